This design comes from an exercise in tuning for small area on the open sky130 flow, not from production work.
Where RTL was checked, it was by simulation tests only, not by an equivalence proof against the original.
Order is by start time. A run may have started before the one above it ended, and the first run may already hold edits.
The series may have gaps, and a smaller design here may also do less where the tests do not look.
Function not checked in runs 7 to 9: the RTL went through the layout flow alone.
Power and IR drop assume default switching activity.

==> flow/design.v <==
`default_nettype none
package decomp_pkg;
  localparam int unsigned COEFF_W = 64;
  localparam int unsigned NUM_LANES = 4;
  localparam int unsigned CNT_W = 7;
  localparam int unsigned LEVELS_W = 3;
  localparam int unsigned MAX_BASE_BITS = 32;
  localparam int unsigned DECOMP_LATENCY = 5;
  localparam int unsigned CFG_W = CNT_W + LEVELS_W;
  localparam int unsigned BUNDLE_W = NUM_LANES * COEFF_W + NUM_LANES;
endpackage
`default_nettype wire
`timescale 1ns/1ps
`default_nettype none
module delay_line #(
  parameter int unsigned WIDTH  = 1,
  parameter int unsigned CYCLES = 1
) (
  input  wire logic             clk,
  input  wire logic [WIDTH-1:0] d,
  output logic      [WIDTH-1:0] q
);
  logic [CYCLES-1:0][WIDTH-1:0] stage;
  always_ff @(posedge clk) begin
    stage[0] <= d;
    for (int i = 1; i < CYCLES; i++) begin
      stage[i] <= stage[i-1];
    end
  end
  assign q = stage[CYCLES-1];
endmodule
`default_nettype wire
`timescale 1ns/1ps
`default_nettype none
module elem_decomp (
  input  wire logic [63:0] c,
  input  wire logic [4:0]  t,
  input  wire logic [3:1]  en,
  output logic      [31:0] d1,
  output logic      [20:0] d2,
  output logic      [15:0] d3
);
  logic l1_n0;
  logic l1_n1;
  logic l1_n2;
  logic l1_n3;
  logic l1_n4;
  logic l1_n5;
  logic l1_n6;
  logic l1_n7;
  logic l1_n8;
  logic l1_n9;
  logic l1_n10;
  logic l1_n11;
  logic l1_n12;
  logic l1_n13;
  logic l1_n14;
  logic l1_n15;
  logic l1_n16;
  logic l1_n17;
  logic l1_n18;
  logic l1_n19;
  logic l1_n20;
  logic l1_n21;
  logic l1_n22;
  logic l1_n23;
  logic l1_n24;
  logic l1_n25;
  logic l1_n26;
  logic l1_n27;
  logic l1_n28;
  logic l1_n29;
  logic l1_n30;
  logic l1_n31;
  logic l1_n32;
  logic l1_n33;
  logic l1_n34;
  logic l1_n35;
  logic l1_n36;
  logic l1_n37;
  logic l1_n38;
  logic l1_n39;
  logic l1_n40;
  logic l1_n41;
  logic l1_n42;
  logic l1_n43;
  logic l1_n44;
  logic l1_n45;
  logic l1_n46;
  logic l1_n47;
  logic l1_n48;
  logic l1_n49;
  logic l1_n50;
  logic l1_n51;
  logic l1_n52;
  logic l1_n53;
  logic l1_n54;
  logic l1_n55;
  logic l1_n56;
  logic l1_n57;
  logic l1_n58;
  logic l1_n59;
  logic l1_n60;
  logic l1_n61;
  logic l1_n62;
  logic l1_n63;
  logic l1_n64;
  logic l1_n65;
  logic l1_n66;
  logic l1_n67;
  logic l1_n68;
  logic l1_n69;
  logic l1_n70;
  logic l1_n71;
  logic l1_n72;
  logic l1_n73;
  logic l1_n74;
  logic l1_n75;
  logic l1_n76;
  logic l1_n77;
  logic l1_n78;
  logic l1_n79;
  logic l1_n80;
  logic l1_n81;
  logic l1_n82;
  logic l1_n83;
  logic l1_n84;
  logic l1_n85;
  logic l1_n86;
  logic l1_n87;
  logic l1_n88;
  logic l1_n89;
  logic l1_n90;
  logic l1_n91;
  logic l1_n92;
  logic l1_n93;
  logic l1_n94;
  logic l1_n95;
  logic l1_n96;
  logic l1_n97;
  logic l1_n98;
  logic l1_n99;
  logic l1_n100;
  logic l1_n101;
  logic l1_n102;
  logic l1_n103;
  logic l1_n104;
  logic l1_n105;
  logic l1_n106;
  logic l1_n107;
  logic l1_n108;
  logic l1_n109;
  logic l1_n110;
  logic l1_n111;
  logic l1_n112;
  logic l1_n113;
  logic l1_n114;
  logic l1_n115;
  logic l1_n116;
  logic l1_n117;
  logic l1_n118;
  logic l1_n119;
  logic l1_n120;
  logic l1_n121;
  logic l1_n122;
  logic l1_n123;
  logic l1_n124;
  logic l1_n125;
  logic l1_n126;
  logic l1_n127;
  logic l1_n128;
  logic l1_n129;
  logic l1_n130;
  logic l1_n131;
  logic l1_n132;
  logic l1_n133;
  logic l1_n134;
  logic l1_n135;
  logic l1_n136;
  logic l1_n137;
  logic l1_n138;
  logic l1_n139;
  logic l1_n140;
  logic l1_n141;
  logic l1_n142;
  logic l1_n143;
  logic l1_n144;
  logic l1_n145;
  logic l1_n146;
  logic l1_n147;
  logic l1_n148;
  logic l1_n149;
  logic l1_n150;
  logic l1_n151;
  logic l1_n152;
  logic l1_n153;
  logic l1_n154;
  logic l2_n0;
  logic l2_n1;
  logic l2_n2;
  logic l2_n3;
  logic l2_n4;
  logic l2_n5;
  logic l2_n6;
  logic l2_n7;
  logic l2_n8;
  logic l2_n9;
  logic l2_n10;
  logic l2_n11;
  logic l2_n12;
  logic l2_n13;
  logic l2_n14;
  logic l2_n15;
  logic l2_n16;
  logic l2_n17;
  logic l2_n18;
  logic l2_n19;
  logic l2_n20;
  logic l2_n21;
  logic l2_n22;
  logic l2_n23;
  logic l2_n24;
  logic l2_n25;
  logic l2_n26;
  logic l2_n27;
  logic l2_n28;
  logic l2_n29;
  logic l2_n30;
  logic l2_n31;
  logic l2_n32;
  logic l2_n33;
  logic l2_n34;
  logic l2_n35;
  logic l2_n36;
  logic l2_n37;
  logic l2_n38;
  logic l2_n39;
  logic l2_n40;
  logic l2_n41;
  logic l2_n42;
  logic l2_n43;
  logic l2_n44;
  logic l2_n45;
  logic l2_n46;
  logic l2_n47;
  logic l2_n48;
  logic l2_n49;
  logic l2_n50;
  logic l2_n51;
  logic l2_n52;
  logic l2_n53;
  logic l2_n54;
  logic l2_n55;
  logic l2_n56;
  logic l2_n57;
  logic l2_n58;
  logic l2_n59;
  logic l2_n60;
  logic l2_n61;
  logic l2_n62;
  logic l2_n63;
  logic l2_n64;
  logic l2_n65;
  logic l2_n66;
  logic l2_n67;
  logic l2_n68;
  logic l2_n69;
  logic l2_n70;
  logic l2_n71;
  logic l2_n72;
  logic l2_n73;
  logic l2_n74;
  logic l2_n75;
  logic l2_n76;
  logic l2_n77;
  logic l2_n78;
  logic l2_n79;
  logic l2_n80;
  logic l2_n81;
  logic l2_n82;
  logic l2_n83;
  logic l2_n84;
  logic l2_n85;
  logic l2_n86;
  logic l2_n87;
  logic l2_n88;
  logic l2_n89;
  logic l2_n90;
  logic l2_n91;
  logic l2_n92;
  logic l2_n93;
  logic l2_n94;
  logic l2_n95;
  logic l2_n96;
  logic l2_n97;
  logic l2_n98;
  logic l2_n99;
  logic l2_n100;
  logic l2_n101;
  logic l2_n102;
  logic l2_n103;
  logic l2_n104;
  logic l2_n105;
  logic l2_n106;
  logic l2_n107;
  logic l2_n108;
  logic l2_n109;
  logic l3_n0;
  logic l3_n1;
  logic l3_n2;
  logic l3_n3;
  logic l3_n4;
  logic l3_n5;
  logic l3_n6;
  logic l3_n7;
  logic l3_n8;
  logic l3_n9;
  logic l3_n10;
  logic l3_n11;
  logic l3_n12;
  logic l3_n13;
  logic l3_n14;
  logic l3_n15;
  logic l3_n16;
  logic l3_n17;
  logic l3_n18;
  logic l3_n19;
  logic l3_n20;
  logic l3_n21;
  logic l3_n22;
  logic l3_n23;
  logic l3_n24;
  logic l3_n25;
  logic l3_n26;
  logic l3_n27;
  logic l3_n28;
  logic l3_n29;
  logic l3_n30;
  logic l3_n31;
  logic l3_n32;
  logic l3_n33;
  logic l3_n34;
  logic l3_n35;
  logic l3_n36;
  logic l3_n37;
  logic l3_n38;
  logic l3_n39;
  logic l3_n40;
  logic l3_n41;
  logic l3_n42;
  logic l3_n43;
  logic l3_n44;
  logic l3_n45;
  logic l3_n46;
  logic l3_n47;
  logic l3_n48;
  logic l3_n49;
  logic l3_n50;
  logic l3_n51;
  logic l3_n52;
  logic l3_n53;
  logic l3_n54;
  logic l3_n55;
  logic l3_n56;
  logic l3_n57;
  logic l3_n58;
  logic l3_n59;
  logic l3_n60;
  logic l3_n61;
  logic l3_n62;
  logic l3_n63;
  logic l3_n64;
  logic l3_n65;
  logic l3_n66;
  logic l3_n67;
  logic l3_n68;
  logic l3_n69;
  logic l3_n70;
  logic l3_n71;
  logic l3_n72;
  logic l3_n73;
  logic l3_n74;
  logic l3_n75;
  logic l3_n76;
  logic l3_n77;
  logic l3_n78;
  assign l1_n0 = t[4] ? c[17] : c[1];
  assign l1_n1 = t[4] ? c[25] : c[9];
  assign l1_n2 = t[3] ? l1_n1 : l1_n0;
  assign l1_n3 = t[4] ? c[21] : c[5];
  assign l1_n4 = t[4] ? c[29] : c[13];
  assign l1_n5 = t[3] ? l1_n4 : l1_n3;
  assign l1_n6 = t[2] ? l1_n5 : l1_n2;
  assign l1_n7 = t[4] ? c[19] : c[3];
  assign l1_n8 = t[4] ? c[27] : c[11];
  assign l1_n9 = t[3] ? l1_n8 : l1_n7;
  assign l1_n10 = t[4] ? c[23] : c[7];
  assign l1_n11 = t[4] ? c[31] : c[15];
  assign l1_n12 = t[3] ? l1_n11 : l1_n10;
  assign l1_n13 = t[2] ? l1_n12 : l1_n9;
  assign l1_n14 = t[1] ? l1_n13 : l1_n6;
  assign l1_n15 = t[4] ? c[18] : c[2];
  assign l1_n16 = t[4] ? c[26] : c[10];
  assign l1_n17 = t[3] ? l1_n16 : l1_n15;
  assign l1_n18 = t[4] ? c[22] : c[6];
  assign l1_n19 = t[4] ? c[30] : c[14];
  assign l1_n20 = t[3] ? l1_n19 : l1_n18;
  assign l1_n21 = t[2] ? l1_n20 : l1_n17;
  assign l1_n22 = t[4] ? c[20] : c[4];
  assign l1_n23 = t[4] ? c[28] : c[12];
  assign l1_n24 = t[3] ? l1_n23 : l1_n22;
  assign l1_n25 = t[4] ? c[24] : c[8];
  assign l1_n26 = t[4] ? c[32] : c[16];
  assign l1_n27 = t[3] ? l1_n26 : l1_n25;
  assign l1_n28 = t[2] ? l1_n27 : l1_n24;
  assign l1_n29 = t[1] ? l1_n28 : l1_n21;
  assign l1_n30 = t[0] ? l1_n29 : l1_n14;
  assign l1_n31 = t[4] ? c[33] : c[17];
  assign l1_n32 = t[3] ? l1_n31 : l1_n1;
  assign l1_n33 = t[2] ? l1_n32 : l1_n5;
  assign l1_n34 = t[1] ? l1_n33 : l1_n13;
  assign l1_n35 = t[0] ? l1_n34 : l1_n29;
  assign l1_n36 = t[4] ? c[34] : c[18];
  assign l1_n37 = t[3] ? l1_n36 : l1_n16;
  assign l1_n38 = t[2] ? l1_n37 : l1_n20;
  assign l1_n39 = t[1] ? l1_n38 : l1_n28;
  assign l1_n40 = t[0] ? l1_n39 : l1_n34;
  assign l1_n41 = t[4] ? c[35] : c[19];
  assign l1_n42 = t[3] ? l1_n41 : l1_n8;
  assign l1_n43 = t[2] ? l1_n42 : l1_n12;
  assign l1_n44 = t[1] ? l1_n43 : l1_n33;
  assign l1_n45 = t[0] ? l1_n44 : l1_n39;
  assign l1_n46 = t[4] ? c[36] : c[20];
  assign l1_n47 = t[3] ? l1_n46 : l1_n23;
  assign l1_n48 = t[2] ? l1_n47 : l1_n27;
  assign l1_n49 = t[1] ? l1_n48 : l1_n38;
  assign l1_n50 = t[0] ? l1_n49 : l1_n44;
  assign l1_n51 = t[4] ? c[37] : c[21];
  assign l1_n52 = t[3] ? l1_n51 : l1_n4;
  assign l1_n53 = t[2] ? l1_n52 : l1_n32;
  assign l1_n54 = t[1] ? l1_n53 : l1_n43;
  assign l1_n55 = t[0] ? l1_n54 : l1_n49;
  assign l1_n56 = t[4] ? c[38] : c[22];
  assign l1_n57 = t[3] ? l1_n56 : l1_n19;
  assign l1_n58 = t[2] ? l1_n57 : l1_n37;
  assign l1_n59 = t[1] ? l1_n58 : l1_n48;
  assign l1_n60 = t[0] ? l1_n59 : l1_n54;
  assign l1_n61 = t[4] ? c[39] : c[23];
  assign l1_n62 = t[3] ? l1_n61 : l1_n11;
  assign l1_n63 = t[2] ? l1_n62 : l1_n42;
  assign l1_n64 = t[1] ? l1_n63 : l1_n53;
  assign l1_n65 = t[0] ? l1_n64 : l1_n59;
  assign l1_n66 = t[4] ? c[40] : c[24];
  assign l1_n67 = t[3] ? l1_n66 : l1_n26;
  assign l1_n68 = t[2] ? l1_n67 : l1_n47;
  assign l1_n69 = t[1] ? l1_n68 : l1_n58;
  assign l1_n70 = t[0] ? l1_n69 : l1_n64;
  assign l1_n71 = t[4] ? c[41] : c[25];
  assign l1_n72 = t[3] ? l1_n71 : l1_n31;
  assign l1_n73 = t[2] ? l1_n72 : l1_n52;
  assign l1_n74 = t[1] ? l1_n73 : l1_n63;
  assign l1_n75 = t[0] ? l1_n74 : l1_n69;
  assign l1_n76 = t[4] ? c[42] : c[26];
  assign l1_n77 = t[3] ? l1_n76 : l1_n36;
  assign l1_n78 = t[2] ? l1_n77 : l1_n57;
  assign l1_n79 = t[1] ? l1_n78 : l1_n68;
  assign l1_n80 = t[0] ? l1_n79 : l1_n74;
  assign l1_n81 = t[4] ? c[43] : c[27];
  assign l1_n82 = t[3] ? l1_n81 : l1_n41;
  assign l1_n83 = t[2] ? l1_n82 : l1_n62;
  assign l1_n84 = t[1] ? l1_n83 : l1_n73;
  assign l1_n85 = t[0] ? l1_n84 : l1_n79;
  assign l1_n86 = t[4] ? c[44] : c[28];
  assign l1_n87 = t[3] ? l1_n86 : l1_n46;
  assign l1_n88 = t[2] ? l1_n87 : l1_n67;
  assign l1_n89 = t[1] ? l1_n88 : l1_n78;
  assign l1_n90 = t[0] ? l1_n89 : l1_n84;
  assign l1_n91 = t[4] ? c[45] : c[29];
  assign l1_n92 = t[3] ? l1_n91 : l1_n51;
  assign l1_n93 = t[2] ? l1_n92 : l1_n72;
  assign l1_n94 = t[1] ? l1_n93 : l1_n83;
  assign l1_n95 = t[0] ? l1_n94 : l1_n89;
  assign l1_n96 = t[4] ? c[46] : c[30];
  assign l1_n97 = t[3] ? l1_n96 : l1_n56;
  assign l1_n98 = t[2] ? l1_n97 : l1_n77;
  assign l1_n99 = t[1] ? l1_n98 : l1_n88;
  assign l1_n100 = t[0] ? l1_n99 : l1_n94;
  assign l1_n101 = t[4] ? c[47] : c[31];
  assign l1_n102 = t[3] ? l1_n101 : l1_n61;
  assign l1_n103 = t[2] ? l1_n102 : l1_n82;
  assign l1_n104 = t[1] ? l1_n103 : l1_n93;
  assign l1_n105 = t[0] ? l1_n104 : l1_n99;
  assign l1_n106 = t[3] ? c[48] : l1_n66;
  assign l1_n107 = t[2] ? l1_n106 : l1_n87;
  assign l1_n108 = t[1] ? l1_n107 : l1_n98;
  assign l1_n109 = t[0] ? l1_n108 : l1_n104;
  assign l1_n110 = t[3] ? c[49] : l1_n71;
  assign l1_n111 = t[2] ? l1_n110 : l1_n92;
  assign l1_n112 = t[1] ? l1_n111 : l1_n103;
  assign l1_n113 = t[0] ? l1_n112 : l1_n108;
  assign l1_n114 = t[3] ? c[50] : l1_n76;
  assign l1_n115 = t[2] ? l1_n114 : l1_n97;
  assign l1_n116 = t[1] ? l1_n115 : l1_n107;
  assign l1_n117 = t[0] ? l1_n116 : l1_n112;
  assign l1_n118 = t[3] ? c[51] : l1_n81;
  assign l1_n119 = t[2] ? l1_n118 : l1_n102;
  assign l1_n120 = t[1] ? l1_n119 : l1_n111;
  assign l1_n121 = t[0] ? l1_n120 : l1_n116;
  assign l1_n122 = t[3] ? c[52] : l1_n86;
  assign l1_n123 = t[2] ? l1_n122 : l1_n106;
  assign l1_n124 = t[1] ? l1_n123 : l1_n115;
  assign l1_n125 = t[0] ? l1_n124 : l1_n120;
  assign l1_n126 = t[3] ? c[53] : l1_n91;
  assign l1_n127 = t[2] ? l1_n126 : l1_n110;
  assign l1_n128 = t[1] ? l1_n127 : l1_n119;
  assign l1_n129 = t[0] ? l1_n128 : l1_n124;
  assign l1_n130 = t[3] ? c[54] : l1_n96;
  assign l1_n131 = t[2] ? l1_n130 : l1_n114;
  assign l1_n132 = t[1] ? l1_n131 : l1_n123;
  assign l1_n133 = t[0] ? l1_n132 : l1_n128;
  assign l1_n134 = t[3] ? c[55] : l1_n101;
  assign l1_n135 = t[2] ? l1_n134 : l1_n118;
  assign l1_n136 = t[1] ? l1_n135 : l1_n127;
  assign l1_n137 = t[0] ? l1_n136 : l1_n132;
  assign l1_n138 = t[2] ? c[56] : l1_n122;
  assign l1_n139 = t[1] ? l1_n138 : l1_n131;
  assign l1_n140 = t[0] ? l1_n139 : l1_n136;
  assign l1_n141 = t[2] ? c[57] : l1_n126;
  assign l1_n142 = t[1] ? l1_n141 : l1_n135;
  assign l1_n143 = t[0] ? l1_n142 : l1_n139;
  assign l1_n144 = t[2] ? c[58] : l1_n130;
  assign l1_n145 = t[1] ? l1_n144 : l1_n138;
  assign l1_n146 = t[0] ? l1_n145 : l1_n142;
  assign l1_n147 = t[2] ? c[59] : l1_n134;
  assign l1_n148 = t[1] ? l1_n147 : l1_n141;
  assign l1_n149 = t[0] ? l1_n148 : l1_n145;
  assign l1_n150 = t[1] ? c[60] : l1_n144;
  assign l1_n151 = t[0] ? l1_n150 : l1_n148;
  assign l1_n152 = t[1] ? c[61] : l1_n147;
  assign l1_n153 = t[0] ? l1_n152 : l1_n150;
  assign l1_n154 = t[0] ? c[62] : l1_n152;
  assign d1[0] = l1_n30 & en[1] & (t >= 5'd0);
  assign d1[1] = l1_n35 & en[1] & (t >= 5'd1);
  assign d1[2] = l1_n40 & en[1] & (t >= 5'd2);
  assign d1[3] = l1_n45 & en[1] & (t >= 5'd3);
  assign d1[4] = l1_n50 & en[1] & (t >= 5'd4);
  assign d1[5] = l1_n55 & en[1] & (t >= 5'd5);
  assign d1[6] = l1_n60 & en[1] & (t >= 5'd6);
  assign d1[7] = l1_n65 & en[1] & (t >= 5'd7);
  assign d1[8] = l1_n70 & en[1] & (t >= 5'd8);
  assign d1[9] = l1_n75 & en[1] & (t >= 5'd9);
  assign d1[10] = l1_n80 & en[1] & (t >= 5'd10);
  assign d1[11] = l1_n85 & en[1] & (t >= 5'd11);
  assign d1[12] = l1_n90 & en[1] & (t >= 5'd12);
  assign d1[13] = l1_n95 & en[1] & (t >= 5'd13);
  assign d1[14] = l1_n100 & en[1] & (t >= 5'd14);
  assign d1[15] = l1_n105 & en[1] & (t >= 5'd15);
  assign d1[16] = l1_n109 & en[1] & (t >= 5'd16);
  assign d1[17] = l1_n113 & en[1] & (t >= 5'd17);
  assign d1[18] = l1_n117 & en[1] & (t >= 5'd18);
  assign d1[19] = l1_n121 & en[1] & (t >= 5'd19);
  assign d1[20] = l1_n125 & en[1] & (t >= 5'd20);
  assign d1[21] = l1_n129 & en[1] & (t >= 5'd21);
  assign d1[22] = l1_n133 & en[1] & (t >= 5'd22);
  assign d1[23] = l1_n137 & en[1] & (t >= 5'd23);
  assign d1[24] = l1_n140 & en[1] & (t >= 5'd24);
  assign d1[25] = l1_n143 & en[1] & (t >= 5'd25);
  assign d1[26] = l1_n146 & en[1] & (t >= 5'd26);
  assign d1[27] = l1_n149 & en[1] & (t >= 5'd27);
  assign d1[28] = l1_n151 & en[1] & (t >= 5'd28);
  assign d1[29] = l1_n153 & en[1] & (t >= 5'd29);
  assign d1[30] = l1_n154 & en[1] & (t >= 5'd30);
  assign d1[31] = c[63] & en[1] & (t >= 5'd31);
  assign l2_n0 = t[4] ? c[34] : c[2];
  assign l2_n1 = t[4] ? c[50] : c[18];
  assign l2_n2 = t[3] ? l2_n1 : l2_n0;
  assign l2_n3 = t[4] ? c[42] : c[10];
  assign l2_n4 = t[3] ? c[26] : l2_n3;
  assign l2_n5 = t[2] ? l2_n4 : l2_n2;
  assign l2_n6 = t[4] ? c[38] : c[6];
  assign l2_n7 = t[4] ? c[54] : c[22];
  assign l2_n8 = t[3] ? l2_n7 : l2_n6;
  assign l2_n9 = t[4] ? c[46] : c[14];
  assign l2_n10 = t[3] ? c[30] : l2_n9;
  assign l2_n11 = t[2] ? l2_n10 : l2_n8;
  assign l2_n12 = t[1] ? l2_n11 : l2_n5;
  assign l2_n13 = t[4] ? c[36] : c[4];
  assign l2_n14 = t[4] ? c[52] : c[20];
  assign l2_n15 = t[3] ? l2_n14 : l2_n13;
  assign l2_n16 = t[4] ? c[44] : c[12];
  assign l2_n17 = t[3] ? c[28] : l2_n16;
  assign l2_n18 = t[2] ? l2_n17 : l2_n15;
  assign l2_n19 = t[4] ? c[40] : c[8];
  assign l2_n20 = t[3] ? c[24] : l2_n19;
  assign l2_n21 = t[4] ? c[48] : c[16];
  assign l2_n22 = t[3] ? c[32] : l2_n21;
  assign l2_n23 = t[2] ? l2_n22 : l2_n20;
  assign l2_n24 = t[1] ? l2_n23 : l2_n18;
  assign l2_n25 = t[0] ? l2_n24 : l2_n12;
  assign l2_n26 = t[4] ? c[35] : c[19];
  assign l2_n27 = t[4] ? c[43] : c[11];
  assign l2_n28 = t[3] ? c[27] : l2_n27;
  assign l2_n29 = t[2] ? l2_n28 : l2_n26;
  assign l2_n30 = t[4] ? c[39] : c[7];
  assign l2_n31 = t[4] ? c[55] : c[23];
  assign l2_n32 = t[3] ? l2_n31 : l2_n30;
  assign l2_n33 = t[4] ? c[47] : c[15];
  assign l2_n34 = t[3] ? c[31] : l2_n33;
  assign l2_n35 = t[2] ? l2_n34 : l2_n32;
  assign l2_n36 = t[1] ? l2_n35 : l2_n29;
  assign l2_n37 = t[4] ? c[37] : c[5];
  assign l2_n38 = t[4] ? c[53] : c[21];
  assign l2_n39 = t[3] ? l2_n38 : l2_n37;
  assign l2_n40 = t[4] ? c[45] : c[13];
  assign l2_n41 = t[3] ? c[29] : l2_n40;
  assign l2_n42 = t[2] ? l2_n41 : l2_n39;
  assign l2_n43 = t[4] ? c[41] : c[9];
  assign l2_n44 = t[3] ? c[25] : l2_n43;
  assign l2_n45 = t[4] ? c[49] : c[17];
  assign l2_n46 = t[3] ? c[33] : l2_n45;
  assign l2_n47 = t[2] ? l2_n46 : l2_n44;
  assign l2_n48 = t[1] ? l2_n47 : l2_n42;
  assign l2_n49 = t[0] ? l2_n48 : l2_n36;
  assign l2_n50 = t[3] ? c[34] : l2_n1;
  assign l2_n51 = t[2] ? l2_n50 : l2_n4;
  assign l2_n52 = t[1] ? l2_n51 : l2_n11;
  assign l2_n53 = t[0] ? l2_n52 : l2_n24;
  assign l2_n54 = t[4] ? c[51] : c[19];
  assign l2_n55 = t[3] ? c[35] : l2_n54;
  assign l2_n56 = t[2] ? l2_n55 : l2_n28;
  assign l2_n57 = t[1] ? l2_n56 : l2_n35;
  assign l2_n58 = t[0] ? l2_n57 : l2_n48;
  assign l2_n59 = t[3] ? c[36] : l2_n14;
  assign l2_n60 = t[2] ? l2_n59 : l2_n17;
  assign l2_n61 = t[1] ? l2_n60 : l2_n23;
  assign l2_n62 = t[0] ? l2_n61 : l2_n52;
  assign l2_n63 = t[3] ? c[37] : l2_n38;
  assign l2_n64 = t[2] ? l2_n63 : l2_n41;
  assign l2_n65 = t[1] ? l2_n64 : l2_n47;
  assign l2_n66 = t[0] ? l2_n65 : l2_n57;
  assign l2_n67 = t[3] ? c[38] : l2_n7;
  assign l2_n68 = t[2] ? l2_n67 : l2_n10;
  assign l2_n69 = t[1] ? l2_n68 : l2_n51;
  assign l2_n70 = t[0] ? l2_n69 : l2_n61;
  assign l2_n71 = t[3] ? c[39] : l2_n31;
  assign l2_n72 = t[2] ? l2_n71 : l2_n34;
  assign l2_n73 = t[1] ? l2_n72 : l2_n56;
  assign l2_n74 = t[0] ? l2_n73 : l2_n65;
  assign l2_n75 = t[4] ? c[56] : c[40];
  assign l2_n76 = t[2] ? l2_n75 : l2_n22;
  assign l2_n77 = t[1] ? l2_n76 : l2_n60;
  assign l2_n78 = t[0] ? l2_n77 : l2_n69;
  assign l2_n79 = t[4] ? c[57] : c[41];
  assign l2_n80 = t[2] ? l2_n79 : l2_n46;
  assign l2_n81 = t[1] ? l2_n80 : l2_n64;
  assign l2_n82 = t[0] ? l2_n81 : l2_n73;
  assign l2_n83 = t[4] ? c[58] : c[42];
  assign l2_n84 = t[2] ? l2_n83 : l2_n50;
  assign l2_n85 = t[1] ? l2_n84 : l2_n68;
  assign l2_n86 = t[0] ? l2_n85 : l2_n77;
  assign l2_n87 = t[4] ? c[59] : c[43];
  assign l2_n88 = t[2] ? l2_n87 : l2_n55;
  assign l2_n89 = t[1] ? l2_n88 : l2_n72;
  assign l2_n90 = t[0] ? l2_n89 : l2_n81;
  assign l2_n91 = t[4] ? c[60] : c[44];
  assign l2_n92 = t[2] ? l2_n91 : l2_n59;
  assign l2_n93 = t[1] ? l2_n92 : l2_n76;
  assign l2_n94 = t[0] ? l2_n93 : l2_n85;
  assign l2_n95 = t[4] ? c[53] : c[45];
  assign l2_n96 = t[1] ? l2_n95 : l2_n80;
  assign l2_n97 = t[0] ? l2_n96 : l2_n89;
  assign l2_n98 = t[4] ? c[54] : c[46];
  assign l2_n99 = t[1] ? l2_n98 : l2_n84;
  assign l2_n100 = t[0] ? l2_n99 : l2_n93;
  assign l2_n101 = t[4] ? c[55] : c[47];
  assign l2_n102 = t[1] ? l2_n101 : l2_n88;
  assign l2_n103 = t[0] ? l2_n102 : l2_n96;
  assign l2_n104 = t[1] ? c[56] : l2_n92;
  assign l2_n105 = t[0] ? l2_n104 : l2_n99;
  assign l2_n106 = t[1] ? c[57] : l2_n95;
  assign l2_n107 = t[0] ? l2_n106 : l2_n102;
  assign l2_n108 = t[0] ? c[58] : l2_n104;
  assign l2_n109 = t[2] ? c[61] : l2_n87;
  assign d2[0] = l2_n25 & en[2] & (t >= 5'd0);
  assign d2[1] = l2_n49 & en[2] & (t >= 5'd1);
  assign d2[2] = l2_n53 & en[2] & (t >= 5'd2);
  assign d2[3] = l2_n58 & en[2] & (t >= 5'd3);
  assign d2[4] = l2_n62 & en[2] & (t >= 5'd4);
  assign d2[5] = l2_n66 & en[2] & (t >= 5'd5);
  assign d2[6] = l2_n70 & en[2] & (t >= 5'd6);
  assign d2[7] = l2_n74 & en[2] & (t >= 5'd7);
  assign d2[8] = l2_n78 & en[2] & (t >= 5'd8);
  assign d2[9] = l2_n82 & en[2] & (t >= 5'd9);
  assign d2[10] = l2_n86 & en[2] & (t >= 5'd10);
  assign d2[11] = l2_n90 & en[2] & (t >= 5'd11);
  assign d2[12] = l2_n94 & en[2] & (t >= 5'd12);
  assign d2[13] = l2_n97 & en[2] & (t >= 5'd13);
  assign d2[14] = l2_n100 & en[2] & (t >= 5'd14);
  assign d2[15] = l2_n103 & en[2] & (t >= 5'd15);
  assign d2[16] = l2_n105 & en[2] & (t >= 5'd16);
  assign d2[17] = l2_n107 & en[2] & (t >= 5'd17);
  assign d2[18] = l2_n108 & en[2] & (t >= 5'd18);
  assign d2[19] = l2_n109 & en[2] & (t >= 5'd19);
  assign d2[20] = c[62] & en[2] & (t >= 5'd20);
  assign l3_n0 = t[3] ? c[27] : c[3];
  assign l3_n1 = t[3] ? c[39] : c[15];
  assign l3_n2 = t[2] ? l3_n1 : l3_n0;
  assign l3_n3 = t[3] ? c[33] : c[9];
  assign l3_n4 = t[3] ? c[45] : c[21];
  assign l3_n5 = t[2] ? l3_n4 : l3_n3;
  assign l3_n6 = t[1] ? l3_n5 : l3_n2;
  assign l3_n7 = t[3] ? c[30] : c[6];
  assign l3_n8 = t[3] ? c[42] : c[18];
  assign l3_n9 = t[2] ? l3_n8 : l3_n7;
  assign l3_n10 = t[3] ? c[36] : c[12];
  assign l3_n11 = t[3] ? c[48] : c[24];
  assign l3_n12 = t[2] ? l3_n11 : l3_n10;
  assign l3_n13 = t[1] ? l3_n12 : l3_n9;
  assign l3_n14 = t[0] ? l3_n13 : l3_n6;
  assign l3_n15 = t[3] ? c[40] : c[16];
  assign l3_n16 = t[2] ? l3_n15 : c[28];
  assign l3_n17 = t[3] ? c[34] : c[10];
  assign l3_n18 = t[3] ? c[46] : c[22];
  assign l3_n19 = t[2] ? l3_n18 : l3_n17;
  assign l3_n20 = t[1] ? l3_n19 : l3_n16;
  assign l3_n21 = t[3] ? c[31] : c[7];
  assign l3_n22 = t[3] ? c[43] : c[19];
  assign l3_n23 = t[2] ? l3_n22 : l3_n21;
  assign l3_n24 = t[3] ? c[37] : c[13];
  assign l3_n25 = t[3] ? c[49] : c[25];
  assign l3_n26 = t[2] ? l3_n25 : l3_n24;
  assign l3_n27 = t[1] ? l3_n26 : l3_n23;
  assign l3_n28 = t[0] ? l3_n27 : l3_n20;
  assign l3_n29 = t[3] ? c[41] : c[17];
  assign l3_n30 = t[2] ? l3_n29 : c[29];
  assign l3_n31 = t[3] ? c[35] : c[11];
  assign l3_n32 = t[3] ? c[47] : c[23];
  assign l3_n33 = t[2] ? l3_n32 : l3_n31;
  assign l3_n34 = t[1] ? l3_n33 : l3_n30;
  assign l3_n35 = t[3] ? c[44] : c[20];
  assign l3_n36 = t[2] ? l3_n35 : c[32];
  assign l3_n37 = t[3] ? c[38] : c[14];
  assign l3_n38 = t[3] ? c[50] : c[26];
  assign l3_n39 = t[2] ? l3_n38 : l3_n37;
  assign l3_n40 = t[1] ? l3_n39 : l3_n36;
  assign l3_n41 = t[0] ? l3_n40 : l3_n34;
  assign l3_n42 = t[3] ? c[51] : c[27];
  assign l3_n43 = t[2] ? l3_n42 : l3_n1;
  assign l3_n44 = t[1] ? l3_n43 : l3_n5;
  assign l3_n45 = t[0] ? l3_n44 : l3_n13;
  assign l3_n46 = t[3] ? c[52] : c[28];
  assign l3_n47 = t[2] ? l3_n46 : l3_n15;
  assign l3_n48 = t[1] ? l3_n47 : l3_n19;
  assign l3_n49 = t[0] ? l3_n48 : l3_n27;
  assign l3_n50 = t[3] ? c[53] : c[29];
  assign l3_n51 = t[2] ? l3_n50 : l3_n29;
  assign l3_n52 = t[1] ? l3_n51 : l3_n33;
  assign l3_n53 = t[0] ? l3_n52 : l3_n40;
  assign l3_n54 = t[3] ? c[54] : c[30];
  assign l3_n55 = t[2] ? l3_n54 : l3_n8;
  assign l3_n56 = t[1] ? l3_n55 : l3_n12;
  assign l3_n57 = t[0] ? l3_n56 : l3_n44;
  assign l3_n58 = t[3] ? c[55] : c[31];
  assign l3_n59 = t[2] ? l3_n58 : l3_n22;
  assign l3_n60 = t[1] ? l3_n59 : l3_n26;
  assign l3_n61 = t[0] ? l3_n60 : l3_n48;
  assign l3_n62 = t[2] ? c[56] : l3_n35;
  assign l3_n63 = t[1] ? l3_n62 : l3_n39;
  assign l3_n64 = t[0] ? l3_n63 : l3_n52;
  assign l3_n65 = t[2] ? c[57] : l3_n4;
  assign l3_n66 = t[1] ? l3_n65 : l3_n43;
  assign l3_n67 = t[0] ? l3_n66 : l3_n56;
  assign l3_n68 = t[2] ? c[58] : l3_n18;
  assign l3_n69 = t[1] ? l3_n68 : l3_n47;
  assign l3_n70 = t[0] ? l3_n69 : l3_n60;
  assign l3_n71 = t[2] ? c[59] : l3_n32;
  assign l3_n72 = t[1] ? l3_n71 : l3_n51;
  assign l3_n73 = t[0] ? l3_n72 : l3_n63;
  assign l3_n74 = t[1] ? c[60] : l3_n55;
  assign l3_n75 = t[0] ? l3_n74 : l3_n66;
  assign l3_n76 = t[1] ? c[61] : l3_n59;
  assign l3_n77 = t[0] ? l3_n76 : l3_n69;
  assign l3_n78 = t[0] ? c[62] : l3_n72;
  assign d3[0] = l3_n14 & en[3] & (t >= 5'd0);
  assign d3[1] = l3_n28 & en[3] & (t >= 5'd1);
  assign d3[2] = l3_n41 & en[3] & (t >= 5'd2);
  assign d3[3] = l3_n45 & en[3] & (t >= 5'd3);
  assign d3[4] = l3_n49 & en[3] & (t >= 5'd4);
  assign d3[5] = l3_n53 & en[3] & (t >= 5'd5);
  assign d3[6] = l3_n57 & en[3] & (t >= 5'd6);
  assign d3[7] = l3_n61 & en[3] & (t >= 5'd7);
  assign d3[8] = l3_n64 & en[3] & (t >= 5'd8);
  assign d3[9] = l3_n67 & en[3] & (t >= 5'd9);
  assign d3[10] = l3_n70 & en[3] & (t >= 5'd10);
  assign d3[11] = l3_n73 & en[3] & (t >= 5'd11);
  assign d3[12] = l3_n75 & en[3] & (t >= 5'd12);
  assign d3[13] = l3_n77 & en[3] & (t >= 5'd13);
  assign d3[14] = l3_n78 & en[3] & (t >= 5'd14);
  assign d3[15] = c[63] & en[3] & (t >= 5'd15);
endmodule
`default_nettype wire
`timescale 1ns/1ps
`default_nettype none
import decomp_pkg::*;
module decomp_ctrl (
  input  wire logic                  clk,
  input  wire logic                  arst_n,
  input  wire logic                  cfg_load,
  input  wire logic [CFG_W-1:0]      cfg,
  input  wire logic                  in_valid,
  output logic      [4:0]            tm1,        
  output logic      [NUM_LANES-1:0]  lane_en,    
  output logic                       out_valid,
  output logic                       cfg_busy,
  output logic                       cfg_reject
);
  logic [CNT_W-1:0]    cfg_b;
  logic [LEVELS_W-1:0] cfg_l;
  logic                cfg_ok;
  logic                cfg_accept;
  logic [DECOMP_LATENCY-1:0] vld;
  logic [4:0]          tm1_q;
  logic [2:1]          lvl_q;    
  assign cfg_b = cfg[CFG_W-1:LEVELS_W];
  assign cfg_l = cfg[LEVELS_W-1:0];
  always_comb begin
    cfg_ok = (cfg_b != '0) && (cfg_b <= 7'd32) && (cfg_l != '0) && (cfg_l <= 3'd4) &&
             !((cfg_l == 3'd3) && (cfg_b > 7'd21)) &&
             !((cfg_l == 3'd4) && (cfg_b > 7'd16));
    cfg_accept = cfg_load && cfg_ok && !cfg_busy && !in_valid;
  end
  logic [3:1] en_q;
  always_ff @(posedge clk or negedge arst_n) begin
    if (!arst_n) begin
      tm1_q      <= 5'd15;
      en_q       <= 3'b111;
      cfg_reject <= 1'b0;
      vld        <= '0;
    end else begin
      if (cfg_accept) begin
        tm1_q <= 5'(cfg_b - 7'd1);
        en_q  <= {cfg_l == 3'd4, cfg_l >= 3'd3, cfg_l >= 3'd2};
      end
      cfg_reject <= cfg_load && !cfg_accept;
      vld        <= {vld[DECOMP_LATENCY-2:0], in_valid};
    end
  end
  assign tm1       = tm1_q;
  assign lane_en   = {en_q, 1'b1};
  assign out_valid = vld[DECOMP_LATENCY-1];
  assign cfg_busy  = |vld;
endmodule
`default_nettype wire
`timescale 1ns/1ps
`default_nettype none
import decomp_pkg::*;
module decomp_unit (
  input  wire logic                  clk,
  input  wire logic                  arst_n,
  input  wire logic                  cfg_load,
  input  wire logic [CFG_W-1:0]      cfg,
  input  wire logic                  in_valid,
  input  wire logic                  in_last,
  input  wire logic [COEFF_W-1:0]    coeff,
  output logic                       out_valid,
  output logic                       out_last,
  output logic      [BUNDLE_W-1:0]   out,
  output logic                       cfg_busy,
  output logic                       cfg_reject
);
  logic [4:0]           tm1;
  logic [NUM_LANES-1:0] lane_en;
  logic [COEFF_W-1:0]   c_q;
  logic                 last_q;
  logic [31:0]          d0, d1;
  logic [20:0]          d2;
  logic [15:0]          d3;
  decomp_ctrl u_ctrl (
    .clk       (clk),
    .arst_n    (arst_n),
    .cfg_load  (cfg_load),
    .cfg       (cfg),
    .in_valid  (in_valid),
    .tm1       (tm1),
    .lane_en   (lane_en),
    .out_valid (out_valid),
    .cfg_busy  (cfg_busy),
    .cfg_reject(cfg_reject)
  );
  delay_line #(.WIDTH(COEFF_W), .CYCLES(DECOMP_LATENCY)) u_coeff_dly (
    .clk(clk), .d(coeff), .q(c_q)
  );
  delay_line #(.WIDTH(1), .CYCLES(DECOMP_LATENCY)) u_last_dly (
    .clk(clk), .d(in_last), .q(last_q)
  );
  always_comb begin
    for (int j = 0; j < 32; j++) begin
      d0[j] = c_q[j] & (5'(j) <= tm1);
    end
  end
  elem_decomp u_lanes (
    .c(c_q), .t(tm1), .en(lane_en[3:1]), .d1(d1), .d2(d2), .d3(d3));
  assign out_last = out_valid & last_q;
  assign out = {48'd0, d3, 43'd0, d2, 32'd0, d1, 32'd0, d0, lane_en & {NUM_LANES{out_valid}}};
endmodule
`default_nettype wire
==> flow/flow/run.sh <==
#!/bin/bash
# Own layout flow: the standard synthesis and ORFS flow, with three changes:
#  - ports are buffered with sky130_fd_sc_hd__buf_1 instead of the delay buffer
#    buffer_ports picks by default,
#  - CTS inserts no dummy clock loads,
#  - constant-0 output ports share tie cells in small groups of neighbouring pins
#    (flow/share_ties.tcl, run before global placement).
# Each tool's output goes to a log of its own in this folder; ORFS keeps its
# per-step logs under orfs/logs.
set -euo pipefail
here=$(pwd)
export PRE_GLOBAL_PLACE_TCL="$here/flow/share_ties.tcl"
export TIE_GROUP=${TIE_GROUP:-6}
export BUFFER_PORTS_ARGS="-buffer_cell sky130_fd_sc_hd__buf_1"
export CTS_ARGS="-sink_clustering_enable -repair_clock_nets -dont_use_dummy_load"
bash standard.sh synth > "$here/synth.log" 2>&1
bash standard.sh > "$here/layout.log" 2>&1
==> flow/flow/share_ties.tcl <==
# Let neighbouring constant-0 output ports share one tie cell.
# Each such port is driven by a tie of its own after floorplan (through the
# buffer that synthesis put in front of each port); the buffers are removed
# first, as global placement would do anyway, then the ports are sorted along
# the die edge and each run of TIE_GROUP ports keeps only its first tie.
remove_buffers
set block [ord::get_db_block]
set die [$block getDieArea]
set W [$die dx]
set H [$die dy]
set cands {}
foreach inst [$block getInsts] {
  if {[[$inst getMaster] getName] ne "sky130_fd_sc_hd__conb_1"} { continue }
  set lo [$inst findITerm LO]
  set hi [$inst findITerm HI]
  if {$lo eq "NULL" || [$lo getNet] eq "NULL"} { continue }
  if {$hi ne "NULL" && [$hi getNet] ne "NULL"} { continue }
  set net [$lo getNet]
  set bts [$net getBTerms]
  if {[llength $bts] != 1 || [llength [$net getITerms]] != 1} { continue }
  set bt [lindex $bts 0]
  if {[$bt getIoType] ne "OUTPUT"} { continue }
  set bb [$bt getBBox]
  set x [expr {([$bb xMin] + [$bb xMax]) / 2}]
  set y [expr {([$bb yMin] + [$bb yMax]) / 2}]
  # position along the die edge, counter-clockwise from the lower left corner
  if {$y <= 0 + 2000} {
    set p $x
  } elseif {$x >= $W - 2000} {
    set p [expr {$W + $y}]
  } elseif {$y >= $H - 2000} {
    set p [expr {$W + $H + ($W - $x)}]
  } else {
    set p [expr {2 * $W + $H + ($H - $y)}]
  }
  lappend cands [list $p $inst $net $bt]
}
set cands [lsort -real -index 0 $cands]
set k 0
set keep ""
set shared 0
foreach c $cands {
  lassign $c p inst net bt
  if {$k % $::env(TIE_GROUP) == 0} {
    set keep $net
  } else {
    $bt disconnect
    $bt connect $keep
    odb::dbInst_destroy $inst
    odb::dbNet_destroy $net
    incr shared
  }
  incr k
}
puts "share_ties: [llength $cands] constant ports, $shared ties removed"
==> flow/standard.sh <==
#!/bin/bash
# synth_recipe.tcl (not shown) runs the flow's synth.tcl, then flattens the netlist and writes it again
# the make line also repeats each setting of config.mk as NAME=value (left out here)
make -C /OpenROAD-flow-scripts/flow DESIGN_CONFIG=/design/flow/config.mk WORK_HOME=/design/flow/orfs CLKGATE_MAP_FILE= SYNTH_SCRIPT=/design/flow/synth_recipe.tcl "${@:-finish}"
==> flow/config.mk <==
export PLATFORM = sky130hd
export DESIGN_NAME = decomp_unit
export DESIGN_NICKNAME = decomp_unit
export VERILOG_FILES = /design/flow/design.v
export SDC_FILE = /design/flow/constraint.sdc
export NUM_CORES = 4
export LEC_CHECK = 0
export CAP_MARGIN = 20
export CORE_MARGIN = 2
export CORE_UTILIZATION = 40
export SLEW_MARGIN = 20
==> flow/constraint.sdc <==
create_clock -name core_clock -period 4.0 [get_ports {clk}]
set_input_delay 0.8000 -clock core_clock [delete_from_list [all_inputs] [get_ports {clk}]]
set_output_delay 0.8000 -clock core_clock [all_outputs]
set_load 0.01 [all_outputs]
==> summary.txt, run 1 <==
Status
  – Run status: no timing/DRC/antenna violations

Critical path
  – CP Class: flip-flop to output port
  – Worst EP arrival: 3120 ps
  – Worst setup EP type: output port
  – Worst EP required: 3200 ps
  – Critical Path Source Type: flip-flop
  – Critical path peak fanout: 51

STA
  – Slew HR: 32.6%
  – Worst setup margin: 84.6 ps
  – Final setup violation count: 0
  – Clock skew: 27.8 ps
  – Final slew viol count: 0
  – Final worst path period share: 97.9%
  – Worst Max-Slew Pin Slew: 1010 ps
  – Final min period: 3920 ps
  – Hold WS: 295 ps
  – Final hold violation count: 0
  – Max Clock Freq: 0.255 GHz

Detailed routing
  – DR vias: 9,333
  – Final ANT Viol Nets: 0
  – Pre-antenna DRT Iters: 5
  – WL per Instance: 22.9 um
  – WL final: 39.2 mm
  – Drt drc: 0
  – Vias per cell: 5.45
  – DRT iter0 DRCs: 1,064

Placement
  – Port Buf Inserts: 187
  – Placed wire-length estimate: 28.8 mm
  – Setup Slack @ Placement: 408 ps
  – GP Congestion: 0.959

Clocking
  – Clock Tree Root: clkbuf_16
  – Clk buf depth: 3
  – H-tree depth: 2
  – CTS tree: built
  – Clock slew at reported path FFs: 60 ps
  – CTS buffer count: 34
  – CTS sink cnt: 339
  – Clock Latency Late Sink: 500 ps

Global routing
  – Largest net degree at the start of global routing: 59
  – GRT overflow: 0
  – First-pass GRT wire length: 58.0 mm
  – Vias in the first global route: 9,014
  – Initial antenna violation count: 1
  – GRT Total Usage: 21.6%

Synthesis
  – Yosys cell types: 69
  – Multiplexer share of the synthesized area: 17.6%
  – Largest family of logic cells by synthesized area: multiplexers
  – Area contributors post-synth: dfxtp_1 48%, buf_4 9.6%, mux4_2 7.3%
  – Post-synthesis xor/xnor area fraction: 0.259%
  – Yosys top cell by area: dfxtp_1
  – Mapped Area: 13,500 um2
  – Syn_area_per_cell: 11.1 um2
  – Cell count after synthesis: 1,216
  – Synth async-reset ratio: 4.13%
  – Synth Flop Type: dfxtp_1
  – Yosys top cell area share: 48.1%
  – Post-synth EDFFs: 0
  – Synth warn: 4
  – Sequential-to-total area share from yosys stat: 50.8%
  – Post-synthesis compound-gate area fraction: 9.89%
  – Adder-cell share of the synthesized area: 0.185%
  – Simple-gate portion of the synthesized area: 8.91%
  – Synthesis-stage register bit count: 339

Flow run
  – Max-Cap Viols: 0

Power
  – P_sw: 0.00175 W
  – Lkg Pwr: 6.01 nW
  – Switching part of the total: 24.6%
  – Combinational Power Share: 11.5%
  – Int Pwr: 0.00537 W
  – Clk pwr share: 36.6%
  – Peak VDD IR: 0.265 mV
  – Final Power: 0.00712 W
  – Cell Pwr Density: 490 nW/um2
  – Flop pwr share: 51.8%

Floorplan
  – Die X: 188 um
  – # IOs: 343
  – Chip height: 188 um
  – Placeable Area: 33,400 um2
  – Rows: 67
  – Die ar.: 35,300 um2
  – Initial Util: 40.4%

Layout
  – Filler instances: 3,217
  – Layout cell share with drive strength beyond 1: 14.4%
  – N_diodes: 0
  – Area delta synth->final: 7.37%
  – Final-stage net count: 1,347

Worst hold path
  – Worst hold-check path type: flip-flop to flip-flop
## timing repair
item / 4_1_cts / 5_1_grt
cloned: 0 / 0
resized for setup: 1 / 6
hold buffers: 0 / 0
setup buffers: 2 / 1
setup endpoints to repair: 4 / 15
## area by class of cell
| class | instances | area [um2] | share of cell area [%] |
|---|---|---|---|
| Clock buffer | 34 | 851 | 5.86 |
| Inverter | 16 | 60.1 | 0.414 |
| Multi-Input combinational cell | 651 | 5100 | 35.1 |
| Sequential cell | 339 | 6880 | 47.3 |
| Tap cell | 448 | 561 | 3.86 |
| Timing Repair Buffer | 224 | 1080 | 7.43 |
## worst paths after layout
| check | startpoint | to | slack [ps] | cells past startpoint |
|---|---|---|---|---|
| max | u_ctrl.tm1_q[3] | out[73] | 80 | 7 |
| min | u_coeff_dly.stage[194] | u_coeff_dly.stage[258] | 300 | 0 |
| max reg2reg | u_ctrl.vld[4] | u_ctrl.tm1_q[4] | 1870 | 4 |
| min reg2reg | u_coeff_dly.stage[194] | u_coeff_dly.stage[258] | 300 | 0 |
| max in group asynchronous | arst_n | u_ctrl.tm1_q[4] | 2800 | 1 |
| min in group asynchronous | arst_n | u_ctrl.tm1_q[4] | 470 | 1 |
## per-layer routing
| metal | vias up | track usage [%] | share of wire (%) |
|---|---|---|---|
| met2 | 618 | 32.3 | 43 |
| met3 | 107 | 4.40 | 9.5 |
| met5 | - | 0 | 0.023 |
| li1 | 4171 | - | - |
| met1 | 4435 | 30.1 | 43 |
| met4 | 2 | 9.96 | 4.5 |
## metrics by stage
stage	std cells	util, %	instance area, um2	TNS (ps)
finish	1712	43.4	14500	0
floorplan	1370	-	14100	0
global placement	1675	40.7	13600	0
CTS	1711	43.3	14500	0
global route	1712	43.4	14500	-0.362
detailed placement	1675	40.7	13600	0
## critical path, cell delays in order, from the launching register on
cell	delay [ps]
dfstp_4	770
buf_12	300
mux2i_1	140
mux4_2	550
mux2i_1	310
nor2_1	100
a211oi_2	230
buf_1	200
## power by group through the flow
stage	combinational (W)	sequential [W]	clock, W
floorplan	0.000672	0.00369	0
global placement	0.000787	0.00376	0
detailed placement	0.000782	0.00377	0
CTS	0.000793	0.00369	0.00271
global route	0.000874	0.00371	0.00285
finish	0.000820	0.00369	0.00261
## flip-flops by register name, indices dropped and copies added, names as in the netlist
register           count
u_coeff_dly.stage    320
u_last_dly.stage       5
u_ctrl.tm1_q           5
u_ctrl.en_q            3
u_ctrl.cfg_reject      1
u_ctrl.vld             5
## cells in the mapped netlist, drive strengths merged, types with 3 or more instances
master   count
dfxtp      325
buf        201
nand2       88
mux2i       86
nor2        46
mux4        45
mux2        44
o21ai       36
clkbuf      34
a21oi       27
and2        27
a211oi      26
o22ai       26
nand3       24
inv         15
nand2b      15
and3        13
o211ai      13
nor3         8
a31oi        7
dfrtp        7
dfstp        7
nand4        7
nor2b        6
o32ai        6
or3          6
a21boi       5
o221ai       5
o31ai        5
o21a         4
o21bai       4
a2111oi      3
a21o         3
a221oi       3
a22oi        3
o2111ai      3
or2          3
xnor2        3
## logic make-up (layout without fill, tap and decap cells)
family,count (synthesis),in the layout
DFF,339,339
and+or+nand+nor,251,251
buffers and inverters,251,274
AOI/OAI and AO/OA,193,193
muxes,175,175
xor gates and xnor gates,4,4
adders and majority gates,2,2
other,1,26
## cell usage in the layout (no fill, tap or decap), types with 13 or more instances in the layout
master     synthesis  layout
mux2i_1           86      85
conb_1             1      26
nand2_1           88      88
mux4_2            44      44
a211oi_1          25      25
o211ai_1          13      13
and3_1            13      13
o21ai_0           34      32
mux2_2            43      43
dfxtp_1          325     325
inv_1             13      13
nand3_1           24      24
o22ai_1           26      26
nor2_1            46      46
clkbuf_16          0      34
buf_1              8     187
and2_1            26      26
a21oi_1           27      27
buf_4            173      28
nand2b_1          15      15
==> inputs of run 2 (changes only) <==
--- a/flow/flow/run.sh
+++ b/flow/flow/run.sh
@@ -14,3 +14,3 @@
 export BUFFER_PORTS_ARGS="-buffer_cell sky130_fd_sc_hd__buf_1"
-export CTS_ARGS="-sink_clustering_enable -repair_clock_nets -dont_use_dummy_load"
+export CTS_ARGS="-sink_clustering_enable -repair_clock_nets -dont_use_dummy_load -buf_list sky130_fd_sc_hd__clkbuf_4"
 bash standard.sh synth > "$here/synth.log" 2>&1
--- a/flow/config.mk
+++ b/flow/config.mk
@@ -9,3 +9,3 @@
 export CORE_MARGIN = 2
-export CORE_UTILIZATION = 40
+export CORE_UTILIZATION = 60
 export SLEW_MARGIN = 20
==> run 2 against run 1 <==
  * Non-clock buffer count increased by 9
  * Fmax decreased by 0.82%
  * Design area decreased by 2.1%
  * Largest cell class unchanged
  * Routed wire length decreased by 7.3%
  * Still clean
  * Combinational power about the same
  * Clock power decreased by 26%
  * Sequential cell count unchanged
  * Setup slack got worse by 32 ps
  * Sequential share of layout area increased by 1.0 points
  * Power decreased by 9.5%
==> summary.txt, run 2 <==
Global routing
  – GRT Total Usage: 30.1% (+8.4 points)
  – Vias in the first global route: 9,088 (+0.82%)
  – First-pass GRT wire length: 53.6 mm (-7.5%)
  – Largest net degree at the start of global routing: 77 (+31%)
  – Initial antenna violation count: 1 (unchanged)
  – GRT overflow: 0 (unchanged)

Synthesis
  – Most frequent cells after synthesis: 325 x dfxtp_1, 173 x buf_4, 88 x nand2_1, 86 x mux2i_1, 46 x nor2_1
  – Synth warn: 4 (unchanged)
  – Syn_area_per_cell: 11.1 um2 (unchanged)
  – Yosys top cell area share: 48.1% (unchanged)
  – Most common cell in the synthesized netlist: dfxtp_1
  – Post-synth EDFFs: 0 (unchanged)
  – Synth async-reset ratio: 4.13% (unchanged)
  – Yosys top cell by area: dfxtp_1
  – Cell count after synthesis: 1,216 (unchanged)
  – Sequential-to-total area share from yosys stat: 50.8% (unchanged)
  – Area contributors post-synth: dfxtp_1 48%, buf_4 9.6%, mux4_2 7.3%
  – Yosys cell types: 69 (unchanged)
  – Synth Flop Type: dfxtp_1
  – Synthesis-stage register bit count: 339 (unchanged)
  – Mapped Area: 13,500 um2 (unchanged)

Layout
  – Max reg flops: 320 (unchanged)
  – Most frequent cells in the layout: 325 x dfxtp_1, 187 x buf_1, 88 x nand2_1
  – Final-stage net count: 1,400 (+3.9%)
  – Layout cell share with drive strength beyond 1: 18.6% (+4.2 points)
  – Largest reg by FF count: u_coeff_dly.stage
  – Area delta synth->final: 5.12%
  – Final instance area: 14,200 um2 (-2.1%)
  – Non-Filler Instances: 1,599 (-6.6%)
  – Most common cell after layout, fill and taps aside: dfxtp_1

Detailed routing
  – DR vias: 9,506 (+1.9%)
  – WL per Instance: 22.7 um (-0.78%)
  – Met3 WL post-DR: 4.82 mm (+29%)
  – WL final: 36.3 mm (-7.3%)
  – Pre-antenna DRT Iters: 5 (unchanged)
  – Met1 wire length: 15.3 mm (-10%)
  – Met2 WL post-DR: 14.9 mm (-10%)
  – Drt drc: 0 (unchanged)
  – DRT iter0 DRCs: 1,195 (+12%)
  – Uppermost layer routed: met4
  – Final ANT Viol Nets: 0 (unchanged)
  – Vias per cell: 5.94 (+9.1%)

STA
  – Clock skew: 55.3 ps (+27.5 ps)
  – Final slew viol count: 0 (unchanged)
  – Final worst path period share: 98.7% (+0.81 points)
  – Worst Max-Slew Pin Slew: 954 ps (-57.6 ps)
  – Final min period: 3950 ps (+32.4 ps)
  – Final hold violation count: 0 (unchanged)
  – Max Clock Freq: 0.253 GHz (-0.82%)
  – Slew HR: 36.4% (+3.8 points)
  – RSZ-0062 raised after global routing: yes
  – Final setup violation count: 0 (unchanged)

Critical path
  – Worst path cell trace: inv_2 -> mux4_2 -> mux2_2 -> or3_1 -> o21ai_1 -> buf_1
  – Crit path max-delay cell type: dfstp_4
  – Crit-path leading delay family: multiplexers
  – CP bufs+invs: 2 (unchanged)
  – Worst EP arrival: 3150 ps (+30 ps)
  – Slowest Stage Delay on Critical Path: 780 ps (about the same)
  – Reg2reg path depth: 4 (unchanged)
  – Worst EP required: 3200 ps (about the same)
  – Worst setup EP type: output port
  – Crit path depth: 6 (-1)
  – Critical Path Source Type: flip-flop
  – CP Class: flip-flop to output port
  – Critical path peak fanout: 21 (-59%)

Clocking
  – Clk buf depth: 3 (unchanged)
  – Clock Latency Late Sink: 670 ps (+170 ps)
  – H-tree depth: 3 (+1)
  – Clock slew at reported path FFs: 60 ps (about the same)
  – Clock Tree Root: clkbuf_4
  – CTS tree: built
  – CTS sink cnt: 339 (unchanged)
  – CTS buffer count: 78 (+130%)

Placement
  – GP Congestion: 1.03 (+7.6%)
  – Port Buf Inserts: 187 (unchanged)
  – Dpl cells: 1,507 (-10%)
  – Placed inst area: 13,400 um2 (-1.6%)
  – Placed wire-length estimate: 26.1 mm (-9.3%)

Floorplan
  – # IOs: 343 (unchanged)
  – Rows: 54 (-19%)
  – Chip height: 154 um (-18%)
  – Die ar.: 23,800 um2 (-33%)
  – Initial Util: 61.6% (+21 points)
  – Placeable Area: 22,000 um2 (-34%)
  – Die X: 154 um (-18%)

Power
  – Lkg Pwr: 6.03 nW (+0.34%)
  – Cell Pwr Density: 453 nW/um2 (-7.6%)
  – Final Power: 0.00644 W (-9.5%)
  – Peak VDD IR: 0.379 mV (+43%)

Status
  – Run status: no timing/DRC/antenna violations

Worst hold path
  – Worst hold-check path type: input pin to flip-flop
  – Hold Path Cell Cnt: 1 (+1)

Flow run
  – Max-Cap Viols: 0 (unchanged)
run 2: cell counts after synthesis:
Identical to the previous run, type by type.
run 2: kinds of logic (layout without fill, tap and decap cells):
group / count (synthesis) / after routing / synth area share [%]
buffers and inverters: 251 / 327 / 12.4
AOI/OAI and AO/OA: 193 / 193 / 9.89
DFF: 339 / 339 / 50.8
other: 1 / 28 / 0.0277
xor gates and xnor gates: 4 / 4 / 0.259
and+or+nand+nor: 251 / 251 / 8.91
muxes: 175 / 175 / 17.6
adders and majority gates: 2 / 2 / 0.185
run 2: power by group:
| group | switching [W] | internal (W) |
|---|---|---|
| clock | 0.00104 | 0.000886 |
| combinational | 0.000506 | 0.000317 |
| sequential | 0.000121 | 0.00357 |
run 2: what timing repair did:
item | CTS | global route
hold buffers | 0 | 0
setup buffers | 10 | 1
resized for setup | 3 | 24
cloned | 1 | 0
setup endpoints to repair | 49 | 26
run 2: routing by layer:
layer | vias up | global-route usage (%)
met5 | - | 0
met4 | 0 | 12.1
met3 | 86 | 11.7
met2 | 692 | 42.2
met1 | 4430 | 41.7
li1 | 4298 | -
run 2: layout make-up:
class / count / area (um2)
fill: 1785 / 7740
sequential: 339 / 6880
multi-input combinational: 651 / 5150
timing repair buffer: 233 / 1180
clock buffer: 78 / 586
tap: 280 / 350
inverter: 16 / 66.3
antenna: 2 / 5.00
run 2: through the flow:
stage	util (%)	TNS (ps)	setup slack (ps)	hold WS (ps)
3_5_place_dp	61.0	0	463	312
3_3_place_gp	61.0	0	507	310
2_1_floorplan	-	0	1030	310
5_1_grt	64.7	-10.2	-8.68	124
6_report	64.8	0	52.2	213
4_1_cts	64.2	0	7.69	127
run 2: path summary, 6_finish.rpt:
| path | from | to | slack (ps) |
|---|---|---|---|
| worst max-delay path | u_ctrl.tm1_q[2] | out[84] | 50 |
| worst min-delay path | coeff[40] | u_coeff_dly.stage[40] | 210 |
| worst max register to register | u_ctrl.vld[4] | u_ctrl.tm1_q[3] | 1980 |
| worst min register to register | u_coeff_dly.stage[25] | u_coeff_dly.stage[89] | 290 |
| max in group asynchronous | arst_n | u_ctrl.tm1_q[4] | 3020 |
| min in group asynchronous | arst_n | u_ctrl.tm1_q[4] | 290 |
==> inputs of run 3 (changes only) <==
==> flow/design.v (replaced) <==
`default_nettype none
package decomp_pkg;
  localparam int unsigned COEFF_W = 64;
  localparam int unsigned NUM_LANES = 4;
  localparam int unsigned CNT_W = 7;
  localparam int unsigned LEVELS_W = 3;
  localparam int unsigned MAX_BASE_BITS = 32;
  localparam int unsigned DECOMP_LATENCY = 5;
  localparam int unsigned CFG_W = CNT_W + LEVELS_W;
  localparam int unsigned BUNDLE_W = NUM_LANES * COEFF_W + NUM_LANES;
endpackage
`default_nettype wire
`timescale 1ns/1ps
`default_nettype none
module delay_line #(
  parameter int unsigned WIDTH  = 1,
  parameter int unsigned CYCLES = 1
) (
  input  wire logic             clk,
  input  wire logic [WIDTH-1:0] d,
  output logic      [WIDTH-1:0] q
);
  logic [CYCLES-1:0][WIDTH-1:0] stage;
  always_ff @(posedge clk) begin
    stage[0] <= d;
    for (int i = 1; i < CYCLES; i++) begin
      stage[i] <= stage[i-1];
    end
  end
  assign q = stage[CYCLES-1];
endmodule
`default_nettype wire
`timescale 1ns/1ps
`default_nettype none
module elem_decomp (
  input  wire logic [63:0] c,
  input  wire logic [4:0]  t,
  input  wire logic [4:0]  tn,    
  input  wire logic [3:1]  en,
  output logic      [31:0] d1,
  output logic      [20:0] d2,
  output logic      [15:0] d3
);
  logic l1_n0;
  logic l1_n1;
  logic l1_n2;
  logic l1_n3;
  logic l1_n4;
  logic l1_n5;
  logic l1_n6;
  logic l1_n7;
  logic l1_n8;
  logic l1_n9;
  logic l1_n10;
  logic l1_n11;
  logic l1_n12;
  logic l1_n13;
  logic l1_n14;
  logic l1_n15;
  logic l1_n16;
  logic l1_n17;
  logic l1_n18;
  logic l1_n19;
  logic l1_n20;
  logic l1_n21;
  logic l1_n22;
  logic l1_n23;
  logic l1_n24;
  logic l1_n25;
  logic l1_n26;
  logic l1_n27;
  logic l1_n28;
  logic l1_n29;
  logic l1_n30;
  logic l1_n31;
  logic l1_n32;
  logic l1_n33;
  logic l1_n34;
  logic l1_n35;
  logic l1_n36;
  logic l1_n37;
  logic l1_n38;
  logic l1_n39;
  logic l1_n40;
  logic l1_n41;
  logic l1_n42;
  logic l1_n43;
  logic l1_n44;
  logic l1_n45;
  logic l1_n46;
  logic l1_n47;
  logic l1_n48;
  logic l1_n49;
  logic l1_n50;
  logic l1_n51;
  logic l1_n52;
  logic l1_n53;
  logic l1_n54;
  logic l1_n55;
  logic l1_n56;
  logic l1_n57;
  logic l1_n58;
  logic l1_n59;
  logic l1_n60;
  logic l1_n61;
  logic l1_n62;
  logic l1_n63;
  logic l1_n64;
  logic l1_n65;
  logic l1_n66;
  logic l1_n67;
  logic l1_n68;
  logic l1_n69;
  logic l1_n70;
  logic l1_n71;
  logic l1_n72;
  logic l1_n73;
  logic l1_n74;
  logic l1_n75;
  logic l1_n76;
  logic l1_n77;
  logic l1_n78;
  logic l1_n79;
  logic l1_n80;
  logic l1_n81;
  logic l1_n82;
  logic l1_n83;
  logic l1_n84;
  logic l1_n85;
  logic l1_n86;
  logic l1_n87;
  logic l1_n88;
  logic l1_n89;
  logic l1_n90;
  logic l1_n91;
  logic l1_n92;
  logic l1_n93;
  logic l1_n94;
  logic l1_n95;
  logic l1_n96;
  logic l1_n97;
  logic l1_n98;
  logic l1_n99;
  logic l1_n100;
  logic l1_n101;
  logic l1_n102;
  logic l1_n103;
  logic l1_n104;
  logic l1_n105;
  logic l1_n106;
  logic l1_n107;
  logic l1_n108;
  logic l1_n109;
  logic l1_n110;
  logic l1_n111;
  logic l1_n112;
  logic l1_n113;
  logic l1_n114;
  logic l1_n115;
  logic l1_n116;
  logic l1_n117;
  logic l1_n118;
  logic l1_n119;
  logic l1_n120;
  logic l1_n121;
  logic l1_n122;
  logic l1_n123;
  logic l1_n124;
  logic l1_n125;
  logic l1_n126;
  logic l1_n127;
  logic l1_n128;
  logic l1_n129;
  logic l1_n130;
  logic l1_n131;
  logic l1_n132;
  logic l1_n133;
  logic l1_n134;
  logic l1_n135;
  logic l1_n136;
  logic l1_n137;
  logic l1_n138;
  logic l1_n139;
  logic l1_n140;
  logic l1_n141;
  logic l1_n142;
  logic l1_n143;
  logic l1_n144;
  logic l1_n145;
  logic l1_n146;
  logic l1_n147;
  logic l1_n148;
  logic l1_n149;
  logic l1_n150;
  logic l1_n151;
  logic l1_n152;
  logic l1_n153;
  logic l1_n154;
  logic l2_n0;
  logic l2_n1;
  logic l2_n2;
  logic l2_n3;
  logic l2_n4;
  logic l2_n5;
  logic l2_n6;
  logic l2_n7;
  logic l2_n8;
  logic l2_n9;
  logic l2_n10;
  logic l2_n11;
  logic l2_n12;
  logic l2_n13;
  logic l2_n14;
  logic l2_n15;
  logic l2_n16;
  logic l2_n17;
  logic l2_n18;
  logic l2_n19;
  logic l2_n20;
  logic l2_n21;
  logic l2_n22;
  logic l2_n23;
  logic l2_n24;
  logic l2_n25;
  logic l2_n26;
  logic l2_n27;
  logic l2_n28;
  logic l2_n29;
  logic l2_n30;
  logic l2_n31;
  logic l2_n32;
  logic l2_n33;
  logic l2_n34;
  logic l2_n35;
  logic l2_n36;
  logic l2_n37;
  logic l2_n38;
  logic l2_n39;
  logic l2_n40;
  logic l2_n41;
  logic l2_n42;
  logic l2_n43;
  logic l2_n44;
  logic l2_n45;
  logic l2_n46;
  logic l2_n47;
  logic l2_n48;
  logic l2_n49;
  logic l2_n50;
  logic l2_n51;
  logic l2_n52;
  logic l2_n53;
  logic l2_n54;
  logic l2_n55;
  logic l2_n56;
  logic l2_n57;
  logic l2_n58;
  logic l2_n59;
  logic l2_n60;
  logic l2_n61;
  logic l2_n62;
  logic l2_n63;
  logic l2_n64;
  logic l2_n65;
  logic l2_n66;
  logic l2_n67;
  logic l2_n68;
  logic l2_n69;
  logic l2_n70;
  logic l2_n71;
  logic l2_n72;
  logic l2_n73;
  logic l2_n74;
  logic l2_n75;
  logic l2_n76;
  logic l2_n77;
  logic l2_n78;
  logic l2_n79;
  logic l2_n80;
  logic l2_n81;
  logic l2_n82;
  logic l2_n83;
  logic l2_n84;
  logic l2_n85;
  logic l2_n86;
  logic l2_n87;
  logic l2_n88;
  logic l2_n89;
  logic l2_n90;
  logic l2_n91;
  logic l2_n92;
  logic l2_n93;
  logic l2_n94;
  logic l2_n95;
  logic l2_n96;
  logic l2_n97;
  logic l2_n98;
  logic l2_n99;
  logic l2_n100;
  logic l2_n101;
  logic l2_n102;
  logic l2_n103;
  logic l2_n104;
  logic l2_n105;
  logic l2_n106;
  logic l2_n107;
  logic l2_n108;
  logic l2_n109;
  logic l3_n0;
  logic l3_n1;
  logic l3_n2;
  logic l3_n3;
  logic l3_n4;
  logic l3_n5;
  logic l3_n6;
  logic l3_n7;
  logic l3_n8;
  logic l3_n9;
  logic l3_n10;
  logic l3_n11;
  logic l3_n12;
  logic l3_n13;
  logic l3_n14;
  logic l3_n15;
  logic l3_n16;
  logic l3_n17;
  logic l3_n18;
  logic l3_n19;
  logic l3_n20;
  logic l3_n21;
  logic l3_n22;
  logic l3_n23;
  logic l3_n24;
  logic l3_n25;
  logic l3_n26;
  logic l3_n27;
  logic l3_n28;
  logic l3_n29;
  logic l3_n30;
  logic l3_n31;
  logic l3_n32;
  logic l3_n33;
  logic l3_n34;
  logic l3_n35;
  logic l3_n36;
  logic l3_n37;
  logic l3_n38;
  logic l3_n39;
  logic l3_n40;
  logic l3_n41;
  logic l3_n42;
  logic l3_n43;
  logic l3_n44;
  logic l3_n45;
  logic l3_n46;
  logic l3_n47;
  logic l3_n48;
  logic l3_n49;
  logic l3_n50;
  logic l3_n51;
  logic l3_n52;
  logic l3_n53;
  logic l3_n54;
  logic l3_n55;
  logic l3_n56;
  logic l3_n57;
  logic l3_n58;
  logic l3_n59;
  logic l3_n60;
  logic l3_n61;
  logic l3_n62;
  logic l3_n63;
  logic l3_n64;
  logic l3_n65;
  logic l3_n66;
  logic l3_n67;
  logic l3_n68;
  logic l3_n69;
  logic l3_n70;
  logic l3_n71;
  logic l3_n72;
  logic l3_n73;
  logic l3_n74;
  logic l3_n75;
  logic l3_n76;
  logic l3_n77;
  logic l3_n78;
  assign l1_n0 = (c[17] | tn[4]) & (c[1] | t[4]);
  assign l1_n1 = (c[25] | tn[4]) & (c[9] | t[4]);
  assign l1_n2 = (l1_n1 | tn[3]) & (l1_n0 | t[3]);
  assign l1_n3 = (c[21] | tn[4]) & (c[5] | t[4]);
  assign l1_n4 = (c[29] | tn[4]) & (c[13] | t[4]);
  assign l1_n5 = (l1_n4 | tn[3]) & (l1_n3 | t[3]);
  assign l1_n6 = (l1_n5 | tn[2]) & (l1_n2 | t[2]);
  assign l1_n7 = (c[19] | tn[4]) & (c[3] | t[4]);
  assign l1_n8 = (c[27] | tn[4]) & (c[11] | t[4]);
  assign l1_n9 = (l1_n8 | tn[3]) & (l1_n7 | t[3]);
  assign l1_n10 = (c[23] | tn[4]) & (c[7] | t[4]);
  assign l1_n11 = (c[31] | tn[4]) & (c[15] | t[4]);
  assign l1_n12 = (l1_n11 | tn[3]) & (l1_n10 | t[3]);
  assign l1_n13 = (l1_n12 | tn[2]) & (l1_n9 | t[2]);
  assign l1_n14 = (l1_n13 | tn[1]) & (l1_n6 | t[1]);
  assign l1_n15 = (c[18] | tn[4]) & (c[2] | t[4]);
  assign l1_n16 = (c[26] | tn[4]) & (c[10] | t[4]);
  assign l1_n17 = (l1_n16 | tn[3]) & (l1_n15 | t[3]);
  assign l1_n18 = (c[22] | tn[4]) & (c[6] | t[4]);
  assign l1_n19 = (c[30] | tn[4]) & (c[14] | t[4]);
  assign l1_n20 = (l1_n19 | tn[3]) & (l1_n18 | t[3]);
  assign l1_n21 = (l1_n20 | tn[2]) & (l1_n17 | t[2]);
  assign l1_n22 = (c[20] | tn[4]) & (c[4] | t[4]);
  assign l1_n23 = (c[28] | tn[4]) & (c[12] | t[4]);
  assign l1_n24 = (l1_n23 | tn[3]) & (l1_n22 | t[3]);
  assign l1_n25 = (c[24] | tn[4]) & (c[8] | t[4]);
  assign l1_n26 = (c[32] | tn[4]) & (c[16] | t[4]);
  assign l1_n27 = (l1_n26 | tn[3]) & (l1_n25 | t[3]);
  assign l1_n28 = (l1_n27 | tn[2]) & (l1_n24 | t[2]);
  assign l1_n29 = (l1_n28 | tn[1]) & (l1_n21 | t[1]);
  assign l1_n30 = (l1_n29 | tn[0]) & (l1_n14 | t[0]);
  assign l1_n31 = (c[33] | tn[4]) & (c[17] | t[4]);
  assign l1_n32 = (l1_n31 | tn[3]) & (l1_n1 | t[3]);
  assign l1_n33 = (l1_n32 | tn[2]) & (l1_n5 | t[2]);
  assign l1_n34 = (l1_n33 | tn[1]) & (l1_n13 | t[1]);
  assign l1_n35 = (l1_n34 | tn[0]) & (l1_n29 | t[0]);
  assign l1_n36 = (c[34] | tn[4]) & (c[18] | t[4]);
  assign l1_n37 = (l1_n36 | tn[3]) & (l1_n16 | t[3]);
  assign l1_n38 = (l1_n37 | tn[2]) & (l1_n20 | t[2]);
  assign l1_n39 = (l1_n38 | tn[1]) & (l1_n28 | t[1]);
  assign l1_n40 = (l1_n39 | tn[0]) & (l1_n34 | t[0]);
  assign l1_n41 = (c[35] | tn[4]) & (c[19] | t[4]);
  assign l1_n42 = (l1_n41 | tn[3]) & (l1_n8 | t[3]);
  assign l1_n43 = (l1_n42 | tn[2]) & (l1_n12 | t[2]);
  assign l1_n44 = (l1_n43 | tn[1]) & (l1_n33 | t[1]);
  assign l1_n45 = (l1_n44 | tn[0]) & (l1_n39 | t[0]);
  assign l1_n46 = (c[36] | tn[4]) & (c[20] | t[4]);
  assign l1_n47 = (l1_n46 | tn[3]) & (l1_n23 | t[3]);
  assign l1_n48 = (l1_n47 | tn[2]) & (l1_n27 | t[2]);
  assign l1_n49 = (l1_n48 | tn[1]) & (l1_n38 | t[1]);
  assign l1_n50 = (l1_n49 | tn[0]) & (l1_n44 | t[0]);
  assign l1_n51 = (c[37] | tn[4]) & (c[21] | t[4]);
  assign l1_n52 = (l1_n51 | tn[3]) & (l1_n4 | t[3]);
  assign l1_n53 = (l1_n52 | tn[2]) & (l1_n32 | t[2]);
  assign l1_n54 = (l1_n53 | tn[1]) & (l1_n43 | t[1]);
  assign l1_n55 = (l1_n54 | tn[0]) & (l1_n49 | t[0]);
  assign l1_n56 = (c[38] | tn[4]) & (c[22] | t[4]);
  assign l1_n57 = (l1_n56 | tn[3]) & (l1_n19 | t[3]);
  assign l1_n58 = (l1_n57 | tn[2]) & (l1_n37 | t[2]);
  assign l1_n59 = (l1_n58 | tn[1]) & (l1_n48 | t[1]);
  assign l1_n60 = (l1_n59 | tn[0]) & (l1_n54 | t[0]);
  assign l1_n61 = (c[39] | tn[4]) & (c[23] | t[4]);
  assign l1_n62 = (l1_n61 | tn[3]) & (l1_n11 | t[3]);
  assign l1_n63 = (l1_n62 | tn[2]) & (l1_n42 | t[2]);
  assign l1_n64 = (l1_n63 | tn[1]) & (l1_n53 | t[1]);
  assign l1_n65 = (l1_n64 | tn[0]) & (l1_n59 | t[0]);
  assign l1_n66 = (c[40] | tn[4]) & (c[24] | t[4]);
  assign l1_n67 = (l1_n66 | tn[3]) & (l1_n26 | t[3]);
  assign l1_n68 = (l1_n67 | tn[2]) & (l1_n47 | t[2]);
  assign l1_n69 = (l1_n68 | tn[1]) & (l1_n58 | t[1]);
  assign l1_n70 = (l1_n69 | tn[0]) & (l1_n64 | t[0]);
  assign l1_n71 = (c[41] | tn[4]) & (c[25] | t[4]);
  assign l1_n72 = (l1_n71 | tn[3]) & (l1_n31 | t[3]);
  assign l1_n73 = (l1_n72 | tn[2]) & (l1_n52 | t[2]);
  assign l1_n74 = (l1_n73 | tn[1]) & (l1_n63 | t[1]);
  assign l1_n75 = (l1_n74 | tn[0]) & (l1_n69 | t[0]);
  assign l1_n76 = (c[42] | tn[4]) & (c[26] | t[4]);
  assign l1_n77 = (l1_n76 | tn[3]) & (l1_n36 | t[3]);
  assign l1_n78 = (l1_n77 | tn[2]) & (l1_n57 | t[2]);
  assign l1_n79 = (l1_n78 | tn[1]) & (l1_n68 | t[1]);
  assign l1_n80 = (l1_n79 | tn[0]) & (l1_n74 | t[0]);
  assign l1_n81 = (c[43] | tn[4]) & (c[27] | t[4]);
  assign l1_n82 = (l1_n81 | tn[3]) & (l1_n41 | t[3]);
  assign l1_n83 = (l1_n82 | tn[2]) & (l1_n62 | t[2]);
  assign l1_n84 = (l1_n83 | tn[1]) & (l1_n73 | t[1]);
  assign l1_n85 = (l1_n84 | tn[0]) & (l1_n79 | t[0]);
  assign l1_n86 = (c[44] | tn[4]) & (c[28] | t[4]);
  assign l1_n87 = (l1_n86 | tn[3]) & (l1_n46 | t[3]);
  assign l1_n88 = (l1_n87 | tn[2]) & (l1_n67 | t[2]);
  assign l1_n89 = (l1_n88 | tn[1]) & (l1_n78 | t[1]);
  assign l1_n90 = (l1_n89 | tn[0]) & (l1_n84 | t[0]);
  assign l1_n91 = (c[45] | tn[4]) & (c[29] | t[4]);
  assign l1_n92 = (l1_n91 | tn[3]) & (l1_n51 | t[3]);
  assign l1_n93 = (l1_n92 | tn[2]) & (l1_n72 | t[2]);
  assign l1_n94 = (l1_n93 | tn[1]) & (l1_n83 | t[1]);
  assign l1_n95 = (l1_n94 | tn[0]) & (l1_n89 | t[0]);
  assign l1_n96 = (c[46] | tn[4]) & (c[30] | t[4]);
  assign l1_n97 = (l1_n96 | tn[3]) & (l1_n56 | t[3]);
  assign l1_n98 = (l1_n97 | tn[2]) & (l1_n77 | t[2]);
  assign l1_n99 = (l1_n98 | tn[1]) & (l1_n88 | t[1]);
  assign l1_n100 = (l1_n99 | tn[0]) & (l1_n94 | t[0]);
  assign l1_n101 = (c[47] | tn[4]) & (c[31] | t[4]);
  assign l1_n102 = (l1_n101 | tn[3]) & (l1_n61 | t[3]);
  assign l1_n103 = (l1_n102 | tn[2]) & (l1_n82 | t[2]);
  assign l1_n104 = (l1_n103 | tn[1]) & (l1_n93 | t[1]);
  assign l1_n105 = (l1_n104 | tn[0]) & (l1_n99 | t[0]);
  assign l1_n106 = (c[48] | tn[3]) & (l1_n66 | t[3]);
  assign l1_n107 = (l1_n106 | tn[2]) & (l1_n87 | t[2]);
  assign l1_n108 = (l1_n107 | tn[1]) & (l1_n98 | t[1]);
  assign l1_n109 = (l1_n108 | tn[0]) & (l1_n104 | t[0]);
  assign l1_n110 = (c[49] | tn[3]) & (l1_n71 | t[3]);
  assign l1_n111 = (l1_n110 | tn[2]) & (l1_n92 | t[2]);
  assign l1_n112 = (l1_n111 | tn[1]) & (l1_n103 | t[1]);
  assign l1_n113 = (l1_n112 | tn[0]) & (l1_n108 | t[0]);
  assign l1_n114 = (c[50] | tn[3]) & (l1_n76 | t[3]);
  assign l1_n115 = (l1_n114 | tn[2]) & (l1_n97 | t[2]);
  assign l1_n116 = (l1_n115 | tn[1]) & (l1_n107 | t[1]);
  assign l1_n117 = (l1_n116 | tn[0]) & (l1_n112 | t[0]);
  assign l1_n118 = (c[51] | tn[3]) & (l1_n81 | t[3]);
  assign l1_n119 = (l1_n118 | tn[2]) & (l1_n102 | t[2]);
  assign l1_n120 = (l1_n119 | tn[1]) & (l1_n111 | t[1]);
  assign l1_n121 = (l1_n120 | tn[0]) & (l1_n116 | t[0]);
  assign l1_n122 = (c[52] | tn[3]) & (l1_n86 | t[3]);
  assign l1_n123 = (l1_n122 | tn[2]) & (l1_n106 | t[2]);
  assign l1_n124 = (l1_n123 | tn[1]) & (l1_n115 | t[1]);
  assign l1_n125 = (l1_n124 | tn[0]) & (l1_n120 | t[0]);
  assign l1_n126 = (c[53] | tn[3]) & (l1_n91 | t[3]);
  assign l1_n127 = (l1_n126 | tn[2]) & (l1_n110 | t[2]);
  assign l1_n128 = (l1_n127 | tn[1]) & (l1_n119 | t[1]);
  assign l1_n129 = (l1_n128 | tn[0]) & (l1_n124 | t[0]);
  assign l1_n130 = (c[54] | tn[3]) & (l1_n96 | t[3]);
  assign l1_n131 = (l1_n130 | tn[2]) & (l1_n114 | t[2]);
  assign l1_n132 = (l1_n131 | tn[1]) & (l1_n123 | t[1]);
  assign l1_n133 = (l1_n132 | tn[0]) & (l1_n128 | t[0]);
  assign l1_n134 = (c[55] | tn[3]) & (l1_n101 | t[3]);
  assign l1_n135 = (l1_n134 | tn[2]) & (l1_n118 | t[2]);
  assign l1_n136 = (l1_n135 | tn[1]) & (l1_n127 | t[1]);
  assign l1_n137 = (l1_n136 | tn[0]) & (l1_n132 | t[0]);
  assign l1_n138 = (c[56] | tn[2]) & (l1_n122 | t[2]);
  assign l1_n139 = (l1_n138 | tn[1]) & (l1_n131 | t[1]);
  assign l1_n140 = (l1_n139 | tn[0]) & (l1_n136 | t[0]);
  assign l1_n141 = (c[57] | tn[2]) & (l1_n126 | t[2]);
  assign l1_n142 = (l1_n141 | tn[1]) & (l1_n135 | t[1]);
  assign l1_n143 = (l1_n142 | tn[0]) & (l1_n139 | t[0]);
  assign l1_n144 = (c[58] | tn[2]) & (l1_n130 | t[2]);
  assign l1_n145 = (l1_n144 | tn[1]) & (l1_n138 | t[1]);
  assign l1_n146 = (l1_n145 | tn[0]) & (l1_n142 | t[0]);
  assign l1_n147 = (c[59] | tn[2]) & (l1_n134 | t[2]);
  assign l1_n148 = (l1_n147 | tn[1]) & (l1_n141 | t[1]);
  assign l1_n149 = (l1_n148 | tn[0]) & (l1_n145 | t[0]);
  assign l1_n150 = (c[60] | tn[1]) & (l1_n144 | t[1]);
  assign l1_n151 = (l1_n150 | tn[0]) & (l1_n148 | t[0]);
  assign l1_n152 = (c[61] | tn[1]) & (l1_n147 | t[1]);
  assign l1_n153 = (l1_n152 | tn[0]) & (l1_n150 | t[0]);
  assign l1_n154 = (c[62] | tn[0]) & (l1_n152 | t[0]);
  assign d1[0] = l1_n30 & en[1] & (t >= 5'd0);
  assign d1[1] = l1_n35 & en[1] & (t >= 5'd1);
  assign d1[2] = l1_n40 & en[1] & (t >= 5'd2);
  assign d1[3] = l1_n45 & en[1] & (t >= 5'd3);
  assign d1[4] = l1_n50 & en[1] & (t >= 5'd4);
  assign d1[5] = l1_n55 & en[1] & (t >= 5'd5);
  assign d1[6] = l1_n60 & en[1] & (t >= 5'd6);
  assign d1[7] = l1_n65 & en[1] & (t >= 5'd7);
  assign d1[8] = l1_n70 & en[1] & (t >= 5'd8);
  assign d1[9] = l1_n75 & en[1] & (t >= 5'd9);
  assign d1[10] = l1_n80 & en[1] & (t >= 5'd10);
  assign d1[11] = l1_n85 & en[1] & (t >= 5'd11);
  assign d1[12] = l1_n90 & en[1] & (t >= 5'd12);
  assign d1[13] = l1_n95 & en[1] & (t >= 5'd13);
  assign d1[14] = l1_n100 & en[1] & (t >= 5'd14);
  assign d1[15] = l1_n105 & en[1] & (t >= 5'd15);
  assign d1[16] = l1_n109 & en[1] & (t >= 5'd16);
  assign d1[17] = l1_n113 & en[1] & (t >= 5'd17);
  assign d1[18] = l1_n117 & en[1] & (t >= 5'd18);
  assign d1[19] = l1_n121 & en[1] & (t >= 5'd19);
  assign d1[20] = l1_n125 & en[1] & (t >= 5'd20);
  assign d1[21] = l1_n129 & en[1] & (t >= 5'd21);
  assign d1[22] = l1_n133 & en[1] & (t >= 5'd22);
  assign d1[23] = l1_n137 & en[1] & (t >= 5'd23);
  assign d1[24] = l1_n140 & en[1] & (t >= 5'd24);
  assign d1[25] = l1_n143 & en[1] & (t >= 5'd25);
  assign d1[26] = l1_n146 & en[1] & (t >= 5'd26);
  assign d1[27] = l1_n149 & en[1] & (t >= 5'd27);
  assign d1[28] = l1_n151 & en[1] & (t >= 5'd28);
  assign d1[29] = l1_n153 & en[1] & (t >= 5'd29);
  assign d1[30] = l1_n154 & en[1] & (t >= 5'd30);
  assign d1[31] = c[63] & en[1] & (t >= 5'd31);
  assign l2_n0 = (c[34] | tn[4]) & (c[2] | t[4]);
  assign l2_n1 = (c[50] | tn[4]) & (c[18] | t[4]);
  assign l2_n2 = (l2_n1 | tn[3]) & (l2_n0 | t[3]);
  assign l2_n3 = (c[42] | tn[4]) & (c[10] | t[4]);
  assign l2_n4 = (c[26] | tn[3]) & (l2_n3 | t[3]);
  assign l2_n5 = (l2_n4 | tn[2]) & (l2_n2 | t[2]);
  assign l2_n6 = (c[38] | tn[4]) & (c[6] | t[4]);
  assign l2_n7 = (c[54] | tn[4]) & (c[22] | t[4]);
  assign l2_n8 = (l2_n7 | tn[3]) & (l2_n6 | t[3]);
  assign l2_n9 = (c[46] | tn[4]) & (c[14] | t[4]);
  assign l2_n10 = (c[30] | tn[3]) & (l2_n9 | t[3]);
  assign l2_n11 = (l2_n10 | tn[2]) & (l2_n8 | t[2]);
  assign l2_n12 = (l2_n11 | tn[1]) & (l2_n5 | t[1]);
  assign l2_n13 = (c[36] | tn[4]) & (c[4] | t[4]);
  assign l2_n14 = (c[52] | tn[4]) & (c[20] | t[4]);
  assign l2_n15 = (l2_n14 | tn[3]) & (l2_n13 | t[3]);
  assign l2_n16 = (c[44] | tn[4]) & (c[12] | t[4]);
  assign l2_n17 = (c[28] | tn[3]) & (l2_n16 | t[3]);
  assign l2_n18 = (l2_n17 | tn[2]) & (l2_n15 | t[2]);
  assign l2_n19 = (c[40] | tn[4]) & (c[8] | t[4]);
  assign l2_n20 = (c[24] | tn[3]) & (l2_n19 | t[3]);
  assign l2_n21 = (c[48] | tn[4]) & (c[16] | t[4]);
  assign l2_n22 = (c[32] | tn[3]) & (l2_n21 | t[3]);
  assign l2_n23 = (l2_n22 | tn[2]) & (l2_n20 | t[2]);
  assign l2_n24 = (l2_n23 | tn[1]) & (l2_n18 | t[1]);
  assign l2_n25 = (l2_n24 | tn[0]) & (l2_n12 | t[0]);
  assign l2_n26 = (c[35] | tn[4]) & (c[19] | t[4]);
  assign l2_n27 = (c[43] | tn[4]) & (c[11] | t[4]);
  assign l2_n28 = (c[27] | tn[3]) & (l2_n27 | t[3]);
  assign l2_n29 = (l2_n28 | tn[2]) & (l2_n26 | t[2]);
  assign l2_n30 = (c[39] | tn[4]) & (c[7] | t[4]);
  assign l2_n31 = (c[55] | tn[4]) & (c[23] | t[4]);
  assign l2_n32 = (l2_n31 | tn[3]) & (l2_n30 | t[3]);
  assign l2_n33 = (c[47] | tn[4]) & (c[15] | t[4]);
  assign l2_n34 = (c[31] | tn[3]) & (l2_n33 | t[3]);
  assign l2_n35 = (l2_n34 | tn[2]) & (l2_n32 | t[2]);
  assign l2_n36 = (l2_n35 | tn[1]) & (l2_n29 | t[1]);
  assign l2_n37 = (c[37] | tn[4]) & (c[5] | t[4]);
  assign l2_n38 = (c[53] | tn[4]) & (c[21] | t[4]);
  assign l2_n39 = (l2_n38 | tn[3]) & (l2_n37 | t[3]);
  assign l2_n40 = (c[45] | tn[4]) & (c[13] | t[4]);
  assign l2_n41 = (c[29] | tn[3]) & (l2_n40 | t[3]);
  assign l2_n42 = (l2_n41 | tn[2]) & (l2_n39 | t[2]);
  assign l2_n43 = (c[41] | tn[4]) & (c[9] | t[4]);
  assign l2_n44 = (c[25] | tn[3]) & (l2_n43 | t[3]);
  assign l2_n45 = (c[49] | tn[4]) & (c[17] | t[4]);
  assign l2_n46 = (c[33] | tn[3]) & (l2_n45 | t[3]);
  assign l2_n47 = (l2_n46 | tn[2]) & (l2_n44 | t[2]);
  assign l2_n48 = (l2_n47 | tn[1]) & (l2_n42 | t[1]);
  assign l2_n49 = (l2_n48 | tn[0]) & (l2_n36 | t[0]);
  assign l2_n50 = (c[34] | tn[3]) & (l2_n1 | t[3]);
  assign l2_n51 = (l2_n50 | tn[2]) & (l2_n4 | t[2]);
  assign l2_n52 = (l2_n51 | tn[1]) & (l2_n11 | t[1]);
  assign l2_n53 = (l2_n52 | tn[0]) & (l2_n24 | t[0]);
  assign l2_n54 = (c[51] | tn[4]) & (c[19] | t[4]);
  assign l2_n55 = (c[35] | tn[3]) & (l2_n54 | t[3]);
  assign l2_n56 = (l2_n55 | tn[2]) & (l2_n28 | t[2]);
  assign l2_n57 = (l2_n56 | tn[1]) & (l2_n35 | t[1]);
  assign l2_n58 = (l2_n57 | tn[0]) & (l2_n48 | t[0]);
  assign l2_n59 = (c[36] | tn[3]) & (l2_n14 | t[3]);
  assign l2_n60 = (l2_n59 | tn[2]) & (l2_n17 | t[2]);
  assign l2_n61 = (l2_n60 | tn[1]) & (l2_n23 | t[1]);
  assign l2_n62 = (l2_n61 | tn[0]) & (l2_n52 | t[0]);
  assign l2_n63 = (c[37] | tn[3]) & (l2_n38 | t[3]);
  assign l2_n64 = (l2_n63 | tn[2]) & (l2_n41 | t[2]);
  assign l2_n65 = (l2_n64 | tn[1]) & (l2_n47 | t[1]);
  assign l2_n66 = (l2_n65 | tn[0]) & (l2_n57 | t[0]);
  assign l2_n67 = (c[38] | tn[3]) & (l2_n7 | t[3]);
  assign l2_n68 = (l2_n67 | tn[2]) & (l2_n10 | t[2]);
  assign l2_n69 = (l2_n68 | tn[1]) & (l2_n51 | t[1]);
  assign l2_n70 = (l2_n69 | tn[0]) & (l2_n61 | t[0]);
  assign l2_n71 = (c[39] | tn[3]) & (l2_n31 | t[3]);
  assign l2_n72 = (l2_n71 | tn[2]) & (l2_n34 | t[2]);
  assign l2_n73 = (l2_n72 | tn[1]) & (l2_n56 | t[1]);
  assign l2_n74 = (l2_n73 | tn[0]) & (l2_n65 | t[0]);
  assign l2_n75 = (c[56] | tn[4]) & (c[40] | t[4]);
  assign l2_n76 = (l2_n75 | tn[2]) & (l2_n22 | t[2]);
  assign l2_n77 = (l2_n76 | tn[1]) & (l2_n60 | t[1]);
  assign l2_n78 = (l2_n77 | tn[0]) & (l2_n69 | t[0]);
  assign l2_n79 = (c[57] | tn[4]) & (c[41] | t[4]);
  assign l2_n80 = (l2_n79 | tn[2]) & (l2_n46 | t[2]);
  assign l2_n81 = (l2_n80 | tn[1]) & (l2_n64 | t[1]);
  assign l2_n82 = (l2_n81 | tn[0]) & (l2_n73 | t[0]);
  assign l2_n83 = (c[58] | tn[4]) & (c[42] | t[4]);
  assign l2_n84 = (l2_n83 | tn[2]) & (l2_n50 | t[2]);
  assign l2_n85 = (l2_n84 | tn[1]) & (l2_n68 | t[1]);
  assign l2_n86 = (l2_n85 | tn[0]) & (l2_n77 | t[0]);
  assign l2_n87 = (c[59] | tn[4]) & (c[43] | t[4]);
  assign l2_n88 = (l2_n87 | tn[2]) & (l2_n55 | t[2]);
  assign l2_n89 = (l2_n88 | tn[1]) & (l2_n72 | t[1]);
  assign l2_n90 = (l2_n89 | tn[0]) & (l2_n81 | t[0]);
  assign l2_n91 = (c[60] | tn[4]) & (c[44] | t[4]);
  assign l2_n92 = (l2_n91 | tn[2]) & (l2_n59 | t[2]);
  assign l2_n93 = (l2_n92 | tn[1]) & (l2_n76 | t[1]);
  assign l2_n94 = (l2_n93 | tn[0]) & (l2_n85 | t[0]);
  assign l2_n95 = (c[53] | tn[4]) & (c[45] | t[4]);
  assign l2_n96 = (l2_n95 | tn[1]) & (l2_n80 | t[1]);
  assign l2_n97 = (l2_n96 | tn[0]) & (l2_n89 | t[0]);
  assign l2_n98 = (c[54] | tn[4]) & (c[46] | t[4]);
  assign l2_n99 = (l2_n98 | tn[1]) & (l2_n84 | t[1]);
  assign l2_n100 = (l2_n99 | tn[0]) & (l2_n93 | t[0]);
  assign l2_n101 = (c[55] | tn[4]) & (c[47] | t[4]);
  assign l2_n102 = (l2_n101 | tn[1]) & (l2_n88 | t[1]);
  assign l2_n103 = (l2_n102 | tn[0]) & (l2_n96 | t[0]);
  assign l2_n104 = (c[56] | tn[1]) & (l2_n92 | t[1]);
  assign l2_n105 = (l2_n104 | tn[0]) & (l2_n99 | t[0]);
  assign l2_n106 = (c[57] | tn[1]) & (l2_n95 | t[1]);
  assign l2_n107 = (l2_n106 | tn[0]) & (l2_n102 | t[0]);
  assign l2_n108 = (c[58] | tn[0]) & (l2_n104 | t[0]);
  assign l2_n109 = (c[61] | tn[2]) & (l2_n87 | t[2]);
  assign d2[0] = l2_n25 & en[2] & (t >= 5'd0);
  assign d2[1] = l2_n49 & en[2] & (t >= 5'd1);
  assign d2[2] = l2_n53 & en[2] & (t >= 5'd2);
  assign d2[3] = l2_n58 & en[2] & (t >= 5'd3);
  assign d2[4] = l2_n62 & en[2] & (t >= 5'd4);
  assign d2[5] = l2_n66 & en[2] & (t >= 5'd5);
  assign d2[6] = l2_n70 & en[2] & (t >= 5'd6);
  assign d2[7] = l2_n74 & en[2] & (t >= 5'd7);
  assign d2[8] = l2_n78 & en[2] & (t >= 5'd8);
  assign d2[9] = l2_n82 & en[2] & (t >= 5'd9);
  assign d2[10] = l2_n86 & en[2] & (t >= 5'd10);
  assign d2[11] = l2_n90 & en[2] & (t >= 5'd11);
  assign d2[12] = l2_n94 & en[2] & (t >= 5'd12);
  assign d2[13] = l2_n97 & en[2] & (t >= 5'd13);
  assign d2[14] = l2_n100 & en[2] & (t >= 5'd14);
  assign d2[15] = l2_n103 & en[2] & (t >= 5'd15);
  assign d2[16] = l2_n105 & en[2] & (t >= 5'd16);
  assign d2[17] = l2_n107 & en[2] & (t >= 5'd17);
  assign d2[18] = l2_n108 & en[2] & (t >= 5'd18);
  assign d2[19] = l2_n109 & en[2] & (t >= 5'd19);
  assign d2[20] = c[62] & en[2] & (t >= 5'd20);
  assign l3_n0 = (c[27] | tn[3]) & (c[3] | t[3]);
  assign l3_n1 = (c[39] | tn[3]) & (c[15] | t[3]);
  assign l3_n2 = (l3_n1 | tn[2]) & (l3_n0 | t[2]);
  assign l3_n3 = (c[33] | tn[3]) & (c[9] | t[3]);
  assign l3_n4 = (c[45] | tn[3]) & (c[21] | t[3]);
  assign l3_n5 = (l3_n4 | tn[2]) & (l3_n3 | t[2]);
  assign l3_n6 = (l3_n5 | tn[1]) & (l3_n2 | t[1]);
  assign l3_n7 = (c[30] | tn[3]) & (c[6] | t[3]);
  assign l3_n8 = (c[42] | tn[3]) & (c[18] | t[3]);
  assign l3_n9 = (l3_n8 | tn[2]) & (l3_n7 | t[2]);
  assign l3_n10 = (c[36] | tn[3]) & (c[12] | t[3]);
  assign l3_n11 = (c[48] | tn[3]) & (c[24] | t[3]);
  assign l3_n12 = (l3_n11 | tn[2]) & (l3_n10 | t[2]);
  assign l3_n13 = (l3_n12 | tn[1]) & (l3_n9 | t[1]);
  assign l3_n14 = (l3_n13 | tn[0]) & (l3_n6 | t[0]);
  assign l3_n15 = (c[40] | tn[3]) & (c[16] | t[3]);
  assign l3_n16 = (l3_n15 | tn[2]) & (c[28] | t[2]);
  assign l3_n17 = (c[34] | tn[3]) & (c[10] | t[3]);
  assign l3_n18 = (c[46] | tn[3]) & (c[22] | t[3]);
  assign l3_n19 = (l3_n18 | tn[2]) & (l3_n17 | t[2]);
  assign l3_n20 = (l3_n19 | tn[1]) & (l3_n16 | t[1]);
  assign l3_n21 = (c[31] | tn[3]) & (c[7] | t[3]);
  assign l3_n22 = (c[43] | tn[3]) & (c[19] | t[3]);
  assign l3_n23 = (l3_n22 | tn[2]) & (l3_n21 | t[2]);
  assign l3_n24 = (c[37] | tn[3]) & (c[13] | t[3]);
  assign l3_n25 = (c[49] | tn[3]) & (c[25] | t[3]);
  assign l3_n26 = (l3_n25 | tn[2]) & (l3_n24 | t[2]);
  assign l3_n27 = (l3_n26 | tn[1]) & (l3_n23 | t[1]);
  assign l3_n28 = (l3_n27 | tn[0]) & (l3_n20 | t[0]);
  assign l3_n29 = (c[41] | tn[3]) & (c[17] | t[3]);
  assign l3_n30 = (l3_n29 | tn[2]) & (c[29] | t[2]);
  assign l3_n31 = (c[35] | tn[3]) & (c[11] | t[3]);
  assign l3_n32 = (c[47] | tn[3]) & (c[23] | t[3]);
  assign l3_n33 = (l3_n32 | tn[2]) & (l3_n31 | t[2]);
  assign l3_n34 = (l3_n33 | tn[1]) & (l3_n30 | t[1]);
  assign l3_n35 = (c[44] | tn[3]) & (c[20] | t[3]);
  assign l3_n36 = (l3_n35 | tn[2]) & (c[32] | t[2]);
  assign l3_n37 = (c[38] | tn[3]) & (c[14] | t[3]);
  assign l3_n38 = (c[50] | tn[3]) & (c[26] | t[3]);
  assign l3_n39 = (l3_n38 | tn[2]) & (l3_n37 | t[2]);
  assign l3_n40 = (l3_n39 | tn[1]) & (l3_n36 | t[1]);
  assign l3_n41 = (l3_n40 | tn[0]) & (l3_n34 | t[0]);
  assign l3_n42 = (c[51] | tn[3]) & (c[27] | t[3]);
  assign l3_n43 = (l3_n42 | tn[2]) & (l3_n1 | t[2]);
  assign l3_n44 = (l3_n43 | tn[1]) & (l3_n5 | t[1]);
  assign l3_n45 = (l3_n44 | tn[0]) & (l3_n13 | t[0]);
  assign l3_n46 = (c[52] | tn[3]) & (c[28] | t[3]);
  assign l3_n47 = (l3_n46 | tn[2]) & (l3_n15 | t[2]);
  assign l3_n48 = (l3_n47 | tn[1]) & (l3_n19 | t[1]);
  assign l3_n49 = (l3_n48 | tn[0]) & (l3_n27 | t[0]);
  assign l3_n50 = (c[53] | tn[3]) & (c[29] | t[3]);
  assign l3_n51 = (l3_n50 | tn[2]) & (l3_n29 | t[2]);
  assign l3_n52 = (l3_n51 | tn[1]) & (l3_n33 | t[1]);
  assign l3_n53 = (l3_n52 | tn[0]) & (l3_n40 | t[0]);
  assign l3_n54 = (c[54] | tn[3]) & (c[30] | t[3]);
  assign l3_n55 = (l3_n54 | tn[2]) & (l3_n8 | t[2]);
  assign l3_n56 = (l3_n55 | tn[1]) & (l3_n12 | t[1]);
  assign l3_n57 = (l3_n56 | tn[0]) & (l3_n44 | t[0]);
  assign l3_n58 = (c[55] | tn[3]) & (c[31] | t[3]);
  assign l3_n59 = (l3_n58 | tn[2]) & (l3_n22 | t[2]);
  assign l3_n60 = (l3_n59 | tn[1]) & (l3_n26 | t[1]);
  assign l3_n61 = (l3_n60 | tn[0]) & (l3_n48 | t[0]);
  assign l3_n62 = (c[56] | tn[2]) & (l3_n35 | t[2]);
  assign l3_n63 = (l3_n62 | tn[1]) & (l3_n39 | t[1]);
  assign l3_n64 = (l3_n63 | tn[0]) & (l3_n52 | t[0]);
  assign l3_n65 = (c[57] | tn[2]) & (l3_n4 | t[2]);
  assign l3_n66 = (l3_n65 | tn[1]) & (l3_n43 | t[1]);
  assign l3_n67 = (l3_n66 | tn[0]) & (l3_n56 | t[0]);
  assign l3_n68 = (c[58] | tn[2]) & (l3_n18 | t[2]);
  assign l3_n69 = (l3_n68 | tn[1]) & (l3_n47 | t[1]);
  assign l3_n70 = (l3_n69 | tn[0]) & (l3_n60 | t[0]);
  assign l3_n71 = (c[59] | tn[2]) & (l3_n32 | t[2]);
  assign l3_n72 = (l3_n71 | tn[1]) & (l3_n51 | t[1]);
  assign l3_n73 = (l3_n72 | tn[0]) & (l3_n63 | t[0]);
  assign l3_n74 = (c[60] | tn[1]) & (l3_n55 | t[1]);
  assign l3_n75 = (l3_n74 | tn[0]) & (l3_n66 | t[0]);
  assign l3_n76 = (c[61] | tn[1]) & (l3_n59 | t[1]);
  assign l3_n77 = (l3_n76 | tn[0]) & (l3_n69 | t[0]);
  assign l3_n78 = (c[62] | tn[0]) & (l3_n72 | t[0]);
  assign d3[0] = l3_n14 & en[3] & (t >= 5'd0);
  assign d3[1] = l3_n28 & en[3] & (t >= 5'd1);
  assign d3[2] = l3_n41 & en[3] & (t >= 5'd2);
  assign d3[3] = l3_n45 & en[3] & (t >= 5'd3);
  assign d3[4] = l3_n49 & en[3] & (t >= 5'd4);
  assign d3[5] = l3_n53 & en[3] & (t >= 5'd5);
  assign d3[6] = l3_n57 & en[3] & (t >= 5'd6);
  assign d3[7] = l3_n61 & en[3] & (t >= 5'd7);
  assign d3[8] = l3_n64 & en[3] & (t >= 5'd8);
  assign d3[9] = l3_n67 & en[3] & (t >= 5'd9);
  assign d3[10] = l3_n70 & en[3] & (t >= 5'd10);
  assign d3[11] = l3_n73 & en[3] & (t >= 5'd11);
  assign d3[12] = l3_n75 & en[3] & (t >= 5'd12);
  assign d3[13] = l3_n77 & en[3] & (t >= 5'd13);
  assign d3[14] = l3_n78 & en[3] & (t >= 5'd14);
  assign d3[15] = c[63] & en[3] & (t >= 5'd15);
endmodule
`default_nettype wire
`timescale 1ns/1ps
`default_nettype none
import decomp_pkg::*;
module decomp_ctrl (
  input  wire logic                  clk,
  input  wire logic                  arst_n,
  input  wire logic                  cfg_load,
  input  wire logic [CFG_W-1:0]      cfg,
  input  wire logic                  in_valid,
  output logic      [4:0]            tm1,        
  output logic      [4:0]            tm1_n,      
  output logic      [NUM_LANES-1:0]  lane_en,    
  output logic                       out_valid,
  output logic                       cfg_busy,
  output logic                       cfg_reject
);
  logic [CNT_W-1:0]    cfg_b;
  logic [LEVELS_W-1:0] cfg_l;
  logic                cfg_ok;
  logic                cfg_accept;
  logic [DECOMP_LATENCY-1:0] vld;
  logic [4:0]          tm1_q;
  logic [4:0]          tm1_n_q;
  logic [2:1]          lvl_q;    
  assign cfg_b = cfg[CFG_W-1:LEVELS_W];
  logic [CNT_W-1:0] cfg_bm1;
  logic [4:0]       cfg_tm1;
  assign cfg_bm1 = cfg_b - 7'd1;
  assign cfg_tm1 = cfg_bm1[4:0];
  assign cfg_l = cfg[LEVELS_W-1:0];
  always_comb begin
    cfg_ok = (cfg_b != '0) && (cfg_b <= 7'd32) && (cfg_l != '0) && (cfg_l <= 3'd4) &&
             !((cfg_l == 3'd3) && (cfg_b > 7'd21)) &&
             !((cfg_l == 3'd4) && (cfg_b > 7'd16));
    cfg_accept = cfg_load && cfg_ok && !cfg_busy && !in_valid;
  end
  logic [3:1] en_q;
  always_ff @(posedge clk or negedge arst_n) begin
    if (!arst_n) begin
      tm1_q      <= 5'd15;
      tm1_n_q    <= 5'd16;
      en_q       <= 3'b111;
      cfg_reject <= 1'b0;
      vld        <= '0;
    end else begin
      if (cfg_accept) begin
        tm1_q   <= cfg_tm1;
        tm1_n_q <= ~cfg_tm1;
        en_q  <= {cfg_l == 3'd4, cfg_l >= 3'd3, cfg_l >= 3'd2};
      end
      cfg_reject <= cfg_load && !cfg_accept;
      vld        <= {vld[DECOMP_LATENCY-2:0], in_valid};
    end
  end
  assign tm1       = tm1_q;
  assign tm1_n     = tm1_n_q;
  assign lane_en   = {en_q, 1'b1};
  assign out_valid = vld[DECOMP_LATENCY-1];
  assign cfg_busy  = |vld;
endmodule
`default_nettype wire
`timescale 1ns/1ps
`default_nettype none
import decomp_pkg::*;
module decomp_unit (
  input  wire logic                  clk,
  input  wire logic                  arst_n,
  input  wire logic                  cfg_load,
  input  wire logic [CFG_W-1:0]      cfg,
  input  wire logic                  in_valid,
  input  wire logic                  in_last,
  input  wire logic [COEFF_W-1:0]    coeff,
  output logic                       out_valid,
  output logic                       out_last,
  output logic      [BUNDLE_W-1:0]   out,
  output logic                       cfg_busy,
  output logic                       cfg_reject
);
  logic [4:0]           tm1;
  logic [4:0]           tm1_n;
  logic [NUM_LANES-1:0] lane_en;
  logic [COEFF_W-1:0]   c_q;
  logic                 last_q;
  logic [31:0]          d0, d1;
  logic [20:0]          d2;
  logic [15:0]          d3;
  decomp_ctrl u_ctrl (
    .clk       (clk),
    .arst_n    (arst_n),
    .cfg_load  (cfg_load),
    .cfg       (cfg),
    .in_valid  (in_valid),
    .tm1       (tm1),
    .tm1_n     (tm1_n),
    .lane_en   (lane_en),
    .out_valid (out_valid),
    .cfg_busy  (cfg_busy),
    .cfg_reject(cfg_reject)
  );
  delay_line #(.WIDTH(COEFF_W), .CYCLES(DECOMP_LATENCY)) u_coeff_dly (
    .clk(clk), .d(coeff), .q(c_q)
  );
  delay_line #(.WIDTH(1), .CYCLES(DECOMP_LATENCY)) u_last_dly (
    .clk(clk), .d(in_last), .q(last_q)
  );
  always_comb begin
    for (int j = 0; j < 32; j++) begin
      d0[j] = c_q[j] & (5'(j) <= tm1);
    end
  end
  elem_decomp u_lanes (
    .c(c_q), .t(tm1), .tn(tm1_n), .en(lane_en[3:1]), .d1(d1), .d2(d2), .d3(d3));
  assign out_last = out_valid & last_q;
  assign out = {48'd0, d3, 43'd0, d2, 32'd0, d1, 32'd0, d0, lane_en & {NUM_LANES{out_valid}}};
endmodule
`default_nettype wire
--- a/flow/flow/run.sh
+++ b/flow/flow/run.sh
@@ -14,3 +14,3 @@
 export BUFFER_PORTS_ARGS="-buffer_cell sky130_fd_sc_hd__buf_1"
-export CTS_ARGS="-sink_clustering_enable -repair_clock_nets -dont_use_dummy_load -buf_list sky130_fd_sc_hd__clkbuf_4"
+export CTS_ARGS="-sink_clustering_enable -repair_clock_nets -dont_use_dummy_load -buf_list sky130_fd_sc_hd__clkbuf_8 -sink_clustering_size 20 -sink_clustering_max_diameter 45"
 bash standard.sh synth > "$here/synth.log" 2>&1
--- a/flow/config.mk
+++ b/flow/config.mk
@@ -9,3 +9,5 @@
 export CORE_MARGIN = 2
-export CORE_UTILIZATION = 60
+export CORE_UTILIZATION = 50
+export GPL_TIMING_DRIVEN = 0
+export SETUP_SLACK_MARGIN = 0.1
 export SLEW_MARGIN = 20
==> run 3 against run 2 <==
  * Still clean on timing, DRC and antenna
  * Worst hold slack got worse by 5.6 ps
  * Critical path depth increased by 2
  * Synthesized cell count increased by 0.58%
  * First-iteration DRC count rose by 25%
  * Core utilization is 9.8 points lower
  * Critical endpoint unchanged
  * Non-clock buffer count up 16
==> summary.txt, run 3 <==
Critical path
  – Reg2reg path depth: 5 (+1)
  – Crit Reg-Reg Startpoint: u_ctrl.vld[4]
  – CP bufs+invs: 3 (+1)
  – Worst path cell trace: buf_6 -> buf_4 -> o22ai_2 -> a22o_1 -> nor2_2 -> o22ai_1 -> a211oi_1 -> buf_1
  – CP Class: flip-flop to output port
  – Crit-path leading delay family: compound AO/OA/AOI/OAI gates
  – Slowest Stage Delay on Critical Path: 750 ps (-30 ps)
  – Worst setup EP type: output port
  – Crit path depth: 8 (+2)
  – Worst EP arrival: 3150 ps (about the same)
  – Reg2reg end: u_ctrl.tm1_n_q[1]
  – Critical Path Source Type: flip-flop
  – Crit path max-delay cell type: dfstp_4
  – Critical path peak fanout: 10 (-52%)
  – Worst EP required: 3200 ps (about the same)
  – FF-to-FF setup slack: 1610 ps (-370 ps)

Power
  – Final Power: 0.00621 W (-3.6%)
  – Peak VDD IR: 0.392 mV (+3.4%)
  – Cell Pwr Density: 452 nW/um2 (-0.29%)
  – Lkg Pwr: 5.13 nW (-15%)

STA
  – Max Clock Freq: 0.253 GHz (about the same)
  – Slew HR: 29.8% (-6.6 points)
  – Hold WS: 207 ps (-5.58 ps)
  – Clock skew: 57.0 ps (+1.79 ps)
  – Final setup violation count: 0 (unchanged)
  – Worst setup margin: 54.8 ps (+2.61 ps)
  – Final slew viol count: 0 (unchanged)
  – Setup TNS: 0 ps (unchanged)
  – Final hold violation count: 0 (unchanged)
  – Worst Max-Slew Pin Slew: 1040 ps (+91.0 ps)
  – Final worst path period share: 98.6% (about the same)
  – Final min period: 3950 ps (-2.61 ps)
  – RSZ-0062 raised after global routing: yes

Layout
  – Largest reg by FF count: u_coeff_dly.stage
  – Most common cell after layout, fill and taps aside: dfxtp_1
  – Filler instances: 2,248 (+26%)
  – Most frequent cells in the layout: 325 x dfxtp_1, 184 x buf_1, 157 x o22ai_1
  – Area delta synth->final: 8.66%
  – Non-Filler Instances: 1,610 (+0.69%)
  – Max reg flops: 320 (unchanged)
  – Layout cell share with drive strength beyond 1: 14.2% (-4.4 points)
  – Final-stage net count: 1,362 (-2.7%)

Floorplan
  – Placeable Area: 25,000 um2 (+14%)
  – Die ar.: 26,600 um2 (+12%)
  – Rows: 58 (+7.4%)
  – Initial Util: 50.6% (-11 points)
  – # IOs: 343 (unchanged)
  – Chip height: 163 um (+5.8%)
  – Die X: 163 um (+5.8%)

Placement
  – Port Buf Inserts: 187 (unchanged)
  – GP Congestion: 0.934 (-9.5%)
  – Dpl cells: 1,520 (+0.86%)
  – Setup Slack @ Placement: -466 ps (-929 ps)
  – Placed wire-length estimate: 28.8 mm (+10%)

Synthesis
  – Yosys cell types: 68 (-1.4%)
  – Most common cell in the synthesized netlist: dfxtp_1
  – Yosys top cell area share: 51.4% (+3.3 points)
  – Post-synth EDFFs: 0 (unchanged)
  – Most frequent cells after synthesis: 325 x dfxtp_1, 168 x buf_4, 159 x o22ai_1, 72 x nor2_1, 59 x nand2_1
  – Synth warn: 4 (unchanged)
  – Synth Flop Type: dfxtp_1
  – Synth async-reset ratio: 5.52% (+1.4 points)
  – Mapped Area: 12,700 um2 (-6.4%)
  – Synthesis-stage register bit count: 344 (+1.5%)
  – Cell count after synthesis: 1,223 (+0.58%)
  – Area contributors post-synth: dfxtp_1 51%, buf_4 10%, o22ai_1 7.9%
  – Yosys top cell by area: dfxtp_1
  – Syn_area_per_cell: 10.4 um2 (-7.0%)
  – Sequential-to-total area share from yosys stat: 55.2% (+4.5 points)

Detailed routing
  – DR vias: 10,200 (+7.7%)
  – WL per Instance: 27.7 um (+22%)
  – Drt drc: 0 (unchanged)
  – WL final: 44.6 mm (+23%)
  – Final ANT Viol Nets: 0 (unchanged)
  – DRT iter0 DRCs: 1,495 (+25%)
  – Pre-antenna DRT Iters: 6 (+1)
  – Vias per cell: 6.36 (+7.0%)

Status
  – Run status: no timing/DRC/antenna violations

Clocking
  – Clock Tree Root: clkbuf_8
  – H-tree depth: 1 (-2)
  – Clock Latency Late Sink: 590 ps (-80 ps)
  – Clock slew at reported path FFs: 90 ps (+30 ps)
  – CTS sink cnt: 344 (+1.5%)
  – Clk buf depth: 3 (unchanged)
  – CTS tree: built
  – CTS buffer count: 26 (-67%)
  – Hold buffers post-CTS: 0 (unchanged)

Global routing
  – GRT overflow: 0 (unchanged)
  – Largest net degree at the start of global routing: 67 (-13%)
  – Initial antenna violation count: 1 (unchanged)
  – GRT Total Usage: 31.1% (+1.1 points)
  – Vias in the first global route: 9,115 (+0.30%)
  – First-pass GRT wire length: 61.0 mm (+14%)

Worst hold path
  – Worst hold-check path type: input pin to asynchronous set/reset pin

Flow run
  – Max-Cap Viols: 0 (unchanged)
==> run 3: cell count changes after synthesis, sizes merged, moves of 11 or more <==
cell	change
nor2	+26
nand2	-29
o22a	+24
mux4	-45
mux2	-39
o22ai	+134
a221oi	+30
nand2b	-11
clkbuf	+18
o21ai	-17
mux2i	-79
nor3	+12
nand3	-18
==> run 3: kinds of logic after synthesis <==
group | Yosys count | synth area share, %
AO/OA/AOI/OAI | 386 | 22.4
other | 1 | 0.0296
flip-flops | 344 | 55.2
adder cells (fa/ha/maj) | 2 | 0.198
AND/OR/NAND/NOR | 210 | 7.67
buffers and inverters | 264 | 13.2
XOR/XNOR | 4 | 0.277
multiplexers | 12 | 1.03
==> run 3: worst max-delay path by stage <==
stage / slack (ps) / to / startpoint
detailed placement: -470 / out[91] / u_ctrl.tm1_q[3]
global route: 20 / out[91] / u_ctrl.tm1_n_q[4]
CTS: -50 / out[91] / u_ctrl.tm1_q[0]
floorplan: 1100 / out[91] / u_ctrl.tm1_q[2]
finish: 50 / out[84] / u_ctrl.tm1_n_q[4]
global placement: -1820 / out[91] / u_ctrl.tm1_q[4]
==> run 3: per-stage QoR <==
| step | area [um2] | util [%] |
|---|---|---|
| after floorplan | 13200 | - |
| after global placement | 12300 | 49.0 |
| after detailed placement | 12400 | 49.4 |
| after CTS | 13300 | 53.1 |
| after global routing | 13800 | 54.9 |
| final | 13800 | 54.9 |
==> run 3: timing repair <==
| action | in CTS | in global routing |
|---|---|---|
| gates cloned | 2 | 2 |
| pin swaps | 12 | 8 |
| setup endpoints to repair | 74 | 42 |
| gates resized for setup | 54 | 22 |
| setup buffers | 27 | 32 |
==> run 3: routing by layer <==
metal  vias up  part of all wire, %  global-route usage, %
met4         0                  5.5                   14.0
met5         -                    0                      0
met2       864                   40                   44.6
met1      4829                   41                   44.1
li1       4394                    -                      -
met3       152                   13                   8.10
==> run 3: final cells by class <==
class / instances / area [um2] / share of cell area [%]
multi-input combinational: 642 / 4470 / 32.5
timing repair inverter: 1 / 5.00 / 0.0364
antenna: 1 / 2.50 / 0.0182
sequential: 344 / 7020 / 51.1
clock buffer: 26 / 358 / 2.60
tap: 330 / 413 / 3.00
inverter: 17 / 83.8 / 0.609
timing repair buffer: 249 / 1400 / 10.2
==> run 3: report_power, final <==
part	switching (W)	internal, W
Combinational	0.000615	0.000320
Clock	0.000935	0.000579
Sequential	0.000148	0.00362
==> inputs of run 4 (changes only) <==
--- a/flow/flow/run.sh
+++ b/flow/flow/run.sh
@@ -4,3 +4,3 @@
 #    buffer_ports picks by default,
-#  - CTS inserts no dummy clock loads,
+#  - CTS uses clkbuf_8 with larger sink clusters and inserts no dummy clock loads,
 #  - constant-0 output ports share tie cells in small groups of neighbouring pins
==> run 4 against run 3 <==
  * Still clean on timing, DRC and antenna
  * Sequential cell count unchanged
  * Area after synthesis stayed put
  * Final cell count unchanged
  * Die area stayed put
  * Global-route usage stayed put
  * Power is the same
  * Clock-buffer cell count stayed put
  * Fmax stayed put
  * Clock skew stayed put
  * Setup slack unchanged
  * Via count is the same
  * Critical path type unchanged
  * Critical endpoint unchanged
  * Largest power group unchanged
==> summary.txt, run 4 <==
Layout
  – Largest reg by FF count: u_coeff_dly.stage
  – Most frequent cells in the layout: 325 x dfxtp_1, 184 x buf_1, 157 x o22ai_1
  – Final-stage net count: 1,362 (unchanged)
  – Non-Filler Instances: 1,610 (unchanged)
  – Area delta synth->final: 8.66% (unchanged)
  – Max reg flops: 320 (unchanged)
  – Most common cell after layout, fill and taps aside: dfxtp_1
  – Layout cell share with drive strength beyond 1: 14.2% (unchanged)

Critical path
  – Worst setup EP type: output port
  – Worst EP arrival: 3150 ps (about the same)
  – Slowest Stage Delay on Critical Path: 750 ps (about the same)
  – Worst path cell trace: buf_6 -> buf_4 -> o22ai_2 -> a22o_1 -> nor2_2 -> o22ai_1 -> a211oi_1 -> buf_1
  – Critical path peak fanout: 10 (unchanged)
  – Critical Path Source Type: flip-flop
  – Crit-path leading delay family: compound AO/OA/AOI/OAI gates
  – CP bufs+invs: 3 (unchanged)
  – Worst EP required: 3200 ps (about the same)
  – CP Class: flip-flop to output port
  – Crit path max-delay cell type: dfstp_4

Synthesis
  – Yosys top cell by area: dfxtp_1
  – Mapped Area: 12,700 um2 (unchanged)
  – Syn_area_per_cell: 10.4 um2 (unchanged)
  – Synth warn: 4 (unchanged)
  – Most frequent cells after synthesis: 325 x dfxtp_1, 168 x buf_4, 159 x o22ai_1, 72 x nor2_1, 59 x nand2_1
  – Area contributors post-synth: dfxtp_1 51%, buf_4 10%, o22ai_1 7.9%
  – Cell count after synthesis: 1,223 (unchanged)
  – Most common cell in the synthesized netlist: dfxtp_1
  – Synth Flop Type: dfxtp_1
  – Post-synth EDFFs: 0 (unchanged)
  – Synth async-reset ratio: 5.52% (unchanged)
  – Yosys cell types: 68 (unchanged)
  – Sequential-to-total area share from yosys stat: 55.2% (unchanged)
  – Synthesis-stage register bit count: 344 (unchanged)
  – Yosys top cell area share: 51.4% (unchanged)

Global routing
  – Vias in the first global route: 9,115 (unchanged)
  – GRT Total Usage: 31.1% (unchanged)
  – GRT overflow: 0 (unchanged)
  – Largest net degree at the start of global routing: 67 (unchanged)
  – First-pass GRT wire length: 61.0 mm (unchanged)
  – Initial antenna violation count: 1 (unchanged)

Detailed routing
  – DRT iter0 DRCs: 1,495 (unchanged)
  – Drt drc: 0 (unchanged)
  – WL final: 44.6 mm (unchanged)
  – Pre-antenna DRT Iters: 6 (unchanged)
  – DR vias: 10,200 (unchanged)
  – Vias per cell: 6.36 (unchanged)
  – WL per Instance: 27.7 um (unchanged)
  – Final ANT Viol Nets: 0 (unchanged)

STA
  – Final slew viol count: 0 (unchanged)
  – Final worst path period share: 98.6% (unchanged)
  – Worst setup margin: 54.8 ps (unchanged)
  – Clock skew: 57.0 ps (unchanged)
  – Max Clock Freq: 0.253 GHz (unchanged)
  – Slew HR: 29.8% (unchanged)
  – Worst Max-Slew Pin Slew: 1040 ps (unchanged)
  – RSZ-0062 raised after global routing: yes
  – Final setup violation count: 0 (unchanged)
  – Final min period: 3950 ps (unchanged)
  – Final hold violation count: 0 (unchanged)

Clocking
  – CTS sink cnt: 344 (unchanged)
  – CTS tree: built
  – CTS buffer count: 26 (unchanged)
  – H-tree depth: 1 (unchanged)
  – Clock Tree Root: clkbuf_8
  – Clock slew at reported path FFs: 90 ps (about the same)
  – Clock Latency Late Sink: 590 ps (about the same)
  – Clk buf depth: 3 (unchanged)

Power
  – Final Power: 0.00621 W (unchanged)
  – Switching part of the total: 27.3% (unchanged)
  – Peak VDD IR: 0.392 mV (unchanged)
  – Clk pwr share: 24.4% (about the same)
  – Combinational Power Share: 15.0% (about the same)
  – Int Pwr: 0.00451 W (unchanged)
  – P_sw: 0.00170 W (unchanged)
  – Cell Pwr Density: 452 nW/um2 (unchanged)
  – Lkg Pwr: 5.13 nW (unchanged)
  – Flop pwr share: 60.6% (about the same)

Placement
  – GP Congestion: 0.934 (unchanged)
  – Setup Slack @ Placement: -466 ps (unchanged)
  – Port Buf Inserts: 187 (unchanged)
  – Placed wire-length estimate: 28.8 mm (unchanged)
  – Dpl cells: 1,520 (unchanged)

Status
  – Run status: no timing/DRC/antenna violations

Floorplan
  – Chip height: 163 um (unchanged)
  – Die ar.: 26,600 um2 (unchanged)
  – Rows: 58 (unchanged)
  – Initial Util: 50.6% (unchanged)
  – Placeable Area: 25,000 um2 (unchanged)
  – # IOs: 343 (unchanged)
  – Die X: 163 um (unchanged)

Flow run
  – Max-Cap Viols: 0 (unchanged)

Worst hold path
  – Worst hold-check path type: input pin to asynchronous set/reset pin
-- run 4: cell counts in the layout (fill, tap and decap cells not counted) --
Identical to the previous run, type by type.
-- run 4: kinds of logic after synthesis --
| family | synth area share, % |
|---|---|
| AO/OA/AOI/OAI | 22.4 |
| XOR/XNOR | 0.277 |
| AND/OR/NAND/NOR | 7.67 |
| flip-flops | 55.2 |
| buffers and inverters | 13.2 |
| multiplexers | 1.03 |
| other | 0.0296 |
| adder cells (fa/ha/maj) | 0.198 |
-- run 4: layout make-up --
type	instances	area (um2)
Fill cell	2248	11300
Sequential cell	344	7020
Multi-Input combinational cell	642	4470
Timing Repair Buffer	249	1400
Tap cell	330	413
Clock buffer	26	358
Inverter	17	83.8
Timing Repair inverter	1	5.00
Antenna cell	1	2.50
-- run 4: worst register-to-register path: stages, from the launching register on --
cell	delay, ps
dfrtp_1	470
nor3_1	230
nand2_1	120
a2111o_1	350
a221oi_4	680
mux2_2	410
-- run 4: what timing repair did --
| action | in CTS | in global routing |
|---|---|---|
| pin swaps | 12 | 8 |
| cloned | 2 | 2 |
| setup buffers | 27 | 32 |
| resized for setup | 54 | 22 |
| endpoints found under the setup margin | 74 | 42 |
| hold endpoints to repair | 0 | 0 |
| hold buffers | 0 | 0 |
-- run 4: power groups by stage --
stage	clock network [W]	logic, W	registers [W]
finish	0.00151	0.000934	0.00376
global route	0.00170	0.000965	0.00378
CTS	0.00158	0.000805	0.00377
detailed placement	0	0.000699	0.00386
global placement	0	0.000688	0.00387
floorplan	0	0.000629	0.00374
-- run 4: metrics by stage --
stage / hold WS (ps) / cell area [um2] / TNS, ps / utilization (%)
2_1_floorplan: 310 / 13200 / 0 / -
3_3_place_gp: 309 / 12300 / -87580 / 49.0
3_5_place_dp: 312 / 12400 / -4620 / 49.4
4_1_cts: 247 / 13300 / -45.3 / 53.1
5_1_grt: 223 / 13800 / 0 / 54.9
6_report: 207 / 13800 / 0 / 54.9
-- run 4: per-layer routing --
metal	share of wire [%]	global-route usage (%)	vias to the layer above
li1	-	-	4394
met3	13	8.10	152
met4	5.5	14.0	0
met5	0	0	-
met2	40	44.6	864
met1	41	44.1	4829
-- run 4: worst paths after layout --
kind	cells after the start	to	from	slack (ps)
max in group asynchronous	1	u_ctrl.tm1_n_q[1]	arst_n	3360
max	8	out[84]	u_ctrl.tm1_n_q[4]	50
max reg2reg	5	u_ctrl.tm1_n_q[1]	u_ctrl.vld[4]	1610
min in group core_clock	1	u_coeff_dly.stage[49]	coeff[49]	280
min	1	u_ctrl.tm1_n_q[3]	arst_n	210
min reg2reg	0	u_coeff_dly.stage[127]	u_coeff_dly.stage[63]	310
==> inputs of run 5 (changes only) <==
--- a/flow/design.v
+++ b/flow/design.v
@@ -198,2 +198,34 @@
   logic l1_n154;
+  logic s1_0_1_1;
+  logic s1_0_0_0;
+  logic s1_0_0_2;
+  logic s1_0_1_3;
+  logic s1_0_0_4;
+  logic s1_0_1_5;
+  logic s1_0_0_6;
+  logic s1_0_1_7;
+  logic s1_0_0_8;
+  logic s1_0_1_9;
+  logic s1_0_0_10;
+  logic s1_0_1_11;
+  logic s1_0_0_12;
+  logic s1_0_1_13;
+  logic s1_0_0_14;
+  logic s1_0_1_15;
+  logic s1_0_0_16;
+  logic s1_0_1_17;
+  logic s1_0_0_18;
+  logic s1_0_1_19;
+  logic s1_0_0_20;
+  logic s1_0_1_21;
+  logic s1_0_0_22;
+  logic s1_0_1_23;
+  logic s1_0_0_24;
+  logic s1_0_1_25;
+  logic s1_0_0_26;
+  logic s1_0_1_27;
+  logic s1_0_0_28;
+  logic s1_0_1_29;
+  logic s1_0_0_30;
+  logic s1_0_1_31;
   logic l2_n0;
@@ -308,2 +340,24 @@
   logic l2_n109;
+  logic s2_0_1_1;
+  logic s2_0_0_0;
+  logic s2_0_0_2;
+  logic s2_0_1_3;
+  logic s2_0_0_4;
+  logic s2_0_1_5;
+  logic s2_0_0_6;
+  logic s2_0_1_7;
+  logic s2_0_0_8;
+  logic s2_0_1_9;
+  logic s2_0_0_10;
+  logic s2_0_1_11;
+  logic s2_0_0_12;
+  logic s2_0_1_13;
+  logic s2_0_0_14;
+  logic s2_0_1_15;
+  logic s2_0_0_16;
+  logic s2_0_1_17;
+  logic s2_0_0_18;
+  logic s2_0_1_19;
+  logic s2_2_1_20;
+  logic s2_2_0_19;
   logic l3_n0;
@@ -387,2 +441,18 @@
   logic l3_n78;
+  logic s3_0_1_1;
+  logic s3_0_0_0;
+  logic s3_0_0_2;
+  logic s3_0_1_3;
+  logic s3_0_0_4;
+  logic s3_0_1_5;
+  logic s3_0_0_6;
+  logic s3_0_1_7;
+  logic s3_0_0_8;
+  logic s3_0_1_9;
+  logic s3_0_0_10;
+  logic s3_0_1_11;
+  logic s3_0_0_12;
+  logic s3_0_1_13;
+  logic s3_0_0_14;
+  logic s3_0_1_15;
   assign l1_n0 = (c[17] | tn[4]) & (c[1] | t[4]);
@@ -542,34 +612,66 @@
   assign l1_n154 = (c[62] | tn[0]) & (l1_n152 | t[0]);
-  assign d1[0] = l1_n30 & en[1] & (t >= 5'd0);
-  assign d1[1] = l1_n35 & en[1] & (t >= 5'd1);
-  assign d1[2] = l1_n40 & en[1] & (t >= 5'd2);
-  assign d1[3] = l1_n45 & en[1] & (t >= 5'd3);
-  assign d1[4] = l1_n50 & en[1] & (t >= 5'd4);
-  assign d1[5] = l1_n55 & en[1] & (t >= 5'd5);
-  assign d1[6] = l1_n60 & en[1] & (t >= 5'd6);
-  assign d1[7] = l1_n65 & en[1] & (t >= 5'd7);
-  assign d1[8] = l1_n70 & en[1] & (t >= 5'd8);
-  assign d1[9] = l1_n75 & en[1] & (t >= 5'd9);
-  assign d1[10] = l1_n80 & en[1] & (t >= 5'd10);
-  assign d1[11] = l1_n85 & en[1] & (t >= 5'd11);
-  assign d1[12] = l1_n90 & en[1] & (t >= 5'd12);
-  assign d1[13] = l1_n95 & en[1] & (t >= 5'd13);
-  assign d1[14] = l1_n100 & en[1] & (t >= 5'd14);
-  assign d1[15] = l1_n105 & en[1] & (t >= 5'd15);
-  assign d1[16] = l1_n109 & en[1] & (t >= 5'd16);
-  assign d1[17] = l1_n113 & en[1] & (t >= 5'd17);
-  assign d1[18] = l1_n117 & en[1] & (t >= 5'd18);
-  assign d1[19] = l1_n121 & en[1] & (t >= 5'd19);
-  assign d1[20] = l1_n125 & en[1] & (t >= 5'd20);
-  assign d1[21] = l1_n129 & en[1] & (t >= 5'd21);
-  assign d1[22] = l1_n133 & en[1] & (t >= 5'd22);
-  assign d1[23] = l1_n137 & en[1] & (t >= 5'd23);
-  assign d1[24] = l1_n140 & en[1] & (t >= 5'd24);
-  assign d1[25] = l1_n143 & en[1] & (t >= 5'd25);
-  assign d1[26] = l1_n146 & en[1] & (t >= 5'd26);
-  assign d1[27] = l1_n149 & en[1] & (t >= 5'd27);
-  assign d1[28] = l1_n151 & en[1] & (t >= 5'd28);
-  assign d1[29] = l1_n153 & en[1] & (t >= 5'd29);
-  assign d1[30] = l1_n154 & en[1] & (t >= 5'd30);
+  assign d1[0] = (l1_n29 & s1_0_1_1) | (l1_n14 & s1_0_0_0);
+  assign d1[1] = (l1_n34 & s1_0_1_1) | (l1_n29 & s1_0_0_2);
+  assign d1[2] = (l1_n39 & s1_0_1_3) | (l1_n34 & s1_0_0_2);
+  assign d1[3] = (l1_n44 & s1_0_1_3) | (l1_n39 & s1_0_0_4);
+  assign d1[4] = (l1_n49 & s1_0_1_5) | (l1_n44 & s1_0_0_4);
+  assign d1[5] = (l1_n54 & s1_0_1_5) | (l1_n49 & s1_0_0_6);
+  assign d1[6] = (l1_n59 & s1_0_1_7) | (l1_n54 & s1_0_0_6);
+  assign d1[7] = (l1_n64 & s1_0_1_7) | (l1_n59 & s1_0_0_8);
+  assign d1[8] = (l1_n69 & s1_0_1_9) | (l1_n64 & s1_0_0_8);
+  assign d1[9] = (l1_n74 & s1_0_1_9) | (l1_n69 & s1_0_0_10);
+  assign d1[10] = (l1_n79 & s1_0_1_11) | (l1_n74 & s1_0_0_10);
+  assign d1[11] = (l1_n84 & s1_0_1_11) | (l1_n79 & s1_0_0_12);
+  assign d1[12] = (l1_n89 & s1_0_1_13) | (l1_n84 & s1_0_0_12);
+  assign d1[13] = (l1_n94 & s1_0_1_13) | (l1_n89 & s1_0_0_14);
+  assign d1[14] = (l1_n99 & s1_0_1_15) | (l1_n94 & s1_0_0_14);
+  assign d1[15] = (l1_n104 & s1_0_1_15) | (l1_n99 & s1_0_0_16);
+  assign d1[16] = (l1_n108 & s1_0_1_17) | (l1_n104 & s1_0_0_16);
+  assign d1[17] = (l1_n112 & s1_0_1_17) | (l1_n108 & s1_0_0_18);
+  assign d1[18] = (l1_n116 & s1_0_1_19) | (l1_n112 & s1_0_0_18);
+  assign d1[19] = (l1_n120 & s1_0_1_19) | (l1_n116 & s1_0_0_20);
+  assign d1[20] = (l1_n124 & s1_0_1_21) | (l1_n120 & s1_0_0_20);
+  assign d1[21] = (l1_n128 & s1_0_1_21) | (l1_n124 & s1_0_0_22);
+  assign d1[22] = (l1_n132 & s1_0_1_23) | (l1_n128 & s1_0_0_22);
+  assign d1[23] = (l1_n136 & s1_0_1_23) | (l1_n132 & s1_0_0_24);
+  assign d1[24] = (l1_n139 & s1_0_1_25) | (l1_n136 & s1_0_0_24);
+  assign d1[25] = (l1_n142 & s1_0_1_25) | (l1_n139 & s1_0_0_26);
+  assign d1[26] = (l1_n145 & s1_0_1_27) | (l1_n142 & s1_0_0_26);
+  assign d1[27] = (l1_n148 & s1_0_1_27) | (l1_n145 & s1_0_0_28);
+  assign d1[28] = (l1_n150 & s1_0_1_29) | (l1_n148 & s1_0_0_28);
+  assign d1[29] = (l1_n152 & s1_0_1_29) | (l1_n150 & s1_0_0_30);
+  assign d1[30] = (c[62] & s1_0_1_31) | (l1_n152 & s1_0_0_30);
   assign d1[31] = c[63] & en[1] & (t >= 5'd31);
+  assign s1_0_1_1 = en[1] & t[0] & (t >= 5'd1);
+  assign s1_0_0_0 = en[1] & tn[0] & (t >= 5'd0);
+  assign s1_0_0_2 = en[1] & tn[0] & (t >= 5'd2);
+  assign s1_0_1_3 = en[1] & t[0] & (t >= 5'd3);
+  assign s1_0_0_4 = en[1] & tn[0] & (t >= 5'd4);
+  assign s1_0_1_5 = en[1] & t[0] & (t >= 5'd5);
+  assign s1_0_0_6 = en[1] & tn[0] & (t >= 5'd6);
+  assign s1_0_1_7 = en[1] & t[0] & (t >= 5'd7);
+  assign s1_0_0_8 = en[1] & tn[0] & (t >= 5'd8);
+  assign s1_0_1_9 = en[1] & t[0] & (t >= 5'd9);
+  assign s1_0_0_10 = en[1] & tn[0] & (t >= 5'd10);
+  assign s1_0_1_11 = en[1] & t[0] & (t >= 5'd11);
+  assign s1_0_0_12 = en[1] & tn[0] & (t >= 5'd12);
+  assign s1_0_1_13 = en[1] & t[0] & (t >= 5'd13);
+  assign s1_0_0_14 = en[1] & tn[0] & (t >= 5'd14);
+  assign s1_0_1_15 = en[1] & t[0] & (t >= 5'd15);
+  assign s1_0_0_16 = en[1] & tn[0] & (t >= 5'd16);
+  assign s1_0_1_17 = en[1] & t[0] & (t >= 5'd17);
+  assign s1_0_0_18 = en[1] & tn[0] & (t >= 5'd18);
+  assign s1_0_1_19 = en[1] & t[0] & (t >= 5'd19);
+  assign s1_0_0_20 = en[1] & tn[0] & (t >= 5'd20);
+  assign s1_0_1_21 = en[1] & t[0] & (t >= 5'd21);
+  assign s1_0_0_22 = en[1] & tn[0] & (t >= 5'd22);
+  assign s1_0_1_23 = en[1] & t[0] & (t >= 5'd23);
+  assign s1_0_0_24 = en[1] & tn[0] & (t >= 5'd24);
+  assign s1_0_1_25 = en[1] & t[0] & (t >= 5'd25);
+  assign s1_0_0_26 = en[1] & tn[0] & (t >= 5'd26);
+  assign s1_0_1_27 = en[1] & t[0] & (t >= 5'd27);
+  assign s1_0_0_28 = en[1] & tn[0] & (t >= 5'd28);
+  assign s1_0_1_29 = en[1] & t[0] & (t >= 5'd29);
+  assign s1_0_0_30 = en[1] & tn[0] & (t >= 5'd30);
+  assign s1_0_1_31 = en[1] & t[0] & (t >= 5'd31);
   assign l2_n0 = (c[34] | tn[4]) & (c[2] | t[4]);
@@ -684,23 +786,45 @@
   assign l2_n109 = (c[61] | tn[2]) & (l2_n87 | t[2]);
-  assign d2[0] = l2_n25 & en[2] & (t >= 5'd0);
-  assign d2[1] = l2_n49 & en[2] & (t >= 5'd1);
-  assign d2[2] = l2_n53 & en[2] & (t >= 5'd2);
-  assign d2[3] = l2_n58 & en[2] & (t >= 5'd3);
-  assign d2[4] = l2_n62 & en[2] & (t >= 5'd4);
-  assign d2[5] = l2_n66 & en[2] & (t >= 5'd5);
-  assign d2[6] = l2_n70 & en[2] & (t >= 5'd6);
-  assign d2[7] = l2_n74 & en[2] & (t >= 5'd7);
-  assign d2[8] = l2_n78 & en[2] & (t >= 5'd8);
-  assign d2[9] = l2_n82 & en[2] & (t >= 5'd9);
-  assign d2[10] = l2_n86 & en[2] & (t >= 5'd10);
-  assign d2[11] = l2_n90 & en[2] & (t >= 5'd11);
-  assign d2[12] = l2_n94 & en[2] & (t >= 5'd12);
-  assign d2[13] = l2_n97 & en[2] & (t >= 5'd13);
-  assign d2[14] = l2_n100 & en[2] & (t >= 5'd14);
-  assign d2[15] = l2_n103 & en[2] & (t >= 5'd15);
-  assign d2[16] = l2_n105 & en[2] & (t >= 5'd16);
-  assign d2[17] = l2_n107 & en[2] & (t >= 5'd17);
-  assign d2[18] = l2_n108 & en[2] & (t >= 5'd18);
-  assign d2[19] = l2_n109 & en[2] & (t >= 5'd19);
+  assign d2[0] = (l2_n24 & s2_0_1_1) | (l2_n12 & s2_0_0_0);
+  assign d2[1] = (l2_n48 & s2_0_1_1) | (l2_n36 & s2_0_0_2);
+  assign d2[2] = (l2_n52 & s2_0_1_3) | (l2_n24 & s2_0_0_2);
+  assign d2[3] = (l2_n57 & s2_0_1_3) | (l2_n48 & s2_0_0_4);
+  assign d2[4] = (l2_n61 & s2_0_1_5) | (l2_n52 & s2_0_0_4);
+  assign d2[5] = (l2_n65 & s2_0_1_5) | (l2_n57 & s2_0_0_6);
+  assign d2[6] = (l2_n69 & s2_0_1_7) | (l2_n61 & s2_0_0_6);
+  assign d2[7] = (l2_n73 & s2_0_1_7) | (l2_n65 & s2_0_0_8);
+  assign d2[8] = (l2_n77 & s2_0_1_9) | (l2_n69 & s2_0_0_8);
+  assign d2[9] = (l2_n81 & s2_0_1_9) | (l2_n73 & s2_0_0_10);
+  assign d2[10] = (l2_n85 & s2_0_1_11) | (l2_n77 & s2_0_0_10);
+  assign d2[11] = (l2_n89 & s2_0_1_11) | (l2_n81 & s2_0_0_12);
+  assign d2[12] = (l2_n93 & s2_0_1_13) | (l2_n85 & s2_0_0_12);
+  assign d2[13] = (l2_n96 & s2_0_1_13) | (l2_n89 & s2_0_0_14);
+  assign d2[14] = (l2_n99 & s2_0_1_15) | (l2_n93 & s2_0_0_14);
+  assign d2[15] = (l2_n102 & s2_0_1_15) | (l2_n96 & s2_0_0_16);
+  assign d2[16] = (l2_n104 & s2_0_1_17) | (l2_n99 & s2_0_0_16);
+  assign d2[17] = (l2_n106 & s2_0_1_17) | (l2_n102 & s2_0_0_18);
+  assign d2[18] = (c[58] & s2_0_1_19) | (l2_n104 & s2_0_0_18);
+  assign d2[19] = (c[61] & s2_2_1_20) | (l2_n87 & s2_2_0_19);
   assign d2[20] = c[62] & en[2] & (t >= 5'd20);
+  assign s2_0_1_1 = en[2] & t[0] & (t >= 5'd1);
+  assign s2_0_0_0 = en[2] & tn[0] & (t >= 5'd0);
+  assign s2_0_0_2 = en[2] & tn[0] & (t >= 5'd2);
+  assign s2_0_1_3 = en[2] & t[0] & (t >= 5'd3);
+  assign s2_0_0_4 = en[2] & tn[0] & (t >= 5'd4);
+  assign s2_0_1_5 = en[2] & t[0] & (t >= 5'd5);
+  assign s2_0_0_6 = en[2] & tn[0] & (t >= 5'd6);
+  assign s2_0_1_7 = en[2] & t[0] & (t >= 5'd7);
+  assign s2_0_0_8 = en[2] & tn[0] & (t >= 5'd8);
+  assign s2_0_1_9 = en[2] & t[0] & (t >= 5'd9);
+  assign s2_0_0_10 = en[2] & tn[0] & (t >= 5'd10);
+  assign s2_0_1_11 = en[2] & t[0] & (t >= 5'd11);
+  assign s2_0_0_12 = en[2] & tn[0] & (t >= 5'd12);
+  assign s2_0_1_13 = en[2] & t[0] & (t >= 5'd13);
+  assign s2_0_0_14 = en[2] & tn[0] & (t >= 5'd14);
+  assign s2_0_1_15 = en[2] & t[0] & (t >= 5'd15);
+  assign s2_0_0_16 = en[2] & tn[0] & (t >= 5'd16);
+  assign s2_0_1_17 = en[2] & t[0] & (t >= 5'd17);
+  assign s2_0_0_18 = en[2] & tn[0] & (t >= 5'd18);
+  assign s2_0_1_19 = en[2] & t[0] & (t >= 5'd19);
+  assign s2_2_1_20 = en[2] & t[2] & (t >= 5'd20);
+  assign s2_2_0_19 = en[2] & tn[2] & (t >= 5'd19);
   assign l3_n0 = (c[27] | tn[3]) & (c[3] | t[3]);
@@ -784,18 +908,34 @@
   assign l3_n78 = (c[62] | tn[0]) & (l3_n72 | t[0]);
-  assign d3[0] = l3_n14 & en[3] & (t >= 5'd0);
-  assign d3[1] = l3_n28 & en[3] & (t >= 5'd1);
-  assign d3[2] = l3_n41 & en[3] & (t >= 5'd2);
-  assign d3[3] = l3_n45 & en[3] & (t >= 5'd3);
-  assign d3[4] = l3_n49 & en[3] & (t >= 5'd4);
-  assign d3[5] = l3_n53 & en[3] & (t >= 5'd5);
-  assign d3[6] = l3_n57 & en[3] & (t >= 5'd6);
-  assign d3[7] = l3_n61 & en[3] & (t >= 5'd7);
-  assign d3[8] = l3_n64 & en[3] & (t >= 5'd8);
-  assign d3[9] = l3_n67 & en[3] & (t >= 5'd9);
-  assign d3[10] = l3_n70 & en[3] & (t >= 5'd10);
-  assign d3[11] = l3_n73 & en[3] & (t >= 5'd11);
-  assign d3[12] = l3_n75 & en[3] & (t >= 5'd12);
-  assign d3[13] = l3_n77 & en[3] & (t >= 5'd13);
-  assign d3[14] = l3_n78 & en[3] & (t >= 5'd14);
+  assign d3[0] = (l3_n13 & s3_0_1_1) | (l3_n6 & s3_0_0_0);
+  assign d3[1] = (l3_n27 & s3_0_1_1) | (l3_n20 & s3_0_0_2);
+  assign d3[2] = (l3_n40 & s3_0_1_3) | (l3_n34 & s3_0_0_2);
+  assign d3[3] = (l3_n44 & s3_0_1_3) | (l3_n13 & s3_0_0_4);
+  assign d3[4] = (l3_n48 & s3_0_1_5) | (l3_n27 & s3_0_0_4);
+  assign d3[5] = (l3_n52 & s3_0_1_5) | (l3_n40 & s3_0_0_6);
+  assign d3[6] = (l3_n56 & s3_0_1_7) | (l3_n44 & s3_0_0_6);
+  assign d3[7] = (l3_n60 & s3_0_1_7) | (l3_n48 & s3_0_0_8);
+  assign d3[8] = (l3_n63 & s3_0_1_9) | (l3_n52 & s3_0_0_8);
+  assign d3[9] = (l3_n66 & s3_0_1_9) | (l3_n56 & s3_0_0_10);
+  assign d3[10] = (l3_n69 & s3_0_1_11) | (l3_n60 & s3_0_0_10);
+  assign d3[11] = (l3_n72 & s3_0_1_11) | (l3_n63 & s3_0_0_12);
+  assign d3[12] = (l3_n74 & s3_0_1_13) | (l3_n66 & s3_0_0_12);
+  assign d3[13] = (l3_n76 & s3_0_1_13) | (l3_n69 & s3_0_0_14);
+  assign d3[14] = (c[62] & s3_0_1_15) | (l3_n72 & s3_0_0_14);
   assign d3[15] = c[63] & en[3] & (t >= 5'd15);
+  assign s3_0_1_1 = en[3] & t[0] & (t >= 5'd1);
+  assign s3_0_0_0 = en[3] & tn[0] & (t >= 5'd0);
+  assign s3_0_0_2 = en[3] & tn[0] & (t >= 5'd2);
+  assign s3_0_1_3 = en[3] & t[0] & (t >= 5'd3);
+  assign s3_0_0_4 = en[3] & tn[0] & (t >= 5'd4);
+  assign s3_0_1_5 = en[3] & t[0] & (t >= 5'd5);
+  assign s3_0_0_6 = en[3] & tn[0] & (t >= 5'd6);
+  assign s3_0_1_7 = en[3] & t[0] & (t >= 5'd7);
+  assign s3_0_0_8 = en[3] & tn[0] & (t >= 5'd8);
+  assign s3_0_1_9 = en[3] & t[0] & (t >= 5'd9);
+  assign s3_0_0_10 = en[3] & tn[0] & (t >= 5'd10);
+  assign s3_0_1_11 = en[3] & t[0] & (t >= 5'd11);
+  assign s3_0_0_12 = en[3] & tn[0] & (t >= 5'd12);
+  assign s3_0_1_13 = en[3] & t[0] & (t >= 5'd13);
+  assign s3_0_0_14 = en[3] & tn[0] & (t >= 5'd14);
+  assign s3_0_1_15 = en[3] & t[0] & (t >= 5'd15);
 endmodule
@@ -820,2 +960,4 @@
   logic [LEVELS_W-1:0] cfg_l;
+  logic [CNT_W-1:0]    cfg_bm1;
+  logic [4:0]          cfg_tm1;
   logic                cfg_ok;
@@ -823,11 +965,10 @@
   logic [DECOMP_LATENCY-1:0] vld;
-  logic [4:0]          tm1_q;
   logic [4:0]          tm1_n_q;
-  logic [2:1]          lvl_q;    
-  assign cfg_b = cfg[CFG_W-1:LEVELS_W];
-  logic [CNT_W-1:0] cfg_bm1;
-  logic [4:0]       cfg_tm1;
+  logic [4:0]          tm1_n_d;
+  logic [3:1]          dis_q;
+  logic [4:0]          tm1_q;
+  assign cfg_b   = cfg[CFG_W-1:LEVELS_W];
+  assign cfg_l   = cfg[LEVELS_W-1:0];
   assign cfg_bm1 = cfg_b - 7'd1;
   assign cfg_tm1 = cfg_bm1[4:0];
-  assign cfg_l = cfg[LEVELS_W-1:0];
   always_comb begin
@@ -837,9 +978,8 @@
     cfg_accept = cfg_load && cfg_ok && !cfg_busy && !in_valid;
+    tm1_n_d    = cfg_accept ? ~cfg_tm1 : tm1_n_q;
   end
-  logic [3:1] en_q;
   always_ff @(posedge clk or negedge arst_n) begin
     if (!arst_n) begin
-      tm1_q      <= 5'd15;
-      tm1_n_q    <= 5'd16;
-      en_q       <= 3'b111;
+      tm1_n_q    <= 5'b10000;
+      dis_q      <= 3'b000;
       cfg_reject <= 1'b0;
@@ -847,6 +987,5 @@
     end else begin
+      tm1_n_q <= tm1_n_d;
       if (cfg_accept) begin
-        tm1_q   <= cfg_tm1;
-        tm1_n_q <= ~cfg_tm1;
-        en_q  <= {cfg_l == 3'd4, cfg_l >= 3'd3, cfg_l >= 3'd2};
+        dis_q <= {cfg_l != 3'd4, cfg_l < 3'd3, cfg_l < 3'd2};
       end
@@ -856,5 +995,8 @@
   end
+  always_ff @(posedge clk) begin
+    tm1_q <= ~tm1_n_d;
+  end
   assign tm1       = tm1_q;
   assign tm1_n     = tm1_n_q;
-  assign lane_en   = {en_q, 1'b1};
+  assign lane_en   = {~dis_q, 1'b1};
   assign out_valid = vld[DECOMP_LATENCY-1];
--- a/flow/flow/share_ties.tcl
+++ b/flow/flow/share_ties.tcl
@@ -2,7 +2,24 @@
 # Each such port is driven by a tie of its own after floorplan (through the
-# buffer that synthesis put in front of each port); the buffers are removed
-# first, as global placement would do anyway, then the ports are sorted along
-# the die edge and each run of TIE_GROUP ports keeps only its first tie.
-remove_buffers
+# buffer that synthesis put in front of each port); those buffers are removed
+# first, then the ports are sorted along the die edge and each run of
+# TIE_GROUP ports keeps only its first tie.
 set block [ord::get_db_block]
+set tie_bufs {}
+foreach inst [$block getInsts] {
+  if {[[$inst getMaster] getName] ne "sky130_fd_sc_hd__conb_1"} { continue }
+  set lo [$inst findITerm LO]
+  if {$lo eq "NULL" || [$lo getNet] eq "NULL"} { continue }
+  foreach it [[$lo getNet] getITerms] {
+    set b [$it getInst]
+    if {$b eq $inst} { continue }
+    if {[string match "*__buf_*" [[$b getMaster] getName]]} {
+      set out [$b findITerm X]
+      if {$out ne "NULL" && [$out getNet] ne "NULL" && [llength [[$out getNet] getBTerms]] > 0} {
+        lappend tie_bufs [$b getName]
+      }
+    }
+  }
+}
+puts "tie buffers: [llength $tie_bufs]"
+if {[llength $tie_bufs]} { rsz::remove_buffers_cmd [get_cells $tie_bufs] }
 set die [$block getDieArea]
==> run 5 against run 4 <==
  * Register-to-register slack improved by 560 ps
  * Core utilization fell by 0.96 points
  * Routed wire length rose by 0.72%
  * Sequential share of layout area rose by 2.0 points
  * Setup slack improved by 92 ps
==> summary.txt, run 5 <==
Floorplan
  – Placeable Area: 24,300 um2 (-2.9%)
  – Rows: 57 (-1.7%)
  – Chip height: 162 um (-0.95%)
  – Die ar.: 26,100 um2 (-1.9%)
  – Initial Util: 51.0% (+0.48 points)
  – # IOs: 343 (unchanged)
  – Die X: 162 um (-0.95%)

Global routing
  – Largest net degree at the start of global routing: 21 (-69%)
  – Initial antenna violation count: 0 (-1)
  – First-pass GRT wire length: 63.7 mm (+4.5%)
  – GRT Total Usage: 33.2% (+2.1 points)
  – GRT met3 Usage: 11.3% (+3.2 points)
  – Layer with the highest usage: met2
  – Met2 Resource Use GR: 49.4% (+4.8 points)
  – GRT overflow: 0 (unchanged)
  – Met1 GRT Util: 44.7% (+0.63 points)
  – Vias in the first global route: 9,527 (+4.5%)

Layout
  – Most common cell after layout, fill and taps aside: dfxtp_1
  – Layout cell share with drive strength beyond 1: 10.6% (-3.6 points)
  – Area delta synth->final: 5.77%
  – Final instance area: 13,100 um2 (-4.6%)
  – N_diodes: 0 (-1)
  – Largest reg by FF count: u_coeff_dly.stage
  – Final-stage net count: 1,352 (-0.73%)
  – Most frequent cells in the layout: 330 x dfxtp_1, 192 x buf_1, 126 x o22ai_1
  – Max reg flops: 320 (unchanged)
  – Utilization after layout: 54.0% (-0.96 points)

STA
  – Clock skew: 59.1 ps (+2.06 ps)
  – Setup TNS: 0 ps (unchanged)
  – Final hold violation count: 0 (unchanged)
  – RSZ-0062 raised after global routing: yes
  – Final min period: 3850 ps (-92.2 ps)
  – Final setup violation count: 0 (unchanged)
  – Final worst path period share: 96.3% (-2.3 points)
  – Worst Max-Slew Pin Slew: 1030 ps (-9.79 ps)
  – Slew HR: 30.1% (+0.28 points)
  – Final slew viol count: 0 (unchanged)
  – Max Clock Freq: 0.260 GHz (+2.4%)

Critical path
  – Crit path max-delay cell type: a22oi_1
  – Worst path cell trace: buf_2 -> buf_2 -> clkbuf_4 -> o22ai_1 -> a22oi_1 -> o22ai_1 -> o22a_1 -> nor2_1 -> buf_1
  – Slowest Stage Delay on Critical Path: 410 ps (-340 ps)
  – Worst EP required: 3200 ps (about the same)
  – Reg2reg path depth: 5 (unchanged)
  – Crit path depth: 9 (+1)
  – Crit Reg-Reg Startpoint: u_ctrl.vld[1]
  – CP startpoint: u_ctrl.tm1_q[3]
  – CP Class: flip-flop to output port
  – Critical path peak fanout: 10 (unchanged)
  – Worst EP arrival: 3050 ps (-100 ps)
  – CP bufs+invs: 4 (+1)
  – Crit-path leading delay family: compound AO/OA/AOI/OAI gates
  – FF-to-FF setup slack: 2170 ps (+560 ps)
  – Critical path destination: out[204]
  – Worst setup EP type: output port
  – Critical Path Source Type: flip-flop

Synthesis
  – Yosys cell types: 62 (-8.8%)
  – Most frequent cells after synthesis: 330 x dfxtp_1, 158 x buf_4, 127 x o22ai_1, 85 x nor2_1, 69 x o22a_1
  – Most common cell in the synthesized netlist: dfxtp_1
  – Mapped Area: 12,400 um2 (-1.9%)
  – Synth Flop Type: dfxtp_1
  – Sequential-to-total area share from yosys stat: 56.1% (+0.82 points)
  – Cell count after synthesis: 1,177 (-3.8%)
  – Yosys top cell area share: 53.2% (+1.8 points)
  – Synthesis-stage register bit count: 344 (unchanged)
  – Area contributors post-synth: dfxtp_1 53%, buf_4 9.6%, o22ai_1 6.4%
  – Synth async-reset ratio: 4.07% (-1.5 points)
  – Post-synth EDFFs: 0 (unchanged)
  – Synth warn: 4 (unchanged)
  – Syn_area_per_cell: 10.5 um2 (+1.9%)
  – Yosys top cell by area: dfxtp_1

Placement
  – GP Congestion: 1.05 (+12%)
  – Placed inst area: 12,400 um2 (+0.76%)
  – Placed wire-length estimate: 33.8 mm (+17%)
  – Port Buf Inserts: 187 (unchanged)

Detailed routing
  – Final ANT Viol Nets: 0 (unchanged)
  – DRT iter0 DRCs: 1,554 (+3.9%)
  – WL per Instance: 28.2 um (+1.8%)
  – Drt drc: 0 (unchanged)
  – WL final: 44.9 mm (+0.72%)
  – Vias per cell: 6.30 (-1.0%)
  – DR vias: 10,000 (-2.1%)
  – Pre-antenna DRT Iters: 5 (-1)

Clocking
  – CTS buffer count: 27 (+3.8%)
  – H-tree depth: 1 (unchanged)
  – Clock slew at reported path FFs: 100 ps (about the same)
  – Hold buffers post-CTS: 0 (unchanged)
  – CTS tree: built
  – Clock Tree Root: clkbuf_8
  – Clk buf depth: 3 (unchanged)
  – CTS sink cnt: 344 (unchanged)
  – Clock Latency Late Sink: 580 ps (about the same)

Power
  – Final Power: 0.00623 W (+0.34%)
  – Peak VDD IR: 0.447 mV (+14%)
  – Cell Pwr Density: 475 nW/um2 (+5.1%)
  – Lkg Pwr: 5.18 nW (+0.99%)

Worst hold path
  – Worst hold-check path type: input pin to asynchronous set/reset pin

Flow run
  – Max-Cap Viols: 0 (unchanged)

Status
  – Run status: no timing/DRC/antenna violations
[run 5: cell families after synthesis]
logic type	share of synthesized area (%)
DFF	56.1
and+or+nand+nor	7.08
muxes	1.25
buffers and inverters	12.6
other	0.0302
adders and majority gates	0.202
xor gates and xnor gates	0.212
AOI/OAI and AO/OA	22.6
[run 5: what timing repair did]
action                     4_1_cts  5_1_grt
setup buffers                    9        2
pin swaps                       10        2
setup endpoints to repair       73       55
gates cloned                     0        0
resized for setup               45       37
[run 5: how the worst min path moves through the flow]
| stage | from | end | slack [ps] | cells after the start |
|---|---|---|---|---|
| final | arst_n | u_ctrl.cfg_reject | 280 | 1 |
| after global routing | coeff[47] | u_coeff_dly.stage[47] | 270 | 1 |
| after CTS | coeff[25] | u_coeff_dly.stage[25] | 260 | 1 |
| after detailed placement | u_coeff_dly.stage[49] | u_coeff_dly.stage[113] | 310 | 0 |
| after global placement | u_coeff_dly.stage[226] | u_coeff_dly.stage[290] | 310 | 0 |
| after floorplan | u_coeff_dly.stage[36] | u_coeff_dly.stage[100] | 310 | 0 |
[run 5: cell type report]
cell class                 count  area [um2]
tap                          324         405
buffer                        80         433
multi-input combinational    610        4140
sequential                   344        6960
inverter                      10        37.5
clock buffer                  27         372
fill                        2226       11200
timing repair buffer         198         785
[run 5: per-stage QoR]
step                cells  hold WS, ps  setup WS [ps]
floorplan            1331          310           1310
global route         1593          271           76.8
finish               1593          279            147
CTS                  1592          264            101
global placement     1558          310           63.5
detailed placement   1558          312            117
[run 5: metal layers]
metal  wire, um  share of wire, %
met1      17800                40
met2      18500                41
met3       6460                14
met5          0                 0
met4       2130               4.7
[run 5: worst reg2reg max path: cells and delay by family, from the launching register on]
family                 cells  cell delay [ps]
multiplexers               1              310
flip-flops                 1              380
AO/OA/AOI/OAI              1              430
AND/OR/NAND/NOR            2              330
buffers and inverters      1              260
[run 5: report_power, final]
group	internal [W]	switching, W	leakage [nW]
registers	0.00361	0.000104	2.96
logic	0.000311	0.000662	2.03
clock network	0.000601	0.000944	0.194
total	0.00452	0.00171	5.18
==> inputs of run 6 (changes only) <==
--- a/flow/flow/share_ties.tcl
+++ b/flow/flow/share_ties.tcl
@@ -2,24 +2,7 @@
 # Each such port is driven by a tie of its own after floorplan (through the
-# buffer that synthesis put in front of each port); those buffers are removed
-# first, then the ports are sorted along the die edge and each run of
-# TIE_GROUP ports keeps only its first tie.
+# buffer that synthesis put in front of each port); the buffers are removed
+# first, as global placement would do anyway, then the ports are sorted along
+# the die edge and each run of TIE_GROUP ports keeps only its first tie.
+remove_buffers
 set block [ord::get_db_block]
-set tie_bufs {}
-foreach inst [$block getInsts] {
-  if {[[$inst getMaster] getName] ne "sky130_fd_sc_hd__conb_1"} { continue }
-  set lo [$inst findITerm LO]
-  if {$lo eq "NULL" || [$lo getNet] eq "NULL"} { continue }
-  foreach it [[$lo getNet] getITerms] {
-    set b [$it getInst]
-    if {$b eq $inst} { continue }
-    if {[string match "*__buf_*" [[$b getMaster] getName]]} {
-      set out [$b findITerm X]
-      if {$out ne "NULL" && [$out getNet] ne "NULL" && [llength [[$out getNet] getBTerms]] > 0} {
-        lappend tie_bufs [$b getName]
-      }
-    }
-  }
-}
-puts "tie buffers: [llength $tie_bufs]"
-if {[llength $tie_bufs]} { rsz::remove_buffers_cmd [get_cells $tie_bufs] }
 set die [$block getDieArea]
==> run 6 against run 5 <==
  * Still clean on timing, DRC and antenna
  * Via count is 6.7% lower
  * Non-clock buffer count is 74 lower
  * Clock power about the same
  * Die area did not move
  * Fmax decreased by 2.2%
  * Critical path depth fell by 2
  * Core utilization shrank 0.98 points
  * Sequential cell count stayed put
  * Global-route usage fell by 6.0 points
  * Sequential power is essentially flat
  * Critical endpoint is now out[83]
  * Largest cell class unchanged
  * Highest routed layer unchanged
==> summary.txt, run 6 <==
Clocking
  – CTS tree: built
  – H-tree depth: 1 (unchanged)
  – Clock Latency Late Sink: 580 ps (about the same)
  – Clock Tree Root: clkbuf_8
  – CTS buffer count: 26 (-3.7%)
  – Clk buf depth: 3 (unchanged)
  – CTS sink cnt: 344 (unchanged)
  – Clock slew at reported path FFs: 100 ps (about the same)

Global routing
  – Initial antenna violation count: 0 (unchanged)
  – GRT overflow: 0 (unchanged)
  – Vias in the first global route: 8,593 (-9.8%)
  – Largest net degree at the start of global routing: 64 (+200%)
  – First-pass GRT wire length: 53.8 mm (-16%)
  – GRT Total Usage: 27.2% (-6.0 points)

Detailed routing
  – Drt drc: 0 (unchanged)
  – Met3 WL post-DR: 4.67 mm (-28%)
  – Pre-antenna DRT Iters: 8 (+3)
  – WL per Instance: 24.5 um (-13%)
  – Uppermost layer routed: met4
  – DRT iter0 DRCs: 1,384 (-11%)
  – Met2 WL post-DR: 14.9 mm (-19%)
  – Final ANT Viol Nets: 0 (unchanged)
  – Met1 wire length: 16.5 mm (-7.5%)
  – Vias per cell: 6.16 (-2.1%)
  – DR vias: 9,354 (-6.7%)
  – WL final: 37.2 mm (-17%)

Floorplan
  – Die X: 162 um (unchanged)
  – # IOs: 343 (unchanged)
  – Placeable Area: 24,300 um2 (unchanged)
  – Chip height: 162 um (unchanged)
  – Rows: 57 (unchanged)
  – Initial Util: 51.0% (unchanged)
  – Die ar.: 26,100 um2 (unchanged)

Layout
  – Largest reg by FF count: u_coeff_dly.stage
  – Multi-input gate area: 4080 um2 (-1.5%)
  – Final instance area: 12,900 um2 (-1.8%)
  – Most common cell after layout, fill and taps aside: dfxtp_1
  – Final-stage net count: 1,277 (-5.5%)
  – Max reg flops: 320 (unchanged)
  – Reg area: 6980 um2 (+0.32%)
  – N_diodes: 0 (unchanged)
  – Area delta synth->final: 3.85%
  – Most frequent cells in the layout: 326 x dfxtp_1, 187 x buf_1, 127 x o22ai_1
  – Layout cell share with drive strength beyond 1: 7.29% (-3.4 points)
  – Filler instances: 2,213 (-0.58%)

Synthesis
  – Syn_area_per_cell: 10.5 um2 (unchanged)
  – Post-synthesis xor/xnor area fraction: 0.212% (unchanged)
  – Sequential-to-total area share from yosys stat: 56.1% (unchanged)
  – Mapped Area: 12,400 um2 (unchanged)
  – Most common cell in the synthesized netlist: dfxtp_1
  – Synthesis-stage register bit count: 344 (unchanged)
  – Yosys top cell by area: dfxtp_1
  – Post-synth EDFFs: 0 (unchanged)
  – Adder-cell share of the synthesized area: 0.202% (unchanged)
  – Cell count after synthesis: 1,177 (unchanged)
  – Synth async-reset ratio: 4.07% (unchanged)
  – Post-synthesis compound-gate area fraction: 22.6% (unchanged)
  – Multiplexer share of the synthesized area: 1.25% (unchanged)
  – Most frequent cells after synthesis: 330 x dfxtp_1, 158 x buf_4, 127 x o22ai_1, 85 x nor2_1, 69 x o22a_1
  – Synth warn: 4 (unchanged)
  – Synth Flop Type: dfxtp_1
  – Yosys cell types: 62 (unchanged)
  – Yosys top cell area share: 53.2% (unchanged)
  – Largest family of logic cells by synthesized area: compound AO/OA/AOI/OAI gates
  – Area contributors post-synth: dfxtp_1 53%, buf_4 9.6%, o22ai_1 6.4%
  – Simple-gate portion of the synthesized area: 7.08% (unchanged)

Critical path
  – Worst setup EP type: output port
  – Worst EP arrival: 3140 ps (+90 ps)
  – Worst EP required: 3200 ps (about the same)
  – CP Class: flip-flop to output port
  – Critical path peak fanout: 19 (+9)
  – Critical Path Source Type: flip-flop

STA
  – Clock skew: 77.4 ps (+18.3 ps)
  – Worst Max-Slew Pin Slew: 993 ps (-42.3 ps)
  – Slew HR: 33.7% (+3.6 points)
  – Max Clock Freq: 0.254 GHz (-2.2%)
  – RSZ-0062 raised after global routing: yes
  – Worst setup margin: 58.4 ps (-88.7 ps)
  – Final slew viol count: 0 (unchanged)
  – Setup TNS: 0 ps (unchanged)
  – Final min period: 3940 ps (+88.7 ps)
  – Final setup violation count: 0 (unchanged)
  – Final hold violation count: 0 (unchanged)
  – Final worst path period share: 98.5% (+2.2 points)

Power
  – Peak VDD IR: 0.502 mV (+12%)
  – Cell Pwr Density: 475 nW/um2 (about the same)
  – Lkg Pwr: 4.98 nW (-3.9%)
  – Final Power: 0.00612 W (-1.8%)

Flow run
  – Max-Cap Viols: 0 (unchanged)

Placement
  – Port Buf Inserts: 187 (unchanged)
  – Placed inst area: 12,300 um2 (-1.0%)
  – Setup Slack @ Placement: 203 ps (+86.2 ps)
  – GP Congestion: 0.981 (-6.2%)
  – Placed wire-length estimate: 26.8 mm (-21%)

Worst hold path
  – Worst hold-check path type: flip-flop to flip-flop

Status
  – Run status: no timing/DRC/antenna violations
==> run 6: worst paths after layout <==
| check | from | endpoint | slack (ps) | cells after the start |
|---|---|---|---|---|
| max | flip-flop | out[83] | 60 | 7 |
| min | u_coeff_dly.stage[197] | u_coeff_dly.stage[261] | 250 | 0 |
| max reg2reg | u_ctrl.vld[1] | u_ctrl.dis_q[3] | 2040 | 5 |
| min reg2reg | u_coeff_dly.stage[197] | u_coeff_dly.stage[261] | 250 | 0 |
| max in group asynchronous | arst_n | asynchronous set/reset pin | 3050 | 1 |
| min in group asynchronous | arst_n | u_ctrl.cfg_reject | 350 | 1 |
==> run 6: what timing repair did <==
action / 4_1_cts / 5_1_grt
setup buffers: 4 / 3
setup endpoints to repair: 45 / 45
pin swaps: 2 / 0
resized for setup: 10 / 18
hold buffers: 0 / 0
==> run 6: worst max-delay path: stages, from the launching register on <==
cell	delay, ps
dfstp_4	800
clkbuf_16	260
o22a_1	170
o22ai_1	80
a221oi_1	620
o22a_1	280
a32o_1	200
buf_1	180
==> run 6: kinds of logic (layout without fill, tap and decap cells) <==
group                    Yosys count  after routing
buffers and inverters            248            240
XOR/XNOR                           3              3
other                              1             26
flip-flops                       344            344
AO/OA/AOI/OAI                    377            377
AND/OR/NAND/NOR                  189            189
adder cells (fa/ha/maj)            2              2
multiplexers                      13             13
==> run 6: power breakdown <==
part / internal (W) / switching (W)
combinational: 0.000297 / 0.000584
clock: 0.000579 / 0.000929
sequential: 0.00361 / 0.000120
==> run 6: layout make-up <==
type                    instances  area share, %
repair buffers                204           7.95
multi-input cells             610           31.6
clock buffers                  26           2.78
flip-flops and latches        344           54.2
well taps                     324           3.15
inverters                      10          0.349
==> run 6: metrics by stage <==
step                util, %  hold WS, ps  instances
floorplan                 -          310       1331
global placement       49.7          310       1475
detailed placement     50.7          312       1484
CTS                    52.5          244       1514
global route           53.0          242       1518
finish                 53.0          249       1518
==> run 6: layer usage <==
| metal | GRT usage, % | vias to the layer above |
|---|---|---|
| met5 | 0 | - |
| met4 | 6.98 | 0 |
| met1 | 40.8 | 4427 |
| li1 | - | 4119 |
| met2 | 39.2 | 709 |
| met3 | 6.86 | 99 |
==> inputs of run 7 (changes only) <==
==> flow/design.v (replaced) <==
`default_nettype none
package decomp_pkg;
  localparam int unsigned COEFF_W = 64;
  localparam int unsigned NUM_LANES = 4;
  localparam int unsigned CNT_W = 7;
  localparam int unsigned LEVELS_W = 3;
  localparam int unsigned MAX_BASE_BITS = 32;
  localparam int unsigned DECOMP_LATENCY = 5;
  localparam int unsigned CFG_W = CNT_W + LEVELS_W;
  localparam int unsigned BUNDLE_W = NUM_LANES * COEFF_W + NUM_LANES;
endpackage
`default_nettype wire
`timescale 1ns/1ps
`default_nettype none
module delay_line #(
  parameter int unsigned WIDTH  = 1,
  parameter int unsigned CYCLES = 1
) (
  input  wire logic             clk,
  input  wire logic [WIDTH-1:0] d,
  output logic      [WIDTH-1:0] q
);
  logic [CYCLES-1:0][WIDTH-1:0] stage;
  always_ff @(posedge clk) begin
    stage[0] <= d;
    for (int i = 1; i < CYCLES; i++) begin
      stage[i] <= stage[i-1];
    end
  end
  assign q = stage[CYCLES-1];
endmodule
`default_nettype wire
`timescale 1ns/1ps
`default_nettype none
module elem_decomp (
  input  wire logic [63:0] c,
  input  wire logic [4:0]  t,
  input  wire logic [4:0]  tn,    
  input  wire logic [3:1]  en,
  output logic      [31:0] d1,
  output logic      [20:0] d2,
  output logic      [15:0] d3
);
  logic l1_n0;
  logic l1_n1;
  logic l1_n2;
  logic l1_n3;
  logic l1_n4;
  logic l1_n5;
  logic l1_n6;
  logic l1_n7;
  logic l1_n8;
  logic l1_n9;
  logic l1_n10;
  logic l1_n11;
  logic l1_n12;
  logic l1_n13;
  logic l1_n14;
  logic l1_n15;
  logic l1_n16;
  logic l1_n17;
  logic l1_n18;
  logic l1_n19;
  logic l1_n20;
  logic l1_n21;
  logic l1_n22;
  logic l1_n23;
  logic l1_n24;
  logic l1_n25;
  logic l1_n26;
  logic l1_n27;
  logic l1_n28;
  logic l1_n29;
  logic l1_n30;
  logic l1_n31;
  logic l1_n32;
  logic l1_n33;
  logic l1_n34;
  logic l1_n35;
  logic l1_n36;
  logic l1_n37;
  logic l1_n38;
  logic l1_n39;
  logic l1_n40;
  logic l1_n41;
  logic l1_n42;
  logic l1_n43;
  logic l1_n44;
  logic l1_n45;
  logic l1_n46;
  logic l1_n47;
  logic l1_n48;
  logic l1_n49;
  logic l1_n50;
  logic l1_n51;
  logic l1_n52;
  logic l1_n53;
  logic l1_n54;
  logic l1_n55;
  logic l1_n56;
  logic l1_n57;
  logic l1_n58;
  logic l1_n59;
  logic l1_n60;
  logic l1_n61;
  logic l1_n62;
  logic l1_n63;
  logic l1_n64;
  logic l1_n65;
  logic l1_n66;
  logic l1_n67;
  logic l1_n68;
  logic l1_n69;
  logic l1_n70;
  logic l1_n71;
  logic l1_n72;
  logic l1_n73;
  logic l1_n74;
  logic l1_n75;
  logic l1_n76;
  logic l1_n77;
  logic l1_n78;
  logic l1_n79;
  logic l1_n80;
  logic l1_n81;
  logic l1_n82;
  logic l1_n83;
  logic l1_n84;
  logic l1_n85;
  logic l1_n86;
  logic l1_n87;
  logic l1_n88;
  logic l1_n89;
  logic l1_n90;
  logic l1_n91;
  logic l1_n92;
  logic l1_n93;
  logic l1_n94;
  logic l1_n95;
  logic l1_n96;
  logic l1_n97;
  logic l1_n98;
  logic l1_n99;
  logic l1_n100;
  logic l1_n101;
  logic l1_n102;
  logic l1_n103;
  logic l1_n104;
  logic l1_n105;
  logic l1_n106;
  logic l1_n107;
  logic l1_n108;
  logic l1_n109;
  logic l1_n110;
  logic l1_n111;
  logic l1_n112;
  logic l1_n113;
  logic l1_n114;
  logic l1_n115;
  logic l1_n116;
  logic l1_n117;
  logic l1_n118;
  logic l1_n119;
  logic l1_n120;
  logic l1_n121;
  logic l1_n122;
  logic l1_n123;
  logic l1_n124;
  logic l1_n125;
  logic l1_n126;
  logic l1_n127;
  logic l1_n128;
  logic l1_n129;
  logic l1_n130;
  logic l1_n131;
  logic l1_n132;
  logic l1_n133;
  logic l1_n134;
  logic l1_n135;
  logic l1_n136;
  logic l1_n137;
  logic l1_n138;
  logic l1_n139;
  logic l1_n140;
  logic l1_n141;
  logic l1_n142;
  logic l1_n143;
  logic l1_n144;
  logic l1_n145;
  logic l1_n146;
  logic l1_n147;
  logic l1_n148;
  logic l1_n149;
  logic l1_n150;
  logic l1_n151;
  logic l1_n152;
  logic l1_n153;
  logic l1_n154;
  logic s1_0_1_1;
  logic s1_0_0_0;
  logic s1_0_0_2;
  logic s1_0_1_3;
  logic s1_0_0_4;
  logic s1_0_1_5;
  logic s1_0_0_6;
  logic s1_0_1_7;
  logic s1_0_0_8;
  logic s1_0_1_9;
  logic s1_0_0_10;
  logic s1_0_1_11;
  logic s1_0_0_12;
  logic s1_0_1_13;
  logic s1_0_0_14;
  logic s1_0_1_15;
  logic s1_0_0_16;
  logic s1_0_1_17;
  logic s1_0_0_18;
  logic s1_0_1_19;
  logic s1_0_0_20;
  logic s1_0_1_21;
  logic s1_0_0_22;
  logic s1_0_1_23;
  logic s1_0_0_24;
  logic s1_0_1_25;
  logic s1_0_0_26;
  logic s1_0_1_27;
  logic s1_0_0_28;
  logic s1_0_1_29;
  logic s1_0_0_30;
  logic s1_0_1_31;
  logic l2_n0;
  logic l2_n1;
  logic l2_n2;
  logic l2_n3;
  logic l2_n4;
  logic l2_n5;
  logic l2_n6;
  logic l2_n7;
  logic l2_n8;
  logic l2_n9;
  logic l2_n10;
  logic l2_n11;
  logic l2_n12;
  logic l2_n13;
  logic l2_n14;
  logic l2_n15;
  logic l2_n16;
  logic l2_n17;
  logic l2_n18;
  logic l2_n19;
  logic l2_n20;
  logic l2_n21;
  logic l2_n22;
  logic l2_n23;
  logic l2_n24;
  logic l2_n25;
  logic l2_n26;
  logic l2_n27;
  logic l2_n28;
  logic l2_n29;
  logic l2_n30;
  logic l2_n31;
  logic l2_n32;
  logic l2_n33;
  logic l2_n34;
  logic l2_n35;
  logic l2_n36;
  logic l2_n37;
  logic l2_n38;
  logic l2_n39;
  logic l2_n40;
  logic l2_n41;
  logic l2_n42;
  logic l2_n43;
  logic l2_n44;
  logic l2_n45;
  logic l2_n46;
  logic l2_n47;
  logic l2_n48;
  logic l2_n49;
  logic l2_n50;
  logic l2_n51;
  logic l2_n52;
  logic l2_n53;
  logic l2_n54;
  logic l2_n55;
  logic l2_n56;
  logic l2_n57;
  logic l2_n58;
  logic l2_n59;
  logic l2_n60;
  logic l2_n61;
  logic l2_n62;
  logic l2_n63;
  logic l2_n64;
  logic l2_n65;
  logic l2_n66;
  logic l2_n67;
  logic l2_n68;
  logic l2_n69;
  logic l2_n70;
  logic l2_n71;
  logic l2_n72;
  logic l2_n73;
  logic l2_n74;
  logic l2_n75;
  logic l2_n76;
  logic l2_n77;
  logic l2_n78;
  logic l2_n79;
  logic l2_n80;
  logic l2_n81;
  logic l2_n82;
  logic l2_n83;
  logic l2_n84;
  logic l2_n85;
  logic l2_n86;
  logic l2_n87;
  logic l2_n88;
  logic l2_n89;
  logic l2_n90;
  logic l2_n91;
  logic l2_n92;
  logic l2_n93;
  logic l2_n94;
  logic l2_n95;
  logic l2_n96;
  logic l2_n97;
  logic l2_n98;
  logic l2_n99;
  logic l2_n100;
  logic l2_n101;
  logic l2_n102;
  logic l2_n103;
  logic l2_n104;
  logic l2_n105;
  logic l2_n106;
  logic l2_n107;
  logic l2_n108;
  logic l2_n109;
  logic s2_0_1_1;
  logic s2_0_0_0;
  logic s2_0_0_2;
  logic s2_0_1_3;
  logic s2_0_0_4;
  logic s2_0_1_5;
  logic s2_0_0_6;
  logic s2_0_1_7;
  logic s2_0_0_8;
  logic s2_0_1_9;
  logic s2_0_0_10;
  logic s2_0_1_11;
  logic s2_0_0_12;
  logic s2_0_1_13;
  logic s2_0_0_14;
  logic s2_0_1_15;
  logic s2_0_0_16;
  logic s2_0_1_17;
  logic s2_0_0_18;
  logic s2_0_1_19;
  logic s2_2_1_20;
  logic s2_2_0_19;
  logic l3_n0;
  logic l3_n1;
  logic l3_n2;
  logic l3_n3;
  logic l3_n4;
  logic l3_n5;
  logic l3_n6;
  logic l3_n7;
  logic l3_n8;
  logic l3_n9;
  logic l3_n10;
  logic l3_n11;
  logic l3_n12;
  logic l3_n13;
  logic l3_n14;
  logic l3_n15;
  logic l3_n16;
  logic l3_n17;
  logic l3_n18;
  logic l3_n19;
  logic l3_n20;
  logic l3_n21;
  logic l3_n22;
  logic l3_n23;
  logic l3_n24;
  logic l3_n25;
  logic l3_n26;
  logic l3_n27;
  logic l3_n28;
  logic l3_n29;
  logic l3_n30;
  logic l3_n31;
  logic l3_n32;
  logic l3_n33;
  logic l3_n34;
  logic l3_n35;
  logic l3_n36;
  logic l3_n37;
  logic l3_n38;
  logic l3_n39;
  logic l3_n40;
  logic l3_n41;
  logic l3_n42;
  logic l3_n43;
  logic l3_n44;
  logic l3_n45;
  logic l3_n46;
  logic l3_n47;
  logic l3_n48;
  logic l3_n49;
  logic l3_n50;
  logic l3_n51;
  logic l3_n52;
  logic l3_n53;
  logic l3_n54;
  logic l3_n55;
  logic l3_n56;
  logic l3_n57;
  logic l3_n58;
  logic l3_n59;
  logic l3_n60;
  logic l3_n61;
  logic l3_n62;
  logic l3_n63;
  logic l3_n64;
  logic l3_n65;
  logic l3_n66;
  logic l3_n67;
  logic l3_n68;
  logic l3_n69;
  logic l3_n70;
  logic l3_n71;
  logic l3_n72;
  logic l3_n73;
  logic l3_n74;
  logic l3_n75;
  logic l3_n76;
  logic l3_n77;
  logic l3_n78;
  logic s3_0_1_1;
  logic s3_0_0_0;
  logic s3_0_0_2;
  logic s3_0_1_3;
  logic s3_0_0_4;
  logic s3_0_1_5;
  logic s3_0_0_6;
  logic s3_0_1_7;
  logic s3_0_0_8;
  logic s3_0_1_9;
  logic s3_0_0_10;
  logic s3_0_1_11;
  logic s3_0_0_12;
  logic s3_0_1_13;
  logic s3_0_0_14;
  logic s3_0_1_15;
  assign l1_n0 = ~((c[17] | tn[4]) & (c[1] | t[4]));
  assign l1_n1 = ~((c[25] | tn[4]) & (c[9] | t[4]));
  assign l1_n2 = ~((l1_n1 & t[3]) | (l1_n0 & tn[3]));
  assign l1_n3 = ~((c[21] | tn[4]) & (c[5] | t[4]));
  assign l1_n4 = ~((c[29] | tn[4]) & (c[13] | t[4]));
  assign l1_n5 = ~((l1_n4 & t[3]) | (l1_n3 & tn[3]));
  assign l1_n6 = ~((l1_n5 | tn[2]) & (l1_n2 | t[2]));
  assign l1_n7 = ~((c[19] | tn[4]) & (c[3] | t[4]));
  assign l1_n8 = ~((c[27] | tn[4]) & (c[11] | t[4]));
  assign l1_n9 = ~((l1_n8 & t[3]) | (l1_n7 & tn[3]));
  assign l1_n10 = ~((c[23] | tn[4]) & (c[7] | t[4]));
  assign l1_n11 = ~((c[31] | tn[4]) & (c[15] | t[4]));
  assign l1_n12 = ~((l1_n11 & t[3]) | (l1_n10 & tn[3]));
  assign l1_n13 = ~((l1_n12 | tn[2]) & (l1_n9 | t[2]));
  assign l1_n14 = ~((l1_n13 & t[1]) | (l1_n6 & tn[1]));
  assign l1_n15 = ~((c[18] | tn[4]) & (c[2] | t[4]));
  assign l1_n16 = ~((c[26] | tn[4]) & (c[10] | t[4]));
  assign l1_n17 = ~((l1_n16 & t[3]) | (l1_n15 & tn[3]));
  assign l1_n18 = ~((c[22] | tn[4]) & (c[6] | t[4]));
  assign l1_n19 = ~((c[30] | tn[4]) & (c[14] | t[4]));
  assign l1_n20 = ~((l1_n19 & t[3]) | (l1_n18 & tn[3]));
  assign l1_n21 = ~((l1_n20 | tn[2]) & (l1_n17 | t[2]));
  assign l1_n22 = ~((c[20] | tn[4]) & (c[4] | t[4]));
  assign l1_n23 = ~((c[28] | tn[4]) & (c[12] | t[4]));
  assign l1_n24 = ~((l1_n23 & t[3]) | (l1_n22 & tn[3]));
  assign l1_n25 = ~((c[24] | tn[4]) & (c[8] | t[4]));
  assign l1_n26 = ~((c[32] | tn[4]) & (c[16] | t[4]));
  assign l1_n27 = ~((l1_n26 & t[3]) | (l1_n25 & tn[3]));
  assign l1_n28 = ~((l1_n27 | tn[2]) & (l1_n24 | t[2]));
  assign l1_n29 = ~((l1_n28 & t[1]) | (l1_n21 & tn[1]));
  assign l1_n30 = ~((l1_n29 | tn[0]) & (l1_n14 | t[0]));
  assign l1_n31 = ~((c[33] | tn[4]) & (c[17] | t[4]));
  assign l1_n32 = ~((l1_n31 & t[3]) | (l1_n1 & tn[3]));
  assign l1_n33 = ~((l1_n32 | tn[2]) & (l1_n5 | t[2]));
  assign l1_n34 = ~((l1_n33 & t[1]) | (l1_n13 & tn[1]));
  assign l1_n35 = ~((l1_n34 | tn[0]) & (l1_n29 | t[0]));
  assign l1_n36 = ~((c[34] | tn[4]) & (c[18] | t[4]));
  assign l1_n37 = ~((l1_n36 & t[3]) | (l1_n16 & tn[3]));
  assign l1_n38 = ~((l1_n37 | tn[2]) & (l1_n20 | t[2]));
  assign l1_n39 = ~((l1_n38 & t[1]) | (l1_n28 & tn[1]));
  assign l1_n40 = ~((l1_n39 | tn[0]) & (l1_n34 | t[0]));
  assign l1_n41 = ~((c[35] | tn[4]) & (c[19] | t[4]));
  assign l1_n42 = ~((l1_n41 & t[3]) | (l1_n8 & tn[3]));
  assign l1_n43 = ~((l1_n42 | tn[2]) & (l1_n12 | t[2]));
  assign l1_n44 = ~((l1_n43 & t[1]) | (l1_n33 & tn[1]));
  assign l1_n45 = ~((l1_n44 | tn[0]) & (l1_n39 | t[0]));
  assign l1_n46 = ~((c[36] | tn[4]) & (c[20] | t[4]));
  assign l1_n47 = ~((l1_n46 & t[3]) | (l1_n23 & tn[3]));
  assign l1_n48 = ~((l1_n47 | tn[2]) & (l1_n27 | t[2]));
  assign l1_n49 = ~((l1_n48 & t[1]) | (l1_n38 & tn[1]));
  assign l1_n50 = ~((l1_n49 | tn[0]) & (l1_n44 | t[0]));
  assign l1_n51 = ~((c[37] | tn[4]) & (c[21] | t[4]));
  assign l1_n52 = ~((l1_n51 & t[3]) | (l1_n4 & tn[3]));
  assign l1_n53 = ~((l1_n52 | tn[2]) & (l1_n32 | t[2]));
  assign l1_n54 = ~((l1_n53 & t[1]) | (l1_n43 & tn[1]));
  assign l1_n55 = ~((l1_n54 | tn[0]) & (l1_n49 | t[0]));
  assign l1_n56 = ~((c[38] | tn[4]) & (c[22] | t[4]));
  assign l1_n57 = ~((l1_n56 & t[3]) | (l1_n19 & tn[3]));
  assign l1_n58 = ~((l1_n57 | tn[2]) & (l1_n37 | t[2]));
  assign l1_n59 = ~((l1_n58 & t[1]) | (l1_n48 & tn[1]));
  assign l1_n60 = ~((l1_n59 | tn[0]) & (l1_n54 | t[0]));
  assign l1_n61 = ~((c[39] | tn[4]) & (c[23] | t[4]));
  assign l1_n62 = ~((l1_n61 & t[3]) | (l1_n11 & tn[3]));
  assign l1_n63 = ~((l1_n62 | tn[2]) & (l1_n42 | t[2]));
  assign l1_n64 = ~((l1_n63 & t[1]) | (l1_n53 & tn[1]));
  assign l1_n65 = ~((l1_n64 | tn[0]) & (l1_n59 | t[0]));
  assign l1_n66 = ~((c[40] | tn[4]) & (c[24] | t[4]));
  assign l1_n67 = ~((l1_n66 & t[3]) | (l1_n26 & tn[3]));
  assign l1_n68 = ~((l1_n67 | tn[2]) & (l1_n47 | t[2]));
  assign l1_n69 = ~((l1_n68 & t[1]) | (l1_n58 & tn[1]));
  assign l1_n70 = ~((l1_n69 | tn[0]) & (l1_n64 | t[0]));
  assign l1_n71 = ~((c[41] | tn[4]) & (c[25] | t[4]));
  assign l1_n72 = ~((l1_n71 & t[3]) | (l1_n31 & tn[3]));
  assign l1_n73 = ~((l1_n72 | tn[2]) & (l1_n52 | t[2]));
  assign l1_n74 = ~((l1_n73 & t[1]) | (l1_n63 & tn[1]));
  assign l1_n75 = ~((l1_n74 | tn[0]) & (l1_n69 | t[0]));
  assign l1_n76 = ~((c[42] | tn[4]) & (c[26] | t[4]));
  assign l1_n77 = ~((l1_n76 & t[3]) | (l1_n36 & tn[3]));
  assign l1_n78 = ~((l1_n77 | tn[2]) & (l1_n57 | t[2]));
  assign l1_n79 = ~((l1_n78 & t[1]) | (l1_n68 & tn[1]));
  assign l1_n80 = ~((l1_n79 | tn[0]) & (l1_n74 | t[0]));
  assign l1_n81 = ~((c[43] | tn[4]) & (c[27] | t[4]));
  assign l1_n82 = ~((l1_n81 & t[3]) | (l1_n41 & tn[3]));
  assign l1_n83 = ~((l1_n82 | tn[2]) & (l1_n62 | t[2]));
  assign l1_n84 = ~((l1_n83 & t[1]) | (l1_n73 & tn[1]));
  assign l1_n85 = ~((l1_n84 | tn[0]) & (l1_n79 | t[0]));
  assign l1_n86 = ~((c[44] | tn[4]) & (c[28] | t[4]));
  assign l1_n87 = ~((l1_n86 & t[3]) | (l1_n46 & tn[3]));
  assign l1_n88 = ~((l1_n87 | tn[2]) & (l1_n67 | t[2]));
  assign l1_n89 = ~((l1_n88 & t[1]) | (l1_n78 & tn[1]));
  assign l1_n90 = ~((l1_n89 | tn[0]) & (l1_n84 | t[0]));
  assign l1_n91 = ~((c[45] | tn[4]) & (c[29] | t[4]));
  assign l1_n92 = ~((l1_n91 & t[3]) | (l1_n51 & tn[3]));
  assign l1_n93 = ~((l1_n92 | tn[2]) & (l1_n72 | t[2]));
  assign l1_n94 = ~((l1_n93 & t[1]) | (l1_n83 & tn[1]));
  assign l1_n95 = ~((l1_n94 | tn[0]) & (l1_n89 | t[0]));
  assign l1_n96 = ~((c[46] | tn[4]) & (c[30] | t[4]));
  assign l1_n97 = ~((l1_n96 & t[3]) | (l1_n56 & tn[3]));
  assign l1_n98 = ~((l1_n97 | tn[2]) & (l1_n77 | t[2]));
  assign l1_n99 = ~((l1_n98 & t[1]) | (l1_n88 & tn[1]));
  assign l1_n100 = ~((l1_n99 | tn[0]) & (l1_n94 | t[0]));
  assign l1_n101 = ~((c[47] | tn[4]) & (c[31] | t[4]));
  assign l1_n102 = ~((l1_n101 & t[3]) | (l1_n61 & tn[3]));
  assign l1_n103 = ~((l1_n102 | tn[2]) & (l1_n82 | t[2]));
  assign l1_n104 = ~((l1_n103 & t[1]) | (l1_n93 & tn[1]));
  assign l1_n105 = ~((l1_n104 | tn[0]) & (l1_n99 | t[0]));
  assign l1_n106 = ~((c[48] | tn[3]) & (~l1_n66 | t[3]));
  assign l1_n107 = ~((~l1_n106 | tn[2]) & (l1_n87 | t[2]));
  assign l1_n108 = ~((l1_n107 & t[1]) | (l1_n98 & tn[1]));
  assign l1_n109 = ~((l1_n108 | tn[0]) & (l1_n104 | t[0]));
  assign l1_n110 = ~((c[49] | tn[3]) & (~l1_n71 | t[3]));
  assign l1_n111 = ~((~l1_n110 | tn[2]) & (l1_n92 | t[2]));
  assign l1_n112 = ~((l1_n111 & t[1]) | (l1_n103 & tn[1]));
  assign l1_n113 = ~((l1_n112 | tn[0]) & (l1_n108 | t[0]));
  assign l1_n114 = ~((c[50] | tn[3]) & (~l1_n76 | t[3]));
  assign l1_n115 = ~((~l1_n114 | tn[2]) & (l1_n97 | t[2]));
  assign l1_n116 = ~((l1_n115 & t[1]) | (l1_n107 & tn[1]));
  assign l1_n117 = ~((l1_n116 | tn[0]) & (l1_n112 | t[0]));
  assign l1_n118 = ~((c[51] | tn[3]) & (~l1_n81 | t[3]));
  assign l1_n119 = ~((~l1_n118 | tn[2]) & (l1_n102 | t[2]));
  assign l1_n120 = ~((l1_n119 & t[1]) | (l1_n111 & tn[1]));
  assign l1_n121 = ~((l1_n120 | tn[0]) & (l1_n116 | t[0]));
  assign l1_n122 = ~((c[52] | tn[3]) & (~l1_n86 | t[3]));
  assign l1_n123 = ~((l1_n122 & t[2]) | (l1_n106 & tn[2]));
  assign l1_n124 = ~((l1_n123 | tn[1]) & (~l1_n115 | t[1]));
  assign l1_n125 = ~((~l1_n124 | tn[0]) & (l1_n120 | t[0]));
  assign l1_n126 = ~((c[53] | tn[3]) & (~l1_n91 | t[3]));
  assign l1_n127 = ~((l1_n126 & t[2]) | (l1_n110 & tn[2]));
  assign l1_n128 = ~((l1_n127 | tn[1]) & (~l1_n119 | t[1]));
  assign l1_n129 = ~((l1_n128 & t[0]) | (l1_n124 & tn[0]));
  assign l1_n130 = ~((c[54] | tn[3]) & (~l1_n96 | t[3]));
  assign l1_n131 = ~((l1_n130 & t[2]) | (l1_n114 & tn[2]));
  assign l1_n132 = ~((l1_n131 | tn[1]) & (l1_n123 | t[1]));
  assign l1_n133 = ~((l1_n132 & t[0]) | (l1_n128 & tn[0]));
  assign l1_n134 = ~((c[55] | tn[3]) & (~l1_n101 | t[3]));
  assign l1_n135 = ~((l1_n134 & t[2]) | (l1_n118 & tn[2]));
  assign l1_n136 = ~((l1_n135 | tn[1]) & (l1_n127 | t[1]));
  assign l1_n137 = ~((l1_n136 & t[0]) | (l1_n132 & tn[0]));
  assign l1_n138 = ~((c[56] | tn[2]) & (~l1_n122 | t[2]));
  assign l1_n139 = ~((~l1_n138 | tn[1]) & (l1_n131 | t[1]));
  assign l1_n140 = ~((l1_n139 & t[0]) | (l1_n136 & tn[0]));
  assign l1_n141 = ~((c[57] | tn[2]) & (~l1_n126 | t[2]));
  assign l1_n142 = ~((~l1_n141 | tn[1]) & (l1_n135 | t[1]));
  assign l1_n143 = ~((l1_n142 & t[0]) | (l1_n139 & tn[0]));
  assign l1_n144 = ~((c[58] | tn[2]) & (~l1_n130 | t[2]));
  assign l1_n145 = ~((l1_n144 & t[1]) | (l1_n138 & tn[1]));
  assign l1_n146 = ~((l1_n145 | tn[0]) & (~l1_n142 | t[0]));
  assign l1_n147 = ~((c[59] | tn[2]) & (~l1_n134 | t[2]));
  assign l1_n148 = ~((l1_n147 & t[1]) | (l1_n141 & tn[1]));
  assign l1_n149 = ~((l1_n148 | tn[0]) & (l1_n145 | t[0]));
  assign l1_n150 = ~((c[60] | tn[1]) & (~l1_n144 | t[1]));
  assign l1_n151 = ~((~l1_n150 | tn[0]) & (l1_n148 | t[0]));
  assign l1_n152 = ~((c[61] | tn[1]) & (~l1_n147 | t[1]));
  assign l1_n153 = ~((l1_n152 & t[0]) | (l1_n150 & tn[0]));
  assign l1_n154 = ~((c[62] | tn[0]) & (~l1_n152 | t[0]));
  assign d1[0] = (l1_n29 & s1_0_1_1) | (l1_n14 & s1_0_0_0);
  assign d1[1] = (l1_n34 & s1_0_1_1) | (l1_n29 & s1_0_0_2);
  assign d1[2] = (l1_n39 & s1_0_1_3) | (l1_n34 & s1_0_0_2);
  assign d1[3] = (l1_n44 & s1_0_1_3) | (l1_n39 & s1_0_0_4);
  assign d1[4] = (l1_n49 & s1_0_1_5) | (l1_n44 & s1_0_0_4);
  assign d1[5] = (l1_n54 & s1_0_1_5) | (l1_n49 & s1_0_0_6);
  assign d1[6] = (l1_n59 & s1_0_1_7) | (l1_n54 & s1_0_0_6);
  assign d1[7] = (l1_n64 & s1_0_1_7) | (l1_n59 & s1_0_0_8);
  assign d1[8] = (l1_n69 & s1_0_1_9) | (l1_n64 & s1_0_0_8);
  assign d1[9] = (l1_n74 & s1_0_1_9) | (l1_n69 & s1_0_0_10);
  assign d1[10] = (l1_n79 & s1_0_1_11) | (l1_n74 & s1_0_0_10);
  assign d1[11] = (l1_n84 & s1_0_1_11) | (l1_n79 & s1_0_0_12);
  assign d1[12] = (l1_n89 & s1_0_1_13) | (l1_n84 & s1_0_0_12);
  assign d1[13] = (l1_n94 & s1_0_1_13) | (l1_n89 & s1_0_0_14);
  assign d1[14] = (l1_n99 & s1_0_1_15) | (l1_n94 & s1_0_0_14);
  assign d1[15] = (l1_n104 & s1_0_1_15) | (l1_n99 & s1_0_0_16);
  assign d1[16] = (l1_n108 & s1_0_1_17) | (l1_n104 & s1_0_0_16);
  assign d1[17] = (l1_n112 & s1_0_1_17) | (l1_n108 & s1_0_0_18);
  assign d1[18] = (l1_n116 & s1_0_1_19) | (l1_n112 & s1_0_0_18);
  assign d1[19] = (l1_n120 & s1_0_1_19) | (l1_n116 & s1_0_0_20);
  assign d1[20] = (~l1_n124 & s1_0_1_21) | (l1_n120 & s1_0_0_20);
  assign d1[21] = (~l1_n128 & s1_0_1_21) | (~l1_n124 & s1_0_0_22);
  assign d1[22] = (~l1_n132 & s1_0_1_23) | (~l1_n128 & s1_0_0_22);
  assign d1[23] = (~l1_n136 & s1_0_1_23) | (~l1_n132 & s1_0_0_24);
  assign d1[24] = (~l1_n139 & s1_0_1_25) | (~l1_n136 & s1_0_0_24);
  assign d1[25] = (~l1_n142 & s1_0_1_25) | (~l1_n139 & s1_0_0_26);
  assign d1[26] = (l1_n145 & s1_0_1_27) | (~l1_n142 & s1_0_0_26);
  assign d1[27] = (l1_n148 & s1_0_1_27) | (l1_n145 & s1_0_0_28);
  assign d1[28] = (~l1_n150 & s1_0_1_29) | (l1_n148 & s1_0_0_28);
  assign d1[29] = (~l1_n152 & s1_0_1_29) | (~l1_n150 & s1_0_0_30);
  assign d1[30] = (c[62] & s1_0_1_31) | (~l1_n152 & s1_0_0_30);
  assign d1[31] = c[63] & en[1] & (t >= 5'd31);
  assign s1_0_1_1 = en[1] & t[0] & (t >= 5'd1);
  assign s1_0_0_0 = en[1] & tn[0] & (t >= 5'd0);
  assign s1_0_0_2 = en[1] & tn[0] & (t >= 5'd2);
  assign s1_0_1_3 = en[1] & t[0] & (t >= 5'd3);
  assign s1_0_0_4 = en[1] & tn[0] & (t >= 5'd4);
  assign s1_0_1_5 = en[1] & t[0] & (t >= 5'd5);
  assign s1_0_0_6 = en[1] & tn[0] & (t >= 5'd6);
  assign s1_0_1_7 = en[1] & t[0] & (t >= 5'd7);
  assign s1_0_0_8 = en[1] & tn[0] & (t >= 5'd8);
  assign s1_0_1_9 = en[1] & t[0] & (t >= 5'd9);
  assign s1_0_0_10 = en[1] & tn[0] & (t >= 5'd10);
  assign s1_0_1_11 = en[1] & t[0] & (t >= 5'd11);
  assign s1_0_0_12 = en[1] & tn[0] & (t >= 5'd12);
  assign s1_0_1_13 = en[1] & t[0] & (t >= 5'd13);
  assign s1_0_0_14 = en[1] & tn[0] & (t >= 5'd14);
  assign s1_0_1_15 = en[1] & t[0] & (t >= 5'd15);
  assign s1_0_0_16 = en[1] & tn[0] & (t >= 5'd16);
  assign s1_0_1_17 = en[1] & t[0] & (t >= 5'd17);
  assign s1_0_0_18 = en[1] & tn[0] & (t >= 5'd18);
  assign s1_0_1_19 = en[1] & t[0] & (t >= 5'd19);
  assign s1_0_0_20 = en[1] & tn[0] & (t >= 5'd20);
  assign s1_0_1_21 = en[1] & t[0] & (t >= 5'd21);
  assign s1_0_0_22 = en[1] & tn[0] & (t >= 5'd22);
  assign s1_0_1_23 = en[1] & t[0] & (t >= 5'd23);
  assign s1_0_0_24 = en[1] & tn[0] & (t >= 5'd24);
  assign s1_0_1_25 = en[1] & t[0] & (t >= 5'd25);
  assign s1_0_0_26 = en[1] & tn[0] & (t >= 5'd26);
  assign s1_0_1_27 = en[1] & t[0] & (t >= 5'd27);
  assign s1_0_0_28 = en[1] & tn[0] & (t >= 5'd28);
  assign s1_0_1_29 = en[1] & t[0] & (t >= 5'd29);
  assign s1_0_0_30 = en[1] & tn[0] & (t >= 5'd30);
  assign s1_0_1_31 = en[1] & t[0] & (t >= 5'd31);
  assign l2_n0 = ~((c[34] | tn[4]) & (c[2] | t[4]));
  assign l2_n1 = ~((c[50] | tn[4]) & (c[18] | t[4]));
  assign l2_n2 = ~((l2_n1 & t[3]) | (l2_n0 & tn[3]));
  assign l2_n3 = ~((c[42] | tn[4]) & (c[10] | t[4]));
  assign l2_n4 = ~((c[26] | tn[3]) & (~l2_n3 | t[3]));
  assign l2_n5 = ~((~l2_n4 | tn[2]) & (l2_n2 | t[2]));
  assign l2_n6 = ~((c[38] | tn[4]) & (c[6] | t[4]));
  assign l2_n7 = ~((c[54] | tn[4]) & (c[22] | t[4]));
  assign l2_n8 = ~((l2_n7 & t[3]) | (l2_n6 & tn[3]));
  assign l2_n9 = ~((c[46] | tn[4]) & (c[14] | t[4]));
  assign l2_n10 = ~((c[30] | tn[3]) & (~l2_n9 | t[3]));
  assign l2_n11 = ~((~l2_n10 | tn[2]) & (l2_n8 | t[2]));
  assign l2_n12 = ~((l2_n11 & t[1]) | (l2_n5 & tn[1]));
  assign l2_n13 = ~((c[36] | tn[4]) & (c[4] | t[4]));
  assign l2_n14 = ~((c[52] | tn[4]) & (c[20] | t[4]));
  assign l2_n15 = ~((l2_n14 & t[3]) | (l2_n13 & tn[3]));
  assign l2_n16 = ~((c[44] | tn[4]) & (c[12] | t[4]));
  assign l2_n17 = ~((c[28] | tn[3]) & (~l2_n16 | t[3]));
  assign l2_n18 = ~((~l2_n17 | tn[2]) & (l2_n15 | t[2]));
  assign l2_n19 = ~((c[40] | tn[4]) & (c[8] | t[4]));
  assign l2_n20 = ~((c[24] | tn[3]) & (~l2_n19 | t[3]));
  assign l2_n21 = ~((c[48] | tn[4]) & (c[16] | t[4]));
  assign l2_n22 = ~((c[32] | tn[3]) & (~l2_n21 | t[3]));
  assign l2_n23 = ~((l2_n22 & t[2]) | (l2_n20 & tn[2]));
  assign l2_n24 = ~((l2_n23 | tn[1]) & (~l2_n18 | t[1]));
  assign l2_n25 = ~((~l2_n24 | tn[0]) & (l2_n12 | t[0]));
  assign l2_n26 = ~((c[35] | tn[4]) & (c[19] | t[4]));
  assign l2_n27 = ~((c[43] | tn[4]) & (c[11] | t[4]));
  assign l2_n28 = ~((c[27] | tn[3]) & (~l2_n27 | t[3]));
  assign l2_n29 = ~((l2_n28 & t[2]) | (l2_n26 & tn[2]));
  assign l2_n30 = ~((c[39] | tn[4]) & (c[7] | t[4]));
  assign l2_n31 = ~((c[55] | tn[4]) & (c[23] | t[4]));
  assign l2_n32 = ~((l2_n31 & t[3]) | (l2_n30 & tn[3]));
  assign l2_n33 = ~((c[47] | tn[4]) & (c[15] | t[4]));
  assign l2_n34 = ~((c[31] | tn[3]) & (~l2_n33 | t[3]));
  assign l2_n35 = ~((~l2_n34 | tn[2]) & (l2_n32 | t[2]));
  assign l2_n36 = ~((~l2_n35 | tn[1]) & (l2_n29 | t[1]));
  assign l2_n37 = ~((c[37] | tn[4]) & (c[5] | t[4]));
  assign l2_n38 = ~((c[53] | tn[4]) & (c[21] | t[4]));
  assign l2_n39 = ~((l2_n38 & t[3]) | (l2_n37 & tn[3]));
  assign l2_n40 = ~((c[45] | tn[4]) & (c[13] | t[4]));
  assign l2_n41 = ~((c[29] | tn[3]) & (~l2_n40 | t[3]));
  assign l2_n42 = ~((~l2_n41 | tn[2]) & (l2_n39 | t[2]));
  assign l2_n43 = ~((c[41] | tn[4]) & (c[9] | t[4]));
  assign l2_n44 = ~((c[25] | tn[3]) & (~l2_n43 | t[3]));
  assign l2_n45 = ~((c[49] | tn[4]) & (c[17] | t[4]));
  assign l2_n46 = ~((c[33] | tn[3]) & (~l2_n45 | t[3]));
  assign l2_n47 = ~((l2_n46 & t[2]) | (l2_n44 & tn[2]));
  assign l2_n48 = ~((l2_n47 | tn[1]) & (~l2_n42 | t[1]));
  assign l2_n49 = ~((l2_n48 & t[0]) | (l2_n36 & tn[0]));
  assign l2_n50 = ~((c[34] | tn[3]) & (~l2_n1 | t[3]));
  assign l2_n51 = ~((l2_n50 & t[2]) | (l2_n4 & tn[2]));
  assign l2_n52 = ~((l2_n51 | tn[1]) & (~l2_n11 | t[1]));
  assign l2_n53 = ~((l2_n52 & t[0]) | (l2_n24 & tn[0]));
  assign l2_n54 = ~((c[51] | tn[4]) & (c[19] | t[4]));
  assign l2_n55 = ~((c[35] | tn[3]) & (~l2_n54 | t[3]));
  assign l2_n56 = ~((l2_n55 & t[2]) | (l2_n28 & tn[2]));
  assign l2_n57 = ~((l2_n56 | tn[1]) & (~l2_n35 | t[1]));
  assign l2_n58 = ~((l2_n57 & t[0]) | (l2_n48 & tn[0]));
  assign l2_n59 = ~((c[36] | tn[3]) & (~l2_n14 | t[3]));
  assign l2_n60 = ~((l2_n59 & t[2]) | (l2_n17 & tn[2]));
  assign l2_n61 = ~((l2_n60 | tn[1]) & (l2_n23 | t[1]));
  assign l2_n62 = ~((l2_n61 & t[0]) | (l2_n52 & tn[0]));
  assign l2_n63 = ~((c[37] | tn[3]) & (~l2_n38 | t[3]));
  assign l2_n64 = ~((l2_n63 & t[2]) | (l2_n41 & tn[2]));
  assign l2_n65 = ~((l2_n64 | tn[1]) & (l2_n47 | t[1]));
  assign l2_n66 = ~((l2_n65 & t[0]) | (l2_n57 & tn[0]));
  assign l2_n67 = ~((c[38] | tn[3]) & (~l2_n7 | t[3]));
  assign l2_n68 = ~((l2_n67 & t[2]) | (l2_n10 & tn[2]));
  assign l2_n69 = ~((l2_n68 | tn[1]) & (l2_n51 | t[1]));
  assign l2_n70 = ~((l2_n69 & t[0]) | (l2_n61 & tn[0]));
  assign l2_n71 = ~((c[39] | tn[3]) & (~l2_n31 | t[3]));
  assign l2_n72 = ~((l2_n71 & t[2]) | (l2_n34 & tn[2]));
  assign l2_n73 = ~((l2_n72 | tn[1]) & (l2_n56 | t[1]));
  assign l2_n74 = ~((l2_n73 & t[0]) | (l2_n65 & tn[0]));
  assign l2_n75 = ~((c[56] | tn[4]) & (c[40] | t[4]));
  assign l2_n76 = ~((l2_n75 & t[2]) | (l2_n22 & tn[2]));
  assign l2_n77 = ~((l2_n76 | tn[1]) & (l2_n60 | t[1]));
  assign l2_n78 = ~((l2_n77 & t[0]) | (l2_n69 & tn[0]));
  assign l2_n79 = ~((c[57] | tn[4]) & (c[41] | t[4]));
  assign l2_n80 = ~((l2_n79 & t[2]) | (l2_n46 & tn[2]));
  assign l2_n81 = ~((l2_n80 | tn[1]) & (l2_n64 | t[1]));
  assign l2_n82 = ~((l2_n81 & t[0]) | (l2_n73 & tn[0]));
  assign l2_n83 = ~((c[58] | tn[4]) & (c[42] | t[4]));
  assign l2_n84 = ~((l2_n83 & t[2]) | (l2_n50 & tn[2]));
  assign l2_n85 = ~((l2_n84 | tn[1]) & (l2_n68 | t[1]));
  assign l2_n86 = ~((l2_n85 & t[0]) | (l2_n77 & tn[0]));
  assign l2_n87 = ~((c[59] | tn[4]) & (c[43] | t[4]));
  assign l2_n88 = ~((l2_n87 & t[2]) | (l2_n55 & tn[2]));
  assign l2_n89 = ~((l2_n88 | tn[1]) & (l2_n72 | t[1]));
  assign l2_n90 = ~((l2_n89 & t[0]) | (l2_n81 & tn[0]));
  assign l2_n91 = ~((c[60] | tn[4]) & (c[44] | t[4]));
  assign l2_n92 = ~((l2_n91 & t[2]) | (l2_n59 & tn[2]));
  assign l2_n93 = ~((l2_n92 | tn[1]) & (l2_n76 | t[1]));
  assign l2_n94 = ~((l2_n93 & t[0]) | (l2_n85 & tn[0]));
  assign l2_n95 = ~((c[53] | tn[4]) & (c[45] | t[4]));
  assign l2_n96 = ~((~l2_n95 | tn[1]) & (l2_n80 | t[1]));
  assign l2_n97 = ~((l2_n96 & t[0]) | (l2_n89 & tn[0]));
  assign l2_n98 = ~((c[54] | tn[4]) & (c[46] | t[4]));
  assign l2_n99 = ~((~l2_n98 | tn[1]) & (l2_n84 | t[1]));
  assign l2_n100 = ~((l2_n99 & t[0]) | (l2_n93 & tn[0]));
  assign l2_n101 = ~((c[55] | tn[4]) & (c[47] | t[4]));
  assign l2_n102 = ~((~l2_n101 | tn[1]) & (l2_n88 | t[1]));
  assign l2_n103 = ~((l2_n102 & t[0]) | (l2_n96 & tn[0]));
  assign l2_n104 = ~((c[56] | tn[1]) & (l2_n92 | t[1]));
  assign l2_n105 = ~((l2_n104 & t[0]) | (l2_n99 & tn[0]));
  assign l2_n106 = ~((c[57] | tn[1]) & (~l2_n95 | t[1]));
  assign l2_n107 = ~((l2_n106 & t[0]) | (l2_n102 & tn[0]));
  assign l2_n108 = ~((c[58] | tn[0]) & (~l2_n104 | t[0]));
  assign l2_n109 = ~((c[61] | tn[2]) & (~l2_n87 | t[2]));
  assign d2[0] = (~l2_n24 & s2_0_1_1) | (l2_n12 & s2_0_0_0);
  assign d2[1] = (~l2_n48 & s2_0_1_1) | (~l2_n36 & s2_0_0_2);
  assign d2[2] = (~l2_n52 & s2_0_1_3) | (~l2_n24 & s2_0_0_2);
  assign d2[3] = (~l2_n57 & s2_0_1_3) | (~l2_n48 & s2_0_0_4);
  assign d2[4] = (~l2_n61 & s2_0_1_5) | (~l2_n52 & s2_0_0_4);
  assign d2[5] = (~l2_n65 & s2_0_1_5) | (~l2_n57 & s2_0_0_6);
  assign d2[6] = (~l2_n69 & s2_0_1_7) | (~l2_n61 & s2_0_0_6);
  assign d2[7] = (~l2_n73 & s2_0_1_7) | (~l2_n65 & s2_0_0_8);
  assign d2[8] = (~l2_n77 & s2_0_1_9) | (~l2_n69 & s2_0_0_8);
  assign d2[9] = (~l2_n81 & s2_0_1_9) | (~l2_n73 & s2_0_0_10);
  assign d2[10] = (~l2_n85 & s2_0_1_11) | (~l2_n77 & s2_0_0_10);
  assign d2[11] = (~l2_n89 & s2_0_1_11) | (~l2_n81 & s2_0_0_12);
  assign d2[12] = (~l2_n93 & s2_0_1_13) | (~l2_n85 & s2_0_0_12);
  assign d2[13] = (~l2_n96 & s2_0_1_13) | (~l2_n89 & s2_0_0_14);
  assign d2[14] = (~l2_n99 & s2_0_1_15) | (~l2_n93 & s2_0_0_14);
  assign d2[15] = (~l2_n102 & s2_0_1_15) | (~l2_n96 & s2_0_0_16);
  assign d2[16] = (~l2_n104 & s2_0_1_17) | (~l2_n99 & s2_0_0_16);
  assign d2[17] = (~l2_n106 & s2_0_1_17) | (~l2_n102 & s2_0_0_18);
  assign d2[18] = (c[58] & s2_0_1_19) | (~l2_n104 & s2_0_0_18);
  assign d2[19] = (c[61] & s2_2_1_20) | (~l2_n87 & s2_2_0_19);
  assign d2[20] = c[62] & en[2] & (t >= 5'd20);
  assign s2_0_1_1 = en[2] & t[0] & (t >= 5'd1);
  assign s2_0_0_0 = en[2] & tn[0] & (t >= 5'd0);
  assign s2_0_0_2 = en[2] & tn[0] & (t >= 5'd2);
  assign s2_0_1_3 = en[2] & t[0] & (t >= 5'd3);
  assign s2_0_0_4 = en[2] & tn[0] & (t >= 5'd4);
  assign s2_0_1_5 = en[2] & t[0] & (t >= 5'd5);
  assign s2_0_0_6 = en[2] & tn[0] & (t >= 5'd6);
  assign s2_0_1_7 = en[2] & t[0] & (t >= 5'd7);
  assign s2_0_0_8 = en[2] & tn[0] & (t >= 5'd8);
  assign s2_0_1_9 = en[2] & t[0] & (t >= 5'd9);
  assign s2_0_0_10 = en[2] & tn[0] & (t >= 5'd10);
  assign s2_0_1_11 = en[2] & t[0] & (t >= 5'd11);
  assign s2_0_0_12 = en[2] & tn[0] & (t >= 5'd12);
  assign s2_0_1_13 = en[2] & t[0] & (t >= 5'd13);
  assign s2_0_0_14 = en[2] & tn[0] & (t >= 5'd14);
  assign s2_0_1_15 = en[2] & t[0] & (t >= 5'd15);
  assign s2_0_0_16 = en[2] & tn[0] & (t >= 5'd16);
  assign s2_0_1_17 = en[2] & t[0] & (t >= 5'd17);
  assign s2_0_0_18 = en[2] & tn[0] & (t >= 5'd18);
  assign s2_0_1_19 = en[2] & t[0] & (t >= 5'd19);
  assign s2_2_1_20 = en[2] & t[2] & (t >= 5'd20);
  assign s2_2_0_19 = en[2] & tn[2] & (t >= 5'd19);
  assign l3_n0 = ~((c[27] | tn[3]) & (c[3] | t[3]));
  assign l3_n1 = ~((c[39] | tn[3]) & (c[15] | t[3]));
  assign l3_n2 = ~((l3_n1 & t[2]) | (l3_n0 & tn[2]));
  assign l3_n3 = ~((c[33] | tn[3]) & (c[9] | t[3]));
  assign l3_n4 = ~((c[45] | tn[3]) & (c[21] | t[3]));
  assign l3_n5 = ~((l3_n4 & t[2]) | (l3_n3 & tn[2]));
  assign l3_n6 = ~((l3_n5 | tn[1]) & (l3_n2 | t[1]));
  assign l3_n7 = ~((c[30] | tn[3]) & (c[6] | t[3]));
  assign l3_n8 = ~((c[42] | tn[3]) & (c[18] | t[3]));
  assign l3_n9 = ~((l3_n8 & t[2]) | (l3_n7 & tn[2]));
  assign l3_n10 = ~((c[36] | tn[3]) & (c[12] | t[3]));
  assign l3_n11 = ~((c[48] | tn[3]) & (c[24] | t[3]));
  assign l3_n12 = ~((l3_n11 & t[2]) | (l3_n10 & tn[2]));
  assign l3_n13 = ~((l3_n12 | tn[1]) & (l3_n9 | t[1]));
  assign l3_n14 = ~((l3_n13 & t[0]) | (l3_n6 & tn[0]));
  assign l3_n15 = ~((c[40] | tn[3]) & (c[16] | t[3]));
  assign l3_n16 = ~((~l3_n15 | tn[2]) & (c[28] | t[2]));
  assign l3_n17 = ~((c[34] | tn[3]) & (c[10] | t[3]));
  assign l3_n18 = ~((c[46] | tn[3]) & (c[22] | t[3]));
  assign l3_n19 = ~((l3_n18 & t[2]) | (l3_n17 & tn[2]));
  assign l3_n20 = ~((l3_n19 | tn[1]) & (~l3_n16 | t[1]));
  assign l3_n21 = ~((c[31] | tn[3]) & (c[7] | t[3]));
  assign l3_n22 = ~((c[43] | tn[3]) & (c[19] | t[3]));
  assign l3_n23 = ~((l3_n22 & t[2]) | (l3_n21 & tn[2]));
  assign l3_n24 = ~((c[37] | tn[3]) & (c[13] | t[3]));
  assign l3_n25 = ~((c[49] | tn[3]) & (c[25] | t[3]));
  assign l3_n26 = ~((l3_n25 & t[2]) | (l3_n24 & tn[2]));
  assign l3_n27 = ~((l3_n26 | tn[1]) & (l3_n23 | t[1]));
  assign l3_n28 = ~((l3_n27 & t[0]) | (l3_n20 & tn[0]));
  assign l3_n29 = ~((c[41] | tn[3]) & (c[17] | t[3]));
  assign l3_n30 = ~((~l3_n29 | tn[2]) & (c[29] | t[2]));
  assign l3_n31 = ~((c[35] | tn[3]) & (c[11] | t[3]));
  assign l3_n32 = ~((c[47] | tn[3]) & (c[23] | t[3]));
  assign l3_n33 = ~((l3_n32 & t[2]) | (l3_n31 & tn[2]));
  assign l3_n34 = ~((l3_n33 | tn[1]) & (~l3_n30 | t[1]));
  assign l3_n35 = ~((c[44] | tn[3]) & (c[20] | t[3]));
  assign l3_n36 = ~((~l3_n35 | tn[2]) & (c[32] | t[2]));
  assign l3_n37 = ~((c[38] | tn[3]) & (c[14] | t[3]));
  assign l3_n38 = ~((c[50] | tn[3]) & (c[26] | t[3]));
  assign l3_n39 = ~((l3_n38 & t[2]) | (l3_n37 & tn[2]));
  assign l3_n40 = ~((l3_n39 | tn[1]) & (~l3_n36 | t[1]));
  assign l3_n41 = ~((l3_n40 & t[0]) | (l3_n34 & tn[0]));
  assign l3_n42 = ~((c[51] | tn[3]) & (c[27] | t[3]));
  assign l3_n43 = ~((l3_n42 & t[2]) | (l3_n1 & tn[2]));
  assign l3_n44 = ~((l3_n43 | tn[1]) & (l3_n5 | t[1]));
  assign l3_n45 = ~((l3_n44 & t[0]) | (l3_n13 & tn[0]));
  assign l3_n46 = ~((c[52] | tn[3]) & (c[28] | t[3]));
  assign l3_n47 = ~((l3_n46 & t[2]) | (l3_n15 & tn[2]));
  assign l3_n48 = ~((l3_n47 | tn[1]) & (l3_n19 | t[1]));
  assign l3_n49 = ~((l3_n48 & t[0]) | (l3_n27 & tn[0]));
  assign l3_n50 = ~((c[53] | tn[3]) & (c[29] | t[3]));
  assign l3_n51 = ~((l3_n50 & t[2]) | (l3_n29 & tn[2]));
  assign l3_n52 = ~((l3_n51 | tn[1]) & (l3_n33 | t[1]));
  assign l3_n53 = ~((l3_n52 & t[0]) | (l3_n40 & tn[0]));
  assign l3_n54 = ~((c[54] | tn[3]) & (c[30] | t[3]));
  assign l3_n55 = ~((l3_n54 & t[2]) | (l3_n8 & tn[2]));
  assign l3_n56 = ~((l3_n55 | tn[1]) & (l3_n12 | t[1]));
  assign l3_n57 = ~((l3_n56 & t[0]) | (l3_n44 & tn[0]));
  assign l3_n58 = ~((c[55] | tn[3]) & (c[31] | t[3]));
  assign l3_n59 = ~((l3_n58 & t[2]) | (l3_n22 & tn[2]));
  assign l3_n60 = ~((l3_n59 | tn[1]) & (l3_n26 | t[1]));
  assign l3_n61 = ~((l3_n60 & t[0]) | (l3_n48 & tn[0]));
  assign l3_n62 = ~((c[56] | tn[2]) & (~l3_n35 | t[2]));
  assign l3_n63 = ~((~l3_n62 | tn[1]) & (l3_n39 | t[1]));
  assign l3_n64 = ~((l3_n63 & t[0]) | (l3_n52 & tn[0]));
  assign l3_n65 = ~((c[57] | tn[2]) & (~l3_n4 | t[2]));
  assign l3_n66 = ~((~l3_n65 | tn[1]) & (l3_n43 | t[1]));
  assign l3_n67 = ~((l3_n66 & t[0]) | (l3_n56 & tn[0]));
  assign l3_n68 = ~((c[58] | tn[2]) & (~l3_n18 | t[2]));
  assign l3_n69 = ~((~l3_n68 | tn[1]) & (l3_n47 | t[1]));
  assign l3_n70 = ~((l3_n69 & t[0]) | (l3_n60 & tn[0]));
  assign l3_n71 = ~((c[59] | tn[2]) & (~l3_n32 | t[2]));
  assign l3_n72 = ~((~l3_n71 | tn[1]) & (l3_n51 | t[1]));
  assign l3_n73 = ~((l3_n72 & t[0]) | (l3_n63 & tn[0]));
  assign l3_n74 = ~((c[60] | tn[1]) & (l3_n55 | t[1]));
  assign l3_n75 = ~((l3_n74 & t[0]) | (l3_n66 & tn[0]));
  assign l3_n76 = ~((c[61] | tn[1]) & (l3_n59 | t[1]));
  assign l3_n77 = ~((l3_n76 & t[0]) | (l3_n69 & tn[0]));
  assign l3_n78 = ~((c[62] | tn[0]) & (~l3_n72 | t[0]));
  assign d3[0] = (~l3_n13 & s3_0_1_1) | (~l3_n6 & s3_0_0_0);
  assign d3[1] = (~l3_n27 & s3_0_1_1) | (~l3_n20 & s3_0_0_2);
  assign d3[2] = (~l3_n40 & s3_0_1_3) | (~l3_n34 & s3_0_0_2);
  assign d3[3] = (~l3_n44 & s3_0_1_3) | (~l3_n13 & s3_0_0_4);
  assign d3[4] = (~l3_n48 & s3_0_1_5) | (~l3_n27 & s3_0_0_4);
  assign d3[5] = (~l3_n52 & s3_0_1_5) | (~l3_n40 & s3_0_0_6);
  assign d3[6] = (~l3_n56 & s3_0_1_7) | (~l3_n44 & s3_0_0_6);
  assign d3[7] = (~l3_n60 & s3_0_1_7) | (~l3_n48 & s3_0_0_8);
  assign d3[8] = (~l3_n63 & s3_0_1_9) | (~l3_n52 & s3_0_0_8);
  assign d3[9] = (~l3_n66 & s3_0_1_9) | (~l3_n56 & s3_0_0_10);
  assign d3[10] = (~l3_n69 & s3_0_1_11) | (~l3_n60 & s3_0_0_10);
  assign d3[11] = (~l3_n72 & s3_0_1_11) | (~l3_n63 & s3_0_0_12);
  assign d3[12] = (~l3_n74 & s3_0_1_13) | (~l3_n66 & s3_0_0_12);
  assign d3[13] = (~l3_n76 & s3_0_1_13) | (~l3_n69 & s3_0_0_14);
  assign d3[14] = (c[62] & s3_0_1_15) | (~l3_n72 & s3_0_0_14);
  assign d3[15] = c[63] & en[3] & (t >= 5'd15);
  assign s3_0_1_1 = en[3] & t[0] & (t >= 5'd1);
  assign s3_0_0_0 = en[3] & tn[0] & (t >= 5'd0);
  assign s3_0_0_2 = en[3] & tn[0] & (t >= 5'd2);
  assign s3_0_1_3 = en[3] & t[0] & (t >= 5'd3);
  assign s3_0_0_4 = en[3] & tn[0] & (t >= 5'd4);
  assign s3_0_1_5 = en[3] & t[0] & (t >= 5'd5);
  assign s3_0_0_6 = en[3] & tn[0] & (t >= 5'd6);
  assign s3_0_1_7 = en[3] & t[0] & (t >= 5'd7);
  assign s3_0_0_8 = en[3] & tn[0] & (t >= 5'd8);
  assign s3_0_1_9 = en[3] & t[0] & (t >= 5'd9);
  assign s3_0_0_10 = en[3] & tn[0] & (t >= 5'd10);
  assign s3_0_1_11 = en[3] & t[0] & (t >= 5'd11);
  assign s3_0_0_12 = en[3] & tn[0] & (t >= 5'd12);
  assign s3_0_1_13 = en[3] & t[0] & (t >= 5'd13);
  assign s3_0_0_14 = en[3] & tn[0] & (t >= 5'd14);
  assign s3_0_1_15 = en[3] & t[0] & (t >= 5'd15);
endmodule
`default_nettype wire
`timescale 1ns/1ps
`default_nettype none
import decomp_pkg::*;
module decomp_ctrl (
  input  wire logic                  clk,
  input  wire logic                  arst_n,
  input  wire logic                  cfg_load,
  input  wire logic [CFG_W-1:0]      cfg,
  input  wire logic                  in_valid,
  output logic      [4:0]            tm1,        
  output logic      [4:0]            tm1_n,      
  output logic      [NUM_LANES-1:0]  lane_en,    
  output logic                       out_valid,
  output logic                       cfg_busy,
  output logic                       cfg_reject
);
  logic [CNT_W-1:0]    cfg_b;
  logic [LEVELS_W-1:0] cfg_l;
  logic [CNT_W-1:0]    cfg_bm1;
  logic [4:0]          cfg_tm1;
  logic                cfg_ok;
  logic                cfg_accept;
  logic [DECOMP_LATENCY-1:0] vld;
  logic [4:0]          tm1_n_q;
  logic [4:0]          tm1_n_d;
  logic [3:1]          dis_q;
  logic [4:0]          tm1_q;
  assign cfg_b   = cfg[CFG_W-1:LEVELS_W];
  assign cfg_l   = cfg[LEVELS_W-1:0];
  assign cfg_bm1 = cfg_b - 7'd1;
  assign cfg_tm1 = cfg_bm1[4:0];
  always_comb begin
    cfg_ok = (cfg_b != '0) && (cfg_b <= 7'd32) && (cfg_l != '0) && (cfg_l <= 3'd4) &&
             !((cfg_l == 3'd3) && (cfg_b > 7'd21)) &&
             !((cfg_l == 3'd4) && (cfg_b > 7'd16));
    cfg_accept = cfg_load && cfg_ok && !cfg_busy && !in_valid;
    tm1_n_d    = cfg_accept ? ~cfg_tm1 : tm1_n_q;
  end
  always_ff @(posedge clk or negedge arst_n) begin
    if (!arst_n) begin
      tm1_n_q    <= 5'b10000;
      dis_q      <= 3'b000;
      cfg_reject <= 1'b0;
      vld        <= '0;
    end else begin
      tm1_n_q <= tm1_n_d;
      if (cfg_accept) begin
        dis_q <= {cfg_l != 3'd4, cfg_l < 3'd3, cfg_l < 3'd2};
      end
      cfg_reject <= cfg_load && !cfg_accept;
      vld        <= {vld[DECOMP_LATENCY-2:0], in_valid};
    end
  end
  always_ff @(posedge clk) begin
    tm1_q <= ~tm1_n_d;
  end
  assign tm1       = tm1_q;
  assign tm1_n     = tm1_n_q;
  assign lane_en   = {~dis_q, 1'b1};
  assign out_valid = vld[DECOMP_LATENCY-1];
  assign cfg_busy  = |vld;
endmodule
`default_nettype wire
`timescale 1ns/1ps
`default_nettype none
import decomp_pkg::*;
module decomp_unit (
  input  wire logic                  clk,
  input  wire logic                  arst_n,
  input  wire logic                  cfg_load,
  input  wire logic [CFG_W-1:0]      cfg,
  input  wire logic                  in_valid,
  input  wire logic                  in_last,
  input  wire logic [COEFF_W-1:0]    coeff,
  output logic                       out_valid,
  output logic                       out_last,
  output logic      [BUNDLE_W-1:0]   out,
  output logic                       cfg_busy,
  output logic                       cfg_reject
);
  logic [4:0]           tm1;
  logic [4:0]           tm1_n;
  logic [NUM_LANES-1:0] lane_en;
  logic [COEFF_W-1:0]   c_q;
  logic                 last_q;
  logic [31:0]          d0, d1;
  logic [20:0]          d2;
  logic [15:0]          d3;
  decomp_ctrl u_ctrl (
    .clk       (clk),
    .arst_n    (arst_n),
    .cfg_load  (cfg_load),
    .cfg       (cfg),
    .in_valid  (in_valid),
    .tm1       (tm1),
    .tm1_n     (tm1_n),
    .lane_en   (lane_en),
    .out_valid (out_valid),
    .cfg_busy  (cfg_busy),
    .cfg_reject(cfg_reject)
  );
  delay_line #(.WIDTH(COEFF_W), .CYCLES(DECOMP_LATENCY)) u_coeff_dly (
    .clk(clk), .d(coeff), .q(c_q)
  );
  delay_line #(.WIDTH(1), .CYCLES(DECOMP_LATENCY)) u_last_dly (
    .clk(clk), .d(in_last), .q(last_q)
  );
  always_comb begin
    for (int j = 0; j < 32; j++) begin
      d0[j] = c_q[j] & (5'(j) <= tm1);
    end
  end
  elem_decomp u_lanes (
    .c(c_q), .t(tm1), .tn(tm1_n), .en(lane_en[3:1]), .d1(d1), .d2(d2), .d3(d3));
  assign out_last = out_valid & last_q;
  assign out = {48'd0, d3, 43'd0, d2, 32'd0, d1, 32'd0, d0, lane_en & {NUM_LANES{out_valid}}};
endmodule
`default_nettype wire
==> run 7 against run 6 <==
  * First-iteration DRC count down 6.6%
  * Largest cell class unchanged
  * Via count down 2.0%
  * Fmax up 1.2%
  * Non-clock buffer count down 1
  * Still clean
  * Register-to-register slack worse by 50 ps
  * Setup slack better by 48 ps
  * Global-route usage up 0.32 points
  * Critical path type unchanged
  * Die area down 0.90%
  * Sequential cell count unchanged
==> summary.txt, run 7 <==
STA
  – Final slew viol count: 0 (unchanged)
  – Clock skew: 64.2 ps (-13.2 ps)
  – Final setup violation count: 0 (unchanged)
  – Final worst path period share: 97.3% (-1.2 points)
  – Setup TNS: 0 ps (unchanged)
  – Worst setup margin: 107 ps (+48.2 ps)
  – RSZ-0062 raised after global routing: yes
  – Final hold violation count: 0 (unchanged)
  – Hold WS: 287 ps (+38.7 ps)
  – Slew HR: 32.5% (-1.2 points)
  – Max Clock Freq: 0.257 GHz (+1.2%)
  – Worst Max-Slew Pin Slew: 1010 ps (+15.8 ps)
  – Final min period: 3890 ps (-48.2 ps)

Synthesis
  – Most frequent cells after synthesis: 330 x dfxtp_1, 159 x buf_4, 142 x o22ai_1, 76 x a22oi_1, 55 x nand2_1
  – Syn_area_per_cell: 10.6 um2 (+0.28%)
  – Synth warn: 4 (unchanged)
  – Yosys top cell area share: 53.7% (+0.49 points)
  – Most common cell in the synthesized netlist: dfxtp_1
  – Yosys top cell by area: dfxtp_1
  – Synth async-reset ratio: 4.07% (unchanged)
  – Area contributors post-synth: dfxtp_1 54%, buf_4 9.7%, o22ai_1 7.2%
  – Cell count after synthesis: 1,163 (-1.2%)
  – Synth Flop Type: dfxtp_1
  – Synthesis-stage register bit count: 344 (unchanged)
  – Mapped Area: 12,300 um2 (-0.92%)
  – Post-synth EDFFs: 0 (unchanged)
  – Sequential-to-total area share from yosys stat: 56.6% (+0.52 points)
  – Yosys cell types: 62 (unchanged)

Global routing
  – GRT Total Usage: 27.6% (+0.32 points)
  – GRT overflow: 0 (unchanged)
  – First-pass GRT wire length: 53.2 mm (-1.2%)
  – Initial antenna violation count: 3 (+3)
  – Largest net degree at the start of global routing: 80 (+25%)
  – Vias in the first global route: 8,273 (-3.7%)

Layout
  – Max reg flops: 320 (unchanged)
  – Most common cell after layout, fill and taps aside: dfxtp_1
  – Final-stage net count: 1,264 (-1.0%)
  – Area delta synth->final: 2.99%
  – Layout cell share with drive strength beyond 1: 6.35% (-0.94 points)
  – Largest reg by FF count: u_coeff_dly.stage
  – Most frequent cells in the layout: 325 x dfxtp_1, 187 x buf_1, 142 x o22ai_1
  – Utilization after layout: 52.2% (-0.77 points)

Detailed routing
  – Drt drc: 0 (unchanged)
  – DRT iter0 DRCs: 1,293 (-6.6%)
  – WL final: 37.9 mm (+1.7%)
  – Pre-antenna DRT Iters: 6 (-2)
  – Vias per cell: 6.08 (-1.3%)
  – DR vias: 9,164 (-2.0%)
  – WL per Instance: 25.1 um (+2.5%)
  – Final ANT Viol Nets: 0 (unchanged)

Power
  – Int Pwr: 0.00444 W (-0.93%)
  – Clk pwr share: 24.6% (about the same)
  – Flop pwr share: 61.3% (+0.3 points)
  – Lkg Pwr: 5.06 nW (+1.6%)
  – Peak VDD IR: 0.409 mV (-19%)
  – P_sw: 0.00164 W (+0.37%)
  – Cell Pwr Density: 480 nW/um2 (+1.2%)
  – Switching part of the total: 26.9% (+0.26 points)
  – Final Power: 0.00608 W (-0.58%)
  – Combinational Power Share: 14.1% (-0.3 points)

Clocking
  – CTS sink cnt: 344 (unchanged)
  – H-tree depth: 1 (unchanged)
  – Clock Tree Root: clkbuf_8
  – Clk buf depth: 3 (unchanged)
  – Clock slew at reported path FFs: 110 ps (about the same)
  – CTS tree: built
  – CTS buffer count: 25 (-3.8%)
  – Clock Latency Late Sink: 580 ps (about the same)

Critical path
  – CP Class: flip-flop to output port
  – Critical Path Source Type: flip-flop
  – Critical path peak fanout: 18 (-1)
  – Worst setup EP type: output port
  – Worst EP required: 3200 ps (about the same)
  – Worst EP arrival: 3090 ps (-50 ps)

Status
  – Run status: no timing/DRC/antenna violations

Placement
  – Placed wire-length estimate: 26.4 mm (-1.7%)
  – Setup Slack @ Placement: -71.9 ps (-275 ps)
  – Port Buf Inserts: 187 (unchanged)
  – GP Congestion: 0.974 (-0.74%)

Floorplan
  – Initial Util: 50.7% (-0.32 points)
  – # IOs: 343 (unchanged)
  – Die X: 161 um (-0.45%)
  – Die ar.: 25,900 um2 (-0.90%)
  – Placeable Area: 24,200 um2 (-0.29%)
  – Rows: 57 (unchanged)
  – Chip height: 161 um (-0.45%)

Flow run
  – Max-Cap Viols: 0 (unchanged)

Worst hold path
  – Worst hold-check path type: input pin to flip-flop
-- run 7: changes by cell type after synthesis, moves of 7 or more --
cell	change
nor2b_1	+7
nor2_1	-35
a221oi_1	-17
o22a_1	-54
a22o_1	-12
a22oi_1	+62
a2bb2o_1	+9
o21ai_0	-9
o22ai_1	+15
nand2_1	+17
-- run 7: final timing paths --
kind	slack [ps]	end	cells past startpoint	startpoint
min reg2reg	310	u_coeff_dly.stage[273]	0	u_coeff_dly.stage[209]
max in group asynchronous	3040	asynchronous set/reset pin	1	arst_n
min in group asynchronous	310	asynchronous set/reset pin	1	arst_n
max	110	out[81]	7	flip-flop
max reg2reg	1990	u_ctrl.dis_q[3]	5	u_ctrl.vld[1]
min	290	u_coeff_dly.stage[48]	1	coeff[48]
-- run 7: layout make-up --
class | instances | area [um2]
inverters | 9 | 40.0
repair buffers | 203 | 985
clock buffers | 25 | 344
multi-input cells | 600 | 3900
flip-flops and latches | 344 | 6990
fillers | 2274 | 11600
well taps | 324 | 405
diodes | 1 | 2.50
-- run 7: metrics by stage --
| step | cell area, um2 | instances |
|---|---|---|
| finish | 12700 | 1506 |
| floorplan | 12900 | 1317 |
| global route | 12700 | 1505 |
| CTS | 12600 | 1500 |
| detailed placement | 12100 | 1468 |
| global placement | 12000 | 1464 |
-- run 7: power groups by stage --
stage	Sequential, W	Clock, W	Combinational [W]
after global routing	0.00374	0.00168	0.000909
after global placement	0.00384	0	0.000756
final	0.00373	0.00150	0.000860
after CTS	0.00373	0.00156	0.000811
after detailed placement	0.00382	0	0.000782
after floorplan	0.00373	0	0.000660
-- run 7: routing by layer --
metal / wire length (um) / global-route usage [%] / vias up
li1: - / - / 4071
met1: 16500 / 39.7 / 4337
met2: 15000 / 38.3 / 638
met3: 4850 / 9.68 / 114
met4: 1500 / 9.50 / 4
met5: 24 / 0 / -
-- run 7: cells by family (layout without fill, tap and decap cells) --
group	after synthesis	after routing	synth area share, %
other	1	27	0.0305
multiplexers	13	13	1.26
XOR/XNOR	3	3	0.214
adder cells (fa/ha/maj)	2	2	0.203
AND/OR/NAND/NOR	177	177	6.93
AO/OA/AOI/OAI	379	379	22.1
flip-flops	344	344	56.6
buffers and inverters	244	237	12.7
-- run 7: timing repair --
action                                  in CTS  in global routing
setup buffers                                7                  4
resized for setup                            5                  6
hold buffers                                 0                  0
endpoints found under the setup margin      61                 43
gates cloned                                 0                  1
endpoints found under the hold margin        0                  0
pin swaps                                    0                  2
-- run 7: critical path, cell delays in order, from the launching register on --
cell,delay [ps]
dfstp_4,820
buf_16,210
o22ai_1,150
a22oi_1,260
o22ai_1,190
a22oi_1,430
a32o_1,290
buf_1,170
==> inputs of run 8 (changes only) <==
--- a/flow/flow/run.sh
+++ b/flow/flow/run.sh
@@ -12,3 +12,3 @@
 export PRE_GLOBAL_PLACE_TCL="$here/flow/share_ties.tcl"
-export TIE_GROUP=${TIE_GROUP:-6}
+export TIE_GROUP=${TIE_GROUP:-12}
 export BUFFER_PORTS_ARGS="-buffer_cell sky130_fd_sc_hd__buf_1"
--- a/flow/config.mk
+++ b/flow/config.mk
@@ -9,3 +9,3 @@
 export CORE_MARGIN = 2
-export CORE_UTILIZATION = 50
+export CORE_UTILIZATION = 55
 export GPL_TIMING_DRIVEN = 0
==> run 8 against run 7 <==
  * Clock power about the same
  * Setup slack improved by 36 ps
  * Critical path depth did not move
  * Worst hold slack got worse by 31 ps
  * Clock skew down 12 ps
  * Via count shrank 0.56%
  * Core utilization rose by 5.3 points
  * Clock-buffer cell count did not move
==> summary.txt, run 8 <==
Critical path
  – Worst EP arrival: 3060 ps (-30 ps)
  – Worst path cell trace: buf_8 -> o22ai_1 -> a2bb2o_1 -> a2bb2oi_1 -> o22ai_1 -> o22ai_1 -> buf_1
  – Crit path max-delay cell type: dfstp_4
  – CP Class: flip-flop to output port
  – Cell mode on critical path: o22ai_1
  – Worst EP required: 3200 ps (about the same)
  – Crit path depth: 7 (unchanged)
  – Critical Path Source Type: flip-flop
  – Crit-path leading delay family: compound AO/OA/AOI/OAI gates
  – CP bufs+invs: 2 (unchanged)
  – Critical path peak fanout: 18 (unchanged)
  – Slowest Stage Delay on Critical Path: 810 ps (about the same)
  – Worst setup EP type: output port
  – Reg2reg path depth: 5 (unchanged)

Synthesis
  – Mapped Area: 12,300 um2 (unchanged)
  – Synthesis-stage register bit count: 344 (unchanged)
  – Cell count after synthesis: 1,163 (unchanged)
  – Synth warn: 4 (unchanged)
  – Synth async-reset ratio: 4.07% (unchanged)
  – Most frequent cells after synthesis: 330 x dfxtp_1, 159 x buf_4, 142 x o22ai_1, 76 x a22oi_1, 55 x nand2_1
  – Most common cell in the synthesized netlist: dfxtp_1
  – Yosys top cell by area: dfxtp_1
  – Synth Flop Type: dfxtp_1
  – Area contributors post-synth: dfxtp_1 54%, buf_4 9.7%, o22ai_1 7.2%
  – Post-synth EDFFs: 0 (unchanged)
  – Syn_area_per_cell: 10.6 um2 (unchanged)
  – Yosys cell types: 62 (unchanged)
  – Sequential-to-total area share from yosys stat: 56.6% (unchanged)
  – Yosys top cell area share: 53.7% (unchanged)

Power
  – Clk pwr share: 24.7% (about the same)
  – P_sw: 0.00163 W (-0.51%)
  – Combinational Power Share: 14.2% (about the same)
  – Switching part of the total: 26.8% (-0.12 points)
  – Lkg Pwr: 5.03 nW (-0.53%)
  – Peak VDD IR: 0.482 mV (+18%)
  – Cell Pwr Density: 482 nW/um2 (+0.47%)
  – Flop pwr share: 61.2% (about the same)
  – Int Pwr: 0.00445 W (+0.11%)

Clocking
  – CTS sink cnt: 344 (unchanged)
  – Clk buf depth: 3 (unchanged)
  – Hold buffers post-CTS: 0 (unchanged)
  – CTS buffer count: 25 (unchanged)
  – Clock slew at reported path FFs: 100 ps (about the same)
  – Clock Tree Root: clkbuf_8
  – Clock Latency Late Sink: 570 ps (about the same)
  – H-tree depth: 1 (unchanged)
  – CTS tree: built

Global routing
  – GRT overflow: 0 (unchanged)
  – First-pass GRT wire length: 51.0 mm (-4.1%)
  – Met2 Resource Use GR: 38.2% (-0.14 points)
  – Layer with the highest usage: met1
  – Initial antenna violation count: 1 (-2)
  – Largest net degree at the start of global routing: 80 (unchanged)
  – Vias in the first global route: 8,186 (-1.1%)
  – Met1 GRT Util: 41.3% (+1.6 points)
  – GRT Total Usage: 28.3% (+0.74 points)
  – GRT met3 Usage: 10.2% (+0.52 points)

Detailed routing
  – DR vias: 9,113 (-0.56%)
  – Final ANT Viol Nets: 0 (unchanged)
  – Drt drc: 0 (unchanged)
  – Vias per cell: 6.27 (+3.0%)
  – WL per Instance: 24.6 um (-2.1%)
  – WL final: 35.8 mm (-5.5%)
  – Pre-antenna DRT Iters: 8 (+2)
  – DRT iter0 DRCs: 1,237 (-4.3%)

Worst hold path
  – Worst hold-check path type: input pin to asynchronous set/reset pin

STA
  – Final worst path period share: 96.4% (-0.89 points)
  – Final setup violation count: 0 (unchanged)
  – Final slew viol count: 0 (unchanged)
  – Setup TNS: 0 ps (unchanged)
  – Clock skew: 52.2 ps (-12.0 ps)
  – Final min period: 3860 ps (-35.7 ps)
  – Hold WS: 256 ps (-31.0 ps)
  – Worst Max-Slew Pin Slew: 1160 ps (+149 ps)
  – RSZ-0062 raised after global routing: no
  – Slew HR: 22.5% (-10 points)
  – Final hold violation count: 0 (unchanged)
  – Max Clock Freq: 0.259 GHz (+0.93%)

Layout
  – Area delta synth->final: 2.45%
  – Most common cell after layout, fill and taps aside: dfxtp_1
  – Layout cell share with drive strength beyond 1: 7.16% (+0.80 points)
  – N_diodes: 0 (-1)
  – Utilization after layout: 57.6% (+5.3 points)
  – Max reg flops: 320 (unchanged)
  – Final-stage net count: 1,257 (-0.55%)
  – Most frequent cells in the layout: 325 x dfxtp_1, 187 x buf_1, 140 x o22ai_1
  – Largest reg by FF count: u_coeff_dly.stage

Placement
  – Port Buf Inserts: 187 (unchanged)
  – Placed wire-length estimate: 25.0 mm (-5.3%)
  – GP Congestion: 0.971 (-0.28%)

Floorplan
  – Die ar.: 23,600 um2 (-8.9%)
  – Placeable Area: 21,900 um2 (-9.7%)
  – Rows: 54 (-5.3%)
  – # IOs: 343 (unchanged)
  – Chip height: 154 um (-4.5%)
  – Die X: 154 um (-4.5%)
  – Initial Util: 56.2% (+5.5 points)

Status
  – Run status: no timing/DRC/antenna violations

Flow run
  – Max-Cap Viols: 0 (unchanged)
## run 8: cell counts after synthesis
Identical to the previous run, type by type.
## run 8: cell type report
| class | instances | area [um2] |
|---|---|---|
| clock buffer | 25 | 344 |
| fill | 1944 | 9290 |
| inverter | 9 | 40.0 |
| multi-input combinational | 587 | 3890 |
| sequential | 344 | 6980 |
| tap | 280 | 350 |
| timing repair buffer | 208 | 986 |
| timing repair inverter | 1 | 7.51 |
## run 8: stage by stage
step	std cells	worst slack [ps]	instance area [um2]	total power, W
2_1_floorplan	1317	1260	12900	0.00439
3_3_place_gp	1407	-2020	11900	0.00457
3_5_place_dp	1411	-63.7	12000	0.00458
4_1_cts	1447	26.3	12500	0.00608
5_1_grt	1454	112	12600	0.00632
6_report	1454	142	12600	0.00608
## run 8: cells by family (layout without fill, tap and decap cells)
| kind of cell | count (synthesis) | after routing | share of synthesized area [%] |
|---|---|---|---|
| compound gates | 379 | 379 | 22.1 |
| flops | 344 | 344 | 56.6 |
| buf+inv | 244 | 243 | 12.7 |
| simple gates | 177 | 177 | 6.93 |
| mux | 13 | 13 | 1.26 |
| xor+xnor | 3 | 3 | 0.214 |
| fa+ha+maj | 2 | 2 | 0.203 |
| other cells | 1 | 13 | 0.0305 |
## run 8: routing by layer
metal / vias up / share of wire, % / routed length, um
met5: - / 0.036 / 13
met4: 2 / 4.4 / 1580
met3: 104 / 15 / 5250
met2: 704 / 39 / 13800
met1: 4243 / 42 / 15100
li1: 4060 / - / -
## run 8: repair_timing
| action | CTS | global route |
|---|---|---|
| setup buffers | 10 | 7 |
| pin swaps | 0 | 1 |
| endpoints found under the setup margin | 59 | 35 |
| resized for setup | 8 | 7 |
| cloned | 1 | 0 |
## run 8: path summary, 6_finish.rpt
| path | start | to | slack (ps) |
|---|---|---|---|
| max in group asynchronous | arst_n | asynchronous set/reset pin | 3180 |
| setup / recovery | flip-flop | out[90] | 140 |
| hold / removal | arst_n | asynchronous set/reset pin | 260 |
| hold reg to reg | u_coeff_dly.stage[245] | u_coeff_dly.stage[309] | 270 |
| setup reg to reg | u_ctrl.vld[1] | u_ctrl.dis_q[2] | 2020 |
| min in group core_clock | u_coeff_dly.stage[245] | u_coeff_dly.stage[309] | 270 |
## run 8: power by group through the flow
| stage | registers, W | logic, W | clock network (W) |
|---|---|---|---|
| after CTS | 0.00372 | 0.000804 | 0.00156 |
| after global placement | 0.00383 | 0.000747 | 0 |
| after detailed placement | 0.00381 | 0.000771 | 0 |
| after floorplan | 0.00373 | 0.000660 | 0 |
| final | 0.00372 | 0.000862 | 0.00150 |
| after global routing | 0.00374 | 0.000911 | 0.00168 |
==> inputs of run 9 (changes only) <==
--- a/flow/config.mk
+++ b/flow/config.mk
@@ -9,5 +9,5 @@
 export CORE_MARGIN = 2
-export CORE_UTILIZATION = 55
+export CORE_UTILIZATION = 50
 export GPL_TIMING_DRIVEN = 0
-export SETUP_SLACK_MARGIN = 0.1
+export SETUP_SLACK_MARGIN = 0.05
 export SLEW_MARGIN = 20
==> run 9 against run 8 <==
  * Non-clock buffer count decreased by 6
  * Critical path depth increased by 1
  * Core utilization decreased by 5.6 points
  * Worst hold slack improved by 37 ps
  * Still clean on timing, DRC and antenna
  * Design area about the same
  * Power increased by 0.30%
  * First-iteration DRC count decreased by 0.16%
  * Sequential share of layout area about the same
  * Fmax decreased by 0.62%
  * Combinational power about the same
  * Clock skew increased by 25 ps
  * Clock power about the same
==> summary.txt, run 9 <==
Clocking
  – CTS buffer count: 26 (+4.0%)
  – Clock Latency Late Sink: 590 ps (+20 ps)
  – Clk buf depth: 3 (unchanged)
  – Clock Tree Root: clkbuf_8
  – Clock slew at reported path FFs: 110 ps (about the same)
  – CTS tree: built
  – CTS sink cnt: 344 (unchanged)
  – H-tree depth: 1 (unchanged)

Placement
  – Placed wire-length estimate: 27.0 mm (+8.0%)
  – GP Congestion: 0.964 (-0.73%)
  – Dpl cells: 1,455 (+3.1%)
  – Port Buf Inserts: 187 (unchanged)

STA
  – Final min period: 3880 ps (+24.0 ps)
  – Final hold violation count: 0 (unchanged)
  – Final worst path period share: 97.0% (+0.60 points)
  – Final slew viol count: 0 (unchanged)
  – Clock skew: 77.1 ps (+24.9 ps)
  – Max Clock Freq: 0.258 GHz (-0.62%)
  – RSZ-0062 raised after global routing: no
  – Hold WS: 294 ps (+37.1 ps)
  – Slew HR: 32.2% (+9.7 points)
  – Final setup violation count: 0 (unchanged)
  – Worst Max-Slew Pin Slew: 1010 ps (-145 ps)

Floorplan
  – Die X: 161 um (+4.8%)
  – # IOs: 343 (unchanged)
  – Initial Util: 50.7% (-5.5 points)
  – Chip height: 161 um (+4.8%)
  – Rows: 57 (+5.6%)
  – Placeable Area: 24,200 um2 (+11%)
  – Die ar.: 25,900 um2 (+9.7%)

Power
  – Peak VDD IR: 0.497 mV (+3.0%)
  – Lkg Pwr: 5.01 nW (-0.45%)
  – Cell Pwr Density: 484 nW/um2 (+0.31%)

Global routing
  – Vias in the first global route: 8,379 (+2.4%)
  – GRT overflow: 0 (unchanged)
  – First-pass GRT wire length: 54.0 mm (+5.9%)
  – Initial antenna violation count: 0 (-1)
  – GRT Total Usage: 27.9% (-0.36 points)
  – Largest net degree at the start of global routing: 80 (unchanged)

Critical path
  – Crit path max-delay cell type: dfxtp_4
  – Slowest Stage Delay on Critical Path: 510 ps (-300 ps)
  – Worst EP arrival: 3080 ps (+20 ps)
  – Critical Path Source Type: flip-flop
  – CP startpoint: u_ctrl.tm1_q[3]
  – Worst setup EP type: output port
  – FF-to-FF setup slack: 1980 ps (-40 ps)
  – Crit Reg-Reg Startpoint: u_ctrl.vld[1]
  – Reg2reg path depth: 5 (unchanged)
  – Worst path cell trace: buf_16 -> clkinvlp_4 -> buf_4 -> a2bb2o_1 -> a2bb2oi_1 -> o22ai_1 -> o32ai_2 -> buf_1
  – CP Class: flip-flop to output port
  – Reg2reg end: u_ctrl.dis_q[1]
  – Critical path destination: out[138]
  – Critical path peak fanout: 56 (+38)
  – Worst EP required: 3200 ps (about the same)

Synthesis
  – Mapped Area: 12,300 um2 (unchanged)
  – Cell count after synthesis: 1,163 (unchanged)
  – Area contributors post-synth: dfxtp_1 54%, buf_4 9.7%, o22ai_1 7.2%
  – Synth Flop Type: dfxtp_1
  – Most common cell in the synthesized netlist: dfxtp_1
  – Post-synth EDFFs: 0 (unchanged)
  – Yosys cell types: 62 (unchanged)
  – Most frequent cells after synthesis: 330 x dfxtp_1, 159 x buf_4, 142 x o22ai_1, 76 x a22oi_1, 55 x nand2_1
  – Synthesis-stage register bit count: 344 (unchanged)
  – Syn_area_per_cell: 10.6 um2 (unchanged)
  – Synth async-reset ratio: 4.07% (unchanged)
  – Yosys top cell area share: 53.7% (unchanged)
  – Sequential-to-total area share from yosys stat: 56.6% (unchanged)
  – Yosys top cell by area: dfxtp_1
  – Synth warn: 4 (unchanged)

Detailed routing
  – Final ANT Viol Nets: 0 (unchanged)
  – DR vias: 9,131 (+0.20%)
  – WL final: 38.3 mm (+7.0%)
  – Drt drc: 0 (unchanged)
  – WL per Instance: 25.7 um (+4.3%)
  – Vias per cell: 6.12 (-2.4%)
  – Pre-antenna DRT Iters: 6 (-2)
  – DRT iter0 DRCs: 1,235 (-0.16%)

Layout
  – Area delta synth->final: 2.44% (about the same)
  – Max reg flops: 320 (unchanged)
  – Final-stage net count: 1,251 (-0.48%)
  – Most common cell after layout, fill and taps aside: dfxtp_1
  – Most frequent cells in the layout: 325 x dfxtp_1, 187 x buf_1, 141 x o22ai_1
  – N_diodes: 0 (unchanged)
  – Utilization after layout: 52.0% (-5.6 points)
  – Non-Filler Instances: 1,492 (+2.6%)
  – Layout cell share with drive strength beyond 1: 6.42% (-0.73 points)
  – Largest reg by FF count: u_coeff_dly.stage

Worst hold path
  – Worst hold-check path type: input pin to flip-flop

Status
  – Run status: no timing/DRC/antenna violations

Flow run
  – Max-Cap Viols: 0 (unchanged)
[run 9: power by group]
group	switching [W]	internal [W]	total [W]
clock network	0.000929	0.000579	0.00151
logic	0.000584	0.000276	0.000860
registers	0.000120	0.00361	0.00373
total	0.00163	0.00446	0.00610
[run 9: what timing repair did]
action | 4_1_cts | 5_1_grt
gates resized for setup | 4 | 6
cloned | 0 | 0
hold endpoints to repair | 0 | 0
hold buffers | 0 | 0
setup buffers | 7 | 4
endpoints found under the setup margin | 58 | 31
[run 9: stage by stage]
stage	instance area, um2	power (W)	setup WS, ps	TNS [ps]
after global placement	11900	0.00459	-2170	-130310
after CTS	12500	0.00612	55.0	0
after global routing	12600	0.00637	54.5	0
final	12600	0.00610	118	0
after floorplan	12900	0.00439	1260	0
after detailed placement	12000	0.00460	-53.9	-53.9
[run 9: logic make-up after synthesis]
| kind of cell | Yosys count | synth area share (%) |
|---|---|---|
| flip-flops | 344 | 56.6 |
| buffers and inverters | 244 | 12.7 |
| AO/OA/AOI/OAI | 379 | 22.1 |
| multiplexers | 13 | 1.26 |
| AND/OR/NAND/NOR | 177 | 6.93 |
| XOR/XNOR | 3 | 0.214 |
| other | 1 | 0.0305 |
| adder cells (fa/ha/maj) | 2 | 0.203 |
[run 9: final cells by class]
class                           instances  area [um2]
Clock buffer                           26         358
Fill cell                            2281       11600
Tap cell                              324         405
Multi-Input combinational cell        587        3860
Sequential cell                       344        6980
Inverter                                9        40.0
Timing Repair Buffer                  202         952
[run 9: worst max-delay path: cells and delay by family, from the launching register on]
kind	cells	cell delay, ps
flops	1	510
buf+inv	4	800
compound gates	4	1180
[run 9: layer usage]
layer	global-route usage [%]	wire length, um	vias up
met5	0	0	-
met2	39.5	15400	679
met3	6.38	4520	73
li1	-	-	4041
met4	8.08	1150	0
met1	42.5	17200	4338
[run 9: worst min-delay path by stage]
stage	from	end	slack, ps	cells after the start
2_1_floorplan	u_coeff_dly.stage[36]	u_coeff_dly.stage[100]	310	0
3_3_place_gp	u_last_dly.stage[1]	u_last_dly.stage[2]	310	0
3_5_place_dp	u_coeff_dly.stage[45]	u_coeff_dly.stage[109]	310	0
4_1_cts	coeff[5]	u_coeff_dly.stage[5]	250	1
5_1_grt	coeff[10]	u_coeff_dly.stage[10]	250	1
6_report	coeff[5]	u_coeff_dly.stage[5]	290	1
==> inputs of run 10 (changes only) <==
--- a/flow/design.v
+++ b/flow/design.v
@@ -459,6 +459,6 @@
   assign l1_n1 = ~((c[25] | tn[4]) & (c[9] | t[4]));
-  assign l1_n2 = ~((l1_n1 & t[3]) | (l1_n0 & tn[3]));
+  assign l1_n2 = ~((l1_n1 | tn[3]) & (l1_n0 | t[3]));
   assign l1_n3 = ~((c[21] | tn[4]) & (c[5] | t[4]));
   assign l1_n4 = ~((c[29] | tn[4]) & (c[13] | t[4]));
-  assign l1_n5 = ~((l1_n4 & t[3]) | (l1_n3 & tn[3]));
+  assign l1_n5 = ~((l1_n4 | tn[3]) & (l1_n3 | t[3]));
   assign l1_n6 = ~((l1_n5 | tn[2]) & (l1_n2 | t[2]));
@@ -466,14 +466,14 @@
   assign l1_n8 = ~((c[27] | tn[4]) & (c[11] | t[4]));
-  assign l1_n9 = ~((l1_n8 & t[3]) | (l1_n7 & tn[3]));
+  assign l1_n9 = ~((l1_n8 | tn[3]) & (l1_n7 | t[3]));
   assign l1_n10 = ~((c[23] | tn[4]) & (c[7] | t[4]));
   assign l1_n11 = ~((c[31] | tn[4]) & (c[15] | t[4]));
-  assign l1_n12 = ~((l1_n11 & t[3]) | (l1_n10 & tn[3]));
+  assign l1_n12 = ~((l1_n11 | tn[3]) & (l1_n10 | t[3]));
   assign l1_n13 = ~((l1_n12 | tn[2]) & (l1_n9 | t[2]));
-  assign l1_n14 = ~((l1_n13 & t[1]) | (l1_n6 & tn[1]));
+  assign l1_n14 = ~((l1_n13 | tn[1]) & (l1_n6 | t[1]));
   assign l1_n15 = ~((c[18] | tn[4]) & (c[2] | t[4]));
   assign l1_n16 = ~((c[26] | tn[4]) & (c[10] | t[4]));
-  assign l1_n17 = ~((l1_n16 & t[3]) | (l1_n15 & tn[3]));
+  assign l1_n17 = ~((l1_n16 | tn[3]) & (l1_n15 | t[3]));
   assign l1_n18 = ~((c[22] | tn[4]) & (c[6] | t[4]));
   assign l1_n19 = ~((c[30] | tn[4]) & (c[14] | t[4]));
-  assign l1_n20 = ~((l1_n19 & t[3]) | (l1_n18 & tn[3]));
+  assign l1_n20 = ~((l1_n19 | tn[3]) & (l1_n18 | t[3]));
   assign l1_n21 = ~((l1_n20 | tn[2]) & (l1_n17 | t[2]));
@@ -481,83 +481,83 @@
   assign l1_n23 = ~((c[28] | tn[4]) & (c[12] | t[4]));
-  assign l1_n24 = ~((l1_n23 & t[3]) | (l1_n22 & tn[3]));
+  assign l1_n24 = ~((l1_n23 | tn[3]) & (l1_n22 | t[3]));
   assign l1_n25 = ~((c[24] | tn[4]) & (c[8] | t[4]));
   assign l1_n26 = ~((c[32] | tn[4]) & (c[16] | t[4]));
-  assign l1_n27 = ~((l1_n26 & t[3]) | (l1_n25 & tn[3]));
+  assign l1_n27 = ~((l1_n26 | tn[3]) & (l1_n25 | t[3]));
   assign l1_n28 = ~((l1_n27 | tn[2]) & (l1_n24 | t[2]));
-  assign l1_n29 = ~((l1_n28 & t[1]) | (l1_n21 & tn[1]));
+  assign l1_n29 = ~((l1_n28 | tn[1]) & (l1_n21 | t[1]));
   assign l1_n30 = ~((l1_n29 | tn[0]) & (l1_n14 | t[0]));
   assign l1_n31 = ~((c[33] | tn[4]) & (c[17] | t[4]));
-  assign l1_n32 = ~((l1_n31 & t[3]) | (l1_n1 & tn[3]));
+  assign l1_n32 = ~((l1_n31 | tn[3]) & (l1_n1 | t[3]));
   assign l1_n33 = ~((l1_n32 | tn[2]) & (l1_n5 | t[2]));
-  assign l1_n34 = ~((l1_n33 & t[1]) | (l1_n13 & tn[1]));
+  assign l1_n34 = ~((l1_n33 | tn[1]) & (l1_n13 | t[1]));
   assign l1_n35 = ~((l1_n34 | tn[0]) & (l1_n29 | t[0]));
   assign l1_n36 = ~((c[34] | tn[4]) & (c[18] | t[4]));
-  assign l1_n37 = ~((l1_n36 & t[3]) | (l1_n16 & tn[3]));
+  assign l1_n37 = ~((l1_n36 | tn[3]) & (l1_n16 | t[3]));
   assign l1_n38 = ~((l1_n37 | tn[2]) & (l1_n20 | t[2]));
-  assign l1_n39 = ~((l1_n38 & t[1]) | (l1_n28 & tn[1]));
+  assign l1_n39 = ~((l1_n38 | tn[1]) & (l1_n28 | t[1]));
   assign l1_n40 = ~((l1_n39 | tn[0]) & (l1_n34 | t[0]));
   assign l1_n41 = ~((c[35] | tn[4]) & (c[19] | t[4]));
-  assign l1_n42 = ~((l1_n41 & t[3]) | (l1_n8 & tn[3]));
+  assign l1_n42 = ~((l1_n41 | tn[3]) & (l1_n8 | t[3]));
   assign l1_n43 = ~((l1_n42 | tn[2]) & (l1_n12 | t[2]));
-  assign l1_n44 = ~((l1_n43 & t[1]) | (l1_n33 & tn[1]));
+  assign l1_n44 = ~((l1_n43 | tn[1]) & (l1_n33 | t[1]));
   assign l1_n45 = ~((l1_n44 | tn[0]) & (l1_n39 | t[0]));
   assign l1_n46 = ~((c[36] | tn[4]) & (c[20] | t[4]));
-  assign l1_n47 = ~((l1_n46 & t[3]) | (l1_n23 & tn[3]));
+  assign l1_n47 = ~((l1_n46 | tn[3]) & (l1_n23 | t[3]));
   assign l1_n48 = ~((l1_n47 | tn[2]) & (l1_n27 | t[2]));
-  assign l1_n49 = ~((l1_n48 & t[1]) | (l1_n38 & tn[1]));
+  assign l1_n49 = ~((l1_n48 | tn[1]) & (l1_n38 | t[1]));
   assign l1_n50 = ~((l1_n49 | tn[0]) & (l1_n44 | t[0]));
   assign l1_n51 = ~((c[37] | tn[4]) & (c[21] | t[4]));
-  assign l1_n52 = ~((l1_n51 & t[3]) | (l1_n4 & tn[3]));
+  assign l1_n52 = ~((l1_n51 | tn[3]) & (l1_n4 | t[3]));
   assign l1_n53 = ~((l1_n52 | tn[2]) & (l1_n32 | t[2]));
-  assign l1_n54 = ~((l1_n53 & t[1]) | (l1_n43 & tn[1]));
+  assign l1_n54 = ~((l1_n53 | tn[1]) & (l1_n43 | t[1]));
   assign l1_n55 = ~((l1_n54 | tn[0]) & (l1_n49 | t[0]));
   assign l1_n56 = ~((c[38] | tn[4]) & (c[22] | t[4]));
-  assign l1_n57 = ~((l1_n56 & t[3]) | (l1_n19 & tn[3]));
+  assign l1_n57 = ~((l1_n56 | tn[3]) & (l1_n19 | t[3]));
   assign l1_n58 = ~((l1_n57 | tn[2]) & (l1_n37 | t[2]));
-  assign l1_n59 = ~((l1_n58 & t[1]) | (l1_n48 & tn[1]));
+  assign l1_n59 = ~((l1_n58 | tn[1]) & (l1_n48 | t[1]));
   assign l1_n60 = ~((l1_n59 | tn[0]) & (l1_n54 | t[0]));
   assign l1_n61 = ~((c[39] | tn[4]) & (c[23] | t[4]));
-  assign l1_n62 = ~((l1_n61 & t[3]) | (l1_n11 & tn[3]));
+  assign l1_n62 = ~((l1_n61 | tn[3]) & (l1_n11 | t[3]));
   assign l1_n63 = ~((l1_n62 | tn[2]) & (l1_n42 | t[2]));
-  assign l1_n64 = ~((l1_n63 & t[1]) | (l1_n53 & tn[1]));
+  assign l1_n64 = ~((l1_n63 | tn[1]) & (l1_n53 | t[1]));
   assign l1_n65 = ~((l1_n64 | tn[0]) & (l1_n59 | t[0]));
   assign l1_n66 = ~((c[40] | tn[4]) & (c[24] | t[4]));
-  assign l1_n67 = ~((l1_n66 & t[3]) | (l1_n26 & tn[3]));
+  assign l1_n67 = ~((l1_n66 | tn[3]) & (l1_n26 | t[3]));
   assign l1_n68 = ~((l1_n67 | tn[2]) & (l1_n47 | t[2]));
-  assign l1_n69 = ~((l1_n68 & t[1]) | (l1_n58 & tn[1]));
+  assign l1_n69 = ~((l1_n68 | tn[1]) & (l1_n58 | t[1]));
   assign l1_n70 = ~((l1_n69 | tn[0]) & (l1_n64 | t[0]));
   assign l1_n71 = ~((c[41] | tn[4]) & (c[25] | t[4]));
-  assign l1_n72 = ~((l1_n71 & t[3]) | (l1_n31 & tn[3]));
+  assign l1_n72 = ~((l1_n71 | tn[3]) & (l1_n31 | t[3]));
   assign l1_n73 = ~((l1_n72 | tn[2]) & (l1_n52 | t[2]));
-  assign l1_n74 = ~((l1_n73 & t[1]) | (l1_n63 & tn[1]));
+  assign l1_n74 = ~((l1_n73 | tn[1]) & (l1_n63 | t[1]));
   assign l1_n75 = ~((l1_n74 | tn[0]) & (l1_n69 | t[0]));
   assign l1_n76 = ~((c[42] | tn[4]) & (c[26] | t[4]));
-  assign l1_n77 = ~((l1_n76 & t[3]) | (l1_n36 & tn[3]));
+  assign l1_n77 = ~((l1_n76 | tn[3]) & (l1_n36 | t[3]));
   assign l1_n78 = ~((l1_n77 | tn[2]) & (l1_n57 | t[2]));
-  assign l1_n79 = ~((l1_n78 & t[1]) | (l1_n68 & tn[1]));
+  assign l1_n79 = ~((l1_n78 | tn[1]) & (l1_n68 | t[1]));
   assign l1_n80 = ~((l1_n79 | tn[0]) & (l1_n74 | t[0]));
   assign l1_n81 = ~((c[43] | tn[4]) & (c[27] | t[4]));
-  assign l1_n82 = ~((l1_n81 & t[3]) | (l1_n41 & tn[3]));
+  assign l1_n82 = ~((l1_n81 | tn[3]) & (l1_n41 | t[3]));
   assign l1_n83 = ~((l1_n82 | tn[2]) & (l1_n62 | t[2]));
-  assign l1_n84 = ~((l1_n83 & t[1]) | (l1_n73 & tn[1]));
+  assign l1_n84 = ~((l1_n83 | tn[1]) & (l1_n73 | t[1]));
   assign l1_n85 = ~((l1_n84 | tn[0]) & (l1_n79 | t[0]));
   assign l1_n86 = ~((c[44] | tn[4]) & (c[28] | t[4]));
-  assign l1_n87 = ~((l1_n86 & t[3]) | (l1_n46 & tn[3]));
+  assign l1_n87 = ~((l1_n86 | tn[3]) & (l1_n46 | t[3]));
   assign l1_n88 = ~((l1_n87 | tn[2]) & (l1_n67 | t[2]));
-  assign l1_n89 = ~((l1_n88 & t[1]) | (l1_n78 & tn[1]));
+  assign l1_n89 = ~((l1_n88 | tn[1]) & (l1_n78 | t[1]));
   assign l1_n90 = ~((l1_n89 | tn[0]) & (l1_n84 | t[0]));
   assign l1_n91 = ~((c[45] | tn[4]) & (c[29] | t[4]));
-  assign l1_n92 = ~((l1_n91 & t[3]) | (l1_n51 & tn[3]));
+  assign l1_n92 = ~((l1_n91 | tn[3]) & (l1_n51 | t[3]));
   assign l1_n93 = ~((l1_n92 | tn[2]) & (l1_n72 | t[2]));
-  assign l1_n94 = ~((l1_n93 & t[1]) | (l1_n83 & tn[1]));
+  assign l1_n94 = ~((l1_n93 | tn[1]) & (l1_n83 | t[1]));
   assign l1_n95 = ~((l1_n94 | tn[0]) & (l1_n89 | t[0]));
   assign l1_n96 = ~((c[46] | tn[4]) & (c[30] | t[4]));
-  assign l1_n97 = ~((l1_n96 & t[3]) | (l1_n56 & tn[3]));
+  assign l1_n97 = ~((l1_n96 | tn[3]) & (l1_n56 | t[3]));
   assign l1_n98 = ~((l1_n97 | tn[2]) & (l1_n77 | t[2]));
-  assign l1_n99 = ~((l1_n98 & t[1]) | (l1_n88 & tn[1]));
+  assign l1_n99 = ~((l1_n98 | tn[1]) & (l1_n88 | t[1]));
   assign l1_n100 = ~((l1_n99 | tn[0]) & (l1_n94 | t[0]));
   assign l1_n101 = ~((c[47] | tn[4]) & (c[31] | t[4]));
-  assign l1_n102 = ~((l1_n101 & t[3]) | (l1_n61 & tn[3]));
+  assign l1_n102 = ~((l1_n101 | tn[3]) & (l1_n61 | t[3]));
   assign l1_n103 = ~((l1_n102 | tn[2]) & (l1_n82 | t[2]));
-  assign l1_n104 = ~((l1_n103 & t[1]) | (l1_n93 & tn[1]));
+  assign l1_n104 = ~((l1_n103 | tn[1]) & (l1_n93 | t[1]));
   assign l1_n105 = ~((l1_n104 | tn[0]) & (l1_n99 | t[0]));
@@ -565,3 +565,3 @@
   assign l1_n107 = ~((~l1_n106 | tn[2]) & (l1_n87 | t[2]));
-  assign l1_n108 = ~((l1_n107 & t[1]) | (l1_n98 & tn[1]));
+  assign l1_n108 = ~((l1_n107 | tn[1]) & (l1_n98 | t[1]));
   assign l1_n109 = ~((l1_n108 | tn[0]) & (l1_n104 | t[0]));
@@ -569,3 +569,3 @@
   assign l1_n111 = ~((~l1_n110 | tn[2]) & (l1_n92 | t[2]));
-  assign l1_n112 = ~((l1_n111 & t[1]) | (l1_n103 & tn[1]));
+  assign l1_n112 = ~((l1_n111 | tn[1]) & (l1_n103 | t[1]));
   assign l1_n113 = ~((l1_n112 | tn[0]) & (l1_n108 | t[0]));
@@ -573,3 +573,3 @@
   assign l1_n115 = ~((~l1_n114 | tn[2]) & (l1_n97 | t[2]));
-  assign l1_n116 = ~((l1_n115 & t[1]) | (l1_n107 & tn[1]));
+  assign l1_n116 = ~((l1_n115 | tn[1]) & (l1_n107 | t[1]));
   assign l1_n117 = ~((l1_n116 | tn[0]) & (l1_n112 | t[0]));
@@ -577,6 +577,6 @@
   assign l1_n119 = ~((~l1_n118 | tn[2]) & (l1_n102 | t[2]));
-  assign l1_n120 = ~((l1_n119 & t[1]) | (l1_n111 & tn[1]));
+  assign l1_n120 = ~((l1_n119 | tn[1]) & (l1_n111 | t[1]));
   assign l1_n121 = ~((l1_n120 | tn[0]) & (l1_n116 | t[0]));
   assign l1_n122 = ~((c[52] | tn[3]) & (~l1_n86 | t[3]));
-  assign l1_n123 = ~((l1_n122 & t[2]) | (l1_n106 & tn[2]));
+  assign l1_n123 = ~((l1_n122 | tn[2]) & (l1_n106 | t[2]));
   assign l1_n124 = ~((l1_n123 | tn[1]) & (~l1_n115 | t[1]));
@@ -584,24 +584,24 @@
   assign l1_n126 = ~((c[53] | tn[3]) & (~l1_n91 | t[3]));
-  assign l1_n127 = ~((l1_n126 & t[2]) | (l1_n110 & tn[2]));
+  assign l1_n127 = ~((l1_n126 | tn[2]) & (l1_n110 | t[2]));
   assign l1_n128 = ~((l1_n127 | tn[1]) & (~l1_n119 | t[1]));
-  assign l1_n129 = ~((l1_n128 & t[0]) | (l1_n124 & tn[0]));
+  assign l1_n129 = ~((l1_n128 | tn[0]) & (l1_n124 | t[0]));
   assign l1_n130 = ~((c[54] | tn[3]) & (~l1_n96 | t[3]));
-  assign l1_n131 = ~((l1_n130 & t[2]) | (l1_n114 & tn[2]));
+  assign l1_n131 = ~((l1_n130 | tn[2]) & (l1_n114 | t[2]));
   assign l1_n132 = ~((l1_n131 | tn[1]) & (l1_n123 | t[1]));
-  assign l1_n133 = ~((l1_n132 & t[0]) | (l1_n128 & tn[0]));
+  assign l1_n133 = ~((l1_n132 | tn[0]) & (l1_n128 | t[0]));
   assign l1_n134 = ~((c[55] | tn[3]) & (~l1_n101 | t[3]));
-  assign l1_n135 = ~((l1_n134 & t[2]) | (l1_n118 & tn[2]));
+  assign l1_n135 = ~((l1_n134 | tn[2]) & (l1_n118 | t[2]));
   assign l1_n136 = ~((l1_n135 | tn[1]) & (l1_n127 | t[1]));
-  assign l1_n137 = ~((l1_n136 & t[0]) | (l1_n132 & tn[0]));
+  assign l1_n137 = ~((l1_n136 | tn[0]) & (l1_n132 | t[0]));
   assign l1_n138 = ~((c[56] | tn[2]) & (~l1_n122 | t[2]));
   assign l1_n139 = ~((~l1_n138 | tn[1]) & (l1_n131 | t[1]));
-  assign l1_n140 = ~((l1_n139 & t[0]) | (l1_n136 & tn[0]));
+  assign l1_n140 = ~((l1_n139 | tn[0]) & (l1_n136 | t[0]));
   assign l1_n141 = ~((c[57] | tn[2]) & (~l1_n126 | t[2]));
   assign l1_n142 = ~((~l1_n141 | tn[1]) & (l1_n135 | t[1]));
-  assign l1_n143 = ~((l1_n142 & t[0]) | (l1_n139 & tn[0]));
+  assign l1_n143 = ~((l1_n142 | tn[0]) & (l1_n139 | t[0]));
   assign l1_n144 = ~((c[58] | tn[2]) & (~l1_n130 | t[2]));
-  assign l1_n145 = ~((l1_n144 & t[1]) | (l1_n138 & tn[1]));
+  assign l1_n145 = ~((l1_n144 | tn[1]) & (l1_n138 | t[1]));
   assign l1_n146 = ~((l1_n145 | tn[0]) & (~l1_n142 | t[0]));
   assign l1_n147 = ~((c[59] | tn[2]) & (~l1_n134 | t[2]));
-  assign l1_n148 = ~((l1_n147 & t[1]) | (l1_n141 & tn[1]));
+  assign l1_n148 = ~((l1_n147 | tn[1]) & (l1_n141 | t[1]));
   assign l1_n149 = ~((l1_n148 | tn[0]) & (l1_n145 | t[0]));
@@ -610,3 +610,3 @@
   assign l1_n152 = ~((c[61] | tn[1]) & (~l1_n147 | t[1]));
-  assign l1_n153 = ~((l1_n152 & t[0]) | (l1_n150 & tn[0]));
+  assign l1_n153 = ~((l1_n152 | tn[0]) & (l1_n150 | t[0]));
   assign l1_n154 = ~((c[62] | tn[0]) & (~l1_n152 | t[0]));
@@ -678,3 +678,3 @@
   assign l2_n1 = ~((c[50] | tn[4]) & (c[18] | t[4]));
-  assign l2_n2 = ~((l2_n1 & t[3]) | (l2_n0 & tn[3]));
+  assign l2_n2 = ~((l2_n1 | tn[3]) & (l2_n0 | t[3]));
   assign l2_n3 = ~((c[42] | tn[4]) & (c[10] | t[4]));
@@ -684,3 +684,3 @@
   assign l2_n7 = ~((c[54] | tn[4]) & (c[22] | t[4]));
-  assign l2_n8 = ~((l2_n7 & t[3]) | (l2_n6 & tn[3]));
+  assign l2_n8 = ~((l2_n7 | tn[3]) & (l2_n6 | t[3]));
   assign l2_n9 = ~((c[46] | tn[4]) & (c[14] | t[4]));
@@ -688,6 +688,6 @@
   assign l2_n11 = ~((~l2_n10 | tn[2]) & (l2_n8 | t[2]));
-  assign l2_n12 = ~((l2_n11 & t[1]) | (l2_n5 & tn[1]));
+  assign l2_n12 = ~((l2_n11 | tn[1]) & (l2_n5 | t[1]));
   assign l2_n13 = ~((c[36] | tn[4]) & (c[4] | t[4]));
   assign l2_n14 = ~((c[52] | tn[4]) & (c[20] | t[4]));
-  assign l2_n15 = ~((l2_n14 & t[3]) | (l2_n13 & tn[3]));
+  assign l2_n15 = ~((l2_n14 | tn[3]) & (l2_n13 | t[3]));
   assign l2_n16 = ~((c[44] | tn[4]) & (c[12] | t[4]));
@@ -699,3 +699,3 @@
   assign l2_n22 = ~((c[32] | tn[3]) & (~l2_n21 | t[3]));
-  assign l2_n23 = ~((l2_n22 & t[2]) | (l2_n20 & tn[2]));
+  assign l2_n23 = ~((l2_n22 | tn[2]) & (l2_n20 | t[2]));
   assign l2_n24 = ~((l2_n23 | tn[1]) & (~l2_n18 | t[1]));
@@ -705,6 +705,6 @@
   assign l2_n28 = ~((c[27] | tn[3]) & (~l2_n27 | t[3]));
-  assign l2_n29 = ~((l2_n28 & t[2]) | (l2_n26 & tn[2]));
+  assign l2_n29 = ~((l2_n28 | tn[2]) & (l2_n26 | t[2]));
   assign l2_n30 = ~((c[39] | tn[4]) & (c[7] | t[4]));
   assign l2_n31 = ~((c[55] | tn[4]) & (c[23] | t[4]));
-  assign l2_n32 = ~((l2_n31 & t[3]) | (l2_n30 & tn[3]));
+  assign l2_n32 = ~((l2_n31 | tn[3]) & (l2_n30 | t[3]));
   assign l2_n33 = ~((c[47] | tn[4]) & (c[15] | t[4]));
@@ -715,3 +715,3 @@
   assign l2_n38 = ~((c[53] | tn[4]) & (c[21] | t[4]));
-  assign l2_n39 = ~((l2_n38 & t[3]) | (l2_n37 & tn[3]));
+  assign l2_n39 = ~((l2_n38 | tn[3]) & (l2_n37 | t[3]));
   assign l2_n40 = ~((c[45] | tn[4]) & (c[13] | t[4]));
@@ -723,63 +723,63 @@
   assign l2_n46 = ~((c[33] | tn[3]) & (~l2_n45 | t[3]));
-  assign l2_n47 = ~((l2_n46 & t[2]) | (l2_n44 & tn[2]));
+  assign l2_n47 = ~((l2_n46 | tn[2]) & (l2_n44 | t[2]));
   assign l2_n48 = ~((l2_n47 | tn[1]) & (~l2_n42 | t[1]));
-  assign l2_n49 = ~((l2_n48 & t[0]) | (l2_n36 & tn[0]));
+  assign l2_n49 = ~((l2_n48 | tn[0]) & (l2_n36 | t[0]));
   assign l2_n50 = ~((c[34] | tn[3]) & (~l2_n1 | t[3]));
-  assign l2_n51 = ~((l2_n50 & t[2]) | (l2_n4 & tn[2]));
+  assign l2_n51 = ~((l2_n50 | tn[2]) & (l2_n4 | t[2]));
   assign l2_n52 = ~((l2_n51 | tn[1]) & (~l2_n11 | t[1]));
-  assign l2_n53 = ~((l2_n52 & t[0]) | (l2_n24 & tn[0]));
+  assign l2_n53 = ~((l2_n52 | tn[0]) & (l2_n24 | t[0]));
   assign l2_n54 = ~((c[51] | tn[4]) & (c[19] | t[4]));
   assign l2_n55 = ~((c[35] | tn[3]) & (~l2_n54 | t[3]));
-  assign l2_n56 = ~((l2_n55 & t[2]) | (l2_n28 & tn[2]));
+  assign l2_n56 = ~((l2_n55 | tn[2]) & (l2_n28 | t[2]));
   assign l2_n57 = ~((l2_n56 | tn[1]) & (~l2_n35 | t[1]));
-  assign l2_n58 = ~((l2_n57 & t[0]) | (l2_n48 & tn[0]));
+  assign l2_n58 = ~((l2_n57 | tn[0]) & (l2_n48 | t[0]));
   assign l2_n59 = ~((c[36] | tn[3]) & (~l2_n14 | t[3]));
-  assign l2_n60 = ~((l2_n59 & t[2]) | (l2_n17 & tn[2]));
+  assign l2_n60 = ~((l2_n59 | tn[2]) & (l2_n17 | t[2]));
   assign l2_n61 = ~((l2_n60 | tn[1]) & (l2_n23 | t[1]));
-  assign l2_n62 = ~((l2_n61 & t[0]) | (l2_n52 & tn[0]));
+  assign l2_n62 = ~((l2_n61 | tn[0]) & (l2_n52 | t[0]));
   assign l2_n63 = ~((c[37] | tn[3]) & (~l2_n38 | t[3]));
-  assign l2_n64 = ~((l2_n63 & t[2]) | (l2_n41 & tn[2]));
+  assign l2_n64 = ~((l2_n63 | tn[2]) & (l2_n41 | t[2]));
   assign l2_n65 = ~((l2_n64 | tn[1]) & (l2_n47 | t[1]));
-  assign l2_n66 = ~((l2_n65 & t[0]) | (l2_n57 & tn[0]));
+  assign l2_n66 = ~((l2_n65 | tn[0]) & (l2_n57 | t[0]));
   assign l2_n67 = ~((c[38] | tn[3]) & (~l2_n7 | t[3]));
-  assign l2_n68 = ~((l2_n67 & t[2]) | (l2_n10 & tn[2]));
+  assign l2_n68 = ~((l2_n67 | tn[2]) & (l2_n10 | t[2]));
   assign l2_n69 = ~((l2_n68 | tn[1]) & (l2_n51 | t[1]));
-  assign l2_n70 = ~((l2_n69 & t[0]) | (l2_n61 & tn[0]));
+  assign l2_n70 = ~((l2_n69 | tn[0]) & (l2_n61 | t[0]));
   assign l2_n71 = ~((c[39] | tn[3]) & (~l2_n31 | t[3]));
-  assign l2_n72 = ~((l2_n71 & t[2]) | (l2_n34 & tn[2]));
+  assign l2_n72 = ~((l2_n71 | tn[2]) & (l2_n34 | t[2]));
   assign l2_n73 = ~((l2_n72 | tn[1]) & (l2_n56 | t[1]));
-  assign l2_n74 = ~((l2_n73 & t[0]) | (l2_n65 & tn[0]));
+  assign l2_n74 = ~((l2_n73 | tn[0]) & (l2_n65 | t[0]));
   assign l2_n75 = ~((c[56] | tn[4]) & (c[40] | t[4]));
-  assign l2_n76 = ~((l2_n75 & t[2]) | (l2_n22 & tn[2]));
+  assign l2_n76 = ~((l2_n75 | tn[2]) & (l2_n22 | t[2]));
   assign l2_n77 = ~((l2_n76 | tn[1]) & (l2_n60 | t[1]));
-  assign l2_n78 = ~((l2_n77 & t[0]) | (l2_n69 & tn[0]));
+  assign l2_n78 = ~((l2_n77 | tn[0]) & (l2_n69 | t[0]));
   assign l2_n79 = ~((c[57] | tn[4]) & (c[41] | t[4]));
-  assign l2_n80 = ~((l2_n79 & t[2]) | (l2_n46 & tn[2]));
+  assign l2_n80 = ~((l2_n79 | tn[2]) & (l2_n46 | t[2]));
   assign l2_n81 = ~((l2_n80 | tn[1]) & (l2_n64 | t[1]));
-  assign l2_n82 = ~((l2_n81 & t[0]) | (l2_n73 & tn[0]));
+  assign l2_n82 = ~((l2_n81 | tn[0]) & (l2_n73 | t[0]));
   assign l2_n83 = ~((c[58] | tn[4]) & (c[42] | t[4]));
-  assign l2_n84 = ~((l2_n83 & t[2]) | (l2_n50 & tn[2]));
+  assign l2_n84 = ~((l2_n83 | tn[2]) & (l2_n50 | t[2]));
   assign l2_n85 = ~((l2_n84 | tn[1]) & (l2_n68 | t[1]));
-  assign l2_n86 = ~((l2_n85 & t[0]) | (l2_n77 & tn[0]));
+  assign l2_n86 = ~((l2_n85 | tn[0]) & (l2_n77 | t[0]));
   assign l2_n87 = ~((c[59] | tn[4]) & (c[43] | t[4]));
-  assign l2_n88 = ~((l2_n87 & t[2]) | (l2_n55 & tn[2]));
+  assign l2_n88 = ~((l2_n87 | tn[2]) & (l2_n55 | t[2]));
   assign l2_n89 = ~((l2_n88 | tn[1]) & (l2_n72 | t[1]));
-  assign l2_n90 = ~((l2_n89 & t[0]) | (l2_n81 & tn[0]));
+  assign l2_n90 = ~((l2_n89 | tn[0]) & (l2_n81 | t[0]));
   assign l2_n91 = ~((c[60] | tn[4]) & (c[44] | t[4]));
-  assign l2_n92 = ~((l2_n91 & t[2]) | (l2_n59 & tn[2]));
+  assign l2_n92 = ~((l2_n91 | tn[2]) & (l2_n59 | t[2]));
   assign l2_n93 = ~((l2_n92 | tn[1]) & (l2_n76 | t[1]));
-  assign l2_n94 = ~((l2_n93 & t[0]) | (l2_n85 & tn[0]));
+  assign l2_n94 = ~((l2_n93 | tn[0]) & (l2_n85 | t[0]));
   assign l2_n95 = ~((c[53] | tn[4]) & (c[45] | t[4]));
   assign l2_n96 = ~((~l2_n95 | tn[1]) & (l2_n80 | t[1]));
-  assign l2_n97 = ~((l2_n96 & t[0]) | (l2_n89 & tn[0]));
+  assign l2_n97 = ~((l2_n96 | tn[0]) & (l2_n89 | t[0]));
   assign l2_n98 = ~((c[54] | tn[4]) & (c[46] | t[4]));
   assign l2_n99 = ~((~l2_n98 | tn[1]) & (l2_n84 | t[1]));
-  assign l2_n100 = ~((l2_n99 & t[0]) | (l2_n93 & tn[0]));
+  assign l2_n100 = ~((l2_n99 | tn[0]) & (l2_n93 | t[0]));
   assign l2_n101 = ~((c[55] | tn[4]) & (c[47] | t[4]));
   assign l2_n102 = ~((~l2_n101 | tn[1]) & (l2_n88 | t[1]));
-  assign l2_n103 = ~((l2_n102 & t[0]) | (l2_n96 & tn[0]));
+  assign l2_n103 = ~((l2_n102 | tn[0]) & (l2_n96 | t[0]));
   assign l2_n104 = ~((c[56] | tn[1]) & (l2_n92 | t[1]));
-  assign l2_n105 = ~((l2_n104 & t[0]) | (l2_n99 & tn[0]));
+  assign l2_n105 = ~((l2_n104 | tn[0]) & (l2_n99 | t[0]));
   assign l2_n106 = ~((c[57] | tn[1]) & (~l2_n95 | t[1]));
-  assign l2_n107 = ~((l2_n106 & t[0]) | (l2_n102 & tn[0]));
+  assign l2_n107 = ~((l2_n106 | tn[0]) & (l2_n102 | t[0]));
   assign l2_n108 = ~((c[58] | tn[0]) & (~l2_n104 | t[0]));
@@ -831,6 +831,6 @@
   assign l3_n1 = ~((c[39] | tn[3]) & (c[15] | t[3]));
-  assign l3_n2 = ~((l3_n1 & t[2]) | (l3_n0 & tn[2]));
+  assign l3_n2 = ~((l3_n1 | tn[2]) & (l3_n0 | t[2]));
   assign l3_n3 = ~((c[33] | tn[3]) & (c[9] | t[3]));
   assign l3_n4 = ~((c[45] | tn[3]) & (c[21] | t[3]));
-  assign l3_n5 = ~((l3_n4 & t[2]) | (l3_n3 & tn[2]));
+  assign l3_n5 = ~((l3_n4 | tn[2]) & (l3_n3 | t[2]));
   assign l3_n6 = ~((l3_n5 | tn[1]) & (l3_n2 | t[1]));
@@ -838,8 +838,8 @@
   assign l3_n8 = ~((c[42] | tn[3]) & (c[18] | t[3]));
-  assign l3_n9 = ~((l3_n8 & t[2]) | (l3_n7 & tn[2]));
+  assign l3_n9 = ~((l3_n8 | tn[2]) & (l3_n7 | t[2]));
   assign l3_n10 = ~((c[36] | tn[3]) & (c[12] | t[3]));
   assign l3_n11 = ~((c[48] | tn[3]) & (c[24] | t[3]));
-  assign l3_n12 = ~((l3_n11 & t[2]) | (l3_n10 & tn[2]));
+  assign l3_n12 = ~((l3_n11 | tn[2]) & (l3_n10 | t[2]));
   assign l3_n13 = ~((l3_n12 | tn[1]) & (l3_n9 | t[1]));
-  assign l3_n14 = ~((l3_n13 & t[0]) | (l3_n6 & tn[0]));
+  assign l3_n14 = ~((l3_n13 | tn[0]) & (l3_n6 | t[0]));
   assign l3_n15 = ~((c[40] | tn[3]) & (c[16] | t[3]));
@@ -848,3 +848,3 @@
   assign l3_n18 = ~((c[46] | tn[3]) & (c[22] | t[3]));
-  assign l3_n19 = ~((l3_n18 & t[2]) | (l3_n17 & tn[2]));
+  assign l3_n19 = ~((l3_n18 | tn[2]) & (l3_n17 | t[2]));
   assign l3_n20 = ~((l3_n19 | tn[1]) & (~l3_n16 | t[1]));
@@ -852,8 +852,8 @@
   assign l3_n22 = ~((c[43] | tn[3]) & (c[19] | t[3]));
-  assign l3_n23 = ~((l3_n22 & t[2]) | (l3_n21 & tn[2]));
+  assign l3_n23 = ~((l3_n22 | tn[2]) & (l3_n21 | t[2]));
   assign l3_n24 = ~((c[37] | tn[3]) & (c[13] | t[3]));
   assign l3_n25 = ~((c[49] | tn[3]) & (c[25] | t[3]));
-  assign l3_n26 = ~((l3_n25 & t[2]) | (l3_n24 & tn[2]));
+  assign l3_n26 = ~((l3_n25 | tn[2]) & (l3_n24 | t[2]));
   assign l3_n27 = ~((l3_n26 | tn[1]) & (l3_n23 | t[1]));
-  assign l3_n28 = ~((l3_n27 & t[0]) | (l3_n20 & tn[0]));
+  assign l3_n28 = ~((l3_n27 | tn[0]) & (l3_n20 | t[0]));
   assign l3_n29 = ~((c[41] | tn[3]) & (c[17] | t[3]));
@@ -862,3 +862,3 @@
   assign l3_n32 = ~((c[47] | tn[3]) & (c[23] | t[3]));
-  assign l3_n33 = ~((l3_n32 & t[2]) | (l3_n31 & tn[2]));
+  assign l3_n33 = ~((l3_n32 | tn[2]) & (l3_n31 | t[2]));
   assign l3_n34 = ~((l3_n33 | tn[1]) & (~l3_n30 | t[1]));
@@ -868,41 +868,41 @@
   assign l3_n38 = ~((c[50] | tn[3]) & (c[26] | t[3]));
-  assign l3_n39 = ~((l3_n38 & t[2]) | (l3_n37 & tn[2]));
+  assign l3_n39 = ~((l3_n38 | tn[2]) & (l3_n37 | t[2]));
   assign l3_n40 = ~((l3_n39 | tn[1]) & (~l3_n36 | t[1]));
-  assign l3_n41 = ~((l3_n40 & t[0]) | (l3_n34 & tn[0]));
+  assign l3_n41 = ~((l3_n40 | tn[0]) & (l3_n34 | t[0]));
   assign l3_n42 = ~((c[51] | tn[3]) & (c[27] | t[3]));
-  assign l3_n43 = ~((l3_n42 & t[2]) | (l3_n1 & tn[2]));
+  assign l3_n43 = ~((l3_n42 | tn[2]) & (l3_n1 | t[2]));
   assign l3_n44 = ~((l3_n43 | tn[1]) & (l3_n5 | t[1]));
-  assign l3_n45 = ~((l3_n44 & t[0]) | (l3_n13 & tn[0]));
+  assign l3_n45 = ~((l3_n44 | tn[0]) & (l3_n13 | t[0]));
   assign l3_n46 = ~((c[52] | tn[3]) & (c[28] | t[3]));
-  assign l3_n47 = ~((l3_n46 & t[2]) | (l3_n15 & tn[2]));
+  assign l3_n47 = ~((l3_n46 | tn[2]) & (l3_n15 | t[2]));
   assign l3_n48 = ~((l3_n47 | tn[1]) & (l3_n19 | t[1]));
-  assign l3_n49 = ~((l3_n48 & t[0]) | (l3_n27 & tn[0]));
+  assign l3_n49 = ~((l3_n48 | tn[0]) & (l3_n27 | t[0]));
   assign l3_n50 = ~((c[53] | tn[3]) & (c[29] | t[3]));
-  assign l3_n51 = ~((l3_n50 & t[2]) | (l3_n29 & tn[2]));
+  assign l3_n51 = ~((l3_n50 | tn[2]) & (l3_n29 | t[2]));
   assign l3_n52 = ~((l3_n51 | tn[1]) & (l3_n33 | t[1]));
-  assign l3_n53 = ~((l3_n52 & t[0]) | (l3_n40 & tn[0]));
+  assign l3_n53 = ~((l3_n52 | tn[0]) & (l3_n40 | t[0]));
   assign l3_n54 = ~((c[54] | tn[3]) & (c[30] | t[3]));
-  assign l3_n55 = ~((l3_n54 & t[2]) | (l3_n8 & tn[2]));
+  assign l3_n55 = ~((l3_n54 | tn[2]) & (l3_n8 | t[2]));
   assign l3_n56 = ~((l3_n55 | tn[1]) & (l3_n12 | t[1]));
-  assign l3_n57 = ~((l3_n56 & t[0]) | (l3_n44 & tn[0]));
+  assign l3_n57 = ~((l3_n56 | tn[0]) & (l3_n44 | t[0]));
   assign l3_n58 = ~((c[55] | tn[3]) & (c[31] | t[3]));
-  assign l3_n59 = ~((l3_n58 & t[2]) | (l3_n22 & tn[2]));
+  assign l3_n59 = ~((l3_n58 | tn[2]) & (l3_n22 | t[2]));
   assign l3_n60 = ~((l3_n59 | tn[1]) & (l3_n26 | t[1]));
-  assign l3_n61 = ~((l3_n60 & t[0]) | (l3_n48 & tn[0]));
+  assign l3_n61 = ~((l3_n60 | tn[0]) & (l3_n48 | t[0]));
   assign l3_n62 = ~((c[56] | tn[2]) & (~l3_n35 | t[2]));
   assign l3_n63 = ~((~l3_n62 | tn[1]) & (l3_n39 | t[1]));
-  assign l3_n64 = ~((l3_n63 & t[0]) | (l3_n52 & tn[0]));
+  assign l3_n64 = ~((l3_n63 | tn[0]) & (l3_n52 | t[0]));
   assign l3_n65 = ~((c[57] | tn[2]) & (~l3_n4 | t[2]));
   assign l3_n66 = ~((~l3_n65 | tn[1]) & (l3_n43 | t[1]));
-  assign l3_n67 = ~((l3_n66 & t[0]) | (l3_n56 & tn[0]));
+  assign l3_n67 = ~((l3_n66 | tn[0]) & (l3_n56 | t[0]));
   assign l3_n68 = ~((c[58] | tn[2]) & (~l3_n18 | t[2]));
   assign l3_n69 = ~((~l3_n68 | tn[1]) & (l3_n47 | t[1]));
-  assign l3_n70 = ~((l3_n69 & t[0]) | (l3_n60 & tn[0]));
+  assign l3_n70 = ~((l3_n69 | tn[0]) & (l3_n60 | t[0]));
   assign l3_n71 = ~((c[59] | tn[2]) & (~l3_n32 | t[2]));
   assign l3_n72 = ~((~l3_n71 | tn[1]) & (l3_n51 | t[1]));
-  assign l3_n73 = ~((l3_n72 & t[0]) | (l3_n63 & tn[0]));
+  assign l3_n73 = ~((l3_n72 | tn[0]) & (l3_n63 | t[0]));
   assign l3_n74 = ~((c[60] | tn[1]) & (l3_n55 | t[1]));
-  assign l3_n75 = ~((l3_n74 & t[0]) | (l3_n66 & tn[0]));
+  assign l3_n75 = ~((l3_n74 | tn[0]) & (l3_n66 | t[0]));
   assign l3_n76 = ~((c[61] | tn[1]) & (l3_n59 | t[1]));
-  assign l3_n77 = ~((l3_n76 & t[0]) | (l3_n69 & tn[0]));
+  assign l3_n77 = ~((l3_n76 | tn[0]) & (l3_n69 | t[0]));
   assign l3_n78 = ~((c[62] | tn[0]) & (~l3_n72 | t[0]));
--- a/flow/flow/run.sh
+++ b/flow/flow/run.sh
@@ -14,3 +14,3 @@
 export BUFFER_PORTS_ARGS="-buffer_cell sky130_fd_sc_hd__buf_1"
-export CTS_ARGS="-sink_clustering_enable -repair_clock_nets -dont_use_dummy_load -buf_list sky130_fd_sc_hd__clkbuf_8 -sink_clustering_size 20 -sink_clustering_max_diameter 45"
+export CTS_ARGS="-sink_clustering_enable -repair_clock_nets -dont_use_dummy_load -buf_list sky130_fd_sc_hd__clkbuf_4 -sink_clustering_size 10 -sink_clustering_max_diameter 30"
 bash standard.sh synth > "$here/synth.log" 2>&1
--- a/flow/config.mk
+++ b/flow/config.mk
@@ -9,3 +9,3 @@
 export CORE_MARGIN = 2
-export CORE_UTILIZATION = 50
+export CORE_UTILIZATION = 55
 export GPL_TIMING_DRIVEN = 0
==> run 10 against run 9 <==
  * Routed wire length is 7.7% lower
  * Sequential cell count stayed put
  * Via count is 0.89% higher
  * Worst hold slack worse by 72 ps
  * Critical path type unchanged
==> summary.txt, run 10 <==
Status
  – Run status: no timing/DRC/antenna violations

Layout
  – Largest reg by FF count: u_coeff_dly.stage
  – Max reg flops: 320 (unchanged)
  – Filler instances: 1,984 (-13%)
  – Final-stage net count: 1,295 (+3.5%)
  – Most frequent cells in the layout: 326 x dfxtp_1, 187 x buf_1, 157 x o22ai_1
  – Most common cell after layout, fill and taps aside: dfxtp_1
  – Area delta synth->final: 2.52% (about the same)
  – Layout cell share with drive strength beyond 1: 8.42% (+2.0 points)

STA
  – Worst Max-Slew Pin Slew: 913 ps (-99.8 ps)
  – Clock skew: 74.4 ps (-2.72 ps)
  – Slew HR: 38.9% (+6.7 points)
  – Final setup violation count: 0 (unchanged)
  – Final worst path period share: 96.7% (-0.37 points)
  – Final slew viol count: 0 (unchanged)
  – Setup TNS: 0 ps (unchanged)
  – Max Clock Freq: 0.259 GHz (+0.38%)
  – Final min period: 3870 ps (-14.8 ps)
  – Final hold violation count: 0 (unchanged)
  – RSZ-0062 raised after global routing: yes

Clocking
  – CTS sink cnt: 344 (unchanged)
  – Hold buffers post-CTS: 0 (unchanged)
  – Clock slew at reported path FFs: 90 ps (-20 ps)
  – H-tree depth: 2 (+1)
  – Clock Tree Root: clkbuf_4
  – CTS buffer count: 48 (+85%)
  – CTS tree: built
  – Clk buf depth: 3 (unchanged)
  – Clock Latency Late Sink: 660 ps (+70 ps)

Synthesis
  – Most frequent cells after synthesis: 330 x dfxtp_1, 159 x o22ai_1, 157 x buf_4, 103 x nor2_1, 48 x clkbuf_1
  – Yosys top cell by area: dfxtp_1
  – Synthesis-stage register bit count: 344 (unchanged)
  – Synth Flop Type: dfxtp_1
  – Post-synth EDFFs: 0 (unchanged)
  – Yosys top cell area share: 54.0% (+0.31 points)
  – Yosys cell types: 59 (-4.8%)
  – Cell count after synthesis: 1,187 (+2.1%)
  – Syn_area_per_cell: 10.3 um2 (-2.6%)
  – Sequential-to-total area share from yosys stat: 56.9% (+0.33 points)
  – Synth async-reset ratio: 4.07% (unchanged)
  – Synth warn: 4 (unchanged)
  – Area contributors post-synth: dfxtp_1 54%, buf_4 9.6%, o22ai_1 8.1%
  – Most common cell in the synthesized netlist: dfxtp_1
  – Mapped Area: 12,200 um2 (-0.58%)

Detailed routing
  – Pre-antenna DRT Iters: 8 (+2)
  – WL final: 35.3 mm (-7.7%)
  – DRT iter0 DRCs: 977 (-21%)
  – WL per Instance: 23.6 um (-7.9%)
  – Final ANT Viol Nets: 0 (unchanged)
  – DR vias: 9,212 (+0.89%)
  – Vias per cell: 6.17 (+0.75%)
  – Drt drc: 0 (unchanged)

Worst hold path
  – Worst hold-check path type: input pin to asynchronous set/reset pin

Power
  – Peak VDD IR: 0.366 mV (-26%)
  – Cell Pwr Density: 484 nW/um2 (about the same)
  – Final Power: 0.00607 W (-0.42%)
  – Lkg Pwr: 4.90 nW (-2.1%)

Critical path
  – Critical path peak fanout: 71 (+27%)
  – Worst EP arrival: 3070 ps (about the same)
  – Worst setup EP type: output port
  – CP Class: flip-flop to output port
  – FF-to-FF setup slack: 1620 ps (-360 ps)
  – Worst EP required: 3200 ps (about the same)
  – Critical Path Source Type: flip-flop

Placement
  – Placed wire-length estimate: 24.8 mm (-8.0%)
  – GP Congestion: 0.964 (about the same)
  – Port Buf Inserts: 187 (unchanged)

Global routing
  – Largest net degree at the start of global routing: 72 (-10%)
  – Initial antenna violation count: 0 (unchanged)
  – GRT Total Usage: 28.7% (+0.71 points)
  – GRT overflow: 0 (unchanged)
  – First-pass GRT wire length: 51.3 mm (-5.1%)
  – Vias in the first global route: 8,283 (-1.1%)

Floorplan
  – Die X: 153 um (-4.8%)
  – Chip height: 153 um (-4.8%)
  – Die ar.: 23,400 um2 (-9.4%)
  – Placeable Area: 21,800 um2 (-10%)
  – Initial Util: 56.0% (+5.3 points)
  – # IOs: 343 (unchanged)
  – Rows: 54 (-5.3%)

Flow run
  – Max-Cap Viols: 0 (unchanged)
## run 10: changes by cell type after synthesis, sizes merged, moves of 5 or more
| cell | change |
|---|---|
| a2bb2o | -10 |
| o21ai | +12 |
| o21bai | +6 |
| o22ai | +17 |
| o2bb2ai | -5 |
| o32ai | +11 |
| o22a | +17 |
| nand3 | +8 |
| a32o | +5 |
| nor2 | +53 |
| a22oi | -66 |
| nand2 | -20 |
## run 10: power by group
group,switching [W],internal [W]
logic,0.000570,0.000275
registers,0.000115,0.00361
clock network,0.000954,0.000550
total,0.00164,0.00443
## run 10: layer usage
layer	vias to the layer above	GRT usage [%]	part of all wire, %
met5	-	0	0
met2	686	38.6	39
met3	109	11.9	15
met4	0	9.96	3.8
met1	4276	41.2	42
li1	4141	-	-
## run 10: cells by family after synthesis
| family | Yosys count | synth area share (%) |
|---|---|---|
| other | 1 | 0.0307 |
| and+or+nand+nor | 221 | 8.41 |
| adders and majority gates | 2 | 0.205 |
| muxes | 13 | 1.27 |
| xor gates and xnor gates | 3 | 0.215 |
| buffers and inverters | 249 | 12.7 |
| AOI/OAI and AO/OA | 354 | 20.3 |
| DFF | 344 | 56.9 |
## run 10: worst max-delay path: stages (launching register included)
cell        delay [ps]
dfxtp_4            460
buf_16             280
clkinvlp_4         180
buf_12             170
and2_1             140
o2bb2ai_1          430
o22a_1             230
nand3_1             90
a21oi_1            240
buf_1              190
## run 10: timing repair
item / CTS / global route
resized for setup: 9 / 10
cloned: 2 / 0
hold endpoints to repair: 0 / 0
setup buffers: 4 / 3
setup endpoints to repair: 64 / 25
## run 10: worst paths after layout
path	from	end	cells after the start
hold reg to reg	u_coeff_dly.stage[87]	u_coeff_dly.stage[151]	0
setup / recovery	u_ctrl.tm1_q[3]	out[93]	9
max in group asynchronous	arst_n	asynchronous set/reset pin	1
setup reg to reg	u_ctrl.vld[0]	u_ctrl.dis_q[2]	6
hold / removal	arst_n	u_ctrl.cfg_reject	1
min in group core_clock	coeff[30]	u_coeff_dly.stage[30]	1
## run 10: stage by stage
step	utilization [%]	instances	instance area (um2)	hold WS, ps	worst slack (ps)
2_1_floorplan	-	1341	12800	310	1270
5_1_grt	57.4	1492	12500	152	34.2
6_report	57.4	1494	12500	221	133
4_1_cts	57.0	1488	12400	149	50.0
3_3_place_gp	54.2	1429	11800	310	-2020
3_5_place_dp	54.8	1434	12000	312	113
## run 10: final cells by class
| class | instances | area [um2] | area share, % |
|---|---|---|---|
| sequential | 344 | 6980 | 55.7 |
| multi-input combinational | 606 | 3820 | 30.5 |
| antenna | 2 | 5.00 | 0.0399 |
| clock buffer | 48 | 360 | 2.87 |
| tap | 280 | 350 | 2.79 |
| timing repair inverter | 2 | 15.0 | 0.120 |
| timing repair buffer | 200 | 947 | 7.56 |
| inverter | 12 | 53.8 | 0.429 |
==> inputs of run 11 (changes only) <==
--- a/flow/flow/run.sh
+++ b/flow/flow/run.sh
@@ -12,5 +12,5 @@
 export PRE_GLOBAL_PLACE_TCL="$here/flow/share_ties.tcl"
-export TIE_GROUP=${TIE_GROUP:-12}
+export TIE_GROUP=${TIE_GROUP:-20}
 export BUFFER_PORTS_ARGS="-buffer_cell sky130_fd_sc_hd__buf_1"
-export CTS_ARGS="-sink_clustering_enable -repair_clock_nets -dont_use_dummy_load -buf_list sky130_fd_sc_hd__clkbuf_4 -sink_clustering_size 10 -sink_clustering_max_diameter 30"
+export CTS_ARGS="-sink_clustering_enable -repair_clock_nets -dont_use_dummy_load -buf_list sky130_fd_sc_hd__clkbuf_8 -sink_clustering_size 20 -sink_clustering_max_diameter 45"
 bash standard.sh synth > "$here/synth.log" 2>&1
--- a/flow/config.mk
+++ b/flow/config.mk
@@ -9,3 +9,3 @@
 export CORE_MARGIN = 2
-export CORE_UTILIZATION = 55
+export CORE_UTILIZATION = 62
 export GPL_TIMING_DRIVEN = 0
==> run 11 against run 10 <==
  * Still clean on timing, DRC and antenna
  * Sequential share of layout area up 0.67 points
  * Clock-buffer cell count down 23
  * Register-to-register slack worse by 40 ps
  * Largest cell class unchanged
  * Largest power group unchanged
==> summary.txt, run 11 <==
Layout
  – Max reg flops: 320 (unchanged)
  – Largest reg by FF count: u_coeff_dly.stage
  – N_diodes: 0 (-2)
  – Most common cell after layout, fill and taps aside: dfxtp_1
  – Final instance area: 12,400 um2 (-1.2%)
  – Final-stage net count: 1,264 (-2.4%)
  – Layout cell share with drive strength beyond 1: 5.93% (-2.5 points)
  – Filler instances: 1,622 (-18%)
  – Non-Filler Instances: 1,446 (-3.2%)
  – Most frequent cells in the layout: 326 x dfxtp_1, 187 x buf_1, 159 x o22ai_1
  – Area delta synth->final: 1.30%

Floorplan
  – Placeable Area: 19,400 um2 (-11%)
  – Die ar.: 20,900 um2 (-11%)
  – Initial Util: 63.0% (+7.0 points)
  – # IOs: 343 (unchanged)
  – Die X: 144 um (-5.7%)
  – Chip height: 144 um (-5.7%)
  – Rows: 51 (-5.6%)

Global routing
  – Largest net degree at the start of global routing: 70 (-2.8%)
  – First-pass GRT wire length: 49.7 mm (-3.1%)
  – Vias in the first global route: 8,136 (-1.8%)
  – GRT Total Usage: 32.0% (+3.4 points)
  – GRT overflow: 0 (unchanged)
  – Initial antenna violation count: 1 (+1)

Synthesis
  – Yosys top cell area share: 54.0% (unchanged)
  – Most common cell in the synthesized netlist: dfxtp_1
  – Post-synth EDFFs: 0 (unchanged)
  – Cell count after synthesis: 1,187 (unchanged)
  – Synth warn: 4 (unchanged)
  – Synthesis-stage register bit count: 344 (unchanged)
  – Yosys top cell by area: dfxtp_1
  – Area contributors post-synth: dfxtp_1 54%, buf_4 9.6%, o22ai_1 8.1%
  – Yosys cell types: 59 (unchanged)
  – Synth async-reset ratio: 4.07% (unchanged)
  – Sequential-to-total area share from yosys stat: 56.9% (unchanged)
  – Syn_area_per_cell: 10.3 um2 (unchanged)
  – Most frequent cells after synthesis: 330 x dfxtp_1, 159 x o22ai_1, 157 x buf_4, 103 x nor2_1, 48 x clkbuf_1
  – Mapped Area: 12,200 um2 (unchanged)
  – Synth Flop Type: dfxtp_1

Critical path
  – Crit Reg-Reg Startpoint: u_ctrl.vld[0]
  – Reg2reg path depth: 6 (unchanged)
  – Worst EP required: 3200 ps (about the same)
  – Worst path cell trace: o22a_1 -> nor2_1 -> o32ai_1 -> o22ai_1 -> o31ai_1 -> buf_1
  – Critical Path Source Type: flip-flop
  – Worst setup EP type: output port
  – Crit-path leading delay family: compound AO/OA/AOI/OAI gates
  – Worst EP arrival: 3050 ps (-20 ps)
  – Reg2reg end: u_ctrl.dis_q[3]
  – Slowest Stage Delay on Critical Path: 860 ps (+400 ps)
  – Crit path max-delay cell type: dfstp_4
  – CP bufs+invs: 1 (-3)
  – CP Class: flip-flop to output port
  – Critical path peak fanout: 33 (-54%)
  – FF-to-FF setup slack: 1580 ps (-40 ps)

STA
  – Final min period: 3850 ps (-17.9 ps)
  – Slew HR: 37.0% (-1.8 points)
  – Final worst path period share: 96.2% (-0.45 points)
  – Max Clock Freq: 0.260 GHz (+0.47%)
  – Final slew viol count: 0 (unchanged)
  – RSZ-0062 raised after global routing: no
  – Setup TNS: 0 ps (unchanged)
  – Hold WS: 295 ps (+73.3 ps)
  – Final hold violation count: 0 (unchanged)
  – Worst Max-Slew Pin Slew: 942 ps (+29.8 ps)
  – Clock skew: 62.2 ps (-12.2 ps)
  – Final setup violation count: 0 (unchanged)

Detailed routing
  – Uppermost layer routed: met5
  – Drt drc: 0 (unchanged)
  – DRT iter0 DRCs: 1,428 (+46%)
  – Vias per cell: 6.31 (+2.3%)
  – WL final: 34.9 mm (-1.2%)
  – WL per Instance: 24.1 um (+2.1%)
  – Met1 wire length: 14.6 mm (-2.0%)
  – Met2 WL post-DR: 14.6 mm (+6.6%)
  – DR vias: 9,118 (-1.0%)
  – Final ANT Viol Nets: 0 (unchanged)
  – Pre-antenna DRT Iters: 6 (-2)
  – Met3 WL post-DR: 4.51 mm (-16%)

Power
  – Cell Pwr Density: 488 nW/um2 (+0.78%)
  – Peak VDD IR: 0.525 mV (+43%)
  – Lkg Pwr: 4.80 nW (-2.0%)

Flow run
  – Max-Cap Viols: 0 (unchanged)

Clocking
  – CTS sink cnt: 344 (unchanged)
  – Clock Tree Root: clkbuf_8
  – CTS buffer count: 25 (-48%)
  – Clk buf depth: 3 (unchanged)
  – H-tree depth: 1 (-1)
  – Clock slew at reported path FFs: 100 ps (about the same)
  – Hold buffers post-CTS: 0 (unchanged)
  – CTS tree: built
  – Clock Latency Late Sink: 550 ps (-110 ps)

Placement
  – GP Congestion: 1.00 (+3.7%)
  – Placed inst area: 12,000 um2 (about the same)
  – Dpl cells: 1,416 (-1.3%)
  – Port Buf Inserts: 187 (unchanged)
  – Placed wire-length estimate: 25.8 mm (+4.3%)

Worst hold path
  – Hold Path End: u_coeff_dly.stage[136]
  – Worst hold-check path type: flip-flop to flip-flop
  – Hold Path Cell Cnt: 0
  – Hold Crit Start: u_coeff_dly.stage[72]

Status
  – Run status: no timing/DRC/antenna violations
run 11: report_power, final:
group | internal [W] | total (W) | switching [W]
Clock | 0.000558 | 0.00149 | 0.000929
Combinational | 0.000270 | 0.000832 | 0.000562
Sequential | 0.00361 | 0.00373 | 0.000118
run 11: cells by family (layout without fill, tap and decap cells):
logic type / count (synthesis) / after routing / synth area share [%]
muxes: 13 / 13 / 1.27
other: 1 / 8 / 0.0307
xor gates and xnor gates: 3 / 3 / 0.215
buffers and inverters: 249 / 236 / 12.7
AOI/OAI and AO/OA: 354 / 354 / 20.3
and+or+nand+nor: 221 / 221 / 8.41
DFF: 344 / 344 / 56.9
adders and majority gates: 2 / 2 / 0.205
run 11: metal layers:
metal  track usage (%)  vias up
met5                 0        -
met4              9.40        2
met3              8.71      100
met2              47.2      736
met1              46.2     4219
li1                  -     4061
run 11: worst max path at each step:
stage | from | end | slack, ps | cells past startpoint
6_report | flip-flop | out[141] | 150 | 6
5_1_grt | flip-flop | out[74] | 70 | 8
4_1_cts | u_ctrl.tm1_q[1] | out[150] | 100 | 6
3_5_place_dp | flip-flop | out[141] | 260 | 6
3_3_place_gp | u_ctrl.tm1_q[3] | out[68] | -2060 | 7
2_1_floorplan | flip-flop | out[141] | 1270 | 7
run 11: layout make-up:
cell class	count	area (um2)	area share [%]
timing repair inverter	1	5.00	0.0404
timing repair buffer	198	903	7.29
multi-input combinational	601	3760	30.4
inverter	12	53.8	0.434
tap	265	332	2.68
clock buffer	25	344	2.78
sequential	344	6980	56.4
run 11: what timing repair did:
| action | in CTS | in global routing |
|---|---|---|
| gates cloned | 1 | 0 |
| endpoints found under the setup margin | 53 | 7 |
| setup buffers | 3 | 0 |
| pin swaps | 0 | 0 |
| resized for setup | 5 | 5 |
| endpoints found under the hold margin | 0 | 0 |
run 11: stage by stage:
| stage | utilization, % | setup WS (ps) | total power (W) |
|---|---|---|---|
| final | 63.8 | 151 | 0.00605 |
| after global routing | 63.8 | 70.0 | 0.00627 |
| after CTS | 63.7 | 103 | 0.00605 |
| after detailed placement | 61.6 | 265 | 0.00459 |
| after global placement | 60.7 | -2060 | 0.00457 |
| after floorplan | - | 1270 | 0.00439 |
==> inputs of run 12 (changes only) <==
--- a/flow/flow/run.sh
+++ b/flow/flow/run.sh
@@ -12,3 +12,3 @@
 export PRE_GLOBAL_PLACE_TCL="$here/flow/share_ties.tcl"
-export TIE_GROUP=${TIE_GROUP:-20}
+export TIE_GROUP=${TIE_GROUP:-6}
 export BUFFER_PORTS_ARGS="-buffer_cell sky130_fd_sc_hd__buf_1"
--- a/flow/flow/share_ties.tcl
+++ b/flow/flow/share_ties.tcl
@@ -2,5 +2,6 @@
 # Each such port is driven by a tie of its own after floorplan (through the
-# buffer that synthesis put in front of each port); the buffers are removed
-# first, as global placement would do anyway, then the ports are sorted along
-# the die edge and each run of TIE_GROUP ports keeps only its first tie.
+# buffer that synthesis put in front of each port). All buffers are removed
+# first (placement repair rebuilds what timing needs), then the ports are
+# sorted along the die edge and each run of TIE_GROUP ports keeps only its
+# first tie.
 remove_buffers
==> run 12 against run 11 <==
  * Still clean on timing, DRC and antenna
  * Routed wire length up 1.8%
  * Global-route usage up 0.15 points
  * Worst hold slack worse by 36 ps
  * Design area up 0.63%
  * Critical path type unchanged
  * Critical endpoint is now out[150]
  * Largest cell class unchanged
==> summary.txt, run 12 <==
Synthesis
  – Area contributors post-synth: dfxtp_1 54%, buf_4 9.6%, o22ai_1 8.1%
  – Yosys top cell by area: dfxtp_1
  – Yosys cell types: 59 (unchanged)
  – Post-synth EDFFs: 0 (unchanged)
  – Synthesis-stage register bit count: 344 (unchanged)
  – Synth Flop Type: dfxtp_1
  – Yosys top cell area share: 54.0% (unchanged)
  – Cell count after synthesis: 1,187 (unchanged)
  – Most common cell in the synthesized netlist: dfxtp_1
  – Syn_area_per_cell: 10.3 um2 (unchanged)
  – Synth async-reset ratio: 4.07% (unchanged)
  – Mapped Area: 12,200 um2 (unchanged)
  – Most frequent cells after synthesis: 330 x dfxtp_1, 159 x o22ai_1, 157 x buf_4, 103 x nor2_1, 48 x clkbuf_1
  – Sequential-to-total area share from yosys stat: 56.9% (unchanged)
  – Synth warn: 4 (unchanged)

Floorplan
  – Die X: 144 um (unchanged)
  – Chip height: 144 um (unchanged)
  – Die ar.: 20,900 um2 (unchanged)
  – # IOs: 343 (unchanged)
  – Initial Util: 63.0% (unchanged)
  – Placeable Area: 19,400 um2 (unchanged)
  – Rows: 51 (unchanged)

Detailed routing
  – WL final: 35.5 mm (+1.8%)
  – WL per Instance: 24.2 um (+0.38%)
  – Vias per cell: 6.36 (+0.80%)
  – DR vias: 9,324 (+2.3%)
  – Pre-antenna DRT Iters: 9 (+3)
  – Final ANT Viol Nets: 0 (unchanged)
  – DRT iter0 DRCs: 1,419 (-0.63%)
  – Drt drc: 0 (unchanged)

Critical path
  – Worst EP arrival: 3130 ps (+80 ps)
  – Crit Reg-Reg Startpoint: u_ctrl.vld[0]
  – FF-to-FF setup slack: 1480 ps (-100 ps)
  – CP Class: flip-flop to output port
  – Worst EP required: 3200 ps (about the same)
  – Reg2reg path depth: 6 (unchanged)
  – Critical path peak fanout: 34 (+3.0%)
  – Critical Path Source Type: flip-flop
  – Reg2reg end: u_ctrl.dis_q[3]
  – Worst setup EP type: output port

STA
  – Final worst path period share: 98.2% (+2.0 points)
  – Slew HR: 36.2% (-0.81 points)
  – Final setup violation count: 0 (unchanged)
  – RSZ-0062 raised after global routing: no
  – Setup TNS: 0 ps (unchanged)
  – Max Clock Freq: 0.255 GHz (-2.0%)
  – Hold WS: 259 ps (-35.8 ps)
  – Final slew viol count: 0 (unchanged)
  – Worst Max-Slew Pin Slew: 952 ps (+9.64 ps)
  – Final min period: 3930 ps (+79.0 ps)
  – Worst setup margin: 72.0 ps (-79.0 ps)
  – Clock skew: 67.2 ps (+4.98 ps)
  – Final hold violation count: 0 (unchanged)

Global routing
  – GRT Total Usage: 32.2% (+0.15 points)
  – Initial antenna violation count: 1 (unchanged)
  – Largest net degree at the start of global routing: 75 (+7.1%)
  – Vias in the first global route: 8,260 (+1.5%)
  – GRT overflow: 0 (unchanged)
  – First-pass GRT wire length: 49.8 mm (+0.29%)

Worst hold path
  – Hold Path End: u_coeff_dly.stage[120]
  – Hold Path Cell Cnt: 0 (unchanged)
  – Hold Crit Start: u_coeff_dly.stage[56]
  – Worst hold-check path type: flip-flop to flip-flop

Placement
  – Placed inst area: 12,000 um2 (+0.13%)
  – Placed wire-length estimate: 25.4 mm (-1.7%)
  – Setup Slack @ Placement: 180 ps (-84.2 ps)
  – GP Congestion: 0.988 (-1.2%)
  – Dpl cells: 1,431 (+1.1%)
  – Port Buf Inserts: 187 (unchanged)

Clocking
  – Clock slew at reported path FFs: 110 ps (about the same)
  – Clock Latency Late Sink: 570 ps (+20 ps)
  – Clock Tree Root: clkbuf_8
  – CTS tree: built
  – CTS buffer count: 24 (-4.0%)
  – CTS sink cnt: 344 (unchanged)
  – Clk buf depth: 3 (unchanged)
  – H-tree depth: 1 (unchanged)

Layout
  – Most frequent cells in the layout: 326 x dfxtp_1, 187 x buf_1, 159 x o22ai_1
  – Layout cell share with drive strength beyond 1: 5.83% (-0.099 points)
  – Final-stage net count: 1,284 (+1.6%)
  – Largest reg by FF count: u_coeff_dly.stage
  – Most common cell after layout, fill and taps aside: dfxtp_1
  – Final instance area: 12,500 um2 (+0.63%)
  – Max reg flops: 320 (unchanged)
  – Non-Filler Instances: 1,467 (+1.5%)
  – Area delta synth->final: 1.93%

Flow run
  – Max-Cap Viols: 0 (unchanged)

Power
  – Cell Pwr Density: 483 nW/um2 (-1.1%)
  – Lkg Pwr: 4.86 nW (+1.3%)
  – Peak VDD IR: 0.504 mV (-4.0%)

Status
  – Run status: no timing/DRC/antenna violations
run 12: cell counts after synthesis:
Identical to the previous run, type by type.
run 12: cells by family after synthesis:
logic type      after synthesis  share of synthesized area (%)
buf+inv                     249                           12.7
flops                       344                           56.9
compound gates              354                           20.3
mux                          13                           1.27
xor+xnor                      3                          0.215
other cells                   1                         0.0307
fa+ha+maj                     2                          0.205
simple gates                221                           8.41
run 12: worst max-delay path by stage:
stage,cells after the start,to,startpoint
floorplan,7,out[141],flip-flop
global placement,7,out[68],u_ctrl.tm1_q[3]
detailed placement,6,out[210],u_ctrl.tm1_q[2]
CTS,6,out[210],u_ctrl.tm1_q[2]
global route,9,out[136],u_ctrl.tm1_q[3]
finish,6,out[150],u_ctrl.tm1_q[1]
run 12: repair_timing:
item | 4_1_cts | 5_1_grt
pin swaps | 0 | 0
hold buffers | 0 | 0
setup buffers | 2 | 6
endpoints found under the setup margin | 57 | 34
gates resized for setup | 4 | 2
cloned | 2 | 0
run 12: stage by stage:
| stage | util [%] | power (W) |
|---|---|---|
| after floorplan | - | 0.00439 |
| after global placement | 61.1 | 0.00456 |
| after detailed placement | 61.7 | 0.00458 |
| after CTS | 63.7 | 0.00601 |
| after global routing | 64.2 | 0.00624 |
| final | 64.2 | 0.00602 |
run 12: per-layer routing:
metal	vias up	global-route usage (%)	share of wire, %
met5	-	0	0
met4	0	9.30	3.4
met3	107	8.08	14
met2	820	47.9	42
met1	4322	46.6	40
li1	4075	-	-
run 12: area by class of cell:
cell class,instances,area [um2]
repair inverters,2,12.5
fillers,1612,6940
multi-input cells,619,3820
flip-flops and latches,344,6980
clock buffers,24,330
repair buffers,200,931
diodes,1,2.50
well taps,265,332
inverters,12,53.8
run 12: worst max-delay path, cell delays in order (launching register included):
cell and delay [ps]:
dfxtp_4 640, clkinv_2 360, nand2_1 450, o21ai_0 340, nand2b_1 260, o21ai_0 380, buf_1 200
run 12: power breakdown:
group / total, W / internal (W) / switching [W]
logic: 0.000832 / 0.000271 / 0.000562
registers: 0.00373 / 0.00361 / 0.000123
clock network: 0.00145 / 0.000538 / 0.000917
==> inputs of run 13 (changes only) <==
--- a/flow/config.mk
+++ b/flow/config.mk
@@ -11,3 +11,3 @@
 export GPL_TIMING_DRIVEN = 0
-export SETUP_SLACK_MARGIN = 0.05
+export SETUP_SLACK_MARGIN = 0.0
 export SLEW_MARGIN = 20
==> run 13 against run 12 <==
  * Synthesized cell count unchanged
  * Power about the same
  * Combinational power down 0.8%
  * Critical path depth unchanged
  * The layout now fails its checks (setup timing)
==> summary.txt, run 13 <==
Status
  – Run status: failed layout checks
  – Fail Reasons: setup timing

Synthesis
  – Synthesis-stage register bit count: 344 (unchanged)
  – Synth Flop Type: dfxtp_1
  – Mapped Area: 12,200 um2 (unchanged)
  – Synth warn: 4 (unchanged)
  – Post-synth EDFFs: 0 (unchanged)
  – Area contributors post-synth: dfxtp_1 54%, buf_4 9.6%, o22ai_1 8.1%
  – Yosys top cell by area: dfxtp_1
  – Cell count after synthesis: 1,187 (unchanged)
  – Syn_area_per_cell: 10.3 um2 (unchanged)
  – Synth async-reset ratio: 4.07% (unchanged)
  – Most frequent cells after synthesis: 330 x dfxtp_1, 159 x o22ai_1, 157 x buf_4, 103 x nor2_1, 48 x clkbuf_1
  – Yosys cell types: 59 (unchanged)
  – Sequential-to-total area share from yosys stat: 56.9% (unchanged)
  – Yosys top cell area share: 54.0% (unchanged)
  – Most common cell in the synthesized netlist: dfxtp_1

STA
  – Final setup violation count: 1 (+1)
  – Max Clock Freq: 0.247 GHz (-3.0%)
  – Worst Max-Slew Pin Slew: 955 ps (+2.67 ps)
  – Clock skew: 63.4 ps (-3.80 ps)
  – RSZ-0062 raised after global routing: no
  – Final worst path period share: 101% (+3.1 points)
  – Final min period: 4050 ps (+123 ps)
  – Final hold violation count: 0 (unchanged)
  – Slew HR: 36.2% (about the same)
  – Final slew viol count: 0 (unchanged)
  – Worst setup margin: -50.8 ps (-123 ps)

Critical path
  – Critical path peak fanout: 74 (+120%)
  – Worst setup EP type: output port
  – Worst EP arrival: 3250 ps (+120 ps)
  – Worst EP required: 3200 ps (about the same)
  – Critical Path Source Type: flip-flop
  – CP Class: flip-flop to output port

Power
  – Peak VDD IR: 0.504 mV (about the same)
  – Cell Pwr Density: 483 nW/um2 (+0.13%)
  – Lkg Pwr: 4.85 nW (-0.22%)

Detailed routing
  – Vias per cell: 6.34 (-0.32%)
  – Final ANT Viol Nets: 0 (unchanged)
  – DRT iter0 DRCs: 1,410 (-0.63%)
  – WL per Instance: 24.0 um (-0.81%)
  – DR vias: 9,275 (-0.53%)
  – Pre-antenna DRT Iters: 6 (-3)
  – Drt drc: 0 (unchanged)
  – WL final: 35.2 mm (-1.0%)

Global routing
  – Vias in the first global route: 8,260 (unchanged)
  – GRT overflow: 0 (unchanged)
  – Largest net degree at the start of global routing: 75 (unchanged)
  – First-pass GRT wire length: 49.8 mm (unchanged)
  – GRT Total Usage: 32.2% (unchanged)
  – Initial antenna violation count: 1 (unchanged)

Layout
  – Max reg flops: 320 (unchanged)
  – Filler instances: 1,617 (+0.31%)
  – Area delta synth->final: 1.75%
  – N_diodes: 0 (-1)
  – Most common cell after layout, fill and taps aside: dfxtp_1
  – Final instance area: 12,400 um2 (-0.18%)
  – Non-Filler Instances: 1,464 (-0.20%)
  – Most frequent cells in the layout: 326 x dfxtp_1, 187 x buf_1, 159 x o22ai_1
  – Layout cell share with drive strength beyond 1: 5.75% (-0.074 points)
  – Utilization after layout: 64.1% (-0.12 points)
  – Multi-input gate area: 3830 um2 (+0.20%)
  – Reg area: 6980 um2 (unchanged)
  – Final-stage net count: 1,282 (-0.16%)
  – Largest reg by FF count: u_coeff_dly.stage

Clocking
  – H-tree depth: 1 (unchanged)
  – Clock slew at reported path FFs: 110 ps (about the same)
  – Hold buffers post-CTS: 0 (unchanged)
  – CTS buffer count: 24 (unchanged)
  – Clock Latency Late Sink: 570 ps (about the same)
  – CTS tree: built
  – Clk buf depth: 3 (unchanged)
  – CTS sink cnt: 344 (unchanged)
  – Clock Tree Root: clkbuf_8

Placement
  – Placed inst area: 12,000 um2 (unchanged)
  – Dpl cells: 1,431 (unchanged)
  – Placed wire-length estimate: 25.4 mm (unchanged)
  – Port Buf Inserts: 187 (unchanged)
  – GP Congestion: 0.988 (unchanged)

Floorplan
  – Die ar.: 20,900 um2 (unchanged)
  – Chip height: 144 um (unchanged)
  – Die X: 144 um (unchanged)
  – Rows: 51 (unchanged)
  – # IOs: 343 (unchanged)
  – Placeable Area: 19,400 um2 (unchanged)
  – Initial Util: 63.0% (unchanged)

Worst hold path
  – Worst hold-check path type: flip-flop to flip-flop

Flow run
  – Max-Cap Viols: 0 (unchanged)
[run 13: cell count changes in the layout (fill, tap and decap cells not counted)]
cell	delta
buf_12	-1
buf_4	-1
diode_2	-1
nand2_1	-1
nand2_2	+1
nor2_2	-1
nor2_4	+1
[run 13: per-layer routing]
layer	track usage (%)	routed length (um)	vias to the layer above
li1	-	-	4076
met1	46.6	14400	4304
met2	47.9	14700	790
met3	8.08	4850	105
met4	9.30	1210	0
met5	0	0	-
[run 13: final timing paths]
kind	startpoint	to	slack, ps	depth (start not counted)
hold reg to reg	u_coeff_dly.stage[56]	u_coeff_dly.stage[120]	260	0
setup / recovery	flip-flop	out[199]	-50	6
setup reg to reg	u_ctrl.vld[0]	u_ctrl.dis_q[3]	1500	6
min in group asynchronous	arst_n	u_ctrl.dis_q[2]	330	1
hold / removal	u_coeff_dly.stage[56]	u_coeff_dly.stage[120]	260	0
max in group asynchronous	arst_n	asynchronous set/reset pin	3030	1
[run 13: layout make-up]
| cell class | instances | share of cell area (%) |
|---|---|---|
| inverters | 12 | 0.432 |
| multi-input cells | 619 | 30.8 |
| clock buffers | 24 | 2.66 |
| flip-flops and latches | 344 | 56.1 |
| well taps | 265 | 2.67 |
| repair inverters | 2 | 0.101 |
| repair buffers | 198 | 7.26 |
[run 13: worst max-delay path, cell delays in order, from the launching register on]
cell and delay (ps):
dfrtp_4 900, nor2_1 150, o32ai_1 660, o22ai_1 320, o22a_1 280, o32ai_1 170
buf_1 210
[run 13: power breakdown]
group	internal [W]	total (W)	switching (W)	leakage, nW
registers	0.00361	0.00373	0.000126	2.96
clock network	0.000538	0.00146	0.000918	0.173
logic	0.000269	0.000825	0.000556	1.72
[run 13: repair_timing]
| action | CTS | global route |
|---|---|---|
| endpoints found under the setup margin | 53 | 25 |
| cloned | 2 | 0 |
| setup buffers | 2 | 4 |
| resized for setup | 4 | 4 |
[run 13: stage by stage]
step	setup TNS, ps	hold slack, ps	total power, W	worst slack (ps)
after CTS	0	239	0.00601	22.7
after detailed placement	0	312	0.00458	180
after global placement	-117790	309	0.00456	-2080
final	-50.8	262	0.00601	-50.8
after floorplan	0	310	0.00439	1270
after global routing	0	239	0.00624	27.4
[run 13: cell families after synthesis]
| group | count (synthesis) | synth area share (%) |
|---|---|---|
| AO/OA/AOI/OAI | 354 | 20.3 |
| flip-flops | 344 | 56.9 |
| buffers and inverters | 249 | 12.7 |
| AND/OR/NAND/NOR | 221 | 8.41 |
| multiplexers | 13 | 1.27 |
| XOR/XNOR | 3 | 0.215 |
| adder cells (fa/ha/maj) | 2 | 0.205 |
| other | 1 | 0.0307 |
==> inputs of run 14 (changes only) <==
--- a/flow/flow/run.sh
+++ b/flow/flow/run.sh
@@ -14,3 +14,3 @@
 export BUFFER_PORTS_ARGS="-buffer_cell sky130_fd_sc_hd__buf_1"
-export CTS_ARGS="-sink_clustering_enable -repair_clock_nets -dont_use_dummy_load -buf_list sky130_fd_sc_hd__clkbuf_8 -sink_clustering_size 20 -sink_clustering_max_diameter 45"
+export CTS_ARGS="-sink_clustering_enable -repair_clock_nets -dont_use_dummy_load -buf_list sky130_fd_sc_hd__clkbuf_8 -sink_clustering_size 24 -sink_clustering_max_diameter 40"
 bash standard.sh synth > "$here/synth.log" 2>&1
--- a/flow/config.mk
+++ b/flow/config.mk
@@ -11,3 +11,3 @@
 export GPL_TIMING_DRIVEN = 0
-export SETUP_SLACK_MARGIN = 0.0
+export SETUP_SLACK_MARGIN = 0.05
 export SLEW_MARGIN = 20
==> run 14 against run 13 <==
  * The run now finishes clean
  * Critical path depth unchanged
  * Worst hold slack got worse by 3.3 ps
  * Non-clock buffer count increased by 3
  * Setup slack improved by 180 ps
  * Synthesized cell count unchanged
  * Fmax increased by 4.7%
  * Routed wire length increased by 1.7%
  * Critical endpoint is now out[210]
  * Highest routed layer is now met5
==> summary.txt, run 14 <==
Floorplan
  – Placeable Area: 19,400 um2 (unchanged)
  – Die ar.: 20,900 um2 (unchanged)
  – Rows: 51 (unchanged)
  – Die X: 144 um (unchanged)
  – # IOs: 343 (unchanged)
  – Initial Util: 63.0% (unchanged)
  – Chip height: 144 um (unchanged)

Clocking
  – CTS sink cnt: 344 (unchanged)
  – Clock Latency Late Sink: 580 ps (about the same)
  – Clock slew at reported path FFs: 100 ps (about the same)
  – CTS buffer count: 27 (+13%)
  – CTS tree: built
  – H-tree depth: 1 (unchanged)
  – Clk buf depth: 3 (unchanged)
  – Clock Tree Root: clkbuf_8

Critical path
  – Crit path max-delay cell type: dfxtp_4
  – Critical Path Source Type: flip-flop
  – CP bufs+invs: 2 (+1)
  – Critical path peak fanout: 34 (-54%)
  – Worst EP arrival: 3070 ps (-180 ps)
  – Worst EP required: 3200 ps (about the same)
  – FF-to-FF setup slack: 1580 ps (+80 ps)
  – Worst path cell trace: clkinv_2 -> nor2_2 -> a21oi_1 -> or2_2 -> o22ai_1 -> buf_1
  – Worst setup EP type: output port
  – Crit-path leading delay family: simple AND/OR/NAND/NOR gates
  – CP Class: flip-flop to output port
  – Slowest Stage Delay on Critical Path: 620 ps (-280 ps)

Placement
  – Dpl cells: 1,431 (unchanged)
  – GP Congestion: 0.988 (unchanged)
  – Placed wire-length estimate: 25.4 mm (unchanged)
  – Port Buf Inserts: 187 (unchanged)
  – Setup Slack @ Placement: 180 ps (unchanged)

Layout
  – Largest reg by FF count: u_coeff_dly.stage
  – Non-Filler Instances: 1,470 (+0.41%)
  – Area delta synth->final: 2.34%
  – Most common cell after layout, fill and taps aside: dfxtp_1
  – Final-stage net count: 1,288 (+0.47%)
  – Layout cell share with drive strength beyond 1: 6.31% (+0.55 points)
  – Most frequent cells in the layout: 326 x dfxtp_1, 187 x buf_1, 159 x o22ai_1
  – Max reg flops: 320 (unchanged)
  – N_diodes: 0 (unchanged)
  – Filler instances: 1,606 (-0.68%)

STA
  – Final min period: 3870 ps (-181 ps)
  – Worst setup margin: 130 ps (+181 ps)
  – Final slew viol count: 0 (unchanged)
  – Clock skew: 77.8 ps (+14.4 ps)
  – Final worst path period share: 96.8% (-4.5 points)
  – Worst Max-Slew Pin Slew: 950 ps (-5.18 ps)
  – Hold WS: 259 ps (-3.26 ps)
  – Max Clock Freq: 0.258 GHz (+4.7%)
  – Final setup violation count: 0 (-1)
  – Setup TNS: 0 ps (+50.8 ps)
  – Final hold violation count: 0 (unchanged)
  – Slew HR: 36.4% (+0.18 points)
  – RSZ-0062 raised after global routing: no

Detailed routing
  – WL per Instance: 24.3 um (+1.3%)
  – Final ANT Viol Nets: 0 (unchanged)
  – WL final: 35.8 mm (+1.7%)
  – Drt drc: 0 (unchanged)
  – Vias per cell: 6.35 (+0.30%)
  – DRT iter0 DRCs: 1,393 (-1.2%)
  – Pre-antenna DRT Iters: 6 (unchanged)
  – DR vias: 9,341 (+0.71%)

Synthesis
  – Syn_area_per_cell: 10.3 um2 (unchanged)
  – Cell count after synthesis: 1,187 (unchanged)
  – Yosys top cell area share: 54.0% (unchanged)
  – Synth warn: 4 (unchanged)
  – Post-synth EDFFs: 0 (unchanged)
  – Sequential-to-total area share from yosys stat: 56.9% (unchanged)
  – Synthesis-stage register bit count: 344 (unchanged)
  – Area contributors post-synth: dfxtp_1 54%, buf_4 9.6%, o22ai_1 8.1%
  – Synth Flop Type: dfxtp_1
  – Mapped Area: 12,200 um2 (unchanged)
  – Yosys top cell by area: dfxtp_1
  – Most common cell in the synthesized netlist: dfxtp_1
  – Yosys cell types: 59 (unchanged)
  – Synth async-reset ratio: 4.07% (unchanged)
  – Most frequent cells after synthesis: 330 x dfxtp_1, 159 x o22ai_1, 157 x buf_4, 103 x nor2_1, 48 x clkbuf_1

Power
  – Cell Pwr Density: 488 nW/um2 (+0.88%)
  – Peak VDD IR: 0.494 mV (-1.9%)
  – Final Power: 0.00610 W (+1.5%)
  – Lkg Pwr: 4.89 nW (+0.80%)

Global routing
  – Initial antenna violation count: 2 (+1)
  – GRT Total Usage: 32.3% (+0.12 points)
  – GRT overflow: 0 (unchanged)
  – Vias in the first global route: 8,289 (+0.35%)
  – Largest net degree at the start of global routing: 75 (unchanged)
  – First-pass GRT wire length: 49.8 mm (about the same)

Worst hold path
  – Worst hold-check path type: flip-flop to flip-flop

Flow run
  – Max-Cap Viols: 0 (unchanged)

Status
  – Run status: no timing/DRC/antenna violations
run 14: metal layers:
metal | global-route usage [%] | share of wire (%) | up-vias
met2 | 48.2 | 42 | 802
li1 | - | - | 4099
met3 | 9.34 | 14 | 123
met1 | 45.9 | 40 | 4315
met5 | 0 | 0.034 | -
met4 | 9.20 | 3.7 | 2
run 14: stage by stage:
step	area (um2)	utilization [%]
6_report	12500	64.5
5_1_grt	12500	64.5
4_1_cts	12400	64.1
3_5_place_dp	12000	61.7
3_3_place_gp	11800	61.1
2_1_floorplan	12800	-
run 14: area by class of cell:
cell class	instances	area, um2	area share (%)
Inverter	12	53.8	0.430
Timing Repair Buffer	201	933	7.46
Tap cell	265	332	2.65
Multi-Input combinational cell	619	3830	30.6
Sequential cell	344	6980	55.8
Timing Repair inverter	2	12.5	0.100
Clock buffer	27	372	2.97
run 14: repair_timing:
item,in CTS,in global routing
setup endpoints to repair,60,19
resized for setup,7,1
hold buffers,0,0
gates cloned,2,0
setup buffers,3,6
run 14: logic make-up after synthesis:
| kind of cell | share of synthesized area (%) |
|---|---|
| compound gates | 20.3 |
| flops | 56.9 |
| buf+inv | 12.7 |
| simple gates | 8.41 |
| mux | 1.27 |
| xor+xnor | 0.215 |
| fa+ha+maj | 0.205 |
| other cells | 0.0307 |
run 14: worst register-to-register path: stages, from the launching register on:
cell and delay (ps):
dfrtp_1 370, or4_1 520, nor2_1 100, inv_1 100, a2111oi_4 630, buf_6 250, mux2_2 350
run 14: report_power, final:
group          internal, W  switching, W
logic             0.000271      0.000564
clock network     0.000599      0.000939
registers          0.00361      0.000121
run 14: path summary, 6_finish.rpt:
kind,from,end,cells after the start
setup / recovery,u_ctrl.tm1_q[1],out[210],6
hold reg to reg,u_coeff_dly.stage[148],u_coeff_dly.stage[212],0
max in group asynchronous,arst_n,asynchronous set/reset pin,1
setup reg to reg,u_ctrl.vld[0],u_ctrl.dis_q[3],6
hold / removal,u_coeff_dly.stage[148],u_coeff_dly.stage[212],0
min in group asynchronous,arst_n,u_ctrl.dis_q[2],1
==> inputs of run 15 (changes only) <==
--- a/flow/flow/run.sh
+++ b/flow/flow/run.sh
@@ -14,3 +14,3 @@
 export BUFFER_PORTS_ARGS="-buffer_cell sky130_fd_sc_hd__buf_1"
-export CTS_ARGS="-sink_clustering_enable -repair_clock_nets -dont_use_dummy_load -buf_list sky130_fd_sc_hd__clkbuf_8 -sink_clustering_size 24 -sink_clustering_max_diameter 40"
+export CTS_ARGS="-sink_clustering_enable -repair_clock_nets -dont_use_dummy_load -buf_list sky130_fd_sc_hd__clkbuf_8 -sink_clustering_size 20 -sink_clustering_max_diameter 45"
 bash standard.sh synth > "$here/synth.log" 2>&1
--- a/flow/config.mk
+++ b/flow/config.mk
@@ -9,4 +9,5 @@
 export CORE_MARGIN = 2
-export CORE_UTILIZATION = 62
+export CORE_UTILIZATION = 58
 export GPL_TIMING_DRIVEN = 0
+export PLACE_DENSITY = 0.7
 export SETUP_SLACK_MARGIN = 0.05
==> run 15 against run 14 <==
  * Critical path type unchanged
  * Setup slack got worse by 52 ps
  * Die area increased by 6.7%
  * Routed wire length increased by 1.1%
  * Fmax decreased by 1.3%
  * Non-clock buffer count increased by 1
  * Clock power about the same
  * Sequential share of layout area decreased by 0.16 points
  * Critical path depth increased by 3
  * Worst hold slack improved by 18 ps
  * Global-route usage decreased by 1.2 points
  * Synthesized cell count unchanged
==> summary.txt, run 15 <==
Power
  – Peak VDD IR: 0.496 mV (+0.47%)
  – Cell Pwr Density: 488 nW/um2 (about the same)
  – Flop pwr share: 60.9% (-0.2 points)
  – Switching part of the total: 26.8% (+0.19 points)
  – Int Pwr: 0.00448 W (about the same)
  – Combinational Power Share: 13.7% (about the same)
  – P_sw: 0.00164 W (+0.97%)
  – Clk pwr share: 25.3% (about the same)
  – Lkg Pwr: 4.89 nW (about the same)
  – Final Power: 0.00612 W (+0.27%)

Layout
  – Max reg flops: 320 (unchanged)
  – Layout cell share with drive strength beyond 1: 6.63% (+0.33 points)
  – Final-stage net count: 1,289 (+0.078%)
  – Final instance area: 12,500 um2 (+0.29%)
  – Filler instances: 1,816 (+13%)
  – Most common cell after layout, fill and taps aside: dfxtp_1
  – Non-Filler Instances: 1,481 (+0.75%)
  – N_diodes: 0 (unchanged)
  – Most frequent cells in the layout: 326 x dfxtp_1, 187 x buf_1, 159 x o22ai_1
  – Area delta synth->final: 2.64%
  – Largest reg by FF count: u_coeff_dly.stage

Synthesis
  – Sequential-to-total area share from yosys stat: 56.9% (unchanged)
  – Yosys top cell area share: 54.0% (unchanged)
  – Cell count after synthesis: 1,187 (unchanged)
  – Most frequent cells after synthesis: 330 x dfxtp_1, 159 x o22ai_1, 157 x buf_4, 103 x nor2_1, 48 x clkbuf_1
  – Yosys cell types: 59 (unchanged)
  – Adder-cell share of the synthesized area: 0.205% (unchanged)
  – Post-synthesis compound-gate area fraction: 20.3% (unchanged)
  – Synth async-reset ratio: 4.07% (unchanged)
  – Syn_area_per_cell: 10.3 um2 (unchanged)
  – Most common cell in the synthesized netlist: dfxtp_1
  – Yosys top cell by area: dfxtp_1
  – Synth warn: 4 (unchanged)
  – Largest family of logic cells by synthesized area: compound AO/OA/AOI/OAI gates
  – Synthesis-stage register bit count: 344 (unchanged)
  – Multiplexer share of the synthesized area: 1.27% (unchanged)
  – Synth Flop Type: dfxtp_1
  – Post-synthesis xor/xnor area fraction: 0.215% (unchanged)
  – Post-synth EDFFs: 0 (unchanged)
  – Area contributors post-synth: dfxtp_1 54%, buf_4 9.6%, o22ai_1 8.1%
  – Mapped Area: 12,200 um2 (unchanged)
  – Simple-gate portion of the synthesized area: 8.41% (unchanged)

Flow run
  – Max-Cap Viols: 0 (unchanged)

STA
  – Final slew viol count: 0 (unchanged)
  – Max Clock Freq: 0.255 GHz (-1.3%)
  – RSZ-0062 raised after global routing: no
  – Final worst path period share: 98.1% (+1.3 points)
  – Final setup violation count: 0 (unchanged)
  – Hold WS: 277 ps (+17.9 ps)
  – Final hold violation count: 0 (unchanged)
  – Worst Max-Slew Pin Slew: 933 ps (-16.4 ps)
  – Final min period: 3920 ps (+52.3 ps)
  – Setup TNS: 0 ps (unchanged)
  – Slew HR: 37.7% (+1.3 points)
  – Clock skew: 94.9 ps (+17.0 ps)

Clocking
  – Hold buffers post-CTS: 0 (unchanged)
  – Clock Tree Root: clkbuf_8
  – Clock Latency Late Sink: 600 ps (+20 ps)
  – Clk buf depth: 3 (unchanged)
  – Clock slew at reported path FFs: 110 ps (about the same)
  – CTS sink cnt: 344 (unchanged)
  – H-tree depth: 1 (unchanged)
  – CTS tree: built
  – CTS buffer count: 27 (unchanged)

Global routing
  – GRT overflow: 0 (unchanged)
  – First-pass GRT wire length: 51.5 mm (+3.4%)
  – Initial antenna violation count: 0 (-2)
  – Vias in the first global route: 8,180 (-1.3%)
  – Largest net degree at the start of global routing: 64 (-15%)
  – GRT Total Usage: 31.0% (-1.2 points)

Critical path
  – Worst EP arrival: 3120 ps (+50 ps)
  – Worst path cell trace: buf_12 -> clkinvlp_4 -> buf_12 -> and2_1 -> o2bb2ai_1 -> o22a_1 -> nand3_1 -> a21oi_1 -> buf_1
  – Cell mode on critical path: buf_12
  – Critical path peak fanout: 52 (+53%)
  – Crit path max-delay cell type: dfxtp_4
  – Critical Path Source Type: flip-flop
  – Slowest Stage Delay on Critical Path: 590 ps (-30 ps)
  – Worst setup EP type: output port
  – Worst EP required: 3200 ps (about the same)
  – Reg2reg path depth: 6 (unchanged)
  – CP Class: flip-flop to output port

Worst hold path
  – Hold Path Cell Cnt: 1 (+1)
  – Worst hold-check path type: input pin to flip-flop

Placement
  – Placed inst area: 12,000 um2 (+0.15%)
  – Port Buf Inserts: 187 (unchanged)
  – Placed wire-length estimate: 26.1 mm (+2.8%)
  – Dpl cells: 1,442 (+0.77%)
  – GP Congestion: 0.984 (-0.48%)

Detailed routing
  – Pre-antenna DRT Iters: 6 (unchanged)
  – WL per Instance: 24.4 um (+0.39%)
  – DR vias: 9,181 (-1.7%)
  – Final ANT Viol Nets: 0 (unchanged)
  – DRT iter0 DRCs: 1,340 (-3.8%)
  – WL final: 36.2 mm (+1.1%)
  – Vias per cell: 6.20 (-2.4%)
  – Drt drc: 0 (unchanged)

Floorplan
  – Placeable Area: 20,800 um2 (+7.3%)
  – Die X: 149 um (+3.3%)
  – Rows: 53 (+3.9%)
  – Initial Util: 58.7% (-4.3 points)
  – Chip height: 149 um (+3.3%)
  – # IOs: 343 (unchanged)
  – Die ar.: 22,300 um2 (+6.7%)

Status
  – Run status: no timing/DRC/antenna violations
-- run 15: changes by cell type in the layout (fill, tap and decap cells not counted) --
cell        before  now
buf_12           6    9
buf_16           2    0
a2bb2oi_1        2    1
a2bb2oi_2        1    2
clkinv_2         1    0
clkinvlp_4       3    4
nor2_1         102  101
nor2_2           1    2
o32ai_1         23   22
o32ai_2          0    1
-- run 15: metal layers --
layer | GRT usage (%) | up-vias | part of all wire, % | wire, um
met2 | 46.2 | 705 | 42 | 15300
met5 | 0 | - | 0 | 0
met1 | 46.1 | 4308 | 43 | 15400
met4 | 6.86 | 0 | 2.3 | 826
li1 | - | 4092 | - | -
met3 | 7.37 | 76 | 13 | 4690
-- run 15: critical path, delay by kind of cell, from the launching register on --
family          cells  cell delay [ps]
simple gates        2              250
flops               1              590
buf+inv             4              830
compound gates      3              870
-- run 15: final timing paths --
| kind | startpoint | end | slack, ps |
|---|---|---|---|
| worst max-delay path | u_ctrl.tm1_q[3] | out[93] | 80 |
| max in group asynchronous | arst_n | asynchronous set/reset pin | 3040 |
| worst min-delay path | coeff[20] | u_coeff_dly.stage[20] | 280 |
| worst max register to register | u_ctrl.vld[0] | u_ctrl.dis_q[2] | 1620 |
| worst min register to register | u_coeff_dly.stage[216] | u_coeff_dly.stage[280] | 290 |
| min in group asynchronous | arst_n | asynchronous set/reset pin | 350 |
-- run 15: per-stage QoR --
step | worst slack (ps) | utilization [%]
after floorplan | 1270 | -
after global placement | -2110 | 57.0
after detailed placement | 281 | 57.6
after CTS | 54.9 | 59.7
after global routing | 49.6 | 60.3
final | 77.6 | 60.3
-- run 15: cell families after synthesis --
kind of cell	after synthesis
AOI/OAI and AO/OA	354
DFF	344
buffers and inverters	249
and+or+nand+nor	221
muxes	13
xor gates and xnor gates	3
adders and majority gates	2
other	1
-- run 15: cell type report --
cell class	count	area (um2)	share of cell area [%]
clock buffers	27	372	2.96
inverters	12	56.3	0.449
multi-input cells	619	3840	30.6
flip-flops and latches	344	6980	55.6
well taps	275	344	2.74
repair buffers	202	938	7.48
repair inverters	2	12.5	0.0997
-- run 15: power groups by stage --
stage / Clock [W] / Combinational, W / Sequential (W)
floorplan: 0 / 0.000655 / 0.00373
global placement: 0 / 0.000744 / 0.00383
detailed placement: 0 / 0.000774 / 0.00381
CTS: 0.00160 / 0.000793 / 0.00373
global route: 0.00172 / 0.000890 / 0.00374
finish: 0.00155 / 0.000841 / 0.00373
-- run 15: timing repair --
action                                  in CTS  in global routing
setup buffers                                2                  7
gates resized for setup                      5                  7
endpoints found under the hold margin        0                  0
cloned                                       2                  0
endpoints found under the setup margin      57                 37
==> inputs of run 16 (changes only) <==
--- a/flow/config.mk
+++ b/flow/config.mk
@@ -9,5 +9,5 @@
 export CORE_MARGIN = 2
-export CORE_UTILIZATION = 58
+export CORE_UTILIZATION = 62
 export GPL_TIMING_DRIVEN = 0
-export PLACE_DENSITY = 0.7
+export PLACE_DENSITY = 0.75
 export SETUP_SLACK_MARGIN = 0.05
==> run 16 against run 15 <==
  * Still clean
  * Setup slack gained 19 ps
  * Core utilization is 4.0 points higher
  * Power is 1.4% lower
  * Fmax increased by 0.48%
  * Clock-buffer cell count decreased by 2
  * First-iteration DRC count rose by 0.37%
  * Non-clock buffer count decreased by 2
  * Clock power fell by 5%
  * Final cell count decreased by 0.95%
  * Clock skew fell by 42 ps
  * Sequential share of layout area is 0.35 points higher
  * Sequential cell count is the same
==> summary.txt, run 16 <==
Power
  – Peak VDD IR: 0.414 mV (-17%)
  – Final Power: 0.00603 W (-1.4%)
  – Cell Pwr Density: 484 nW/um2 (-0.78%)
  – Lkg Pwr: 4.87 nW (-0.41%)
  – Switching part of the total: 26.5% (-0.33 points)
  – Int Pwr: 0.00444 W (-0.95%)
  – Combinational Power Share: 13.7% (about the same)
  – P_sw: 0.00160 W (-2.6%)
  – Clk pwr share: 24.4% (-0.9 points)
  – Flop pwr share: 61.8% (+0.9 points)

Synthesis
  – Cell count after synthesis: 1,187 (unchanged)
  – Most frequent cells after synthesis: 330 x dfxtp_1, 159 x o22ai_1, 157 x buf_4, 103 x nor2_1, 48 x clkbuf_1
  – Sequential-to-total area share from yosys stat: 56.9% (unchanged)
  – Post-synth EDFFs: 0 (unchanged)
  – Yosys top cell area share: 54.0% (unchanged)
  – Synth warn: 4 (unchanged)
  – Syn_area_per_cell: 10.3 um2 (unchanged)
  – Yosys top cell by area: dfxtp_1
  – Mapped Area: 12,200 um2 (unchanged)
  – Synthesis-stage register bit count: 344 (unchanged)
  – Yosys cell types: 59 (unchanged)
  – Synth async-reset ratio: 4.07% (unchanged)
  – Most common cell in the synthesized netlist: dfxtp_1
  – Area contributors post-synth: dfxtp_1 54%, buf_4 9.6%, o22ai_1 8.1%
  – Synth Flop Type: dfxtp_1

Clocking
  – CTS sink cnt: 344 (unchanged)
  – Clock Tree Root: clkbuf_8
  – Clk buf depth: 3 (unchanged)
  – Hold buffers post-CTS: 0 (unchanged)
  – Clock Latency Late Sink: 570 ps (-30 ps)
  – Clock slew at reported path FFs: 90 ps (-20 ps)
  – CTS tree: built
  – CTS buffer count: 25 (-7.4%)
  – H-tree depth: 1 (unchanged)

Critical path
  – Crit path max-delay cell type: dfxtp_4
  – Worst setup EP type: output port
  – Critical Path Source Type: flip-flop
  – CP Class: flip-flop to output port
  – Critical path peak fanout: 38 (-27%)
  – Worst EP arrival: 3100 ps (-20 ps)
  – Worst path cell trace: clkinvlp_4 -> and2_1 -> o2bb2ai_1 -> o22a_1 -> nand3_1 -> a21oi_1 -> buf_1
  – Worst EP required: 3200 ps (about the same)
  – Crit-path leading delay family: compound AO/OA/AOI/OAI gates
  – Slowest Stage Delay on Critical Path: 630 ps (+40 ps)
  – CP bufs+invs: 2 (-2)

Status
  – Run status: no timing/DRC/antenna violations

Layout
  – Final instance area: 12,500 um2 (-0.62%)
  – N_diodes: 0 (unchanged)
  – Most common cell after layout, fill and taps aside: dfxtp_1
  – Max reg flops: 320 (unchanged)
  – Non-Filler Instances: 1,467 (-0.95%)
  – Most frequent cells in the layout: 326 x dfxtp_1, 187 x buf_1, 159 x o22ai_1
  – Layout cell share with drive strength beyond 1: 5.99% (-0.64 points)
  – Largest reg by FF count: u_coeff_dly.stage
  – Area delta synth->final: 2.01%
  – Final-stage net count: 1,285 (-0.31%)

Placement
  – GP Congestion: 1.05 (+6.6%)
  – Dpl cells: 1,432 (-0.69%)
  – Placed wire-length estimate: 25.0 mm (-4.4%)
  – Placed inst area: 12,000 um2 (about the same)
  – Port Buf Inserts: 187 (unchanged)

Detailed routing
  – Final ANT Viol Nets: 0 (unchanged)
  – Pre-antenna DRT Iters: 6 (unchanged)
  – Vias per cell: 6.33 (+2.1%)
  – WL final: 35.0 mm (-3.2%)
  – WL per Instance: 23.9 um (-2.3%)
  – DRT iter0 DRCs: 1,345 (+0.37%)
  – Drt drc: 0 (unchanged)
  – DR vias: 9,282 (+1.1%)

Global routing
  – Vias in the first global route: 8,258 (+0.95%)
  – Initial antenna violation count: 0 (unchanged)
  – GRT Total Usage: 31.8% (+0.73 points)
  – Largest net degree at the start of global routing: 75 (+17%)
  – First-pass GRT wire length: 49.0 mm (-4.9%)
  – GRT overflow: 0 (unchanged)

STA
  – Final hold violation count: 0 (unchanged)
  – Final setup violation count: 0 (unchanged)
  – Worst Max-Slew Pin Slew: 1010 ps (+73.1 ps)
  – Setup TNS: 0 ps (unchanged)
  – Hold WS: 273 ps (-4.27 ps)
  – Clock skew: 52.7 ps (-42.1 ps)
  – Final worst path period share: 97.6% (-0.47 points)
  – Final min period: 3900 ps (-18.7 ps)
  – Final slew viol count: 0 (unchanged)
  – Slew HR: 32.8% (-4.9 points)
  – RSZ-0062 raised after global routing: no
  – Max Clock Freq: 0.256 GHz (+0.48%)

Floorplan
  – Die ar.: 20,900 um2 (-6.3%)
  – Initial Util: 63.0% (+4.3 points)
  – Die X: 144 um (-3.2%)
  – # IOs: 343 (unchanged)
  – Chip height: 144 um (-3.2%)
  – Rows: 51 (-3.8%)
  – Placeable Area: 19,400 um2 (-6.8%)

Flow run
  – Max-Cap Viols: 0 (unchanged)

Worst hold path
  – Worst hold-check path type: flip-flop to flip-flop
==> run 16: cell count changes in the layout (fill, tap and decap cells not counted), moves of 2 or more <==
cell       delta
a2bb2oi_1     +2
a2bb2oi_2     -2
buf_4         -2
clkbuf_8      -2
buf_12        -2
==> run 16: layer usage <==
layer  part of all wire [%]  vias to the layer above  global-route usage (%)
met5                   0.19                        -                    3.76
met4                    2.8                        2                    8.79
met3                     14                       86                    12.2
met2                     42                      752                    46.8
met1                     41                     4355                    43.5
li1                       -                     4087                       -
==> run 16: kinds of logic after synthesis <==
family	synth area share, %
compound gates	20.3
flops	56.9
buf+inv	12.7
simple gates	8.41
mux	1.27
xor+xnor	0.215
fa+ha+maj	0.205
other cells	0.0307
==> run 16: per-stage QoR <==
| step | worst slack [ps] | utilization (%) |
|---|---|---|
| 3_5_place_dp | 40.7 | 61.7 |
| 3_3_place_gp | -1870 | 61.1 |
| 4_1_cts | 61.1 | 63.8 |
| 6_report | 96.3 | 64.3 |
| 2_1_floorplan | 1270 | - |
| 5_1_grt | 47.3 | 64.3 |
==> run 16: power groups by stage <==
stage | clock network, W | registers, W | logic (W)
4_1_cts | 0.00152 | 0.00373 | 0.000776
5_1_grt | 0.00164 | 0.00375 | 0.000878
3_5_place_dp | 0 | 0.00382 | 0.000759
2_1_floorplan | 0 | 0.00373 | 0.000655
3_3_place_gp | 0 | 0.00383 | 0.000731
6_report | 0.00147 | 0.00373 | 0.000829
==> run 16: cell type report <==
cell class	count	area, um2
tap	265	332
timing repair buffer	200	926
fill	1635	6930
multi-input combinational	619	3820
sequential	344	6980
clock buffer	25	344
inverter	12	53.8
timing repair inverter	2	12.5
==> run 16: worst paths after layout <==
| kind | startpoint | depth (start not counted) | to | slack, ps |
|---|---|---|---|---|
| worst min register to register | u_coeff_dly.stage[255] | 0 | u_coeff_dly.stage[319] | 270 |
| max in group asynchronous | arst_n | 1 | asynchronous set/reset pin | 3130 |
| worst max register to register | u_ctrl.vld[0] | 6 | u_ctrl.dis_q[3] | 1580 |
| min in group asynchronous | arst_n | 1 | asynchronous set/reset pin | 280 |
| worst min-delay path | u_coeff_dly.stage[255] | 0 | u_coeff_dly.stage[319] | 270 |
| worst max-delay path | u_ctrl.tm1_q[3] | 7 | out[93] | 100 |
==> run 16: repair_timing <==
item | 4_1_cts | 5_1_grt
gates resized for setup | 7 | 2
cloned | 1 | 1
hold endpoints to repair | 0 | 0
endpoints found under the setup margin | 60 | 31
setup buffers | 2 | 5

==> separate check: timing with driven ports <==
Ports are ideal in the flow. The routed layouts listed here were re-timed in OpenROAD.
Step 1 sets driving cells, clkbuf_16 on the clock port and buf_2 on the other inputs (assumed; they add their load-dependent delay and slew).
Step 2 also shifts input and output timing later by t, the mid clock arrival at the registers, as if the neighbouring blocks saw the same clock.
a / b / c = ideal / step 1 / step 2; a / b = the first two.
run	t (ns)	setup WS [ns]	cell pins on the clock port's net
run 1	0.528	0.085 / 0.037 / 0.565	1
run 2	0.685	0.052 / 0.011 / 0.696	1
run 3	0.584	0.055 / 0.018 / 0.602	1
run 4	0.584	0.055 / 0.018 / 0.602	1
run 5	0.598	0.147 / 0.102 / 0.700	1
run 6	0.585	0.058 / 0.015 / 0.599	1
run 7	0.603	0.107 / 0.060 / 0.663	1
run 8	0.595	0.142 / 0.095 / 0.691	1
run 9	0.597	0.118 / 0.070 / 0.667	1
run 10	0.653	0.133 / 0.103 / 0.756	1
run 11	0.560	0.151 / 0.118 / 0.678	1
run 12	0.561	0.072 / 0.040 / 0.601	1
run 13	0.559	-0.051 / -0.082 / 0.477	1
run 14	0.581	0.130 / 0.098 / 0.679	1
run 15	0.594	0.078 / 0.035 / 0.629	1
run 16	0.582	0.096 / 0.053 / 0.635	1
